Background: an optimization exercise with open tools, aiming at small area, a short achievable clock period and few clock cycles per item. Do not read the settings as production practice.
RTL that was checked went through simulation tests only; none was proved equivalent to the original.
The runs stand in the order in which they began. Some may have run side by side, so a run need not build on the results above it, and the first need not be the original design.
The series may have gaps, and a smaller design here may also do less where the tests do not look.
The RTL of runs 4 to 6, 8 to 13, 15, 18, 33, 38, 40 and 41 was laid out without a check of its function.
No activity file was given, so power comes from the tool's default toggle rates.

<file path="flow/run.sh">
#!/bin/bash
# synth_recipe.tcl (not shown) runs the flow's synth.tcl, then flattens the netlist and writes it again
# the make line also repeats each setting of config.mk as NAME=value (left out here)
make -C /OpenROAD-flow-scripts/flow DESIGN_CONFIG=/design/flow/config.mk WORK_HOME=/design/flow/orfs CLKGATE_MAP_FILE= SYNTH_SCRIPT=/design/flow/synth_recipe.tcl finish
</file>
<file path="flow/design.v">
`default_nettype none
package sprw_pkg;
    typedef logic [8-1:0]             byte_t;
    typedef logic [16-1:0]             lane_t;
    typedef logic [32-1:0]             word_t;
    typedef logic [4*16-1:0] lanes_t;
    typedef enum logic [3:0] {
        LANE_PASS = 4'd0,
        LANE_ADD  = 4'd1,
        LANE_SUB  = 4'd2,
        LANE_MOVE = 4'd3,
        LANE_MAX  = 4'd4,
        LANE_MIN  = 4'd5,
        LANE_AND  = 4'd6,
        LANE_OR   = 4'd7,
        LANE_XOR  = 4'd8,
        LANE_NAND = 4'd9,
        LANE_NOR  = 4'd10,
        LANE_XNOR = 4'd11
    } lane_fn_t;
    typedef enum logic [2:0] {
        RED_NONE = 3'd0,
        RED_SUM  = 3'd1,
        RED_MAX  = 3'd2,
        RED_MIN  = 3'd3,
        RED_XOR  = 3'd4
    } red_fn_t;
endpackage
`default_nettype wire
`timescale 1ns/1ps
`default_nettype none
module sprw_decode (
    input  logic       clk,
    input  logic       rstn,
    input  logic       in_valid,
    input  sprw_pkg::word_t      ra,
    input  sprw_pkg::word_t      rb,
    input  logic [4:0] op1,
    input  logic [2:0] op2,
    output logic       lop_valid,
    output sprw_pkg::word_t      lop_ra,
    output sprw_pkg::word_t      lop_rb,
    output sprw_pkg::lane_fn_t   lop_lane_fn,
    output logic       lop_sign,
    output logic       lop_sat,
    output sprw_pkg::red_fn_t    lop_red_fn,
    output logic       lop_red_sign
);
    logic     logic_grp;
    sprw_pkg::lane_fn_t lane_fn;
    sprw_pkg::red_fn_t  red_fn;
    logic     sign;
    logic     sat;
    assign logic_grp = (op1[4:3] == 2'b11);
    always_comb begin
        lane_fn = sprw_pkg::LANE_PASS;
        if (logic_grp) begin
            case (op1[2:0])
                3'b111:  lane_fn = sprw_pkg::LANE_AND;
                3'b000:   lane_fn = sprw_pkg::LANE_OR;
                3'b001:  lane_fn = sprw_pkg::LANE_XOR;
                3'b010: lane_fn = sprw_pkg::LANE_NAND;
                3'b011:  lane_fn = sprw_pkg::LANE_NOR;
                3'b100: lane_fn = sprw_pkg::LANE_XNOR;
                default:        lane_fn = sprw_pkg::LANE_PASS;
            endcase
        end else begin
            case (op1[2:0])
                3'b001:  lane_fn = sprw_pkg::LANE_ADD;
                3'b010:  lane_fn = sprw_pkg::LANE_SUB;
                3'b011: lane_fn = sprw_pkg::LANE_MOVE;
                3'b101:  lane_fn = sprw_pkg::LANE_MAX;
                3'b110:  lane_fn = sprw_pkg::LANE_MIN;
                default:       lane_fn = sprw_pkg::LANE_PASS;
            endcase
        end
    end
    always_comb begin
        if (logic_grp)
            sign = 1'b0;
        else if (lane_fn == sprw_pkg::LANE_PASS || lane_fn == sprw_pkg::LANE_MOVE)
            sign = ~op2[2] && (op2 != 3'b000);
        else
            sign = ~op1[4];
    end
    assign sat = ~logic_grp & op1[3];
    always_comb begin
        case (op2)
            3'b001, 3'b101: red_fn = sprw_pkg::RED_SUM;
            3'b010, 3'b110: red_fn = sprw_pkg::RED_MAX;
            3'b011, 3'b111: red_fn = sprw_pkg::RED_MIN;
            3'b100:                  red_fn = sprw_pkg::RED_XOR;
            default:                        red_fn = sprw_pkg::RED_NONE;
        endcase
    end
    always_ff @(posedge clk) begin
        if (!rstn)
            lop_valid <= 1'b0;
        else
            lop_valid <= in_valid;
    end
    always_ff @(posedge clk) begin
        lop_ra       <= ra;
        lop_rb       <= rb;
        lop_lane_fn  <= lane_fn;
        lop_sign     <= sign;
        lop_sat      <= sat;
        lop_red_fn   <= red_fn;
        lop_red_sign <= ~op2[2];
    end
endmodule
`default_nettype wire
`timescale 1ns/1ps
`default_nettype none
module sprw_lane_alu (
    input  logic clk,
    input  logic rstn,
    input  logic     lop_valid,
    input  sprw_pkg::word_t    lop_ra,
    input  sprw_pkg::word_t    lop_rb,
    input  sprw_pkg::lane_fn_t lop_lane_fn,
    input  logic     lop_sign,
    input  logic     lop_sat,
    input  sprw_pkg::red_fn_t  lop_red_fn,
    input  logic     lop_red_sign,
    output logic     lres_valid,
    output sprw_pkg::lanes_t   lres_lanes,
    output sprw_pkg::red_fn_t  lres_red_fn,
    output logic     lres_red_sign,
    output logic     lres_sat
);
    typedef logic signed [8+1:0] wide_t;
    sprw_pkg::lanes_t lanes_nxt;
    function automatic sprw_pkg::lane_t ext_byte(input sprw_pkg::byte_t x, input logic sign);
        ext_byte = {{(16-8){sign & x[8-1]}}, x};
    endfunction
    function automatic sprw_pkg::lane_t clip_lane(input wide_t v, input logic sign, input logic sat);
        logic signed [16-1:0] w;
        w = {{(16-8-2){v[8+1]}}, v};
        if (sat && sign) begin
            if (w > 127)
                w = 16'(127);
            else if (w < (-128))
                w = 16'((-128));
        end else if (sat) begin
            if (w > 255)
                w = 16'(255);
            else if (w < 0)
                w = 16'(0);
        end
        clip_lane = 16'(w);
    endfunction
    function automatic sprw_pkg::lane_t lane_calc(input sprw_pkg::byte_t a, input sprw_pkg::byte_t b, input sprw_pkg::lane_fn_t fn,
                                        input logic sign, input logic sat);
        wide_t ea;
        wide_t eb;
        logic  gt;
        sprw_pkg::lane_t z;
        ea = {{2{sign & a[8-1]}}, a};
        eb = {{2{sign & b[8-1]}}, b};
        gt = (ea > eb);
        case (fn)
            sprw_pkg::LANE_ADD:  z = clip_lane(ea + eb, sign, sat);
            sprw_pkg::LANE_SUB:  z = clip_lane(ea - eb, sign, sat);
            sprw_pkg::LANE_MOVE: z = ext_byte(b, sign);
            sprw_pkg::LANE_MAX:  z = ext_byte(gt ? a : b, sign);
            sprw_pkg::LANE_MIN:  z = ext_byte(gt ? b : a, sign);
            sprw_pkg::LANE_AND:  z = ext_byte(a & b, 1'b0);
            sprw_pkg::LANE_OR:   z = ext_byte(a | b, 1'b0);
            sprw_pkg::LANE_XOR:  z = ext_byte(a ^ b, 1'b0);
            sprw_pkg::LANE_NAND: z = ext_byte(~(a & b), 1'b0);
            sprw_pkg::LANE_NOR:  z = ext_byte(~(a | b), 1'b0);
            sprw_pkg::LANE_XNOR: z = ext_byte(~(a ^ b), 1'b0);
            default:   z = ext_byte(a, sign);
        endcase
        lane_calc = z;
    endfunction
    always_comb begin
        for (int i = 0; i < 4; i++) begin
            lanes_nxt[i*16 +: 16] = lane_calc(
                lop_ra[i*8 +: 8],
                lop_rb[i*8 +: 8],
                lop_lane_fn, lop_sign, lop_sat);
        end
    end
    always_ff @(posedge clk) begin
        if (!rstn)
            lres_valid <= 1'b0;
        else
            lres_valid <= lop_valid;
    end
    always_ff @(posedge clk) begin
        lres_lanes    <= lanes_nxt;
        lres_red_fn   <= lop_red_fn;
        lres_red_sign <= lop_red_sign;
        lres_sat      <= lop_sat;
    end
endmodule
`default_nettype wire
`timescale 1ns/1ps
`default_nettype none
module sprw_reduce (
    input  logic  clk,
    input  logic  rstn,
    input  logic    lres_valid,
    input  sprw_pkg::lanes_t  lres_lanes,
    input  sprw_pkg::red_fn_t lres_red_fn,
    input  logic    lres_red_sign,
    input  logic    lres_sat,
    output logic  out_valid,
    output sprw_pkg::word_t result
);
    localparam int VAL_W = 16 + 1;
    localparam int ACC_W = 16 + 3;
    logic signed [VAL_W-1:0] v;
    logic signed [VAL_W-1:0] vmax;
    logic signed [VAL_W-1:0] vmin;
    logic signed [ACC_W-1:0] acc;
    sprw_pkg::byte_t                   xr;
    sprw_pkg::word_t                   pk;
    sprw_pkg::word_t                   sum_w;
    sprw_pkg::word_t                   red_res;
    always_comb begin
        acc  = '0;
        xr   = '0;
        pk   = '0;
        vmax = '0;
        vmin = '0;
        for (int i = 0; i < 4; i++) begin
            v = {lres_red_sign & lres_lanes[(i+1)*16-1],
                 lres_lanes[i*16 +: 16]};
            acc = acc + v;
            if (i == 0 || v > vmax)
                vmax = v;
            if (i == 0 || v < vmin)
                vmin = v;
            xr = xr ^ lres_lanes[i*16 +: 8];
            pk[i*8 +: 8] = lres_lanes[i*16 +: 8];
        end
    end
    always_comb begin
        sum_w = {{(32-ACC_W){acc[ACC_W-1]}}, acc};
        if (lres_sat && lres_red_sign) begin
            if (acc > 127)
                sum_w = 32'(127);
            else if (acc < (-128))
                sum_w = 32'((-128));
        end else if (lres_sat) begin
            if (acc > 255)
                sum_w = 32'(255);
            else if (acc < 0)
                sum_w = 32'(0);
        end
    end
    always_comb begin
        case (lres_red_fn)
            sprw_pkg::RED_SUM: red_res = sum_w;
            sprw_pkg::RED_MAX: red_res = {{(32-VAL_W){vmax[VAL_W-1]}}, vmax};
            sprw_pkg::RED_MIN: red_res = {{(32-VAL_W){vmin[VAL_W-1]}}, vmin};
            sprw_pkg::RED_XOR: red_res = {{(32-8){1'b0}}, xr};
            default: red_res = pk;
        endcase
    end
    always_ff @(posedge clk) begin
        if (!rstn) begin
            out_valid <= 1'b0;
            result    <= '0;
        end else begin
            out_valid <= lres_valid;
            if (lres_valid)
                result <= red_res;
        end
    end
endmodule
`default_nettype wire
`timescale 1ns/1ps
`default_nettype none
module sprw_top (
    input  logic       clk,
    input  logic       rstn,
    input  logic       in_valid,
    input  sprw_pkg::word_t      ra,
    input  sprw_pkg::word_t      rb,
    input  logic [4:0] op1,
    input  logic [2:0] op2,
    output logic       out_valid,
    output sprw_pkg::word_t      result
);
    logic     lop_valid;
    sprw_pkg::word_t    lop_ra;
    sprw_pkg::word_t    lop_rb;
    sprw_pkg::lane_fn_t lop_lane_fn;
    logic     lop_sign;
    logic     lop_sat;
    sprw_pkg::red_fn_t  lop_red_fn;
    logic     lop_red_sign;
    logic     lres_valid;
    sprw_pkg::lanes_t   lres_lanes;
    sprw_pkg::red_fn_t  lres_red_fn;
    logic     lres_red_sign;
    logic     lres_sat;
    sprw_decode sprw_decode_i (
        .clk      (clk),
        .rstn     (rstn),
        .in_valid (in_valid),
        .ra       (ra),
        .rb       (rb),
        .op1      (op1),
        .op2      (op2),
        .lop_valid     (lop_valid),
        .lop_ra        (lop_ra),
        .lop_rb        (lop_rb),
        .lop_lane_fn   (lop_lane_fn),
        .lop_sign      (lop_sign),
        .lop_sat       (lop_sat),
        .lop_red_fn    (lop_red_fn),
        .lop_red_sign  (lop_red_sign)
    );
    sprw_lane_alu sprw_lane_alu_i (
        .clk  (clk),
        .rstn (rstn),
        .lop_valid     (lop_valid),
        .lop_ra        (lop_ra),
        .lop_rb        (lop_rb),
        .lop_lane_fn   (lop_lane_fn),
        .lop_sign      (lop_sign),
        .lop_sat       (lop_sat),
        .lop_red_fn    (lop_red_fn),
        .lop_red_sign  (lop_red_sign),
        .lres_valid    (lres_valid),
        .lres_lanes    (lres_lanes),
        .lres_red_fn   (lres_red_fn),
        .lres_red_sign (lres_red_sign),
        .lres_sat      (lres_sat)
    );
    sprw_reduce sprw_reduce_i (
        .clk       (clk),
        .rstn      (rstn),
        .lres_valid    (lres_valid),
        .lres_lanes    (lres_lanes),
        .lres_red_fn   (lres_red_fn),
        .lres_red_sign (lres_red_sign),
        .lres_sat      (lres_sat),
        .out_valid (out_valid),
        .result    (result)
    );
endmodule
`default_nettype wire
</file>
<file path="flow/config.mk">
export PLATFORM = sky130hd
export DESIGN_NAME = sprw_top
export DESIGN_NICKNAME = sprw_top
export VERILOG_FILES = /design/flow/design.v
export SDC_FILE = /design/flow/constraint.sdc
export NUM_CORES = 4
export LEC_CHECK = 0
export CAP_MARGIN = 20
export CORE_MARGIN = 2
export CORE_UTILIZATION = 40
export SLEW_MARGIN = 20
</file>
<file path="flow/constraint.sdc">
create_clock -name core_clock -period 6.5 [get_ports {clk}]
set_input_delay 1.3000 -clock core_clock [delete_from_list [all_inputs] [get_ports {clk}]]
set_output_delay 1.3000 -clock core_clock [all_outputs]
set_load 0.01 [all_outputs]
</file>
==> parameters.txt, run 1 <==
Parameter                              Value

GRT
  Met2 layer usage reported by global route ... 48.7%
  Pin count of the biggest net entering global routing ... 55
  Total overflow reported by the global router ... 0
  Initial antenna violation count ... 1
  Number of global-route vias before repair ... 17.2k
  Global Route met1 Usage ... 36.1%
  GR Util met3 ... 5.20%
  GRT Resource Usage Total ... 29.0%
  Wire length of the first global-routing pass ... 98.3 mm
  Routing layer with the top usage in global route ... met2

Routing
  Residual DRC count ... 0
  Via Count ... 17.6k
  Routed len/inst ... 21.7 um
  Antenna violation net count after detailed routing ... 0
  Aggregate routed wire length ... 64.0 mm
  Starting DRC count in detailed routing ... 1,407
  First-pass iteration count of the detailed router ... 8
  DR vias/cell ... 5.97

Clock tree
  CTS HTree Levels ... 4
  Clock-pin transition on the worst setup and hold timing paths ... 0.06 ns
  Clock latency reported for the late side of the worst-skew pair ... 0.49 ns
  Number of buffers added by the clock tree synthesis step ... 17
  Count of clock tree sinks ... 154
  Clock tree from TritonCTS ... built
  Number of buffers between clock root and the deepest sink ... 2
  Cell at the root of the clock tree ... clkbuf_16

Floorplan
  Width of the die ... 209 um
  Floorplan die height ... 209 um
  Die area ... 43,600 um2
  Core region area ... 41,100 um2
  I/O Pins ... 108
  Starting density of the core ... 40.8%
  # rows ... 74

Layout
  Multi-input gate area ... 12,700 um2
  Number of fill cells in the layout ... 4,121
  Final std cells w/o fill ... 2,946
  Top library cells by usage in the layout, fill and taps aside ... 213 x inv_1, 197 x ha_1, 192 x a21oi_1
  Final Net Count ... 2,706
  Total inserted antenna cells ... 0
  Synthesis-to-finish area growth ... 19.6%
  Leading cell type in the layout, fill and taps excluded ... inv_1
  Share of post-route cells with drive strength above 1 ... 10.8%
  Post-layout util ... 48.8%
  Final instance area ... 20,000 um2
  Area occupied by registers ... 3090 um2

Setup path
  Reg2reg setup slack ... 0.22 ns
  Data arrival time of the critical path ... 6.69 ns
  Crit end category ... register
  Crit-path leading delay family ... compound AO/OA/AOI/OAI gates
  Dominant cell type by count on the critical path ... a21oi_1
  Crit path max-delay cell type ... fa_1
  Data required time of the worst path ... 6.92 ns
  Length in cells of the worst reg-to-reg path ... 29
  Crit-path max cell delay ... 0.50 ns
  Crit Path Class ... reg -> reg
  Peak fanout along the critical path ... 7
  Worst reg2reg startpoint ... sprw_lane_alu_i.lres_lanes[0]$_DFF_P_
  Crit path buf inv count ... 2
  Worst setup SP type ... register
  Reg-to-reg endpoint ... sprw_reduce_i.result[0]$_SDFFE_PN0P_

Run
  Number of maximum-capacitance constraint violations ... 0

Placement
  Placed cell areas ... 19,200 um2
  Gpl congestion ... 0.996
  Number of buffers added on ports ... 107
  Dpl hpwl ... 49.5 mm
  Number of placed instances with taps included ... 2,911

Logic synthesis
  Number of distinct standard cells referenced by the synthesized netlist ... 91
  Most used DFF post-synth ... dfxtp_1
  EDFF count, synth ... 0
  Post-synth design cell area ... 16,800 um2
  Flops & latches, synth ... 154
  Number of instances in the synthesized netlist ... 2,244
  Sequential-to-total area share from yosys stat ... 18.4%
  Asr flop ratio synth ... 0%
  Syn Nets ... 2,548
  Syn. warnings ... 3
  Mean instance size in the synthesized netlist ... 7.47 um2

Power and ir drop
  Peak supply drop ... 0.000399 V
  Total power draw ... 9560 uW
  Leakage power ... 0.00880 uW
  Power density over cell area ... 477 nW/um2

Min path
  Worst hold start ... sprw_decode_i.lop_red_fn[1]$_DFF_P_
  Path class of the lowest-slack min-delay path ... reg -> reg
  Count of cells along the worst hold path ... 0
  Hold Path Sink ... sprw_lane_alu_i.lres_red_fn[1]$_DFF_P_

Timing
  Slew margin rel. ... 23.6%
  Post-route clock skew ... 0.0191 ns
  Maximum achievable frequency ... 0.159 GHz
  Final Critical Period ... 6.28 ns
  Count of pins over their slew limit ... 0
  Final worst path period share ... 96.5%
  Transition time at the pin with the least slew margin ... 1.14 ns
  Total count of hold-check failures in the final report ... 0
  Final-layout worst hold slack ... 0.327 ns
  Final Setup Violations ... 0

Run status
  Status ... complete, no violations
## per-stage QoR
stage	setup slack [ns]	setup TNS [ns]
finish	0.225	0
detailed placement	-0.119	-1.14
global route	-0.0177	-0.0351
CTS	0.0301	0
floorplan	0.0407	0
global placement	0.104	0
## worst reg2reg max path, delay by kind of cell (launching register included)
| family | cells | cell delay (ns) |
|---|---|---|
| flip-flops | 1 | 0.39 |
| buffers and inverters | 2 | 0.21 |
| adder cells (fa/ha/maj) | 5 | 1.79 |
| AO/OA/AOI/OAI | 16 | 3.06 |
| AND/OR/NAND/NOR | 6 | 0.81 |
## sequential cells by signal (all words and copies together), names as in the netlist
| name | cells |
|---|---|
| sprw_reduce_i.result | 32 |
| sprw_decode_i.lop_sign | 1 |
| sprw_decode_i.lop_valid | 1 |
| sprw_lane_alu_i.lres_sat | 1 |
| sprw_lane_alu_i.lres_valid | 1 |
| sprw_lane_alu_i.lres_red_sign | 1 |
| sprw_decode_i.lop_rb | 32 |
| sprw_reduce_i.out_valid | 1 |
| sprw_decode_i.lop_red_sign | 1 |
| sprw_lane_alu_i.lres_lanes | 40 |
| sprw_decode_i.lop_red_fn | 3 |
| sprw_decode_i.lop_lane_fn | 4 |
| sprw_decode_i.lop_ra | 32 |
| sprw_decode_i.lop_sat | 1 |
| sprw_lane_alu_i.lres_red_fn | 3 |
## cell type report
type | instances | share of cell area (%)
timing repair buffer | 256 | 11.1
sequential | 154 | 15.4
inverter | 217 | 4.06
tap | 532 | 3.32
multi-input combinational | 1756 | 63.1
clock inverter | 11 | 0.724
clock buffer | 20 | 2.23
## worst max-delay path by stage
stage                                                       end                                   from  slack (ns)  cells after the start
after floorplan           sprw_reduce_i.result[15]$_SDFFE_PN0P_  sprw_lane_alu_i.lres_red_sign$_DFF_P_        0.04                     30
after global placement     sprw_reduce_i.result[0]$_SDFFE_PN0P_  sprw_lane_alu_i.lres_lanes[0]$_DFF_P_        0.10                     28
after detailed placement  sprw_reduce_i.result[26]$_SDFFE_PN0P_  sprw_lane_alu_i.lres_lanes[8]$_DFF_P_       -0.12                     26
after CTS                  sprw_reduce_i.result[0]$_SDFFE_PN0P_  sprw_lane_alu_i.lres_lanes[0]$_DFF_P_        0.03                     27
after global routing       sprw_reduce_i.result[4]$_SDFFE_PN0P_  sprw_lane_alu_i.lres_lanes[6]$_DFF_P_       -0.02                     31
final                      sprw_reduce_i.result[0]$_SDFFE_PN0P_  sprw_lane_alu_i.lres_lanes[0]$_DFF_P_        0.22                     29
## kinds of logic (layout without fill, tap and decap cells)
family | Yosys count | count (layout) | share of synthesized area, %
xor gates and xnor gates | 93 | 93 | 4.86
muxes | 41 | 41 | 2.56
buffers and inverters | 334 | 504 | 7.59
adders and majority gates | 229 | 229 | 18.3
and+or+nand+nor | 581 | 581 | 16.4
DFF | 154 | 154 | 18.4
AOI/OAI and AO/OA | 812 | 812 | 31.9
## per-layer routing
layer / vias up / wire [um]
li1: 8428 / -
met1: 8325 / 27000
met2: 694 / 30000
met3: 153 / 4340
met4: 2 / 2670
met5: - / 14
## synthesized netlist by cell type, types with 14 or more instances
cell	n	area (um2)
inv_1	213	800
ha_1	201	2510
a21oi_1	199	996
o21ai_0	191	956
nand2_1	178	668
nor2_1	178	668
dfxtp_1	154	3080
clkbuf_1	103	387
xnor2_1	70	613
nor3_1	36	180
o211ai_1	36	270
a21o_1	35	263
o21bai_1	33	248
mux2i_1	32	320
a221oi_1	29	254
a211oi_1	28	210
fa_1	28	561
or3_1	28	175
nand3_1	27	135
a22oi_1	25	188
nor2b_1	24	150
o221ai_1	24	210
o21a_1	23	173
xor2_1	23	201
a31oi_1	21	131
o22ai_1	21	131
nand2b_1	20	125
and2_1	17	106
nand4_1	14	87.6
## power breakdown
part	switching, uW	internal, uW
Sequential	154	1060
Combinational	4140	3160
Clock	428	609
## timing repair
action,CTS,global route
hold buffers,0,0
setup buffers,1,3
setup endpoints to repair,15,32
pin swaps,1,13
gates resized for setup,3,45
Testbench counts, summed over its fixed seeds: cycles 16,016, items 16,000.
==> inputs of run 2 (changes only) <==
==> flow/design.v (replaced) <==
`default_nettype none
package sprw_pkg;
    typedef logic [8-1:0]             byte_t;
    typedef logic [16-1:0]             lane_t;
    typedef logic [32-1:0]             word_t;
    typedef logic [4*16-1:0] lanes_t;
    typedef enum logic [3:0] {
        LANE_PASS = 4'd0,
        LANE_ADD  = 4'd1,
        LANE_SUB  = 4'd2,
        LANE_MOVE = 4'd3,
        LANE_MAX  = 4'd4,
        LANE_MIN  = 4'd5,
        LANE_AND  = 4'd6,
        LANE_OR   = 4'd7,
        LANE_XOR  = 4'd8,
        LANE_NAND = 4'd9,
        LANE_NOR  = 4'd10,
        LANE_XNOR = 4'd11
    } lane_fn_t;
    typedef enum logic [2:0] {
        RED_NONE = 3'd0,
        RED_SUM  = 3'd1,
        RED_MAX  = 3'd2,
        RED_MIN  = 3'd3,
        RED_XOR  = 3'd4
    } red_fn_t;
endpackage
`default_nettype wire
`timescale 1ns/1ps
`default_nettype none
module sprw_top (
    input  logic        clk,
    input  logic        rstn,
    input  logic        in_valid,
    input  logic [31:0] ra,
    input  logic [31:0] rb,
    input  logic [4:0]  op1,
    input  logic [2:0]  op2,
    output logic        out_valid,
    output logic [31:0] result
);
    logic lg, f_add, f_sub, f_max, f_min, f_move, f_arith, sub_m, sign, sat, rsign;
    assign lg      = op1[4] & op1[3];
    assign f_add   = ~lg & (op1[2:0] == 3'b001);
    assign f_sub   = ~lg & (op1[2:0] == 3'b010);
    assign f_max   = ~lg & (op1[2:0] == 3'b101);
    assign f_min   = ~lg & (op1[2:0] == 3'b110);
    assign f_move  = ~lg & (op1[2:0] == 3'b011);
    assign f_arith = f_add | f_sub;
    assign sub_m   = f_sub | f_max | f_min;
    assign sign    = lg ? 1'b0 :
                     (f_arith | f_max | f_min) ? ~op1[4] :
                     (~op2[2] & (op2 != 3'b000));
    assign sat     = ~lg & op1[3];
    assign rsign   = ~op2[2];
    logic [9:0] l [4];
    always_comb begin
        for (int i = 0; i < 4; i++) begin
            logic [7:0] a, b, x, lb;
            logic [9:0] ea, eb, r, rc;
            a  = ra[8*i +: 8];
            b  = rb[8*i +: 8];
            ea = {{2{sign & a[7]}}, a};
            eb = {{2{sign & b[7]}}, b};
            r  = ea + (eb ^ {10{sub_m}}) + {9'd0, sub_m};
            rc = r;
            if (sat) begin
                if (sign) begin
                    if (~r[9] & (r[8] | r[7]))
                        rc = 10'h07f;
                    else if (r[9] & ~(r[8] & r[7]))
                        rc = 10'h380;
                end else begin
                    if (r[9])
                        rc = 10'h000;
                    else if (r[8])
                        rc = 10'h0ff;
                end
            end
            if (f_max)
                x = r[9] ? b : a;
            else if (f_min)
                x = r[9] ? a : b;
            else if (f_move)
                x = b;
            else
                x = a;
            case (op1[2:0])
                3'b111:  lb = a & b;
                3'b000:  lb = a | b;
                3'b001:  lb = a ^ b;
                3'b010:  lb = ~(a & b);
                3'b011:  lb = ~(a | b);
                3'b100:  lb = ~(a ^ b);
                default: lb = a;
            endcase
            if (lg)
                l[i] = {2'b00, lb};
            else if (f_arith)
                l[i] = rc;
            else
                l[i] = {{2{sign & x[7]}}, x};
        end
    end
    logic [11:0] ssum;
    logic [2:0]  ncnt;
    logic [31:0] sum_w;
    logic [7:0]  xr;
    logic [31:0] pk;
    assign ssum = {{2{l[0][9]}}, l[0]} + {{2{l[1][9]}}, l[1]}
                + {{2{l[2][9]}}, l[2]} + {{2{l[3][9]}}, l[3]};
    assign ncnt = 3'(l[0][9]) + 3'(l[1][9]) + 3'(l[2][9]) + 3'(l[3][9]);
    always_comb begin
        if (rsign) begin
            sum_w = {{20{ssum[11]}}, ssum};
            if (sat) begin
                if (~ssum[11] & (|ssum[10:7]))
                    sum_w = 32'd127;
                else if (ssum[11] & ~(&ssum[10:7]))
                    sum_w = 32'hffffff80;
            end
        end else begin
            sum_w = {13'd0, ncnt - 3'(ssum[11]), {4{ssum[11]}}, ssum};
            if (sat && (ncnt != 3'd0 || ssum[10:8] != 3'd0))
                sum_w = 32'd255;
        end
    end
    assign xr = l[0][7:0] ^ l[1][7:0] ^ l[2][7:0] ^ l[3][7:0];
    assign pk = {l[3][7:0], l[2][7:0], l[1][7:0], l[0][7:0]};
    logic [9:0] k [4];
    logic       mn, s01, s23, sf;
    logic [9:0] w01, w23, wf;
    always_comb begin
        for (int i = 0; i < 4; i++)
            k[i] = {l[i][9] ^ rsign, l[i][8:0]};
    end
    assign mn  = op2[0];
    assign s01 = (k[1] > k[0]) ^ mn;
    assign s23 = (k[3] > k[2]) ^ mn;
    assign w01 = s01 ? l[1] : l[0];
    assign w23 = s23 ? l[3] : l[2];
    assign sf  = (({w23[9] ^ rsign, w23[8:0]}) > ({w01[9] ^ rsign, w01[8:0]})) ^ mn;
    assign wf  = sf ? w23 : w01;
    logic [31:0] red;
    always_comb begin
        case (op2)
            3'b001, 3'b101: red = sum_w;
            3'b010, 3'b110,
            3'b011, 3'b111: red = {{16{rsign & wf[9]}}, {6{wf[9]}}, wf};
            3'b100:         red = {24'd0, xr};
            default:        red = pk;
        endcase
    end
    always_ff @(posedge clk) begin
        out_valid <= rstn & in_valid;
        result    <= red;
    end
endmodule
`default_nettype wire
==> parameters.txt, run 2 <==
Parameter                              Value

Logic synthesis
  Mean instance size in the synthesized netlist ... 7.30 um2 (was 7.47 um2)
  Sequential-to-total area share from yosys stat ... 5.51% (was 18.4%)
  Synth area leader ... ha_1 (was dfxtp_1)
  Syn. warnings ... 3 (unchanged)
  EDFF count, synth ... 0 (unchanged)
  Top cell types by occurrence after synthesis ... 155 x nand2_1, 149 x ha_1, 130 x inv_1 (was 213 x inv_1, 201 x ha_1, 199 x a21oi_1)
  Syn Nets ... 1,894 (was 2,548)
  Number of instances in the synthesized netlist ... 1,644 (was 2,244)
  Synth area leaders ... ha_1 16%, dfxtp_1 5.5%, a21oi_1 5.0% (was dfxtp_1 18%, ha_1 15%, a21oi_1 5.9%)
  Most used DFF post-synth ... dfxtp_1 (unchanged)
  Post-synth design cell area ... 12,000 um2 (was 16,800 um2)
  Number of distinct standard cells referenced by the synthesized netlist ... 100 (was 91)
  Flops & latches, synth ... 33 (was 154)
  Asr flop ratio synth ... 0% (unchanged)
  Top-area cell type share of the netlist area ... 15.5% (was 18.4%)
  Cell with the most instances after synthesis ... nand2_1 (was inv_1)

Layout
  Biggest regs ... result: 32 flops, out_valid: 1 flops
  Total inserted antenna cells ... 0 (unchanged)
  Top register by number of flip-flops ... result (was sprw_lane_alu_i.lres_lanes)
  Final std cells w/o fill ... 2,762 (was 2,946)
  Final instance area ... 21,000 um2 (was 20,000 um2)
  Synthesis-to-finish area growth ... 75.2% (was 19.6%)
  Leading cell type in the layout, fill and taps excluded ... buf_4 (was inv_1)
  Share of post-route cells with drive strength above 1 ... 44.2% (was 10.8%)
  Top library cells by usage in the layout, fill and taps aside ... 655 x buf_4, 142 x nand2_1, 122 x inv_1, 122 x ha_1, 114 x nor2_1 (was 213 x inv_1, 197 x ha_1, 192 x a21oi_1)
  Flip-flop count of the largest register after layout ... 32 (was 40)
  Final Net Count ... 2,621 (was 2,706)

Timing
  Count of pins over their slew limit ... 0 (unchanged)
  Maximum achievable frequency ... 0.113 GHz (was 0.159 GHz)
  Setup WS post-layout ... -2.34 ns (was 0.225 ns)
  Unrepaired setup endpoints after global routing ... yes
  Final Critical Period ... 8.84 ns (was 6.28 ns)
  Transition time at the pin with the least slew margin ... 1.00 ns (was 1.14 ns)
  Slew margin rel. ... 32.8% (was 23.6%)
  Final Setup Violations ... 32 (was 0)
  Total count of hold-check failures in the final report ... 0 (unchanged)
  Sum of negative setup slack ... -70.85 ns (was 0 ns)
  Final-layout worst hold slack ... 1.59 ns (was 0.327 ns)
  Final worst path period share ... 136% (was 96.5%)

Routing
  Starting DRC count in detailed routing ... 1,700 (was 1,407)
  Routed len/inst ... 22.4 um (was 21.7 um)
  Aggregate routed wire length ... 61.9 mm (was 64.0 mm)
  DR vias/cell ... 6.12 (was 5.97)
  Antenna violation net count after detailed routing ... 0 (unchanged)
  Residual DRC count ... 0 (unchanged)
  First-pass iteration count of the detailed router ... 5 (was 8)
  Via Count ... 16.9k (was 17.6k)

Floorplan
  Starting density of the core ... 40.6% (was 40.8%)
  # rows ... 63 (was 74)
  Die area ... 31,400 um2 (was 43,600 um2)
  Core region area ... 29,600 um2 (was 41,100 um2)
  Width of the die ... 177 um (was 209 um)
  Floorplan die height ... 177 um (was 209 um)
  I/O Pins ... 108 (unchanged)

Clock tree
  CTS HTree Levels ... 2 (was 4)
  Clock tree from TritonCTS ... built (unchanged)
  Count of clock tree sinks ... 33 (was 154)
  Cell at the root of the clock tree ... clkbuf_16 (unchanged)
  Number of buffers added by the clock tree synthesis step ... 5 (was 17)
  Number of buffers between clock root and the deepest sink ... 2 (unchanged)
  Clock-pin transition on the worst setup and hold timing paths ... 0.06 ns (about the same)

Setup path
  Crit-path max cell delay ... 0.43 ns (was 0.50 ns)
  Peak fanout along the critical path ... 13 (was 7)
  Crit end category ... register (unchanged)
  Dominant cell type by count on the critical path ... buf_4 (was a21oi_1)
  Worst setup SP type ... input pin (was register)
  Crit Path Class ... in -> reg (was reg -> reg)
  Data arrival time of the critical path ... 8.96 ns (was 6.69 ns)
  Data required time of the worst path ... 6.61 ns (was 6.92 ns)
  Crit path max-delay cell type ... nor3_4 (was fa_1)

Run status
  Violated Checks ... setup timing
  Status ... complete, but fails checks (was complete, no violations)

Placement
  Number of placed instances with taps included ... 2,626 (was 2,911)
  Gpl congestion ... 1.03 (was 0.996)
  Dpl hpwl ... 45.5 mm (was 49.5 mm)
  Number of buffers added on ports ... 107 (unchanged)
  Placed cell areas ... 17,700 um2 (was 19,200 um2)

Min path
  Path class of the lowest-slack min-delay path ... in -> reg (was reg -> reg)

GRT
  GRT Resource Usage Total ... 36.7% (was 29.0%)
  Total overflow reported by the global router ... 0 (unchanged)
  Number of global-route vias before repair ... 16.4k (was 17.2k)
  Pin count of the biggest net entering global routing ... 64 (was 55)
  Wire length of the first global-routing pass ... 90.5 mm (was 98.3 mm)
  Initial antenna violation count ... 0 (was 1)

Run
  Number of maximum-capacitance constraint violations ... 0 (unchanged)

Power and ir drop
  Peak supply drop ... 0.000370 V (was 0.000399 V)
  Leakage power ... 0.00950 uW (was 0.00880 uW)
  Power density over cell area ... 375 nW/um2 (was 477 nW/um2)
## run 2: changes by cell type after synthesis, sizes merged, moves of 23 or more
cell	previous run	this run
clkbuf	103	70
ha	201	149
mux2i	32	57
inv	214	132
nand2	178	155
o21bai	33	7
dfxtp	154	33
nor2	178	124
o21ai	204	116
a21oi	206	122
## run 2: final cells by class
cell class                 count  area [um2]
clock buffer                   5         125
clock inverter                 3        68.8
fill                        2269        8550
inverter                     134         505
multi-input combinational   1378       12400
sequential                    33         661
tap                          390         488
timing repair buffer         819        6730
## run 2: layer usage
layer,global-route usage (%),up-vias,part of all wire (%)
li1,-,7593,-
met5,0,-,0
met1,45.6,8007,39
met3,4.55,299,8.5
met2,62.5,1001,46
met4,17.9,0,7.1
## run 2: path summary, 6_finish.rpt
check	start	to	slack, ns	cells past startpoint
min	in_valid	out_valid$_DFF_P_	1.59	2
max	op1[0]	result[29]$_DFF_P_	-2.34	43
## run 2: critical path: cells and delay by family
kind	cells	cell delay [ns]
buffers and inverters	11	1.73
XOR/XNOR	4	0.68
adder cells (fa/ha/maj)	3	0.87
AND/OR/NAND/NOR	7	1.39
AO/OA/AOI/OAI	18	2.92
## run 2: per-stage QoR
stage	worst slack (ns)	utilization (%)	total power [uW]
after floorplan	-2.14	-	3150
after global placement	-2.93	59.9	5440
after detailed placement	-3.02	59.9	5500
after CTS	-1.69	67.0	6900
after global routing	-2.52	71.1	8290
final	-2.34	71.1	7890
## run 2: kinds of logic after synthesis
| kind of cell | Yosys count | synth area share [%] |
|---|---|---|
| compound gates | 599 | 35.0 |
| xor+xnor | 76 | 5.55 |
| fa+ha+maj | 175 | 19.9 |
| buf+inv | 233 | 7.76 |
| flops | 33 | 5.51 |
| mux | 80 | 8.54 |
| simple gates | 448 | 17.8 |
## run 2: report_power, final
group | leakage, uW | internal, uW | total [uW] | switching (uW)
registers | 0.000276 | 299 | 325 | 26.0
clock network | 0.0000944 | 221 | 314 | 93.1
logic | 0.00913 | 3610 | 7250 | 3640
total | 0.00950 | 4130 | 7890 | 3760
## run 2: what timing repair did
item / 4_1_cts / 5_1_grt
hold buffers: 0 / 0
hold endpoints to repair: 0 / 0
resized for setup: 265 / 166
setup buffers: 94 / 38
endpoints found under the setup margin: 32 / 32
gates cloned: 3 / 0
pin swaps: 132 / 93
Testbench counts for the RTL of run 2, summed over its fixed seeds: cycles 16,000, items 16,000.
==> inputs of run 3 (changes only) <==
--- a/flow/design.v
+++ b/flow/design.v
@@ -103,18 +103,31 @@
                 l[i] = {{2{sign & x[7]}}, x};
         end
     end
+    logic [9:0] q [4];
+    logic       q_valid, q_sat;
+    logic [2:0] q_op2;
+    always_ff @(posedge clk) begin
+        q_valid <= rstn & in_valid;
+        q_sat   <= sat;
+        q_op2   <= op2;
+        for (int i = 0; i < 4; i++)
+            q[i] <= l[i];
+    end
+    logic r_sign, r_sat;
+    assign r_sign = ~q_op2[2];
+    assign r_sat  = q_sat;
     logic [11:0] ssum;
     logic [2:0]  ncnt;
     logic [31:0] sum_w;
     logic [7:0]  xr;
     logic [31:0] pk;
-    assign ssum = {{2{l[0][9]}}, l[0]} + {{2{l[1][9]}}, l[1]}
-                + {{2{l[2][9]}}, l[2]} + {{2{l[3][9]}}, l[3]};
-    assign ncnt = 3'(l[0][9]) + 3'(l[1][9]) + 3'(l[2][9]) + 3'(l[3][9]);
+    assign ssum = {{2{q[0][9]}}, q[0]} + {{2{q[1][9]}}, q[1]}
+                + {{2{q[2][9]}}, q[2]} + {{2{q[3][9]}}, q[3]};
+    assign ncnt = 3'(q[0][9]) + 3'(q[1][9]) + 3'(q[2][9]) + 3'(q[3][9]);
     always_comb begin
-        if (rsign) begin
+        if (r_sign) begin
             sum_w = {{20{ssum[11]}}, ssum};
-            if (sat) begin
+            if (r_sat) begin
                 if (~ssum[11] & (|ssum[10:7]))
                     sum_w = 32'd127;
                 else if (ssum[11] & ~(&ssum[10:7]))
@@ -122,38 +135,38 @@
             end
         end else begin
             sum_w = {13'd0, ncnt - 3'(ssum[11]), {4{ssum[11]}}, ssum};
-            if (sat && (ncnt != 3'd0 || ssum[10:8] != 3'd0))
+            if (r_sat && (ncnt != 3'd0 || ssum[10:8] != 3'd0))
                 sum_w = 32'd255;
         end
     end
-    assign xr = l[0][7:0] ^ l[1][7:0] ^ l[2][7:0] ^ l[3][7:0];
-    assign pk = {l[3][7:0], l[2][7:0], l[1][7:0], l[0][7:0]};
+    assign xr = q[0][7:0] ^ q[1][7:0] ^ q[2][7:0] ^ q[3][7:0];
+    assign pk = {q[3][7:0], q[2][7:0], q[1][7:0], q[0][7:0]};
     logic [9:0] k [4];
     logic       mn, s01, s23, sf;
     logic [9:0] w01, w23, wf;
     always_comb begin
         for (int i = 0; i < 4; i++)
-            k[i] = {l[i][9] ^ rsign, l[i][8:0]};
+            k[i] = {q[i][9] ^ r_sign, q[i][8:0]};
     end
-    assign mn  = op2[0];
+    assign mn  = q_op2[0];
     assign s01 = (k[1] > k[0]) ^ mn;
     assign s23 = (k[3] > k[2]) ^ mn;
-    assign w01 = s01 ? l[1] : l[0];
-    assign w23 = s23 ? l[3] : l[2];
-    assign sf  = (({w23[9] ^ rsign, w23[8:0]}) > ({w01[9] ^ rsign, w01[8:0]})) ^ mn;
+    assign w01 = s01 ? q[1] : q[0];
+    assign w23 = s23 ? q[3] : q[2];
+    assign sf  = (({w23[9] ^ r_sign, w23[8:0]}) > ({w01[9] ^ r_sign, w01[8:0]})) ^ mn;
     assign wf  = sf ? w23 : w01;
     logic [31:0] red;
     always_comb begin
-        case (op2)
+        case (q_op2)
             3'b001, 3'b101: red = sum_w;
             3'b010, 3'b110,
-            3'b011, 3'b111: red = {{16{rsign & wf[9]}}, {6{wf[9]}}, wf};
+            3'b011, 3'b111: red = {{16{r_sign & wf[9]}}, {6{wf[9]}}, wf};
             3'b100:         red = {24'd0, xr};
             default:        red = pk;
         endcase
     end
     always_ff @(posedge clk) begin
-        out_valid <= rstn & in_valid;
+        out_valid <= rstn & q_valid;
         result    <= red;
     end
 endmodule
==> parameters.txt, run 3 <==
Parameter                              Value

GRT
  Met2 layer usage reported by global route ... 43.5% (was 62.5%)
  Pin count of the biggest net entering global routing ... 54 (was 64)
  Initial antenna violation count ... 0 (unchanged)
  Total overflow reported by the global router ... 0 (unchanged)
  Routing layer with the top usage in global route ... met2 (unchanged)
  Number of global-route vias before repair ... 11.6k (was 16.4k)
  GRT Resource Usage Total ... 27.0% (was 36.7%)
  Wire length of the first global-routing pass ... 65.3 mm (was 90.5 mm)
  Global Route met1 Usage ... 35.8% (was 45.6%)
  GR Util met3 ... 4.33% (was 4.55%)

Logic synthesis
  Top cell types by occurrence after synthesis ... 140 x ha_1, 139 x a21oi_1, 134 x nand2_1 (was 155 x nand2_1, 149 x ha_1, 130 x inv_1)
  Synth area leaders ... ha_1 15%, dfxtp_1 13%, a21oi_1 6.0% (was ha_1 16%, dfxtp_1 5.5%, a21oi_1 5.0%)
  Cell with the most instances after synthesis ... ha_1 (was nand2_1)
  Synth area leader ... ha_1 (unchanged)
  Number of instances in the synthesized netlist ... 1,545 (was 1,644)
  Asr flop ratio synth ... 0% (unchanged)
  Most used DFF post-synth ... dfxtp_1 (unchanged)
  Number of distinct standard cells referenced by the synthesized netlist ... 91 (was 100)
  EDFF count, synth ... 0 (unchanged)
  Flops & latches, synth ... 78 (was 33)
  Syn Nets ... 1,786 (was 1,894)
  Mean instance size in the synthesized netlist ... 7.54 um2 (was 7.30 um2)
  Top-area cell type share of the netlist area ... 15.0% (was 15.5%)
  Post-synth design cell area ... 11,600 um2 (was 12,000 um2)
  Sequential-to-total area share from yosys stat ... 13.4% (was 5.51%)
  Syn. warnings ... 4 (was 3)

Timing
  Count of pins over their slew limit ... 0 (unchanged)
  Maximum achievable frequency ... 0.182 GHz (was 0.113 GHz)
  Final Critical Period ... 5.50 ns (was 8.84 ns)
  Final Setup Violations ... 0 (was 32)
  Post-route clock skew ... 0.0106 ns
  Final worst path period share ... 84.6% (was 136%)
  Sum of negative setup slack ... 0 ns (was -70.85 ns)
  Final-layout worst hold slack ... 0.442 ns (was 1.59 ns)
  Transition time at the pin with the least slew margin ... 1.01 ns (was 1.00 ns)
  Unrepaired setup endpoints after global routing ... no (was yes)
  Slew margin rel. ... 32.7% (was 32.8%)
  Total count of hold-check failures in the final report ... 0 (unchanged)

Routing
  Starting DRC count in detailed routing ... 978 (was 1,700)
  Routed len/inst ... 20.8 um (was 22.4 um)
  First-pass iteration count of the detailed router ... 8 (was 5)
  Residual DRC count ... 0 (unchanged)
  Antenna violation net count after detailed routing ... 0 (unchanged)
  Aggregate routed wire length ... 41.7 mm (was 61.9 mm)
  DR vias/cell ... 6.05 (was 6.12)
  Via Count ... 12.2k (was 16.9k)

Floorplan
  Core region area ... 28,700 um2 (was 29,600 um2)
  I/O Pins ... 108 (unchanged)
  Floorplan die height ... 175 um (was 177 um)
  Starting density of the core ... 40.6% (about the same)
  # rows ... 62 (was 63)
  Width of the die ... 175 um (was 177 um)
  Die area ... 30,500 um2 (was 31,400 um2)

Clock tree
  CTS HTree Levels ... 3 (was 2)
  Hold-fix buffers at CTS ... 0 (unchanged)
  Number of buffers between clock root and the deepest sink ... 2 (unchanged)
  Number of buffers added by the clock tree synthesis step ... 9 (was 5)
  Count of clock tree sinks ... 78 (was 33)
  Gates resized, CTS repair ... 0 (was 265)
  Cell at the root of the clock tree ... clkbuf_16 (unchanged)
  Clock tree from TritonCTS ... built (unchanged)
  Clock latency reported for the late side of the worst-skew pair ... 0.36 ns
  # Post-CTS Setup Buffers ... 0 (was 94)
  Clock-pin transition on the worst setup and hold timing paths ... 0.07 ns (was 0.06 ns)

Placement
  Dpl hpwl ... 32.4 mm (was 45.5 mm)
  Gpl congestion ... 0.942 (was 1.03)
  Placed cell areas ... 13,100 um2 (was 17,700 um2)
  Number of buffers added on ports ... 107 (unchanged)

Power and ir drop
  Comb power frac ... 72.6% (was 91.9%)
  Total power draw ... 4680 uW (was 7890 uW)
  Leakage power ... 0.00569 uW (was 0.00950 uW)
  Power share of the sequential group ... 16.4% (was 4.1%)
  Power density over cell area ... 348 nW/um2 (was 375 nW/um2)
  Share of power burned in the clock network ... 11.0% (was 4.0%)
  Switching Fraction ... 49.9% (was 47.7%)
  Peak supply drop ... 0.000181 V (was 0.000370 V)
  Switch Pwr ... 2340 uW (was 3760 uW)
  Pint ... 2340 uW (was 4130 uW)

Layout
  Top register by number of flip-flops ... q (was result)
  Final Net Count ... 1,861 (was 2,621)
  Leading cell type in the layout, fill and taps excluded ... ha_1 (was buf_4)
  Top library cells by usage in the layout, fill and taps aside ... 140 x ha_1, 139 x a21oi_1, 134 x nand2_1 (was 655 x buf_4, 142 x nand2_1, 122 x inv_1, 122 x ha_1, 114 x nor2_1)
  Area occupied by registers ... 1560 um2 (was 661 um2)
  Synthesis-to-finish area growth ... 15.4% (was 75.2%)
  Multi-input gate area ... 9280 um2 (was 12,400 um2)
  Share of post-route cells with drive strength above 1 ... 6.46% (was 44.2%)
  Biggest regs ... q: 40 flops, result: 32 flops, q_op2: 3 flops (was result: 32 flops, out_valid: 1 flops)
  Number of fill cells in the layout ... 2,885 (was 2,269)
  Flip-flop count of the largest register after layout ... 40 (was 32)
  Final instance area ... 13,400 um2 (was 21,000 um2)

Setup path
  Worst setup SP type ... register (was input pin)
  Data required time of the worst path ... 6.69 ns (was 6.61 ns)
  Data arrival time of the critical path ... 5.69 ns (was 8.96 ns)
  Crit Path Class ... reg -> reg (was in -> reg)
  Crit-path max cell delay ... 0.59 ns (was 0.43 ns)
  Peak fanout along the critical path ... 18 (was 13)
  Crit path buf inv count ... 2 (was 11)
  Crit path max-delay cell type ... and2_1 (was nor3_4)
  Crit-path leading delay family ... compound AO/OA/AOI/OAI gates (unchanged)
  Crit end category ... register (unchanged)
  Cell chain of the critical path ... inv_1 > ha_1 > a211oi_1 > nor2_1 > nor3_1 > and2_1 > a211oi_1 > or4_1 > ha_1 > a21o_1 > a21oi_1 > o211ai_1 > o21ai_0 > xnor2_1 > buf_4 > o211ai_1 > a2bb2oi_2 > o221ai_1

Run
  Number of maximum-capacitance constraint violations ... 0 (unchanged)

Min path
  Path class of the lowest-slack min-delay path ... reg -> reg (was in -> reg)

Run status
  Status ... complete, no violations (was complete, but fails checks)
-- run 3: changes by cell type in the layout (fill, tap and decap cells not counted), sizes merged, moves of 15 or more --
cell / before / now
a21oi: 122 / 142
buf: 716 / 39
dfxtp: 33 / 78
mux2i: 57 / 41
nand2: 155 / 134
nor2: 124 / 109
o21ai: 116 / 135
-- run 3: cells by family (layout without fill, tap and decap cells) --
family / Yosys count / after routing / share of synthesized area (%)
compound gates: 571 / 571 / 33.1
xor+xnor: 84 / 84 / 6.45
fa+ha+maj: 167 / 167 / 19.6
buf+inv: 211 / 291 / 7.00
flops: 78 / 78 / 13.4
mux: 57 / 57 / 5.65
other cells: 0 / 1 / 0
simple gates: 377 / 377 / 14.8
-- run 3: final timing paths --
| kind | slack (ns) | startpoint | depth (start not counted) | to |
|---|---|---|---|---|
| setup / recovery | 1.00 | q[0][3]$_DFF_P_ | 18 | result[17]$_DFF_P_ |
| hold / removal | 0.44 | q_valid$_DFF_P_ | 1 | out_valid$_DFF_P_ |
| setup reg to reg | 1.00 | q[0][3]$_DFF_P_ | 18 | result[17]$_DFF_P_ |
| hold reg to reg | 0.44 | q_valid$_DFF_P_ | 1 | out_valid$_DFF_P_ |
-- run 3: area by class of cell --
type | count | area share (%)
Multi-Input combinational cell | 1256 | 69.0
Sequential cell | 78 | 11.6
Timing Repair Buffer | 143 | 9.91
Inverter | 132 | 3.69
Tap cell | 384 | 3.58
Clock buffer | 9 | 1.68
Clock inverter | 7 | 0.493
Antenna cell | 1 | 0.0186
-- run 3: per-layer routing --
layer  routed length [um]  vias to the layer above
li1                     -                     5823
met1                18200                     5708
met2                18500                      530
met3                 3110                      102
met4                 1870                        0
met5                    0                        -
-- run 3: per-stage QoR --
step / std cells / util [%] / worst slack, ns
after global routing: 2009 / 46.8 / 0.612
after global placement: 1993 / 45.8 / 0.860
after floorplan: 1545 / - / 1.47
final: 2010 / 46.8 / 1.00
after detailed placement: 1993 / 45.8 / 0.831
after CTS: 2009 / 46.8 / 1.03
-- run 3: power by group through the flow --
stage          Clock, uW  Combinational (uW)  Sequential (uW)
4_1_cts              525                3360              763
6_report             516                3400              766
5_1_grt              543                3780              777
3_3_place_gp           0                3300              774
3_5_place_dp           0                3330              775
2_1_floorplan          0                2390              761
Testbench counts for the RTL of run 3, summed over its fixed seeds: cycles 16,008, items 16,000.
==> inputs of run 4 (changes only) <==
--- a/flow/design.v
+++ b/flow/design.v
@@ -40,6 +40,21 @@
     output logic        out_valid,
     output logic [31:0] result
 );
+    function automatic logic [9:0] add10(input logic [9:0] x, input logic [9:0] y, input logic ci);
+        logic c;
+        c = ci;
+        for (int j = 0; j < 10; j++) begin
+            add10[j] = x[j] ^ y[j] ^ c;
+            c = (x[j] & y[j]) | (c & (x[j] ^ y[j]));
+        end
+    endfunction
+    function automatic logic gt10(input logic [9:0] x, input logic [9:0] y);
+        logic g;
+        g = 1'b0;
+        for (int j = 0; j < 10; j++)
+            g = (x[j] & ~y[j]) | (~(x[j] ^ y[j]) & g);
+        gt10 = g;
+    endfunction
     logic lg, f_add, f_sub, f_max, f_min, f_move, f_arith, sub_m, sign, sat, rsign;
     assign lg      = op1[4] & op1[3];
     assign f_add   = ~lg & (op1[2:0] == 3'b001);
@@ -63,7 +78,7 @@
             b  = rb[8*i +: 8];
             ea = {{2{sign & a[7]}}, a};
             eb = {{2{sign & b[7]}}, b};
-            r  = ea + (eb ^ {10{sub_m}}) + {9'd0, sub_m};
+            r  = add10(ea, eb ^ {10{sub_m}}, sub_m);
             rc = r;
             if (sat) begin
                 if (sign) begin
@@ -149,11 +164,11 @@
             k[i] = {q[i][9] ^ r_sign, q[i][8:0]};
     end
     assign mn  = q_op2[0];
-    assign s01 = (k[1] > k[0]) ^ mn;
-    assign s23 = (k[3] > k[2]) ^ mn;
+    assign s01 = gt10(k[1], k[0]) ^ mn;
+    assign s23 = gt10(k[3], k[2]) ^ mn;
     assign w01 = s01 ? q[1] : q[0];
     assign w23 = s23 ? q[3] : q[2];
-    assign sf  = (({w23[9] ^ r_sign, w23[8:0]}) > ({w01[9] ^ r_sign, w01[8:0]})) ^ mn;
+    assign sf  = gt10({w23[9] ^ r_sign, w23[8:0]}, {w01[9] ^ r_sign, w01[8:0]}) ^ mn;
     assign wf  = sf ? w23 : w01;
     logic [31:0] red;
     always_comb begin
==> parameters.txt, run 4 <==
Parameter                              Value

Run status
  Status ... complete, no violations (unchanged)

Placement
  Number of buffers added on ports ... 107 (unchanged)
  Pre-CTS setup slack ... -0.480 ns (was 0.831 ns)
  Dpl hpwl ... 27.0 mm (was 32.4 mm)
  Gpl congestion ... 0.886 (was 0.942)
  Number of placed instances with taps included ... 1,822 (was 1,993)

GRT
  Total overflow reported by the global router ... 0 (unchanged)
  Wire length of the first global-routing pass ... 56.2 mm (was 65.3 mm)
  Pin count of the biggest net entering global routing ... 73 (was 54)
  Initial antenna violation count ... 0 (unchanged)
  Global Route met1 Usage ... 35.8% (about the same)
  Met2 layer usage reported by global route ... 44.6% (was 43.5%)
  Routing layer with the top usage in global route ... met2 (unchanged)
  GRT Resource Usage Total ... 26.9% (was 27.0%)
  GR Util met3 ... 2.54% (was 4.33%)
  Number of global-route vias before repair ... 10.1k (was 11.6k)

Timing
  Transition time at the pin with the least slew margin ... 1.04 ns (was 1.01 ns)
  Final Setup Violations ... 0 (unchanged)
  Final worst path period share ... 96.4% (was 84.6%)
  Count of pins over their slew limit ... 0 (unchanged)
  Final Critical Period ... 6.26 ns (was 5.50 ns)
  Final-layout worst hold slack ... 0.438 ns (was 0.442 ns)
  Maximum achievable frequency ... 0.160 GHz (was 0.182 GHz)
  Post-route clock skew ... 0.0129 ns (was 0.0106 ns)
  Slew margin rel. ... 30.8% (was 32.7%)
  Total count of hold-check failures in the final report ... 0 (unchanged)
  Setup WS post-layout ... 0.236 ns (was 1.00 ns)

Floorplan
  Die area ... 27,100 um2 (was 30,500 um2)
  # rows ... 58 (was 62)
  I/O Pins ... 108 (unchanged)
  Core region area ... 25,300 um2 (was 28,700 um2)
  Starting density of the core ... 40.8% (was 40.6%)
  Floorplan die height ... 165 um (was 175 um)
  Width of the die ... 165 um (was 175 um)

Setup path
  Crit end category ... register (unchanged)
  Worst reg2reg startpoint ... q[2][4]$_DFF_P_ (was q[0][3]$_DFF_P_)
  Stages on the worst setup path ... 26 (was 18)
  Length in cells of the worst reg-to-reg path ... 20 (was 18)
  Crit path buf inv count ... 6 (was 2)
  Crit-path leading delay family ... adder cells (was compound AO/OA/AOI/OAI gates)
  Worst setup SP type ... input pin (was register)
  Data arrival time of the critical path ... 6.49 ns (was 5.69 ns)
  Crit Path Class ... in -> reg (was reg -> reg)
  Crit path max-delay cell type ... clkdlybuf4s50_1 (was and2_1)
  Reg2reg setup slack ... 1.33 ns (was 1.00 ns)
  Data required time of the worst path ... 6.73 ns (was 6.69 ns)
  Peak fanout along the critical path ... 3 (was 18)
  Dominant cell type by count on the critical path ... fa_2
  Reg-to-reg endpoint ... result[8]$_DFF_P_ (was result[17]$_DFF_P_)
  Crit-path max cell delay ... 0.49 ns (was 0.59 ns)

Logic synthesis
  Post-synth design cell area ... 10,300 um2 (was 11,600 um2)
  Sequential-to-total area share from yosys stat ... 15.1% (was 13.4%)
  Number of distinct standard cells referenced by the synthesized netlist ... 69 (was 91)
  Compound-cell area share of the yosys netlist ... 31.8% (was 33.1%)
  Synth area leader ... dfxtp_1 (was ha_1)
  EDFF count, synth ... 0 (unchanged)
  Syn Nets ... 1,623 (was 1,786)
  Synthesized-area fraction occupied by xor and xnor cells ... 5.11% (was 6.45%)
  Main combinational cell family by area after synthesis ... compound AO/OA/AOI/OAI gates (unchanged)
  Flops & latches, synth ... 78 (unchanged)
  Number of instances in the synthesized netlist ... 1,388 (was 1,545)
  Simple-gate portion of the synthesized area ... 12.8% (was 14.8%)
  Syn. warnings ... 4 (unchanged)
  Cell with the most instances after synthesis ... a21oi_1 (was ha_1)
  Synth area leaders ... dfxtp_1 15%, ha_1 13%, fa_1 10% (was ha_1 15%, dfxtp_1 13%, a21oi_1 6.0%)
  Most used DFF post-synth ... dfxtp_1 (unchanged)
  Top cell types by occurrence after synthesis ... 184 x a21oi_1, 137 x nor2_1, 132 x nand2_1 (was 140 x ha_1, 139 x a21oi_1, 134 x nand2_1)
  Share of synthesized area spent on multiplexers ... 3.99% (was 5.65%)
  Asr flop ratio synth ... 0% (unchanged)
  Mean instance size in the synthesized netlist ... 7.43 um2 (was 7.54 um2)
  Top-area cell type share of the netlist area ... 15.1% (was 15.0%)
  Fraction of the mapped netlist area in adder cells ... 23.4% (was 19.6%)

Layout
  Leading cell type in the layout, fill and taps excluded ... a21oi_1 (was ha_1)
  Total inserted antenna cells ... 0 (was 1)
  Top register by number of flip-flops ... q (unchanged)
  Share of post-route cells with drive strength above 1 ... 12.8% (was 6.46%)
  Top library cells by usage in the layout, fill and taps aside ... 178 x a21oi_1, 135 x nor2_1, 132 x nand2_1 (was 140 x ha_1, 139 x a21oi_1, 134 x nand2_1)
  Flip-flop count of the largest register after layout ... 40 (unchanged)
  Biggest regs ... q: 40 flops, result: 32 flops, q_op2: 3 flops (unchanged)
  Synthesis-to-finish area growth ... 22.8% (was 15.4%)
  Final std cells w/o fill ... 1,843 (was 2,010)
  Final Net Count ... 1,743 (was 1,861)

Routing
  Via Count ... 10.7k (was 12.2k)
  Antenna violation net count after detailed routing ... 0 (unchanged)
  DR vias/cell ... 5.79 (was 6.05)
  Starting DRC count in detailed routing ... 765 (was 978)
  Residual DRC count ... 0 (unchanged)
  First-pass iteration count of the detailed router ... 6 (was 8)
  Routed len/inst ... 19.4 um (was 20.8 um)
  Aggregate routed wire length ... 35.8 mm (was 41.7 mm)

Min path
  Count of cells along the worst hold path ... 1 (unchanged)
  Worst hold start ... q_valid$_DFF_P_ (unchanged)
  Path class of the lowest-slack min-delay path ... reg -> reg (unchanged)
  Hold Path Sink ... out_valid$_DFF_P_ (unchanged)

Clock tree
  Number of buffers added by the clock tree synthesis step ... 9 (unchanged)
  Number of buffers between clock root and the deepest sink ... 2 (unchanged)
  Hold-fix buffers at CTS ... 0 (unchanged)
  Count of clock tree sinks ... 78 (unchanged)
  Clock-pin transition on the worst setup and hold timing paths ... 0.06 ns (was 0.07 ns)
  Clock tree from TritonCTS ... built (unchanged)
  Cell at the root of the clock tree ... clkbuf_16 (unchanged)
  CTS HTree Levels ... 3 (unchanged)
  Clock latency reported for the late side of the worst-skew pair ... 0.36 ns (about the same)

Power and ir drop
  Share of power burned in the clock network ... 13.6% (was 11.0%)
  Power share of the sequential group ... 18.7% (was 16.4%)
  Switching Fraction ... 45.5% (was 49.9%)
  Switch Pwr ... 1800 uW (was 2340 uW)
  Pint ... 2160 uW (was 2340 uW)
  Comb power frac ... 67.7% (was 72.6%)
  Peak supply drop ... 0.000217 V (was 0.000181 V)
  Leakage power ... 0.00533 uW (was 0.00569 uW)
  Power density over cell area ... 313 nW/um2 (was 348 nW/um2)

Run
  Number of maximum-capacitance constraint violations ... 0 (unchanged)
## run 4: cells by family (layout without fill, tap and decap cells)
logic type,Yosys count,after routing
AO/OA/AOI/OAI,522,522
AND/OR/NAND/NOR,321,321
XOR/XNOR,58,58
multiplexers,40,40
buffers and inverters,209,334
adder cells (fa/ha/maj),160,160
flip-flops,78,78
## run 4: worst register-to-register path, cell delays in order, from the launching register on
cell and delay [ns]:
dfxtp_1 0.57, inv_1 0.09, ha_1 0.32, a21o_1 0.16
a2111oi_0 0.41, a21oi_1 0.23, a211oi_2 0.26, nor2_1 0.10
xnor2_1 0.14, buf_4 0.20, mux2_2 0.36, ha_1 0.28
o21ai_0 0.07, a21oi_1 0.21, nand3_1 0.14, a211oi_2 0.24
o22ai_1 0.12, a31o_2 0.29, xnor2_4 0.33, mux2_1 0.37
o22ai_1 0.20
## run 4: layout make-up
cell class | instances | area [um2]
clock inverter | 6 | 68.8
inverter | 119 | 447
sequential | 78 | 1560
multi-input combinational | 1101 | 8140
timing repair buffer | 199 | 1790
fill | 2475 | 12600
tap | 330 | 413
clock buffer | 10 | 239
## run 4: through the flow
step | power [uW] | utilization [%] | cell area, um2 | setup TNS, ns
CTS | 3930 | 49.6 | 12500 | 0
floorplan | 2530 | - | 10400 | 0
global route | 4300 | 50.1 | 12700 | -0.00242
global placement | 3340 | 48.1 | 12100 | -12.90
finish | 3960 | 50.1 | 12700 | 0
detailed placement | 3360 | 48.1 | 12100 | -15.53
## run 4: metal layers
layer  vias to the layer above  routed length [um]
met5                         -                   0
li1                       5140                   -
met1                      5017               15400
met2                       425               16700
met3                        83                2270
met4                         0                1450
## run 4: worst max-delay path by stage
stage / to / slack [ns] / startpoint
6_report: q[3][8]$_SDFF_PP0_ / 0.24 / op1[0]
5_1_grt: q[3][8]$_SDFF_PP0_ / -0.002 / op1[0]
4_1_cts: q[3][8]$_SDFF_PP0_ / 0.02 / op1[0]
3_5_place_dp: q[0][1]$_DFF_P_ / -0.48 / op1[0]
3_3_place_gp: q[0][8]$_SDFF_PP0_ / -0.45 / op1[0]
2_1_floorplan: q[2][3]$_DFF_P_ / 0.007 / op1[0]
## run 4: repair_timing
item / in CTS / in global routing
pin swaps: 5 / 14
resized for setup: 11 / 37
setup endpoints to repair: 29 / 40
cloned: 0 / 0
setup buffers: 3 / 3
## run 4: power by group through the flow
stage | logic (uW) | registers, uW | clock network [uW]
6_report | 2680 | 739 | 538
5_1_grt | 2980 | 753 | 567
4_1_cts | 2640 | 738 | 552
3_5_place_dp | 2610 | 748 | 0
3_3_place_gp | 2590 | 748 | 0
2_1_floorplan | 1790 | 741 | 0
==> inputs of run 5 (changes only) <==
--- a/flow/config.mk
+++ b/flow/config.mk
@@ -8,4 +8,5 @@
 export CAP_MARGIN = 20
 export CORE_MARGIN = 2
 export CORE_UTILIZATION = 40
+export SETUP_SLACK_MARGIN = 2.5
 export SLEW_MARGIN = 20
==> parameters.txt, run 5 <==
Parameter                              Value

Setup path
  Crit Path Class ... in -> reg (unchanged)
  Data required time of the worst path ... 6.74 ns (was 6.73 ns)
  Crit-path max cell delay ... 0.38 ns (was 0.49 ns)
  Crit path max-delay cell type ... fa_2 (was clkdlybuf4s50_1)
  Dominant cell type by count on the critical path ... fa_2 (unchanged)
  Data arrival time of the critical path ... 5.96 ns (was 6.49 ns)
  Crit end category ... register (unchanged)
  Worst setup SP type ... input pin (unchanged)
  Peak fanout along the critical path ... 6 (was 3)

Power and ir drop
  Total power draw ... 4850 uW (was 3960 uW)
  Leakage power ... 0.00581 uW (was 0.00533 uW)
  Power density over cell area ... 348 nW/um2 (was 313 nW/um2)
  Peak supply drop ... 0.000334 V (was 0.000217 V)

Logic synthesis
  Most used DFF post-synth ... dfxtp_1 (unchanged)
  Top cell types by occurrence after synthesis ... 184 x a21oi_1, 137 x nor2_1, 132 x nand2_1 (unchanged)
  EDFF count, synth ... 0 (unchanged)
  Synth area leaders ... dfxtp_1 15%, ha_1 13%, fa_1 10% (unchanged)
  Cell with the most instances after synthesis ... a21oi_1 (unchanged)
  Asr flop ratio synth ... 0% (unchanged)
  Post-synth design cell area ... 10,300 um2 (unchanged)
  Synth area leader ... dfxtp_1 (unchanged)
  Number of instances in the synthesized netlist ... 1,388 (unchanged)
  Syn Nets ... 1,623 (unchanged)
  Mean instance size in the synthesized netlist ... 7.43 um2 (unchanged)
  Sequential-to-total area share from yosys stat ... 15.1% (unchanged)
  Flops & latches, synth ... 78 (unchanged)
  Number of distinct standard cells referenced by the synthesized netlist ... 69 (unchanged)
  Top-area cell type share of the netlist area ... 15.1% (unchanged)
  Syn. warnings ... 4 (unchanged)

GRT
  Pin count of the biggest net entering global routing ... 74 (was 73)
  Total overflow reported by the global router ... 0 (unchanged)
  Initial antenna violation count ... 0 (unchanged)
  Wire length of the first global-routing pass ... 58.5 mm (was 56.2 mm)
  Number of global-route vias before repair ... 10.4k (was 10.1k)
  GRT Resource Usage Total ... 28.3% (was 26.9%)

Routing
  Starting DRC count in detailed routing ... 914 (was 765)
  Aggregate routed wire length ... 39.0 mm (was 35.8 mm)
  DR vias/cell ... 5.85 (was 5.79)
  Antenna violation net count after detailed routing ... 0 (unchanged)
  Routed len/inst ... 20.6 um (was 19.4 um)
  Residual DRC count ... 0 (unchanged)
  First-pass iteration count of the detailed router ... 7 (was 6)
  Via Count ... 11.1k (was 10.7k)

Timing
  Total count of hold-check failures in the final report ... 0 (unchanged)
  Maximum achievable frequency ... 0.175 GHz (was 0.160 GHz)
  Slew margin rel. ... 28.7% (was 30.8%)
  Unrepaired setup endpoints after global routing ... yes
  Transition time at the pin with the least slew margin ... 1.07 ns (was 1.04 ns)
  Final Setup Violations ... 0 (unchanged)
  Count of pins over their slew limit ... 0 (unchanged)
  Post-route clock skew ... 0.0177 ns (was 0.0129 ns)
  Final Critical Period ... 5.72 ns (was 6.26 ns)
  Final worst path period share ... 88.0% (was 96.4%)

Layout
  Biggest regs ... q: 40 flops, result: 32 flops, q_op2: 3 flops (unchanged)
  Final instance area ... 14,000 um2 (was 12,700 um2)
  Flip-flop count of the largest register after layout ... 40 (unchanged)
  Final Net Count ... 1,794 (was 1,743)
  Total inserted antenna cells ... 0 (unchanged)
  Multi-input gate area ... 8860 um2 (was 8140 um2)
  Top library cells by usage in the layout, fill and taps aside ... 164 x a21oi_1, 132 x nand2_1, 129 x nor2_1 (was 178 x a21oi_1, 135 x nor2_1, 132 x nand2_1)
  Number of fill cells in the layout ... 2,342 (was 2,475)
  Leading cell type in the layout, fill and taps excluded ... a21oi_1 (unchanged)
  Area occupied by registers ... 1600 um2 (was 1560 um2)
  Share of post-route cells with drive strength above 1 ... 23.3% (was 12.8%)
  Top register by number of flip-flops ... q (unchanged)
  Synthesis-to-finish area growth ... 35.5% (was 22.8%)

Clock tree
  Clock tree from TritonCTS ... built (unchanged)
  Count of clock tree sinks ... 78 (unchanged)
  Number of buffers between clock root and the deepest sink ... 2 (unchanged)
  Clock-pin transition on the worst setup and hold timing paths ... 0.07 ns (was 0.06 ns)
  Hold-fix buffers at CTS ... 0 (unchanged)
  CTS HTree Levels ... 3 (unchanged)
  Clock latency reported for the late side of the worst-skew pair ... 0.36 ns (about the same)
  Cell at the root of the clock tree ... clkbuf_16 (unchanged)
  Number of buffers added by the clock tree synthesis step ... 9 (unchanged)

Placement
  Placed cell areas ... 12,400 um2 (was 12,100 um2)
  Number of buffers added on ports ... 107 (unchanged)
  Dpl hpwl ... 27.9 mm (was 27.0 mm)
  Gpl congestion ... 0.895 (was 0.886)

Run
  Number of maximum-capacitance constraint violations ... 0 (unchanged)

Floorplan
  Starting density of the core ... 40.8% (unchanged)
  Core region area ... 25,300 um2 (unchanged)
  I/O Pins ... 108 (unchanged)
  Floorplan die height ... 165 um (unchanged)
  Die area ... 27,100 um2 (unchanged)
  Width of the die ... 165 um (unchanged)
  # rows ... 58 (unchanged)

Min path
  Path class of the lowest-slack min-delay path ... reg -> reg (unchanged)

Run status
  Status ... complete, no violations (unchanged)
-- run 5: cell types whose count changed in the layout (fill, tap and decap cells not counted), sizes merged, moves of 2 or more --
cell,previous run,this run
buf,94,145
clkdlybuf4s50,105,96
dlygate4sd2,0,3
dlymetal6s2s,0,5
inv,119,121
-- run 5: path summary, 6_finish.rpt --
| kind | start | end | slack, ns | depth (start not counted) |
|---|---|---|---|---|
| worst max-delay path | op1[0] | q[0][4]$_DFF_P_ | 0.78 | 28 |
| worst min-delay path | q_valid$_DFF_P_ | out_valid$_DFF_P_ | 0.45 | 1 |
| worst max register to register | q[2][4]$_DFF_P_ | result[13]$_DFF_P_ | 2.03 | 21 |
| worst min register to register | q_valid$_DFF_P_ | out_valid$_DFF_P_ | 0.45 | 1 |
-- run 5: routing by layer --
layer | vias to the layer above | part of all wire (%) | GRT usage [%]
li1 | 5254 | - | -
met1 | 5217 | 42 | 36.2
met2 | 509 | 47 | 47.6
met3 | 96 | 6.4 | 3.54
met4 | 0 | 4.5 | 13.1
met5 | - | 0 | 0
-- run 5: where the power goes --
group	internal (uW)	total (uW)	switching (uW)
Sequential	621	748	127
Combinational	1750	3590	1830
Clock	267	519	252
-- run 5: worst max-delay path: cells and delay by family --
| family | cells | cell delay, ns |
|---|---|---|
| and+or+nand+nor | 4 | 0.28 |
| adders and majority gates | 8 | 2.54 |
| buffers and inverters | 9 | 1.02 |
| xor gates and xnor gates | 1 | 0.12 |
| AOI/OAI and AO/OA | 6 | 0.70 |
-- run 5: kinds of logic after synthesis --
kind of cell	share of synthesized area, %
compound gates	31.8
xor+xnor	5.11
fa+ha+maj	23.4
buf+inv	7.78
flops	15.1
mux	3.99
simple gates	12.8
-- run 5: what timing repair did --
item,in CTS,in global routing
gates cloned,2,0
setup endpoints to repair,72,72
pin swaps,71,59
resized for setup,108,93
setup buffers,33,30
-- run 5: cell type report --
type,instances,area share (%)
well taps,330,2.96
flip-flops and latches,78,11.5
repair buffers,249,16.8
multi-input cells,1102,63.4
clock inverters,7,0.439
clock buffers,9,1.61
inverters,119,3.30
-- run 5: through the flow --
stage | hold WS, ns | instances | worst slack [ns] | TNS (ns) | util [%]
detailed placement | 0.441 | 1813 | -0.0687 | -0.326 | 49.0
finish | 0.452 | 1894 | 0.781 | 0 | 55.3
global placement | 0.435 | 1813 | -0.00125 | -0.00125 | 49.0
global route | 0.511 | 1894 | 0.637 | 0 | 55.3
CTS | 0.461 | 1864 | 0.825 | 0 | 52.9
floorplan | 0.412 | 1388 | 0.300 | 0 | -
==> inputs of run 6 (changes only) <==
==> flow/flow/run.sh (new file) <==
#!/bin/bash
bash standard.sh > standard.log 2>&1
==> flow/standard.sh (new file) <==
#!/bin/bash
# synth_recipe.tcl (not shown) runs the flow's synth.tcl, then flattens the netlist and writes it again
# the make line also repeats each setting of config.mk as NAME=value (left out here)
make -C /OpenROAD-flow-scripts/flow DESIGN_CONFIG=/design/flow/config.mk WORK_HOME=/design/flow/orfs CLKGATE_MAP_FILE= SYNTH_SCRIPT=/design/flow/synth_recipe.tcl "${@:-finish}"
--- a/flow/config.mk
+++ b/flow/config.mk
@@ -8,5 +8,4 @@
 export CAP_MARGIN = 20
 export CORE_MARGIN = 2
 export CORE_UTILIZATION = 40
-export SETUP_SLACK_MARGIN = 2.5
 export SLEW_MARGIN = 20
removed: flow/run.sh
==> parameters.txt, run 6 <==
Parameter                              Value

Logic synthesis
  Flops & latches, synth ... 78 (unchanged)
  Asr flop ratio synth ... 0% (unchanged)
  Top-area cell type share of the netlist area ... 15.1% (unchanged)
  Most used DFF post-synth ... dfxtp_1 (unchanged)
  EDFF count, synth ... 0 (unchanged)
  Sequential-to-total area share from yosys stat ... 15.1% (unchanged)
  Synth area leaders ... dfxtp_1 15%, ha_1 13%, fa_1 10% (unchanged)
  Number of distinct standard cells referenced by the synthesized netlist ... 69 (unchanged)
  Mean instance size in the synthesized netlist ... 7.43 um2 (unchanged)
  Top cell types by occurrence after synthesis ... 184 x a21oi_1, 137 x nor2_1, 132 x nand2_1 (unchanged)
  Cell with the most instances after synthesis ... a21oi_1 (unchanged)
  Syn. warnings ... 4 (unchanged)
  Synth area leader ... dfxtp_1 (unchanged)
  Number of instances in the synthesized netlist ... 1,388 (unchanged)
  Syn Nets ... 1,623 (unchanged)
  Post-synth design cell area ... 10,300 um2 (unchanged)

Routing
  Routed len/inst ... 19.4 um (was 20.6 um)
  Starting DRC count in detailed routing ... 765 (was 914)
  Residual DRC count ... 0 (unchanged)
  DR vias/cell ... 5.79 (was 5.85)
  Aggregate routed wire length ... 35.8 mm (was 39.0 mm)
  Antenna violation net count after detailed routing ... 0 (unchanged)
  First-pass iteration count of the detailed router ... 6 (was 7)
  Via Count ... 10.7k (was 11.1k)

Layout
  Biggest regs ... q: 40 flops, result: 32 flops, q_op2: 3 flops (unchanged)
  Synthesis-to-finish area growth ... 22.8% (was 35.5%)
  Flip-flop count of the largest register after layout ... 40 (unchanged)
  Share of post-route cells with drive strength above 1 ... 12.8% (was 23.3%)
  Final Net Count ... 1,743 (was 1,794)
  Total inserted antenna cells ... 0 (unchanged)
  Leading cell type in the layout, fill and taps excluded ... a21oi_1 (unchanged)
  Top register by number of flip-flops ... q (unchanged)
  Top library cells by usage in the layout, fill and taps aside ... 178 x a21oi_1, 135 x nor2_1, 132 x nand2_1 (was 164 x a21oi_1, 132 x nand2_1, 129 x nor2_1)

Floorplan
  # rows ... 58 (unchanged)
  I/O Pins ... 108 (unchanged)
  Die area ... 27,100 um2 (unchanged)
  Starting density of the core ... 40.8% (unchanged)
  Width of the die ... 165 um (unchanged)
  Floorplan die height ... 165 um (unchanged)
  Core region area ... 25,300 um2 (unchanged)

Timing
  Maximum achievable frequency ... 0.160 GHz (was 0.175 GHz)
  Slew margin rel. ... 30.8% (was 28.7%)
  Post-route clock skew ... 0.0129 ns (was 0.0177 ns)
  Total count of hold-check failures in the final report ... 0 (unchanged)
  Transition time at the pin with the least slew margin ... 1.04 ns (was 1.07 ns)
  Sum of negative setup slack ... 0 ns (unchanged)
  Final worst path period share ... 96.4% (was 88.0%)
  Final Critical Period ... 6.26 ns (was 5.72 ns)
  Final Setup Violations ... 0 (unchanged)
  Count of pins over their slew limit ... 0 (unchanged)

Setup path
  Data required time of the worst path ... 6.73 ns (was 6.74 ns)
  Worst setup path startpoint ... op1[0] (unchanged)
  Reg-to-reg endpoint ... result[8]$_DFF_P_ (was result[13]$_DFF_P_)
  Peak fanout along the critical path ... 3 (was 6)
  Crit end category ... register (unchanged)
  Dominant cell type by count on the critical path ... fa_2 (unchanged)
  Reg2reg setup slack ... 1.33 ns (was 2.03 ns)
  Worst reg2reg startpoint ... q[2][4]$_DFF_P_ (unchanged)
  Length in cells of the worst reg-to-reg path ... 20 (was 21)
  Data arrival time of the critical path ... 6.49 ns (was 5.96 ns)
  Crit-path max cell delay ... 0.49 ns (was 0.38 ns)
  Crit path max-delay cell type ... clkdlybuf4s50_1 (was fa_2)
  Worst setup SP type ... input pin (unchanged)
  Crit Path Class ... in -> reg (unchanged)

Min path
  Path class of the lowest-slack min-delay path ... reg -> reg (unchanged)
  Worst hold start ... q_valid$_DFF_P_ (unchanged)
  Count of cells along the worst hold path ... 1 (unchanged)
  Hold Path Sink ... out_valid$_DFF_P_ (unchanged)

Clock tree
  Number of buffers between clock root and the deepest sink ... 2 (unchanged)
  Cell at the root of the clock tree ... clkbuf_16 (unchanged)
  CTS HTree Levels ... 3 (unchanged)
  Clock-pin transition on the worst setup and hold timing paths ... 0.06 ns (was 0.07 ns)
  Count of clock tree sinks ... 78 (unchanged)
  Clock latency reported for the late side of the worst-skew pair ... 0.36 ns (about the same)
  Clock tree from TritonCTS ... built (unchanged)
  Number of buffers added by the clock tree synthesis step ... 9 (unchanged)

Placement
  Dpl hpwl ... 27.0 mm (was 27.9 mm)
  Number of buffers added on ports ... 107 (unchanged)
  Gpl congestion ... 0.886 (was 0.895)

Power and ir drop
  Leakage power ... 0.00533 uW (was 0.00581 uW)
  Peak supply drop ... 0.000217 V (was 0.000334 V)
  Power density over cell area ... 313 nW/um2 (was 348 nW/um2)
  Total power draw ... 3960 uW (was 4850 uW)

Run
  Number of maximum-capacitance constraint violations ... 0 (unchanged)

GRT
  Wire length of the first global-routing pass ... 56.2 mm (was 58.5 mm)
  GRT Resource Usage Total ... 26.9% (was 28.3%)
  Pin count of the biggest net entering global routing ... 73 (was 74)
  Total overflow reported by the global router ... 0 (unchanged)
  Number of global-route vias before repair ... 10.1k (was 10.4k)
  Initial antenna violation count ... 0 (unchanged)

Run status
  Status ... complete, no violations (unchanged)
-- run 6: cell counts after synthesis --
Identical to the previous run, type by type.
-- run 6: timing repair --
action                     CTS  global route
setup buffers                3             3
cloned                       0             0
pin swaps                    5            14
gates resized for setup     11            37
setup endpoints to repair   29            40
hold buffers                 0             0
-- run 6: worst max-delay path, delay by kind of cell --
family	cells	cell delay, ns
fa+ha+maj	8	2.65
compound gates	5	0.72
simple gates	5	0.31
xor+xnor	1	0.13
buf+inv	6	1.14
mux	1	0.23
-- run 6: where the power goes --
group          total, uW  switching [uW]  leakage, uW  internal (uW)
sequential           739             124     0.000654            615
clock                538             228     0.000149            310
combinational       2680            1450      0.00452           1230
-- run 6: through the flow --
stage	area [um2]	setup WS (ns)	instances	hold slack, ns	util (%)
6_report	12700	0.236	1843	0.438	50.1
5_1_grt	12700	-0.00199	1843	0.459	50.1
4_1_cts	12500	0.0174	1841	0.441	49.6
3_5_place_dp	12100	-0.480	1822	0.419	48.1
3_3_place_gp	12100	-0.445	1822	0.425	48.1
2_1_floorplan	10400	0.00652	1388	0.412	-
-- run 6: how the worst max path moves through the flow --
stage	end	cells after the start	slack (ns)
after global placement	q[0][8]$_SDFF_PP0_	24	-0.45
final	q[3][8]$_SDFF_PP0_	26	0.24
after global routing	q[3][8]$_SDFF_PP0_	26	-0.002
after detailed placement	q[0][1]$_DFF_P_	24	-0.48
after floorplan	q[2][3]$_DFF_P_	26	0.007
after CTS	q[3][8]$_SDFF_PP0_	25	0.02
-- run 6: cells by family after synthesis --
| family | after synthesis | share of synthesized area, % |
|---|---|---|
| DFF | 78 | 15.1 |
| adders and majority gates | 160 | 23.4 |
| buffers and inverters | 209 | 7.78 |
| muxes | 40 | 3.99 |
| xor gates and xnor gates | 58 | 5.11 |
| and+or+nand+nor | 321 | 12.8 |
| AOI/OAI and AO/OA | 522 | 31.8 |
-- run 6: cell type report --
| type | count | area [um2] |
|---|---|---|
| Clock buffer | 10 | 239 |
| Fill cell | 2475 | 12600 |
| Multi-Input combinational cell | 1101 | 8140 |
| Sequential cell | 78 | 1560 |
| Clock inverter | 6 | 68.8 |
| Inverter | 119 | 447 |
| Tap cell | 330 | 413 |
| Timing Repair Buffer | 199 | 1790 |
-- run 6: routing by layer --
metal  wire length [um]  GRT usage (%)
met5                  0              0
met4               1450           11.3
met3               2270           2.54
met2              16700           44.6
met1              15400           35.8
==> inputs of run 7 (changes only) <==
--- a/flow/design.v
+++ b/flow/design.v
@@ -40,21 +40,6 @@
     output logic        out_valid,
     output logic [31:0] result
 );
-    function automatic logic [9:0] add10(input logic [9:0] x, input logic [9:0] y, input logic ci);
-        logic c;
-        c = ci;
-        for (int j = 0; j < 10; j++) begin
-            add10[j] = x[j] ^ y[j] ^ c;
-            c = (x[j] & y[j]) | (c & (x[j] ^ y[j]));
-        end
-    endfunction
-    function automatic logic gt10(input logic [9:0] x, input logic [9:0] y);
-        logic g;
-        g = 1'b0;
-        for (int j = 0; j < 10; j++)
-            g = (x[j] & ~y[j]) | (~(x[j] ^ y[j]) & g);
-        gt10 = g;
-    endfunction
     logic lg, f_add, f_sub, f_max, f_min, f_move, f_arith, sub_m, sign, sat, rsign;
     assign lg      = op1[4] & op1[3];
     assign f_add   = ~lg & (op1[2:0] == 3'b001);
@@ -78,7 +63,7 @@
             b  = rb[8*i +: 8];
             ea = {{2{sign & a[7]}}, a};
             eb = {{2{sign & b[7]}}, b};
-            r  = add10(ea, eb ^ {10{sub_m}}, sub_m);
+            r  = ea + (eb ^ {10{sub_m}}) + {9'd0, sub_m};
             rc = r;
             if (sat) begin
                 if (sign) begin
@@ -164,11 +149,11 @@
             k[i] = {q[i][9] ^ r_sign, q[i][8:0]};
     end
     assign mn  = q_op2[0];
-    assign s01 = gt10(k[1], k[0]) ^ mn;
-    assign s23 = gt10(k[3], k[2]) ^ mn;
+    assign s01 = (k[1] > k[0]) ^ mn;
+    assign s23 = (k[3] > k[2]) ^ mn;
     assign w01 = s01 ? q[1] : q[0];
     assign w23 = s23 ? q[3] : q[2];
-    assign sf  = gt10({w23[9] ^ r_sign, w23[8:0]}, {w01[9] ^ r_sign, w01[8:0]}) ^ mn;
+    assign sf  = (({w23[9] ^ r_sign, w23[8:0]}) > ({w01[9] ^ r_sign, w01[8:0]})) ^ mn;
     assign wf  = sf ? w23 : w01;
     logic [31:0] red;
     always_comb begin
==> flow/run.sh (new file) <==
#!/bin/bash
# synth_recipe.tcl (not shown) runs the flow's synth.tcl, then flattens the netlist and writes it again
# the make line also repeats each setting of config.mk as NAME=value (left out here)
make -C /OpenROAD-flow-scripts/flow DESIGN_CONFIG=/design/flow/config.mk WORK_HOME=/design/flow/orfs CLKGATE_MAP_FILE= SYNTH_SCRIPT=/design/flow/synth_recipe.tcl finish
--- a/flow/config.mk
+++ b/flow/config.mk
@@ -5,6 +5,7 @@
 export SDC_FILE = /design/flow/constraint.sdc
 export NUM_CORES = 4
 export LEC_CHECK = 0
+export ABC_CLOCK_PERIOD_IN_PS = 3000
 export CAP_MARGIN = 20
 export CORE_MARGIN = 2
 export CORE_UTILIZATION = 40
removed: flow/flow/run.sh
removed: flow/standard.sh
==> parameters.txt, run 7 <==
Parameter                              Value

Run status
  Status ... complete, no violations (unchanged)

Routing
  First-pass iteration count of the detailed router ... 8 (was 6)
  Via Count ... 12.2k (was 10.7k)
  DR vias/cell ... 6.05 (was 5.79)
  Antenna violation net count after detailed routing ... 0 (unchanged)
  Starting DRC count in detailed routing ... 978 (was 765)
  Routed len/inst ... 20.8 um (was 19.4 um)
  Residual DRC count ... 0 (unchanged)
  Aggregate routed wire length ... 41.7 mm (was 35.8 mm)

Floorplan
  Core region area ... 28,700 um2 (was 25,300 um2)
  Starting density of the core ... 40.6% (was 40.8%)
  I/O Pins ... 108 (unchanged)
  Floorplan die height ... 175 um (was 165 um)
  Die area ... 30,500 um2 (was 27,100 um2)
  # rows ... 62 (was 58)
  Width of the die ... 175 um (was 165 um)

Clock tree
  Hold-fix buffers at CTS ... 0 (unchanged)
  CTS HTree Levels ... 3 (unchanged)
  Number of buffers added by the clock tree synthesis step ... 9 (unchanged)
  Clock latency reported for the late side of the worst-skew pair ... 0.36 ns (about the same)
  # Post-CTS Setup Buffers ... 0 (was 3)
  Clock-pin transition on the worst setup and hold timing paths ... 0.07 ns (was 0.06 ns)
  Count of clock tree sinks ... 78 (unchanged)
  Clock tree from TritonCTS ... built (unchanged)
  Cell at the root of the clock tree ... clkbuf_16 (unchanged)
  Gates resized, CTS repair ... 0 (was 11)
  Number of buffers between clock root and the deepest sink ... 2 (unchanged)

Logic synthesis
  EDFF count, synth ... 0 (unchanged)
  Flops & latches, synth ... 78 (unchanged)
  Number of instances in the synthesized netlist ... 1,545 (was 1,388)
  Cell with the most instances after synthesis ... ha_1 (was a21oi_1)
  Asr flop ratio synth ... 0% (unchanged)
  Mean instance size in the synthesized netlist ... 7.54 um2 (was 7.43 um2)
  Syn. warnings ... 4 (unchanged)
  Syn Nets ... 1,786 (was 1,623)
  Top-area cell type share of the netlist area ... 15.0% (was 15.1%)
  Most used DFF post-synth ... dfxtp_1 (unchanged)
  Synth area leader ... ha_1 (was dfxtp_1)
  Top cell types by occurrence after synthesis ... 140 x ha_1, 139 x a21oi_1, 134 x nand2_1 (was 184 x a21oi_1, 137 x nor2_1, 132 x nand2_1)
  Synth area leaders ... ha_1 15%, dfxtp_1 13%, a21oi_1 6.0% (was dfxtp_1 15%, ha_1 13%, fa_1 10%)
  Sequential-to-total area share from yosys stat ... 13.4% (was 15.1%)
  Post-synth design cell area ... 11,600 um2 (was 10,300 um2)
  Number of distinct standard cells referenced by the synthesized netlist ... 91 (was 69)

Timing
  Sum of negative setup slack ... 0 ns (unchanged)
  Maximum achievable frequency ... 0.182 GHz (was 0.160 GHz)
  Total count of hold-check failures in the final report ... 0 (unchanged)
  Final Critical Period ... 5.50 ns (was 6.26 ns)
  Unrepaired setup endpoints after global routing ... no
  Final Setup Violations ... 0 (unchanged)
  Count of pins over their slew limit ... 0 (unchanged)
  Post-route clock skew ... 0.0106 ns (was 0.0129 ns)
  Transition time at the pin with the least slew margin ... 1.01 ns (was 1.04 ns)
  Slew margin rel. ... 32.7% (was 30.8%)
  Final worst path period share ... 84.6% (was 96.4%)

Setup path
  Crit Path Class ... reg -> reg (was in -> reg)
  Crit path buf inv count ... 2 (was 6)
  Worst setup path startpoint ... q[0][3]$_DFF_P_ (was op1[0])
  Length in cells of the worst reg-to-reg path ... 18 (was 20)
  Worst reg2reg startpoint ... q[0][3]$_DFF_P_ (was q[2][4]$_DFF_P_)
  Worst setup SP type ... register (was input pin)
  Reg2reg setup slack ... 1.00 ns (was 1.33 ns)
  Crit path max-delay cell type ... and2_1 (was clkdlybuf4s50_1)
  Peak fanout along the critical path ... 18 (was 3)
  Crit end category ... register (unchanged)
  Reg-to-reg endpoint ... result[17]$_DFF_P_ (was result[8]$_DFF_P_)
  Data required time of the worst path ... 6.69 ns (was 6.73 ns)
  Crit-path leading delay family ... compound AO/OA/AOI/OAI gates (was adder cells)
  Data arrival time of the critical path ... 5.69 ns (was 6.49 ns)
  Crit-path max cell delay ... 0.59 ns (was 0.49 ns)
  Cell chain of the critical path ... inv_1 > ha_1 > a211oi_1 > nor2_1 > nor3_1 > and2_1 > a211oi_1 > or4_1 > ha_1 > a21o_1 > a21oi_1 > o211ai_1 > o21ai_0 > xnor2_1 > buf_4 > o211ai_1 > a2bb2oi_2 > o221ai_1

GRT
  Number of global-route vias before repair ... 11.6k (was 10.1k)
  GRT Resource Usage Total ... 27.0% (was 26.9%)
  Wire length of the first global-routing pass ... 65.3 mm (was 56.2 mm)
  Initial antenna violation count ... 0 (unchanged)
  Total overflow reported by the global router ... 0 (unchanged)
  Pin count of the biggest net entering global routing ... 54 (was 73)

Power and ir drop
  Pint ... 2340 uW (was 2160 uW)
  Peak supply drop ... 0.000181 V (was 0.000217 V)
  Comb power frac ... 72.6% (was 67.7%)
  Power density over cell area ... 348 nW/um2 (was 313 nW/um2)
  Power share of the sequential group ... 16.4% (was 18.7%)
  Leakage power ... 0.00569 uW (was 0.00533 uW)
  Total power draw ... 4680 uW (was 3960 uW)
  Switching Fraction ... 49.9% (was 45.5%)
  Share of power burned in the clock network ... 11.0% (was 13.6%)
  Switch Pwr ... 2340 uW (was 1800 uW)

Min path
  Count of cells along the worst hold path ... 1 (unchanged)
  Path class of the lowest-slack min-delay path ... reg -> reg (unchanged)
  Hold Path Sink ... out_valid$_DFF_P_ (unchanged)
  Worst hold start ... q_valid$_DFF_P_ (unchanged)

Layout
  Top library cells by usage in the layout, fill and taps aside ... 140 x ha_1, 139 x a21oi_1, 134 x nand2_1 (was 178 x a21oi_1, 135 x nor2_1, 132 x nand2_1)
  Biggest regs ... q: 40 flops, result: 32 flops, q_op2: 3 flops (unchanged)
  Number of fill cells in the layout ... 2,885 (was 2,475)
  Flip-flop count of the largest register after layout ... 40 (unchanged)
  Synthesis-to-finish area growth ... 15.4% (was 22.8%)
  Final Net Count ... 1,861 (was 1,743)
  Leading cell type in the layout, fill and taps excluded ... ha_1 (was a21oi_1)
  Share of post-route cells with drive strength above 1 ... 6.46% (was 12.8%)
  Area occupied by registers ... 1560 um2 (unchanged)
  Top register by number of flip-flops ... q (unchanged)
  Multi-input gate area ... 9280 um2 (was 8140 um2)

Placement
  Dpl hpwl ... 32.4 mm (was 27.0 mm)
  Number of buffers added on ports ... 107 (unchanged)
  Gpl congestion ... 0.942 (was 0.886)

Run
  Number of maximum-capacitance constraint violations ... 0 (unchanged)
[run 7: cell types whose count changed after synthesis, sizes merged, moves of 20 or more]
cell / change
o211ai: +26
nor2: -28
nand3: +22
a21oi: -54
ha: +34
a211oi: +33
a21boi: -20
fa: -28
[run 7: area by class of cell]
cell class,instances,area share [%]
well taps,384,3.58
flip-flops and latches,78,11.6
inverters,132,3.69
multi-input cells,1256,69.0
diodes,1,0.0186
clock buffers,9,1.68
repair buffers,143,9.91
clock inverters,7,0.493
[run 7: logic make-up after synthesis]
| family | count (synthesis) | synth area share (%) |
|---|---|---|
| mux | 57 | 5.65 |
| simple gates | 377 | 14.8 |
| flops | 78 | 13.4 |
| buf+inv | 211 | 7.00 |
| xor+xnor | 84 | 6.45 |
| compound gates | 571 | 33.1 |
| fa+ha+maj | 167 | 19.6 |
[run 7: metal layers]
layer	up-vias	track usage, %	part of all wire (%)	wire [um]
met5	-	0	0	0
met4	0	11.9	4.5	1870
met3	102	4.33	7.5	3110
met2	530	43.5	44	18500
met1	5708	35.8	44	18200
li1	5823	-	-	-
[run 7: power by group through the flow]
stage	clock [uW]	sequential, uW	combinational (uW)
floorplan	0	761	2390
global placement	0	774	3300
detailed placement	0	775	3330
CTS	525	763	3360
global route	543	777	3780
finish	516	766	3400
[run 7: worst max-delay path by stage]
stage / endpoint / slack [ns] / cells after the start
after global routing: result[25]$_DFF_P_ / 0.61 / 18
after global placement: q[0][7]$_DFF_P_ / 0.86 / 15
after CTS: result[17]$_DFF_P_ / 1.03 / 18
after detailed placement: q[3][0]$_DFF_P_ / 0.83 / 15
after floorplan: q[3][3]$_DFF_P_ / 1.47 / 15
final: result[17]$_DFF_P_ / 1.00 / 18
[run 7: worst reg2reg max path, stage by stage (launching register included)]
cell,delay [ns]
dfxtp_1,0.55
inv_1,0.08
ha_1,0.32
a211oi_1,0.23
nor2_1,0.10
nor3_1,0.22
and2_1,0.59
a211oi_1,0.16
or4_1,0.59
ha_1,0.33
a21o_1,0.18
a21oi_1,0.17
o211ai_1,0.10
o21ai_0,0.20
xnor2_1,0.11
buf_4,0.20
o211ai_1,0.46
a2bb2oi_2,0.48
o221ai_1,0.24
[run 7: stage by stage]
stage	area (um2)	worst slack, ns	cells	hold slack, ns	util (%)
final	13400	1.00	2010	0.442	46.8
after global routing	13400	0.612	2009	0.479	46.8
after CTS	13400	1.03	2009	0.448	46.8
after detailed placement	13100	0.831	1993	0.436	45.8
after global placement	13100	0.860	1993	0.430	45.8
after floorplan	11600	1.47	1545	0.412	-
Testbench counts for the RTL of run 7, summed over its fixed seeds: cycles 16,008, items 16,000.
==> inputs of run 8 (changes only) <==
--- a/flow/design.v
+++ b/flow/design.v
@@ -40,6 +40,21 @@
     output logic        out_valid,
     output logic [31:0] result
 );
+    function automatic logic [9:0] add10(input logic [9:0] x, input logic [9:0] y, input logic ci);
+        logic c;
+        c = ci;
+        for (int j = 0; j < 10; j++) begin
+            add10[j] = x[j] ^ y[j] ^ c;
+            c = (x[j] & y[j]) | (c & (x[j] ^ y[j]));
+        end
+    endfunction
+    function automatic logic gt10(input logic [9:0] x, input logic [9:0] y);
+        logic g;
+        g = 1'b0;
+        for (int j = 0; j < 10; j++)
+            g = (x[j] & ~y[j]) | (~(x[j] ^ y[j]) & g);
+        gt10 = g;
+    endfunction
     logic lg, f_add, f_sub, f_max, f_min, f_move, f_arith, sub_m, sign, sat, rsign;
     assign lg      = op1[4] & op1[3];
     assign f_add   = ~lg & (op1[2:0] == 3'b001);
@@ -63,7 +78,7 @@
             b  = rb[8*i +: 8];
             ea = {{2{sign & a[7]}}, a};
             eb = {{2{sign & b[7]}}, b};
-            r  = ea + (eb ^ {10{sub_m}}) + {9'd0, sub_m};
+            r  = add10(ea, eb ^ {10{sub_m}}, sub_m);
             rc = r;
             if (sat) begin
                 if (sign) begin
@@ -149,11 +164,11 @@
             k[i] = {q[i][9] ^ r_sign, q[i][8:0]};
     end
     assign mn  = q_op2[0];
-    assign s01 = (k[1] > k[0]) ^ mn;
-    assign s23 = (k[3] > k[2]) ^ mn;
+    assign s01 = gt10(k[1], k[0]) ^ mn;
+    assign s23 = gt10(k[3], k[2]) ^ mn;
     assign w01 = s01 ? q[1] : q[0];
     assign w23 = s23 ? q[3] : q[2];
-    assign sf  = (({w23[9] ^ r_sign, w23[8:0]}) > ({w01[9] ^ r_sign, w01[8:0]})) ^ mn;
+    assign sf  = gt10({w23[9] ^ r_sign, w23[8:0]}, {w01[9] ^ r_sign, w01[8:0]}) ^ mn;
     assign wf  = sf ? w23 : w01;
     logic [31:0] red;
     always_comb begin
--- a/flow/config.mk
+++ b/flow/config.mk
@@ -5,8 +5,9 @@
 export SDC_FILE = /design/flow/constraint.sdc
 export NUM_CORES = 4
 export LEC_CHECK = 0
-export ABC_CLOCK_PERIOD_IN_PS = 3000
+export ABC_CLOCK_PERIOD_IN_PS = 3500
 export CAP_MARGIN = 20
 export CORE_MARGIN = 2
 export CORE_UTILIZATION = 40
+export SETUP_SLACK_MARGIN = 2.5
 export SLEW_MARGIN = 20
==> parameters.txt, run 8 <==
Parameter                              Value

Timing
  Transition time at the pin with the least slew margin ... 1.07 ns (was 1.01 ns)
  Unrepaired setup endpoints after global routing ... yes (was no)
  Post-route clock skew ... 0.0177 ns (was 0.0106 ns)
  Count of pins over their slew limit ... 0 (unchanged)
  Total count of hold-check failures in the final report ... 0 (unchanged)
  Final Setup Violations ... 0 (unchanged)
  Final worst path period share ... 88.0% (was 84.6%)
  Final Critical Period ... 5.72 ns (was 5.50 ns)
  Slew margin rel. ... 28.7% (was 32.7%)
  Maximum achievable frequency ... 0.175 GHz (was 0.182 GHz)

Routing
  Length of routed met3 wiring ... 2.50 mm (was 3.11 mm)
  Antenna violation net count after detailed routing ... 0 (unchanged)
  DR vias/cell ... 5.85 (was 6.05)
  Total routed wire length on the met1 layer ... 16.2 mm (was 18.2 mm)
  Uppermost layer routed ... met4 (unchanged)
  Routed len/inst ... 20.6 um (was 20.8 um)
  Met2 wire len ... 18.5 mm (about the same)
  Aggregate routed wire length ... 39.0 mm (was 41.7 mm)
  First-pass iteration count of the detailed router ... 7 (was 8)
  Starting DRC count in detailed routing ... 914 (was 978)
  Residual DRC count ... 0 (unchanged)
  Via Count ... 11.1k (was 12.2k)

Setup path
  Data required time of the worst path ... 6.74 ns (was 6.69 ns)
  Peak fanout along the critical path ... 6 (was 18)
  Crit Path Class ... in -> reg (was reg -> reg)
  Reg-to-reg endpoint ... result[13]$_DFF_P_ (was result[17]$_DFF_P_)
  Worst setup SP type ... input pin (was register)
  Data arrival time of the critical path ... 5.96 ns (was 5.69 ns)
  Reg2reg setup slack ... 2.03 ns (was 1.00 ns)
  Crit end category ... register (unchanged)
  Length in cells of the worst reg-to-reg path ... 21 (was 18)
  Worst reg2reg startpoint ... q[2][4]$_DFF_P_ (was q[0][3]$_DFF_P_)

Logic synthesis
  Top cell types by occurrence after synthesis ... 184 x a21oi_1, 137 x nor2_1, 132 x nand2_1 (was 140 x ha_1, 139 x a21oi_1, 134 x nand2_1)
  Top-area cell type share of the netlist area ... 15.1% (was 15.0%)
  Synth area leaders ... dfxtp_1 15%, ha_1 13%, fa_1 10% (was ha_1 15%, dfxtp_1 13%, a21oi_1 6.0%)
  Sequential-to-total area share from yosys stat ... 15.1% (was 13.4%)
  Cell with the most instances after synthesis ... a21oi_1 (was ha_1)
  Number of instances in the synthesized netlist ... 1,388 (was 1,545)
  Flops & latches, synth ... 78 (unchanged)
  Most used DFF post-synth ... dfxtp_1 (unchanged)
  Syn Nets ... 1,623 (was 1,786)
  Mean instance size in the synthesized netlist ... 7.43 um2 (was 7.54 um2)
  Asr flop ratio synth ... 0% (unchanged)
  Syn. warnings ... 4 (unchanged)
  Post-synth design cell area ... 10,300 um2 (was 11,600 um2)
  Synth area leader ... dfxtp_1 (was ha_1)
  Number of distinct standard cells referenced by the synthesized netlist ... 69 (was 91)
  EDFF count, synth ... 0 (unchanged)

Power and ir drop
  Switch Pwr ... 2210 uW (was 2340 uW)
  Comb power frac ... 73.9% (was 72.6%)
  Power density over cell area ... 348 nW/um2 (about the same)
  Pint ... 2640 uW (was 2340 uW)
  Share of power burned in the clock network ... 10.7% (was 11.0%)
  Power share of the sequential group ... 15.4% (was 16.4%)
  Leakage power ... 0.00581 uW (was 0.00569 uW)
  Switching Fraction ... 45.5% (was 49.9%)
  Peak supply drop ... 0.000334 V (was 0.000181 V)

Layout
  Biggest regs ... q: 40 flops, result: 32 flops, q_op2: 3 flops (unchanged)
  Final Net Count ... 1,794 (was 1,861)
  Leading cell type in the layout, fill and taps excluded ... a21oi_1 (was ha_1)
  Flip-flop count of the largest register after layout ... 40 (unchanged)
  Top register by number of flip-flops ... q (unchanged)
  Post-layout util ... 55.3% (was 46.8%)
  Top library cells by usage in the layout, fill and taps aside ... 164 x a21oi_1, 132 x nand2_1, 129 x nor2_1 (was 140 x ha_1, 139 x a21oi_1, 134 x nand2_1)
  Total inserted antenna cells ... 0 (was 1)
  Synthesis-to-finish area growth ... 35.5% (was 15.4%)
  Final instance area ... 14,000 um2 (was 13,400 um2)
  Share of post-route cells with drive strength above 1 ... 23.3% (was 6.46%)

Run
  Number of maximum-capacitance constraint violations ... 0 (unchanged)

Clock tree
  Count of clock tree sinks ... 78 (unchanged)
  Hold-fix buffers at CTS ... 0 (unchanged)
  Clock tree from TritonCTS ... built (unchanged)
  Clock-pin transition on the worst setup and hold timing paths ... 0.07 ns (about the same)
  CTS HTree Levels ... 3 (unchanged)
  Cell at the root of the clock tree ... clkbuf_16 (unchanged)
  Number of buffers added by the clock tree synthesis step ... 9 (unchanged)
  Number of buffers between clock root and the deepest sink ... 2 (unchanged)
  Clock latency reported for the late side of the worst-skew pair ... 0.36 ns (about the same)

Placement
  Number of buffers added on ports ... 107 (unchanged)
  Dpl hpwl ... 27.9 mm (was 32.4 mm)
  Gpl congestion ... 0.895 (was 0.942)
  Placed cell areas ... 12,400 um2 (was 13,100 um2)

GRT
  Wire length of the first global-routing pass ... 58.5 mm (was 65.3 mm)
  GRT Resource Usage Total ... 28.3% (was 27.0%)
  Total overflow reported by the global router ... 0 (unchanged)
  Initial antenna violation count ... 0 (unchanged)
  Number of global-route vias before repair ... 10.4k (was 11.6k)
  Pin count of the biggest net entering global routing ... 74 (was 54)

Min path
  Worst hold start ... q_valid$_DFF_P_ (unchanged)
  Path class of the lowest-slack min-delay path ... reg -> reg (unchanged)
  Hold Path Sink ... out_valid$_DFF_P_ (unchanged)
  Count of cells along the worst hold path ... 1 (unchanged)

Floorplan
  I/O Pins ... 108 (unchanged)
  Floorplan die height ... 165 um (was 175 um)
  Core region area ... 25,300 um2 (was 28,700 um2)
  # rows ... 58 (was 62)
  Width of the die ... 165 um (was 175 um)
  Starting density of the core ... 40.8% (was 40.6%)
  Die area ... 27,100 um2 (was 30,500 um2)

Run status
  Status ... complete, no violations (unchanged)
[run 8: changes by cell type after synthesis, sizes merged, moves of 17 or more]
cell and delta:
a211oi -33, a21boi +20, a21oi +54, clkbuf +17
fa +28, ha -34, nand3 -22, nor2 +28
o211ai -26
[run 8: repair_timing]
item                                    4_1_cts  5_1_grt
gates cloned                                  2        0
resized for setup                           108       93
pin swaps                                    71       59
setup buffers                                33       30
endpoints found under the setup margin       72       72
[run 8: worst max-delay path by stage]
stage / start / end / slack, ns
after global placement: op1[0] / q[1][8]$_SDFF_PP0_ / -0.001
final: op1[0] / q[0][4]$_DFF_P_ / 0.78
after floorplan: op1[0] / q[2][3]$_DFF_P_ / 0.30
after detailed placement: op1[0] / q[1][8]$_SDFF_PP0_ / -0.07
after CTS: op1[0] / q[2][8]$_SDFF_PP0_ / 0.82
after global routing: op1[0] / q[2][3]$_DFF_P_ / 0.64
[run 8: layer usage]
layer / global-route usage [%] / vias to the layer above
met5: 0 / -
met4: 13.1 / 0
met3: 3.54 / 96
met2: 47.6 / 509
met1: 36.2 / 5217
li1: - / 5254
[run 8: cell type report]
class | count | area, um2
multi-input combinational | 1102 | 8860
clock inverter | 7 | 61.3
timing repair buffer | 249 | 2340
fill | 2342 | 11300
clock buffer | 9 | 225
tap | 330 | 413
inverter | 119 | 460
sequential | 78 | 1600
[run 8: power groups by stage]
stage | combinational [uW] | sequential [uW] | clock (uW)
floorplan | 1930 | 742 | 0
global placement | 2730 | 748 | 0
detailed placement | 2760 | 749 | 0
CTS | 3190 | 746 | 529
global route | 3880 | 762 | 542
finish | 3590 | 748 | 519
[run 8: worst max-delay path: stages]
cell,delay [ns]
buf_6,0.09
buf_8,0.12
clkinv_8,0.04
nor2_4,0.03
a21oi_4,0.18
nor2_4,0.06
buf_12,0.14
buf_4,0.14
xnor2_2,0.12
fa_2,0.34
fa_2,0.34
fa_2,0.35
fa_2,0.38
fa_2,0.36
fa_2,0.35
inv_2,0.07
fa_2,0.20
fa_2,0.22
buf_4,0.12
o21ai_1,0.06
nand2_1,0.11
a21oi_4,0.09
buf_4,0.17
buf_6,0.13
nand2_1,0.08
o21ai_2,0.06
a221oi_2,0.24
a21oi_1,0.07
[run 8: cell families (layout without fill, tap and decap cells)]
| kind of cell | Yosys count | after routing | share of synthesized area [%] |
|---|---|---|---|
| AO/OA/AOI/OAI | 522 | 523 | 31.8 |
| flip-flops | 78 | 78 | 15.1 |
| XOR/XNOR | 58 | 58 | 5.11 |
| adder cells (fa/ha/maj) | 160 | 160 | 23.4 |
| AND/OR/NAND/NOR | 321 | 321 | 12.8 |
| multiplexers | 40 | 40 | 3.99 |
| buffers and inverters | 209 | 384 | 7.78 |
[run 8: stage by stage]
step	cells	hold WS [ns]	setup WS (ns)	total power, uW	setup TNS (ns)
2_1_floorplan	1388	0.412	0.300	2670	0
3_3_place_gp	1813	0.435	-0.00125	3480	-0.00125
3_5_place_dp	1813	0.441	-0.0687	3510	-0.326
4_1_cts	1864	0.461	0.825	4460	0
5_1_grt	1894	0.511	0.637	5180	0
6_report	1894	0.452	0.781	4850	0
==> inputs of run 9 (changes only) <==
==> flow/design.v (replaced) <==
`default_nettype none
package sprw_pkg;
    typedef logic [8-1:0]             byte_t;
    typedef logic [16-1:0]             lane_t;
    typedef logic [32-1:0]             word_t;
    typedef logic [4*16-1:0] lanes_t;
    typedef enum logic [3:0] {
        LANE_PASS = 4'd0,
        LANE_ADD  = 4'd1,
        LANE_SUB  = 4'd2,
        LANE_MOVE = 4'd3,
        LANE_MAX  = 4'd4,
        LANE_MIN  = 4'd5,
        LANE_AND  = 4'd6,
        LANE_OR   = 4'd7,
        LANE_XOR  = 4'd8,
        LANE_NAND = 4'd9,
        LANE_NOR  = 4'd10,
        LANE_XNOR = 4'd11
    } lane_fn_t;
    typedef enum logic [2:0] {
        RED_NONE = 3'd0,
        RED_SUM  = 3'd1,
        RED_MAX  = 3'd2,
        RED_MIN  = 3'd3,
        RED_XOR  = 3'd4
    } red_fn_t;
endpackage
`default_nettype wire
`timescale 1ns/1ps
`default_nettype none
module sprw_top (
    input  logic        clk,
    input  logic        rstn,
    input  logic        in_valid,
    input  logic [31:0] ra,
    input  logic [31:0] rb,
    input  logic [4:0]  op1,
    input  logic [2:0]  op2,
    output logic        out_valid,
    output logic [31:0] result
);
    logic lg, f_add, f_sub, f_max, f_min, f_move, f_arith, f_mm, sub_m, sign, sat;
    logic [3:0] t;
    assign lg      = op1[4] & op1[3];
    assign f_add   = ~lg & (op1[2:0] == 3'b001);
    assign f_sub   = ~lg & (op1[2:0] == 3'b010);
    assign f_max   = ~lg & (op1[2:0] == 3'b101);
    assign f_min   = ~lg & (op1[2:0] == 3'b110);
    assign f_move  = ~lg & (op1[2:0] == 3'b011);
    assign f_arith = f_add | f_sub;
    assign f_mm    = f_max | f_min;
    assign sub_m   = f_sub | f_mm;
    assign sign    = lg ? 1'b0 :
                     (f_arith | f_mm) ? ~op1[4] :
                     (~op2[2] & (op2 != 3'b000));
    assign sat     = ~lg & op1[3];
    always_comb begin
        if (lg) begin
            case (op1[2:0])
                3'b111:  t = 4'b1000;    
                3'b000:  t = 4'b1110;    
                3'b001:  t = 4'b0110;    
                3'b010:  t = 4'b0111;    
                3'b011:  t = 4'b0001;    
                3'b100:  t = 4'b1001;    
                default: t = 4'b1100;    
            endcase
        end else if (f_move)
            t = 4'b1010;                 
        else
            t = 4'b1100;                 
    end
    logic [9:0] l [4];
    always_comb begin
        for (int i = 0; i < 4; i++) begin
            logic [7:0] a, b, y;
            logic [9:0] ea, eb, r;
            logic [3:0] tl;
            logic       ov, c7, clo;
            a  = ra[8*i +: 8];
            b  = rb[8*i +: 8];
            ea = {{2{sign & a[7]}}, a};
            eb = {{2{sign & b[7]}}, b};
            r  = ea + (eb ^ {10{sub_m}}) + {9'd0, sub_m};
            if (f_mm)
                tl = (r[9] ^ f_min) ? 4'b1010 : 4'b1100;
            else
                tl = t;
            for (int j = 0; j < 8; j++)
                y[j] = tl[{a[j], b[j]}];
            if (sign) begin
                ov  = (r[9] != r[8]) | (r[8] != r[7]);
                c7  = r[9];
                clo = ~r[9];
            end else begin
                ov  = r[9] | r[8];
                c7  = ~r[9];
                clo = ~r[9];
            end
            if (f_arith) begin
                if (sat & ov)
                    l[i] = {{2{sign & c7}}, c7, {7{clo}}};
                else
                    l[i] = r;
            end else
                l[i] = {{2{sign & y[7]}}, y};
        end
    end
    logic [9:0] q [4];
    logic       q_valid, q_sat;
    logic [2:0] q_op2;
    always_ff @(posedge clk) begin
        q_valid <= rstn & in_valid;
        q_sat   <= sat;
        q_op2   <= op2;
        for (int i = 0; i < 4; i++)
            q[i] <= l[i];
    end
    logic        q_rsign;
    logic [11:0] x [4];
    logic [11:0] s1, c1, s2, c2, ssum;
    logic [2:0]  ncnt;
    logic [31:0] sum_w;
    logic [7:0]  xr;
    logic [9:0]  k [4];
    logic        s01, s23;
    logic [9:0]  w01, w23;
    logic [31:0] m_nxt;
    assign q_rsign = ~q_op2[2];
    always_comb begin
        for (int i = 0; i < 4; i++)
            x[i] = {{2{q[i][9]}}, q[i]};
        s1 = x[0] ^ x[1] ^ x[2];
        c1 = {(x[0][10:0] & x[1][10:0]) | (x[0][10:0] & x[2][10:0]) | (x[1][10:0] & x[2][10:0]), 1'b0};
        s2 = s1 ^ c1 ^ x[3];
        c2 = {(s1[10:0] & c1[10:0]) | (s1[10:0] & x[3][10:0]) | (c1[10:0] & x[3][10:0]), 1'b0};
    end
    assign ssum = s2 + c2;
    assign ncnt = 3'(q[0][9]) + 3'(q[1][9]) + 3'(q[2][9]) + 3'(q[3][9]);
    always_comb begin
        if (q_rsign) begin
            sum_w = {{20{ssum[11]}}, ssum};
            if (q_sat) begin
                if (~ssum[11] & (|ssum[10:7]))
                    sum_w = 32'd127;
                else if (ssum[11] & ~(&ssum[10:7]))
                    sum_w = 32'hffffff80;
            end
        end else begin
            sum_w = {13'd0, ncnt - 3'(ssum[11]), {4{ssum[11]}}, ssum};
            if (q_sat && (ncnt != 3'd0 || ssum[10:8] != 3'd0))
                sum_w = 32'd255;
        end
    end
    assign xr = q[0][7:0] ^ q[1][7:0] ^ q[2][7:0] ^ q[3][7:0];
    always_comb begin
        for (int i = 0; i < 4; i++)
            k[i] = {q[i][9] ^ q_rsign, q[i][8:0]};
    end
    assign s01 = (k[1] > k[0]) ^ q_op2[0];
    assign s23 = (k[3] > k[2]) ^ q_op2[0];
    assign w01 = s01 ? q[1] : q[0];
    assign w23 = s23 ? q[3] : q[2];
    always_comb begin
        case (q_op2)
            3'b001, 3'b101: m_nxt = sum_w;
            3'b010, 3'b110,
            3'b011, 3'b111: m_nxt = {12'd0, w23, w01};
            3'b100:         m_nxt = {24'd0, xr};
            default:        m_nxt = {q[3][7:0], q[2][7:0], q[1][7:0], q[0][7:0]};
        endcase
    end
    logic [31:0] m;
    logic        m_valid, m_mm, m_rsign, m_mn;
    always_ff @(posedge clk) begin
        m_valid <= rstn & q_valid;
        m       <= m_nxt;
        m_mm    <= q_op2[1];
        m_rsign <= q_rsign;
        m_mn    <= q_op2[0];
    end
    logic [9:0]  v01, v23, wf;
    logic        sf;
    logic [31:0] red;
    assign v01 = m[9:0];
    assign v23 = m[19:10];
    assign sf  = ({v23[9] ^ m_rsign, v23[8:0]} > {v01[9] ^ m_rsign, v01[8:0]}) ^ m_mn;
    assign wf  = sf ? v23 : v01;
    assign red = m_mm ? {{16{m_rsign & wf[9]}}, {6{wf[9]}}, wf} : m;
    always_ff @(posedge clk) begin
        out_valid <= rstn & m_valid;
        result    <= red;
    end
endmodule
`default_nettype wire
==> flow/config.mk (replaced) <==
export PLATFORM = sky130hd
export DESIGN_NAME = sprw_top
export DESIGN_NICKNAME = sprw_top
export VERILOG_FILES = /design/flow/design.v
export SDC_FILE = /design/flow/constraint.sdc
export NUM_CORES = 4
export LEC_CHECK = 0
export CAP_MARGIN = 20
export CORE_MARGIN = 2
export CORE_UTILIZATION = 40
export SLEW_MARGIN = 20
==> parameters.txt, run 9 <==
Parameter                              Value

Layout
  Biggest regs ... q: 40 flops, m: 32 flops, result: 32 flops (was q: 40 flops, result: 32 flops, q_op2: 3 flops)
  Final instance area ... 12,500 um2 (was 14,000 um2)
  Synthesis-to-finish area growth ... 20.1% (was 35.5%)
  Top register by number of flip-flops ... q (unchanged)
  Post-layout util ... 48.5% (was 55.3%)
  Final Net Count ... 1,598 (was 1,794)
  Flip-flop count of the largest register after layout ... 40 (unchanged)
  Share of post-route cells with drive strength above 1 ... 7.46% (was 23.3%)
  Top library cells by usage in the layout, fill and taps aside ... 114 x dfxtp_1, 109 x nand2_1, 107 x clkdlybuf4s50_1 (was 164 x a21oi_1, 132 x nand2_1, 129 x nor2_1)
  Leading cell type in the layout, fill and taps excluded ... dfxtp_1 (was a21oi_1)
  Total inserted antenna cells ... 0 (unchanged)

Placement
  Number of buffers added on ports ... 107 (unchanged)
  Gpl congestion ... 0.944 (was 0.895)
  Dpl hpwl ... 26.7 mm (was 27.9 mm)
  Pre-CTS setup slack ... 0.323 ns (was -0.0687 ns)
  Placed cell areas ... 11,900 um2 (was 12,400 um2)

Clock tree
  Number of buffers added by the clock tree synthesis step ... 17 (was 9)
  Gates resized, CTS repair ... 0 (was 108)
  Number of buffers between clock root and the deepest sink ... 2 (unchanged)
  Clock latency reported for the late side of the worst-skew pair ... 0.42 ns (was 0.36 ns)
  # Post-CTS Setup Buffers ... 0 (was 33)
  Clock-pin transition on the worst setup and hold timing paths ... 0.06 ns (was 0.07 ns)
  Clock tree from TritonCTS ... built (unchanged)
  Count of clock tree sinks ... 114 (was 78)
  CTS HTree Levels ... 4 (was 3)
  Hold-fix buffers at CTS ... 0 (unchanged)
  Cell at the root of the clock tree ... clkbuf_16 (unchanged)

Logic synthesis
  Cell with the most instances after synthesis ... dfxtp_1 (was a21oi_1)
  Syn. warnings ... 5 (was 4)
  Most used DFF post-synth ... dfxtp_1 (unchanged)
  Top cell types by occurrence after synthesis ... 114 x dfxtp_1, 109 x nand2_1, 106 x inv_1 (was 184 x a21oi_1, 137 x nor2_1, 132 x nand2_1)
  Mean instance size in the synthesized netlist ... 7.94 um2 (was 7.43 um2)
  Syn Nets ... 1,501 (was 1,623)
  Sequential-to-total area share from yosys stat ... 21.9% (was 15.1%)
  Synth area leader ... dfxtp_1 (unchanged)
  Number of distinct standard cells referenced by the synthesized netlist ... 86 (was 69)
  Number of instances in the synthesized netlist ... 1,310 (was 1,388)
  Synth area leaders ... dfxtp_1 22%, ha_1 11%, fa_1 5.0% (was dfxtp_1 15%, ha_1 13%, fa_1 10%)
  Flops & latches, synth ... 114 (was 78)
  Top-area cell type share of the netlist area ... 21.9% (was 15.1%)
  Asr flop ratio synth ... 0% (unchanged)
  Post-synth design cell area ... 10,400 um2 (was 10,300 um2)
  EDFF count, synth ... 0 (unchanged)

Timing
  Unrepaired setup endpoints after global routing ... no (was yes)
  Sum of negative setup slack ... 0 ns (unchanged)
  Final Critical Period ... 5.78 ns (was 5.72 ns)
  Slew margin rel. ... 26.9% (was 28.7%)
  Setup WS post-layout ... 0.722 ns (was 0.781 ns)
  Post-route clock skew ... 0.0115 ns (was 0.0177 ns)
  Final worst path period share ... 88.9% (was 88.0%)
  Maximum achievable frequency ... 0.173 GHz (was 0.175 GHz)
  Transition time at the pin with the least slew margin ... 1.10 ns (was 1.07 ns)
  Count of pins over their slew limit ... 0 (unchanged)
  Total count of hold-check failures in the final report ... 0 (unchanged)
  Final Setup Violations ... 0 (unchanged)

Routing
  Via Count ... 10.2k (was 11.1k)
  Antenna violation net count after detailed routing ... 0 (unchanged)
  Residual DRC count ... 0 (unchanged)
  Aggregate routed wire length ... 33.5 mm (was 39.0 mm)
  Routed len/inst ... 19.1 um (was 20.6 um)
  First-pass iteration count of the detailed router ... 5 (was 7)
  Starting DRC count in detailed routing ... 781 (was 914)
  DR vias/cell ... 5.80 (was 5.85)

GRT
  Pin count of the biggest net entering global routing ... 39 (was 74)
  Initial antenna violation count ... 0 (unchanged)
  GRT Resource Usage Total ... 25.0% (was 28.3%)
  Wire length of the first global-routing pass ... 52.5 mm (was 58.5 mm)
  Number of global-route vias before repair ... 9,806 (was 10.4k)
  Total overflow reported by the global router ... 0 (unchanged)

Floorplan
  # rows ... 59 (was 58)
  Width of the die ... 165 um (about the same)
  Starting density of the core ... 40.4% (was 40.8%)
  Floorplan die height ... 165 um (about the same)
  I/O Pins ... 108 (unchanged)
  Core region area ... 25,800 um2 (was 25,300 um2)
  Die area ... 27,300 um2 (was 27,100 um2)

Power and ir drop
  Total power draw ... 5060 uW (was 4850 uW)
  Share of power burned in the clock network ... 18.6% (was 10.7%)
  Power density over cell area ... 405 nW/um2 (was 348 nW/um2)
  Peak supply drop ... 0.000244 V (was 0.000334 V)
  Comb power frac ... 59.9% (was 73.9%)
  Power share of the sequential group ... 21.5% (was 15.4%)
  Switch Pwr ... 2230 uW (was 2210 uW)
  Pint ... 2830 uW (was 2640 uW)
  Switching Fraction ... 44.1% (was 45.5%)
  Leakage power ... 0.00545 uW (was 0.00581 uW)

Run status
  Status ... complete, no violations (unchanged)

Setup path
  Peak fanout along the critical path ... 10 (was 6)
  Data arrival time of the critical path ... 6.03 ns (was 5.96 ns)
  Crit Path Class ... in -> reg (unchanged)
  Crit end category ... register (unchanged)
  Worst setup SP type ... input pin (unchanged)
  Data required time of the worst path ... 6.75 ns (was 6.74 ns)

Min path
  Path class of the lowest-slack min-delay path ... reg -> reg (unchanged)

Run
  Number of maximum-capacitance constraint violations ... 0 (unchanged)
## run 9: cell types whose count changed in the layout (fill, tap and decap cells not counted), moves of 30 or more
| cell | delta |
|---|---|
| dfxtp_1 | +56 |
| a21oi_1 | -81 |
| xor2_1 | +30 |
| nor2_1 | -32 |
| buf_4 | -82 |
| fa_2 | -32 |
## run 9: cell families after synthesis
| family | share of synthesized area (%) |
|---|---|
| DFF | 21.9 |
| muxes | 5.03 |
| xor gates and xnor gates | 6.73 |
| AOI/OAI and AO/OA | 26.7 |
| adders and majority gates | 16.0 |
| and+or+nand+nor | 17.5 |
| buffers and inverters | 6.06 |
## run 9: cell type report
cell class | count | area, um2
fill | 2522 | 13300
multi-input combinational | 1031 | 7510
sequential | 114 | 2280
timing repair buffer | 135 | 1280
clock buffer | 17 | 425
tap | 335 | 419
inverter | 108 | 405
clock inverter | 15 | 171
## run 9: through the flow
step,hold slack (ns),std cells
3_5_place_dp,0.424,1723
2_1_floorplan,0.329,1310
3_3_place_gp,0.416,1723
5_1_grt,0.451,1755
4_1_cts,0.431,1755
6_report,0.428,1755
## run 9: worst paths after layout
check	start	end	slack, ns	cells after the start
worst min-delay path	q_valid$_DFF_P_	m_valid$_DFF_P_	0.43	1
worst min register to register	q_valid$_DFF_P_	m_valid$_DFF_P_	0.43	1
worst max-delay path	op1[0]	q[1][3]$_DFF_P_	0.72	19
worst max register to register	q[1][1]$_DFF_P_	m[11]$_DFF_P_	1.68	14
## run 9: power by group through the flow
stage               clock network, uW  logic [uW]  registers [uW]
CTS                               957        3000            1080
floorplan                           0        2110            1060
detailed placement                  0        2980            1100
global placement                    0        2940            1100
finish                            941        3030            1090
global route                      991        3390            1110
## run 9: critical path, cell delays in order
cell and delay (ns):
clkdlybuf4s50_1 0.52, xnor2_1 0.44, a21oi_1 0.14, nand2b_1 0.18, inv_1 0.14, nand2_1 0.09, xnor2_1 0.14, ha_1 0.34
or3b_2 0.49, a2111oi_0 0.35, nand3_1 0.15, nand2_1 0.20, inv_2 0.12, ha_1 0.32, or3_1 0.44, o21ai_4 0.33
nor2_2 0.12, nor2_4 0.12, a22oi_1 0.10
## run 9: routing by layer
layer / wire length, um / vias to the layer above / GRT usage, %
li1: - / 4935 / -
met2: 16100 / 397 / 43.8
met5: 0 / - / 0
met1: 13900 / 4759 / 29.7
met4: 1500 / 0 / 11.1
met3: 2050 / 96 / 4.50
==> inputs of run 10 (changes only) <==
==> flow/flow/run.sh (new file) <==
#!/bin/bash
set -euo pipefail
W=$PWD
D=$(cat $W/flow/abc_delay_ps)
cat > $W/my_synth.tcl <<EOS
proc abc {args} {
  set i [lsearch -exact \$args -script]
  if {\$i >= 0} { lset args [expr {\$i + 1}] $W/flow/abc.script }
  set j [lsearch -exact \$args -D]
  if {\$j >= 0} { lset args [expr {\$j + 1}] $D } else { lappend args -D $D }
  yosys abc {*}\$args
}
EOS
cat $W/synth_recipe.tcl >> $W/my_synth.tcl
bash $W/standard.sh SYNTH_SCRIPT=$W/my_synth.tcl finish > $W/standard.log 2>&1
==> flow/flow/abc.script (new file) <==
strash
dc2
dch -f
map {D}
topo
buffer -c
upsize -c {D}
dnsize -c {D}
==> flow/flow/abc_delay_ps (new file) <==
2500
==> flow/standard.sh (new file) <==
#!/bin/bash
# synth_recipe.tcl (not shown) runs the flow's synth.tcl, then flattens the netlist and writes it again
# the make line also repeats each setting of config.mk as NAME=value (left out here)
make -C /OpenROAD-flow-scripts/flow DESIGN_CONFIG=/design/flow/config.mk WORK_HOME=/design/flow/orfs CLKGATE_MAP_FILE= SYNTH_SCRIPT=/design/flow/synth_recipe.tcl "${@:-finish}"
--- a/flow/config.mk
+++ b/flow/config.mk
@@ -8,4 +8,5 @@
 export CAP_MARGIN = 20
 export CORE_MARGIN = 2
 export CORE_UTILIZATION = 40
+export SETUP_SLACK_MARGIN = 2.5
 export SLEW_MARGIN = 20
removed: flow/run.sh
==> parameters.txt, run 10 <==
Parameter                              Value

Run status
  Status ... complete, no violations (unchanged)

Logic synthesis
  Mean instance size in the synthesized netlist ... 7.12 um2 (was 7.94 um2)
  Top-area cell type share of the netlist area ... 23.8% (was 21.9%)
  Number of instances in the synthesized netlist ... 1,346 (was 1,310)
  EDFF count, synth ... 0 (unchanged)
  Most used DFF post-synth ... dfxtp_1 (unchanged)
  Syn. warnings ... 5 (unchanged)
  Synth area leaders ... dfxtp_1 24%, ha_1 12%, nand2_1 9.3% (was dfxtp_1 22%, ha_1 11%, fa_1 5.0%)
  Sequential-to-total area share from yosys stat ... 23.8% (was 21.9%)
  Post-synth design cell area ... 9580 um2 (was 10,400 um2)
  Cell with the most instances after synthesis ... nand2_1 (was dfxtp_1)
  Asr flop ratio synth ... 0% (unchanged)
  Top cell types by occurrence after synthesis ... 238 x nand2_1, 190 x inv_1, 114 x dfxtp_1 (was 114 x dfxtp_1, 109 x nand2_1, 106 x inv_1)
  Flops & latches, synth ... 114 (unchanged)
  Syn Nets ... 1,537 (was 1,501)
  Synth area leader ... dfxtp_1 (unchanged)
  Number of distinct standard cells referenced by the synthesized netlist ... 63 (was 86)

Setup path
  Worst setup SP type ... input pin (unchanged)
  Crit end category ... register (unchanged)
  Peak fanout along the critical path ... 4 (was 10)
  Data required time of the worst path ... 6.84 ns (was 6.75 ns)
  Crit Path Class ... in -> reg (unchanged)
  Data arrival time of the critical path ... 4.71 ns (was 6.03 ns)

Clock tree
  Number of buffers between clock root and the deepest sink ... 2 (unchanged)
  Count of clock tree sinks ... 114 (unchanged)
  Clock tree from TritonCTS ... built (unchanged)
  Clock latency reported for the late side of the worst-skew pair ... 0.42 ns (about the same)
  Hold-fix buffers at CTS ... 0 (unchanged)
  Cell at the root of the clock tree ... clkbuf_16 (unchanged)
  Number of buffers added by the clock tree synthesis step ... 17 (unchanged)
  CTS HTree Levels ... 4 (unchanged)
  Clock-pin transition on the worst setup and hold timing paths ... 0.06 ns (about the same)

Timing
  Slew margin rel. ... 27.5% (was 26.9%)
  Final Critical Period ... 4.37 ns (was 5.78 ns)
  Final worst path period share ... 67.2% (was 88.9%)
  Unrepaired setup endpoints after global routing ... yes (was no)
  Final-layout worst hold slack ... 0.400 ns (was 0.428 ns)
  Final Setup Violations ... 0 (unchanged)
  Sum of negative setup slack ... 0 ns (unchanged)
  Transition time at the pin with the least slew margin ... 1.09 ns (was 1.10 ns)
  Count of pins over their slew limit ... 0 (unchanged)
  Setup WS post-layout ... 2.13 ns (was 0.722 ns)
  Total count of hold-check failures in the final report ... 0 (unchanged)
  Maximum achievable frequency ... 0.229 GHz (was 0.173 GHz)
  Post-route clock skew ... 0.0103 ns (was 0.0115 ns)

Layout
  Synthesis-to-finish area growth ... 51.5% (was 20.1%)
  Share of post-route cells with drive strength above 1 ... 30.6% (was 7.46%)
  Post-layout util ... 61.8% (was 48.5%)
  Top library cells by usage in the layout, fill and taps aside ... 196 x nand2_1, 168 x inv_1, 125 x buf_4 (was 114 x dfxtp_1, 109 x nand2_1, 107 x clkdlybuf4s50_1)
  Total inserted antenna cells ... 0 (unchanged)
  Flip-flop count of the largest register after layout ... 40 (unchanged)
  Leading cell type in the layout, fill and taps excluded ... nand2_1 (was dfxtp_1)
  Final Net Count ... 1,799 (was 1,598)
  Top register by number of flip-flops ... q (unchanged)
  Biggest regs ... q: 40 flops, m: 32 flops, result: 32 flops (unchanged)

Routing
  Routed len/inst ... 18.2 um (was 19.1 um)
  Aggregate routed wire length ... 35.3 mm (was 33.5 mm)
  Antenna violation net count after detailed routing ... 0 (unchanged)
  Via Count ... 10.8k (was 10.2k)
  Starting DRC count in detailed routing ... 1,023 (was 781)
  First-pass iteration count of the detailed router ... 6 (was 5)
  Residual DRC count ... 0 (unchanged)
  DR vias/cell ... 5.55 (was 5.80)

Placement
  Pre-CTS setup slack ... 0.741 ns (was 0.323 ns)
  Number of buffers added on ports ... 107 (unchanged)
  Dpl hpwl ... 24.4 mm (was 26.7 mm)
  Gpl congestion ... 0.936 (was 0.944)

Floorplan
  Floorplan die height ... 159 um (was 165 um)
  I/O Pins ... 108 (unchanged)
  Die area ... 25,200 um2 (was 27,300 um2)
  Starting density of the core ... 40.8% (was 40.4%)
  Core region area ... 23,500 um2 (was 25,800 um2)
  Width of the die ... 159 um (was 165 um)
  # rows ... 56 (was 59)

Power and ir drop
  Pint ... 3110 uW (was 2830 uW)
  Share of power burned in the clock network ... 15.8% (was 18.6%)
  Power share of the sequential group ... 19.3% (was 21.5%)
  Switching Fraction ... 44.4% (was 44.1%)
  Switch Pwr ... 2480 uW (was 2230 uW)
  Leakage power ... 0.00650 uW (was 0.00545 uW)
  Comb power frac ... 64.9% (was 59.9%)
  Power density over cell area ... 386 nW/um2 (was 405 nW/um2)
  Peak supply drop ... 0.000294 V (was 0.000244 V)

GRT
  Wire length of the first global-routing pass ... 54.0 mm (was 52.5 mm)
  Total overflow reported by the global router ... 0 (unchanged)
  Pin count of the biggest net entering global routing ... 33 (was 39)
  GRT Resource Usage Total ... 26.8% (was 25.0%)
  Number of global-route vias before repair ... 10.4k (was 9,806)
  Initial antenna violation count ... 0 (unchanged)

Min path
  Path class of the lowest-slack min-delay path ... reg -> reg (unchanged)

Run
  Number of maximum-capacitance constraint violations ... 0 (unchanged)
## run 10: cell families (layout without fill, tap and decap cells)
logic type                 after synthesis  count (layout)  synth area share (%)
adders and majority gates              116             116                  17.2
and+or+nand+nor                        489             491                  22.0
AOI/OAI and AO/OA                      360             360                  24.4
DFF                                    114             114                  23.8
xor gates and xnor gates                40              40                  3.66
buffers and inverters                  227             499                  8.91
## run 10: cell type report
cell class / instances / area, um2
clock inverter: 12 / 110
inverter: 194 / 746
sequential: 114 / 2300
timing repair buffer: 274 / 2600
fill: 1969 / 8960
multi-input combinational: 1007 / 7910
clock buffer: 19 / 453
tap: 319 / 399
## run 10: final timing paths
path / endpoint / cells after the start / from / slack (ns)
setup / recovery: q[0][1]$_DFF_P_ / 24 / op1[0] / 2.13
hold / removal: out_valid$_DFF_P_ / 2 / m_valid$_DFF_P_ / 0.40
setup reg to reg: m[3]$_DFF_P_ / 24 / q[0][0]$_DFF_P_ / 2.21
hold reg to reg: out_valid$_DFF_P_ / 2 / m_valid$_DFF_P_ / 0.40
## run 10: repair_timing
action | 4_1_cts | 5_1_grt
cloned | 3 | 1
resized for setup | 258 | 131
setup endpoints to repair | 72 | 72
setup buffers | 126 | 31
pin swaps | 137 | 110
## run 10: worst max-delay path, stage by stage
cell      delay [ns]
buf_12          0.12
a21oi_4         0.18
nor2_4          0.08
buf_6           0.12
buf_12          0.13
xor2_4          0.15
fa_2            0.37
o21bai_1        0.19
nand2_1         0.10
nand2_1         0.10
nand2_2         0.08
nand2_2         0.06
a21o_1          0.14
nand2_2         0.08
a21oi_2         0.16
o21ai_2         0.09
nand2_2         0.10
ha_4            0.21
nor2_4          0.13
a31oi_4         0.14
buf_6           0.15
buf_6           0.11
or2_1           0.24
a22oi_2         0.15
## run 10: power groups by stage
stage	combinational, uW	sequential (uW)	clock (uW)
after floorplan	1770	1070	0
final	3630	1080	884
after global routing	3960	1100	922
after detailed placement	2520	1090	0
after CTS	3240	1070	891
after global placement	2490	1090	0
## run 10: metal layers
metal	share of wire, %	GRT usage, %	vias up
met3	7.0	5.69	109
met2	48	45.9	476
met4	4.7	12.6	0
li1	-	-	5155
met5	0	0	-
met1	40	31.9	5022
## run 10: through the flow
stage	std cells	cell area, um2	power (uW)
after floorplan	1346	9900	2840
after global placement	1747	11300	3580
after detailed placement	1747	11300	3610
after CTS	1907	13700	5210
after global routing	1939	14500	5980
final	1939	14500	5600
==> inputs of run 11 (changes only) <==
--- a/flow/config.mk
+++ b/flow/config.mk
@@ -8,5 +8,4 @@
 export CAP_MARGIN = 20
 export CORE_MARGIN = 2
 export CORE_UTILIZATION = 40
-export SETUP_SLACK_MARGIN = 2.5
 export SLEW_MARGIN = 20
==> parameters.txt, run 11 <==
Parameter                              Value

Run status
  Status ... complete, no violations (unchanged)

Logic synthesis
  Top-area cell type share of the netlist area ... 23.8% (unchanged)
  Mean instance size in the synthesized netlist ... 7.12 um2 (unchanged)
  Synth area leader ... dfxtp_1 (unchanged)
  Top cell types by occurrence after synthesis ... 238 x nand2_1, 190 x inv_1, 114 x dfxtp_1 (unchanged)
  Flops & latches, synth ... 114 (unchanged)
  Fraction of the mapped netlist area in adder cells ... 17.2% (unchanged)
  Syn. warnings ... 5 (unchanged)
  Asr flop ratio synth ... 0% (unchanged)
  Most used DFF post-synth ... dfxtp_1 (unchanged)
  Number of distinct standard cells referenced by the synthesized netlist ... 63 (unchanged)
  Sequential-to-total area share from yosys stat ... 23.8% (unchanged)
  Syn Nets ... 1,537 (unchanged)
  EDFF count, synth ... 0 (unchanged)
  Synth area leaders ... dfxtp_1 24%, ha_1 12%, nand2_1 9.3% (unchanged)
  Share of synthesized area spent on multiplexers ... 0% (unchanged)
  Number of instances in the synthesized netlist ... 1,346 (unchanged)
  Post-synth design cell area ... 9580 um2 (unchanged)
  Cell with the most instances after synthesis ... nand2_1 (unchanged)
  Main combinational cell family by area after synthesis ... compound AO/OA/AOI/OAI gates (unchanged)
  Simple-gate portion of the synthesized area ... 22.0% (unchanged)
  Compound-cell area share of the yosys netlist ... 24.4% (unchanged)
  Synthesized-area fraction occupied by xor and xnor cells ... 3.66% (unchanged)

Min path
  Hold Path Sink ... m_valid$_DFF_P_ (was out_valid$_DFF_P_)
  Path class of the lowest-slack min-delay path ... reg -> reg (unchanged)
  Worst hold start ... q_valid$_DFF_P_ (was m_valid$_DFF_P_)
  Count of cells along the worst hold path ... 2 (unchanged)

Timing
  Setup WS post-layout ... 0.983 ns (was 2.13 ns)
  Post-route clock skew ... 0.00672 ns (was 0.0103 ns)
  Count of pins over their slew limit ... 0 (unchanged)
  Slew margin rel. ... 29.7% (was 27.5%)
  Unrepaired setup endpoints after global routing ... no (was yes)
  Final-layout worst hold slack ... 0.398 ns (was 0.400 ns)
  Transition time at the pin with the least slew margin ... 1.05 ns (was 1.09 ns)
  Maximum achievable frequency ... 0.181 GHz (was 0.229 GHz)
  Final Critical Period ... 5.52 ns (was 4.37 ns)
  Sum of negative setup slack ... 0 ns (unchanged)
  Final worst path period share ... 84.9% (was 67.2%)
  Total count of hold-check failures in the final report ... 0 (unchanged)
  Final Setup Violations ... 0 (unchanged)

Floorplan
  I/O Pins ... 108 (unchanged)
  Starting density of the core ... 40.8% (unchanged)
  Die area ... 25,200 um2 (unchanged)
  Width of the die ... 159 um (unchanged)
  Core region area ... 23,500 um2 (unchanged)
  # rows ... 56 (unchanged)
  Floorplan die height ... 159 um (unchanged)

Routing
  DR vias/cell ... 5.43 (was 5.55)
  Aggregate routed wire length ... 31.3 mm (was 35.3 mm)
  First-pass iteration count of the detailed router ... 5 (was 6)
  Via Count ... 9,650 (was 10.8k)
  Residual DRC count ... 0 (unchanged)
  Routed len/inst ... 17.6 um (was 18.2 um)
  Starting DRC count in detailed routing ... 843 (was 1,023)
  Antenna violation net count after detailed routing ... 0 (unchanged)

Layout
  Final instance area ... 11,700 um2 (was 14,500 um2)
  Synthesis-to-finish area growth ... 21.7% (was 51.5%)
  Top register by number of flip-flops ... q (unchanged)
  Leading cell type in the layout, fill and taps excluded ... nand2_1 (unchanged)
  Top library cells by usage in the layout, fill and taps aside ... 238 x nand2_1, 190 x inv_1, 114 x dfxtp_1 (was 196 x nand2_1, 168 x inv_1, 125 x buf_4)
  Biggest regs ... q: 40 flops, m: 32 flops, result: 32 flops (unchanged)
  Share of post-route cells with drive strength above 1 ... 6.17% (was 30.6%)
  Total inserted antenna cells ... 0 (unchanged)
  Multi-input gate area ... 6470 um2 (was 7910 um2)
  Flip-flop count of the largest register after layout ... 40 (unchanged)
  Final Net Count ... 1,637 (was 1,799)
  Number of fill cells in the layout ... 2,324 (was 1,969)
  Area occupied by registers ... 2280 um2 (was 2300 um2)

Setup path
  Crit path max-delay cell type ... a21oi_1 (was fa_2)
  Data arrival time of the critical path ... 5.78 ns (was 4.71 ns)
  Crit end category ... register (unchanged)
  Crit Path Class ... in -> reg (unchanged)
  Reg2reg setup slack ... 1.59 ns (was 2.21 ns)
  Crit path buf inv count ... 3 (was 5)
  Data required time of the worst path ... 6.77 ns (was 6.84 ns)
  Stages on the worst setup path ... 22 (was 24)
  Crit-path max cell delay ... 0.52 ns (was 0.37 ns)
  Length in cells of the worst reg-to-reg path ... 23 (was 24)
  Dominant cell type by count on the critical path ... nand2_1 (was nand2_2)
  Worst reg2reg startpoint ... q[1][1]$_DFF_P_ (was q[0][0]$_DFF_P_)
  Reg-to-reg endpoint ... m[18]$_DFF_P_ (was m[3]$_DFF_P_)
  Cell chain of the critical path ... clkdlybuf4s50_1 > nand2_1 > nand2_4 > nor2_4 > buf_12 > xor2_1 > ha_1 > inv_1 > nor2_1 > o21ai_1 > nand2_1 > nand2_1 > a21boi_0 > o21ai_1 > a21oi_1 > o21ai_0 > nand2_1 > ha_1 > nor2_1 > a31oi_2 > a21oi_1 > a22oi_1 (was buf_12 > a21oi_4 > nor2_4 > buf_6 > buf_12 > xor2_4 > fa_2 > o21bai_1 > nand2_1 > nand2_1 > nand2_2 > nand2_2 > a21o_1 > nand2_2 > a21oi_2 > o21ai_2 > nand2_2 > ha_4 > nor2_4 > a31oi_4 > buf_6 > buf_6 > or2_1 > a22oi_2)
  Peak fanout along the critical path ... 21 (was 4)
  Crit-path leading delay family ... compound AO/OA/AOI/OAI gates (unchanged)
  Worst setup SP type ... input pin (unchanged)

Clock tree
  Cell at the root of the clock tree ... clkbuf_16 (unchanged)
  Clock tree from TritonCTS ... built (unchanged)
  Hold-fix buffers at CTS ... 0 (unchanged)
  Count of clock tree sinks ... 114 (unchanged)
  # Post-CTS Setup Buffers ... 0 (was 126)
  Clock-pin transition on the worst setup and hold timing paths ... 0.06 ns (about the same)
  Clock latency reported for the late side of the worst-skew pair ... 0.42 ns (about the same)
  Number of buffers added by the clock tree synthesis step ... 17 (unchanged)
  Number of buffers between clock root and the deepest sink ... 2 (unchanged)
  CTS HTree Levels ... 4 (unchanged)
  Gates resized, CTS repair ... 0 (was 258)

GRT
  GRT Resource Usage Total ... 24.7% (was 26.8%)
  Wire length of the first global-routing pass ... 49.1 mm (was 54.0 mm)
  Number of global-route vias before repair ... 9,119 (was 10.4k)
  Initial antenna violation count ... 0 (unchanged)
  Total overflow reported by the global router ... 0 (unchanged)
  Pin count of the biggest net entering global routing ... 33 (unchanged)

Run
  Number of maximum-capacitance constraint violations ... 0 (unchanged)

Placement
  Gpl congestion ... 0.953 (was 0.936)
  Number of buffers added on ports ... 107 (unchanged)
  Placed cell areas ... 11,000 um2 (was 11,300 um2)
  Pre-CTS setup slack ... 0.623 ns (was 0.741 ns)
  Dpl hpwl ... 24.9 mm (was 24.4 mm)

Power and ir drop
  Power density over cell area ... 393 nW/um2 (was 386 nW/um2)
  Leakage power ... 0.00544 uW (was 0.00650 uW)
  Total power draw ... 4580 uW (was 5600 uW)
  Peak supply drop ... 0.000209 V (was 0.000294 V)
-- run 11: how the worst max path moves through the flow --
stage | start | endpoint | slack [ns]
CTS | op1[3] | q[1][5]$_DFF_P_ | 1.05
global route | op1[1] | q[1][5]$_DFF_P_ | 0.50
detailed placement | op1[3] | q[1][5]$_DFF_P_ | 0.62
floorplan | op1[4] | q[3][2]$_DFF_P_ | 1.29
global placement | op1[4] | q[1][5]$_DFF_P_ | 0.72
finish | op1[3] | q[3][2]$_DFF_P_ | 0.98
-- run 11: worst reg2reg max path, cell delays in order (launching register included) --
cell,delay [ns]
dfxtp_1,0.51
fa_1,0.53
fa_1,0.56
ha_1,0.17
inv_1,0.06
fa_1,0.38
inv_1,0.06
nand2_1,0.06
a21oi_1,0.17
o21ai_1,0.10
a21oi_1,0.26
o21ai_2,0.11
a21oi_1,0.15
o21ai_1,0.13
a21oi_1,0.21
o21ai_2,0.17
nand2_1,0.16
inv_1,0.06
ha_1,0.20
ha_1,0.18
and2_1,0.15
o21ai_0,0.14
nand3_1,0.15
a22oi_1,0.16
-- run 11: kinds of logic (layout without fill, tap and decap cells) --
kind of cell,count (synthesis),after routing
buffers and inverters,227,340
AO/OA/AOI/OAI,360,360
AND/OR/NAND/NOR,489,489
adder cells (fa/ha/maj),116,116
XOR/XNOR,40,40
flip-flops,114,114
-- run 11: metal layers --
| metal | vias to the layer above | routed length [um] | track usage [%] |
|---|---|---|---|
| met4 | 0 | 1150 | 10.3 |
| met1 | 4412 | 13900 | 31.4 |
| met5 | - | 0 | 0 |
| met2 | 352 | 14500 | 41.6 |
| li1 | 4832 | - | - |
| met3 | 54 | 1700 | 3.68 |
-- run 11: layout make-up --
| cell class | count | area share [%] |
|---|---|---|
| Clock inverter | 14 | 1.73 |
| Multi-Input combinational cell | 1005 | 55.5 |
| Timing Repair Buffer | 114 | 9.74 |
| Clock buffer | 18 | 3.77 |
| Sequential cell | 114 | 19.6 |
| Tap cell | 319 | 3.42 |
| Inverter | 194 | 6.25 |
-- run 11: report_power, final --
part / leakage [uW] / internal (uW) / switching, uW
registers: 0.000954 / 923 / 152
clock network: 0.000313 / 658 / 361
logic: 0.00418 / 997 / 1490
-- run 11: stage by stage --
step	util (%)	instances
2_1_floorplan	-	1346
3_3_place_gp	46.9	1746
3_5_place_dp	46.9	1746
4_1_cts	49.7	1778
5_1_grt	49.7	1778
6_report	49.7	1778
==> inputs of run 12 (changes only) <==
--- a/flow/design.v
+++ b/flow/design.v
@@ -40,36 +40,54 @@
     output logic        out_valid,
     output logic [31:0] result
 );
-    logic lg, f_add, f_sub, f_max, f_min, f_move, f_arith, f_mm, sub_m, sign, sat;
-    logic [3:0] t;
+    logic lg, f_add, f_sub, f_max, f_mn, f_move, f_arith_d, f_mm_d, f_min_d, sub_m_d, sign_d, sat_d;
+    logic [3:0] t_d;
     assign lg      = op1[4] & op1[3];
     assign f_add   = ~lg & (op1[2:0] == 3'b001);
     assign f_sub   = ~lg & (op1[2:0] == 3'b010);
     assign f_max   = ~lg & (op1[2:0] == 3'b101);
-    assign f_min   = ~lg & (op1[2:0] == 3'b110);
+    assign f_mn    = ~lg & (op1[2:0] == 3'b110);
     assign f_move  = ~lg & (op1[2:0] == 3'b011);
-    assign f_arith = f_add | f_sub;
-    assign f_mm    = f_max | f_min;
-    assign sub_m   = f_sub | f_mm;
-    assign sign    = lg ? 1'b0 :
-                     (f_arith | f_mm) ? ~op1[4] :
+    assign f_arith_d = f_add | f_sub;
+    assign f_mm_d  = f_max | f_mn;
+    assign f_min_d = f_mn;
+    assign sub_m_d = f_sub | f_mm_d;
+    assign sign_d  = lg ? 1'b0 :
+                     (f_arith_d | f_mm_d) ? ~op1[4] :
                      (~op2[2] & (op2 != 3'b000));
-    assign sat     = ~lg & op1[3];
+    assign sat_d   = ~lg & op1[3];
     always_comb begin
         if (lg) begin
             case (op1[2:0])
-                3'b111:  t = 4'b1000;    
-                3'b000:  t = 4'b1110;    
-                3'b001:  t = 4'b0110;    
-                3'b010:  t = 4'b0111;    
-                3'b011:  t = 4'b0001;    
-                3'b100:  t = 4'b1001;    
-                default: t = 4'b1100;    
+                3'b111:  t_d = 4'b1000;    
+                3'b000:  t_d = 4'b1110;    
+                3'b001:  t_d = 4'b0110;    
+                3'b010:  t_d = 4'b0111;    
+                3'b011:  t_d = 4'b0001;    
+                3'b100:  t_d = 4'b1001;    
+                default: t_d = 4'b1100;    
             endcase
         end else if (f_move)
-            t = 4'b1010;                 
+            t_d = 4'b1010;                 
         else
-            t = 4'b1100;                 
+            t_d = 4'b1100;                 
+    end
+    logic [31:0] pa, pb;
+    logic        p_valid, f_arith, f_mm, f_min, sub_m, sign, sat;
+    logic [3:0]  t;
+    logic [2:0]  p_op2;
+    always_ff @(posedge clk) begin
+        p_valid <= rstn & in_valid;
+        pa      <= ra;
+        pb      <= rb;
+        f_arith <= f_arith_d;
+        f_mm    <= f_mm_d;
+        f_min   <= f_min_d;
+        sub_m   <= sub_m_d;
+        sign    <= sign_d;
+        sat     <= sat_d;
+        t       <= t_d;
+        p_op2   <= op2;
     end
     logic [9:0] l [4];
     always_comb begin
@@ -78,8 +96,8 @@
             logic [9:0] ea, eb, r;
             logic [3:0] tl;
             logic       ov, c7, clo;
-            a  = ra[8*i +: 8];
-            b  = rb[8*i +: 8];
+            a  = pa[8*i +: 8];
+            b  = pb[8*i +: 8];
             ea = {{2{sign & a[7]}}, a};
             eb = {{2{sign & b[7]}}, b};
             r  = ea + (eb ^ {10{sub_m}}) + {9'd0, sub_m};
@@ -111,9 +129,9 @@
     logic       q_valid, q_sat;
     logic [2:0] q_op2;
     always_ff @(posedge clk) begin
-        q_valid <= rstn & in_valid;
+        q_valid <= rstn & p_valid;
         q_sat   <= sat;
-        q_op2   <= op2;
+        q_op2   <= p_op2;
         for (int i = 0; i < 4; i++)
             q[i] <= l[i];
     end
--- a/flow/config.mk
+++ b/flow/config.mk
@@ -8,4 +8,5 @@
 export CAP_MARGIN = 20
 export CORE_MARGIN = 2
 export CORE_UTILIZATION = 40
+export SETUP_SLACK_MARGIN = 2.5
 export SLEW_MARGIN = 20
==> parameters.txt, run 12 <==
Parameter                              Value

Run status
  Status ... complete, no violations (unchanged)

Routing
  DR vias/cell ... 5.21 (was 5.43)
  Starting DRC count in detailed routing ... 627 (was 843)
  Aggregate routed wire length ... 32.2 mm (was 31.3 mm)
  First-pass iteration count of the detailed router ... 6 (was 5)
  Residual DRC count ... 0 (unchanged)
  Antenna violation net count after detailed routing ... 0 (unchanged)
  Via Count ... 10.3k (was 9,650)
  Routed len/inst ... 16.2 um (was 17.6 um)

Clock tree
  Cell at the root of the clock tree ... clkbuf_16 (unchanged)
  Clock-pin transition on the worst setup and hold timing paths ... 0.08 ns (was 0.06 ns)
  Clock latency reported for the late side of the worst-skew pair ... 0.45 ns (was 0.42 ns)
  Number of buffers between clock root and the deepest sink ... 2 (unchanged)
  Number of buffers added by the clock tree synthesis step ... 17 (unchanged)
  CTS HTree Levels ... 4 (unchanged)
  Clock tree from TritonCTS ... built (unchanged)
  Count of clock tree sinks ... 192 (was 114)
  Hold-fix buffers at CTS ... 0 (unchanged)

Logic synthesis
  Flops & latches, synth ... 192 (was 114)
  Synth area leaders ... dfxtp_1 33%, ha_1 9.5%, inv_1 7.0% (was dfxtp_1 24%, ha_1 12%, nand2_1 9.3%)
  Compound-cell area share of the yosys netlist ... 25.3% (was 24.4%)
  Mean instance size in the synthesized netlist ... 8.02 um2 (was 7.12 um2)
  Asr flop ratio synth ... 0% (unchanged)
  Share of synthesized area spent on multiplexers ... 0% (unchanged)
  Main combinational cell family by area after synthesis ... compound AO/OA/AOI/OAI gates (unchanged)
  EDFF count, synth ... 0 (unchanged)
  Top-area cell type share of the netlist area ... 32.5% (was 23.8%)
  Post-synth design cell area ... 11,800 um2 (was 9580 um2)
  Cell with the most instances after synthesis ... inv_1 (was nand2_1)
  Fraction of the mapped netlist area in adder cells ... 13.9% (was 17.2%)
  Number of instances in the synthesized netlist ... 1,474 (was 1,346)
  Synthesized-area fraction occupied by xor and xnor cells ... 3.11% (was 3.66%)
  Syn. warnings ... 5 (unchanged)
  Sequential-to-total area share from yosys stat ... 32.5% (was 23.8%)
  Most used DFF post-synth ... dfxtp_1 (unchanged)
  Simple-gate portion of the synthesized area ... 16.6% (was 22.0%)
  Synth area leader ... dfxtp_1 (unchanged)
  Top cell types by occurrence after synthesis ... 221 x inv_1, 218 x nand2_1, 192 x dfxtp_1 (was 238 x nand2_1, 190 x inv_1, 114 x dfxtp_1)
  Number of distinct standard cells referenced by the synthesized netlist ... 59 (was 63)
  Syn Nets ... 1,665 (was 1,537)

Setup path
  Data required time of the worst path ... 6.81 ns (was 6.77 ns)
  Crit Path Class ... reg -> reg (was in -> reg)
  Peak fanout along the critical path ... 4 (was 21)
  Worst setup SP type ... register (was input pin)
  Reg2reg setup slack ... 2.53 ns (was 1.59 ns)
  Data arrival time of the critical path ... 4.27 ns (was 5.78 ns)
  Crit end category ... register (unchanged)

Floorplan
  Core region area ... 28,900 um2 (was 23,500 um2)
  I/O Pins ... 108 (unchanged)
  Width of the die ... 176 um (was 159 um)
  Starting density of the core ... 40.9% (was 40.8%)
  # rows ... 62 (was 56)
  Die area ... 30,900 um2 (was 25,200 um2)
  Floorplan die height ... 176 um (was 159 um)

Layout
  Top register by number of flip-flops ... q (unchanged)
  Leading cell type in the layout, fill and taps excluded ... inv_1 (was nand2_1)
  Synthesis-to-finish area growth ... 19.9% (was 21.7%)
  Flip-flop count of the largest register after layout ... 40 (unchanged)
  Top library cells by usage in the layout, fill and taps aside ... 221 x inv_1, 217 x nand2_1, 186 x dfxtp_1 (was 238 x nand2_1, 190 x inv_1, 114 x dfxtp_1)
  Total inserted antenna cells ... 0 (unchanged)
  Share of post-route cells with drive strength above 1 ... 11.4% (was 6.17%)
  Final Net Count ... 1,778 (was 1,637)
  Final instance area ... 14,200 um2 (was 11,700 um2)

GRT
  Pin count of the biggest net entering global routing ... 40 (was 33)
  Total overflow reported by the global router ... 0 (unchanged)
  Wire length of the first global-routing pass ... 51.2 mm (was 49.1 mm)
  GRT Resource Usage Total ... 21.0% (was 24.7%)
  Initial antenna violation count ... 0 (unchanged)
  Number of global-route vias before repair ... 9,967 (was 9,119)

Power and ir drop
  Total power draw ... 5570 uW (was 4580 uW)
  Power density over cell area ... 393 nW/um2 (about the same)
  Leakage power ... 0.00652 uW (was 0.00544 uW)
  Peak supply drop ... 0.000231 V (was 0.000209 V)

Timing
  Final worst path period share ... 61.0% (was 84.9%)
  Slew margin rel. ... 35.6% (was 29.7%)
  Count of pins over their slew limit ... 0 (unchanged)
  Final Setup Violations ... 0 (unchanged)
  Final Critical Period ... 3.97 ns (was 5.52 ns)
  Setup WS post-layout ... 2.53 ns (was 0.983 ns)
  Post-route clock skew ... 0.0137 ns (was 0.00672 ns)
  Total count of hold-check failures in the final report ... 0 (unchanged)
  Unrepaired setup endpoints after global routing ... yes (was no)
  Transition time at the pin with the least slew margin ... 0.964 ns (was 1.05 ns)
  Sum of negative setup slack ... 0 ns (unchanged)
  Maximum achievable frequency ... 0.252 GHz (was 0.181 GHz)

Placement
  Pre-CTS setup slack ... 2.21 ns (was 0.623 ns)
  Number of buffers added on ports ... 107 (unchanged)
  Placed cell areas ... 13,300 um2 (was 11,000 um2)
  Dpl hpwl ... 24.8 mm (was 24.9 mm)
  Gpl congestion ... 0.862 (was 0.953)

Run
  Number of maximum-capacitance constraint violations ... 0 (unchanged)

Min path
  Path class of the lowest-slack min-delay path ... reg -> reg (unchanged)
==> run 12: what timing repair did <==
item | 4_1_cts | 5_1_grt
endpoints found under the setup margin | 19 | 49
setup buffers | 4 | 11
pin swaps | 2 | 27
gates resized for setup | 8 | 34
==> run 12: kinds of logic after synthesis <==
| group | after synthesis |
|---|---|
| compound gates | 434 |
| xor+xnor | 42 |
| fa+ha+maj | 116 |
| buf+inv | 262 |
| flops | 192 |
| simple gates | 428 |
==> run 12: layer usage <==
layer	GRT usage [%]	vias to the layer above	routed length, um
li1	-	5223	-
met1	26.7	4742	14300
met2	36.1	300	15300
met3	2.66	64	1540
met4	8.85	0	1120
met5	0	-	0
==> run 12: cell type report <==
class	count	area (um2)
repair buffers	130	1270
well taps	384	480
multi-input cells	1020	7110
clock buffers	17	425
clock inverters	15	173
inverters	226	848
fillers	2856	14700
flip-flops and latches	192	3850
==> run 12: through the flow <==
stage | instances | hold WS [ns] | util [%]
after floorplan | 1474 | 0.310 | -
final | 1984 | 0.330 | 49.1
after global placement | 1937 | 0.313 | 46.0
after CTS | 1973 | 0.330 | 48.3
after global routing | 1984 | 0.343 | 49.1
after detailed placement | 1937 | 0.312 | 46.0
==> run 12: worst max-delay path, stage by stage, from the launching register on <==
cell	delay, ns
dfxtp_2	0.33
fa_1	0.53
fa_1	0.50
ha_2	0.22
fa_2	0.37
a21oi_2	0.16
o21bai_2	0.10
a21oi_2	0.14
o21bai_2	0.10
a21oi_2	0.15
o21ai_1	0.07
nand2_1	0.10
a21oi_2	0.09
o21ai_2	0.13
nand2_2	0.09
ha_2	0.21
ha_4	0.16
xor2_1	0.15
o21ai_1	0.12
a22oi_1	0.09
==> run 12: path summary, 6_finish.rpt <==
check                                 startpoint                to  depth (start not counted)
worst max-delay path             q[0][1]$_DFF_P_     m[18]$_DFF_P_                         19
worst min-delay path            p_op2[1]$_DFF_P_  q_op2[1]$_DFF_P_                          0
worst max register to register   q[0][1]$_DFF_P_     m[18]$_DFF_P_                         19
worst min register to register  p_op2[1]$_DFF_P_  q_op2[1]$_DFF_P_                          0
==> run 12: where the power goes <==
group,internal (uW),switching [uW]
registers,1420,170
logic,1270,1640
clock network,550,526
total,3240,2330
==> inputs of run 13 (changes only) <==
--- a/flow/config.mk
+++ b/flow/config.mk
@@ -8,5 +8,5 @@
 export CAP_MARGIN = 20
 export CORE_MARGIN = 2
 export CORE_UTILIZATION = 40
-export SETUP_SLACK_MARGIN = 2.5
+export SETUP_SLACK_MARGIN = 3.5
 export SLEW_MARGIN = 20
==> parameters.txt, run 13 <==
Parameter                              Value

Run status
  Status ... complete, no violations (unchanged)

Floorplan
  Starting density of the core ... 40.9% (unchanged)
  I/O Pins ... 108 (unchanged)
  Width of the die ... 176 um (unchanged)
  Core region area ... 28,900 um2 (unchanged)
  Die area ... 30,900 um2 (unchanged)
  # rows ... 62 (unchanged)
  Floorplan die height ... 176 um (unchanged)

Routing
  Routed len/inst ... 16.9 um (was 16.2 um)
  Starting DRC count in detailed routing ... 660 (was 627)
  Antenna violation net count after detailed routing ... 0 (unchanged)
  First-pass iteration count of the detailed router ... 5 (was 6)
  DR vias/cell ... 5.25 (was 5.21)
  Via Count ... 10.9k (was 10.3k)
  Aggregate routed wire length ... 34.9 mm (was 32.2 mm)
  Residual DRC count ... 0 (unchanged)

GRT
  GRT Resource Usage Total ... 22.4% (was 21.0%)
  Initial antenna violation count ... 0 (unchanged)
  Pin count of the biggest net entering global routing ... 40 (unchanged)
  Total overflow reported by the global router ... 0 (unchanged)
  Number of global-route vias before repair ... 10.7k (was 9,967)
  Wire length of the first global-routing pass ... 54.7 mm (was 51.2 mm)

Setup path
  Peak fanout along the critical path ... 5 (was 4)
  Crit Path Class ... reg -> reg (unchanged)
  Reg2reg setup slack ... 2.53 ns (about the same)
  Crit end category ... register (unchanged)
  Data required time of the worst path ... 6.85 ns (was 6.81 ns)
  Reg-to-reg endpoint ... m[18]$_DFF_P_ (unchanged)
  Length in cells of the worst reg-to-reg path ... 19 (unchanged)
  Worst setup SP type ... register (unchanged)
  Worst reg2reg startpoint ... q[2][1]$_DFF_P_ (was q[0][1]$_DFF_P_)
  Data arrival time of the critical path ... 4.32 ns (was 4.27 ns)

Power and ir drop
  Comb power frac ... 56.0% (was 52.1%)
  Pint ... 3490 uW (was 3240 uW)
  Switching Fraction ... 42.2% (was 41.9%)
  Share of power burned in the clock network ... 17.3% (was 19.3%)
  Power density over cell area ... 382 nW/um2 (was 393 nW/um2)
  Switch Pwr ... 2540 uW (was 2330 uW)
  Peak supply drop ... 0.000219 V (was 0.000231 V)
  Leakage power ... 0.00710 uW (was 0.00652 uW)
  Power share of the sequential group ... 26.6% (was 28.6%)

Run
  Number of maximum-capacitance constraint violations ... 0 (unchanged)

Min path
  Path class of the lowest-slack min-delay path ... reg -> reg (unchanged)
  Hold Path Sink ... q_op2[2]$_DFF_P_ (was q_op2[1]$_DFF_P_)
  Count of cells along the worst hold path ... 0 (unchanged)
  Worst hold start ... p_op2[2]$_DFF_P_ (was p_op2[1]$_DFF_P_)

Logic synthesis
  Number of distinct standard cells referenced by the synthesized netlist ... 59 (unchanged)
  Most used DFF post-synth ... dfxtp_1 (unchanged)
  Syn Nets ... 1,665 (unchanged)
  Flops & latches, synth ... 192 (unchanged)
  Number of instances in the synthesized netlist ... 1,474 (unchanged)
  Top cell types by occurrence after synthesis ... 221 x inv_1, 218 x nand2_1, 192 x dfxtp_1 (unchanged)
  Asr flop ratio synth ... 0% (unchanged)
  Post-synth design cell area ... 11,800 um2 (unchanged)
  Synth area leaders ... dfxtp_1 33%, ha_1 9.5%, inv_1 7.0% (unchanged)
  Synth area leader ... dfxtp_1 (unchanged)
  Sequential-to-total area share from yosys stat ... 32.5% (unchanged)
  EDFF count, synth ... 0 (unchanged)
  Mean instance size in the synthesized netlist ... 8.02 um2 (unchanged)
  Cell with the most instances after synthesis ... inv_1 (unchanged)
  Syn. warnings ... 5 (unchanged)
  Top-area cell type share of the netlist area ... 32.5% (unchanged)

Layout
  Total inserted antenna cells ... 0 (unchanged)
  Final instance area ... 15,800 um2 (was 14,200 um2)
  Final Net Count ... 1,862 (was 1,778)
  Top register by number of flip-flops ... q (unchanged)
  Post-layout util ... 54.7% (was 49.1%)
  Flip-flop count of the largest register after layout ... 40 (unchanged)
  Top library cells by usage in the layout, fill and taps aside ... 207 x inv_1, 190 x nand2_1, 183 x dfxtp_1 (was 221 x inv_1, 217 x nand2_1, 186 x dfxtp_1)
  Synthesis-to-finish area growth ... 33.7% (was 19.9%)
  Leading cell type in the layout, fill and taps excluded ... inv_1 (unchanged)
  Number of fill cells in the layout ... 2,623 (was 2,856)
  Share of post-route cells with drive strength above 1 ... 24.2% (was 11.4%)

Timing
  Final Critical Period ... 3.97 ns (about the same)
  Count of pins over their slew limit ... 0 (unchanged)
  Slew margin rel. ... 29.5% (was 35.6%)
  Transition time at the pin with the least slew margin ... 1.06 ns (was 0.964 ns)
  Unrepaired setup endpoints after global routing ... yes (unchanged)
  Maximum achievable frequency ... 0.252 GHz (about the same)
  Final worst path period share ... 61.0% (about the same)
  Final Setup Violations ... 0 (unchanged)
  Total count of hold-check failures in the final report ... 0 (unchanged)
  Sum of negative setup slack ... 0 ns (unchanged)
  Post-route clock skew ... 0.0157 ns (was 0.0137 ns)

Clock tree
  Clock latency reported for the late side of the worst-skew pair ... 0.44 ns (was 0.45 ns)
  CTS HTree Levels ... 4 (unchanged)
  Clock-pin transition on the worst setup and hold timing paths ... 0.08 ns (about the same)
  Count of clock tree sinks ... 192 (unchanged)
  Number of buffers between clock root and the deepest sink ... 2 (unchanged)
  Number of buffers added by the clock tree synthesis step ... 17 (unchanged)
  Clock tree from TritonCTS ... built (unchanged)
  Hold-fix buffers at CTS ... 0 (unchanged)
  Cell at the root of the clock tree ... clkbuf_16 (unchanged)

Placement
  Gpl congestion ... 0.890 (was 0.862)
  Dpl hpwl ... 24.6 mm (was 24.8 mm)
  Number of buffers added on ports ... 107 (unchanged)
  Placed cell areas ... 13,400 um2 (was 13,300 um2)
## run 13: cell count changes in the layout (fill, tap and decap cells not counted), moves of 14 or more
| cell | before | now |
|---|---|---|
| nand2_2 | 13 | 32 |
| buf_6 | 1 | 21 |
| buf_4 | 20 | 71 |
| nand2_1 | 217 | 190 |
| o21ai_2 | 11 | 29 |
| nand3_1 | 75 | 60 |
| a21oi_1 | 110 | 95 |
| inv_1 | 221 | 207 |
| o21ai_0 | 66 | 44 |
## run 13: layer usage
metal	part of all wire (%)	track usage, %	vias up
met1	42	27.7	5008
li1	-	-	5399
met2	49	38.8	367
met5	0	0	-
met4	3.9	10.1	0
met3	4.7	2.97	86
## run 13: final cells by class
| class | count | area (um2) | area share [%] |
|---|---|---|---|
| Timing Repair Buffer | 213 | 2090 | 13.2 |
| Multi-Input combinational cell | 1021 | 7930 | 50.2 |
| Tap cell | 384 | 480 | 3.04 |
| Sequential cell | 192 | 3860 | 24.4 |
| Clock buffer | 18 | 429 | 2.72 |
| Clock inverter | 14 | 143 | 0.903 |
| Inverter | 226 | 860 | 5.44 |
## run 13: how the worst max path moves through the flow
stage,end,start,cells after the start,slack [ns]
floorplan,m[18]$_DFF_P_,q[2][1]$_DFF_P_,20,2.76
global placement,m[9]$_DFF_P_,q[1][2]$_DFF_P_,17,2.34
detailed placement,m[18]$_DFF_P_,q[1][1]$_DFF_P_,18,2.34
CTS,m[18]$_DFF_P_,q[2][1]$_DFF_P_,19,2.54
global route,m[18]$_DFF_P_,q[2][1]$_DFF_P_,19,2.34
finish,m[18]$_DFF_P_,q[2][1]$_DFF_P_,19,2.53
## run 13: timing repair
item                       CTS  global route
cloned                       2             0
setup endpoints to repair   72            73
pin swaps                  119            93
resized for setup          146            83
setup buffers               73            25
hold endpoints to repair     0             0
## run 13: stage by stage
stage / power, uW / hold WS [ns] / worst slack (ns) / cells
3_5_place_dp: 4300 / 0.318 / 2.34 / 1936
6_report: 6030 / 0.333 / 2.53 / 2068
5_1_grt: 6460 / 0.340 / 2.34 / 2068
4_1_cts: 5820 / 0.336 / 2.54 / 2043
3_3_place_gp: 4270 / 0.311 / 2.34 / 1936
2_1_floorplan: 3590 / 0.310 / 2.76 / 1474
## run 13: power by group through the flow
stage | combinational, uW | clock [uW] | sequential (uW)
finish | 3380 | 1050 | 1610
global route | 3710 | 1120 | 1630
CTS | 3140 | 1070 | 1610
detailed placement | 2670 | 0 | 1640
global placement | 2640 | 0 | 1630
floorplan | 1980 | 0 | 1600
## run 13: critical path, stage by stage, from the launching register on
cell	delay, ns
dfxtp_4	0.39
fa_2	0.61
fa_1	0.41
ha_2	0.20
fa_2	0.36
a21oi_2	0.16
o21bai_2	0.09
a21oi_2	0.15
o21bai_2	0.09
a21oi_2	0.19
o21ai_2	0.07
nand2_2	0.09
a21oi_4	0.07
nand3b_1	0.20
nand2_4	0.13
buf_6	0.11
nand3_4	0.08
o211ai_1	0.16
o21ai_1	0.11
a22oi_1	0.20
## run 13: logic make-up (layout without fill, tap and decap cells)
| logic type | after synthesis | after routing | synth area share (%) |
|---|---|---|---|
| buffers and inverters | 262 | 471 | 8.55 |
| AND/OR/NAND/NOR | 428 | 429 | 16.6 |
| AO/OA/AOI/OAI | 434 | 434 | 25.3 |
| adder cells (fa/ha/maj) | 116 | 116 | 13.9 |
| flip-flops | 192 | 192 | 32.5 |
| XOR/XNOR | 42 | 42 | 3.11 |
==> inputs of run 14 (changes only) <==
--- a/flow/design.v
+++ b/flow/design.v
@@ -40,6 +40,33 @@
     output logic        out_valid,
     output logic [31:0] result
 );
+    function automatic logic [11:0] pfx_add(input logic [11:0] x, input logic [11:0] y, input logic ci);
+        logic [11:0] p, g, pp, gg;
+        p  = x ^ y;
+        g  = x & y;
+        gg = g;
+        gg[0] = g[0] | (p[0] & ci);
+        pp = p;
+        for (int d = 1; d < 12; d = d * 2)
+            for (int i = 11; i >= d; i--) begin
+                gg[i] = gg[i] | (pp[i] & gg[i-d]);
+                pp[i] = pp[i] & pp[i-d];
+            end
+        pfx_add[0] = p[0] ^ ci;
+        for (int i = 1; i < 12; i++)
+            pfx_add[i] = p[i] ^ gg[i-1];
+    endfunction
+    function automatic logic pfx_gt(input logic [9:0] x, input logic [9:0] y);
+        logic [9:0] pp, gg;
+        pp = x | ~y;
+        gg = x & ~y;
+        for (int d = 1; d < 10; d = d * 2)
+            for (int i = 9; i >= d; i--) begin
+                gg[i] = gg[i] | (pp[i] & gg[i-d]);
+                pp[i] = pp[i] & pp[i-d];
+            end
+        pfx_gt = gg[9];
+    endfunction
     logic lg, f_add, f_sub, f_max, f_mn, f_move, f_arith_d, f_mm_d, f_min_d, sub_m_d, sign_d, sat_d;
     logic [3:0] t_d;
     assign lg      = op1[4] & op1[3];
@@ -100,7 +127,7 @@
             b  = pb[8*i +: 8];
             ea = {{2{sign & a[7]}}, a};
             eb = {{2{sign & b[7]}}, b};
-            r  = ea + (eb ^ {10{sub_m}}) + {9'd0, sub_m};
+            r  = 10'(pfx_add({2'b00, ea}, {2'b00, eb ^ {10{sub_m}}}, sub_m));
             if (f_mm)
                 tl = (r[9] ^ f_min) ? 4'b1010 : 4'b1100;
             else
@@ -154,7 +181,7 @@
         s2 = s1 ^ c1 ^ x[3];
         c2 = {(s1[10:0] & c1[10:0]) | (s1[10:0] & x[3][10:0]) | (c1[10:0] & x[3][10:0]), 1'b0};
     end
-    assign ssum = s2 + c2;
+    assign ssum = pfx_add(s2, c2, 1'b0);
     assign ncnt = 3'(q[0][9]) + 3'(q[1][9]) + 3'(q[2][9]) + 3'(q[3][9]);
     always_comb begin
         if (q_rsign) begin
@@ -176,8 +203,8 @@
         for (int i = 0; i < 4; i++)
             k[i] = {q[i][9] ^ q_rsign, q[i][8:0]};
     end
-    assign s01 = (k[1] > k[0]) ^ q_op2[0];
-    assign s23 = (k[3] > k[2]) ^ q_op2[0];
+    assign s01 = pfx_gt(k[1], k[0]) ^ q_op2[0];
+    assign s23 = pfx_gt(k[3], k[2]) ^ q_op2[0];
     assign w01 = s01 ? q[1] : q[0];
     assign w23 = s23 ? q[3] : q[2];
     always_comb begin
@@ -203,7 +230,7 @@
     logic [31:0] red;
     assign v01 = m[9:0];
     assign v23 = m[19:10];
-    assign sf  = ({v23[9] ^ m_rsign, v23[8:0]} > {v01[9] ^ m_rsign, v01[8:0]}) ^ m_mn;
+    assign sf  = pfx_gt({v23[9] ^ m_rsign, v23[8:0]}, {v01[9] ^ m_rsign, v01[8:0]}) ^ m_mn;
     assign wf  = sf ? v23 : v01;
     assign red = m_mm ? {{16{m_rsign & wf[9]}}, {6{wf[9]}}, wf} : m;
     always_ff @(posedge clk) begin
--- a/flow/config.mk
+++ b/flow/config.mk
@@ -8,5 +8,5 @@
 export CAP_MARGIN = 20
 export CORE_MARGIN = 2
 export CORE_UTILIZATION = 40
-export SETUP_SLACK_MARGIN = 3.5
+export SETUP_SLACK_MARGIN = 2.5
 export SLEW_MARGIN = 20
==> parameters.txt, run 14 <==
Parameter                              Value

Routing
  Antenna violation net count after detailed routing ... 0 (unchanged)
  Aggregate routed wire length ... 31.2 mm (was 34.9 mm)
  DR vias/cell ... 5.26 (was 5.25)
  Residual DRC count ... 0 (unchanged)
  Starting DRC count in detailed routing ... 701 (was 660)
  First-pass iteration count of the detailed router ... 5 (unchanged)
  Routed len/inst ... 15.8 um (was 16.9 um)
  Via Count ... 10.4k (was 10.9k)

Placement
  Pre-CTS setup slack ... 2.08 ns (was 2.34 ns)
  Dpl hpwl ... 23.6 mm (was 24.6 mm)
  Number of buffers added on ports ... 107 (unchanged)
  Number of placed instances with taps included ... 1,927 (was 1,936)
  Gpl congestion ... 0.879 (was 0.890)

GRT
  Number of global-route vias before repair ... 9,774 (was 10.7k)
  Total overflow reported by the global router ... 0 (unchanged)
  Global Route met1 Usage ... 26.6% (was 27.7%)
  Met2 layer usage reported by global route ... 33.9% (was 38.8%)
  Wire length of the first global-routing pass ... 49.9 mm (was 54.7 mm)
  GRT Resource Usage Total ... 20.4% (was 22.4%)
  Pin count of the biggest net entering global routing ... 70 (was 40)
  GR Util met3 ... 3.05% (was 2.97%)
  Routing layer with the top usage in global route ... met2 (unchanged)
  Initial antenna violation count ... 0 (unchanged)

Timing
  Total count of hold-check failures in the final report ... 0 (unchanged)
  Post-route clock skew ... 0.0158 ns (was 0.0157 ns)
  Final Setup Violations ... 0 (unchanged)
  Sum of negative setup slack ... 0 ns (unchanged)
  Maximum achievable frequency ... 0.251 GHz (was 0.252 GHz)
  Setup WS post-layout ... 2.51 ns (was 2.53 ns)
  Unrepaired setup endpoints after global routing ... yes (unchanged)
  Slew margin rel. ... 35.4% (was 29.5%)
  Final Critical Period ... 3.99 ns (was 3.97 ns)
  Final worst path period share ... 61.3% (was 61.0%)
  Transition time at the pin with the least slew margin ... 0.966 ns (was 1.06 ns)
  Count of pins over their slew limit ... 0 (unchanged)

Floorplan
  I/O Pins ... 108 (unchanged)
  # rows ... 62 (unchanged)
  Die area ... 30,700 um2 (was 30,900 um2)
  Starting density of the core ... 40.8% (was 40.9%)
  Floorplan die height ... 175 um (was 176 um)
  Core region area ... 28,800 um2 (was 28,900 um2)
  Width of the die ... 175 um (was 176 um)

Logic synthesis
  Syn. warnings ... 5 (unchanged)
  Top-area cell type share of the netlist area ... 32.7% (was 32.5%)
  Asr flop ratio synth ... 0% (unchanged)
  Flops & latches, synth ... 192 (unchanged)
  Syn Nets ... 1,651 (was 1,665)
  Number of distinct standard cells referenced by the synthesized netlist ... 59 (unchanged)
  Top cell types by occurrence after synthesis ... 224 x inv_1, 192 x dfxtp_1, 187 x nand2_1 (was 221 x inv_1, 218 x nand2_1, 192 x dfxtp_1)
  Synth area leaders ... dfxtp_1 33%, ha_1 8.4%, inv_1 7.2% (was dfxtp_1 33%, ha_1 9.5%, inv_1 7.0%)
  Mean instance size in the synthesized netlist ... 7.98 um2 (was 8.02 um2)
  Number of instances in the synthesized netlist ... 1,471 (was 1,474)
  Synth area leader ... dfxtp_1 (unchanged)
  Sequential-to-total area share from yosys stat ... 32.7% (was 32.5%)
  Most used DFF post-synth ... dfxtp_1 (unchanged)
  Post-synth design cell area ... 11,700 um2 (was 11,800 um2)
  EDFF count, synth ... 0 (unchanged)
  Cell with the most instances after synthesis ... inv_1 (unchanged)

Clock tree
  Clock tree from TritonCTS ... built (unchanged)
  Clock-pin transition on the worst setup and hold timing paths ... 0.08 ns (about the same)
  Count of clock tree sinks ... 192 (unchanged)
  Number of buffers added by the clock tree synthesis step ... 17 (unchanged)
  Number of buffers between clock root and the deepest sink ... 2 (unchanged)
  Hold-fix buffers at CTS ... 0 (unchanged)
  Cell at the root of the clock tree ... clkbuf_16 (unchanged)
  CTS HTree Levels ... 4 (unchanged)
  Clock latency reported for the late side of the worst-skew pair ... 0.44 ns (about the same)

Layout
  Total inserted antenna cells ... 0 (unchanged)
  Synthesis-to-finish area growth ... 19.4% (was 33.7%)
  Post-layout util ... 48.7% (was 54.7%)
  Number of fill cells in the layout ... 2,831 (was 2,623)
  Top register by number of flip-flops ... q (unchanged)
  Flip-flop count of the largest register after layout ... 40 (unchanged)
  Leading cell type in the layout, fill and taps excluded ... inv_1 (unchanged)
  Final Net Count ... 1,756 (was 1,862)
  Top library cells by usage in the layout, fill and taps aside ... 222 x inv_1, 186 x dfxtp_1, 183 x nand2_1 (was 207 x inv_1, 190 x nand2_1, 183 x dfxtp_1)
  Share of post-route cells with drive strength above 1 ... 12.3% (was 24.2%)
  Final std cells w/o fill ... 1,973 (was 2,068)

Power and ir drop
  Total power draw ... 5420 uW (was 6030 uW)
  Leakage power ... 0.00638 uW (was 0.00710 uW)
  Power density over cell area ... 387 nW/um2 (was 382 nW/um2)
  Peak supply drop ... 0.000204 V (was 0.000219 V)

Min path
  Path class of the lowest-slack min-delay path ... reg -> reg (unchanged)

Setup path
  Data required time of the worst path ... 6.85 ns (about the same)
  Crit Path Class ... reg -> reg (unchanged)
  Crit end category ... register (unchanged)
  Peak fanout along the critical path ... 2 (was 5)
  Worst setup SP type ... register (unchanged)
  Data arrival time of the critical path ... 4.33 ns (was 4.32 ns)

Run
  Number of maximum-capacitance constraint violations ... 0 (unchanged)

Run status
  Status ... complete, no violations (unchanged)
-- run 14: changes by cell type in the layout (fill, tap and decap cells not counted), sizes merged, moves of 11 or more --
cell | before | now
buf | 106 | 19
a32oi | 8 | 30
ha | 90 | 79
a22oi | 33 | 21
o22ai | 0 | 11
nand3 | 84 | 109
nand2 | 234 | 193
-- run 14: worst paths after layout --
path | start | endpoint | slack, ns | cells after the start
setup / recovery | q[2][1]$_DFF_P_ | m[9]$_DFF_P_ | 2.51 | 18
hold / removal | p_op2[2]$_DFF_P_ | q_op2[2]$_DFF_P_ | 0.33 | 0
setup reg to reg | q[2][1]$_DFF_P_ | m[9]$_DFF_P_ | 2.51 | 18
hold reg to reg | p_op2[2]$_DFF_P_ | q_op2[2]$_DFF_P_ | 0.33 | 0
-- run 14: repair_timing --
action | 4_1_cts | 5_1_grt
gates resized for setup | 13 | 27
endpoints found under the setup margin | 59 | 64
pin swaps | 4 | 7
setup buffers | 3 | 11
-- run 14: cell type report --
type                       count  area (um2)  area share, %
multi-input combinational   1003        6970           49.7
sequential                   192        3860           27.5
timing repair buffer         126        1220           8.73
inverter                     236         890           6.34
tap                          384         480           3.43
clock buffer                  19         443           3.16
clock inverter                13         161           1.15
-- run 14: report_power, final --
| part | switching [uW] | internal [uW] |
|---|---|---|
| Sequential | 176 | 1430 |
| Clock | 486 | 592 |
| Combinational | 1590 | 1150 |
-- run 14: stage by stage --
stage,hold WS [ns],area (um2)
finish,0.333,14000
global route,0.337,14000
CTS,0.338,13800
detailed placement,0.315,13200
global placement,0.314,13200
floorplan,0.310,11700
-- run 14: layer usage --
| metal | vias to the layer above | part of all wire, % |
|---|---|---|
| met5 | - | 0 |
| met4 | 0 | 2.3 |
| met3 | 37 | 5.4 |
| met2 | 311 | 47 |
| met1 | 4780 | 46 |
| li1 | 5245 | - |
-- run 14: cell families after synthesis --
logic type	count (synthesis)	synth area share, %
AO/OA/AOI/OAI	450	26.3
XOR/XNOR	44	3.28
adder cells (fa/ha/maj)	105	12.8
buffers and inverters	276	9.02
flip-flops	192	32.7
AND/OR/NAND/NOR	404	15.9
-- run 14: worst max-delay path, cell delays in order, from the launching register on --
cell and delay (ns):
dfxtp_4 0.38, fa_1 0.53, inv_2 0.05, fa_1 0.48
inv_1 0.05, ha_2 0.17, fa_2 0.36, a21oi_2 0.14
o21bai_2 0.09, a21oi_2 0.13, o21bai_2 0.09, a21oi_2 0.15
o21bai_2 0.08, or2_4 0.24, a22oi_2 0.17, nand4_1 0.18
a31oi_2 0.25, nand2_1 0.11, a32oi_2 0.25
Testbench counts for the RTL of run 14, summed over its fixed seeds: cycles 16,024, items 16,000.
==> inputs of run 15 (changes only) <==
--- a/flow/design.v
+++ b/flow/design.v
@@ -210,31 +210,18 @@
     always_comb begin
         case (q_op2)
             3'b001, 3'b101: m_nxt = sum_w;
-            3'b010, 3'b110,
-            3'b011, 3'b111: m_nxt = {12'd0, w23, w01};
             3'b100:         m_nxt = {24'd0, xr};
             default:        m_nxt = {q[3][7:0], q[2][7:0], q[1][7:0], q[0][7:0]};
         endcase
     end
-    logic [31:0] m;
-    logic        m_valid, m_mm, m_rsign, m_mn;
-    always_ff @(posedge clk) begin
-        m_valid <= rstn & q_valid;
-        m       <= m_nxt;
-        m_mm    <= q_op2[1];
-        m_rsign <= q_rsign;
-        m_mn    <= q_op2[0];
-    end
-    logic [9:0]  v01, v23, wf;
+    logic [9:0]  wf;
     logic        sf;
     logic [31:0] red;
-    assign v01 = m[9:0];
-    assign v23 = m[19:10];
-    assign sf  = pfx_gt({v23[9] ^ m_rsign, v23[8:0]}, {v01[9] ^ m_rsign, v01[8:0]}) ^ m_mn;
-    assign wf  = sf ? v23 : v01;
-    assign red = m_mm ? {{16{m_rsign & wf[9]}}, {6{wf[9]}}, wf} : m;
+    assign sf  = pfx_gt({w23[9] ^ q_rsign, w23[8:0]}, {w01[9] ^ q_rsign, w01[8:0]}) ^ q_op2[0];
+    assign wf  = sf ? w23 : w01;
+    assign red = q_op2[1] ? {{16{q_rsign & wf[9]}}, {6{wf[9]}}, wf} : m_nxt;
     always_ff @(posedge clk) begin
-        out_valid <= rstn & m_valid;
+        out_valid <= rstn & q_valid;
         result    <= red;
     end
 endmodule
==> parameters.txt, run 15 <==
Parameter                              Value

Run status
  Status ... complete, no violations (unchanged)

Clock tree
  CTS HTree Levels ... 4 (unchanged)
  Number of buffers added by the clock tree synthesis step ... 17 (unchanged)
  Count of clock tree sinks ... 156 (was 192)
  Clock-pin transition on the worst setup and hold timing paths ... 0.07 ns (was 0.08 ns)
  Clock latency reported for the late side of the worst-skew pair ... 0.43 ns (was 0.44 ns)
  Clock tree from TritonCTS ... built (unchanged)
  Number of buffers between clock root and the deepest sink ... 2 (unchanged)
  Cell at the root of the clock tree ... clkbuf_16 (unchanged)

Min path
  Path class of the lowest-slack min-delay path ... reg -> reg (unchanged)

Timing
  Sum of negative setup slack ... 0 ns (unchanged)
  Final Critical Period ... 4.59 ns (was 3.99 ns)
  Slew margin rel. ... 35.6% (was 35.4%)
  Total count of hold-check failures in the final report ... 0 (unchanged)
  Maximum achievable frequency ... 0.218 GHz (was 0.251 GHz)
  Post-route clock skew ... 0.0100 ns (was 0.0158 ns)
  Final worst path period share ... 70.6% (was 61.3%)
  Unrepaired setup endpoints after global routing ... yes (unchanged)
  Final Setup Violations ... 0 (unchanged)
  Count of pins over their slew limit ... 0 (unchanged)
  Transition time at the pin with the least slew margin ... 0.964 ns (was 0.966 ns)

GRT
  GRT Resource Usage Total ... 22.2% (was 20.4%)
  Initial antenna violation count ... 0 (unchanged)
  Number of global-route vias before repair ... 8,697 (was 9,774)
  Total overflow reported by the global router ... 0 (unchanged)
  Pin count of the biggest net entering global routing ... 45 (was 70)
  Wire length of the first global-routing pass ... 45.6 mm (was 49.9 mm)

Setup path
  Dominant cell type by count on the critical path ... nor2_1
  Crit-path leading delay family ... adder cells (unchanged)
  Crit path buf inv count ... 2 (unchanged)
  Data arrival time of the critical path ... 4.96 ns (was 4.33 ns)
  Crit Path Class ... reg -> reg (unchanged)
  Stages on the worst setup path ... 24 (was 18)
  Length in cells of the worst reg-to-reg path ... 24 (was 18)
  Worst reg2reg startpoint ... q[1][1]$_DFF_P_ (was q[2][1]$_DFF_P_)
  Reg-to-reg endpoint ... result[3]$_DFF_P_ (was m[9]$_DFF_P_)
  Reg2reg setup slack ... 1.91 ns (was 2.51 ns)
  Crit path max-delay cell type ... fa_1 (unchanged)
  Crit-path max cell delay ... 0.57 ns (was 0.53 ns)
  CP Capture Point ... result[3]$_DFF_P_ (was m[9]$_DFF_P_)
  Peak fanout along the critical path ... 7 (was 2)
  Worst setup SP type ... register (unchanged)
  Crit end category ... register (unchanged)
  Worst setup path startpoint ... q[1][1]$_DFF_P_ (was q[2][1]$_DFF_P_)
  Data required time of the worst path ... 6.87 ns (was 6.85 ns)
  Cell chain of the critical path ... fa_1 > inv_2 > fa_1 > inv_1 > ha_2 > fa_2 > a21o_1 > a21oi_2 > nor2_1 > nor2_1 > nor2_1 > nor2_1 > nor2_2 > o21ai_2 > nand2_2 > nand2_2 > nand2_2 > a21oi_4 > xnor2_4 > o21ai_4 > a21oi_2 > nor3_1 > o21ai_1 > nand2_1 (was fa_1 > inv_2 > fa_1 > inv_1 > ha_2 > fa_2 > a21oi_2 > o21bai_2 > a21oi_2 > o21bai_2 > a21oi_2 > o21bai_2 > or2_4 > a22oi_2 > nand4_1 > a31oi_2 > nand2_1 > a32oi_2)

Floorplan
  Width of the die ... 161 um (was 175 um)
  Starting density of the core ... 40.8% (about the same)
  Floorplan die height ... 161 um (was 175 um)
  # rows ... 57 (was 62)
  Die area ... 26,100 um2 (was 30,700 um2)
  I/O Pins ... 108 (unchanged)
  Core region area ... 24,300 um2 (was 28,800 um2)

Routing
  DR vias/cell ... 5.33 (was 5.26)
  Starting DRC count in detailed routing ... 749 (was 701)
  Aggregate routed wire length ... 29.5 mm (was 31.2 mm)
  Routed len/inst ... 16.8 um (was 15.8 um)
  Via Count ... 9,362 (was 10.4k)
  Residual DRC count ... 0 (unchanged)
  Antenna violation net count after detailed routing ... 0 (unchanged)
  First-pass iteration count of the detailed router ... 8 (was 5)

Logic synthesis
  Compound-cell area share of the yosys netlist ... 23.1% (was 26.3%)
  Number of distinct standard cells referenced by the synthesized netlist ... 56 (was 59)
  Mean instance size in the synthesized netlist ... 7.70 um2 (was 7.98 um2)
  Asr flop ratio synth ... 0% (unchanged)
  Cell with the most instances after synthesis ... nand2_1 (was inv_1)
  Number of instances in the synthesized netlist ... 1,288 (was 1,471)
  Post-synth design cell area ... 9910 um2 (was 11,700 um2)
  Simple-gate portion of the synthesized area ... 17.8% (was 15.9%)
  Main combinational cell family by area after synthesis ... compound AO/OA/AOI/OAI gates (unchanged)
  Top cell types by occurrence after synthesis ... 178 x nand2_1, 167 x inv_1, 156 x dfxtp_1 (was 224 x inv_1, 192 x dfxtp_1, 187 x nand2_1)
  Top-area cell type share of the netlist area ... 31.5% (was 32.7%)
  Synth area leaders ... dfxtp_1 32%, ha_1 10%, nand2_1 6.7% (was dfxtp_1 33%, ha_1 8.4%, inv_1 7.2%)
  EDFF count, synth ... 0 (unchanged)
  Syn. warnings ... 5 (unchanged)
  Synthesized-area fraction occupied by xor and xnor cells ... 4.33% (was 3.28%)
  Flops & latches, synth ... 156 (was 192)
  Sequential-to-total area share from yosys stat ... 31.5% (was 32.7%)
  Share of synthesized area spent on multiplexers ... 0% (unchanged)
  Syn Nets ... 1,468 (was 1,651)
  Fraction of the mapped netlist area in adder cells ... 15.2% (was 12.8%)
  Most used DFF post-synth ... dfxtp_1 (unchanged)
  Synth area leader ... dfxtp_1 (unchanged)

Layout
  Top register by number of flip-flops ... q (unchanged)
  Leading cell type in the layout, fill and taps excluded ... nand2_1 (was inv_1)
  Number of fill cells in the layout ... 2,310 (was 2,831)
  Final Net Count ... 1,601 (was 1,756)
  Share of post-route cells with drive strength above 1 ... 14.2% (was 12.3%)
  Flip-flop count of the largest register after layout ... 40 (unchanged)
  Total inserted antenna cells ... 0 (unchanged)
  Multi-input gate area ... 6400 um2 (was 6970 um2)
  Area occupied by registers ... 3150 um2 (was 3860 um2)
  Synthesis-to-finish area growth ... 27.7% (was 19.4%)
  Top library cells by usage in the layout, fill and taps aside ... 167 x nand2_1, 161 x inv_1, 148 x dfxtp_1 (was 222 x inv_1, 186 x dfxtp_1, 183 x nand2_1)

Placement
  Number of buffers added on ports ... 107 (unchanged)
  Gpl congestion ... 0.910 (was 0.879)
  Dpl hpwl ... 21.8 mm (was 23.6 mm)

Power and ir drop
  Peak supply drop ... 0.000257 V (was 0.000204 V)
  Power density over cell area ... 422 nW/um2 (was 387 nW/um2)
  Leakage power ... 0.00568 uW (was 0.00638 uW)
  Total power draw ... 5350 uW (was 5420 uW)

Run
  Number of maximum-capacitance constraint violations ... 0 (unchanged)
[run 15: metrics by stage]
step                      instance area [um2]  instances  setup slack (ns)  utilization [%]  hold WS [ns]
after floorplan                          9960       1288              2.38                -         0.310
after global placement                  11400       1695              1.76             46.7         0.314
after detailed placement                11400       1695              1.73             46.7         0.312
after CTS                               12300       1738              2.14             50.5         0.326
after global routing                    12700       1757              1.78             52.0         0.341
final                                   12700       1757              1.91             52.0         0.327
[run 15: cell families after synthesis]
| logic type | after synthesis |
|---|---|
| AOI/OAI and AO/OA | 374 |
| xor gates and xnor gates | 49 |
| adders and majority gates | 105 |
| buffers and inverters | 206 |
| DFF | 156 |
| and+or+nand+nor | 398 |
[run 15: layer usage]
layer,vias up,share of wire (%),GRT usage (%)
met5,-,0,0
met4,0,4.1,10.3
met3,69,6.3,3.26
met2,379,45,35.1
met1,4281,45,29.8
li1,4633,-,-
[run 15: area by class of cell]
cell class                      count  area share, %
Sequential cell                   156           24.9
Timing Repair Buffer              142           11.2
Clock inverter                     12           1.28
Tap cell                          324           3.20
Inverter                          178           5.34
Clock buffer                       19           3.58
Multi-Input combinational cell    926           50.6
[run 15: repair_timing]
action                                  CTS  global route
resized for setup                        52            54
pin swaps                                17            31
hold buffers                              0             0
gates cloned                              0             1
setup buffers                            12            18
endpoints found under the setup margin   71            72
[run 15: where the power goes]
part	internal, uW	switching, uW	total (uW)
combinational	1310	1720	3040
sequential	1120	144	1260
clock	627	423	1050
[run 15: how the worst min path moves through the flow]
stage / cells after the start / slack [ns] / to / start
floorplan: 0 / 0.31 / q_op2[0]$_DFF_P_ / p_op2[0]$_DFF_P_
detailed placement: 0 / 0.31 / q_op2[1]$_DFF_P_ / p_op2[1]$_DFF_P_
global route: 0 / 0.34 / q_op2[0]$_DFF_P_ / p_op2[0]$_DFF_P_
finish: 0 / 0.33 / q_op2[1]$_DFF_P_ / p_op2[1]$_DFF_P_
CTS: 0 / 0.33 / q_op2[2]$_DFF_P_ / p_op2[2]$_DFF_P_
global placement: 0 / 0.31 / q_op2[1]$_DFF_P_ / p_op2[1]$_DFF_P_
==> inputs of run 16 (changes only) <==
--- a/flow/design.v
+++ b/flow/design.v
@@ -210,18 +210,31 @@
     always_comb begin
         case (q_op2)
             3'b001, 3'b101: m_nxt = sum_w;
+            3'b010, 3'b110,
+            3'b011, 3'b111: m_nxt = {12'd0, w23, w01};
             3'b100:         m_nxt = {24'd0, xr};
             default:        m_nxt = {q[3][7:0], q[2][7:0], q[1][7:0], q[0][7:0]};
         endcase
     end
-    logic [9:0]  wf;
+    logic [31:0] m;
+    logic        m_valid, m_mm, m_rsign, m_mn;
+    always_ff @(posedge clk) begin
+        m_valid <= rstn & q_valid;
+        m       <= m_nxt;
+        m_mm    <= q_op2[1];
+        m_rsign <= q_rsign;
+        m_mn    <= q_op2[0];
+    end
+    logic [9:0]  v01, v23, wf;
     logic        sf;
     logic [31:0] red;
-    assign sf  = pfx_gt({w23[9] ^ q_rsign, w23[8:0]}, {w01[9] ^ q_rsign, w01[8:0]}) ^ q_op2[0];
-    assign wf  = sf ? w23 : w01;
-    assign red = q_op2[1] ? {{16{q_rsign & wf[9]}}, {6{wf[9]}}, wf} : m_nxt;
-    always_ff @(posedge clk) begin
-        out_valid <= rstn & q_valid;
+    assign v01 = m[9:0];
+    assign v23 = m[19:10];
+    assign sf  = pfx_gt({v23[9] ^ m_rsign, v23[8:0]}, {v01[9] ^ m_rsign, v01[8:0]}) ^ m_mn;
+    assign wf  = sf ? v23 : v01;
+    assign red = m_mm ? {{16{m_rsign & wf[9]}}, {6{wf[9]}}, wf} : m;
+    always_ff @(posedge clk) begin
+        out_valid <= rstn & m_valid;
         result    <= red;
     end
 endmodule
--- a/flow/config.mk
+++ b/flow/config.mk
@@ -8,5 +8,5 @@
 export CAP_MARGIN = 20
 export CORE_MARGIN = 2
 export CORE_UTILIZATION = 40
-export SETUP_SLACK_MARGIN = 2.5
+export SETUP_SLACK_MARGIN = 3
 export SLEW_MARGIN = 20
==> parameters.txt, run 16 <==
Parameter                              Value

Floorplan
  Starting density of the core ... 40.8% (about the same)
  I/O Pins ... 108 (unchanged)
  Floorplan die height ... 175 um (was 161 um)
  Core region area ... 28,800 um2 (was 24,300 um2)
  Width of the die ... 175 um (was 161 um)
  # rows ... 62 (was 57)
  Die area ... 30,700 um2 (was 26,100 um2)

Setup path
  Worst reg2reg startpoint ... q[0][1]$_DFF_P_ (was q[1][1]$_DFF_P_)
  Reg2reg setup slack ... 2.47 ns (was 1.91 ns)
  Peak fanout along the critical path ... 8 (was 7)
  Worst setup path startpoint ... q[0][1]$_DFF_P_ (was q[1][1]$_DFF_P_)
  Crit end category ... register (unchanged)
  Crit Path Class ... reg -> reg (unchanged)
  Data arrival time of the critical path ... 4.35 ns (was 4.96 ns)
  Data required time of the worst path ... 6.82 ns (was 6.87 ns)
  CP Capture Point ... m[7]$_DFF_P_ (was result[3]$_DFF_P_)
  Reg-to-reg endpoint ... m[7]$_DFF_P_ (was result[3]$_DFF_P_)
  Worst setup SP type ... register (unchanged)
  Length in cells of the worst reg-to-reg path ... 20 (was 24)

GRT
  Pin count of the biggest net entering global routing ... 70 (was 45)
  GRT Resource Usage Total ... 21.1% (was 22.2%)
  Wire length of the first global-routing pass ... 51.3 mm (was 45.6 mm)
  Initial antenna violation count ... 0 (unchanged)
  Total overflow reported by the global router ... 0 (unchanged)
  Number of global-route vias before repair ... 9,931 (was 8,697)

Logic synthesis
  Flops & latches, synth ... 192 (was 156)
  Number of instances in the synthesized netlist ... 1,471 (was 1,288)
  Sequential-to-total area share from yosys stat ... 32.7% (was 31.5%)
  Top cell types by occurrence after synthesis ... 224 x inv_1, 192 x dfxtp_1, 187 x nand2_1 (was 178 x nand2_1, 167 x inv_1, 156 x dfxtp_1)
  Asr flop ratio synth ... 0% (unchanged)
  Synth area leaders ... dfxtp_1 33%, ha_1 8.4%, inv_1 7.2% (was dfxtp_1 32%, ha_1 10%, nand2_1 6.7%)
  Top-area cell type share of the netlist area ... 32.7% (was 31.5%)
  Mean instance size in the synthesized netlist ... 7.98 um2 (was 7.70 um2)
  EDFF count, synth ... 0 (unchanged)
  Syn. warnings ... 5 (unchanged)
  Synth area leader ... dfxtp_1 (unchanged)
  Syn Nets ... 1,651 (was 1,468)
  Cell with the most instances after synthesis ... inv_1 (was nand2_1)
  Most used DFF post-synth ... dfxtp_1 (unchanged)
  Post-synth design cell area ... 11,700 um2 (was 9910 um2)
  Number of distinct standard cells referenced by the synthesized netlist ... 59 (was 56)

Placement
  Number of placed instances with taps included ... 1,927 (was 1,695)
  Dpl hpwl ... 24.2 mm (was 21.8 mm)
  Gpl congestion ... 0.927 (was 0.910)
  Number of buffers added on ports ... 107 (unchanged)

Clock tree
  Clock-pin transition on the worst setup and hold timing paths ... 0.08 ns (was 0.07 ns)
  Number of buffers between clock root and the deepest sink ... 2 (unchanged)
  Clock tree from TritonCTS ... built (unchanged)
  Number of buffers added by the clock tree synthesis step ... 17 (unchanged)
  Cell at the root of the clock tree ... clkbuf_16 (unchanged)
  CTS HTree Levels ... 4 (unchanged)
  Clock latency reported for the late side of the worst-skew pair ... 0.45 ns (was 0.43 ns)
  Count of clock tree sinks ... 192 (was 156)

Timing
  Post-route clock skew ... 0.0137 ns (was 0.0100 ns)
  Unrepaired setup endpoints after global routing ... yes (unchanged)
  Final-layout worst hold slack ... 0.329 ns (was 0.327 ns)
  Final Setup Violations ... 0 (unchanged)
  Count of pins over their slew limit ... 0 (unchanged)
  Transition time at the pin with the least slew margin ... 0.963 ns (was 0.964 ns)
  Sum of negative setup slack ... 0 ns (unchanged)
  Slew margin rel. ... 35.7% (was 35.6%)
  Final Critical Period ... 4.03 ns (was 4.59 ns)
  Maximum achievable frequency ... 0.248 GHz (was 0.218 GHz)
  Final worst path period share ... 62.0% (was 70.6%)
  Total count of hold-check failures in the final report ... 0 (unchanged)

Layout
  Final Net Count ... 1,803 (was 1,601)
  Top library cells by usage in the layout, fill and taps aside ... 217 x inv_1, 184 x dfxtp_1, 173 x nand2_1 (was 167 x nand2_1, 161 x inv_1, 148 x dfxtp_1)
  Synthesis-to-finish area growth ... 29.3% (was 27.7%)
  Share of post-route cells with drive strength above 1 ... 20.5% (was 14.2%)
  Top register by number of flip-flops ... q (unchanged)
  Leading cell type in the layout, fill and taps excluded ... inv_1 (was nand2_1)
  Flip-flop count of the largest register after layout ... 40 (unchanged)
  Post-layout util ... 52.8% (was 52.0%)
  Total inserted antenna cells ... 0 (unchanged)
  Final std cells w/o fill ... 2,020 (was 1,757)
  Number of fill cells in the layout ... 2,614 (was 2,310)

Run status
  Status ... complete, no violations (unchanged)

Routing
  DR vias/cell ... 5.30 (was 5.33)
  Routed len/inst ... 16.7 um (was 16.8 um)
  Residual DRC count ... 0 (unchanged)
  Antenna violation net count after detailed routing ... 0 (unchanged)
  Starting DRC count in detailed routing ... 680 (was 749)
  Via Count ... 10.7k (was 9,362)
  First-pass iteration count of the detailed router ... 5 (was 8)
  Aggregate routed wire length ... 33.7 mm (was 29.5 mm)

Power and ir drop
  Leakage power ... 0.00674 uW (was 0.00568 uW)
  Peak supply drop ... 0.000217 V (was 0.000257 V)
  Power density over cell area ... 392 nW/um2 (was 422 nW/um2)

Min path
  Path class of the lowest-slack min-delay path ... reg -> reg (unchanged)

Run
  Number of maximum-capacitance constraint violations ... 0 (unchanged)
[run 16: cells by family (layout without fill, tap and decap cells)]
kind of cell / count (synthesis) / count (layout) / share of synthesized area (%)
compound gates: 450 / 450 / 26.3
simple gates: 404 / 405 / 15.9
buf+inv: 276 / 440 / 9.02
flops: 192 / 192 / 32.7
fa+ha+maj: 105 / 105 / 12.8
xor+xnor: 44 / 44 / 3.28
[run 16: worst min path at each step]
stage | depth (start not counted) | end | from
3_5_place_dp | 0 | q_op2[0]$_DFF_P_ | p_op2[0]$_DFF_P_
2_1_floorplan | 0 | q_op2[0]$_DFF_P_ | p_op2[0]$_DFF_P_
6_report | 0 | q_op2[1]$_DFF_P_ | p_op2[1]$_DFF_P_
5_1_grt | 0 | q_op2[0]$_DFF_P_ | p_op2[0]$_DFF_P_
3_3_place_gp | 0 | q_op2[0]$_DFF_P_ | p_op2[0]$_DFF_P_
4_1_cts | 0 | q_op2[1]$_DFF_P_ | p_op2[1]$_DFF_P_
[run 16: through the flow]
| stage | power (uW) | setup WS, ns | instance area, um2 |
|---|---|---|---|
| finish | 5950 | 2.47 | 15200 |
| global route | 6370 | 2.33 | 15200 |
| CTS | 5600 | 2.54 | 14200 |
| detailed placement | 4270 | 2.27 | 13200 |
| global placement | 4250 | 2.36 | 13200 |
| floorplan | 3550 | 2.60 | 11800 |
[run 16: final cells by class]
type,instances,area [um2],area share [%]
Sequential cell,192,3860,25.4
Multi-Input combinational cell,1004,7680,50.6
Clock inverter,15,165,1.09
Timing Repair Buffer,172,1690,11.1
Clock buffer,17,425,2.80
Tap cell,384,480,3.16
Inverter,236,890,5.86
[run 16: routing by layer]
metal	routed length, um	GRT usage [%]	vias up
met4	1100	8.85	0
met2	16200	35.5	319
li1	-	-	5345
met3	1540	2.73	65
met1	14900	27.2	4968
met5	0	0	-
[run 16: critical path, cell delays in order, from the launching register on]
cell and delay, ns:
dfxtp_2 0.34, fa_1 0.56, inv_1 0.06, fa_1 0.49
inv_2 0.05, ha_4 0.16, fa_2 0.37, a21oi_2 0.14
o21bai_2 0.09, a21oi_2 0.13, o21bai_2 0.08, a21oi_2 0.14
o21bai_2 0.08, or2_1 0.26, a22oi_2 0.22, nand4_4 0.16
buf_12 0.17, nand2_8 0.09, nand3_2 0.08, nand3_2 0.13
a32oi_1 0.10
[run 16: what timing repair did]
action / CTS / global route
hold endpoints to repair: 0 / 0
gates cloned: 0 / 2
hold buffers: 0 / 0
gates resized for setup: 47 / 136
endpoints found under the setup margin: 72 / 72
pin swaps: 20 / 82
setup buffers: 17 / 42
[run 16: where the power goes]
part / switching [uW] / internal, uW
sequential: 178 / 1430
combinational: 1860 / 1430
clock: 541 / 516
Testbench counts for the RTL of run 16, summed over its fixed seeds: cycles 16,024, items 16,000.
==> inputs of run 17 (changes only) <==
--- a/flow/flow/run.sh
+++ b/flow/flow/run.sh
@@ -3,6 +3,7 @@
 W=$PWD
 D=$(cat $W/flow/abc_delay_ps)
 cat > $W/my_synth.tcl <<EOS
+proc extract_fa {args} { puts "extract_fa skipped by flow/run.sh" }
 proc abc {args} {
   set i [lsearch -exact \$args -script]
   if {\$i >= 0} { lset args [expr {\$i + 1}] $W/flow/abc.script }
==> flow/flow/abc_delay_ps (replaced) <==
3000
--- a/flow/config.mk
+++ b/flow/config.mk
@@ -8,5 +8,4 @@
 export CAP_MARGIN = 20
 export CORE_MARGIN = 2
 export CORE_UTILIZATION = 40
-export SETUP_SLACK_MARGIN = 3
 export SLEW_MARGIN = 20
==> parameters.txt, run 17 <==
Parameter                              Value

Run status
  Status ... complete, no violations (unchanged)

Logic synthesis
  Synth area leaders ... dfxtp_1 38%, nand2_1 9.3%, a21oi_1 8.3% (was dfxtp_1 33%, ha_1 8.4%, inv_1 7.2%)
  Asr flop ratio synth ... 0% (unchanged)
  Number of distinct standard cells referenced by the synthesized netlist ... 62 (was 59)
  Cell with the most instances after synthesis ... nand2_1 (was inv_1)
  Mean instance size in the synthesized netlist ... 7.17 um2 (was 7.98 um2)
  Number of instances in the synthesized netlist ... 1,428 (was 1,471)
  Post-synth design cell area ... 10,200 um2 (was 11,700 um2)
  EDFF count, synth ... 0 (unchanged)
  Top-area cell type share of the netlist area ... 37.5% (was 32.7%)
  Syn. warnings ... 5 (unchanged)
  Flops & latches, synth ... 192 (unchanged)
  Syn Nets ... 1,503 (was 1,651)
  Sequential-to-total area share from yosys stat ... 37.5% (was 32.7%)
  Synth area leader ... dfxtp_1 (unchanged)
  Top cell types by occurrence after synthesis ... 254 x nand2_1, 192 x dfxtp_1, 170 x inv_1 (was 224 x inv_1, 192 x dfxtp_1, 187 x nand2_1)
  Most used DFF post-synth ... dfxtp_1 (unchanged)

Clock tree
  Hold-fix buffers at CTS ... 0 (unchanged)
  Gates resized, CTS repair ... 0 (was 47)
  Count of clock tree sinks ... 192 (unchanged)
  Number of buffers between clock root and the deepest sink ... 2 (unchanged)
  Clock latency reported for the late side of the worst-skew pair ... 0.44 ns (was 0.45 ns)
  Number of buffers added by the clock tree synthesis step ... 17 (unchanged)
  Clock tree from TritonCTS ... built (unchanged)
  Clock-pin transition on the worst setup and hold timing paths ... 0.08 ns (about the same)
  # Post-CTS Setup Buffers ... 0 (was 17)
  CTS HTree Levels ... 4 (unchanged)
  Cell at the root of the clock tree ... clkbuf_16 (unchanged)

Run
  Number of maximum-capacitance constraint violations ... 0 (unchanged)

Setup path
  Crit path max-delay cell type ... dfxtp_1 (was fa_1)
  Crit Path Class ... reg -> reg (unchanged)
  Crit-path max cell delay ... 0.88 ns (was 0.56 ns)
  Data arrival time of the critical path ... 4.60 ns (was 4.35 ns)
  Worst setup SP type ... register (unchanged)
  Crit end category ... register (unchanged)
  Length in cells of the worst reg-to-reg path ... 17 (was 20)
  Crit-path leading delay family ... compound AO/OA/AOI/OAI gates (was adder cells)
  Reg-to-reg endpoint ... q[1][5]$_DFF_P_ (was m[7]$_DFF_P_)
  Cell chain of the critical path ... buf_4 > xnor2_1 > xor2_1 > nand2_1 > o21ai_0 > nand2_1 > o21ai_0 > a21oi_1 > nand2_1 > nand2_1 > a21oi_1 > o21bai_1 > o21a_1 > inv_1 > o311ai_2 > o21a_1 > a32oi_1 (was fa_1 > inv_1 > fa_1 > inv_2 > ha_4 > fa_2 > a21oi_2 > o21bai_2 > a21oi_2 > o21bai_2 > a21oi_2 > o21bai_2 > or2_1 > a22oi_2 > nand4_4 > buf_12 > nand2_8 > nand3_2 > nand3_2 > a32oi_1)
  Peak fanout along the critical path ... 15 (was 8)
  Data required time of the worst path ... 6.78 ns (was 6.82 ns)
  Worst reg2reg startpoint ... sub_m$_DFF_P_ (was q[0][1]$_DFF_P_)
  Reg2reg setup slack ... 2.17 ns (was 2.47 ns)
  Crit path buf inv count ... 2 (was 3)
  Dominant cell type by count on the critical path ... nand2_1

Timing
  Unrepaired setup endpoints after global routing ... no (was yes)
  Transition time at the pin with the least slew margin ... 0.926 ns (was 0.963 ns)
  Sum of negative setup slack ... 0 ns (unchanged)
  Final Setup Violations ... 0 (unchanged)
  Total count of hold-check failures in the final report ... 0 (unchanged)
  Post-route clock skew ... 0.0110 ns (was 0.0137 ns)
  Setup WS post-layout ... 2.17 ns (was 2.47 ns)
  Final Critical Period ... 4.33 ns (was 4.03 ns)
  Count of pins over their slew limit ... 0 (unchanged)
  Slew margin rel. ... 38.1% (was 35.7%)
  Maximum achievable frequency ... 0.231 GHz (was 0.248 GHz)
  Final worst path period share ... 66.6% (was 62.0%)

Floorplan
  Core region area ... 25,200 um2 (was 28,800 um2)
  Width of the die ... 164 um (was 175 um)
  # rows ... 58 (was 62)
  Die area ... 26,900 um2 (was 30,700 um2)
  Starting density of the core ... 40.7% (was 40.8%)
  I/O Pins ... 108 (unchanged)
  Floorplan die height ... 164 um (was 175 um)

Layout
  Flip-flop count of the largest register after layout ... 40 (unchanged)
  Multi-input gate area ... 5580 um2 (was 7680 um2)
  Final instance area ... 12,200 um2 (was 15,200 um2)
  Final Net Count ... 1,595 (was 1,803)
  Leading cell type in the layout, fill and taps excluded ... nand2_1 (was inv_1)
  Synthesis-to-finish area growth ... 19.4% (was 29.3%)
  Top library cells by usage in the layout, fill and taps aside ... 254 x nand2_1, 192 x dfxtp_1, 170 x inv_1 (was 217 x inv_1, 184 x dfxtp_1, 173 x nand2_1)
  Top register by number of flip-flops ... q (unchanged)
  Area occupied by registers ... 3840 um2 (was 3860 um2)
  Number of fill cells in the layout ... 2,445 (was 2,614)
  Total inserted antenna cells ... 0 (unchanged)
  Share of post-route cells with drive strength above 1 ... 6.26% (was 20.5%)

Power and ir drop
  Peak supply drop ... 0.000204 V (was 0.000217 V)
  Power density over cell area ... 382 nW/um2 (was 392 nW/um2)
  Leakage power ... 0.00550 uW (was 0.00674 uW)

GRT
  Wire length of the first global-routing pass ... 44.2 mm (was 51.3 mm)
  Pin count of the biggest net entering global routing ... 30 (was 70)
  GRT Resource Usage Total ... 20.8% (was 21.1%)
  Total overflow reported by the global router ... 0 (unchanged)
  Initial antenna violation count ... 0 (unchanged)
  Number of global-route vias before repair ... 8,600 (was 9,931)

Placement
  Number of buffers added on ports ... 107 (unchanged)
  Gpl congestion ... 0.907 (was 0.927)
  Pre-CTS setup slack ... 2.22 ns (was 2.27 ns)
  Dpl hpwl ... 21.4 mm (was 24.2 mm)
  Placed cell areas ... 11,600 um2 (was 13,200 um2)

Routing
  DR vias/cell ... 5.12 (was 5.30)
  Routed len/inst ... 14.8 um (was 16.7 um)
  First-pass iteration count of the detailed router ... 6 (was 5)
  Starting DRC count in detailed routing ... 700 (was 680)
  Via Count ... 9,543 (was 10.7k)
  Aggregate routed wire length ... 27.6 mm (was 33.7 mm)
  Residual DRC count ... 0 (unchanged)
  Antenna violation net count after detailed routing ... 0 (unchanged)

Min path
  Path class of the lowest-slack min-delay path ... reg -> reg (unchanged)
  Hold Path Sink ... q_op2[2]$_DFF_P_ (was q_op2[1]$_DFF_P_)
  Count of cells along the worst hold path ... 0 (unchanged)
  Worst hold start ... p_op2[2]$_DFF_P_ (was p_op2[1]$_DFF_P_)
-- run 17: cell types whose count changed after synthesis, sizes merged, moves of 14 or more --
cell / previous run / this run
ha: 79 / 0
xor2: 39 / 58
nor2: 61 / 140
fa: 26 / 0
o21bai: 36 / 11
inv: 233 / 173
a21oi: 134 / 176
a32oi: 30 / 16
xnor2: 5 / 25
nand2: 193 / 259
a31oi: 45 / 13
o21ai: 113 / 136
nand3: 109 / 47
a21boi: 24 / 5
-- run 17: logic make-up (layout without fill, tap and decap cells) --
| kind of cell | after synthesis | count (layout) | share of synthesized area (%) |
|---|---|---|---|
| AO/OA/AOI/OAI | 442 | 442 | 26.4 |
| XOR/XNOR | 84 | 84 | 7.33 |
| buffers and inverters | 213 | 318 | 8.02 |
| flip-flops | 192 | 192 | 37.5 |
| AND/OR/NAND/NOR | 497 | 497 | 20.7 |
-- run 17: power breakdown --
| part | internal [uW] | switching [uW] | total (uW) |
|---|---|---|---|
| combinational | 813 | 1190 | 2000 |
| sequential | 1400 | 158 | 1560 |
| clock | 592 | 516 | 1110 |
| total | 2800 | 1860 | 4660 |
-- run 17: worst max-delay path by stage --
stage / from / to / slack [ns] / cells past startpoint
after floorplan: q[0][2]$_DFF_P_ / m[4]$_DFF_P_ / 3.55 / 18
after global placement: sub_m$_DFF_P_ / q[1][8]$_DFF_P_ / 2.28 / 18
after detailed placement: sub_m$_DFF_P_ / q[1][8]$_DFF_P_ / 2.22 / 18
after CTS: sub_m$_DFF_P_ / q[1][8]$_DFF_P_ / 2.19 / 18
after global routing: sub_m$_DFF_P_ / q[1][8]$_DFF_P_ / 1.70 / 18
final: sub_m$_DFF_P_ / q[1][5]$_DFF_P_ / 2.17 / 17
-- run 17: layer usage --
metal  wire length (um)  up-vias  global-route usage, %
li1                   -     4964                      -
met1              12400     4238                   25.7
met2              13100      294                   36.7
met3               1480       47                   3.56
met4                669        0                   6.82
met5                  0        -                      0
-- run 17: worst reg2reg max path: cells and delay by family (launching register included) --
family          cells  cell delay [ns]
flops               1             0.88
simple gates        4             0.34
xor+xnor            2             0.31
compound gates      9             2.09
buf+inv             2             0.53
-- run 17: layout make-up --
cell class | instances | area share [%]
clock buffer | 18 | 3.51
tap | 330 | 3.38
clock inverter | 14 | 1.62
multi-input combinational | 1023 | 45.6
inverter | 174 | 5.34
sequential | 192 | 31.4
timing repair buffer | 112 | 9.07
-- run 17: through the flow --
stage	cells	utilization, %	hold slack (ns)	power, uW
4_1_cts	1863	48.5	0.331	4670
5_1_grt	1863	48.5	0.333	5000
3_5_place_dp	1831	46.0	0.314	3570
2_1_floorplan	1428	-	0.310	3010
3_3_place_gp	1831	46.0	0.312	3550
6_report	1863	48.5	0.328	4660
==> inputs of run 18 (changes only) <==
--- a/flow/design.v
+++ b/flow/design.v
@@ -210,31 +210,18 @@
     always_comb begin
         case (q_op2)
             3'b001, 3'b101: m_nxt = sum_w;
-            3'b010, 3'b110,
-            3'b011, 3'b111: m_nxt = {12'd0, w23, w01};
             3'b100:         m_nxt = {24'd0, xr};
             default:        m_nxt = {q[3][7:0], q[2][7:0], q[1][7:0], q[0][7:0]};
         endcase
     end
-    logic [31:0] m;
-    logic        m_valid, m_mm, m_rsign, m_mn;
-    always_ff @(posedge clk) begin
-        m_valid <= rstn & q_valid;
-        m       <= m_nxt;
-        m_mm    <= q_op2[1];
-        m_rsign <= q_rsign;
-        m_mn    <= q_op2[0];
-    end
-    logic [9:0]  v01, v23, wf;
+    logic [9:0]  wf;
     logic        sf;
     logic [31:0] red;
-    assign v01 = m[9:0];
-    assign v23 = m[19:10];
-    assign sf  = pfx_gt({v23[9] ^ m_rsign, v23[8:0]}, {v01[9] ^ m_rsign, v01[8:0]}) ^ m_mn;
-    assign wf  = sf ? v23 : v01;
-    assign red = m_mm ? {{16{m_rsign & wf[9]}}, {6{wf[9]}}, wf} : m;
+    assign sf  = pfx_gt({w23[9] ^ q_rsign, w23[8:0]}, {w01[9] ^ q_rsign, w01[8:0]}) ^ q_op2[0];
+    assign wf  = sf ? w23 : w01;
+    assign red = q_op2[1] ? {{16{q_rsign & wf[9]}}, {6{wf[9]}}, wf} : m_nxt;
     always_ff @(posedge clk) begin
-        out_valid <= rstn & m_valid;
+        out_valid <= rstn & q_valid;
         result    <= red;
     end
 endmodule
--- a/flow/config.mk
+++ b/flow/config.mk
@@ -8,4 +8,5 @@
 export CAP_MARGIN = 20
 export CORE_MARGIN = 2
 export CORE_UTILIZATION = 40
+export SETUP_SLACK_MARGIN = 3
 export SLEW_MARGIN = 20
==> parameters.txt, run 18 <==
Parameter                              Value

Run status
  Status ... complete, no violations (unchanged)

Clock tree
  Clock latency reported for the late side of the worst-skew pair ... 0.44 ns (about the same)
  CTS HTree Levels ... 4 (unchanged)
  Count of clock tree sinks ... 156 (was 192)
  Clock-pin transition on the worst setup and hold timing paths ... 0.07 ns (was 0.08 ns)
  Number of buffers between clock root and the deepest sink ... 2 (unchanged)
  Cell at the root of the clock tree ... clkbuf_16 (unchanged)
  Number of buffers added by the clock tree synthesis step ... 17 (unchanged)
  Clock tree from TritonCTS ... built (unchanged)

Timing
  Final-layout worst hold slack ... 0.326 ns (was 0.328 ns)
  Sum of negative setup slack ... 0 ns (unchanged)
  Post-route clock skew ... 0.0143 ns (was 0.0110 ns)
  Final Setup Violations ... 0 (unchanged)
  Total count of hold-check failures in the final report ... 0 (unchanged)
  Transition time at the pin with the least slew margin ... 0.942 ns (was 0.926 ns)
  Slew margin rel. ... 37.1% (was 38.1%)
  Count of pins over their slew limit ... 0 (unchanged)
  Unrepaired setup endpoints after global routing ... yes (was no)
  Final worst path period share ... 57.8% (was 66.6%)
  Final Critical Period ... 3.76 ns (was 4.33 ns)
  Maximum achievable frequency ... 0.266 GHz (was 0.231 GHz)

Floorplan
  I/O Pins ... 108 (unchanged)
  # rows ... 56 (was 58)
  Width of the die ... 158 um (was 164 um)
  Floorplan die height ... 158 um (was 164 um)
  Starting density of the core ... 40.6% (was 40.7%)
  Core region area ... 23,300 um2 (was 25,200 um2)
  Die area ... 24,900 um2 (was 26,900 um2)

Layout
  Leading cell type in the layout, fill and taps excluded ... nand2_1 (unchanged)
  Final Net Count ... 1,560 (was 1,595)
  Synthesis-to-finish area growth ... 34.6% (was 19.4%)
  Number of fill cells in the layout ... 2,200 (was 2,445)
  Area occupied by registers ... 3170 um2 (was 3840 um2)
  Top library cells by usage in the layout, fill and taps aside ... 217 x nand2_1, 137 x dfxtp_1, 124 x inv_1 (was 254 x nand2_1, 192 x dfxtp_1, 170 x inv_1)
  Multi-input gate area ... 6430 um2 (was 5580 um2)
  Total inserted antenna cells ... 0 (unchanged)
  Share of post-route cells with drive strength above 1 ... 21.0% (was 6.26%)
  Flip-flop count of the largest register after layout ... 40 (unchanged)
  Top register by number of flip-flops ... q (unchanged)

Min path
  Count of cells along the worst hold path ... 0 (unchanged)
  Worst hold start ... p_op2[0]$_DFF_P_ (was p_op2[2]$_DFF_P_)
  Path class of the lowest-slack min-delay path ... reg -> reg (unchanged)
  Hold Path Sink ... q_op2[0]$_DFF_P_ (was q_op2[2]$_DFF_P_)

Setup path
  Crit-path max cell delay ... 0.46 ns (was 0.88 ns)
  Reg2reg setup slack ... 2.74 ns (was 2.17 ns)
  Data arrival time of the critical path ... 4.07 ns (was 4.60 ns)
  Worst setup SP type ... register (unchanged)
  Length in cells of the worst reg-to-reg path ... 19 (was 17)
  Worst reg2reg startpoint ... q[1][1]$_DFF_P_ (was sub_m$_DFF_P_)
  Peak fanout along the critical path ... 8 (was 15)
  Crit end category ... register (unchanged)
  Crit Path Class ... reg -> reg (unchanged)
  Reg-to-reg endpoint ... result[22]$_DFF_P_ (was q[1][5]$_DFF_P_)
  Data required time of the worst path ... 6.82 ns (was 6.78 ns)
  Crit path max-delay cell type ... a211oi_1 (was dfxtp_1)
  Cell chain of the critical path ... inv_4 > o22ai_2 > nand3_2 > a31oi_4 > o21ai_2 > a31oi_2 > o21ai_2 > a211oi_1 > o21ai_1 > nand2_2 > o211ai_1 > a31oi_1 > o21bai_4 > a21boi_4 > o21bai_4 > a21oi_4 > o22ai_4 > nand4_4 > nand2_1 (was buf_4 > xnor2_1 > xor2_1 > nand2_1 > o21ai_0 > nand2_1 > o21ai_0 > a21oi_1 > nand2_1 > nand2_1 > a21oi_1 > o21bai_1 > o21a_1 > inv_1 > o311ai_2 > o21a_1 > a32oi_1)

Logic synthesis
  Synth area leaders ... dfxtp_1 33%, nand2_1 9.7%, xor2_1 7.2% (was dfxtp_1 38%, nand2_1 9.3%, a21oi_1 8.3%)
  Synth area leader ... dfxtp_1 (unchanged)
  Post-synth design cell area ... 9460 um2 (was 10,200 um2)
  Top-area cell type share of the netlist area ... 33.0% (was 37.5%)
  Sequential-to-total area share from yosys stat ... 33.0% (was 37.5%)
  Asr flop ratio synth ... 0% (unchanged)
  Syn. warnings ... 5 (unchanged)
  Top cell types by occurrence after synthesis ... 245 x nand2_1, 156 x dfxtp_1, 133 x a21oi_1 (was 254 x nand2_1, 192 x dfxtp_1, 170 x inv_1)
  Mean instance size in the synthesized netlist ... 7.08 um2 (was 7.17 um2)
  Syn Nets ... 1,411 (was 1,503)
  Most used DFF post-synth ... dfxtp_1 (unchanged)
  Number of distinct standard cells referenced by the synthesized netlist ... 63 (was 62)
  Cell with the most instances after synthesis ... nand2_1 (unchanged)
  Flops & latches, synth ... 156 (was 192)
  EDFF count, synth ... 0 (unchanged)
  Number of instances in the synthesized netlist ... 1,336 (was 1,428)

Routing
  Aggregate routed wire length ... 30.9 mm (was 27.6 mm)
  Starting DRC count in detailed routing ... 887 (was 700)
  DR vias/cell ... 5.40 (was 5.12)
  First-pass iteration count of the detailed router ... 8 (was 6)
  Routed len/inst ... 17.0 um (was 14.8 um)
  Residual DRC count ... 0 (unchanged)
  Antenna violation net count after detailed routing ... 0 (unchanged)
  Via Count ... 9,803 (was 9,543)

GRT
  GRT Resource Usage Total ... 23.3% (was 20.8%)
  Met2 layer usage reported by global route ... 37.4% (was 36.7%)
  Initial antenna violation count ... 0 (unchanged)
  Number of global-route vias before repair ... 8,420 (was 8,600)
  GR Util met3 ... 4.13% (was 3.56%)
  Wire length of the first global-routing pass ... 44.5 mm (was 44.2 mm)
  Total overflow reported by the global router ... 0 (unchanged)
  Global Route met1 Usage ... 30.7% (was 25.7%)
  Pin count of the biggest net entering global routing ... 40 (was 30)
  Routing layer with the top usage in global route ... met2 (unchanged)

Placement
  Dpl hpwl ... 21.3 mm (was 21.4 mm)
  Number of buffers added on ports ... 107 (unchanged)
  Gpl congestion ... 0.971 (was 0.907)

Power and ir drop
  Switching Fraction ... 42.9% (was 39.9%)
  Comb power frac ... 52.9% (was 42.9%)
  Power share of the sequential group ... 26.5% (was 33.3%)
  Peak supply drop ... 0.000182 V (was 0.000204 V)
  Leakage power ... 0.00553 uW (was 0.00550 uW)
  Share of power burned in the clock network ... 20.6% (was 23.7%)
  Power density over cell area ... 381 nW/um2 (was 382 nW/um2)
  Switch Pwr ... 2080 uW (was 1860 uW)
  Pint ... 2770 uW (was 2800 uW)

Run
  Number of maximum-capacitance constraint violations ... 0 (unchanged)
[run 18: area by class of cell]
cell class	count	share of cell area (%)
clock buffers	18	3.45
multi-input cells	1001	50.5
flip-flops and latches	156	24.9
well taps	319	3.13
repair buffers	169	12.7
inverters	140	4.17
clock inverters	13	1.10
[run 18: critical path, delay by kind of cell, from the launching register on]
family	cells	cell delay, ns
flip-flops	1	0.40
buffers and inverters	1	0.05
AO/OA/AOI/OAI	14	2.61
AND/OR/NAND/NOR	4	0.55
[run 18: metal layers]
metal  vias up  part of all wire (%)
li1       4853                     -
met1      4432                    43
met2       419                    46
met3        99                   7.0
met4         0                   4.4
met5         -                     0
[run 18: timing repair]
item | 4_1_cts | 5_1_grt
cloned | 1 | 3
endpoints found under the setup margin | 72 | 72
gates resized for setup | 59 | 160
hold buffers | 0 | 0
pin swaps | 10 | 85
setup buffers | 17 | 41
[run 18: how the worst max path moves through the flow]
stage,start,to,slack (ns),cells past startpoint
floorplan,q[0][2]$_DFF_P_,result[3]$_DFF_P_,3.54,22
global placement,sub_m$_DFF_P_,q[0][2]$_DFF_P_,2.07,18
detailed placement,sub_m$_DFF_P_,q[0][2]$_DFF_P_,2.04,18
CTS,sub_m$_DFF_P_,q[0][2]$_DFF_P_,2.90,19
global route,q[1][1]$_DFF_P_,result[6]$_DFF_P_,2.62,19
finish,q[1][1]$_DFF_P_,result[22]$_DFF_P_,2.74,19
[run 18: cells by family (layout without fill, tap and decap cells)]
group	Yosys count	after routing	synth area share, %
xor+xnor	95	95	9.02
compound gates	422	422	27.6
buf+inv	183	340	8.24
simple gates	480	484	22.1
flops	156	156	33.0
[run 18: power groups by stage]
stage / Clock [uW] / Sequential [uW] / Combinational [uW]
3_3_place_gp: 0 / 1300 / 1970
5_1_grt: 1050 / 1300 / 2770
3_5_place_dp: 0 / 1290 / 1980
2_1_floorplan: 0 / 1250 / 1440
4_1_cts: 1010 / 1280 / 2100
6_report: 998 / 1290 / 2570
[run 18: per-stage QoR]
| step | total power, uW | setup slack, ns | area [um2] | utilization [%] | cells |
|---|---|---|---|---|---|
| 2_1_floorplan | 2690 | 3.54 | 9460 | - | 1336 |
| 3_3_place_gp | 3260 | 2.07 | 10700 | 45.9 | 1722 |
| 3_5_place_dp | 3270 | 2.04 | 10700 | 45.9 | 1722 |
| 4_1_cts | 4390 | 2.90 | 11700 | 50.0 | 1771 |
| 5_1_grt | 5130 | 2.62 | 12700 | 54.6 | 1816 |
| 6_report | 4850 | 2.74 | 12700 | 54.6 | 1816 |
==> inputs of run 19 (changes only) <==
--- a/flow/design.v
+++ b/flow/design.v
@@ -210,18 +210,31 @@
     always_comb begin
         case (q_op2)
             3'b001, 3'b101: m_nxt = sum_w;
+            3'b010, 3'b110,
+            3'b011, 3'b111: m_nxt = {12'd0, w23, w01};
             3'b100:         m_nxt = {24'd0, xr};
             default:        m_nxt = {q[3][7:0], q[2][7:0], q[1][7:0], q[0][7:0]};
         endcase
     end
-    logic [9:0]  wf;
+    logic [31:0] m;
+    logic        m_valid, m_mm, m_rsign, m_mn;
+    always_ff @(posedge clk) begin
+        m_valid <= rstn & q_valid;
+        m       <= m_nxt;
+        m_mm    <= q_op2[1];
+        m_rsign <= q_rsign;
+        m_mn    <= q_op2[0];
+    end
+    logic [9:0]  v01, v23, wf;
     logic        sf;
     logic [31:0] red;
-    assign sf  = pfx_gt({w23[9] ^ q_rsign, w23[8:0]}, {w01[9] ^ q_rsign, w01[8:0]}) ^ q_op2[0];
-    assign wf  = sf ? w23 : w01;
-    assign red = q_op2[1] ? {{16{q_rsign & wf[9]}}, {6{wf[9]}}, wf} : m_nxt;
-    always_ff @(posedge clk) begin
-        out_valid <= rstn & q_valid;
+    assign v01 = m[9:0];
+    assign v23 = m[19:10];
+    assign sf  = pfx_gt({v23[9] ^ m_rsign, v23[8:0]}, {v01[9] ^ m_rsign, v01[8:0]}) ^ m_mn;
+    assign wf  = sf ? v23 : v01;
+    assign red = m_mm ? {{16{m_rsign & wf[9]}}, {6{wf[9]}}, wf} : m;
+    always_ff @(posedge clk) begin
+        out_valid <= rstn & m_valid;
         result    <= red;
     end
 endmodule
--- a/flow/config.mk
+++ b/flow/config.mk
@@ -8,5 +8,5 @@
 export CAP_MARGIN = 20
 export CORE_MARGIN = 2
 export CORE_UTILIZATION = 40
-export SETUP_SLACK_MARGIN = 3
+export SETUP_SLACK_MARGIN = 3.5
 export SLEW_MARGIN = 20
==> parameters.txt, run 19 <==
Parameter                              Value

Power and ir drop
  Switching Fraction ... 41.0% (was 42.9%)
  Leakage power ... 0.00644 uW (was 0.00553 uW)
  Pint ... 3290 uW (was 2770 uW)
  Comb power frac ... 51.7% (was 52.9%)
  Power share of the sequential group ... 28.2% (was 26.5%)
  Share of power burned in the clock network ... 20.1% (was 20.6%)
  Power density over cell area ... 378 nW/um2 (was 381 nW/um2)
  Switch Pwr ... 2280 uW (was 2080 uW)
  Peak supply drop ... 0.000209 V (was 0.000182 V)

Logic synthesis
  Compound-cell area share of the yosys netlist ... 26.4% (was 27.6%)
  Syn Nets ... 1,503 (was 1,411)
  Fraction of the mapped netlist area in adder cells ... 0% (unchanged)
  Top cell types by occurrence after synthesis ... 254 x nand2_1, 192 x dfxtp_1, 170 x inv_1 (was 245 x nand2_1, 156 x dfxtp_1, 133 x a21oi_1)
  Most used DFF post-synth ... dfxtp_1 (unchanged)
  Synth area leaders ... dfxtp_1 38%, nand2_1 9.3%, a21oi_1 8.3% (was dfxtp_1 33%, nand2_1 9.7%, xor2_1 7.2%)
  Asr flop ratio synth ... 0% (unchanged)
  Syn. warnings ... 5 (unchanged)
  Share of synthesized area spent on multiplexers ... 0% (unchanged)
  Flops & latches, synth ... 192 (was 156)
  Number of distinct standard cells referenced by the synthesized netlist ... 62 (was 63)
  Top-area cell type share of the netlist area ... 37.5% (was 33.0%)
  EDFF count, synth ... 0 (unchanged)
  Main combinational cell family by area after synthesis ... compound AO/OA/AOI/OAI gates (unchanged)
  Cell with the most instances after synthesis ... nand2_1 (unchanged)
  Post-synth design cell area ... 10,200 um2 (was 9460 um2)
  Simple-gate portion of the synthesized area ... 20.7% (was 22.1%)
  Mean instance size in the synthesized netlist ... 7.17 um2 (was 7.08 um2)
  Synth area leader ... dfxtp_1 (unchanged)
  Sequential-to-total area share from yosys stat ... 37.5% (was 33.0%)
  Number of instances in the synthesized netlist ... 1,428 (was 1,336)
  Synthesized-area fraction occupied by xor and xnor cells ... 7.33% (was 9.02%)

Min path
  Count of cells along the worst hold path ... 0 (unchanged)
  Worst hold start ... p_op2[2]$_DFF_P_ (was p_op2[0]$_DFF_P_)
  Hold Path Sink ... q_op2[2]$_DFF_P_ (was q_op2[0]$_DFF_P_)
  Path class of the lowest-slack min-delay path ... reg -> reg (unchanged)

Timing
  Final Critical Period ... 3.40 ns (was 3.76 ns)
  Post-route clock skew ... 0.0130 ns (was 0.0143 ns)
  Maximum achievable frequency ... 0.295 GHz (was 0.266 GHz)
  Final-layout worst hold slack ... 0.329 ns (was 0.326 ns)
  Slew margin rel. ... 34.3% (was 37.1%)
  Unrepaired setup endpoints after global routing ... yes (unchanged)
  Transition time at the pin with the least slew margin ... 0.985 ns (was 0.942 ns)
  Total count of hold-check failures in the final report ... 0 (unchanged)
  Final worst path period share ... 52.2% (was 57.8%)
  Sum of negative setup slack ... 0 ns (unchanged)
  Count of pins over their slew limit ... 0 (unchanged)
  Final Setup Violations ... 0 (unchanged)

Clock tree
  Cell at the root of the clock tree ... clkbuf_16 (unchanged)
  Number of buffers between clock root and the deepest sink ... 2 (unchanged)
  CTS HTree Levels ... 4 (unchanged)
  Number of buffers added by the clock tree synthesis step ... 17 (unchanged)
  Clock tree from TritonCTS ... built (unchanged)
  Hold-fix buffers at CTS ... 0 (unchanged)
  Clock latency reported for the late side of the worst-skew pair ... 0.45 ns (was 0.44 ns)
  Count of clock tree sinks ... 192 (was 156)
  Clock-pin transition on the worst setup and hold timing paths ... 0.08 ns (was 0.07 ns)

Setup path
  Crit Path Class ... reg -> reg (unchanged)
  Data arrival time of the critical path ... 3.72 ns (was 4.07 ns)
  Peak fanout along the critical path ... 7 (was 8)
  Reg2reg setup slack ... 3.10 ns (was 2.74 ns)
  Reg-to-reg endpoint ... m[1]$_DFF_P_ (was result[22]$_DFF_P_)
  Length in cells of the worst reg-to-reg path ... 19 (unchanged)
  Worst reg2reg startpoint ... q[1][0]$_DFF_P_ (was q[1][1]$_DFF_P_)
  Data required time of the worst path ... 6.83 ns (was 6.82 ns)
  Worst setup SP type ... register (unchanged)
  Crit end category ... register (unchanged)

Layout
  Total inserted antenna cells ... 0 (unchanged)
  Share of post-route cells with drive strength above 1 ... 28.5% (was 21.0%)
  Flip-flop count of the largest register after layout ... 40 (unchanged)
  Number of fill cells in the layout ... 2,162 (was 2,200)
  Top library cells by usage in the layout, fill and taps aside ... 209 x nand2_1, 171 x dfxtp_1, 155 x inv_1 (was 217 x nand2_1, 137 x dfxtp_1, 124 x inv_1)
  Leading cell type in the layout, fill and taps excluded ... nand2_1 (unchanged)
  Final Net Count ... 1,730 (was 1,560)
  Top register by number of flip-flops ... q (unchanged)
  Synthesis-to-finish area growth ... 44.0% (was 34.6%)

Run
  Number of maximum-capacitance constraint violations ... 0 (unchanged)

Floorplan
  Floorplan die height ... 164 um (was 158 um)
  Die area ... 26,900 um2 (was 24,900 um2)
  I/O Pins ... 108 (unchanged)
  Width of the die ... 164 um (was 158 um)
  Starting density of the core ... 40.7% (was 40.6%)
  Core region area ... 25,200 um2 (was 23,300 um2)
  # rows ... 58 (was 56)

Routing
  Antenna violation net count after detailed routing ... 0 (unchanged)
  Routed len/inst ... 16.2 um (was 17.0 um)
  DR vias/cell ... 5.32 (was 5.40)
  Starting DRC count in detailed routing ... 875 (was 887)
  Aggregate routed wire length ... 32.4 mm (was 30.9 mm)
  Via Count ... 10.6k (was 9,803)
  First-pass iteration count of the detailed router ... 6 (was 8)
  Residual DRC count ... 0 (unchanged)

Placement
  Gpl congestion ... 0.907 (was 0.971)
  Dpl hpwl ... 21.4 mm (was 21.3 mm)
  Number of buffers added on ports ... 107 (unchanged)

GRT
  GRT Resource Usage Total ... 22.5% (was 23.3%)
  Number of global-route vias before repair ... 9,398 (was 8,420)
  Wire length of the first global-routing pass ... 47.7 mm (was 44.5 mm)
  Total overflow reported by the global router ... 0 (unchanged)
  Pin count of the biggest net entering global routing ... 30 (was 40)
  Initial antenna violation count ... 0 (unchanged)

Run status
  Status ... complete, no violations (unchanged)
-- run 19: cell types whose count changed after synthesis, sizes merged, moves of 10 or more --
| cell | change |
|---|---|
| a21oi | +37 |
| a31oi | -48 |
| a32oi | +14 |
| buf | -13 |
| clkbuf | +10 |
| dfxtp | +36 |
| inv | +36 |
| nand3 | -19 |
| nor2 | +35 |
| o21ai | +14 |
| xor2 | -20 |
-- run 19: timing repair --
item | 4_1_cts | 5_1_grt
endpoints found under the setup margin | 72 | 75
gates resized for setup | 176 | 199
setup buffers | 94 | 41
gates cloned | 0 | 0
pin swaps | 57 | 115
hold endpoints to repair | 0 | 0
-- run 19: cell type report --
class | count | area, um2 | area share (%)
Sequential cell | 192 | 3900 | 26.5
Clock inverter | 14 | 198 | 1.34
Multi-Input combinational cell | 1023 | 6860 | 46.5
Timing Repair Buffer | 247 | 2280 | 15.5
Inverter | 174 | 659 | 4.47
Clock buffer | 18 | 429 | 2.91
Tap cell | 330 | 413 | 2.80
-- run 19: logic make-up after synthesis --
| group | count (synthesis) |
|---|---|
| xor+xnor | 84 |
| flops | 192 |
| compound gates | 442 |
| buf+inv | 213 |
| simple gates | 497 |
-- run 19: how the worst max path moves through the flow --
stage / start / end / cells past startpoint
floorplan: q[0][2]$_DFF_P_ / m[4]$_DFF_P_ / 18
detailed placement: sub_m$_DFF_P_ / q[1][8]$_DFF_P_ / 18
global placement: sub_m$_DFF_P_ / q[1][8]$_DFF_P_ / 18
CTS: q[2][3]$_DFF_P_ / m[3]$_DFF_P_ / 19
global route: q[0][2]$_DFF_P_ / m[1]$_DFF_P_ / 20
finish: q[1][0]$_DFF_P_ / m[1]$_DFF_P_ / 19
-- run 19: per-stage QoR --
| step | instance area (um2) | std cells | setup slack [ns] | total power [uW] | utilization (%) |
|---|---|---|---|---|---|
| 5_1_grt | 14700 | 1998 | 2.98 | 5880 | 58.5 |
| 3_5_place_dp | 11600 | 1831 | 2.22 | 3570 | 46.0 |
| 3_3_place_gp | 11600 | 1831 | 2.28 | 3550 | 46.0 |
| 2_1_floorplan | 10200 | 1428 | 3.55 | 3010 | - |
| 6_report | 14700 | 1998 | 3.10 | 5570 | 58.5 |
| 4_1_cts | 13600 | 1957 | 3.23 | 5080 | 54.0 |
-- run 19: power groups by stage --
stage | clock network (uW) | logic (uW) | registers (uW)
3_3_place_gp | 0 | 1970 | 1580
5_1_grt | 1180 | 3120 | 1590
4_1_cts | 1130 | 2390 | 1560
2_1_floorplan | 0 | 1440 | 1560
3_5_place_dp | 0 | 1980 | 1580
6_report | 1120 | 2880 | 1570
-- run 19: per-layer routing --
metal	share of wire, %	track usage, %
met5	0	0
met4	3.2	8.93
met3	6.5	3.61
met2	50	40.5
met1	41	26.7
-- run 19: critical path, cell delays in order, from the launching register on --
cell and delay (ns):
dfxtp_4 0.39, a21oi_4 0.21, o21ai_2 0.12, a31oi_4 0.24, buf_4 0.16, a21oi_4 0.04
a21oi_4 0.15, o21bai_4 0.09, a21oi_4 0.19, o21bai_4 0.09, a21oi_4 0.19, o21bai_4 0.12
buf_6 0.14, a211oi_4 0.27, o22ai_2 0.10, a211oi_2 0.28, o21ai_4 0.09, buf_12 0.19
o21ai_2 0.15, a21oi_2 0.08
Testbench counts for the RTL of run 19, summed over its fixed seeds: cycles 16,024, items 16,000.
==> inputs of run 20 (changes only) <==
--- a/flow/design.v
+++ b/flow/design.v
@@ -106,7 +106,7 @@
     always_ff @(posedge clk) begin
         p_valid <= rstn & in_valid;
         pa      <= ra;
-        pb      <= rb;
+        pb      <= rb ^ {32{sub_m_d}};
         f_arith <= f_arith_d;
         f_mm    <= f_mm_d;
         f_min   <= f_min_d;
@@ -124,12 +124,12 @@
             logic [3:0] tl;
             logic       ov, c7, clo;
             a  = pa[8*i +: 8];
-            b  = pb[8*i +: 8];
+            b  = pb[8*i +: 8];             
             ea = {{2{sign & a[7]}}, a};
-            eb = {{2{sign & b[7]}}, b};
-            r  = 10'(pfx_add({2'b00, ea}, {2'b00, eb ^ {10{sub_m}}}, sub_m));
+            eb = {{2{(sign & (b[7] ^ sub_m)) ^ sub_m}}, b};
+            r  = 10'(pfx_add({2'b00, ea}, {2'b00, eb}, sub_m));
             if (f_mm)
-                tl = (r[9] ^ f_min) ? 4'b1010 : 4'b1100;
+                tl = (r[9] ^ f_min) ? 4'b0101 : 4'b1100;
             else
                 tl = t;
             for (int j = 0; j < 8; j++)
@@ -166,7 +166,6 @@
     logic [11:0] x [4];
     logic [11:0] s1, c1, s2, c2, ssum;
     logic [2:0]  ncnt;
-    logic [31:0] sum_w;
     logic [7:0]  xr;
     logic [9:0]  k [4];
     logic        s01, s23;
@@ -183,21 +182,6 @@
     end
     assign ssum = pfx_add(s2, c2, 1'b0);
     assign ncnt = 3'(q[0][9]) + 3'(q[1][9]) + 3'(q[2][9]) + 3'(q[3][9]);
-    always_comb begin
-        if (q_rsign) begin
-            sum_w = {{20{ssum[11]}}, ssum};
-            if (q_sat) begin
-                if (~ssum[11] & (|ssum[10:7]))
-                    sum_w = 32'd127;
-                else if (ssum[11] & ~(&ssum[10:7]))
-                    sum_w = 32'hffffff80;
-            end
-        end else begin
-            sum_w = {13'd0, ncnt - 3'(ssum[11]), {4{ssum[11]}}, ssum};
-            if (q_sat && (ncnt != 3'd0 || ssum[10:8] != 3'd0))
-                sum_w = 32'd255;
-        end
-    end
     assign xr = q[0][7:0] ^ q[1][7:0] ^ q[2][7:0] ^ q[3][7:0];
     always_comb begin
         for (int i = 0; i < 4; i++)
@@ -209,7 +193,7 @@
     assign w23 = s23 ? q[3] : q[2];
     always_comb begin
         case (q_op2)
-            3'b001, 3'b101: m_nxt = sum_w;
+            3'b001, 3'b101: m_nxt = {17'd0, ncnt, ssum};
             3'b010, 3'b110,
             3'b011, 3'b111: m_nxt = {12'd0, w23, w01};
             3'b100:         m_nxt = {24'd0, xr};
@@ -217,22 +201,45 @@
         endcase
     end
     logic [31:0] m;
-    logic        m_valid, m_mm, m_rsign, m_mn;
+    logic        m_valid, m_mm, m_sum, m_sat, m_rsign, m_mn;
     always_ff @(posedge clk) begin
         m_valid <= rstn & q_valid;
         m       <= m_nxt;
         m_mm    <= q_op2[1];
+        m_sum   <= q_op2[1:0] == 2'b01;
+        m_sat   <= q_sat;
         m_rsign <= q_rsign;
         m_mn    <= q_op2[0];
     end
     logic [9:0]  v01, v23, wf;
     logic        sf;
     logic [31:0] red;
+    logic [11:0] msum;
+    logic [2:0]  mcnt;
+    logic [31:0] sum_w;
+    assign msum = m[11:0];
+    assign mcnt = m[14:12];
+    always_comb begin
+        if (m_rsign) begin
+            sum_w = {{20{msum[11]}}, msum};
+            if (m_sat) begin
+                if (~msum[11] & (|msum[10:7]))
+                    sum_w = 32'd127;
+                else if (msum[11] & ~(&msum[10:7]))
+                    sum_w = 32'hffffff80;
+            end
+        end else begin
+            sum_w = {13'd0, mcnt - 3'(msum[11]), {4{msum[11]}}, msum};
+            if (m_sat && (mcnt != 3'd0 || msum[10:8] != 3'd0))
+                sum_w = 32'd255;
+        end
+    end
     assign v01 = m[9:0];
     assign v23 = m[19:10];
     assign sf  = pfx_gt({v23[9] ^ m_rsign, v23[8:0]}, {v01[9] ^ m_rsign, v01[8:0]}) ^ m_mn;
     assign wf  = sf ? v23 : v01;
-    assign red = m_mm ? {{16{m_rsign & wf[9]}}, {6{wf[9]}}, wf} : m;
+    assign red = m_mm  ? {{16{m_rsign & wf[9]}}, {6{wf[9]}}, wf} :
+                 m_sum ? sum_w : m;
     always_ff @(posedge clk) begin
         out_valid <= rstn & m_valid;
         result    <= red;
--- a/flow/config.mk
+++ b/flow/config.mk
@@ -8,5 +8,5 @@
 export CAP_MARGIN = 20
 export CORE_MARGIN = 2
 export CORE_UTILIZATION = 40
-export SETUP_SLACK_MARGIN = 3.5
+export SETUP_SLACK_MARGIN = 2.5
 export SLEW_MARGIN = 20
==> parameters.txt, run 20 <==
Parameter                              Value

Run status
  Status ... complete, no violations (unchanged)

Routing
  Starting DRC count in detailed routing ... 845 (was 875)
  Residual DRC count ... 0 (unchanged)
  Antenna violation net count after detailed routing ... 0 (unchanged)
  DR vias/cell ... 5.37 (was 5.32)
  Aggregate routed wire length ... 30.4 mm (was 32.4 mm)
  Routed len/inst ... 16.1 um (was 16.2 um)
  Via Count ... 10.1k (was 10.6k)
  First-pass iteration count of the detailed router ... 6 (unchanged)

Layout
  Area occupied by registers ... 3880 um2 (was 3900 um2)
  Flip-flop count of the largest register after layout ... 40 (unchanged)
  Multi-input gate area ... 5560 um2 (was 6860 um2)
  Top register by number of flip-flops ... q (unchanged)
  Final Net Count ... 1,616 (was 1,730)
  Synthesis-to-finish area growth ... 18.8% (was 44.0%)
  Leading cell type in the layout, fill and taps excluded ... nand2_1 (unchanged)
  Top library cells by usage in the layout, fill and taps aside ... 216 x nand2_1, 194 x dfxtp_1, 187 x inv_1 (was 209 x nand2_1, 171 x dfxtp_1, 155 x inv_1)
  Final std cells w/o fill ... 1,885 (was 1,998)
  Share of post-route cells with drive strength above 1 ... 6.76% (was 28.5%)
  Number of fill cells in the layout ... 2,562 (was 2,162)

GRT
  GRT Resource Usage Total ... 22.5% (about the same)
  Total overflow reported by the global router ... 0 (unchanged)
  Initial antenna violation count ... 0 (unchanged)
  Number of global-route vias before repair ... 9,277 (was 9,398)
  Pin count of the biggest net entering global routing ... 34 (was 30)
  Wire length of the first global-routing pass ... 47.5 mm (was 47.7 mm)

Setup path
  Peak fanout along the critical path ... 16 (was 7)
  Crit end category ... register (unchanged)
  Data required time of the worst path ... 6.86 ns (was 6.83 ns)
  Worst setup SP type ... register (unchanged)
  Worst setup path startpoint ... m[11]$_DFF_P_ (was q[1][0]$_DFF_P_)
  Data arrival time of the critical path ... 3.75 ns (was 3.72 ns)
  Worst reg2reg startpoint ... m[11]$_DFF_P_ (was q[1][0]$_DFF_P_)
  Crit Path Class ... reg -> reg (unchanged)

Logic synthesis
  Syn Nets ... 1,525 (was 1,503)
  Top-area cell type share of the netlist area ... 37.6% (was 37.5%)
  Flops & latches, synth ... 194 (was 192)
  Number of distinct standard cells referenced by the synthesized netlist ... 58 (was 62)
  Synth area leaders ... dfxtp_1 38%, nand2_1 7.9%, o21ai_0 7.0% (was dfxtp_1 38%, nand2_1 9.3%, a21oi_1 8.3%)
  Sequential-to-total area share from yosys stat ... 37.6% (was 37.5%)
  Post-synth design cell area ... 10,300 um2 (was 10,200 um2)
  Most used DFF post-synth ... dfxtp_1 (unchanged)
  Mean instance size in the synthesized netlist ... 7.12 um2 (was 7.17 um2)
  Synth area leader ... dfxtp_1 (unchanged)
  Asr flop ratio synth ... 0% (unchanged)
  Top cell types by occurrence after synthesis ... 216 x nand2_1, 194 x dfxtp_1, 187 x inv_1 (was 254 x nand2_1, 192 x dfxtp_1, 170 x inv_1)
  Syn. warnings ... 5 (unchanged)
  Cell with the most instances after synthesis ... nand2_1 (unchanged)
  Number of instances in the synthesized netlist ... 1,450 (was 1,428)
  EDFF count, synth ... 0 (unchanged)

Run
  Number of maximum-capacitance constraint violations ... 0 (unchanged)

Clock tree
  Clock tree from TritonCTS ... built (unchanged)
  Count of clock tree sinks ... 194 (was 192)
  Clock-pin transition on the worst setup and hold timing paths ... 0.07 ns (was 0.08 ns)
  Number of buffers added by the clock tree synthesis step ... 17 (unchanged)
  # Post-CTS Setup Buffers ... 0 (was 94)
  Gates resized, CTS repair ... 0 (was 176)
  Clock latency reported for the late side of the worst-skew pair ... 0.45 ns (about the same)
  Cell at the root of the clock tree ... clkbuf_16 (unchanged)
  Number of buffers between clock root and the deepest sink ... 2 (unchanged)
  Hold-fix buffers at CTS ... 0 (unchanged)
  CTS HTree Levels ... 4 (unchanged)

Floorplan
  I/O Pins ... 108 (unchanged)
  Die area ... 27,100 um2 (was 26,900 um2)
  Width of the die ... 165 um (was 164 um)
  Starting density of the core ... 40.9% (was 40.7%)
  # rows ... 58 (unchanged)
  Core region area ... 25,300 um2 (was 25,200 um2)
  Floorplan die height ... 165 um (was 164 um)

Timing
  Final-layout worst hold slack ... 0.328 ns (was 0.329 ns)
  Final Critical Period ... 3.39 ns (was 3.40 ns)
  Maximum achievable frequency ... 0.295 GHz (about the same)
  Slew margin rel. ... 29.1% (was 34.3%)
  Count of pins over their slew limit ... 0 (unchanged)
  Final worst path period share ... 52.1% (was 52.2%)
  Post-route clock skew ... 0.0104 ns (was 0.0130 ns)
  Unrepaired setup endpoints after global routing ... no (was yes)
  Transition time at the pin with the least slew margin ... 1.06 ns (was 0.985 ns)
  Total count of hold-check failures in the final report ... 0 (unchanged)
  Final Setup Violations ... 0 (unchanged)
  Sum of negative setup slack ... 0 ns (unchanged)

Placement
  Number of placed instances with taps included ... 1,852 (was 1,831)
  Gpl congestion ... 0.911 (was 0.907)
  Dpl hpwl ... 23.2 mm (was 21.4 mm)
  Number of buffers added on ports ... 107 (unchanged)

Power and ir drop
  Power density over cell area ... 358 nW/um2 (was 378 nW/um2)
  Total power draw ... 4390 uW (was 5570 uW)
  Leakage power ... 0.00539 uW (was 0.00644 uW)
  Peak supply drop ... 0.000187 V (was 0.000209 V)

Min path
  Worst hold start ... p_op2[0]$_DFF_P_ (was p_op2[2]$_DFF_P_)
  Path class of the lowest-slack min-delay path ... reg -> reg (unchanged)
==> run 20: cell types whose count changed after synthesis, sizes merged, moves of 8 or more <==
cell and change:
a32oi -9, xnor2 -18, o21ai +34, inv +15
a21oi -65, nand3 +48, nand2 -40, o211ai -10
nor3 +8, a31oi +71
==> run 20: worst paths after layout <==
kind,to,slack (ns),cells after the start
max,result[26]$_DFF_P_,3.11,15
max reg2reg,result[26]$_DFF_P_,3.11,15
min reg2reg,q_op2[0]$_DFF_P_,0.33,0
min,q_op2[0]$_DFF_P_,0.33,0
==> run 20: cells by family after synthesis <==
logic type | synth area share, %
flip-flops | 37.6
XOR/XNOR | 4.92
AO/OA/AOI/OAI | 26.9
buffers and inverters | 8.60
AND/OR/NAND/NOR | 21.9
==> run 20: per-stage QoR <==
stage / worst slack [ns] / util [%] / instance area [um2]
final: 3.11 / 48.6 / 12300
after global routing: 2.75 / 48.6 / 12300
after CTS: 3.10 / 48.6 / 12300
after detailed placement: 3.11 / 46.3 / 11700
after global placement: 3.14 / 46.3 / 11700
after floorplan: 3.75 / - / 10300
==> run 20: metal layers <==
metal  GRT usage (%)  routed length, um  part of all wire, %  up-vias
li1                -                  -                    -     5137
met1            27.9              13500                   45     4590
met2            39.6              14600                   48      333
met3            3.01               1350                  4.5       61
met4            8.38                876                  2.9        0
met5               0                  0                    0        -
==> run 20: layout make-up <==
cell class	count	area share, %
inverters	190	5.81
repair buffers	114	9.16
flip-flops and latches	194	31.7
clock buffers	18	3.50
diodes	1	0.0204
clock inverters	14	1.18
multi-input cells	1024	45.3
well taps	330	3.37
==> run 20: report_power, final <==
part	internal (uW)	leakage, uW	switching (uW)
clock	511	0.000274	522
sequential	1430	0.00163	216
combinational	707	0.00349	1010
total	2650	0.00539	1750
==> run 20: worst max-delay path, stage by stage, from the launching register on <==
cell      delay, ns
dfxtp_1        0.44
inv_1          0.16
a221oi_1       0.32
a221oi_1       0.09
nor2_1         0.11
o22ai_1        0.07
a21oi_1        0.12
a21oi_1        0.05
o21ai_0        0.08
a21oi_1        0.09
a211oi_1       0.22
xor2_1         0.65
o21ai_0        0.16
a21oi_1        0.23
nand2_1        0.32
o21ai_0        0.18
Testbench counts for the RTL of run 20, summed over its fixed seeds: cycles 16,024, items 16,000.
==> inputs of run 21 (changes only) <==
==> flow/design.v: back to that of run 14 <==
==> parameters.txt, run 21 <==
Parameter                              Value

GRT
  Pin count of the biggest net entering global routing ... 30 (was 34)
  Number of global-route vias before repair ... 8,595 (was 9,277)
  Initial antenna violation count ... 0 (unchanged)
  Total overflow reported by the global router ... 0 (unchanged)
  GRT Resource Usage Total ... 20.8% (was 22.5%)
  Wire length of the first global-routing pass ... 44.2 mm (was 47.5 mm)

Floorplan
  Floorplan die height ... 164 um (was 165 um)
  Width of the die ... 164 um (was 165 um)
  # rows ... 58 (unchanged)
  I/O Pins ... 108 (unchanged)
  Starting density of the core ... 40.7% (was 40.9%)
  Core region area ... 25,200 um2 (was 25,300 um2)
  Die area ... 26,900 um2 (was 27,100 um2)

Timing
  Count of pins over their slew limit ... 0 (unchanged)
  Setup WS post-layout ... 2.81 ns (was 3.11 ns)
  Final Setup Violations ... 0 (unchanged)
  Sum of negative setup slack ... 0 ns (unchanged)
  Final Critical Period ... 3.69 ns (was 3.39 ns)
  Total count of hold-check failures in the final report ... 0 (unchanged)
  Post-route clock skew ... 0.0118 ns (was 0.0104 ns)
  Unrepaired setup endpoints after global routing ... no (unchanged)
  Transition time at the pin with the least slew margin ... 0.927 ns (was 1.06 ns)
  Maximum achievable frequency ... 0.271 GHz (was 0.295 GHz)
  Final-layout worst hold slack ... 0.328 ns (about the same)
  Slew margin rel. ... 38.0% (was 29.1%)
  Final worst path period share ... 56.8% (was 52.1%)

Clock tree
  Number of buffers between clock root and the deepest sink ... 2 (unchanged)
  Cell at the root of the clock tree ... clkbuf_16 (unchanged)
  Number of buffers added by the clock tree synthesis step ... 17 (unchanged)
  Clock-pin transition on the worst setup and hold timing paths ... 0.07 ns (about the same)
  Clock tree from TritonCTS ... built (unchanged)
  CTS HTree Levels ... 4 (unchanged)
  Clock latency reported for the late side of the worst-skew pair ... 0.44 ns (was 0.45 ns)
  Count of clock tree sinks ... 192 (was 194)

Setup path
  Worst setup SP type ... register (unchanged)
  Data required time of the worst path ... 6.79 ns (was 6.86 ns)
  Worst setup path startpoint ... q[0][2]$_DFF_P_ (was m[11]$_DFF_P_)
  Reg2reg setup slack ... 2.81 ns (was 3.11 ns)
  Peak fanout along the critical path ... 9 (was 16)
  Crit Path Class ... reg -> reg (unchanged)
  Crit end category ... register (unchanged)
  Data arrival time of the critical path ... 3.98 ns (was 3.75 ns)
  Reg-to-reg endpoint ... m[10]$_DFF_P_ (was result[26]$_DFF_P_)
  Worst reg2reg startpoint ... q[0][2]$_DFF_P_ (was m[11]$_DFF_P_)
  Length in cells of the worst reg-to-reg path ... 19 (was 15)

Logic synthesis
  Asr flop ratio synth ... 0% (unchanged)
  Sequential-to-total area share from yosys stat ... 37.5% (was 37.6%)
  Top cell types by occurrence after synthesis ... 254 x nand2_1, 192 x dfxtp_1, 170 x inv_1 (was 216 x nand2_1, 194 x dfxtp_1, 187 x inv_1)
  Cell with the most instances after synthesis ... nand2_1 (unchanged)
  Synth area leader ... dfxtp_1 (unchanged)
  Simple-gate portion of the synthesized area ... 20.7% (was 21.9%)
  Syn. warnings ... 5 (unchanged)
  Number of distinct standard cells referenced by the synthesized netlist ... 62 (was 58)
  Share of synthesized area spent on multiplexers ... 0% (unchanged)
  Post-synth design cell area ... 10,200 um2 (was 10,300 um2)
  Main combinational cell family by area after synthesis ... compound AO/OA/AOI/OAI gates (unchanged)
  Most used DFF post-synth ... dfxtp_1 (unchanged)
  Top-area cell type share of the netlist area ... 37.5% (was 37.6%)
  Fraction of the mapped netlist area in adder cells ... 0% (unchanged)
  Flops & latches, synth ... 192 (was 194)
  Synthesized-area fraction occupied by xor and xnor cells ... 7.33% (was 4.92%)
  Compound-cell area share of the yosys netlist ... 26.4% (was 26.9%)
  Mean instance size in the synthesized netlist ... 7.17 um2 (was 7.12 um2)
  Number of instances in the synthesized netlist ... 1,428 (was 1,450)
  EDFF count, synth ... 0 (unchanged)
  Syn Nets ... 1,503 (was 1,525)
  Synth area leaders ... dfxtp_1 38%, nand2_1 9.3%, a21oi_1 8.3% (was dfxtp_1 38%, nand2_1 7.9%, o21ai_0 7.0%)

Routing
  Aggregate routed wire length ... 27.7 mm (was 30.4 mm)
  Antenna violation net count after detailed routing ... 0 (unchanged)
  DR vias/cell ... 5.14 (was 5.37)
  Starting DRC count in detailed routing ... 717 (was 845)
  Routed len/inst ... 14.8 um (was 16.1 um)
  Residual DRC count ... 0 (unchanged)
  First-pass iteration count of the detailed router ... 5 (was 6)
  Via Count ... 9,574 (was 10.1k)

Run status
  Status ... complete, no violations (unchanged)

Min path
  Count of cells along the worst hold path ... 0 (unchanged)
  Hold Path Sink ... q_op2[2]$_DFF_P_ (was q_op2[0]$_DFF_P_)
  Path class of the lowest-slack min-delay path ... reg -> reg (unchanged)
  Worst hold start ... p_op2[2]$_DFF_P_ (was p_op2[0]$_DFF_P_)

Layout
  Leading cell type in the layout, fill and taps excluded ... nand2_1 (unchanged)
  Synthesis-to-finish area growth ... 19.8% (was 18.8%)
  Final Net Count ... 1,596 (was 1,616)
  Final instance area ... 12,300 um2 (unchanged)
  Share of post-route cells with drive strength above 1 ... 6.52% (was 6.76%)
  Top library cells by usage in the layout, fill and taps aside ... 254 x nand2_1, 191 x dfxtp_1, 170 x inv_1 (was 216 x nand2_1, 194 x dfxtp_1, 187 x inv_1)
  Flip-flop count of the largest register after layout ... 40 (unchanged)
  Top register by number of flip-flops ... q (unchanged)
  Total inserted antenna cells ... 0 (was 1)

Power and ir drop
  Switching Fraction ... 40.0% (was 39.8%)
  Comb power frac ... 43.0% (was 39.1%)
  Peak supply drop ... 0.000204 V (was 0.000187 V)
  Leakage power ... 0.00551 uW (was 0.00539 uW)
  Power density over cell area ... 381 nW/um2 (was 358 nW/um2)
  Pint ... 2810 uW (was 2650 uW)
  Switch Pwr ... 1870 uW (was 1750 uW)
  Share of power burned in the clock network ... 23.7% (was 23.5%)
  Power share of the sequential group ... 33.3% (was 37.4%)

Run
  Number of maximum-capacitance constraint violations ... 0 (unchanged)

Placement
  Dpl hpwl ... 21.4 mm (was 23.2 mm)
  Pre-CTS setup slack ... 2.22 ns (was 3.11 ns)
  Placed cell areas ... 11,600 um2 (was 11,700 um2)
  Gpl congestion ... 0.907 (was 0.911)
  Number of buffers added on ports ... 107 (unchanged)
==> run 21: changes by cell type after synthesis, sizes merged, moves of 15 or more <==
cell | before | now
a21oi | 111 | 176
a31oi | 84 | 13
inv | 188 | 173
nand2 | 219 | 259
nand3 | 95 | 47
o21ai | 170 | 136
xnor2 | 7 | 25
==> run 21: cell families after synthesis <==
logic type / count (synthesis)
buffers and inverters: 213
DFF: 192
and+or+nand+nor: 497
xor gates and xnor gates: 84
AOI/OAI and AO/OA: 442
==> run 21: worst max-delay path: stages (launching register included) <==
cell	delay, ns
dfxtp_1	0.62
nor2_2	0.13
o21ai_1	0.22
nand3_1	0.12
nand2_1	0.12
nand2_1	0.07
a21oi_1	0.19
a21oi_2	0.08
o21bai_4	0.18
a21oi_4	0.09
o21bai_4	0.16
a21oi_4	0.09
o21bai_4	0.21
nor2_1	0.11
nor3_2	0.25
nand4_4	0.23
nand2_1	0.11
a21oi_1	0.05
o22ai_1	0.34
a22oi_1	0.14
==> run 21: metrics by stage <==
stage | power (uW) | cells | util (%)
after floorplan | 3010 | 1428 | -
after global placement | 3550 | 1831 | 46.0
after detailed placement | 3570 | 1831 | 46.0
after CTS | 4680 | 1863 | 48.6
after global routing | 5010 | 1864 | 48.7
final | 4680 | 1864 | 48.7
==> run 21: per-layer routing <==
metal | global-route usage, % | share of wire, % | vias to the layer above
li1 | - | - | 4967
met1 | 25.8 | 45 | 4219
met2 | 36.7 | 47 | 343
met3 | 3.51 | 6.0 | 45
met4 | 6.70 | 2.4 | 0
met5 | 0 | 0 | -
==> run 21: how the worst max path moves through the flow <==
stage	to	cells past startpoint
after floorplan	m[4]$_DFF_P_	18
after global placement	q[1][8]$_DFF_P_	18
after detailed placement	q[1][8]$_DFF_P_	18
after CTS	q[2][8]$_DFF_P_	19
after global routing	m[10]$_DFF_P_	19
final	m[10]$_DFF_P_	19
==> run 21: layout make-up <==
class | instances | area [um2]
Fill cell | 2436 | 12900
Inverter | 174 | 653
Multi-Input combinational cell | 1023 | 5600
Sequential cell | 192 | 3850
Tap cell | 330 | 413
Clock buffer | 18 | 429
Clock inverter | 14 | 198
Timing Repair Buffer | 113 | 1130
==> run 21: power groups by stage <==
stage	clock, uW	combinational (uW)	sequential [uW]
final	1110	2010	1560
after global routing	1170	2260	1580
after global placement	0	1970	1580
after detailed placement	0	1980	1580
after CTS	1130	2000	1550
after floorplan	0	1440	1560
==> run 21: repair_timing <==
action	CTS	global route
setup buffers	0	1
hold endpoints to repair	0	0
resized for setup	2	5
endpoints found under the setup margin	26	29
hold buffers	0	0
pin swaps	0	1
Testbench counts for the RTL of run 21, summed over its fixed seeds: cycles 16,024, items 16,000.
==> inputs of run 22 (changes only) <==
==> flow/design.v: back to that of run 20 <==
--- a/flow/config.mk
+++ b/flow/config.mk
@@ -8,5 +8,5 @@
 export CAP_MARGIN = 20
 export CORE_MARGIN = 2
 export CORE_UTILIZATION = 40
-export SETUP_SLACK_MARGIN = 2.5
+export SETUP_SLACK_MARGIN = 3
 export SLEW_MARGIN = 20
==> parameters.txt, run 22 <==
Parameter                              Value

Run status
  Status ... complete, no violations (unchanged)

Clock tree
  Clock tree from TritonCTS ... built (unchanged)
  Number of buffers added by the clock tree synthesis step ... 17 (unchanged)
  Count of clock tree sinks ... 194 (was 192)
  Cell at the root of the clock tree ... clkbuf_16 (unchanged)
  Clock latency reported for the late side of the worst-skew pair ... 0.45 ns (was 0.44 ns)
  Number of buffers between clock root and the deepest sink ... 2 (unchanged)
  CTS HTree Levels ... 4 (unchanged)
  Clock-pin transition on the worst setup and hold timing paths ... 0.08 ns (was 0.07 ns)

Logic synthesis
  Synth area leader ... dfxtp_1 (unchanged)
  Sequential-to-total area share from yosys stat ... 37.6% (was 37.5%)
  EDFF count, synth ... 0 (unchanged)
  Asr flop ratio synth ... 0% (unchanged)
  Number of instances in the synthesized netlist ... 1,450 (was 1,428)
  Cell with the most instances after synthesis ... nand2_1 (unchanged)
  Syn Nets ... 1,525 (was 1,503)
  Number of distinct standard cells referenced by the synthesized netlist ... 58 (was 62)
  Mean instance size in the synthesized netlist ... 7.12 um2 (was 7.17 um2)
  Most used DFF post-synth ... dfxtp_1 (unchanged)
  Top cell types by occurrence after synthesis ... 216 x nand2_1, 194 x dfxtp_1, 187 x inv_1 (was 254 x nand2_1, 192 x dfxtp_1, 170 x inv_1)
  Flops & latches, synth ... 194 (was 192)
  Post-synth design cell area ... 10,300 um2 (was 10,200 um2)
  Syn. warnings ... 5 (unchanged)
  Top-area cell type share of the netlist area ... 37.6% (was 37.5%)
  Synth area leaders ... dfxtp_1 38%, nand2_1 7.9%, o21ai_0 7.0% (was dfxtp_1 38%, nand2_1 9.3%, a21oi_1 8.3%)

Timing
  Final Critical Period ... 3.23 ns (was 3.69 ns)
  Slew margin rel. ... 28.9% (was 38.0%)
  Transition time at the pin with the least slew margin ... 1.07 ns (was 0.927 ns)
  Post-route clock skew ... 0.00974 ns (was 0.0118 ns)
  Sum of negative setup slack ... 0 ns (unchanged)
  Maximum achievable frequency ... 0.309 GHz (was 0.271 GHz)
  Total count of hold-check failures in the final report ... 0 (unchanged)
  Count of pins over their slew limit ... 0 (unchanged)
  Unrepaired setup endpoints after global routing ... no (unchanged)
  Final worst path period share ... 49.7% (was 56.8%)
  Final Setup Violations ... 0 (unchanged)

Layout
  Share of post-route cells with drive strength above 1 ... 7.44% (was 6.52%)
  Top register by number of flip-flops ... q (unchanged)
  Flip-flop count of the largest register after layout ... 40 (unchanged)
  Top library cells by usage in the layout, fill and taps aside ... 216 x nand2_1, 194 x dfxtp_1, 187 x inv_1 (was 254 x nand2_1, 191 x dfxtp_1, 170 x inv_1)
  Total inserted antenna cells ... 0 (unchanged)
  Synthesis-to-finish area growth ... 19.7% (was 19.8%)
  Post-layout util ... 48.9% (was 48.7%)
  Leading cell type in the layout, fill and taps excluded ... nand2_1 (unchanged)
  Final Net Count ... 1,621 (was 1,596)

Routing
  Aggregate routed wire length ... 30.3 mm (was 27.7 mm)
  Routed len/inst ... 16.1 um (was 14.8 um)
  DR vias/cell ... 5.36 (was 5.14)
  Antenna violation net count after detailed routing ... 0 (unchanged)
  First-pass iteration count of the detailed router ... 6 (was 5)
  Starting DRC count in detailed routing ... 841 (was 717)
  Via Count ... 10.1k (was 9,574)
  Residual DRC count ... 0 (unchanged)

GRT
  GRT Resource Usage Total ... 22.5% (was 20.8%)
  Number of global-route vias before repair ... 9,277 (was 8,595)
  Total overflow reported by the global router ... 0 (unchanged)
  Pin count of the biggest net entering global routing ... 34 (was 30)
  Initial antenna violation count ... 0 (unchanged)
  Wire length of the first global-routing pass ... 47.5 mm (was 44.2 mm)

Power and ir drop
  Total power draw ... 4430 uW (was 4680 uW)
  Comb power frac ... 39.6% (was 43.0%)
  Share of power burned in the clock network ... 23.3% (was 23.7%)
  Switch Pwr ... 1760 uW (was 1870 uW)
  Leakage power ... 0.00542 uW (was 0.00551 uW)
  Peak supply drop ... 0.000185 V (was 0.000204 V)
  Pint ... 2670 uW (was 2810 uW)
  Power density over cell area ... 359 nW/um2 (was 381 nW/um2)
  Power share of the sequential group ... 37.1% (was 33.3%)
  Switching Fraction ... 39.7% (was 40.0%)

Setup path
  Worst setup SP type ... register (unchanged)
  Crit path max-delay cell type ... dfxtp_1 (unchanged)
  Crit path buf inv count ... 1 (was 0)
  Crit-path max cell delay ... 0.55 ns (was 0.62 ns)
  Data arrival time of the critical path ... 3.60 ns (was 3.98 ns)
  Crit end category ... register (unchanged)
  Crit Path Class ... reg -> reg (unchanged)
  Data required time of the worst path ... 6.87 ns (was 6.79 ns)
  Peak fanout along the critical path ... 5 (was 9)
  Dominant cell type by count on the critical path ... nand2_1
  Reg2reg setup slack ... 3.27 ns (was 2.81 ns)
  Crit-path leading delay family ... compound AO/OA/AOI/OAI gates (unchanged)
  Stages on the worst setup path ... 19 (unchanged)
  Cell chain of the critical path ... inv_1 > nand2_1 > nand2_1 > nand2_1 > nand3_1 > nand2_1 > nand2_1 > nand4_1 > nand2_1 > o21bai_2 > a21oi_2 > o21bai_2 > a21oi_2 > o21bai_2 > a21oi_1 > o21bai_1 > a21oi_1 > nand3b_1 > a22oi_1 (was nor2_2 > o21ai_1 > nand3_1 > nand2_1 > nand2_1 > a21oi_1 > a21oi_2 > o21bai_4 > a21oi_4 > o21bai_4 > a21oi_4 > o21bai_4 > nor2_1 > nor3_2 > nand4_4 > nand2_1 > a21oi_1 > o22ai_1 > a22oi_1)
  Length in cells of the worst reg-to-reg path ... 19 (unchanged)

Floorplan
  Width of the die ... 165 um (was 164 um)
  Floorplan die height ... 165 um (was 164 um)
  Starting density of the core ... 40.9% (was 40.7%)
  # rows ... 58 (unchanged)
  Core region area ... 25,300 um2 (was 25,200 um2)
  I/O Pins ... 108 (unchanged)
  Die area ... 27,100 um2 (was 26,900 um2)

Placement
  Gpl congestion ... 0.911 (was 0.907)
  Number of buffers added on ports ... 107 (unchanged)
  Dpl hpwl ... 23.2 mm (was 21.4 mm)

Run
  Number of maximum-capacitance constraint violations ... 0 (unchanged)

Min path
  Path class of the lowest-slack min-delay path ... reg -> reg (unchanged)
  Count of cells along the worst hold path ... 0 (unchanged)
==> run 22: cell type report <==
cell class,instances,area [um2]
Multi-Input combinational cell,1024,5610
Timing Repair Buffer,119,1160
Clock inverter,14,145
Inverter,190,713
Clock buffer,18,429
Fill cell,2555,12900
Sequential cell,194,3880
Tap cell,330,413
==> run 22: worst paths after layout <==
path,from,endpoint
worst min register to register,p_op2[0]$_DFF_P_,q_op2[0]$_DFF_P_
worst max register to register,q[1][3]$_DFF_P_,m[10]$_DFF_P_
worst max-delay path,q[1][3]$_DFF_P_,m[10]$_DFF_P_
worst min-delay path,p_op2[0]$_DFF_P_,q_op2[0]$_DFF_P_
==> run 22: through the flow <==
step / cells / area, um2 / setup slack [ns] / hold slack, ns
after floorplan: 1450 / 10300 / 3.75 / 0.310
after global placement: 1852 / 11700 / 3.14 / 0.314
after detailed placement: 1852 / 11700 / 3.11 / 0.313
after CTS: 1884 / 12300 / 3.10 / 0.331
after global routing: 1889 / 12400 / 3.01 / 0.347
final: 1889 / 12400 / 3.27 / 0.328
==> run 22: kinds of logic (layout without fill, tap and decap cells) <==
| logic type | after synthesis | after routing | share of synthesized area, % |
|---|---|---|---|
| AO/OA/AOI/OAI | 455 | 455 | 26.9 |
| buffers and inverters | 232 | 341 | 8.60 |
| AND/OR/NAND/NOR | 511 | 511 | 21.9 |
| flip-flops | 194 | 194 | 37.6 |
| XOR/XNOR | 58 | 58 | 4.92 |
==> run 22: power by group through the flow <==
| stage | logic, uW | registers [uW] | clock network (uW) |
|---|---|---|---|
| finish | 1760 | 1650 | 1030 |
| global route | 1960 | 1670 | 1100 |
| detailed placement | 1700 | 1670 | 0 |
| floorplan | 1170 | 1620 | 0 |
| global placement | 1690 | 1670 | 0 |
| CTS | 1710 | 1640 | 1060 |
==> run 22: metal layers <==
metal  track usage, %  up-vias  routed length (um)
li1                 -     5139                   -
met1             27.9     4599               13600
met2             39.6      312               14500
met3             3.01       69                1250
met4             8.38        0                 964
met5                0        -                   0
==> run 22: repair_timing <==
item | 4_1_cts | 5_1_grt
resized for setup | 0 | 9
setup buffers | 0 | 5
setup endpoints to repair | 0 | 38
hold buffers | 0 | 0
Testbench counts for the RTL of run 22, summed over its fixed seeds: cycles 16,024, items 16,000.
==> inputs of run 23 (changes only) <==
==> flow/flow/abc.script (replaced) <==
strash
&get -n
&st
&syn2
&if -g -K 6
&synch2
&put
dch -f
map {D}
topo
buffer -c
upsize -c {D}
dnsize -c {D}
--- a/flow/config.mk
+++ b/flow/config.mk
@@ -8,5 +8,5 @@
 export CAP_MARGIN = 20
 export CORE_MARGIN = 2
 export CORE_UTILIZATION = 40
-export SETUP_SLACK_MARGIN = 3
+export SETUP_SLACK_MARGIN = 2.5
 export SLEW_MARGIN = 20
==> parameters.txt, run 23 <==
Parameter                              Value

Clock tree
  CTS HTree Levels ... 4 (unchanged)
  Number of buffers between clock root and the deepest sink ... 2 (unchanged)
  Hold-fix buffers at CTS ... 0 (unchanged)
  Clock tree from TritonCTS ... built (unchanged)
  Number of buffers added by the clock tree synthesis step ... 17 (unchanged)
  Clock latency reported for the late side of the worst-skew pair ... 0.45 ns (about the same)
  Gates resized, CTS repair ... 0 (unchanged)
  # Post-CTS Setup Buffers ... 0 (unchanged)
  Count of clock tree sinks ... 194 (unchanged)
  Clock-pin transition on the worst setup and hold timing paths ... 0.08 ns (about the same)
  Cell at the root of the clock tree ... clkbuf_16 (unchanged)

Routing
  Routed len/inst ... 17.1 um (was 16.1 um)
  Antenna violation net count after detailed routing ... 0 (unchanged)
  First-pass iteration count of the detailed router ... 5 (was 6)
  Residual DRC count ... 0 (unchanged)
  Starting DRC count in detailed routing ... 957 (was 841)
  DR vias/cell ... 5.41 (was 5.36)
  Aggregate routed wire length ... 37.5 mm (was 30.3 mm)
  Via Count ... 11.9k (was 10.1k)

Floorplan
  Width of the die ... 175 um (was 165 um)
  # rows ... 62 (was 58)
  Starting density of the core ... 40.7% (was 40.9%)
  Die area ... 30,600 um2 (was 27,100 um2)
  Core region area ... 28,700 um2 (was 25,300 um2)
  I/O Pins ... 108 (unchanged)
  Floorplan die height ... 175 um (was 165 um)

Run
  Number of maximum-capacitance constraint violations ... 0 (unchanged)

Setup path
  Worst setup SP type ... register (unchanged)
  Crit-path leading delay family ... simple AND/OR/NAND/NOR gates (was compound AO/OA/AOI/OAI gates)
  Crit path max-delay cell type ... dfxtp_1 (unchanged)
  Cell chain of the critical path ... inv_1 > nand2_2 > inv_2 > nor2_1 > o21ai_1 > o21a_1 > nor2_1 > nor2_1 > nor2_2 > inv_1 > o21ai_0 > o221ai_1 (was inv_1 > nand2_1 > nand2_1 > nand2_1 > nand3_1 > nand2_1 > nand2_1 > nand4_1 > nand2_1 > o21bai_2 > a21oi_2 > o21bai_2 > a21oi_2 > o21bai_2 > a21oi_1 > o21bai_1 > a21oi_1 > nand3b_1 > a22oi_1)
  Crit-path max cell delay ... 0.80 ns (was 0.55 ns)
  Dominant cell type by count on the critical path ... nor2_1 (was nand2_1)
  Crit end category ... register (unchanged)
  Data required time of the worst path ... 6.78 ns (was 6.87 ns)
  Data arrival time of the critical path ... 3.55 ns (was 3.60 ns)
  Peak fanout along the critical path ... 18 (was 5)
  Reg2reg setup slack ... 3.24 ns (was 3.27 ns)
  Crit path buf inv count ... 3 (was 1)
  Crit Path Class ... reg -> reg (unchanged)

Logic synthesis
  Top-area cell type share of the netlist area ... 33.2% (was 37.6%)
  Syn. warnings ... 5 (unchanged)
  Flops & latches, synth ... 194 (unchanged)
  Synth area leaders ... dfxtp_1 33%, nand2_1 9.7%, nor2_1 7.8% (was dfxtp_1 38%, nand2_1 7.9%, o21ai_0 7.0%)
  Number of instances in the synthesized netlist ... 1,710 (was 1,450)
  Top cell types by occurrence after synthesis ... 302 x nand2_1, 243 x nor2_1, 194 x dfxtp_1 (was 216 x nand2_1, 194 x dfxtp_1, 187 x inv_1)
  Synth area leader ... dfxtp_1 (unchanged)
  Most used DFF post-synth ... dfxtp_1 (unchanged)
  Cell with the most instances after synthesis ... nand2_1 (unchanged)
  Asr flop ratio synth ... 0% (unchanged)
  Syn Nets ... 1,785 (was 1,525)
  Mean instance size in the synthesized netlist ... 6.83 um2 (was 7.12 um2)
  EDFF count, synth ... 0 (unchanged)
  Number of distinct standard cells referenced by the synthesized netlist ... 78 (was 58)
  Post-synth design cell area ... 11,700 um2 (was 10,300 um2)
  Sequential-to-total area share from yosys stat ... 33.2% (was 37.6%)

Layout
  Top register by number of flip-flops ... q (unchanged)
  Multi-input gate area ... 6800 um2 (was 5610 um2)
  Top library cells by usage in the layout, fill and taps aside ... 301 x nand2_1, 243 x nor2_1, 194 x dfxtp_1 (was 216 x nand2_1, 194 x dfxtp_1, 187 x inv_1)
  Number of fill cells in the layout ... 2,910 (was 2,555)
  Final instance area ... 13,700 um2 (was 12,400 um2)
  Area occupied by registers ... 3880 um2 (unchanged)
  Synthesis-to-finish area growth ... 16.9% (was 19.7%)
  Flip-flop count of the largest register after layout ... 40 (unchanged)
  Final Net Count ... 1,873 (was 1,621)
  Final std cells w/o fill ... 2,195 (was 1,889)
  Leading cell type in the layout, fill and taps excluded ... nand2_1 (unchanged)
  Total inserted antenna cells ... 0 (unchanged)
  Share of post-route cells with drive strength above 1 ... 7.34% (was 7.44%)

Timing
  Slew margin rel. ... 32.5% (was 28.9%)
  Maximum achievable frequency ... 0.307 GHz (was 0.309 GHz)
  Final Critical Period ... 3.26 ns (was 3.23 ns)
  Sum of negative setup slack ... 0 ns (unchanged)
  Final worst path period share ... 50.2% (was 49.7%)
  Transition time at the pin with the least slew margin ... 1.01 ns (was 1.07 ns)
  Total count of hold-check failures in the final report ... 0 (unchanged)
  Final-layout worst hold slack ... 0.333 ns (was 0.328 ns)
  Unrepaired setup endpoints after global routing ... no (unchanged)
  Count of pins over their slew limit ... 0 (unchanged)
  Post-route clock skew ... 0.0149 ns (was 0.00974 ns)
  Final Setup Violations ... 0 (unchanged)

Power and ir drop
  Switching Fraction ... 42.9% (was 39.7%)
  Peak supply drop ... 0.000169 V (was 0.000185 V)
  Switch Pwr ... 2050 uW (was 1760 uW)
  Power share of the sequential group ... 35.0% (was 37.1%)
  Leakage power ... 0.00599 uW (was 0.00542 uW)
  Power density over cell area ... 350 nW/um2 (was 359 nW/um2)
  Share of power burned in the clock network ... 22.3% (was 23.3%)
  Pint ... 2730 uW (was 2670 uW)
  Comb power frac ... 42.7% (was 39.6%)

GRT
  Total overflow reported by the global router ... 0 (unchanged)
  GRT Resource Usage Total ... 24.6% (was 22.5%)
  Initial antenna violation count ... 1 (was 0)
  Number of global-route vias before repair ... 11.1k (was 9,277)
  Wire length of the first global-routing pass ... 59.3 mm (was 47.5 mm)
  Pin count of the biggest net entering global routing ... 34 (unchanged)

Placement
  Number of buffers added on ports ... 107 (unchanged)
  Number of placed instances with taps included ... 2,162 (was 1,852)
  Placed cell areas ... 13,000 um2 (was 11,700 um2)
  Dpl hpwl ... 29.3 mm (was 23.2 mm)
  Gpl congestion ... 0.916 (was 0.911)

Run status
  Status ... complete, no violations (unchanged)

Min path
  Path class of the lowest-slack min-delay path ... reg -> reg (unchanged)
[run 23: final timing paths]
check             depth (start not counted)          endpoint        startpoint
setup reg to reg                         12   q[3][5]$_DFF_P_   sign$_SDFF_PP0_
hold / removal                            0  q_op2[2]$_DFF_P_  p_op2[2]$_DFF_P_
setup / recovery                         12   q[3][5]$_DFF_P_   sign$_SDFF_PP0_
hold reg to reg                           0  q_op2[2]$_DFF_P_  p_op2[2]$_DFF_P_
[run 23: cell families (layout without fill, tap and decap cells)]
| group | after synthesis | in the layout | synth area share, % |
|---|---|---|---|
| adders and majority gates | 1 | 1 | 0.0857 |
| and+or+nand+nor | 717 | 717 | 26.4 |
| xor gates and xnor gates | 64 | 64 | 4.86 |
| DFF | 194 | 194 | 33.2 |
| buffers and inverters | 249 | 350 | 8.59 |
| AOI/OAI and AO/OA | 485 | 485 | 26.9 |
[run 23: stage by stage]
stage / setup WS (ns) / util, % / total power, uW
floorplan: 3.99 / - / 3040
global route: 2.92 / 47.6 / 5130
CTS: 3.27 / 47.5 / 4780
finish: 3.24 / 47.6 / 4780
global placement: 3.23 / 45.4 / 3710
detailed placement: 3.15 / 45.4 / 3710
[run 23: final cells by class]
cell class,instances,share of cell area (%)
clock buffer,17,3.12
inverter,205,5.63
tap,384,3.52
multi-input combinational,1267,49.8
timing repair buffer,113,8.32
sequential,194,28.4
clock inverter,15,1.19
[run 23: worst register-to-register path: stages, from the launching register on]
cell and delay, ns:
dfxtp_1 0.80, inv_1 0.38, nand2_2 0.25, inv_2 0.11
nor2_1 0.17, o21ai_1 0.11, o21a_1 0.25, nor2_1 0.13
nor2_1 0.07, nor2_2 0.31, inv_1 0.17, o21ai_0 0.17
o221ai_1 0.19
[run 23: power groups by stage]
stage          combinational (uW)  sequential [uW]  clock (uW)
2_1_floorplan                1430             1610           0
3_3_place_gp                 2010             1700           0
3_5_place_dp                 2010             1700           0
4_1_cts                      2020             1670        1090
5_1_grt                      2280             1700        1150
6_report                     2040             1670        1070
[run 23: layer usage]
metal	global-route usage [%]	part of all wire, %	up-vias
li1	-	-	5978
met1	30.5	44	5375
met2	42.3	47	425
met3	3.96	5.4	86
met4	10.3	3.6	0
met5	0	0	-
==> inputs of run 24 (changes only) <==
==> flow/flow/run.sh (replaced) <==
#!/bin/bash
set -euo pipefail
W=$PWD
BUF=$(cat $W/flow/port_buffer)
cat > $W/my_synth.tcl <<EOS
proc extract_fa {args} { puts "extract_fa skipped by flow/run.sh" }
proc abc {args} {
  set i [lsearch -exact \$args -script]
  if {\$i >= 0} { lset args [expr {\$i + 1}] $W/flow/abc.script }
  yosys abc {*}\$args
}
EOS
cat $W/synth_recipe.tcl >> $W/my_synth.tcl
bash $W/standard.sh SYNTH_SCRIPT=$W/my_synth.tcl "BUFFER_PORTS_ARGS=-buffer_cell $BUF" finish > $W/standard.log 2>&1
==> flow/flow/abc.script (replaced) <==
strash
dc2
dch -f
map
topo
buffer -c
upsize -c
dnsize -c
==> flow/flow/port_buffer (new file) <==
sky130_fd_sc_hd__buf_1
removed: flow/flow/abc_delay_ps
==> parameters.txt, run 24 <==
Parameter                              Value

Setup path
  Worst reg2reg startpoint ... m[11]$_DFF_P_ (was sign$_SDFF_PP0_)
  Length in cells of the worst reg-to-reg path ... 15 (was 12)
  Crit-path max cell delay ... 0.70 ns (was 0.80 ns)
  Dominant cell type by count on the critical path ... a21oi_1 (was nor2_1)
  Cell chain of the critical path ... inv_1 > a221oi_1 > a221oi_1 > nor2_1 > o22ai_1 > a21oi_1 > a21oi_1 > o21ai_0 > a21oi_1 > a211oi_1 > xor2_1 > o21ai_0 > a21oi_1 > nand2_1 > o21ai_0 (was inv_1 > nand2_2 > inv_2 > nor2_1 > o21ai_1 > o21a_1 > nor2_1 > nor2_1 > nor2_2 > inv_1 > o21ai_0 > o221ai_1)
  Peak fanout along the critical path ... 16 (was 18)
  Worst setup SP type ... register (unchanged)
  Reg2reg setup slack ... 2.93 ns (was 3.24 ns)
  Data required time of the worst path ... 6.85 ns (was 6.78 ns)
  Data arrival time of the critical path ... 3.92 ns (was 3.55 ns)
  Crit path max-delay cell type ... xor2_1 (was dfxtp_1)
  Reg-to-reg endpoint ... result[27]$_DFF_P_ (was q[3][5]$_DFF_P_)
  Crit-path leading delay family ... compound AO/OA/AOI/OAI gates (was simple AND/OR/NAND/NOR gates)
  Crit Path Class ... reg -> reg (unchanged)
  Crit path buf inv count ... 1 (was 3)
  Crit end category ... register (unchanged)

Floorplan
  Floorplan die height ... 165 um (was 175 um)
  I/O Pins ... 108 (unchanged)
  Starting density of the core ... 40.9% (was 40.7%)
  Core region area ... 25,300 um2 (was 28,700 um2)
  Width of the die ... 165 um (was 175 um)
  Die area ... 27,100 um2 (was 30,600 um2)
  # rows ... 58 (was 62)

Routing
  Residual DRC count ... 0 (unchanged)
  DR vias/cell ... 5.41 (about the same)
  Via Count ... 10.2k (was 11.9k)
  Starting DRC count in detailed routing ... 913 (was 957)
  Aggregate routed wire length ... 30.5 mm (was 37.5 mm)
  First-pass iteration count of the detailed router ... 6 (was 5)
  Antenna violation net count after detailed routing ... 0 (unchanged)
  Routed len/inst ... 16.2 um (was 17.1 um)

Layout
  Flip-flop count of the largest register after layout ... 40 (unchanged)
  Top register by number of flip-flops ... q (unchanged)
  Leading cell type in the layout, fill and taps excluded ... nand2_1 (unchanged)
  Total inserted antenna cells ... 0 (unchanged)
  Share of post-route cells with drive strength above 1 ... 6.82% (was 7.34%)
  Number of fill cells in the layout ... 2,632 (was 2,910)
  Top library cells by usage in the layout, fill and taps aside ... 216 x nand2_1, 194 x dfxtp_1, 187 x inv_1 (was 301 x nand2_1, 243 x nor2_1, 194 x dfxtp_1)
  Final Net Count ... 1,618 (was 1,873)
  Synthesis-to-finish area growth ... 12.6% (was 16.9%)

Min path
  Worst hold start ... p_op2[1]$_DFF_P_ (was p_op2[2]$_DFF_P_)
  Count of cells along the worst hold path ... 0 (unchanged)
  Hold Path Sink ... q_op2[1]$_DFF_P_ (was q_op2[2]$_DFF_P_)
  Path class of the lowest-slack min-delay path ... reg -> reg (unchanged)

Timing
  Post-route clock skew ... 0.0171 ns (was 0.0149 ns)
  Count of pins over their slew limit ... 0 (unchanged)
  Final Setup Violations ... 0 (unchanged)
  Final-layout worst hold slack ... 0.330 ns (was 0.333 ns)
  Transition time at the pin with the least slew margin ... 0.977 ns (was 1.01 ns)
  Final Critical Period ... 3.57 ns (was 3.26 ns)
  Maximum achievable frequency ... 0.280 GHz (was 0.307 GHz)
  Slew margin rel. ... 34.7% (was 32.5%)
  Sum of negative setup slack ... 0 ns (unchanged)
  Unrepaired setup endpoints after global routing ... no (unchanged)
  Final worst path period share ... 54.9% (was 50.2%)
  Total count of hold-check failures in the final report ... 0 (unchanged)

Logic synthesis
  Mean instance size in the synthesized netlist ... 7.12 um2 (was 6.83 um2)
  Flops & latches, synth ... 194 (unchanged)
  Asr flop ratio synth ... 0% (unchanged)
  Number of instances in the synthesized netlist ... 1,450 (was 1,710)
  Synth area leader ... dfxtp_1 (unchanged)
  Syn. warnings ... 5 (unchanged)
  Top-area cell type share of the netlist area ... 37.6% (was 33.2%)
  Cell with the most instances after synthesis ... nand2_1 (unchanged)
  Most used DFF post-synth ... dfxtp_1 (unchanged)
  Syn Nets ... 1,525 (was 1,785)
  Number of distinct standard cells referenced by the synthesized netlist ... 58 (was 78)
  Sequential-to-total area share from yosys stat ... 37.6% (was 33.2%)
  Synth area leaders ... dfxtp_1 38%, nand2_1 7.9%, o21ai_0 7.0% (was dfxtp_1 33%, nand2_1 9.7%, nor2_1 7.8%)
  Post-synth design cell area ... 10,300 um2 (was 11,700 um2)
  EDFF count, synth ... 0 (unchanged)
  Top cell types by occurrence after synthesis ... 216 x nand2_1, 194 x dfxtp_1, 187 x inv_1 (was 302 x nand2_1, 243 x nor2_1, 194 x dfxtp_1)

Power and ir drop
  Peak supply drop ... 0.000171 V (was 0.000169 V)
  Power density over cell area ... 369 nW/um2 (was 350 nW/um2)
  Leakage power ... 0.00513 uW (was 0.00599 uW)

Clock tree
  Clock tree from TritonCTS ... built (unchanged)
  Clock latency reported for the late side of the worst-skew pair ... 0.45 ns (about the same)
  Number of buffers between clock root and the deepest sink ... 2 (unchanged)
  Cell at the root of the clock tree ... clkbuf_16 (unchanged)
  Gates resized, CTS repair ... 0 (unchanged)
  Count of clock tree sinks ... 194 (unchanged)
  Number of buffers added by the clock tree synthesis step ... 17 (unchanged)
  Clock-pin transition on the worst setup and hold timing paths ... 0.07 ns (was 0.08 ns)
  # Post-CTS Setup Buffers ... 0 (unchanged)
  CTS HTree Levels ... 4 (unchanged)
  Hold-fix buffers at CTS ... 0 (unchanged)

Placement
  Number of buffers added on ports ... 107 (unchanged)
  Dpl hpwl ... 23.3 mm (was 29.3 mm)
  Gpl congestion ... 0.977 (was 0.916)

GRT
  Wire length of the first global-routing pass ... 47.2 mm (was 59.3 mm)
  Total overflow reported by the global router ... 0 (unchanged)
  Pin count of the biggest net entering global routing ... 34 (unchanged)
  GRT Resource Usage Total ... 22.5% (was 24.6%)
  Number of global-route vias before repair ... 9,154 (was 11.1k)
  Initial antenna violation count ... 0 (was 1)

Run
  Number of maximum-capacitance constraint violations ... 0 (unchanged)

Run status
  Status ... complete, no violations (unchanged)
## run 24: changes by cell type after synthesis, moves of 27 or more
cell	delta
xor2_1	+27
a31oi_1	+57
xnor2_1	-32
nand2_1	-86
a22oi_1	-30
nor2_1	-104
## run 24: power by group
part	total (uW)	switching (uW)	internal (uW)
Clock	1050	494	551
Combinational	1600	1020	576
Sequential	1650	222	1430
Total	4290	1740	2560
## run 24: worst max path at each step
stage | depth (start not counted) | from | to | slack (ns)
6_report | 15 | m[11]$_DFF_P_ | result[27]$_DFF_P_ | 2.93
5_1_grt | 15 | m[11]$_DFF_P_ | result[27]$_DFF_P_ | 2.58
2_1_floorplan | 7 | op1[1] | pb[10]$_DFF_P_ | 3.75
4_1_cts | 15 | m[11]$_DFF_P_ | result[27]$_DFF_P_ | 2.92
3_3_place_gp | 15 | m[11]$_DFF_P_ | result[25]$_DFF_P_ | 2.98
3_5_place_dp | 15 | m[11]$_DFF_P_ | result[27]$_DFF_P_ | 2.93
## run 24: through the flow
step	std cells	utilization, %	area (um2)	power (uW)	setup WS, ns
2_1_floorplan	1450	-	10300	2800	3.75
3_3_place_gp	1853	43.7	11000	3240	2.98
3_5_place_dp	1854	43.7	11000	3260	2.93
4_1_cts	1885	46.0	11600	4310	2.92
5_1_grt	1885	46.0	11600	4590	2.58
6_report	1885	46.0	11600	4290	2.93
## run 24: layout make-up
cell class | count | area [um2] | share of cell area [%]
multi-input cells | 1024 | 5560 | 47.8
clock buffers | 18 | 439 | 3.78
clock inverters | 13 | 144 | 1.24
inverters | 190 | 713 | 6.13
flip-flops and latches | 194 | 3880 | 33.4
repair buffers | 116 | 477 | 4.10
well taps | 330 | 413 | 3.55
## run 24: per-layer routing
metal  vias up  routed length, um  part of all wire [%]  track usage [%]
met3        73               1610                   5.3             3.79
met4         0               1330                   4.4             11.3
li1       5125                  -                     -                -
met2       344              14200                    47             38.2
met5         -                  0                     0                0
met1      4653              13400                    44             27.5
## run 24: cell families after synthesis
family / share of synthesized area [%]
simple gates: 21.9
compound gates: 26.9
buf+inv: 8.60
flops: 37.6
xor+xnor: 4.92
==> inputs of run 25 (changes only) <==
==> flow/flow/port_buffer (replaced) <==
sky130_fd_sc_hd__buf_2
==> parameters.txt, run 25 <==
Parameter                              Value

Run status
  Status ... complete, no violations (unchanged)

Floorplan
  Starting density of the core ... 40.9% (unchanged)
  Floorplan die height ... 165 um (unchanged)
  I/O Pins ... 108 (unchanged)
  Die area ... 27,100 um2 (unchanged)
  Core region area ... 25,300 um2 (unchanged)
  Width of the die ... 165 um (unchanged)
  # rows ... 58 (unchanged)

GRT
  Number of global-route vias before repair ... 9,280 (was 9,154)
  Met2 layer usage reported by global route ... 39.8% (was 38.2%)
  GR Util met3 ... 2.96% (was 3.79%)
  Pin count of the biggest net entering global routing ... 34 (unchanged)
  Total overflow reported by the global router ... 0 (unchanged)
  GRT Resource Usage Total ... 22.7% (was 22.5%)
  Routing layer with the top usage in global route ... met2 (unchanged)
  Wire length of the first global-routing pass ... 48.0 mm (was 47.2 mm)
  Initial antenna violation count ... 0 (unchanged)
  Global Route met1 Usage ... 28.3% (was 27.5%)

Logic synthesis
  Top-area cell type share of the netlist area ... 37.6% (unchanged)
  Synth area leader ... dfxtp_1 (unchanged)
  Mean instance size in the synthesized netlist ... 7.12 um2 (unchanged)
  Sequential-to-total area share from yosys stat ... 37.6% (unchanged)
  Syn Nets ... 1,525 (unchanged)
  Top cell types by occurrence after synthesis ... 216 x nand2_1, 194 x dfxtp_1, 187 x inv_1 (unchanged)
  EDFF count, synth ... 0 (unchanged)
  Asr flop ratio synth ... 0% (unchanged)
  Synth area leaders ... dfxtp_1 38%, nand2_1 7.9%, o21ai_0 7.0% (unchanged)
  Post-synth design cell area ... 10,300 um2 (unchanged)
  Number of instances in the synthesized netlist ... 1,450 (unchanged)
  Number of distinct standard cells referenced by the synthesized netlist ... 58 (unchanged)
  Cell with the most instances after synthesis ... nand2_1 (unchanged)
  Most used DFF post-synth ... dfxtp_1 (unchanged)
  Syn. warnings ... 5 (unchanged)
  Flops & latches, synth ... 194 (unchanged)

Power and ir drop
  Peak supply drop ... 0.000207 V (was 0.000171 V)
  Power density over cell area ... 369 nW/um2 (about the same)
  Leakage power ... 0.00543 uW (was 0.00513 uW)

Timing
  Post-route clock skew ... 0.0137 ns (was 0.0171 ns)
  Total count of hold-check failures in the final report ... 0 (unchanged)
  Slew margin rel. ... 34.3% (was 34.7%)
  Final Setup Violations ... 0 (unchanged)
  Sum of negative setup slack ... 0 ns (unchanged)
  Count of pins over their slew limit ... 0 (unchanged)
  Maximum achievable frequency ... 0.293 GHz (was 0.280 GHz)
  Unrepaired setup endpoints after global routing ... no (unchanged)
  Final worst path period share ... 52.6% (was 54.9%)
  Final Critical Period ... 3.42 ns (was 3.57 ns)
  Transition time at the pin with the least slew margin ... 0.981 ns (was 0.977 ns)

Routing
  DR vias/cell ... 5.39 (was 5.41)
  Aggregate routed wire length ... 30.7 mm (was 30.5 mm)
  Antenna violation net count after detailed routing ... 0 (unchanged)
  Via Count ... 10.2k (about the same)
  Starting DRC count in detailed routing ... 790 (was 913)
  Routed len/inst ... 16.3 um (was 16.2 um)
  Residual DRC count ... 0 (unchanged)
  First-pass iteration count of the detailed router ... 6 (unchanged)

Run
  Number of maximum-capacitance constraint violations ... 0 (unchanged)

Placement
  Placed cell areas ... 11,200 um2 (was 11,000 um2)
  Gpl congestion ... 0.950 (was 0.977)
  Number of buffers added on ports ... 107 (unchanged)
  Number of placed instances with taps included ... 1,853 (was 1,854)
  Dpl hpwl ... 23.3 mm (about the same)

Layout
  Post-layout util ... 46.5% (was 46.0%)
  Synthesis-to-finish area growth ... 13.9% (was 12.6%)
  Flip-flop count of the largest register after layout ... 40 (unchanged)
  Leading cell type in the layout, fill and taps excluded ... nand2_1 (unchanged)
  Final std cells w/o fill ... 1,884 (was 1,885)
  Top register by number of flip-flops ... q (unchanged)
  Top library cells by usage in the layout, fill and taps aside ... 216 x nand2_1, 194 x dfxtp_1, 187 x inv_1 (unchanged)
  Final Net Count ... 1,617 (was 1,618)
  Final instance area ... 11,800 um2 (was 11,600 um2)
  Number of fill cells in the layout ... 2,586 (was 2,632)
  Total inserted antenna cells ... 0 (unchanged)
  Share of post-route cells with drive strength above 1 ... 13.7% (was 6.82%)

Clock tree
  Clock tree from TritonCTS ... built (unchanged)
  Number of buffers between clock root and the deepest sink ... 2 (unchanged)
  Number of buffers added by the clock tree synthesis step ... 17 (unchanged)
  Clock-pin transition on the worst setup and hold timing paths ... 0.07 ns (about the same)
  Count of clock tree sinks ... 194 (unchanged)
  CTS HTree Levels ... 4 (unchanged)
  Hold-fix buffers at CTS ... 0 (unchanged)
  Gates resized, CTS repair ... 0 (unchanged)
  Clock latency reported for the late side of the worst-skew pair ... 0.44 ns (was 0.45 ns)
  # Post-CTS Setup Buffers ... 0 (unchanged)
  Cell at the root of the clock tree ... clkbuf_16 (unchanged)

Setup path
  Reg2reg setup slack ... 3.08 ns (was 2.93 ns)
  Crit Path Class ... reg -> reg (unchanged)
  Worst setup path startpoint ... m[11]$_DFF_P_ (unchanged)
  Data arrival time of the critical path ... 3.77 ns (was 3.92 ns)
  Worst setup SP type ... register (unchanged)
  Length in cells of the worst reg-to-reg path ... 15 (unchanged)
  Data required time of the worst path ... 6.85 ns (about the same)
  Peak fanout along the critical path ... 16 (unchanged)
  Reg-to-reg endpoint ... result[21]$_DFF_P_ (was result[27]$_DFF_P_)
  Worst reg2reg startpoint ... m[11]$_DFF_P_ (unchanged)
  CP Capture Point ... result[21]$_DFF_P_ (was result[27]$_DFF_P_)
  Crit end category ... register (unchanged)

Min path
  Path class of the lowest-slack min-delay path ... reg -> reg (unchanged)
  Worst hold start ... p_op2[0]$_DFF_P_ (was p_op2[1]$_DFF_P_)
run 25: cell counts after synthesis:
Identical to the previous run, type by type.
run 25: worst max-delay path: stages (launching register included):
cell      delay (ns)
dfxtp_1         0.43
inv_1           0.17
a221oi_1        0.32
a221oi_1        0.10
nor2_1          0.13
o22ai_1         0.07
a21oi_1         0.12
a21oi_1         0.05
o21ai_0         0.08
a21oi_1         0.08
a211oi_1        0.22
xor2_1          0.68
o21ai_0         0.15
a21oi_1         0.24
nand2_1         0.31
o21ai_0         0.18
run 25: cell families (layout without fill, tap and decap cells):
kind of cell           Yosys count  after routing  share of synthesized area, %
AND/OR/NAND/NOR                511            511                          21.9
AO/OA/AOI/OAI                  455            455                          26.9
buffers and inverters          232            336                          8.60
flip-flops                     194            194                          37.6
XOR/XNOR                        58             58                          4.92
run 25: per-stage QoR:
stage          hold slack [ns]  setup WS [ns]  power (uW)
2_1_floorplan            0.310           3.75        2800
3_3_place_gp             0.315           3.05        3260
3_5_place_dp             0.315           3.11        3270
4_1_cts                  0.332           3.09        4340
5_1_grt                  0.339           2.62        4640
6_report                 0.330           3.08        4330
run 25: layout make-up:
| class | count | area [um2] | share of cell area [%] |
|---|---|---|---|
| clock inverters | 12 | 138 | 1.17 |
| well taps | 330 | 413 | 3.51 |
| clock buffers | 19 | 453 | 3.85 |
| multi-input cells | 1024 | 5560 | 47.3 |
| inverters | 190 | 713 | 6.07 |
| flip-flops and latches | 194 | 3880 | 33.0 |
| repair buffers | 115 | 596 | 5.07 |
run 25: power breakdown:
group	switching (uW)	internal, uW	leakage, uW
sequential	214	1430	0.00163
combinational	1020	603	0.00353
clock	504	565	0.000283
run 25: worst min-delay path by stage:
stage               slack, ns  cells after the start          endpoint
floorplan                0.31                      0     m_sat$_DFF_P_
global placement         0.32                      0  q_op2[2]$_DFF_P_
detailed placement       0.32                      0  q_op2[0]$_DFF_P_
CTS                      0.33                      0  q_op2[0]$_DFF_P_
global route             0.34                      0  q_op2[1]$_DFF_P_
finish                   0.33                      0  q_op2[0]$_DFF_P_
run 25: metal layers:
layer  wire, um  vias to the layer above
met5          0                        -
li1           -                     5120
met1      13600                     4622
met2      14700                      361
met3       1430                       59
met4       1010                        0
==> inputs of run 26 (changes only) <==
--- a/flow/config.mk
+++ b/flow/config.mk
@@ -8,5 +8,5 @@
 export CAP_MARGIN = 20
 export CORE_MARGIN = 2
 export CORE_UTILIZATION = 40
-export SETUP_SLACK_MARGIN = 2.5
+export SETUP_SLACK_MARGIN = 3
 export SLEW_MARGIN = 20
==> parameters.txt, run 26 <==
Parameter                              Value

Run status
  Status ... complete, no violations (unchanged)

Power and ir drop
  Power density over cell area ... 369 nW/um2 (about the same)
  Switch Pwr ... 1750 uW (was 1740 uW)
  Power share of the sequential group ... 37.7% (was 37.9%)
  Peak supply drop ... 0.000207 V (about the same)
  Comb power frac ... 37.9% (was 37.4%)
  Pint ... 2620 uW (was 2600 uW)
  Switching Fraction ... 40.0% (was 40.1%)
  Share of power burned in the clock network ... 24.4% (was 24.7%)
  Leakage power ... 0.00545 uW (was 0.00543 uW)

Clock tree
  Clock tree from TritonCTS ... built (unchanged)
  Number of buffers added by the clock tree synthesis step ... 17 (unchanged)
  Count of clock tree sinks ... 194 (unchanged)
  Cell at the root of the clock tree ... clkbuf_16 (unchanged)
  Number of buffers between clock root and the deepest sink ... 2 (unchanged)
  Clock latency reported for the late side of the worst-skew pair ... 0.44 ns (about the same)
  CTS HTree Levels ... 4 (unchanged)
  Clock-pin transition on the worst setup and hold timing paths ... 0.07 ns (about the same)

GRT
  GRT Resource Usage Total ... 22.7% (unchanged)
  Initial antenna violation count ... 0 (unchanged)
  Wire length of the first global-routing pass ... 48.0 mm (unchanged)
  Number of global-route vias before repair ... 9,280 (unchanged)
  Total overflow reported by the global router ... 0 (unchanged)
  Pin count of the biggest net entering global routing ... 34 (unchanged)

Logic synthesis
  Synth area leaders ... dfxtp_1 38%, nand2_1 7.9%, o21ai_0 7.0% (unchanged)
  Mean instance size in the synthesized netlist ... 7.12 um2 (unchanged)
  Number of distinct standard cells referenced by the synthesized netlist ... 58 (unchanged)
  Syn. warnings ... 5 (unchanged)
  Most used DFF post-synth ... dfxtp_1 (unchanged)
  Sequential-to-total area share from yosys stat ... 37.6% (unchanged)
  Post-synth design cell area ... 10,300 um2 (unchanged)
  Top-area cell type share of the netlist area ... 37.6% (unchanged)
  Number of instances in the synthesized netlist ... 1,450 (unchanged)
  Top cell types by occurrence after synthesis ... 216 x nand2_1, 194 x dfxtp_1, 187 x inv_1 (unchanged)
  Syn Nets ... 1,525 (unchanged)
  Synth area leader ... dfxtp_1 (unchanged)
  EDFF count, synth ... 0 (unchanged)
  Cell with the most instances after synthesis ... nand2_1 (unchanged)
  Flops & latches, synth ... 194 (unchanged)
  Asr flop ratio synth ... 0% (unchanged)

Layout
  Top register by number of flip-flops ... q (unchanged)
  Multi-input gate area ... 5610 um2 (was 5560 um2)
  Post-layout util ... 46.8% (was 46.5%)
  Area occupied by registers ... 3890 um2 (was 3880 um2)
  Number of fill cells in the layout ... 2,580 (was 2,586)
  Share of post-route cells with drive strength above 1 ... 14.4% (was 13.7%)
  Top library cells by usage in the layout, fill and taps aside ... 215 x nand2_1, 191 x dfxtp_1, 187 x inv_1 (was 216 x nand2_1, 194 x dfxtp_1, 187 x inv_1)
  Final Net Count ... 1,619 (was 1,617)
  Flip-flop count of the largest register after layout ... 40 (unchanged)
  Leading cell type in the layout, fill and taps excluded ... nand2_1 (unchanged)
  Synthesis-to-finish area growth ... 14.5% (was 13.9%)
  Total inserted antenna cells ... 0 (unchanged)

Timing
  Post-route clock skew ... 0.0119 ns (was 0.0137 ns)
  Count of pins over their slew limit ... 0 (unchanged)
  Maximum achievable frequency ... 0.308 GHz (was 0.293 GHz)
  Final-layout worst hold slack ... 0.329 ns (was 0.330 ns)
  Slew margin rel. ... 34.8% (was 34.3%)
  Unrepaired setup endpoints after global routing ... yes (was no)
  Transition time at the pin with the least slew margin ... 0.975 ns (was 0.981 ns)
  Sum of negative setup slack ... 0 ns (unchanged)
  Total count of hold-check failures in the final report ... 0 (unchanged)
  Final worst path period share ... 50.0% (was 52.6%)
  Setup WS post-layout ... 3.25 ns (was 3.08 ns)
  Final Critical Period ... 3.25 ns (was 3.42 ns)
  Final Setup Violations ... 0 (unchanged)

Setup path
  Crit-path max cell delay ... 0.48 ns (was 0.68 ns)
  Cell chain of the critical path ... nor2_2 > o21ai_2 > nand2_1 > o21a_1 > or2_1 > o21ai_2 > nand3_2 > nand2_2 > o21ai_2 > a21oi_4 > o22ai_2 > o211ai_2 > a31oi_4 > nand3_2 > nand3_4 > o21ai_4 > a31oi_1 > a31oi_1 (was inv_1 > a221oi_1 > a221oi_1 > nor2_1 > o22ai_1 > a21oi_1 > a21oi_1 > o21ai_0 > a21oi_1 > a211oi_1 > xor2_1 > o21ai_0 > a21oi_1 > nand2_1 > o21ai_0)
  Reg2reg setup slack ... 3.25 ns (was 3.08 ns)
  Dominant cell type by count on the critical path ... o21ai_2 (was a21oi_1)
  Worst setup SP type ... register (unchanged)
  Crit end category ... register (unchanged)
  Peak fanout along the critical path ... 11 (was 16)
  Length in cells of the worst reg-to-reg path ... 18 (was 15)
  Crit path max-delay cell type ... dfxtp_1 (was xor2_1)
  Crit Path Class ... reg -> reg (unchanged)
  Worst reg2reg startpoint ... pb[8]$_DFF_P_ (was m[11]$_DFF_P_)
  Data required time of the worst path ... 6.80 ns (was 6.85 ns)
  Crit path buf inv count ... 0 (was 1)
  Data arrival time of the critical path ... 3.55 ns (was 3.77 ns)
  Crit-path leading delay family ... compound AO/OA/AOI/OAI gates (unchanged)
  Reg-to-reg endpoint ... q[1][5]$_DFF_P_ (was result[21]$_DFF_P_)

Min path
  Hold Path Sink ... q_op2[0]$_DFF_P_ (unchanged)
  Count of cells along the worst hold path ... 0 (unchanged)
  Worst hold start ... p_op2[0]$_DFF_P_ (unchanged)
  Path class of the lowest-slack min-delay path ... reg -> reg (unchanged)

Routing
  First-pass iteration count of the detailed router ... 6 (unchanged)
  Starting DRC count in detailed routing ... 876 (was 790)
  Residual DRC count ... 0 (unchanged)
  Antenna violation net count after detailed routing ... 0 (unchanged)
  Via Count ... 10.1k (was 10.2k)
  Routed len/inst ... 16.3 um (about the same)
  Aggregate routed wire length ... 30.7 mm (about the same)
  DR vias/cell ... 5.35 (was 5.39)

Floorplan
  Width of the die ... 165 um (unchanged)
  Die area ... 27,100 um2 (unchanged)
  Floorplan die height ... 165 um (unchanged)
  # rows ... 58 (unchanged)
  Core region area ... 25,300 um2 (unchanged)
  Starting density of the core ... 40.9% (unchanged)
  I/O Pins ... 108 (unchanged)

Placement
  Gpl congestion ... 0.950 (unchanged)
  Number of buffers added on ports ... 107 (unchanged)
  Pre-CTS setup slack ... 3.11 ns (unchanged)
  Dpl hpwl ... 23.3 mm (unchanged)

Run
  Number of maximum-capacitance constraint violations ... 0 (unchanged)
==> run 26: cell types whose count changed in the layout (fill, tap and decap cells not counted), moves of 2 or more <==
cell     previous run  this run
dfxtp_1           194       191
o21a_1             11         9
dfxtp_2             0         3
buf_4               8        10
==> run 26: worst max path at each step <==
stage,from,to,slack (ns),depth (start not counted)
2_1_floorplan,op1[1],pb[10]$_DFF_P_,3.75,7
3_3_place_gp,m[11]$_DFF_P_,result[16]$_DFF_P_,3.05,15
3_5_place_dp,m[11]$_DFF_P_,result[21]$_DFF_P_,3.11,15
4_1_cts,m[11]$_DFF_P_,result[16]$_DFF_P_,3.09,15
5_1_grt,m[11]$_DFF_P_,result[21]$_DFF_P_,2.99,16
6_report,pb[8]$_DFF_P_,q[1][5]$_DFF_P_,3.25,18
==> run 26: metal layers <==
layer	wire length (um)	GRT usage [%]	up-vias
met2	14800	39.8	354
met3	1450	2.96	56
li1	-	-	5125
met4	954	8.93	0
met1	13500	28.3	4550
met5	0	0	-
==> run 26: power by group through the flow <==
stage / Sequential, uW / Clock [uW] / Combinational [uW]
finish: 1640 / 1070 / 1650
global route: 1670 / 1140 / 1860
floorplan: 1620 / 0 / 1170
global placement: 1670 / 0 / 1590
CTS: 1640 / 1090 / 1610
detailed placement: 1670 / 0 / 1600
==> run 26: timing repair <==
item | CTS | global route
setup endpoints to repair | 0 | 48
hold buffers | 0 | 0
setup buffers | 0 | 2
gates resized for setup | 0 | 12
==> run 26: kinds of logic after synthesis <==
family / count (synthesis) / synth area share (%)
compound gates: 455 / 26.9
flops: 194 / 37.6
xor+xnor: 58 / 4.92
simple gates: 511 / 21.9
buf+inv: 232 / 8.60
==> run 26: metrics by stage <==
step / cells / total power, uW / cell area (um2)
5_1_grt: 1886 / 4670 / 11800
2_1_floorplan: 1450 / 2800 / 10300
3_5_place_dp: 1853 / 3270 / 11200
4_1_cts: 1884 / 4340 / 11800
3_3_place_gp: 1853 / 3260 / 11200
6_report: 1886 / 4360 / 11800
==> run 26: area by class of cell <==
cell class / count / area share [%]
flip-flops and latches: 194 / 32.9
inverters: 190 / 6.03
repair buffers: 117 / 5.17
well taps: 330 / 3.49
clock inverters: 12 / 1.16
clock buffers: 19 / 3.83
multi-input cells: 1024 / 47.4
==> inputs of run 27 (changes only) <==
==> flow/flow/port_buffer (replaced) <==
sky130_fd_sc_hd__buf_1
--- a/flow/config.mk
+++ b/flow/config.mk
@@ -7,6 +7,6 @@
 export LEC_CHECK = 0
 export CAP_MARGIN = 20
 export CORE_MARGIN = 2
-export CORE_UTILIZATION = 40
+export CORE_UTILIZATION = 60
 export SETUP_SLACK_MARGIN = 3
 export SLEW_MARGIN = 20
==> parameters.txt, run 27 <==
Parameter                              Value

Min path
  Path class of the lowest-slack min-delay path ... reg -> reg (unchanged)
  Count of cells along the worst hold path ... 0 (unchanged)
  Hold Path Sink ... q_op2[2]$_DFF_P_ (was q_op2[0]$_DFF_P_)
  Worst hold start ... p_op2[2]$_DFF_P_ (was p_op2[0]$_DFF_P_)

Setup path
  Reg2reg setup slack ... 3.14 ns (was 3.25 ns)
  Crit Path Class ... reg -> reg (unchanged)
  Reg-to-reg endpoint ... q[1][0]$_DFF_P_ (was q[1][5]$_DFF_P_)
  Crit end category ... register (unchanged)
  Data arrival time of the critical path ... 3.65 ns (was 3.55 ns)
  Length in cells of the worst reg-to-reg path ... 18 (unchanged)
  Worst setup path startpoint ... sub_m$_DFF_P_ (was pb[8]$_DFF_P_)
  Worst setup SP type ... register (unchanged)
  Peak fanout along the critical path ... 11 (unchanged)
  Data required time of the worst path ... 6.79 ns (was 6.80 ns)
  Worst reg2reg startpoint ... sub_m$_DFF_P_ (was pb[8]$_DFF_P_)

GRT
  Total overflow reported by the global router ... 0 (unchanged)
  GRT Resource Usage Total ... 32.5% (was 22.7%)
  Pin count of the biggest net entering global routing ... 33 (was 34)
  Number of global-route vias before repair ... 9,483 (was 9,280)
  Wire length of the first global-routing pass ... 46.5 mm (was 48.0 mm)
  Initial antenna violation count ... 2 (was 0)

Logic synthesis
  Flops & latches, synth ... 194 (unchanged)
  Asr flop ratio synth ... 0% (unchanged)
  Most used DFF post-synth ... dfxtp_1 (unchanged)
  EDFF count, synth ... 0 (unchanged)
  Number of distinct standard cells referenced by the synthesized netlist ... 58 (unchanged)
  Synth area leader ... dfxtp_1 (unchanged)
  Mean instance size in the synthesized netlist ... 7.12 um2 (unchanged)
  Syn. warnings ... 5 (unchanged)
  Top cell types by occurrence after synthesis ... 216 x nand2_1, 194 x dfxtp_1, 187 x inv_1 (unchanged)
  Sequential-to-total area share from yosys stat ... 37.6% (unchanged)
  Synth area leaders ... dfxtp_1 38%, nand2_1 7.9%, o21ai_0 7.0% (unchanged)
  Syn Nets ... 1,525 (unchanged)
  Top-area cell type share of the netlist area ... 37.6% (unchanged)
  Number of instances in the synthesized netlist ... 1,450 (unchanged)
  Post-synth design cell area ... 10,300 um2 (unchanged)
  Cell with the most instances after synthesis ... nand2_1 (unchanged)

Layout
  Top register by number of flip-flops ... q (unchanged)
  Share of post-route cells with drive strength above 1 ... 7.83% (was 14.4%)
  Top library cells by usage in the layout, fill and taps aside ... 215 x nand2_1, 192 x dfxtp_1, 187 x inv_1 (was 215 x nand2_1, 191 x dfxtp_1, 187 x inv_1)
  Flip-flop count of the largest register after layout ... 40 (unchanged)
  Final Net Count ... 1,621 (was 1,619)
  Post-layout util ... 69.5% (was 46.8%)
  Synthesis-to-finish area growth ... 12.4% (was 14.5%)
  Leading cell type in the layout, fill and taps excluded ... nand2_1 (unchanged)
  Final std cells w/o fill ... 1,781 (was 1,886)

Timing
  Final Critical Period ... 3.36 ns (was 3.25 ns)
  Count of pins over their slew limit ... 0 (unchanged)
  Maximum achievable frequency ... 0.298 GHz (was 0.308 GHz)
  Unrepaired setup endpoints after global routing ... yes (unchanged)
  Final-layout worst hold slack ... 0.331 ns (was 0.329 ns)
  Post-route clock skew ... 0.00835 ns (was 0.0119 ns)
  Transition time at the pin with the least slew margin ... 1.00 ns (was 0.975 ns)
  Total count of hold-check failures in the final report ... 0 (unchanged)
  Final worst path period share ... 51.7% (was 50.0%)
  Slew margin rel. ... 32.9% (was 34.8%)
  Final Setup Violations ... 0 (unchanged)
  Sum of negative setup slack ... 0 ns (unchanged)

Run status
  Status ... complete, no violations (unchanged)

Power and ir drop
  Leakage power ... 0.00515 uW (was 0.00545 uW)
  Pint ... 2610 uW (was 2620 uW)
  Peak supply drop ... 0.000211 V (was 0.000207 V)
  Total power draw ... 4350 uW (was 4360 uW)
  Share of power burned in the clock network ... 24.9% (was 24.4%)
  Power share of the sequential group ... 37.6% (was 37.7%)
  Switching Fraction ... 40.0% (about the same)
  Comb power frac ... 37.4% (was 37.9%)
  Switch Pwr ... 1740 uW (was 1750 uW)
  Power density over cell area ... 375 nW/um2 (was 369 nW/um2)

Clock tree
  Count of clock tree sinks ... 194 (unchanged)
  Number of buffers between clock root and the deepest sink ... 2 (unchanged)
  Clock-pin transition on the worst setup and hold timing paths ... 0.07 ns (about the same)
  Clock latency reported for the late side of the worst-skew pair ... 0.44 ns (about the same)
  Clock tree from TritonCTS ... built (unchanged)
  Cell at the root of the clock tree ... clkbuf_16 (unchanged)
  Number of buffers added by the clock tree synthesis step ... 17 (unchanged)
  Hold-fix buffers at CTS ... 0 (unchanged)
  CTS HTree Levels ... 4 (unchanged)

Routing
  First-pass iteration count of the detailed router ... 7 (was 6)
  Routed len/inst ... 16.7 um (was 16.3 um)
  Antenna violation net count after detailed routing ... 0 (unchanged)
  Aggregate routed wire length ... 29.7 mm (was 30.7 mm)
  DR vias/cell ... 5.90 (was 5.35)
  Via Count ... 10.5k (was 10.1k)
  Residual DRC count ... 0 (unchanged)
  Starting DRC count in detailed routing ... 1,004 (was 876)

Floorplan
  Width of the die ... 135 um (was 165 um)
  Core region area ... 16,700 um2 (was 25,300 um2)
  # rows ... 47 (was 58)
  Die area ... 18,300 um2 (was 27,100 um2)
  Floorplan die height ... 135 um (was 165 um)
  Starting density of the core ... 61.8% (was 40.9%)
  I/O Pins ... 108 (unchanged)

Run
  Number of maximum-capacitance constraint violations ... 0 (unchanged)

Placement
  Number of placed instances with taps included ... 1,744 (was 1,853)
  Dpl hpwl ... 22.5 mm (was 23.3 mm)
  Number of buffers added on ports ... 107 (unchanged)
  Gpl congestion ... 0.992 (was 0.950)
run 27: cell types whose count changed in the layout (fill, tap and decap cells not counted), sizes merged:
cell / delta
clkinv: +5
inv: -3
buf: +2
diode: +2
bufinv: +1
clkbuf: -1
clkinvlp: -1
run 27: logic make-up (layout without fill, tap and decap cells):
logic type | Yosys count | after routing | share of synthesized area, %
AOI/OAI and AO/OA | 455 | 455 | 26.9
xor gates and xnor gates | 58 | 58 | 4.92
buffers and inverters | 232 | 341 | 8.60
DFF | 194 | 194 | 37.6
other | 0 | 2 | 0
and+or+nand+nor | 511 | 511 | 21.9
run 27: worst max-delay path by stage:
stage / endpoint / slack [ns]
2_1_floorplan: pb[10]$_DFF_P_ / 3.75
3_3_place_gp: result[16]$_DFF_P_ / 3.05
3_5_place_dp: result[24]$_DFF_P_ / 3.01
4_1_cts: result[24]$_DFF_P_ / 3.14
5_1_grt: q[3][9]$_DFF_P_ / 2.95
6_report: q[1][0]$_DFF_P_ / 3.14
run 27: metal layers:
metal | vias up | share of wire, % | track usage [%]
li1 | 5139 | - | -
met1 | 4735 | 40 | 38.1
met2 | 516 | 48 | 56.3
met3 | 119 | 7.0 | 5.99
met4 | 0 | 5.1 | 17.9
met5 | - | 0 | 0
run 27: layout make-up:
| cell class | instances | area (um2) |
|---|---|---|
| Tap cell | 220 | 275 |
| Antenna cell | 2 | 5.00 |
| Clock inverter | 14 | 174 |
| Multi-Input combinational cell | 1024 | 5620 |
| Clock buffer | 18 | 439 |
| Timing Repair Buffer | 119 | 489 |
| Sequential cell | 194 | 3890 |
| Fill cell | 1496 | 5100 |
| Inverter | 190 | 713 |
run 27: power by group through the flow:
stage | combinational (uW) | sequential [uW] | clock (uW)
after CTS | 1580 | 1630 | 1090
after floorplan | 1170 | 1620 | 0
after detailed placement | 1570 | 1660 | 0
after global routing | 1830 | 1660 | 1150
after global placement | 1540 | 1650 | 0
final | 1630 | 1640 | 1090
run 27: stage by stage:
| step | setup WS (ns) | area [um2] |
|---|---|---|
| after floorplan | 3.75 | 10300 |
| after global placement | 3.05 | 10900 |
| after detailed placement | 3.01 | 10900 |
| after CTS | 3.14 | 11500 |
| after global routing | 2.95 | 11600 |
| final | 3.14 | 11600 |
run 27: worst max-delay path: stages, from the launching register on:
cell	delay [ns]
dfxtp_2	0.38
inv_2	0.10
o21ai_2	0.17
nand2_1	0.09
o21a_1	0.13
or2_1	0.24
o21ai_2	0.09
nand3_2	0.10
nand2_2	0.08
o21ai_2	0.08
a21oi_4	0.16
o22ai_2	0.11
o211ai_2	0.13
a31oi_2	0.23
nand3_2	0.18
nand3_4	0.19
o21ai_4	0.30
a31oi_1	0.07
a31oi_1	0.38
run 27: repair_timing:
item | CTS | global route
gates resized for setup | 1 | 11
setup buffers | 0 | 3
pin swaps | 0 | 3
cloned | 0 | 0
setup endpoints to repair | 3 | 44
==> inputs of run 28 (changes only) <==
--- a/flow/config.mk
+++ b/flow/config.mk
@@ -7,6 +7,6 @@
 export LEC_CHECK = 0
 export CAP_MARGIN = 20
 export CORE_MARGIN = 2
-export CORE_UTILIZATION = 60
-export SETUP_SLACK_MARGIN = 3
+export CORE_UTILIZATION = 40
+export SETUP_SLACK_MARGIN = 3.5
 export SLEW_MARGIN = 20
==> parameters.txt, run 28 <==
Parameter                              Value

Setup path
  Crit path max-delay cell type ... dfxtp_4 (was dfxtp_2)
  Crit-path leading delay family ... compound AO/OA/AOI/OAI gates (unchanged)
  Peak fanout along the critical path ... 8 (was 11)
  Crit path buf inv count ... 2 (was 1)
  Dominant cell type by count on the critical path ... nand2_2 (was o21ai_2)
  Cell chain of the critical path ... inv_6 > o21ai_4 > nand2_2 > o21a_1 > or2_4 > nand2_2 > nand3_2 > nand2_2 > o21ai_4 > a21oi_2 > o22ai_2 > o211ai_2 > nand3_2 > nand2_2 > o21ai_4 > o211ai_1 > nand2_2 > buf_6 > a31oi_1 > a31oi_1 (was inv_2 > o21ai_2 > nand2_1 > o21a_1 > or2_1 > o21ai_2 > nand3_2 > nand2_2 > o21ai_2 > a21oi_4 > o22ai_2 > o211ai_2 > a31oi_2 > nand3_2 > nand3_4 > o21ai_4 > a31oi_1 > a31oi_1)
  Data required time of the worst path ... 6.83 ns (was 6.79 ns)
  Crit end category ... register (unchanged)
  Worst setup SP type ... register (unchanged)
  Data arrival time of the critical path ... 3.44 ns (was 3.65 ns)
  Crit-path max cell delay ... 0.38 ns (about the same)
  Crit Path Class ... reg -> reg (unchanged)

Power and ir drop
  Leakage power ... 0.00538 uW (was 0.00515 uW)
  Switch Pwr ... 1870 uW (was 1740 uW)
  Power density over cell area ... 367 nW/um2 (was 375 nW/um2)
  Peak supply drop ... 0.000183 V (was 0.000211 V)
  Comb power frac ... 40.8% (was 37.4%)
  Pint ... 2710 uW (was 2610 uW)
  Power share of the sequential group ... 36.3% (was 37.6%)
  Switching Fraction ... 40.9% (was 40.0%)
  Share of power burned in the clock network ... 22.9% (was 24.9%)

Routing
  Aggregate routed wire length ... 31.8 mm (was 29.7 mm)
  Antenna violation net count after detailed routing ... 0 (unchanged)
  Starting DRC count in detailed routing ... 892 (was 1,004)
  Residual DRC count ... 0 (unchanged)
  Routed len/inst ... 16.6 um (was 16.7 um)
  First-pass iteration count of the detailed router ... 7 (unchanged)
  DR vias/cell ... 5.43 (was 5.90)
  Via Count ... 10.4k (was 10.5k)

Clock tree
  Clock-pin transition on the worst setup and hold timing paths ... 0.07 ns (about the same)
  Count of clock tree sinks ... 194 (unchanged)
  CTS HTree Levels ... 4 (unchanged)
  Number of buffers added by the clock tree synthesis step ... 17 (unchanged)
  Clock latency reported for the late side of the worst-skew pair ... 0.45 ns (was 0.44 ns)
  Clock tree from TritonCTS ... built (unchanged)
  Hold-fix buffers at CTS ... 0 (unchanged)
  Cell at the root of the clock tree ... clkbuf_16 (unchanged)
  Number of buffers between clock root and the deepest sink ... 2 (unchanged)

Timing
  Transition time at the pin with the least slew margin ... 0.964 ns (was 1.00 ns)
  Final worst path period share ... 47.9% (was 51.7%)
  Final-layout worst hold slack ... 0.330 ns (was 0.331 ns)
  Unrepaired setup endpoints after global routing ... yes (unchanged)
  Maximum achievable frequency ... 0.321 GHz (was 0.298 GHz)
  Final Critical Period ... 3.11 ns (was 3.36 ns)
  Sum of negative setup slack ... 0 ns (unchanged)
  Total count of hold-check failures in the final report ... 0 (unchanged)
  Final Setup Violations ... 0 (unchanged)
  Slew margin rel. ... 35.5% (was 32.9%)
  Count of pins over their slew limit ... 0 (unchanged)
  Post-route clock skew ... 0.0147 ns (was 0.00835 ns)

Floorplan
  Starting density of the core ... 40.9% (was 61.8%)
  Die area ... 27,100 um2 (was 18,300 um2)
  I/O Pins ... 108 (unchanged)
  Core region area ... 25,300 um2 (was 16,700 um2)
  # rows ... 58 (was 47)
  Width of the die ... 165 um (was 135 um)
  Floorplan die height ... 165 um (was 135 um)

Logic synthesis
  Flops & latches, synth ... 194 (unchanged)
  Syn. warnings ... 5 (unchanged)
  Synthesized-area fraction occupied by xor and xnor cells ... 4.92% (unchanged)
  Synth area leader ... dfxtp_1 (unchanged)
  Share of synthesized area spent on multiplexers ... 0% (unchanged)
  Simple-gate portion of the synthesized area ... 21.9% (unchanged)
  Sequential-to-total area share from yosys stat ... 37.6% (unchanged)
  Syn Nets ... 1,525 (unchanged)
  Cell with the most instances after synthesis ... nand2_1 (unchanged)
  Number of distinct standard cells referenced by the synthesized netlist ... 58 (unchanged)
  Number of instances in the synthesized netlist ... 1,450 (unchanged)
  EDFF count, synth ... 0 (unchanged)
  Most used DFF post-synth ... dfxtp_1 (unchanged)
  Fraction of the mapped netlist area in adder cells ... 0% (unchanged)
  Synth area leaders ... dfxtp_1 38%, nand2_1 7.9%, o21ai_0 7.0% (unchanged)
  Top cell types by occurrence after synthesis ... 216 x nand2_1, 194 x dfxtp_1, 187 x inv_1 (unchanged)
  Asr flop ratio synth ... 0% (unchanged)
  Post-synth design cell area ... 10,300 um2 (unchanged)
  Mean instance size in the synthesized netlist ... 7.12 um2 (unchanged)
  Main combinational cell family by area after synthesis ... compound AO/OA/AOI/OAI gates (unchanged)
  Compound-cell area share of the yosys netlist ... 26.9% (unchanged)
  Top-area cell type share of the netlist area ... 37.6% (unchanged)

Min path
  Path class of the lowest-slack min-delay path ... reg -> reg (unchanged)

GRT
  Pin count of the biggest net entering global routing ... 34 (was 33)
  Number of global-route vias before repair ... 9,254 (was 9,483)
  Initial antenna violation count ... 0 (was 2)
  GRT Resource Usage Total ... 22.8% (was 32.5%)
  Total overflow reported by the global router ... 0 (unchanged)
  Wire length of the first global-routing pass ... 47.8 mm (was 46.5 mm)

Layout
  Number of fill cells in the layout ... 2,587 (was 1,496)
  Post-layout util ... 49.4% (was 69.5%)
  Top register by number of flip-flops ... q (unchanged)
  Share of post-route cells with drive strength above 1 ... 15.1% (was 7.83%)
  Top library cells by usage in the layout, fill and taps aside ... 195 x nand2_1, 179 x inv_1, 174 x dfxtp_1 (was 215 x nand2_1, 192 x dfxtp_1, 187 x inv_1)
  Flip-flop count of the largest register after layout ... 40 (unchanged)
  Total inserted antenna cells ... 0 (was 2)
  Final Net Count ... 1,650 (was 1,621)
  Leading cell type in the layout, fill and taps excluded ... nand2_1 (unchanged)
  Synthesis-to-finish area growth ... 20.8% (was 12.4%)

Run
  Number of maximum-capacitance constraint violations ... 0 (unchanged)

Placement
  Gpl congestion ... 0.977 (was 0.992)
  Dpl hpwl ... 23.3 mm (was 22.5 mm)
  Number of buffers added on ports ... 107 (unchanged)

Run status
  Status ... complete, no violations (unchanged)
run 28: stage by stage:
step	power (uW)	setup slack (ns)	cell area, um2	instances
after floorplan	2800	3.75	10300	1450
after global placement	3240	2.98	11000	1853
after detailed placement	3260	2.93	11000	1854
after CTS	4370	3.48	11800	1896
after global routing	4880	3.26	12500	1917
final	4580	3.39	12500	1917
run 28: metal layers:
| layer | share of wire (%) | global-route usage [%] |
|---|---|---|
| met4 | 4.4 | 11.3 |
| met5 | 0 | 0 |
| met2 | 48 | 39.2 |
| met1 | 43 | 27.7 |
| met3 | 4.9 | 3.82 |
run 28: cell families after synthesis:
| family | count (synthesis) |
|---|---|
| compound gates | 455 |
| simple gates | 511 |
| xor+xnor | 58 |
| flops | 194 |
| buf+inv | 232 |
run 28: worst paths after layout:
kind	slack (ns)	start	cells after the start	to
worst max-delay path	3.39	sub_m$_DFF_P_	20	q[2][6]$_DFF_P_
worst min-delay path	0.33	p_op2[1]$_DFF_P_	0	q_op2[1]$_DFF_P_
worst max register to register	3.39	sub_m$_DFF_P_	20	q[2][6]$_DFF_P_
worst min register to register	0.33	p_op2[1]$_DFF_P_	0	q_op2[1]$_DFF_P_
run 28: power by group through the flow:
stage	sequential [uW]	combinational, uW	clock [uW]
after CTS	1650	1650	1070
after global routing	1690	2070	1120
final	1670	1870	1050
after global placement	1680	1560	0
after floorplan	1620	1170	0
after detailed placement	1680	1580	0
run 28: cell type report:
cell class	instances	area (um2)	area share, %
clock buffers	18	439	3.52
clock inverters	13	144	1.15
inverters	190	722	5.79
multi-input cells	1025	6090	48.8
flip-flops and latches	194	3930	31.5
well taps	330	413	3.31
repair buffers	147	732	5.87
run 28: what timing repair did:
| action | CTS | global route |
|---|---|---|
| resized for setup | 31 | 133 |
| endpoints found under the setup margin | 63 | 80 |
| pin swaps | 8 | 35 |
| endpoints found under the hold margin | 0 | 0 |
| setup buffers | 10 | 21 |
| cloned | 1 | 0 |
==> inputs of run 29 (changes only) <==
--- a/flow/config.mk
+++ b/flow/config.mk
@@ -8,5 +8,6 @@
 export CAP_MARGIN = 20
 export CORE_MARGIN = 2
 export CORE_UTILIZATION = 40
-export SETUP_SLACK_MARGIN = 3.5
+export CTS_BUF_LIST = sky130_fd_sc_hd__clkbuf_4 sky130_fd_sc_hd__clkbuf_8
+export SETUP_SLACK_MARGIN = 3
 export SLEW_MARGIN = 20
==> parameters.txt, run 29 <==
Parameter                              Value

Routing
  Antenna violation net count after detailed routing ... 0 (unchanged)
  Routed len/inst ... 16.2 um (was 16.6 um)
  Residual DRC count ... 0 (unchanged)
  First-pass iteration count of the detailed router ... 5 (was 7)
  Aggregate routed wire length ... 30.6 mm (was 31.8 mm)
  Via Count ... 10.3k (was 10.4k)
  Starting DRC count in detailed routing ... 903 (was 892)
  DR vias/cell ... 5.43 (about the same)

Setup path
  Crit Path Class ... reg -> reg (unchanged)
  Dominant cell type by count on the critical path ... o21ai_2 (was nand2_2)
  Length in cells of the worst reg-to-reg path ... 19 (was 20)
  Data required time of the worst path ... 6.90 ns (was 6.83 ns)
  Peak fanout along the critical path ... 11 (was 8)
  Reg2reg setup slack ... 3.19 ns (was 3.39 ns)
  Data arrival time of the critical path ... 3.71 ns (was 3.44 ns)
  Stages on the worst setup path ... 19 (was 20)
  Cell chain of the critical path ... inv_2 > o21ai_2 > nand2_1 > o21a_1 > or2_1 > o21ai_2 > nand3_2 > nand2_2 > o21ai_2 > a21oi_4 > o22ai_2 > o211ai_2 > a31oi_2 > nand3_2 > nand3_4 > o21ai_4 > buf_4 > a31oi_1 > a31oi_1 (was inv_6 > o21ai_4 > nand2_2 > o21a_1 > or2_4 > nand2_2 > nand3_2 > nand2_2 > o21ai_4 > a21oi_2 > o22ai_2 > o211ai_2 > nand3_2 > nand2_2 > o21ai_4 > o211ai_1 > nand2_2 > buf_6 > a31oi_1 > a31oi_1)
  Worst setup SP type ... register (unchanged)
  Crit path max-delay cell type ... dfxtp_1 (was dfxtp_4)
  Crit-path max cell delay ... 0.42 ns (was 0.38 ns)
  Crit path buf inv count ... 2 (unchanged)
  Crit-path leading delay family ... compound AO/OA/AOI/OAI gates (unchanged)
  Crit end category ... register (unchanged)

Layout
  Flip-flop count of the largest register after layout ... 40 (unchanged)
  Final Net Count ... 1,623 (was 1,650)
  Share of post-route cells with drive strength above 1 ... 7.82% (was 15.1%)
  Synthesis-to-finish area growth ... 11.7% (was 20.8%)
  Total inserted antenna cells ... 0 (unchanged)
  Top library cells by usage in the layout, fill and taps aside ... 214 x nand2_1, 192 x dfxtp_1, 187 x inv_1 (was 195 x nand2_1, 179 x inv_1, 174 x dfxtp_1)
  Top register by number of flip-flops ... q (unchanged)
  Leading cell type in the layout, fill and taps excluded ... nand2_1 (unchanged)
  Number of fill cells in the layout ... 2,658 (was 2,587)

Logic synthesis
  Top-area cell type share of the netlist area ... 37.6% (unchanged)
  Fraction of the mapped netlist area in adder cells ... 0% (unchanged)
  Number of instances in the synthesized netlist ... 1,450 (unchanged)
  Synth area leaders ... dfxtp_1 38%, nand2_1 7.9%, o21ai_0 7.0% (unchanged)
  Asr flop ratio synth ... 0% (unchanged)
  Synth area leader ... dfxtp_1 (unchanged)
  Main combinational cell family by area after synthesis ... compound AO/OA/AOI/OAI gates (unchanged)
  Cell with the most instances after synthesis ... nand2_1 (unchanged)
  Syn. warnings ... 5 (unchanged)
  Synthesized-area fraction occupied by xor and xnor cells ... 4.92% (unchanged)
  Compound-cell area share of the yosys netlist ... 26.9% (unchanged)
  Simple-gate portion of the synthesized area ... 21.9% (unchanged)
  Top cell types by occurrence after synthesis ... 216 x nand2_1, 194 x dfxtp_1, 187 x inv_1 (unchanged)
  EDFF count, synth ... 0 (unchanged)
  Sequential-to-total area share from yosys stat ... 37.6% (unchanged)
  Number of distinct standard cells referenced by the synthesized netlist ... 58 (unchanged)
  Most used DFF post-synth ... dfxtp_1 (unchanged)
  Syn Nets ... 1,525 (unchanged)
  Flops & latches, synth ... 194 (unchanged)
  Share of synthesized area spent on multiplexers ... 0% (unchanged)
  Mean instance size in the synthesized netlist ... 7.12 um2 (unchanged)
  Post-synth design cell area ... 10,300 um2 (unchanged)

Timing
  Total count of hold-check failures in the final report ... 0 (unchanged)
  Sum of negative setup slack ... 0 ns (unchanged)
  Count of pins over their slew limit ... 0 (unchanged)
  Maximum achievable frequency ... 0.302 GHz (was 0.321 GHz)
  Final Setup Violations ... 0 (unchanged)
  Final worst path period share ... 51.0% (was 47.9%)
  Transition time at the pin with the least slew margin ... 0.970 ns (was 0.964 ns)
  Slew margin rel. ... 35.1% (was 35.5%)
  Unrepaired setup endpoints after global routing ... yes (unchanged)
  Post-route clock skew ... 0.0142 ns (was 0.0147 ns)
  Final Critical Period ... 3.31 ns (was 3.11 ns)

Power and ir drop
  Peak supply drop ... 0.000167 V (was 0.000183 V)
  Total power draw ... 4080 uW (was 4580 uW)
  Leakage power ... 0.00507 uW (was 0.00538 uW)
  Power density over cell area ... 354 nW/um2 (was 367 nW/um2)

Clock tree
  Count of clock tree sinks ... 194 (unchanged)
  Clock-pin transition on the worst setup and hold timing paths ... 0.11 ns (was 0.07 ns)
  Number of buffers added by the clock tree synthesis step ... 17 (unchanged)
  Hold-fix buffers at CTS ... 0 (unchanged)
  CTS HTree Levels ... 4 (unchanged)
  Cell at the root of the clock tree ... clkbuf_8 (was clkbuf_16)
  Number of buffers between clock root and the deepest sink ... 2 (unchanged)
  Clock tree from TritonCTS ... built (unchanged)
  Clock latency reported for the late side of the worst-skew pair ... 0.48 ns (was 0.45 ns)

Min path
  Count of cells along the worst hold path ... 0 (unchanged)
  Path class of the lowest-slack min-delay path ... reg -> reg (unchanged)

Floorplan
  # rows ... 58 (unchanged)
  Width of the die ... 165 um (unchanged)
  Starting density of the core ... 40.9% (unchanged)
  Core region area ... 25,300 um2 (unchanged)
  I/O Pins ... 108 (unchanged)
  Floorplan die height ... 165 um (unchanged)
  Die area ... 27,100 um2 (unchanged)

GRT
  GRT Resource Usage Total ... 22.5% (was 22.8%)
  Wire length of the first global-routing pass ... 47.3 mm (was 47.8 mm)
  Pin count of the biggest net entering global routing ... 34 (unchanged)
  Initial antenna violation count ... 0 (unchanged)
  Total overflow reported by the global router ... 0 (unchanged)
  Number of global-route vias before repair ... 9,150 (was 9,254)

Run
  Number of maximum-capacitance constraint violations ... 0 (unchanged)

Placement
  Dpl hpwl ... 23.3 mm (unchanged)
  Number of buffers added on ports ... 107 (unchanged)
  Gpl congestion ... 0.977 (unchanged)

Run status
  Status ... complete, no violations (unchanged)
## run 29: cell families (layout without fill, tap and decap cells)
group | after synthesis | in the layout
flops | 194 | 194
buf+inv | 232 | 342
compound gates | 455 | 455
simple gates | 511 | 511
xor+xnor | 58 | 58
## run 29: what timing repair did
item,CTS,global route
setup buffers,0,5
resized for setup,1,13
pin swaps,0,2
setup endpoints to repair,14,33
## run 29: layer usage
layer	vias up	global-route usage [%]	share of wire (%)
met5	-	0	0
met4	0	9.33	3.4
met3	66	3.39	4.8
met2	345	39.1	48
met1	4718	27.8	44
li1	5128	-	-
## run 29: path summary, 6_finish.rpt
| path | end | startpoint |
|---|---|---|
| hold / removal | q_op2[1]$_DFF_P_ | p_op2[1]$_DFF_P_ |
| hold reg to reg | q_op2[1]$_DFF_P_ | p_op2[1]$_DFF_P_ |
| setup / recovery | q[1][2]$_DFF_P_ | sub_m$_DFF_P_ |
| setup reg to reg | q[1][2]$_DFF_P_ | sub_m$_DFF_P_ |
## run 29: worst reg2reg max path, cell delays in order (launching register included)
cell and delay [ns]:
dfxtp_1 0.42, inv_2 0.13, o21ai_2 0.17, nand2_1 0.09
o21a_1 0.11, or2_1 0.23, o21ai_2 0.09, nand3_2 0.10
nand2_2 0.08, o21ai_2 0.09, a21oi_4 0.17, o22ai_2 0.12
o211ai_2 0.13, a31oi_2 0.22, nand3_2 0.18, nand3_4 0.18
o21ai_4 0.33, buf_4 0.16, a31oi_1 0.03, a31oi_1 0.20
## run 29: through the flow
step	hold slack, ns	worst slack, ns	util, %	instance area (um2)	instances
2_1_floorplan	0.310	3.75	-	10300	1450
3_3_place_gp	0.314	2.98	43.7	11000	1853
3_5_place_dp	0.312	2.93	43.7	11000	1854
4_1_cts	0.338	3.06	45.3	11400	1885
5_1_grt	0.341	2.99	45.7	11500	1890
6_report	0.338	3.19	45.7	11500	1890
## run 29: cell type report
type | instances | area (um2) | share of cell area [%]
multi-input combinational | 1024 | 5610 | 48.7
inverter | 190 | 713 | 6.19
timing repair buffer | 121 | 514 | 4.46
clock buffer | 18 | 248 | 2.15
clock inverter | 13 | 144 | 1.25
tap | 330 | 413 | 3.58
sequential | 194 | 3890 | 33.7
## run 29: where the power goes
part	switching [uW]	internal (uW)	total, uW
Clock	466	326	792
Combinational	1040	604	1640
Sequential	223	1430	1650
==> inputs of run 30 (changes only) <==
--- a/flow/design.v
+++ b/flow/design.v
@@ -163,8 +163,9 @@
             q[i] <= l[i];
     end
     logic        q_rsign;
-    logic [11:0] x [4];
-    logic [11:0] s1, c1, s2, c2, ssum;
+    logic [10:0] x [4];
+    logic [10:0] s1, c1, s2, c2, usum;
+    logic [11:0] ssum;
     logic [2:0]  ncnt;
     logic [7:0]  xr;
     logic [9:0]  k [4];
@@ -174,23 +175,24 @@
     assign q_rsign = ~q_op2[2];
     always_comb begin
         for (int i = 0; i < 4; i++)
-            x[i] = {{2{q[i][9]}}, q[i]};
+            x[i] = {2'b00, q[i][8:0]};
         s1 = x[0] ^ x[1] ^ x[2];
-        c1 = {(x[0][10:0] & x[1][10:0]) | (x[0][10:0] & x[2][10:0]) | (x[1][10:0] & x[2][10:0]), 1'b0};
+        c1 = {(x[0][9:0] & x[1][9:0]) | (x[0][9:0] & x[2][9:0]) | (x[1][9:0] & x[2][9:0]), 1'b0};
         s2 = s1 ^ c1 ^ x[3];
-        c2 = {(s1[10:0] & c1[10:0]) | (s1[10:0] & x[3][10:0]) | (c1[10:0] & x[3][10:0]), 1'b0};
-    end
-    assign ssum = pfx_add(s2, c2, 1'b0);
+        c2 = {(s1[9:0] & c1[9:0]) | (s1[9:0] & x[3][9:0]) | (c1[9:0] & x[3][9:0]), 1'b0};
+    end
+    assign usum = 11'(pfx_add({1'b0, s2}, {1'b0, c2}, 1'b0));
     assign ncnt = 3'(q[0][9]) + 3'(q[1][9]) + 3'(q[2][9]) + 3'(q[3][9]);
+    assign ssum = {3'({1'b0, usum[10:9]} - ncnt), usum[8:0]};
     assign xr = q[0][7:0] ^ q[1][7:0] ^ q[2][7:0] ^ q[3][7:0];
     always_comb begin
         for (int i = 0; i < 4; i++)
             k[i] = {q[i][9] ^ q_rsign, q[i][8:0]};
     end
-    assign s01 = pfx_gt(k[1], k[0]) ^ q_op2[0];
-    assign s23 = pfx_gt(k[3], k[2]) ^ q_op2[0];
-    assign w01 = s01 ? q[1] : q[0];
-    assign w23 = s23 ? q[3] : q[2];
+    assign s01 = pfx_gt(k[1], k[0]);
+    assign s23 = pfx_gt(k[3], k[2]);
+    assign w01 = s01 ? (q_op2[0] ? q[0] : q[1]) : (q_op2[0] ? q[1] : q[0]);
+    assign w23 = s23 ? (q_op2[0] ? q[2] : q[3]) : (q_op2[0] ? q[3] : q[2]);
     always_comb begin
         case (q_op2)
             3'b001, 3'b101: m_nxt = {17'd0, ncnt, ssum};
@@ -236,8 +238,8 @@
     end
     assign v01 = m[9:0];
     assign v23 = m[19:10];
-    assign sf  = pfx_gt({v23[9] ^ m_rsign, v23[8:0]}, {v01[9] ^ m_rsign, v01[8:0]}) ^ m_mn;
-    assign wf  = sf ? v23 : v01;
+    assign sf  = pfx_gt({v23[9] ^ m_rsign, v23[8:0]}, {v01[9] ^ m_rsign, v01[8:0]});
+    assign wf  = sf ? (m_mn ? v01 : v23) : (m_mn ? v23 : v01);
     assign red = m_mm  ? {{16{m_rsign & wf[9]}}, {6{wf[9]}}, wf} :
                  m_sum ? sum_w : m;
     always_ff @(posedge clk) begin
--- a/flow/config.mk
+++ b/flow/config.mk
@@ -8,6 +8,5 @@
 export CAP_MARGIN = 20
 export CORE_MARGIN = 2
 export CORE_UTILIZATION = 40
-export CTS_BUF_LIST = sky130_fd_sc_hd__clkbuf_4 sky130_fd_sc_hd__clkbuf_8
 export SETUP_SLACK_MARGIN = 3
 export SLEW_MARGIN = 20
==> parameters.txt, run 30 <==
Parameter                              Value

Run status
  Status ... complete, no violations (unchanged)

Logic synthesis
  Mean instance size in the synthesized netlist ... 7.30 um2 (was 7.12 um2)
  Top cell types by occurrence after synthesis ... 206 x nand2_1, 194 x dfxtp_1, 173 x inv_1 (was 216 x nand2_1, 194 x dfxtp_1, 187 x inv_1)
  Cell with the most instances after synthesis ... nand2_1 (unchanged)
  Number of distinct standard cells referenced by the synthesized netlist ... 67 (was 58)
  Number of instances in the synthesized netlist ... 1,444 (was 1,450)
  Synth area leader ... dfxtp_1 (unchanged)
  Syn. warnings ... 5 (unchanged)
  Synth area leaders ... dfxtp_1 37%, nand2_1 7.3%, a21oi_1 6.8% (was dfxtp_1 38%, nand2_1 7.9%, o21ai_0 7.0%)
  EDFF count, synth ... 0 (unchanged)
  Syn Nets ... 1,519 (was 1,525)
  Post-synth design cell area ... 10,500 um2 (was 10,300 um2)
  Most used DFF post-synth ... dfxtp_1 (unchanged)
  Top-area cell type share of the netlist area ... 36.8% (was 37.6%)
  Flops & latches, synth ... 194 (unchanged)
  Asr flop ratio synth ... 0% (unchanged)
  Sequential-to-total area share from yosys stat ... 36.8% (was 37.6%)

Clock tree
  Clock-pin transition on the worst setup and hold timing paths ... 0.08 ns (was 0.11 ns)
  Count of clock tree sinks ... 194 (unchanged)
  Cell at the root of the clock tree ... clkbuf_16 (was clkbuf_8)
  Hold-fix buffers at CTS ... 0 (unchanged)
  Clock latency reported for the late side of the worst-skew pair ... 0.44 ns (was 0.48 ns)
  Clock tree from TritonCTS ... built (unchanged)
  Number of buffers between clock root and the deepest sink ... 2 (unchanged)
  Number of buffers added by the clock tree synthesis step ... 17 (unchanged)
  CTS HTree Levels ... 4 (unchanged)

Setup path
  Crit path max-delay cell type ... dfxtp_1 (unchanged)
  Peak fanout along the critical path ... 16 (was 11)
  Crit-path max cell delay ... 0.46 ns (was 0.42 ns)
  Worst reg2reg startpoint ... m[11]$_DFF_P_ (was sub_m$_DFF_P_)
  Crit-path leading delay family ... compound AO/OA/AOI/OAI gates (unchanged)
  Dominant cell type by count on the critical path ... o21ai_1 (was o21ai_2)
  Data arrival time of the critical path ... 3.43 ns (was 3.71 ns)
  Length in cells of the worst reg-to-reg path ... 17 (was 19)
  Crit Path Class ... reg -> reg (unchanged)
  Crit end category ... register (unchanged)
  Crit path buf inv count ... 2 (unchanged)
  Stages on the worst setup path ... 17 (was 19)
  Worst setup path startpoint ... m[11]$_DFF_P_ (was sub_m$_DFF_P_)
  Worst setup SP type ... register (unchanged)
  Data required time of the worst path ... 6.78 ns (was 6.90 ns)
  Cell chain of the critical path ... inv_2 > o22ai_1 > o221ai_1 > nand2_1 > o221ai_1 > o21ai_1 > a21oi_1 > o221a_1 > o21ai_1 > o21ai_1 > or2_1 > nand2_2 > inv_2 > o21ai_0 > a21oi_2 > nand2_1 > o21ai_0 (was inv_2 > o21ai_2 > nand2_1 > o21a_1 > or2_1 > o21ai_2 > nand3_2 > nand2_2 > o21ai_2 > a21oi_4 > o22ai_2 > o211ai_2 > a31oi_2 > nand3_2 > nand3_4 > o21ai_4 > buf_4 > a31oi_1 > a31oi_1)

Routing
  Residual DRC count ... 0 (unchanged)
  Aggregate routed wire length ... 29.9 mm (was 30.6 mm)
  Total routed wire length on the met1 layer ... 13.7 mm (was 13.4 mm)
  Antenna violation net count after detailed routing ... 0 (unchanged)
  Routed len/inst ... 15.8 um (was 16.2 um)
  Met2 wire len ... 14.0 mm (was 14.7 mm)
  DR vias/cell ... 5.25 (was 5.43)
  First-pass iteration count of the detailed router ... 6 (was 5)
  Uppermost layer routed ... met4 (unchanged)
  Starting DRC count in detailed routing ... 856 (was 903)
  Length of routed met3 wiring ... 1.36 mm (was 1.48 mm)
  Via Count ... 9,930 (was 10.3k)

Run
  Number of maximum-capacitance constraint violations ... 0 (unchanged)

Placement
  Number of buffers added on ports ... 107 (unchanged)
  Dpl hpwl ... 23.0 mm (was 23.3 mm)
  Gpl congestion ... 1.00 (was 0.977)
  Placed cell areas ... 11,300 um2 (was 11,000 um2)

Power and ir drop
  Comb power frac ... 39.3% (was 40.2%)
  Power density over cell area ... 376 nW/um2 (was 354 nW/um2)
  Share of power burned in the clock network ... 24.5% (was 19.4%)
  Power share of the sequential group ... 36.1% (was 40.4%)
  Pint ... 2640 uW (was 2360 uW)
  Leakage power ... 0.00526 uW (was 0.00507 uW)
  Peak supply drop ... 0.000184 V (was 0.000167 V)
  Switching Fraction ... 41.1% (was 42.2%)
  Switch Pwr ... 1850 uW (was 1720 uW)

Timing
  Maximum achievable frequency ... 0.318 GHz (was 0.302 GHz)
  Final-layout worst hold slack ... 0.325 ns (was 0.338 ns)
  Transition time at the pin with the least slew margin ... 0.882 ns (was 0.970 ns)
  Final Setup Violations ... 0 (unchanged)
  Final worst path period share ... 48.4% (was 51.0%)
  Final Critical Period ... 3.15 ns (was 3.31 ns)
  Unrepaired setup endpoints after global routing ... no (was yes)
  Sum of negative setup slack ... 0 ns (unchanged)
  Count of pins over their slew limit ... 0 (unchanged)
  Slew margin rel. ... 41.0% (was 35.1%)
  Total count of hold-check failures in the final report ... 0 (unchanged)
  Post-route clock skew ... 0.0156 ns (was 0.0142 ns)

GRT
  Total overflow reported by the global router ... 0 (unchanged)
  Pin count of the biggest net entering global routing ... 34 (unchanged)
  Number of global-route vias before repair ... 9,072 (was 9,150)
  GRT Resource Usage Total ... 21.2% (was 22.5%)
  Initial antenna violation count ... 0 (unchanged)
  Wire length of the first global-routing pass ... 47.6 mm (was 47.3 mm)

Min path
  Count of cells along the worst hold path ... 0 (unchanged)
  Worst hold start ... p_op2[1]$_DFF_P_ (unchanged)
  Path class of the lowest-slack min-delay path ... reg -> reg (unchanged)

Layout
  Final instance area ... 11,900 um2 (was 11,500 um2)
  Synthesis-to-finish area growth ... 13.2% (was 11.7%)
  Flip-flop count of the largest register after layout ... 40 (unchanged)
  Share of post-route cells with drive strength above 1 ... 11.1% (was 7.82%)
  Top library cells by usage in the layout, fill and taps aside ... 206 x nand2_1, 193 x dfxtp_1, 173 x inv_1 (was 214 x nand2_1, 192 x dfxtp_1, 187 x inv_1)
  Number of fill cells in the layout ... 2,647 (was 2,658)
  Leading cell type in the layout, fill and taps excluded ... nand2_1 (unchanged)
  Final Net Count ... 1,620 (was 1,623)
  Total inserted antenna cells ... 0 (unchanged)
  Top register by number of flip-flops ... q (unchanged)

Floorplan
  # rows ... 59 (was 58)
  Width of the die ... 166 um (was 165 um)
  Starting density of the core ... 40.6% (was 40.9%)
  Die area ... 27,700 um2 (was 27,100 um2)
  I/O Pins ... 108 (unchanged)
  Core region area ... 26,000 um2 (was 25,300 um2)
  Floorplan die height ... 166 um (was 165 um)
==> run 30: changes by cell type after synthesis, sizes merged, moves of 6 or more <==
cell,previous run,this run
a31oi,84,26
a21oi,111,161
nand3,95,57
xor2,51,63
a32oi,7,17
nor2,140,148
nand2,219,226
a221oi,6,0
o211ai,12,18
o21bai,6,12
==> run 30: cell type report <==
type                       instances  area, um2  share of cell area [%]
inverter                         186        698                    5.85
timing repair buffer             118        484                    4.05
tap                              335        419                    3.51
clock buffer                      17        425                    3.56
sequential                       194       3880                    32.5
clock inverter                    14        189                    1.58
multi-input combinational       1028       5840                    48.9
==> run 30: repair_timing <==
item                       4_1_cts  5_1_grt
gates resized for setup          0        3
setup buffers                    0        0
setup endpoints to repair        0        4
==> run 30: worst register-to-register path, cell delays in order (launching register included) <==
cell      delay [ns]
dfxtp_1         0.46
inv_2           0.13
o22ai_1         0.16
o221ai_1        0.12
nand2_1         0.08
o221ai_1        0.10
o21ai_1         0.10
a21oi_1         0.06
o221a_1         0.23
o21ai_1         0.13
o21ai_1         0.09
or2_1           0.22
nand2_2         0.17
inv_2           0.14
o21ai_0         0.21
a21oi_2         0.07
nand2_1         0.33
o21ai_0         0.22
==> run 30: power by group through the flow <==
stage	sequential (uW)	clock (uW)	combinational [uW]
3_5_place_dp	1650	0	1740
3_3_place_gp	1650	0	1730
4_1_cts	1620	1120	1750
2_1_floorplan	1620	0	1320
6_report	1620	1100	1770
5_1_grt	1650	1170	1970
==> run 30: worst paths after layout <==
check,end,slack (ns)
worst min-delay path,q_op2[1]$_DFF_P_,0.32
worst min register to register,q_op2[1]$_DFF_P_,0.32
worst max-delay path,result[26]$_DFF_P_,3.35
worst max register to register,result[26]$_DFF_P_,3.35
==> run 30: per-stage QoR <==
step | worst slack, ns | power, uW | std cells | util [%]
after floorplan | 3.75 | 2930 | 1444 | -
after global routing | 3.04 | 4800 | 1892 | 46.0
after detailed placement | 3.24 | 3390 | 1861 | 43.5
after CTS | 3.20 | 4500 | 1892 | 45.9
final | 3.35 | 4490 | 1892 | 46.0
after global placement | 3.29 | 3380 | 1861 | 43.5
==> run 30: logic make-up (layout without fill, tap and decap cells) <==
group	Yosys count	in the layout	synth area share, %
AO/OA/AOI/OAI	470	470	28.0
XOR/XNOR	72	72	6.50
buffers and inverters	222	335	8.00
flip-flops	194	194	36.8
AND/OR/NAND/NOR	486	486	20.7
==> run 30: per-layer routing <==
layer  vias to the layer above  global-route usage (%)
met3                        53                    2.69
met2                       316                    35.6
met5                         -                       0
met1                      4491                    28.2
met4                         0                    7.46
li1                       5070                       -
Testbench counts for the RTL of run 30, summed over its fixed seeds: cycles 16,024, items 16,000.
==> inputs of run 31 (changes only) <==
--- a/flow/design.v
+++ b/flow/design.v
@@ -163,9 +163,8 @@
             q[i] <= l[i];
     end
     logic        q_rsign;
-    logic [10:0] x [4];
-    logic [10:0] s1, c1, s2, c2, usum;
-    logic [11:0] ssum;
+    logic [11:0] x [4];
+    logic [11:0] s1, c1, s2, c2, ssum;
     logic [2:0]  ncnt;
     logic [7:0]  xr;
     logic [9:0]  k [4];
@@ -175,24 +174,23 @@
     assign q_rsign = ~q_op2[2];
     always_comb begin
         for (int i = 0; i < 4; i++)
-            x[i] = {2'b00, q[i][8:0]};
+            x[i] = {{2{q[i][9]}}, q[i]};
         s1 = x[0] ^ x[1] ^ x[2];
-        c1 = {(x[0][9:0] & x[1][9:0]) | (x[0][9:0] & x[2][9:0]) | (x[1][9:0] & x[2][9:0]), 1'b0};
+        c1 = {(x[0][10:0] & x[1][10:0]) | (x[0][10:0] & x[2][10:0]) | (x[1][10:0] & x[2][10:0]), 1'b0};
         s2 = s1 ^ c1 ^ x[3];
-        c2 = {(s1[9:0] & c1[9:0]) | (s1[9:0] & x[3][9:0]) | (c1[9:0] & x[3][9:0]), 1'b0};
-    end
-    assign usum = 11'(pfx_add({1'b0, s2}, {1'b0, c2}, 1'b0));
+        c2 = {(s1[10:0] & c1[10:0]) | (s1[10:0] & x[3][10:0]) | (c1[10:0] & x[3][10:0]), 1'b0};
+    end
+    assign ssum = pfx_add(s2, c2, 1'b0);
     assign ncnt = 3'(q[0][9]) + 3'(q[1][9]) + 3'(q[2][9]) + 3'(q[3][9]);
-    assign ssum = {3'({1'b0, usum[10:9]} - ncnt), usum[8:0]};
     assign xr = q[0][7:0] ^ q[1][7:0] ^ q[2][7:0] ^ q[3][7:0];
     always_comb begin
         for (int i = 0; i < 4; i++)
             k[i] = {q[i][9] ^ q_rsign, q[i][8:0]};
     end
-    assign s01 = pfx_gt(k[1], k[0]);
-    assign s23 = pfx_gt(k[3], k[2]);
-    assign w01 = s01 ? (q_op2[0] ? q[0] : q[1]) : (q_op2[0] ? q[1] : q[0]);
-    assign w23 = s23 ? (q_op2[0] ? q[2] : q[3]) : (q_op2[0] ? q[3] : q[2]);
+    assign s01 = pfx_gt(k[1], k[0]) ^ q_op2[0];
+    assign s23 = pfx_gt(k[3], k[2]) ^ q_op2[0];
+    assign w01 = s01 ? q[1] : q[0];
+    assign w23 = s23 ? q[3] : q[2];
     always_comb begin
         case (q_op2)
             3'b001, 3'b101: m_nxt = {17'd0, ncnt, ssum};
@@ -238,8 +236,8 @@
     end
     assign v01 = m[9:0];
     assign v23 = m[19:10];
-    assign sf  = pfx_gt({v23[9] ^ m_rsign, v23[8:0]}, {v01[9] ^ m_rsign, v01[8:0]});
-    assign wf  = sf ? (m_mn ? v01 : v23) : (m_mn ? v23 : v01);
+    assign sf  = pfx_gt({v23[9] ^ m_rsign, v23[8:0]}, {v01[9] ^ m_rsign, v01[8:0]}) ^ m_mn;
+    assign wf  = sf ? v23 : v01;
     assign red = m_mm  ? {{16{m_rsign & wf[9]}}, {6{wf[9]}}, wf} :
                  m_sum ? sum_w : m;
     always_ff @(posedge clk) begin
==> parameters.txt, run 31 <==
Parameter                              Value

Run status
  Status ... complete, no violations (unchanged)

Power and ir drop
  Comb power frac ... 37.8% (was 39.3%)
  Power share of the sequential group ... 38.1% (was 36.1%)
  Power density over cell area ... 370 nW/um2 (was 376 nW/um2)
  Switching Fraction ... 40.3% (was 41.1%)
  Share of power burned in the clock network ... 24.1% (was 24.5%)
  Peak supply drop ... 0.000170 V (was 0.000184 V)
  Switch Pwr ... 1750 uW (was 1850 uW)
  Leakage power ... 0.00516 uW (was 0.00526 uW)
  Pint ... 2590 uW (was 2640 uW)

Layout
  Top register by number of flip-flops ... q (unchanged)
  Leading cell type in the layout, fill and taps excluded ... nand2_1 (unchanged)
  Number of fill cells in the layout ... 2,633 (was 2,647)
  Total inserted antenna cells ... 0 (unchanged)
  Top library cells by usage in the layout, fill and taps aside ... 214 x nand2_1, 193 x dfxtp_1, 187 x inv_1 (was 206 x nand2_1, 193 x dfxtp_1, 173 x inv_1)
  Post-layout util ... 46.4% (was 46.0%)
  Share of post-route cells with drive strength above 1 ... 7.76% (was 11.1%)
  Flip-flop count of the largest register after layout ... 40 (unchanged)
  Final Net Count ... 1,623 (was 1,620)
  Synthesis-to-finish area growth ... 13.5% (was 13.2%)

GRT
  GRT Resource Usage Total ... 22.5% (was 21.2%)
  Wire length of the first global-routing pass ... 47.2 mm (was 47.6 mm)
  Initial antenna violation count ... 0 (unchanged)
  Pin count of the biggest net entering global routing ... 34 (unchanged)
  Total overflow reported by the global router ... 0 (unchanged)
  Number of global-route vias before repair ... 9,154 (was 9,072)

Placement
  Number of buffers added on ports ... 107 (unchanged)
  Dpl hpwl ... 23.3 mm (was 23.0 mm)
  Gpl congestion ... 0.977 (was 1.00)

Routing
  DR vias/cell ... 5.40 (was 5.25)
  First-pass iteration count of the detailed router ... 5 (was 6)
  Starting DRC count in detailed routing ... 879 (was 856)
  Routed len/inst ... 16.2 um (was 15.8 um)
  Residual DRC count ... 0 (unchanged)
  Aggregate routed wire length ... 30.6 mm (was 29.9 mm)
  Antenna violation net count after detailed routing ... 0 (unchanged)
  Via Count ... 10.2k (was 9,930)

Logic synthesis
  Synth area leader ... dfxtp_1 (unchanged)
  Sequential-to-total area share from yosys stat ... 37.6% (was 36.8%)
  Number of distinct standard cells referenced by the synthesized netlist ... 58 (was 67)
  Synth area leaders ... dfxtp_1 38%, nand2_1 7.9%, o21ai_0 7.0% (was dfxtp_1 37%, nand2_1 7.3%, a21oi_1 6.8%)
  Asr flop ratio synth ... 0% (unchanged)
  Syn. warnings ... 5 (unchanged)
  Syn Nets ... 1,525 (was 1,519)
  Post-synth design cell area ... 10,300 um2 (was 10,500 um2)
  EDFF count, synth ... 0 (unchanged)
  Top cell types by occurrence after synthesis ... 216 x nand2_1, 194 x dfxtp_1, 187 x inv_1 (was 206 x nand2_1, 194 x dfxtp_1, 173 x inv_1)
  Mean instance size in the synthesized netlist ... 7.12 um2 (was 7.30 um2)
  Top-area cell type share of the netlist area ... 37.6% (was 36.8%)
  Number of instances in the synthesized netlist ... 1,450 (was 1,444)
  Flops & latches, synth ... 194 (unchanged)
  Most used DFF post-synth ... dfxtp_1 (unchanged)
  Cell with the most instances after synthesis ... nand2_1 (unchanged)

Timing
  Unrepaired setup endpoints after global routing ... no (unchanged)
  Final Critical Period ... 3.27 ns (was 3.15 ns)
  Post-route clock skew ... 0.0179 ns (was 0.0156 ns)
  Transition time at the pin with the least slew margin ... 0.968 ns (was 0.882 ns)
  Maximum achievable frequency ... 0.306 GHz (was 0.318 GHz)
  Final worst path period share ... 50.2% (was 48.4%)
  Count of pins over their slew limit ... 0 (unchanged)
  Slew margin rel. ... 35.4% (was 41.0%)
  Final Setup Violations ... 0 (unchanged)
  Total count of hold-check failures in the final report ... 0 (unchanged)
  Sum of negative setup slack ... 0 ns (unchanged)

Floorplan
  Width of the die ... 165 um (was 166 um)
  # rows ... 58 (was 59)
  Die area ... 27,100 um2 (was 27,700 um2)
  Core region area ... 25,300 um2 (was 26,000 um2)
  Floorplan die height ... 165 um (was 166 um)
  Starting density of the core ... 40.9% (was 40.6%)
  I/O Pins ... 108 (unchanged)

Setup path
  Crit end category ... register (unchanged)
  Worst setup SP type ... register (unchanged)
  Length in cells of the worst reg-to-reg path ... 19 (was 17)
  Data arrival time of the critical path ... 3.62 ns (was 3.43 ns)
  Data required time of the worst path ... 6.86 ns (was 6.78 ns)
  Peak fanout along the critical path ... 11 (was 16)
  Crit Path Class ... reg -> reg (unchanged)

Clock tree
  Number of buffers added by the clock tree synthesis step ... 17 (unchanged)
  Clock latency reported for the late side of the worst-skew pair ... 0.45 ns (was 0.44 ns)
  Clock-pin transition on the worst setup and hold timing paths ... 0.07 ns (was 0.08 ns)
  Clock tree from TritonCTS ... built (unchanged)
  Number of buffers between clock root and the deepest sink ... 2 (unchanged)
  Hold-fix buffers at CTS ... 0 (unchanged)
  Cell at the root of the clock tree ... clkbuf_16 (unchanged)
  Count of clock tree sinks ... 194 (unchanged)
  CTS HTree Levels ... 4 (unchanged)

Min path
  Count of cells along the worst hold path ... 0 (unchanged)
  Path class of the lowest-slack min-delay path ... reg -> reg (unchanged)

Run
  Number of maximum-capacitance constraint violations ... 0 (unchanged)
[run 31: path summary, 6_finish.rpt]
kind	startpoint	to	slack, ns
worst min-delay path	p_op2[1]$_DFF_P_	q_op2[1]$_DFF_P_	0.33
worst max-delay path	sub_m$_DFF_P_	q[1][2]$_DFF_P_	3.23
worst min register to register	p_op2[1]$_DFF_P_	q_op2[1]$_DFF_P_	0.33
worst max register to register	sub_m$_DFF_P_	q[1][2]$_DFF_P_	3.23
[run 31: area by class of cell]
type                       instances  area (um2)  share of cell area, %
clock buffer                      18         439                   3.75
clock inverter                    13         144                   1.23
inverter                         190         713                   6.09
multi-input combinational       1024        5610                   47.9
sequential                       194        3880                   33.2
tap                              330         413                   3.52
timing repair buffer             121         514                   4.39
[run 31: routing by layer]
layer,vias to the layer above,part of all wire (%),track usage (%)
met4,0,4.6,11.3
met3,77,5.5,3.79
met5,-,0,0
met2,357,47,38.2
met1,4640,43,27.5
li1,5140,-,-
[run 31: per-stage QoR]
stage / instance area, um2 / instances / hold WS [ns] / total power [uW] / setup slack, ns
after detailed placement: 11000 / 1854 / 0.312 / 3260 / 2.93
after CTS: 11600 / 1885 / 0.330 / 4310 / 3.07
after global routing: 11700 / 1890 / 0.332 / 4640 / 3.00
after global placement: 11000 / 1853 / 0.314 / 3240 / 2.98
final: 11700 / 1890 / 0.330 / 4330 / 3.23
after floorplan: 10300 / 1450 / 0.310 / 2800 / 3.75
[run 31: repair_timing]
action                     in CTS  in global routing
setup endpoints to repair      14                 32
gates resized for setup         1                 11
pin swaps                       0                  2
setup buffers                   0                  5
[run 31: kinds of logic after synthesis]
family	count (synthesis)	share of synthesized area [%]
AO/OA/AOI/OAI	455	26.9
XOR/XNOR	58	4.92
buffers and inverters	232	8.60
AND/OR/NAND/NOR	511	21.9
flip-flops	194	37.6
[run 31: power by group through the flow]
stage | Sequential, uW | Clock, uW | Combinational [uW]
2_1_floorplan | 1620 | 0 | 1170
3_3_place_gp | 1680 | 0 | 1560
3_5_place_dp | 1680 | 0 | 1580
4_1_cts | 1650 | 1070 | 1590
5_1_grt | 1680 | 1120 | 1840
6_report | 1650 | 1040 | 1640
[run 31: critical path, cell delays in order (launching register included)]
cell,delay [ns]
dfxtp_1,0.41
inv_2,0.13
o21ai_2,0.17
nand2_1,0.09
o21a_1,0.11
or2_1,0.23
o21ai_2,0.09
nand3_2,0.10
nand2_2,0.08
o21ai_2,0.09
a21oi_4,0.16
o22ai_2,0.12
o211ai_2,0.13
a31oi_2,0.22
nand3_2,0.18
nand3_4,0.18
o21ai_4,0.31
buf_4,0.15
a31oi_1,0.03
a31oi_1,0.20
Testbench counts for the RTL of run 31, summed over its fixed seeds: cycles 16,024, items 16,000.
==> inputs of run 32 (changes only) <==
--- a/flow/design.v
+++ b/flow/design.v
@@ -163,8 +163,9 @@
             q[i] <= l[i];
     end
     logic        q_rsign;
-    logic [11:0] x [4];
-    logic [11:0] s1, c1, s2, c2, ssum;
+    logic [10:0] x [4];
+    logic [10:0] s1, c1, s2, c2, usum;
+    logic [11:0] ssum;
     logic [2:0]  ncnt;
     logic [7:0]  xr;
     logic [9:0]  k [4];
@@ -174,23 +175,24 @@
     assign q_rsign = ~q_op2[2];
     always_comb begin
         for (int i = 0; i < 4; i++)
-            x[i] = {{2{q[i][9]}}, q[i]};
+            x[i] = {2'b00, q[i][8:0]};
         s1 = x[0] ^ x[1] ^ x[2];
-        c1 = {(x[0][10:0] & x[1][10:0]) | (x[0][10:0] & x[2][10:0]) | (x[1][10:0] & x[2][10:0]), 1'b0};
+        c1 = {(x[0][9:0] & x[1][9:0]) | (x[0][9:0] & x[2][9:0]) | (x[1][9:0] & x[2][9:0]), 1'b0};
         s2 = s1 ^ c1 ^ x[3];
-        c2 = {(s1[10:0] & c1[10:0]) | (s1[10:0] & x[3][10:0]) | (c1[10:0] & x[3][10:0]), 1'b0};
-    end
-    assign ssum = pfx_add(s2, c2, 1'b0);
+        c2 = {(s1[9:0] & c1[9:0]) | (s1[9:0] & x[3][9:0]) | (c1[9:0] & x[3][9:0]), 1'b0};
+    end
+    assign usum = 11'(pfx_add({1'b0, s2}, {1'b0, c2}, 1'b0));
     assign ncnt = 3'(q[0][9]) + 3'(q[1][9]) + 3'(q[2][9]) + 3'(q[3][9]);
+    assign ssum = {3'({1'b0, usum[10:9]} - ncnt), usum[8:0]};
     assign xr = q[0][7:0] ^ q[1][7:0] ^ q[2][7:0] ^ q[3][7:0];
     always_comb begin
         for (int i = 0; i < 4; i++)
             k[i] = {q[i][9] ^ q_rsign, q[i][8:0]};
     end
-    assign s01 = pfx_gt(k[1], k[0]) ^ q_op2[0];
-    assign s23 = pfx_gt(k[3], k[2]) ^ q_op2[0];
-    assign w01 = s01 ? q[1] : q[0];
-    assign w23 = s23 ? q[3] : q[2];
+    assign s01 = pfx_gt(k[1], k[0]);
+    assign s23 = pfx_gt(k[3], k[2]);
+    assign w01 = s01 ? (q_op2[0] ? q[0] : q[1]) : (q_op2[0] ? q[1] : q[0]);
+    assign w23 = s23 ? (q_op2[0] ? q[2] : q[3]) : (q_op2[0] ? q[3] : q[2]);
     always_comb begin
         case (q_op2)
             3'b001, 3'b101: m_nxt = {17'd0, ncnt, ssum};
@@ -236,8 +238,8 @@
     end
     assign v01 = m[9:0];
     assign v23 = m[19:10];
-    assign sf  = pfx_gt({v23[9] ^ m_rsign, v23[8:0]}, {v01[9] ^ m_rsign, v01[8:0]}) ^ m_mn;
-    assign wf  = sf ? v23 : v01;
+    assign sf  = pfx_gt({v23[9] ^ m_rsign, v23[8:0]}, {v01[9] ^ m_rsign, v01[8:0]});
+    assign wf  = sf ? (m_mn ? v01 : v23) : (m_mn ? v23 : v01);
     assign red = m_mm  ? {{16{m_rsign & wf[9]}}, {6{wf[9]}}, wf} :
                  m_sum ? sum_w : m;
     always_ff @(posedge clk) begin
--- a/flow/config.mk
+++ b/flow/config.mk
@@ -8,5 +8,6 @@
 export CAP_MARGIN = 20
 export CORE_MARGIN = 2
 export CORE_UTILIZATION = 40
+export CTS_BUF_LIST = sky130_fd_sc_hd__clkbuf_4 sky130_fd_sc_hd__clkbuf_8
 export SETUP_SLACK_MARGIN = 3
 export SLEW_MARGIN = 20
==> parameters.txt, run 32 <==
Parameter                              Value

GRT
  Total overflow reported by the global router ... 0 (unchanged)
  GRT Resource Usage Total ... 21.1% (was 22.5%)
  Initial antenna violation count ... 0 (unchanged)
  Pin count of the biggest net entering global routing ... 34 (unchanged)
  Number of global-route vias before repair ... 9,045 (was 9,154)
  Wire length of the first global-routing pass ... 47.4 mm (was 47.2 mm)

Clock tree
  Clock-pin transition on the worst setup and hold timing paths ... 0.10 ns (was 0.07 ns)
  # Post-CTS Setup Buffers ... 0 (unchanged)
  Count of clock tree sinks ... 194 (unchanged)
  Clock latency reported for the late side of the worst-skew pair ... 0.47 ns (was 0.45 ns)
  Clock tree from TritonCTS ... built (unchanged)
  CTS HTree Levels ... 4 (unchanged)
  Hold-fix buffers at CTS ... 0 (unchanged)
  Number of buffers added by the clock tree synthesis step ... 17 (unchanged)
  Gates resized, CTS repair ... 0 (was 1)
  Cell at the root of the clock tree ... clkbuf_8 (was clkbuf_16)
  Number of buffers between clock root and the deepest sink ... 2 (unchanged)

Logic synthesis
  Top cell types by occurrence after synthesis ... 206 x nand2_1, 194 x dfxtp_1, 173 x inv_1 (was 216 x nand2_1, 194 x dfxtp_1, 187 x inv_1)
  Syn Nets ... 1,519 (was 1,525)
  EDFF count, synth ... 0 (unchanged)
  Most used DFF post-synth ... dfxtp_1 (unchanged)
  Top-area cell type share of the netlist area ... 36.8% (was 37.6%)
  Sequential-to-total area share from yosys stat ... 36.8% (was 37.6%)
  Post-synth design cell area ... 10,500 um2 (was 10,300 um2)
  Flops & latches, synth ... 194 (unchanged)
  Number of instances in the synthesized netlist ... 1,444 (was 1,450)
  Number of distinct standard cells referenced by the synthesized netlist ... 67 (was 58)
  Syn. warnings ... 5 (unchanged)
  Synth area leader ... dfxtp_1 (unchanged)
  Mean instance size in the synthesized netlist ... 7.30 um2 (was 7.12 um2)
  Synth area leaders ... dfxtp_1 37%, nand2_1 7.3%, a21oi_1 6.8% (was dfxtp_1 38%, nand2_1 7.9%, o21ai_0 7.0%)
  Asr flop ratio synth ... 0% (unchanged)
  Cell with the most instances after synthesis ... nand2_1 (unchanged)

Layout
  Share of post-route cells with drive strength above 1 ... 11.0% (was 7.76%)
  Final Net Count ... 1,620 (was 1,623)
  Number of fill cells in the layout ... 2,672 (was 2,633)
  Synthesis-to-finish area growth ... 11.5% (was 13.5%)
  Total inserted antenna cells ... 0 (unchanged)
  Top library cells by usage in the layout, fill and taps aside ... 206 x nand2_1, 194 x dfxtp_1, 173 x inv_1 (was 214 x nand2_1, 193 x dfxtp_1, 187 x inv_1)
  Leading cell type in the layout, fill and taps excluded ... nand2_1 (unchanged)
  Flip-flop count of the largest register after layout ... 40 (unchanged)
  Final instance area ... 11,800 um2 (was 11,700 um2)
  Top register by number of flip-flops ... q (unchanged)

Routing
  First-pass iteration count of the detailed router ... 5 (unchanged)
  Starting DRC count in detailed routing ... 800 (was 879)
  Residual DRC count ... 0 (unchanged)
  Aggregate routed wire length ... 29.9 mm (was 30.6 mm)
  Via Count ... 9,936 (was 10.2k)
  Antenna violation net count after detailed routing ... 0 (unchanged)
  DR vias/cell ... 5.25 (was 5.40)
  Routed len/inst ... 15.8 um (was 16.2 um)

Timing
  Sum of negative setup slack ... 0 ns (unchanged)
  Final Setup Violations ... 0 (unchanged)
  Unrepaired setup endpoints after global routing ... yes (was no)
  Post-route clock skew ... 0.0252 ns (was 0.0179 ns)
  Transition time at the pin with the least slew margin ... 0.881 ns (was 0.968 ns)
  Final Critical Period ... 3.29 ns (was 3.27 ns)
  Maximum achievable frequency ... 0.304 GHz (was 0.306 GHz)
  Total count of hold-check failures in the final report ... 0 (unchanged)
  Final worst path period share ... 50.6% (was 50.2%)
  Slew margin rel. ... 41.1% (was 35.4%)
  Count of pins over their slew limit ... 0 (unchanged)

Run
  Number of maximum-capacitance constraint violations ... 0 (unchanged)

Power and ir drop
  Switching Fraction ... 42.9% (was 40.3%)
  Switch Pwr ... 1820 uW (was 1750 uW)
  Peak supply drop ... 0.000169 V (was 0.000170 V)
  Total power draw ... 4230 uW (was 4330 uW)
  Share of power burned in the clock network ... 19.9% (was 24.1%)
  Power share of the sequential group ... 38.4% (was 38.1%)
  Pint ... 2420 uW (was 2590 uW)
  Leakage power ... 0.00518 uW (was 0.00516 uW)
  Power density over cell area ... 360 nW/um2 (was 370 nW/um2)
  Comb power frac ... 41.8% (was 37.8%)

Placement
  Number of buffers added on ports ... 107 (unchanged)
  Dpl hpwl ... 23.0 mm (was 23.3 mm)
  Placed cell areas ... 11,300 um2 (was 11,000 um2)
  Gpl congestion ... 1.00 (was 0.977)

Min path
  Path class of the lowest-slack min-delay path ... reg -> reg (unchanged)

Setup path
  Crit-path max cell delay ... 0.54 ns (was 0.41 ns)
  Worst setup SP type ... register (unchanged)
  Data arrival time of the critical path ... 3.63 ns (was 3.62 ns)
  Cell chain of the critical path ... inv_2 > o21ai_2 > nand2_1 > o21ai_2 > nand2_1 > nand2_1 > nand2_1 > o21a_1 > nand2_1 > nand2_1 > nor2_2 > a21oi_2 > o21ai_2 > nand3_2 > nand2_2 > nand2_1 > a21oi_4 > o21ai_0 > a32oi_1 (was inv_2 > o21ai_2 > nand2_1 > o21a_1 > or2_1 > o21ai_2 > nand3_2 > nand2_2 > o21ai_2 > a21oi_4 > o22ai_2 > o211ai_2 > a31oi_2 > nand3_2 > nand3_4 > o21ai_4 > buf_4 > a31oi_1 > a31oi_1)
  Data required time of the worst path ... 6.85 ns (was 6.86 ns)
  Dominant cell type by count on the critical path ... nand2_1 (was o21ai_2)
  Peak fanout along the critical path ... 9 (was 11)
  Crit end category ... register (unchanged)
  Crit path max-delay cell type ... dfxtp_1 (unchanged)
  Crit Path Class ... reg -> reg (unchanged)

Run status
  Status ... complete, no violations (unchanged)

Floorplan
  Floorplan die height ... 166 um (was 165 um)
  Die area ... 27,700 um2 (was 27,100 um2)
  I/O Pins ... 108 (unchanged)
  Starting density of the core ... 40.6% (was 40.9%)
  Width of the die ... 166 um (was 165 um)
  # rows ... 59 (was 58)
  Core region area ... 26,000 um2 (was 25,300 um2)
[run 32: cell types whose count changed after synthesis, sizes merged, moves of 5 or more]
cell and delta:
a21oi +50, o221ai +5, a32oi +10, a31oi -58
o211ai +6, nand3 -38, nand4 +5, o21bai +6
xor2 +12, a221oi -6, nand2 +7, o21ai +5
nor2 +8
[run 32: cells by family (layout without fill, tap and decap cells)]
kind of cell           after synthesis  in the layout  share of synthesized area, %
AND/OR/NAND/NOR                    486            486                          20.7
AO/OA/AOI/OAI                      470            470                          28.0
buffers and inverters              222            335                          8.00
flip-flops                         194            194                          36.8
XOR/XNOR                            72             72                          6.50
[run 32: cell type report]
cell class              count  area, um2  area share, %
clock buffers              17        234           1.99
well taps                 335        419           3.56
repair buffers            118        484           4.12
clock inverters            14        189           1.61
multi-input cells        1028       5850           49.8
inverters                 186        698           5.94
flip-flops and latches    194       3880           33.0
[run 32: final timing paths]
kind	from	cells after the start	slack [ns]	endpoint
worst max-delay path	sub_m$_DFF_P_	19	3.21	q[1][2]$_DFF_P_
worst max register to register	sub_m$_DFF_P_	19	3.21	q[1][2]$_DFF_P_
worst min register to register	p_op2[1]$_DFF_P_	0	0.33	q_op2[1]$_DFF_P_
worst min-delay path	p_op2[1]$_DFF_P_	0	0.33	q_op2[1]$_DFF_P_
[run 32: metrics by stage]
step           util, %  hold WS [ns]  setup slack, ns  std cells
3_3_place_gp      43.5         0.312             3.29       1861
5_1_grt           45.3         0.338             2.97       1892
4_1_cts           45.2         0.333             3.20       1892
6_report          45.3         0.332             3.21       1892
2_1_floorplan        -         0.310             3.75       1444
3_5_place_dp      43.5         0.312             3.24       1861
[run 32: critical path: cells and delay by family (launching register included)]
family,cells,cell delay [ns]
AO/OA/AOI/OAI,8,1.40
AND/OR/NAND/NOR,10,1.02
flip-flops,1,0.54
buffers and inverters,1,0.21
[run 32: layer usage]
layer / vias to the layer above / global-route usage [%] / wire [um]
li1: 5062 / - / -
met3: 57 / 2.76 / 1520
met4: 0 / 7.16 / 851
met1: 4478 / 27.9 / 13500
met5: - / 0 / 0
met2: 339 / 35.5 / 14000
[run 32: power groups by stage]
stage | clock network, uW | logic [uW] | registers, uW
global route | 912 | 1970 | 1650
detailed placement | 0 | 1740 | 1650
floorplan | 0 | 1320 | 1620
CTS | 867 | 1750 | 1620
global placement | 0 | 1730 | 1650
finish | 842 | 1770 | 1620
Testbench counts for the RTL of run 32, summed over its fixed seeds: cycles 16,024, items 16,000.
==> inputs of run 33 (changes only) <==
--- a/flow/design.v
+++ b/flow/design.v
@@ -164,8 +164,7 @@
     end
     logic        q_rsign;
     logic [10:0] x [4];
-    logic [10:0] s1, c1, s2, c2, usum;
-    logic [11:0] ssum;
+    logic [10:0] s1, c1, s2, c2;
     logic [2:0]  ncnt;
     logic [7:0]  xr;
     logic [9:0]  k [4];
@@ -181,9 +180,7 @@
         s2 = s1 ^ c1 ^ x[3];
         c2 = {(s1[9:0] & c1[9:0]) | (s1[9:0] & x[3][9:0]) | (c1[9:0] & x[3][9:0]), 1'b0};
     end
-    assign usum = 11'(pfx_add({1'b0, s2}, {1'b0, c2}, 1'b0));
     assign ncnt = 3'(q[0][9]) + 3'(q[1][9]) + 3'(q[2][9]) + 3'(q[3][9]);
-    assign ssum = {3'({1'b0, usum[10:9]} - ncnt), usum[8:0]};
     assign xr = q[0][7:0] ^ q[1][7:0] ^ q[2][7:0] ^ q[3][7:0];
     always_comb begin
         for (int i = 0; i < 4; i++)
@@ -195,7 +192,7 @@
     assign w23 = s23 ? (q_op2[0] ? q[2] : q[3]) : (q_op2[0] ? q[3] : q[2]);
     always_comb begin
         case (q_op2)
-            3'b001, 3'b101: m_nxt = {17'd0, ncnt, ssum};
+            3'b001, 3'b101: m_nxt = {8'd0, ncnt, c2[10:1], s2};
             3'b010, 3'b110,
             3'b011, 3'b111: m_nxt = {12'd0, w23, w01};
             3'b100:         m_nxt = {24'd0, xr};
@@ -219,8 +216,10 @@
     logic [11:0] msum;
     logic [2:0]  mcnt;
     logic [31:0] sum_w;
-    assign msum = m[11:0];
-    assign mcnt = m[14:12];
+    logic [10:0] usum;
+    assign mcnt = m[23:21];
+    assign usum = 11'(pfx_add({1'b0, m[10:0]}, {1'b0, m[20:11], 1'b0}, 1'b0));
+    assign msum = {3'({1'b0, usum[10:9]} - mcnt), usum[8:0]};
     always_comb begin
         if (m_rsign) begin
             sum_w = {{20{msum[11]}}, msum};
--- a/flow/config.mk
+++ b/flow/config.mk
@@ -8,6 +8,5 @@
 export CAP_MARGIN = 20
 export CORE_MARGIN = 2
 export CORE_UTILIZATION = 40
-export CTS_BUF_LIST = sky130_fd_sc_hd__clkbuf_4 sky130_fd_sc_hd__clkbuf_8
 export SETUP_SLACK_MARGIN = 3
 export SLEW_MARGIN = 20
==> parameters.txt, run 33 <==
Parameter                              Value

Layout
  Number of fill cells in the layout ... 2,661 (was 2,672)
  Top library cells by usage in the layout, fill and taps aside ... 200 x nand2_1, 194 x dfxtp_1, 173 x inv_1 (was 206 x nand2_1, 194 x dfxtp_1, 173 x inv_1)
  Total inserted antenna cells ... 0 (unchanged)
  Post-layout util ... 46.1% (was 45.3%)
  Final Net Count ... 1,624 (was 1,620)
  Synthesis-to-finish area growth ... 13.4% (was 11.5%)
  Share of post-route cells with drive strength above 1 ... 9.41% (was 11.0%)
  Top register by number of flip-flops ... q (unchanged)
  Leading cell type in the layout, fill and taps excluded ... nand2_1 (unchanged)
  Flip-flop count of the largest register after layout ... 40 (unchanged)

Setup path
  Peak fanout along the critical path ... 14 (was 9)
  Crit path max-delay cell type ... a21oi_2 (was dfxtp_1)
  Crit-path leading delay family ... compound AO/OA/AOI/OAI gates (unchanged)
  Crit end category ... register (unchanged)
  Crit path buf inv count ... 1 (unchanged)
  Crit Path Class ... reg -> reg (unchanged)
  Worst setup SP type ... register (unchanged)
  Length in cells of the worst reg-to-reg path ... 17 (was 19)
  Cell chain of the critical path ... inv_1 > nor2_2 > o21ai_4 > a21oi_4 > o22ai_4 > nand3_2 > nand3_4 > nand3_4 > a31oi_4 > o211ai_1 > nand3_2 > a21boi_2 > nand2_1 > nand2_2 > a21oi_2 > o22ai_1 > o2bb2ai_1 (was inv_2 > o21ai_2 > nand2_1 > o21ai_2 > nand2_1 > nand2_1 > nand2_1 > o21a_1 > nand2_1 > nand2_1 > nor2_2 > a21oi_2 > o21ai_2 > nand3_2 > nand2_2 > nand2_1 > a21oi_4 > o21ai_0 > a32oi_1)
  Worst setup path startpoint ... m[11]$_DFF_P_ (was sub_m$_DFF_P_)
  Data arrival time of the critical path ... 3.53 ns (was 3.63 ns)
  Worst reg2reg startpoint ... m[11]$_DFF_P_ (was sub_m$_DFF_P_)
  Crit-path max cell delay ... 0.55 ns (was 0.54 ns)
  Reg2reg setup slack ... 3.29 ns (was 3.21 ns)
  Reg-to-reg endpoint ... result[17]$_DFF_P_ (was q[1][2]$_DFF_P_)
  Data required time of the worst path ... 6.81 ns (was 6.85 ns)

Logic synthesis
  Synth area leaders ... dfxtp_1 37%, nand2_1 7.1%, a21oi_1 6.8% (was dfxtp_1 37%, nand2_1 7.3%, a21oi_1 6.8%)
  Most used DFF post-synth ... dfxtp_1 (unchanged)
  Mean instance size in the synthesized netlist ... 7.28 um2 (was 7.30 um2)
  Flops & latches, synth ... 194 (unchanged)
  Top cell types by occurrence after synthesis ... 200 x nand2_1, 194 x dfxtp_1, 173 x inv_1 (was 206 x nand2_1, 194 x dfxtp_1, 173 x inv_1)
  Syn. warnings ... 5 (unchanged)
  Number of distinct standard cells referenced by the synthesized netlist ... 65 (was 67)
  Sequential-to-total area share from yosys stat ... 36.8% (about the same)
  Synth area leader ... dfxtp_1 (unchanged)
  Syn Nets ... 1,527 (was 1,519)
  EDFF count, synth ... 0 (unchanged)
  Cell with the most instances after synthesis ... nand2_1 (unchanged)
  Post-synth design cell area ... 10,600 um2 (was 10,500 um2)
  Asr flop ratio synth ... 0% (unchanged)
  Number of instances in the synthesized netlist ... 1,452 (was 1,444)
  Top-area cell type share of the netlist area ... 36.8% (about the same)

Routing
  First-pass iteration count of the detailed router ... 5 (unchanged)
  Routed len/inst ... 15.5 um (was 15.8 um)
  Aggregate routed wire length ... 29.3 mm (was 29.9 mm)
  Residual DRC count ... 0 (unchanged)
  Antenna violation net count after detailed routing ... 0 (unchanged)
  Starting DRC count in detailed routing ... 791 (was 800)
  DR vias/cell ... 5.35 (was 5.25)
  Via Count ... 10.1k (was 9,936)

Timing
  Post-route clock skew ... 0.0118 ns (was 0.0252 ns)
  Final-layout worst hold slack ... 0.328 ns (was 0.332 ns)
  Final Setup Violations ... 0 (unchanged)
  Sum of negative setup slack ... 0 ns (unchanged)
  Unrepaired setup endpoints after global routing ... no (was yes)
  Final worst path period share ... 49.5% (was 50.6%)
  Slew margin rel. ... 31.7% (was 41.1%)
  Count of pins over their slew limit ... 0 (unchanged)
  Final Critical Period ... 3.21 ns (was 3.29 ns)
  Transition time at the pin with the least slew margin ... 1.02 ns (was 0.881 ns)
  Maximum achievable frequency ... 0.311 GHz (was 0.304 GHz)
  Total count of hold-check failures in the final report ... 0 (unchanged)

Clock tree
  Cell at the root of the clock tree ... clkbuf_16 (was clkbuf_8)
  Count of clock tree sinks ... 194 (unchanged)
  Clock tree from TritonCTS ... built (unchanged)
  Number of buffers added by the clock tree synthesis step ... 17 (unchanged)
  CTS HTree Levels ... 4 (unchanged)
  Clock latency reported for the late side of the worst-skew pair ... 0.43 ns (was 0.47 ns)
  Number of buffers between clock root and the deepest sink ... 2 (unchanged)
  Clock-pin transition on the worst setup and hold timing paths ... 0.07 ns (was 0.10 ns)

Run status
  Status ... complete, no violations (unchanged)

Floorplan
  # rows ... 59 (unchanged)
  Core region area ... 26,000 um2 (unchanged)
  Die area ... 27,700 um2 (about the same)
  I/O Pins ... 108 (unchanged)
  Width of the die ... 167 um (was 166 um)
  Floorplan die height ... 167 um (was 166 um)
  Starting density of the core ... 40.7% (was 40.6%)

Power and ir drop
  Switch Pwr ... 1630 uW (was 1820 uW)
  Share of power burned in the clock network ... 26.7% (was 19.9%)
  Peak supply drop ... 0.000174 V (was 0.000169 V)
  Power density over cell area ... 351 nW/um2 (was 360 nW/um2)
  Switching Fraction ... 38.8% (was 42.9%)
  Power share of the sequential group ... 38.0% (was 38.4%)
  Comb power frac ... 35.3% (was 41.8%)
  Leakage power ... 0.00513 uW (was 0.00518 uW)
  Pint ... 2570 uW (was 2420 uW)

GRT
  Number of global-route vias before repair ... 9,355 (was 9,045)
  Initial antenna violation count ... 0 (unchanged)
  GRT Resource Usage Total ... 20.9% (was 21.1%)
  Total overflow reported by the global router ... 0 (unchanged)
  Pin count of the biggest net entering global routing ... 37 (was 34)
  Wire length of the first global-routing pass ... 47.3 mm (was 47.4 mm)

Min path
  Worst hold start ... p_op2[1]$_DFF_P_ (unchanged)
  Count of cells along the worst hold path ... 0 (unchanged)
  Path class of the lowest-slack min-delay path ... reg -> reg (unchanged)
  Hold Path Sink ... q_op2[1]$_DFF_P_ (unchanged)

Placement
  Dpl hpwl ... 22.1 mm (was 23.0 mm)
  Gpl congestion ... 0.940 (was 1.00)
  Number of buffers added on ports ... 107 (unchanged)

Run
  Number of maximum-capacitance constraint violations ... 0 (unchanged)
## run 33: kinds of logic (layout without fill, tap and decap cells)
family                    after synthesis  count (layout)  synth area share [%]
and+or+nand+nor                       492             492                  21.1
AOI/OAI and AO/OA                     474             474                  28.1
buffers and inverters                 221             331                  7.95
DFF                                   194             194                  36.8
xor gates and xnor gates               71              71                  6.02
## run 33: metal layers
layer | up-vias | share of wire (%) | track usage [%]
met5 | - | 0 | 0
met4 | 0 | 2.9 | 8.32
met3 | 56 | 5.0 | 2.59
met2 | 346 | 48 | 36.0
met1 | 4616 | 44 | 26.6
li1 | 5122 | - | -
## run 33: how the worst max path moves through the flow
stage,slack [ns],to,cells past startpoint
6_report,3.29,result[17]$_DFF_P_,17
5_1_grt,3.02,result[17]$_DFF_P_,17
4_1_cts,3.28,result[17]$_DFF_P_,17
3_5_place_dp,3.30,result[17]$_DFF_P_,17
3_3_place_gp,3.33,result[17]$_DFF_P_,17
2_1_floorplan,3.79,pb[10]$_DFF_P_,8
## run 33: stage by stage
stage,worst slack [ns],instances,power (uW),instance area (um2)
6_report,3.29,1897,4200,12000
5_1_grt,3.02,1897,4470,12000
4_1_cts,3.28,1895,4200,11900
3_5_place_dp,3.30,1863,3080,11300
3_3_place_gp,3.33,1863,3060,11300
2_1_floorplan,3.79,1452,2690,10600
## run 33: area by class of cell
type	count	area [um2]	area share, %
Clock inverter	13	193	1.61
Inverter	182	683	5.70
Sequential cell	194	3880	32.4
Timing Repair Buffer	117	477	3.98
Clock buffer	19	443	3.70
Tap cell	335	419	3.50
Multi-Input combinational cell	1037	5880	49.1
## run 33: power by group through the flow
stage | registers, uW | logic [uW] | clock network (uW)
6_report | 1590 | 1480 | 1120
5_1_grt | 1620 | 1660 | 1190
2_1_floorplan | 1580 | 1110 | 0
3_3_place_gp | 1620 | 1440 | 0
4_1_cts | 1590 | 1470 | 1140
3_5_place_dp | 1620 | 1460 | 0
## run 33: repair_timing
item,4_1_cts,5_1_grt
endpoints found under the setup margin,0,5
gates resized for setup,0,3
setup buffers,0,2
hold buffers,0,0
==> inputs of run 34 (changes only) <==
--- a/flow/design.v
+++ b/flow/design.v
@@ -164,7 +164,8 @@
     end
     logic        q_rsign;
     logic [10:0] x [4];
-    logic [10:0] s1, c1, s2, c2;
+    logic [10:0] s1, c1, s2, c2, usum;
+    logic [11:0] ssum;
     logic [2:0]  ncnt;
     logic [7:0]  xr;
     logic [9:0]  k [4];
@@ -180,7 +181,9 @@
         s2 = s1 ^ c1 ^ x[3];
         c2 = {(s1[9:0] & c1[9:0]) | (s1[9:0] & x[3][9:0]) | (c1[9:0] & x[3][9:0]), 1'b0};
     end
+    assign usum = 11'(pfx_add({1'b0, s2}, {1'b0, c2}, 1'b0));
     assign ncnt = 3'(q[0][9]) + 3'(q[1][9]) + 3'(q[2][9]) + 3'(q[3][9]);
+    assign ssum = {3'({1'b0, usum[10:9]} - ncnt), usum[8:0]};
     assign xr = q[0][7:0] ^ q[1][7:0] ^ q[2][7:0] ^ q[3][7:0];
     always_comb begin
         for (int i = 0; i < 4; i++)
@@ -192,7 +195,7 @@
     assign w23 = s23 ? (q_op2[0] ? q[2] : q[3]) : (q_op2[0] ? q[3] : q[2]);
     always_comb begin
         case (q_op2)
-            3'b001, 3'b101: m_nxt = {8'd0, ncnt, c2[10:1], s2};
+            3'b001, 3'b101: m_nxt = {17'd0, ncnt, ssum};
             3'b010, 3'b110,
             3'b011, 3'b111: m_nxt = {12'd0, w23, w01};
             3'b100:         m_nxt = {24'd0, xr};
@@ -216,10 +219,8 @@
     logic [11:0] msum;
     logic [2:0]  mcnt;
     logic [31:0] sum_w;
-    logic [10:0] usum;
-    assign mcnt = m[23:21];
-    assign usum = 11'(pfx_add({1'b0, m[10:0]}, {1'b0, m[20:11], 1'b0}, 1'b0));
-    assign msum = {3'({1'b0, usum[10:9]} - mcnt), usum[8:0]};
+    assign msum = m[11:0];
+    assign mcnt = m[14:12];
     always_comb begin
         if (m_rsign) begin
             sum_w = {{20{msum[11]}}, msum};
==> flow/flow/abc.script (replaced) <==
strash
dc2
&get -n
&dch -f
&nf
&put
topo
buffer -c
upsize -c
dnsize -c
==> parameters.txt, run 34 <==
Parameter                              Value

Setup path
  Cell chain of the critical path ... xor3_2 > buf_6 > maj3_2 > maj3_2 > maj3_2 > maj3_2 > nand2b_4 > a21o_1 > a21o_1 > a21o_1 > a21o_1 > buf_6 > a21oi_4 > buf_6 > maj3_2 > o21ai_2 > a22oi_2 (was inv_1 > nor2_2 > o21ai_4 > a21oi_4 > o22ai_4 > nand3_2 > nand3_4 > nand3_4 > a31oi_4 > o211ai_1 > nand3_2 > a21boi_2 > nand2_1 > nand2_2 > a21oi_2 > o22ai_1 > o2bb2ai_1)
  Crit path max-delay cell type ... xor3_2 (was a21oi_2)
  Crit end category ... register (unchanged)
  Worst setup SP type ... register (unchanged)
  Dominant cell type by count on the critical path ... maj3_2
  Crit Path Class ... reg -> reg (unchanged)
  Stages on the worst setup path ... 17 (unchanged)
  Peak fanout along the critical path ... 3 (was 14)
  Length in cells of the worst reg-to-reg path ... 17 (unchanged)
  Data required time of the worst path ... 6.80 ns (was 6.81 ns)
  Crit-path leading delay family ... adder cells (was compound AO/OA/AOI/OAI gates)
  Crit path buf inv count ... 3 (was 1)
  Crit-path max cell delay ... 0.45 ns (was 0.55 ns)
  Data arrival time of the critical path ... 4.29 ns (was 3.53 ns)

Timing
  Maximum achievable frequency ... 0.251 GHz (was 0.311 GHz)
  Transition time at the pin with the least slew margin ... 0.925 ns (was 1.02 ns)
  Final Critical Period ... 3.99 ns (was 3.21 ns)
  Count of pins over their slew limit ... 0 (unchanged)
  Final-layout worst hold slack ... 0.336 ns (was 0.328 ns)
  Unrepaired setup endpoints after global routing ... yes (was no)
  Final Setup Violations ... 0 (unchanged)
  Sum of negative setup slack ... 0 ns (unchanged)
  Slew margin rel. ... 38.3% (was 31.7%)
  Total count of hold-check failures in the final report ... 0 (unchanged)
  Post-route clock skew ... 0.0115 ns (was 0.0118 ns)
  Final worst path period share ... 61.4% (was 49.5%)
  Setup WS post-layout ... 2.51 ns (was 3.29 ns)

Min path
  Path class of the lowest-slack min-delay path ... reg -> reg (unchanged)
  Count of cells along the worst hold path ... 0 (unchanged)

Layout
  Top register by number of flip-flops ... q (unchanged)
  Final Net Count ... 1,380 (was 1,624)
  Total inserted antenna cells ... 0 (unchanged)
  Leading cell type in the layout, fill and taps excluded ... dfxtp_1 (was nand2_1)
  Number of fill cells in the layout ... 2,177 (was 2,661)
  Area occupied by registers ... 3920 um2 (was 3880 um2)
  Final std cells w/o fill ... 1,637 (was 1,897)
  Top library cells by usage in the layout, fill and taps aside ... 180 x dfxtp_1, 107 x buf_1, 95 x a21oi_1 (was 200 x nand2_1, 194 x dfxtp_1, 173 x inv_1)
  Synthesis-to-finish area growth ... 29.4% (was 13.4%)
  Share of post-route cells with drive strength above 1 ... 23.1% (was 9.41%)
  Multi-input gate area ... 6150 um2 (was 5880 um2)
  Flip-flop count of the largest register after layout ... 40 (unchanged)

GRT
  GRT Resource Usage Total ... 19.9% (was 20.9%)
  Wire length of the first global-routing pass ... 40.7 mm (was 47.3 mm)
  Number of global-route vias before repair ... 7,867 (was 9,355)
  Total overflow reported by the global router ... 0 (unchanged)
  Initial antenna violation count ... 0 (unchanged)
  Pin count of the biggest net entering global routing ... 46 (was 37)

Floorplan
  Die area ... 25,500 um2 (was 27,700 um2)
  Floorplan die height ... 160 um (was 167 um)
  # rows ... 56 (was 59)
  Starting density of the core ... 41.1% (was 40.7%)
  Width of the die ... 160 um (was 167 um)
  I/O Pins ... 108 (unchanged)
  Core region area ... 23,600 um2 (was 26,000 um2)

Run
  Number of maximum-capacitance constraint violations ... 0 (unchanged)

Routing
  Via Count ... 8,641 (was 10.1k)
  First-pass iteration count of the detailed router ... 5 (unchanged)
  Routed len/inst ... 16.3 um (was 15.5 um)
  Residual DRC count ... 0 (unchanged)
  Starting DRC count in detailed routing ... 674 (was 791)
  Antenna violation net count after detailed routing ... 0 (unchanged)
  Aggregate routed wire length ... 26.7 mm (was 29.3 mm)
  DR vias/cell ... 5.28 (was 5.35)

Power and ir drop
  Power density over cell area ... 445 nW/um2 (was 351 nW/um2)
  Comb power frac ... 50.1% (was 35.3%)
  Share of power burned in the clock network ... 19.0% (was 26.7%)
  Leakage power ... 0.00481 uW (was 0.00513 uW)
  Pint ... 3440 uW (was 2570 uW)
  Power share of the sequential group ... 30.9% (was 38.0%)
  Switch Pwr ... 2130 uW (was 1630 uW)
  Peak supply drop ... 0.000255 V (was 0.000174 V)
  Switching Fraction ... 38.2% (was 38.8%)

Clock tree
  Clock-pin transition on the worst setup and hold timing paths ... 0.08 ns (was 0.07 ns)
  CTS HTree Levels ... 4 (unchanged)
  Number of buffers between clock root and the deepest sink ... 2 (unchanged)
  Hold-fix buffers at CTS ... 0 (unchanged)
  Clock latency reported for the late side of the worst-skew pair ... 0.45 ns (was 0.43 ns)
  Number of buffers added by the clock tree synthesis step ... 17 (unchanged)
  Clock tree from TritonCTS ... built (unchanged)
  Count of clock tree sinks ... 194 (unchanged)
  Cell at the root of the clock tree ... clkbuf_16 (unchanged)

Placement
  Pre-CTS setup slack ... 1.99 ns (was 3.30 ns)
  Number of buffers added on ports ... 107 (unchanged)
  Number of placed instances with taps included ... 1,505 (was 1,863)
  Dpl hpwl ... 17.5 mm (was 22.1 mm)
  Gpl congestion ... 0.897 (was 0.940)

Logic synthesis
  Most used DFF post-synth ... dfxtp_1 (unchanged)
  Syn. warnings ... 5 (unchanged)
  Synth area leader ... dfxtp_1 (unchanged)
  Number of distinct standard cells referenced by the synthesized netlist ... 64 (was 65)
  Top cell types by occurrence after synthesis ... 194 x dfxtp_1, 111 x a21oi_1, 107 x nor2_1 (was 200 x nand2_1, 194 x dfxtp_1, 173 x inv_1)
  Syn Nets ... 1,191 (was 1,527)
  EDFF count, synth ... 0 (unchanged)
  Post-synth design cell area ... 9700 um2 (was 10,600 um2)
  Synth area leaders ... dfxtp_1 40%, xnor2_1 8.9%, a21oi_1 5.7% (was dfxtp_1 37%, nand2_1 7.1%, a21oi_1 6.8%)
  Asr flop ratio synth ... 0% (unchanged)
  Flops & latches, synth ... 194 (unchanged)
  Number of instances in the synthesized netlist ... 1,116 (was 1,452)
  Mean instance size in the synthesized netlist ... 8.69 um2 (was 7.28 um2)
  Cell with the most instances after synthesis ... dfxtp_1 (was nand2_1)
  Top-area cell type share of the netlist area ... 40.1% (was 36.8%)
  Sequential-to-total area share from yosys stat ... 40.1% (was 36.8%)

Run status
  Status ... complete, no violations (unchanged)
[run 34: cell count changes in the layout (fill, tap and decap cells not counted), moves of 23 or more]
cell / delta
inv_1: -136
o21ai_0: -45
nand2_1: -137
nand3_1: -41
xnor2_1: +55
buf_4: +67
maj3_2: +33
nor2_1: -73
o32a_1: +29
a32oi_1: -24
buf_6: +25
a21oi_1: -49
a211oi_1: +23
[run 34: logic make-up (layout without fill, tap and decap cells)]
kind of cell / count (synthesis) / count (layout) / synth area share (%)
flip-flops: 194 / 194 / 40.1
multiplexers: 3 / 3 / 0.348
AO/OA/AOI/OAI: 372 / 375 / 24.3
AND/OR/NAND/NOR: 260 / 261 / 12.3
adder cells (fa/ha/maj): 49 / 49 / 5.16
buffers and inverters: 88 / 286 / 3.50
XOR/XNOR: 150 / 150 / 14.4
[run 34: worst register-to-register path, delay by kind of cell (launching register included)]
family,cells,cell delay (ns)
AOI/OAI and AO/OA,7,0.88
buffers and inverters,3,0.40
xor gates and xnor gates,1,0.46
DFF,1,0.36
and+or+nand+nor,1,0.08
adders and majority gates,5,1.68
[run 34: power groups by stage]
| stage | sequential, uW | clock [uW] | combinational [uW] |
|---|---|---|---|
| final | 1720 | 1060 | 2790 |
| after global routing | 1750 | 1130 | 3010 |
| after CTS | 1700 | 1080 | 2280 |
| after detailed placement | 1730 | 0 | 1830 |
| after global placement | 1720 | 0 | 1800 |
| after floorplan | 1660 | 0 | 1480 |
[run 34: path summary, 6_finish.rpt]
check | startpoint | endpoint | slack (ns)
max | q[2][1]$_DFF_P_ | m[11]$_DFF_P_ | 2.51
min | p_op2[0]$_DFF_P_ | q_op2[0]$_DFF_P_ | 0.34
max reg2reg | q[2][1]$_DFF_P_ | m[11]$_DFF_P_ | 2.51
min reg2reg | p_op2[0]$_DFF_P_ | q_op2[0]$_DFF_P_ | 0.34
[run 34: layout make-up]
class,count,share of cell area [%]
clock buffers,17,3.39
clock inverters,15,1.38
inverters,42,1.26
multi-input cells,838,49.0
flip-flops and latches,194,31.2
well taps,319,3.18
repair buffers,212,10.5
[run 34: metal layers]
metal  global-route usage (%)  part of all wire (%)  wire length (um)
met1                     25.4                    44             11800
met2                     33.6                    48             12900
met3                     3.35                   4.9              1310
met4                     7.73                   2.3               627
met5                        0                     0                 0
[run 34: metrics by stage]
step / total power (uW) / area, um2 / util (%)
floorplan: 3130 / 9780 / -
global placement: 3520 / 10500 / 44.3
detailed placement: 3550 / 10500 / 44.3
CTS: 5070 / 11900 / 50.6
global route: 5890 / 12500 / 53.1
finish: 5580 / 12500 / 53.1
[run 34: repair_timing]
action | 4_1_cts | 5_1_grt
endpoints found under the setup margin | 76 | 84
pin swaps | 72 | 64
setup buffers | 65 | 31
gates resized for setup | 92 | 103
cloned | 1 | 3
Testbench counts for the RTL of run 34, summed over its fixed seeds: cycles 16,024, items 16,000.
==> inputs of run 35 (changes only) <==
==> flow/flow/abc.script (replaced) <==
strash
dc2
dch -f
&get -n
&nf -R 1000
&put
topo
buffer -c
upsize -c
dnsize -c
==> parameters.txt, run 35 <==
Parameter                              Value

Run status
  Status ... complete, no violations (unchanged)

Setup path
  Worst reg2reg startpoint ... q[0][2]$_DFF_P_ (was q[2][1]$_DFF_P_)
  Reg2reg setup slack ... 2.49 ns (was 2.51 ns)
  Data arrival time of the critical path ... 4.30 ns (was 4.29 ns)
  Crit-path leading delay family ... simple AND/OR/NAND/NOR gates (was adder cells)
  Reg-to-reg endpoint ... m[11]$_DFF_P_ (unchanged)
  Crit end category ... register (unchanged)
  Peak fanout along the critical path ... 4 (was 3)
  Data required time of the worst path ... 6.78 ns (was 6.80 ns)
  Crit path max-delay cell type ... dfxtp_4 (was xor3_2)
  Crit-path max cell delay ... 0.37 ns (was 0.45 ns)
  CP Capture Point ... m[11]$_DFF_P_ (unchanged)
  Dominant cell type by count on the critical path ... a21o_1 (was maj3_2)
  Cell chain of the critical path ... xor2_1 > or2_1 > and3_4 > nor2_4 > xor2_2 > xnor2_1 > or2_1 > a21o_1 > a21o_1 > o21ai_2 > nand2_2 > a21oi_4 > a21oi_2 > or2_4 > a21o_1 > and2_4 > xor2_4 > nor2_4 > maj3_2 > o21ai_2 > a31oi_1 (was xor3_2 > buf_6 > maj3_2 > maj3_2 > maj3_2 > maj3_2 > nand2b_4 > a21o_1 > a21o_1 > a21o_1 > a21o_1 > buf_6 > a21oi_4 > buf_6 > maj3_2 > o21ai_2 > a22oi_2)
  Length in cells of the worst reg-to-reg path ... 21 (was 17)
  Worst setup path startpoint ... q[0][2]$_DFF_P_ (was q[2][1]$_DFF_P_)
  Crit Path Class ... reg -> reg (unchanged)
  Stages on the worst setup path ... 21 (was 17)
  Worst setup SP type ... register (unchanged)
  Crit path buf inv count ... 0 (was 3)

Clock tree
  Clock-pin transition on the worst setup and hold timing paths ... 0.08 ns (about the same)
  Cell at the root of the clock tree ... clkbuf_16 (unchanged)
  Clock tree from TritonCTS ... built (unchanged)
  Number of buffers added by the clock tree synthesis step ... 17 (unchanged)
  Count of clock tree sinks ... 194 (unchanged)
  CTS HTree Levels ... 4 (unchanged)
  Number of buffers between clock root and the deepest sink ... 2 (unchanged)
  Clock latency reported for the late side of the worst-skew pair ... 0.44 ns (was 0.45 ns)
  Hold-fix buffers at CTS ... 0 (unchanged)

Logic synthesis
  Syn Nets ... 1,228 (was 1,191)
  EDFF count, synth ... 0 (unchanged)
  Post-synth design cell area ... 9680 um2 (was 9700 um2)
  Mean instance size in the synthesized netlist ... 8.40 um2 (was 8.69 um2)
  Synth area leader ... dfxtp_1 (unchanged)
  Synth area leaders ... dfxtp_1 40%, xnor2_1 8.2%, o21ai_0 5.5% (was dfxtp_1 40%, xnor2_1 8.9%, a21oi_1 5.7%)
  Flops & latches, synth ... 194 (unchanged)
  Top cell types by occurrence after synthesis ... 194 x dfxtp_1, 108 x nor2_1, 107 x o21ai_0 (was 194 x dfxtp_1, 111 x a21oi_1, 107 x nor2_1)
  Number of instances in the synthesized netlist ... 1,153 (was 1,116)
  Sequential-to-total area share from yosys stat ... 40.1% (about the same)
  Top-area cell type share of the netlist area ... 40.1% (about the same)
  Syn. warnings ... 5 (unchanged)
  Asr flop ratio synth ... 0% (unchanged)
  Number of distinct standard cells referenced by the synthesized netlist ... 60 (was 64)
  Most used DFF post-synth ... dfxtp_1 (unchanged)
  Cell with the most instances after synthesis ... dfxtp_1 (unchanged)

GRT
  Pin count of the biggest net entering global routing ... 46 (unchanged)
  Initial antenna violation count ... 0 (unchanged)
  GRT Resource Usage Total ... 21.1% (was 19.9%)
  Total overflow reported by the global router ... 0 (unchanged)
  Number of global-route vias before repair ... 8,176 (was 7,867)
  Wire length of the first global-routing pass ... 43.1 mm (was 40.7 mm)

Routing
  First-pass iteration count of the detailed router ... 5 (unchanged)
  Aggregate routed wire length ... 28.1 mm (was 26.7 mm)
  Residual DRC count ... 0 (unchanged)
  Via Count ... 8,971 (was 8,641)
  Routed len/inst ... 17.0 um (was 16.3 um)
  DR vias/cell ... 5.41 (was 5.28)
  Starting DRC count in detailed routing ... 713 (was 674)
  Antenna violation net count after detailed routing ... 0 (unchanged)

Floorplan
  Core region area ... 23,600 um2 (unchanged)
  Width of the die ... 160 um (about the same)
  Starting density of the core ... 41.0% (was 41.1%)
  Floorplan die height ... 160 um (about the same)
  # rows ... 56 (unchanged)
  Die area ... 25,500 um2 (about the same)
  I/O Pins ... 108 (unchanged)

Timing
  Sum of negative setup slack ... 0 ns (unchanged)
  Transition time at the pin with the least slew margin ... 0.906 ns (was 0.925 ns)
  Post-route clock skew ... 0.0108 ns (was 0.0115 ns)
  Total count of hold-check failures in the final report ... 0 (unchanged)
  Count of pins over their slew limit ... 0 (unchanged)
  Maximum achievable frequency ... 0.249 GHz (was 0.251 GHz)
  Final Critical Period ... 4.01 ns (was 3.99 ns)
  Final Setup Violations ... 0 (unchanged)
  Final worst path period share ... 61.7% (was 61.4%)
  Unrepaired setup endpoints after global routing ... yes (unchanged)
  Slew margin rel. ... 39.6% (was 38.3%)

Placement
  Gpl congestion ... 0.888 (was 0.897)
  Dpl hpwl ... 19.3 mm (was 17.5 mm)
  Number of buffers added on ports ... 107 (unchanged)

Min path
  Count of cells along the worst hold path ... 0 (unchanged)
  Path class of the lowest-slack min-delay path ... reg -> reg (unchanged)

Layout
  Total inserted antenna cells ... 0 (unchanged)
  Share of post-route cells with drive strength above 1 ... 21.1% (was 23.1%)
  Flip-flop count of the largest register after layout ... 40 (unchanged)
  Final Net Count ... 1,401 (was 1,380)
  Leading cell type in the layout, fill and taps excluded ... dfxtp_1 (unchanged)
  Synthesis-to-finish area growth ... 27.9% (was 29.4%)
  Top register by number of flip-flops ... q (unchanged)
  Top library cells by usage in the layout, fill and taps aside ... 184 x dfxtp_1, 107 x buf_1, 98 x o21ai_0 (was 180 x dfxtp_1, 107 x buf_1, 95 x a21oi_1)

Power and ir drop
  Total power draw ... 5040 uW (was 5580 uW)
  Leakage power ... 0.00478 uW (was 0.00481 uW)
  Peak supply drop ... 0.000192 V (was 0.000255 V)
  Power density over cell area ... 407 nW/um2 (was 445 nW/um2)

Run
  Number of maximum-capacitance constraint violations ... 0 (unchanged)
## run 35: cell families after synthesis
logic type,after synthesis,synth area share [%]
muxes,6,0.659
xor gates and xnor gates,146,13.3
DFF,194,40.1
AOI/OAI and AO/OA,375,24.8
and+or+nand+nor,303,13.9
buffers and inverters,97,3.85
adders and majority gates,32,3.40
## run 35: worst min-delay path by stage
stage | from | to
detailed placement | p_op2[0]$_DFF_P_ | q_op2[0]$_DFF_P_
floorplan | q_sat$_DFF_P_ | m_sat$_DFF_P_
global placement | p_op2[1]$_DFF_P_ | q_op2[1]$_DFF_P_
finish | p_op2[0]$_DFF_P_ | q_op2[0]$_DFF_P_
CTS | p_op2[0]$_DFF_P_ | q_op2[0]$_DFF_P_
global route | p_op2[2]$_DFF_P_ | q_op2[2]$_DFF_P_
## run 35: layout make-up
cell class	instances	area (um2)
clock buffer	17	425
clock inverter	15	190
fill	2207	11200
inverter	48	180
multi-input combinational	862	6080
sequential	194	3910
tap	319	399
timing repair buffer	203	1200
## run 35: per-layer routing
layer  part of all wire (%)  vias to the layer above  GRT usage, %  wire, um
met2                     47                      380          35.0     13300
met4                    3.6                        0          10.5      1010
met5                      0                        -             0         0
li1                       -                     4394             -         -
met1                     44                     4134          26.7     12300
met3                    5.6                       63          3.46      1580
## run 35: metrics by stage
stage / cells / hold slack, ns / util [%] / instance area (um2) / worst slack [ns]
2_1_floorplan: 1153 / 0.310 / - / 9750 / 2.57
3_3_place_gp: 1537 / 0.315 / 44.1 / 10400 / 2.05
3_5_place_dp: 1537 / 0.313 / 44.1 / 10400 / 1.98
4_1_cts: 1630 / 0.331 / 50.3 / 11900 / 2.52
5_1_grt: 1658 / 0.339 / 52.4 / 12400 / 2.30
6_report: 1658 / 0.329 / 52.4 / 12400 / 2.49
## run 35: worst reg2reg max path: stages (launching register included)
cell and delay (ns):
dfxtp_4 0.37, xor2_1 0.17, or2_1 0.22, and3_4 0.19, nor2_4 0.15, xor2_2 0.19
xnor2_1 0.11, or2_1 0.26, a21o_1 0.20, a21o_1 0.18, o21ai_2 0.09, nand2_2 0.11
a21oi_4 0.16, a21oi_2 0.05, or2_4 0.24, a21o_1 0.17, and2_4 0.18, xor2_4 0.19
nor2_4 0.06, maj3_2 0.31, o21ai_2 0.18, a31oi_1 0.10
## run 35: timing repair
item	in CTS	in global routing
resized for setup	104	61
setup buffers	61	28
pin swaps	98	60
setup endpoints to repair	59	60
## run 35: where the power goes
part           switching, uW  internal [uW]
clock network            513            588
registers                278           1430
logic                   1170           1060
total                   1960           3080
==> inputs of run 36 (changes only) <==
==> flow/flow/abc.script (replaced) <==
strash
dc2
dch -f
map
topo
buffer -c
upsize -c
dnsize -c
--- a/flow/config.mk
+++ b/flow/config.mk
@@ -8,5 +8,6 @@
 export CAP_MARGIN = 20
 export CORE_MARGIN = 2
 export CORE_UTILIZATION = 40
+export PLACE_DENSITY = 0.75
 export SETUP_SLACK_MARGIN = 3
 export SLEW_MARGIN = 20
==> parameters.txt, run 36 <==
Parameter                              Value

Clock tree
  Gates resized, CTS repair ... 0 (was 104)
  Number of buffers added by the clock tree synthesis step ... 17 (unchanged)
  Count of clock tree sinks ... 194 (unchanged)
  CTS HTree Levels ... 4 (unchanged)
  Clock latency reported for the late side of the worst-skew pair ... 0.44 ns (about the same)
  Clock tree from TritonCTS ... built (unchanged)
  # Post-CTS Setup Buffers ... 0 (was 61)
  Clock-pin transition on the worst setup and hold timing paths ... 0.08 ns (about the same)
  Cell at the root of the clock tree ... clkbuf_16 (unchanged)
  Number of buffers between clock root and the deepest sink ... 2 (unchanged)
  Hold-fix buffers at CTS ... 0 (unchanged)

Min path
  Worst hold start ... p_op2[2]$_DFF_P_ (was p_op2[0]$_DFF_P_)
  Count of cells along the worst hold path ... 0 (unchanged)
  Hold Path Sink ... q_op2[2]$_DFF_P_ (was q_op2[0]$_DFF_P_)
  Path class of the lowest-slack min-delay path ... reg -> reg (unchanged)

Logic synthesis
  Most used DFF post-synth ... dfxtp_1 (unchanged)
  Number of distinct standard cells referenced by the synthesized netlist ... 67 (was 60)
  Top cell types by occurrence after synthesis ... 206 x nand2_1, 194 x dfxtp_1, 173 x inv_1 (was 194 x dfxtp_1, 108 x nor2_1, 107 x o21ai_0)
  Synth area leaders ... dfxtp_1 37%, nand2_1 7.3%, a21oi_1 6.8% (was dfxtp_1 40%, xnor2_1 8.2%, o21ai_0 5.5%)
  Syn Nets ... 1,519 (was 1,228)
  Syn. warnings ... 5 (unchanged)
  Post-synth design cell area ... 10,500 um2 (was 9680 um2)
  Top-area cell type share of the netlist area ... 36.8% (was 40.1%)
  Asr flop ratio synth ... 0% (unchanged)
  Cell with the most instances after synthesis ... nand2_1 (was dfxtp_1)
  Sequential-to-total area share from yosys stat ... 36.8% (was 40.1%)
  Number of instances in the synthesized netlist ... 1,444 (was 1,153)
  Mean instance size in the synthesized netlist ... 7.30 um2 (was 8.40 um2)
  Synth area leader ... dfxtp_1 (unchanged)
  Flops & latches, synth ... 194 (unchanged)
  EDFF count, synth ... 0 (unchanged)

Routing
  Starting DRC count in detailed routing ... 1,062 (was 713)
  Antenna violation net count after detailed routing ... 0 (unchanged)
  Residual DRC count ... 0 (unchanged)
  Routed len/inst ... 15.2 um (was 17.0 um)
  Via Count ... 10.1k (was 8,971)
  First-pass iteration count of the detailed router ... 6 (was 5)
  DR vias/cell ... 5.37 (was 5.41)
  Aggregate routed wire length ... 28.8 mm (was 28.1 mm)

Floorplan
  # rows ... 59 (was 56)
  Floorplan die height ... 166 um (was 160 um)
  I/O Pins ... 108 (unchanged)
  Core region area ... 26,000 um2 (was 23,600 um2)
  Die area ... 27,700 um2 (was 25,500 um2)
  Width of the die ... 166 um (was 160 um)
  Starting density of the core ... 40.6% (was 41.0%)

Setup path
  Peak fanout along the critical path ... 9 (was 4)
  Worst reg2reg startpoint ... sub_m$_DFF_P_ (was q[0][2]$_DFF_P_)
  Length in cells of the worst reg-to-reg path ... 21 (unchanged)
  Data required time of the worst path ... 6.81 ns (was 6.78 ns)
  Dominant cell type by count on the critical path ... o21ai_2 (was a21o_1)
  Crit Path Class ... reg -> reg (unchanged)
  Data arrival time of the critical path ... 3.52 ns (was 4.30 ns)
  Crit-path max cell delay ... 0.40 ns (was 0.37 ns)
  Worst setup path startpoint ... sub_m$_DFF_P_ (was q[0][2]$_DFF_P_)
  Reg2reg setup slack ... 3.29 ns (was 2.49 ns)
  Reg-to-reg endpoint ... q[3][1]$_DFF_P_ (was m[11]$_DFF_P_)
  Crit end category ... register (unchanged)
  Crit path max-delay cell type ... dfxtp_1 (was dfxtp_4)
  Cell chain of the critical path ... inv_2 > o21ai_2 > nand2_1 > o21ai_2 > nand2_2 > o21ai_2 > nand2_1 > o21a_2 > o21ai_2 > nand3_1 > o21a_1 > nand2_1 > nand2_2 > nor3_2 > nor2_2 > a21oi_2 > o21ai_2 > nand2_2 > nand2_1 > a21oi_1 > a21oi_1 (was xor2_1 > or2_1 > and3_4 > nor2_4 > xor2_2 > xnor2_1 > or2_1 > a21o_1 > a21o_1 > o21ai_2 > nand2_2 > a21oi_4 > a21oi_2 > or2_4 > a21o_1 > and2_4 > xor2_4 > nor2_4 > maj3_2 > o21ai_2 > a31oi_1)
  Worst setup SP type ... register (unchanged)

Layout
  Final Net Count ... 1,617 (was 1,401)
  Leading cell type in the layout, fill and taps excluded ... nand2_1 (was dfxtp_1)
  Total inserted antenna cells ... 0 (unchanged)
  Top library cells by usage in the layout, fill and taps aside ... 205 x nand2_1, 194 x dfxtp_1, 173 x inv_1 (was 184 x dfxtp_1, 107 x buf_1, 98 x o21ai_0)
  Area occupied by registers ... 3880 um2 (was 3910 um2)
  Synthesis-to-finish area growth ... 12.7% (was 27.9%)
  Flip-flop count of the largest register after layout ... 40 (unchanged)
  Top register by number of flip-flops ... q (unchanged)
  Final instance area ... 11,900 um2 (was 12,400 um2)
  Number of fill cells in the layout ... 2,601 (was 2,207)
  Share of post-route cells with drive strength above 1 ... 10.9% (was 21.1%)
  Multi-input gate area ... 5830 um2 (was 6080 um2)

Timing
  Transition time at the pin with the least slew margin ... 1.08 ns (was 0.906 ns)
  Final Critical Period ... 3.21 ns (was 4.01 ns)
  Unrepaired setup endpoints after global routing ... no (was yes)
  Total count of hold-check failures in the final report ... 0 (unchanged)
  Final Setup Violations ... 0 (unchanged)
  Maximum achievable frequency ... 0.311 GHz (was 0.249 GHz)
  Final worst path period share ... 49.4% (was 61.7%)
  Sum of negative setup slack ... 0 ns (unchanged)
  Count of pins over their slew limit ... 0 (unchanged)
  Slew margin rel. ... 28.0% (was 39.6%)
  Post-route clock skew ... 0.0153 ns (was 0.0108 ns)

Power and ir drop
  Power share of the sequential group ... 37.0% (was 34.0%)
  Switch Pwr ... 1820 uW (was 1960 uW)
  Power density over cell area ... 371 nW/um2 (was 407 nW/um2)
  Comb power frac ... 39.3% (was 44.2%)
  Peak supply drop ... 0.000186 V (was 0.000192 V)
  Switching Fraction ... 41.1% (was 39.0%)
  Pint ... 2600 uW (was 3080 uW)
  Total power draw ... 4420 uW (was 5040 uW)
  Leakage power ... 0.00523 uW (was 0.00478 uW)
  Share of power burned in the clock network ... 23.7% (was 21.8%)

Placement
  Dpl hpwl ... 22.2 mm (was 19.3 mm)
  Placed cell areas ... 11,300 um2 (was 10,400 um2)
  Gpl congestion ... 1.06 (was 0.888)
  Number of buffers added on ports ... 107 (unchanged)

GRT
  GRT Resource Usage Total ... 20.2% (was 21.1%)
  Wire length of the first global-routing pass ... 45.8 mm (was 43.1 mm)
  Pin count of the biggest net entering global routing ... 33 (was 46)
  Initial antenna violation count ... 0 (unchanged)
  Total overflow reported by the global router ... 0 (unchanged)
  Number of global-route vias before repair ... 9,183 (was 8,176)

Run
  Number of maximum-capacitance constraint violations ... 0 (unchanged)

Run status
  Status ... complete, no violations (unchanged)
## run 36: layout make-up
cell class	instances	area share, %
Clock inverter	15	1.45
Sequential cell	194	32.7
Clock buffer	17	3.58
Tap cell	335	3.53
Timing Repair Buffer	115	3.88
Inverter	186	5.87
Multi-Input combinational cell	1028	49.0
## run 36: power groups by stage
stage	combinational [uW]	sequential (uW)	clock, uW
floorplan	1320	1620	0
global placement	1670	1650	0
detailed placement	1710	1650	0
CTS	1720	1630	1070
global route	1940	1660	1120
finish	1730	1630	1050
## run 36: kinds of logic after synthesis
kind of cell	Yosys count	share of synthesized area, %
XOR/XNOR	72	6.50
AND/OR/NAND/NOR	486	20.7
AO/OA/AOI/OAI	470	28.0
buffers and inverters	222	8.00
flip-flops	194	36.8
## run 36: stage by stage
stage,hold slack [ns],setup slack [ns],std cells,utilization [%]
6_report,0.329,3.29,1890,45.8
5_1_grt,0.336,3.08,1890,45.8
4_1_cts,0.330,3.33,1890,45.7
3_5_place_dp,0.312,3.29,1858,43.4
3_3_place_gp,0.313,3.36,1858,43.4
2_1_floorplan,0.310,3.75,1444,-
## run 36: how the worst max path moves through the flow
stage / cells past startpoint / to / slack (ns)
3_5_place_dp: 7 / pb[14]$_DFF_P_ / 3.29
4_1_cts: 19 / q[3][1]$_DFF_P_ / 3.33
3_3_place_gp: 8 / pb[19]$_DFF_P_ / 3.36
5_1_grt: 17 / result[28]$_DFF_P_ / 3.08
2_1_floorplan: 7 / pb[10]$_DFF_P_ / 3.75
6_report: 21 / q[3][1]$_DFF_P_ / 3.29
## run 36: routing by layer
metal | vias up | GRT usage, % | part of all wire [%]
met5 | - | 0 | 0
met4 | 0 | 8.73 | 3.0
met3 | 62 | 2.88 | 6.6
met2 | 451 | 33.0 | 46
met1 | 4561 | 26.6 | 44
li1 | 5067 | - | -
## run 36: critical path: cells and delay by family, from the launching register on
| family | cells | cell delay [ns] |
|---|---|---|
| compound gates | 10 | 1.31 |
| simple gates | 10 | 1.13 |
| flops | 1 | 0.40 |
| buf+inv | 1 | 0.23 |
==> inputs of run 37 (changes only) <==
--- a/flow/config.mk
+++ b/flow/config.mk
@@ -8,6 +8,5 @@
 export CAP_MARGIN = 20
 export CORE_MARGIN = 2
 export CORE_UTILIZATION = 40
-export PLACE_DENSITY = 0.75
-export SETUP_SLACK_MARGIN = 3
+export SETUP_SLACK_MARGIN = 3.5
 export SLEW_MARGIN = 20
==> parameters.txt, run 37 <==
Parameter                              Value

GRT
  GRT Resource Usage Total ... 21.3% (was 20.2%)
  Total overflow reported by the global router ... 0 (unchanged)
  Initial antenna violation count ... 0 (unchanged)
  Number of global-route vias before repair ... 9,128 (was 9,183)
  Pin count of the biggest net entering global routing ... 34 (was 33)
  Wire length of the first global-routing pass ... 47.7 mm (was 45.8 mm)

Run status
  Status ... complete, no violations (unchanged)

Logic synthesis
  Flops & latches, synth ... 194 (unchanged)
  Number of instances in the synthesized netlist ... 1,444 (unchanged)
  Top-area cell type share of the netlist area ... 36.8% (unchanged)
  Synth area leader ... dfxtp_1 (unchanged)
  Synth area leaders ... dfxtp_1 37%, nand2_1 7.3%, a21oi_1 6.8% (unchanged)
  Most used DFF post-synth ... dfxtp_1 (unchanged)
  Sequential-to-total area share from yosys stat ... 36.8% (unchanged)
  Mean instance size in the synthesized netlist ... 7.30 um2 (unchanged)
  Syn Nets ... 1,519 (unchanged)
  EDFF count, synth ... 0 (unchanged)
  Top cell types by occurrence after synthesis ... 206 x nand2_1, 194 x dfxtp_1, 173 x inv_1 (unchanged)
  Asr flop ratio synth ... 0% (unchanged)
  Post-synth design cell area ... 10,500 um2 (unchanged)
  Cell with the most instances after synthesis ... nand2_1 (unchanged)
  Syn. warnings ... 5 (unchanged)
  Number of distinct standard cells referenced by the synthesized netlist ... 67 (unchanged)

Timing
  Post-route clock skew ... 0.0146 ns (was 0.0153 ns)
  Slew margin rel. ... 43.9% (was 28.0%)
  Final Critical Period ... 2.95 ns (was 3.21 ns)
  Unrepaired setup endpoints after global routing ... yes (was no)
  Total count of hold-check failures in the final report ... 0 (unchanged)
  Maximum achievable frequency ... 0.339 GHz (was 0.311 GHz)
  Final Setup Violations ... 0 (unchanged)
  Final worst path period share ... 45.4% (was 49.4%)
  Count of pins over their slew limit ... 0 (unchanged)
  Transition time at the pin with the least slew margin ... 0.836 ns (was 1.08 ns)
  Sum of negative setup slack ... 0 ns (unchanged)

Setup path
  Dominant cell type by count on the critical path ... o21bai_2 (was o21ai_2)
  Crit-path max cell delay ... 0.37 ns (was 0.40 ns)
  Crit path max-delay cell type ... dfxtp_4 (was dfxtp_1)
  Worst setup SP type ... register (unchanged)
  Peak fanout along the critical path ... 5 (was 9)
  Crit end category ... register (unchanged)
  Data required time of the worst path ... 6.79 ns (was 6.81 ns)
  Data arrival time of the critical path ... 3.24 ns (was 3.52 ns)
  Crit Path Class ... reg -> reg (unchanged)
  Cell chain of the critical path ... nor2b_4 > o21ai_2 > nand3_4 > o2bb2ai_4 > a21oi_4 > a31oi_4 > o21bai_2 > a21oi_2 > o21bai_2 > a21oi_2 > o21bai_2 > nand2_2 > a21oi_4 > o21a_1 > o21ai_2 > nand3_2 > a31oi_1 (was inv_2 > o21ai_2 > nand2_1 > o21ai_2 > nand2_2 > o21ai_2 > nand2_1 > o21a_2 > o21ai_2 > nand3_1 > o21a_1 > nand2_1 > nand2_2 > nor3_2 > nor2_2 > a21oi_2 > o21ai_2 > nand2_2 > nand2_1 > a21oi_1 > a21oi_1)

Layout
  Top library cells by usage in the layout, fill and taps aside ... 187 x nand2_1, 167 x inv_1, 165 x dfxtp_1 (was 205 x nand2_1, 194 x dfxtp_1, 173 x inv_1)
  Flip-flop count of the largest register after layout ... 40 (unchanged)
  Total inserted antenna cells ... 0 (unchanged)
  Share of post-route cells with drive strength above 1 ... 19.7% (was 10.9%)
  Post-layout util ... 49.0% (was 45.8%)
  Final Net Count ... 1,651 (was 1,617)
  Top register by number of flip-flops ... q (unchanged)
  Synthesis-to-finish area growth ... 20.7% (was 12.7%)
  Leading cell type in the layout, fill and taps excluded ... nand2_1 (unchanged)

Clock tree
  Clock latency reported for the late side of the worst-skew pair ... 0.43 ns (was 0.44 ns)
  Hold-fix buffers at CTS ... 0 (unchanged)
  Number of buffers between clock root and the deepest sink ... 2 (unchanged)
  Clock tree from TritonCTS ... built (unchanged)
  Count of clock tree sinks ... 194 (unchanged)
  Cell at the root of the clock tree ... clkbuf_16 (unchanged)
  Clock-pin transition on the worst setup and hold timing paths ... 0.08 ns (about the same)
  Number of buffers added by the clock tree synthesis step ... 17 (unchanged)
  CTS HTree Levels ... 4 (unchanged)

Routing
  Routed len/inst ... 16.2 um (was 15.2 um)
  Aggregate routed wire length ... 31.1 mm (was 28.8 mm)
  Residual DRC count ... 0 (unchanged)
  Starting DRC count in detailed routing ... 771 (was 1,062)
  DR vias/cell ... 5.25 (was 5.37)
  Antenna violation net count after detailed routing ... 0 (unchanged)
  First-pass iteration count of the detailed router ... 6 (unchanged)
  Via Count ... 10.1k (about the same)

Floorplan
  Width of the die ... 166 um (unchanged)
  Die area ... 27,700 um2 (unchanged)
  # rows ... 59 (unchanged)
  Starting density of the core ... 40.6% (unchanged)
  Core region area ... 26,000 um2 (unchanged)
  Floorplan die height ... 166 um (unchanged)
  I/O Pins ... 108 (unchanged)

Power and ir drop
  Power density over cell area ... 376 nW/um2 (was 371 nW/um2)
  Peak supply drop ... 0.000184 V (was 0.000186 V)
  Leakage power ... 0.00553 uW (was 0.00523 uW)

Placement
  Dpl hpwl ... 23.0 mm (was 22.2 mm)
  Number of buffers added on ports ... 107 (unchanged)
  Gpl congestion ... 1.00 (was 1.06)

Run
  Number of maximum-capacitance constraint violations ... 0 (unchanged)

Min path
  Path class of the lowest-slack min-delay path ... reg -> reg (unchanged)
==> run 37: cell counts after synthesis <==
No cell type changed its count.
==> run 37: worst max-delay path: cells and delay by family (launching register included) <==
| kind | cells | cell delay (ns) |
|---|---|---|
| compound gates | 13 | 1.98 |
| flops | 1 | 0.37 |
| simple gates | 4 | 0.46 |
==> run 37: stage by stage <==
stage	setup slack [ns]	hold slack [ns]	area (um2)	total power (uW)	std cells
final	3.55	0.323	12700	4780	1923
after global routing	3.37	0.335	12700	5090	1923
after CTS	3.51	0.327	12000	4510	1892
after detailed placement	3.24	0.312	11300	3390	1861
after global placement	3.29	0.312	11300	3380	1861
after floorplan	3.75	0.310	10500	2930	1444
==> run 37: path summary, 6_finish.rpt <==
kind	start	end	slack, ns	cells past startpoint
max	q[0][2]$_DFF_P_	m[10]$_DFF_P_	3.55	17
max reg2reg	q[0][2]$_DFF_P_	m[10]$_DFF_P_	3.55	17
min	p_op2[1]$_DFF_P_	q_op2[1]$_DFF_P_	0.32	0
min reg2reg	p_op2[1]$_DFF_P_	q_op2[1]$_DFF_P_	0.32	0
==> run 37: final cells by class <==
cell class | instances | area, um2
clock buffers | 17 | 425
clock inverters | 14 | 189
fillers | 2582 | 13300
inverters | 186 | 708
multi-input cells | 1028 | 6290
flip-flops and latches | 194 | 3940
well taps | 335 | 419
repair buffers | 149 | 754
==> run 37: timing repair <==
item                       CTS  global route
setup endpoints to repair   56            76
resized for setup           14           140
pin swaps                    2            58
setup buffers                0            31
gates cloned                 0             0
==> run 37: layer usage <==
metal	wire length (um)	GRT usage [%]
met3	1350	2.69
met4	979	8.06
met1	13900	28.2
met5	0	0
met2	14900	35.4
==> run 37: logic make-up (layout without fill, tap and decap cells) <==
logic type,Yosys count,in the layout,share of synthesized area [%]
buf+inv,222,366,8.00
compound gates,470,470,28.0
xor+xnor,72,72,6.50
simple gates,486,486,20.7
flops,194,194,36.8
==> run 37: report_power, final <==
part | switching, uW | total (uW) | internal [uW] | leakage, uW
clock network | 513 | 1100 | 588 | 0.000298
logic | 1250 | 2040 | 792 | 0.00360
registers | 217 | 1640 | 1430 | 0.00163
total | 1980 | 4780 | 2810 | 0.00553
==> inputs of run 38 (changes only) <==
--- a/flow/design.v
+++ b/flow/design.v
@@ -103,19 +103,17 @@
     logic        p_valid, f_arith, f_mm, f_min, sub_m, sign, sat;
     logic [3:0]  t;
     logic [2:0]  p_op2;
-    always_ff @(posedge clk) begin
-        p_valid <= rstn & in_valid;
-        pa      <= ra;
-        pb      <= rb ^ {32{sub_m_d}};
-        f_arith <= f_arith_d;
-        f_mm    <= f_mm_d;
-        f_min   <= f_min_d;
-        sub_m   <= sub_m_d;
-        sign    <= sign_d;
-        sat     <= sat_d;
-        t       <= t_d;
-        p_op2   <= op2;
-    end
+    assign p_valid = in_valid;
+    assign pa      = ra;
+    assign pb      = rb ^ {32{sub_m_d}};
+    assign f_arith = f_arith_d;
+    assign f_mm    = f_mm_d;
+    assign f_min   = f_min_d;
+    assign sub_m   = sub_m_d;
+    assign sign    = sign_d;
+    assign sat     = sat_d;
+    assign t       = t_d;
+    assign p_op2   = op2;
     logic [9:0] l [4];
     always_comb begin
         for (int i = 0; i < 4; i++) begin
--- a/flow/config.mk
+++ b/flow/config.mk
@@ -8,5 +8,5 @@
 export CAP_MARGIN = 20
 export CORE_MARGIN = 2
 export CORE_UTILIZATION = 40
-export SETUP_SLACK_MARGIN = 3.5
+export SETUP_SLACK_MARGIN = 2.5
 export SLEW_MARGIN = 20
==> parameters.txt, run 38 <==
Parameter                              Value

Run status
  Status ... complete, no violations (unchanged)

Setup path
  Crit path buf inv count ... 3 (was 0)
  Data arrival time of the critical path ... 4.31 ns (was 3.24 ns)
  Worst setup SP type ... input pin (was register)
  Crit path max-delay cell type ... nor2_4 (was dfxtp_4)
  Data required time of the worst path ... 6.84 ns (was 6.79 ns)
  Peak fanout along the critical path ... 7 (was 5)
  Crit-path max cell delay ... 0.28 ns (was 0.37 ns)
  Crit-path leading delay family ... compound AO/OA/AOI/OAI gates (unchanged)
  Cell chain of the critical path ... buf_8 > nand2_4 > nand2_4 > nor2_4 > buf_12 > xor2_4 > nand2_2 > a21oi_4 > o21ai_2 > a21oi_2 > o21ai_2 > a21oi_4 > o21ai_1 > nand2_1 > nand2_2 > a31o_4 > nand3_4 > buf_8 > o21a_1 > nor2_4 > a31oi_2 (was nor2b_4 > o21ai_2 > nand3_4 > o2bb2ai_4 > a21oi_4 > a31oi_4 > o21bai_2 > a21oi_2 > o21bai_2 > a21oi_2 > o21bai_2 > nand2_2 > a21oi_4 > o21a_1 > o21ai_2 > nand3_2 > a31oi_1)
  Crit end category ... register (unchanged)
  Crit Path Class ... in -> reg (was reg -> reg)

Clock tree
  Cell at the root of the clock tree ... clkbuf_16 (unchanged)
  CTS HTree Levels ... 4 (unchanged)
  Clock latency reported for the late side of the worst-skew pair ... 0.43 ns (about the same)
  Clock-pin transition on the worst setup and hold timing paths ... 0.05 ns (was 0.08 ns)
  Clock tree from TritonCTS ... built (unchanged)
  Number of buffers between clock root and the deepest sink ... 2 (unchanged)
  Count of clock tree sinks ... 116 (was 194)
  Number of buffers added by the clock tree synthesis step ... 17 (unchanged)

Timing
  Slew margin rel. ... 23.8% (was 43.9%)
  Maximum achievable frequency ... 0.252 GHz (was 0.339 GHz)
  Count of pins over their slew limit ... 0 (unchanged)
  Final worst path period share ... 61.0% (was 45.4%)
  Total count of hold-check failures in the final report ... 0 (unchanged)
  Unrepaired setup endpoints after global routing ... yes (unchanged)
  Final Critical Period ... 3.96 ns (was 2.95 ns)
  Final-layout worst hold slack ... 0.326 ns (was 0.323 ns)
  Post-route clock skew ... 0.0129 ns (was 0.0146 ns)
  Final Setup Violations ... 0 (unchanged)
  Transition time at the pin with the least slew margin ... 1.14 ns (was 0.836 ns)
  Sum of negative setup slack ... 0 ns (unchanged)

Logic synthesis
  Synth area leaders ... dfxtp_1 26%, nand2_1 9.3%, inv_1 8.6% (was dfxtp_1 37%, nand2_1 7.3%, a21oi_1 6.8%)
  EDFF count, synth ... 0 (unchanged)
  Syn Nets ... 1,496 (was 1,519)
  Asr flop ratio synth ... 0% (unchanged)
  Sequential-to-total area share from yosys stat ... 25.6% (was 36.8%)
  Number of distinct standard cells referenced by the synthesized netlist ... 61 (was 67)
  Top-area cell type share of the netlist area ... 25.6% (was 36.8%)
  Number of instances in the synthesized netlist ... 1,421 (was 1,444)
  Most used DFF post-synth ... dfxtp_1 (unchanged)
  Post-synth design cell area ... 9080 um2 (was 10,500 um2)
  Top cell types by occurrence after synthesis ... 226 x nand2_1, 208 x inv_1, 158 x nor2_1 (was 206 x nand2_1, 194 x dfxtp_1, 173 x inv_1)
  Mean instance size in the synthesized netlist ... 6.39 um2 (was 7.30 um2)
  Cell with the most instances after synthesis ... nand2_1 (unchanged)
  Synth area leader ... dfxtp_1 (unchanged)
  Flops & latches, synth ... 116 (was 194)
  Syn. warnings ... 5 (unchanged)

Placement
  Placed cell areas ... 9850 um2 (was 11,300 um2)
  Dpl hpwl ... 22.6 mm (was 23.0 mm)
  Gpl congestion ... 0.968 (was 1.00)
  Number of buffers added on ports ... 107 (unchanged)

Routing
  DR vias/cell ... 5.45 (was 5.25)
  Aggregate routed wire length ... 30.3 mm (was 31.1 mm)
  Residual DRC count ... 0 (unchanged)
  Antenna violation net count after detailed routing ... 0 (unchanged)
  Via Count ... 10.2k (was 10.1k)
  Starting DRC count in detailed routing ... 740 (was 771)
  First-pass iteration count of the detailed router ... 5 (was 6)
  Routed len/inst ... 16.2 um (about the same)

Min path
  Path class of the lowest-slack min-delay path ... reg -> reg (unchanged)

Layout
  Area occupied by registers ... 2320 um2 (was 3940 um2)
  Final Net Count ... 1,648 (was 1,651)
  Post-layout util ... 51.6% (was 49.0%)
  Final instance area ... 11,600 um2 (was 12,700 um2)
  Leading cell type in the layout, fill and taps excluded ... nand2_1 (unchanged)
  Flip-flop count of the largest register after layout ... 40 (unchanged)
  Biggest regs ... q: 40 flops, m: 32 flops, result: 32 flops
  Share of post-route cells with drive strength above 1 ... 16.2% (was 19.7%)
  Number of fill cells in the layout ... 2,224 (was 2,582)
  Top library cells by usage in the layout, fill and taps aside ... 207 x nand2_1, 205 x inv_1, 141 x nor2_1 (was 187 x nand2_1, 167 x inv_1, 165 x dfxtp_1)
  Top register by number of flip-flops ... q (unchanged)
  Total inserted antenna cells ... 0 (unchanged)
  Synthesis-to-finish area growth ... 27.4% (was 20.7%)
  Multi-input gate area ... 6450 um2 (was 6290 um2)

Power and ir drop
  Power density over cell area ... 332 nW/um2 (was 376 nW/um2)
  Leakage power ... 0.00521 uW (was 0.00553 uW)
  Peak supply drop ... 0.000197 V (was 0.000184 V)

Floorplan
  Width of the die ... 155 um (was 166 um)
  Starting density of the core ... 40.5% (was 40.6%)
  # rows ... 55 (was 59)
  Floorplan die height ... 155 um (was 166 um)
  Die area ... 23,900 um2 (was 27,700 um2)
  I/O Pins ... 108 (unchanged)
  Core region area ... 22,400 um2 (was 26,000 um2)

GRT
  Initial antenna violation count ... 0 (unchanged)
  GRT Resource Usage Total ... 24.9% (was 21.3%)
  Total overflow reported by the global router ... 0 (unchanged)
  Routing layer with the top usage in global route ... met2 (unchanged)
  Met2 layer usage reported by global route ... 42.9% (was 35.4%)
  Wire length of the first global-routing pass ... 47.3 mm (was 47.7 mm)
  GR Util met3 ... 2.86% (was 2.69%)
  Number of global-route vias before repair ... 9,265 (was 9,128)
  Global Route met1 Usage ... 31.7% (was 28.2%)
  Pin count of the biggest net entering global routing ... 39 (was 34)

Run
  Number of maximum-capacitance constraint violations ... 0 (unchanged)
run 38: cell count changes in the layout (fill, tap and decap cells not counted), sizes merged, moves of 12 or more:
cell | previous run | this run
inv | 193 | 216
nand3 | 57 | 78
xor2 | 63 | 51
nor2 | 148 | 164
buf | 149 | 169
a31oi | 26 | 38
dfxtp | 194 | 116
run 38: final timing paths:
| kind | cells past startpoint | endpoint | start | slack, ns |
|---|---|---|---|---|
| max | 21 | q[1][0]$_DFF_P_ | op1[0] | 2.54 |
| min | 0 | m_sat$_DFF_P_ | q_sat$_DFF_P_ | 0.33 |
| max reg2reg | 14 | result[27]$_DFF_P_ | m[11]$_DFF_P_ | 2.97 |
| min reg2reg | 0 | m_sat$_DFF_P_ | q_sat$_DFF_P_ | 0.33 |
run 38: cells by family (layout without fill, tap and decap cells):
group,Yosys count,in the layout,share of synthesized area (%)
AO/OA/AOI/OAI,467,467,31.3
AND/OR/NAND/NOR,530,530,25.6
buffers and inverters,249,414,10.7
XOR/XNOR,58,58,6.69
flip-flops,116,116,25.6
adder cells (fa/ha/maj),1,1,0.110
run 38: final cells by class:
cell class	instances	area share, %
clock buffers	18	3.79
well taps	285	3.08
multi-input cells	1056	55.7
inverters	213	6.96
flip-flops and latches	116	20.1
clock inverters	14	1.71
repair buffers	169	8.66
run 38: worst reg2reg max path, cell delays in order, from the launching register on:
cell	delay, ns
dfxtp_1	0.37
inv_1	0.21
a221oi_1	0.12
a221oi_1	0.23
nor2_1	0.06
a221oi_1	0.22
o221ai_1	0.15
a21oi_1	0.14
a211oi_1	0.07
xnor2_1	0.61
inv_1	0.38
o21ai_0	0.24
a21oi_1	0.08
nand2_1	0.33
o21ai_0	0.16
run 38: stage by stage:
step                      setup slack [ns]  total power (uW)  cells
after CTS                             2.50              3730   1841
after detailed placement              1.41              2670   1790
after floorplan                       2.53              2230   1421
after global routing                  2.35              4130   1871
final                                 2.54              3850   1871
after global placement                1.50              2650   1790
run 38: power by group:
part,total [uW],internal (uW),switching [uW]
clock network,1000,655,347
logic,1790,661,1130
registers,1050,901,152
run 38: timing repair:
item | 4_1_cts | 5_1_grt
gates cloned | 1 | 0
hold buffers | 0 | 0
setup endpoints to repair | 40 | 40
setup buffers | 18 | 30
gates resized for setup | 44 | 132
pin swaps | 14 | 41
run 38: layer usage:
layer,vias to the layer above,routed length (um)
met2,404,14900
met5,-,0
met1,4641,12700
met4,0,1010
met3,58,1790
li1,5103,-
==> inputs of run 39 (changes only) <==
--- a/flow/design.v
+++ b/flow/design.v
@@ -103,17 +103,19 @@
     logic        p_valid, f_arith, f_mm, f_min, sub_m, sign, sat;
     logic [3:0]  t;
     logic [2:0]  p_op2;
-    assign p_valid = in_valid;
-    assign pa      = ra;
-    assign pb      = rb ^ {32{sub_m_d}};
-    assign f_arith = f_arith_d;
-    assign f_mm    = f_mm_d;
-    assign f_min   = f_min_d;
-    assign sub_m   = sub_m_d;
-    assign sign    = sign_d;
-    assign sat     = sat_d;
-    assign t       = t_d;
-    assign p_op2   = op2;
+    always_ff @(posedge clk) begin
+        p_valid <= rstn & in_valid;
+        pa      <= ra;
+        pb      <= rb ^ {32{sub_m_d}};
+        f_arith <= f_arith_d;
+        f_mm    <= f_mm_d;
+        f_min   <= f_min_d;
+        sub_m   <= sub_m_d;
+        sign    <= sign_d;
+        sat     <= sat_d;
+        t       <= t_d;
+        p_op2   <= op2;
+    end
     logic [9:0] l [4];
     always_comb begin
         for (int i = 0; i < 4; i++) begin
--- a/flow/config.mk
+++ b/flow/config.mk
@@ -8,5 +8,5 @@
 export CAP_MARGIN = 20
 export CORE_MARGIN = 2
 export CORE_UTILIZATION = 40
-export SETUP_SLACK_MARGIN = 2.5
+export SETUP_SLACK_MARGIN = 3.25
 export SLEW_MARGIN = 20
==> parameters.txt, run 39 <==
Parameter                              Value

Floorplan
  I/O Pins ... 108 (unchanged)
  Die area ... 27,700 um2 (was 23,900 um2)
  Width of the die ... 166 um (was 155 um)
  Core region area ... 26,000 um2 (was 22,400 um2)
  Floorplan die height ... 166 um (was 155 um)
  # rows ... 59 (was 55)
  Starting density of the core ... 40.6% (was 40.5%)

Clock tree
  Number of buffers added by the clock tree synthesis step ... 17 (unchanged)
  CTS HTree Levels ... 4 (unchanged)
  Cell at the root of the clock tree ... clkbuf_16 (unchanged)
  Clock tree from TritonCTS ... built (unchanged)
  Count of clock tree sinks ... 194 (was 116)
  Number of buffers between clock root and the deepest sink ... 2 (unchanged)
  Clock-pin transition on the worst setup and hold timing paths ... 0.08 ns (was 0.05 ns)
  Hold-fix buffers at CTS ... 0 (unchanged)
  Clock latency reported for the late side of the worst-skew pair ... 0.43 ns (about the same)

Timing
  Slew margin rel. ... 39.7% (was 23.8%)
  Count of pins over their slew limit ... 0 (unchanged)
  Total count of hold-check failures in the final report ... 0 (unchanged)
  Post-route clock skew ... 0.0134 ns (was 0.0129 ns)
  Unrepaired setup endpoints after global routing ... yes (unchanged)
  Final Setup Violations ... 0 (unchanged)
  Final-layout worst hold slack ... 0.324 ns (was 0.326 ns)
  Maximum achievable frequency ... 0.331 GHz (was 0.252 GHz)
  Final worst path period share ... 46.5% (was 61.0%)
  Final Critical Period ... 3.02 ns (was 3.96 ns)
  Transition time at the pin with the least slew margin ... 0.902 ns (was 1.14 ns)
  Sum of negative setup slack ... 0 ns (unchanged)
  Setup WS post-layout ... 3.48 ns (was 2.54 ns)

Logic synthesis
  Most used DFF post-synth ... dfxtp_1 (unchanged)
  Compound-cell area share of the yosys netlist ... 28.0% (was 31.3%)
  Simple-gate portion of the synthesized area ... 20.7% (was 25.6%)
  Mean instance size in the synthesized netlist ... 7.30 um2 (was 6.39 um2)
  Post-synth design cell area ... 10,500 um2 (was 9080 um2)
  Synth area leader ... dfxtp_1 (unchanged)
  Cell with the most instances after synthesis ... nand2_1 (unchanged)
  Flops & latches, synth ... 194 (was 116)
  EDFF count, synth ... 0 (unchanged)
  Asr flop ratio synth ... 0% (unchanged)
  Synth area leaders ... dfxtp_1 37%, nand2_1 7.3%, a21oi_1 6.8% (was dfxtp_1 26%, nand2_1 9.3%, inv_1 8.6%)
  Number of distinct standard cells referenced by the synthesized netlist ... 67 (was 61)
  Sequential-to-total area share from yosys stat ... 36.8% (was 25.6%)
  Main combinational cell family by area after synthesis ... compound AO/OA/AOI/OAI gates (unchanged)
  Top-area cell type share of the netlist area ... 36.8% (was 25.6%)
  Synthesized-area fraction occupied by xor and xnor cells ... 6.50% (was 6.69%)
  Share of synthesized area spent on multiplexers ... 0% (unchanged)
  Syn Nets ... 1,519 (was 1,496)
  Syn. warnings ... 5 (unchanged)
  Number of instances in the synthesized netlist ... 1,444 (was 1,421)
  Top cell types by occurrence after synthesis ... 206 x nand2_1, 194 x dfxtp_1, 173 x inv_1 (was 226 x nand2_1, 208 x inv_1, 158 x nor2_1)
  Fraction of the mapped netlist area in adder cells ... 0% (was 0.110%)

Setup path
  CP Capture Point ... q[1][2]$_DFF_P_ (was q[1][0]$_DFF_P_)
  Crit path max-delay cell type ... dfxtp_1 (was nor2_4)
  Reg2reg setup slack ... 3.48 ns (was 2.97 ns)
  Worst setup SP type ... register (was input pin)
  Stages on the worst setup path ... 20 (was 21)
  Crit end category ... register (unchanged)
  Crit-path max cell delay ... 0.36 ns (was 0.28 ns)
  Crit path buf inv count ... 1 (was 3)
  Crit Path Class ... reg -> reg (was in -> reg)
  Crit-path leading delay family ... compound AO/OA/AOI/OAI gates (unchanged)
  Data arrival time of the critical path ... 3.35 ns (was 4.31 ns)
  Dominant cell type by count on the critical path ... nand2_1
  Data required time of the worst path ... 6.83 ns (was 6.84 ns)
  Reg-to-reg endpoint ... q[1][2]$_DFF_P_ (was result[27]$_DFF_P_)
  Length in cells of the worst reg-to-reg path ... 20 (was 14)
  Worst setup path startpoint ... pb[8]$_DFF_P_ (was op1[0])
  Peak fanout along the critical path ... 8 (was 7)
  Worst reg2reg startpoint ... pb[8]$_DFF_P_ (was m[11]$_DFF_P_)
  Cell chain of the critical path ... nor2_1 > o21ai_2 > nand2_1 > o21ai_2 > nand2_1 > nand2_1 > nand2_1 > o21a_1 > nand2_1 > nand2_1 > nor2_2 > a21oi_2 > o21ai_2 > nand3_2 > nand2_2 > inv_1 > a21oi_4 > a21oi_4 > o21ai_0 > a32oi_2 (was buf_8 > nand2_4 > nand2_4 > nor2_4 > buf_12 > xor2_4 > nand2_2 > a21oi_4 > o21ai_2 > a21oi_2 > o21ai_2 > a21oi_4 > o21ai_1 > nand2_1 > nand2_2 > a31o_4 > nand3_4 > buf_8 > o21a_1 > nor2_4 > a31oi_2)

Layout
  Share of post-route cells with drive strength above 1 ... 11.6% (was 16.2%)
  Synthesis-to-finish area growth ... 13.9% (was 27.4%)
  Area occupied by registers ... 3890 um2 (was 2320 um2)
  Multi-input gate area ... 5890 um2 (was 6450 um2)
  Number of fill cells in the layout ... 2,641 (was 2,224)
  Leading cell type in the layout, fill and taps excluded ... nand2_1 (unchanged)
  Final std cells w/o fill ... 1,893 (was 1,871)
  Flip-flop count of the largest register after layout ... 40 (unchanged)
  Total inserted antenna cells ... 0 (unchanged)
  Top library cells by usage in the layout, fill and taps aside ... 204 x nand2_1, 193 x dfxtp_1, 173 x inv_1 (was 207 x nand2_1, 205 x inv_1, 141 x nor2_1)
  Top register by number of flip-flops ... q (unchanged)
  Final Net Count ... 1,621 (was 1,648)

Routing
  Aggregate routed wire length ... 29.9 mm (was 30.3 mm)
  DR vias/cell ... 5.23 (was 5.45)
  First-pass iteration count of the detailed router ... 6 (was 5)
  Residual DRC count ... 0 (unchanged)
  Antenna violation net count after detailed routing ... 0 (unchanged)
  Starting DRC count in detailed routing ... 824 (was 740)
  Via Count ... 9,894 (was 10.2k)
  Routed len/inst ... 15.8 um (was 16.2 um)

Placement
  Dpl hpwl ... 23.0 mm (was 22.6 mm)
  Number of buffers added on ports ... 107 (unchanged)
  Pre-CTS setup slack ... 3.24 ns (was 1.41 ns)
  Gpl congestion ... 1.00 (was 0.968)
  Number of placed instances with taps included ... 1,861 (was 1,790)

Power and ir drop
  Power density over cell area ... 375 nW/um2 (was 332 nW/um2)
  Peak supply drop ... 0.000185 V (was 0.000197 V)
  Total power draw ... 4500 uW (was 3850 uW)
  Leakage power ... 0.00528 uW (was 0.00521 uW)

GRT
  Number of global-route vias before repair ... 9,080 (was 9,265)
  Wire length of the first global-routing pass ... 47.6 mm (was 47.3 mm)
  Total overflow reported by the global router ... 0 (unchanged)
  Initial antenna violation count ... 0 (unchanged)
  Pin count of the biggest net entering global routing ... 34 (was 39)
  GRT Resource Usage Total ... 21.2% (was 24.9%)

Run status
  Status ... complete, no violations (unchanged)

Min path
  Path class of the lowest-slack min-delay path ... reg -> reg (unchanged)

Run
  Number of maximum-capacitance constraint violations ... 0 (unchanged)
==> run 39: cell types whose count changed in the layout (fill, tap and decap cells not counted), moves of 11 or more <==
cell and delta:
dfxtp_1 +77, buf_4 -40, xor2_1 +35, inv_1 -32, nand3_1 -22, o21ai_1 -17, o21ai_0 +15, o21ai_2 +12
xor2_4 -12, a31oi_1 -11, nor2_2 -11, xor2_2 -11
==> run 39: how the worst min path moves through the flow <==
stage                                 from          endpoint  slack (ns)  cells after the start
final                     p_op2[1]$_DFF_P_  q_op2[1]$_DFF_P_        0.32                      0
after detailed placement  p_op2[2]$_DFF_P_  q_op2[2]$_DFF_P_        0.31                      0
after global routing      p_op2[1]$_DFF_P_  q_op2[1]$_DFF_P_        0.33                      0
after CTS                 p_op2[1]$_DFF_P_  q_op2[1]$_DFF_P_        0.33                      0
after floorplan              q_sat$_DFF_P_     m_sat$_DFF_P_        0.31                      0
after global placement    p_op2[1]$_DFF_P_  q_op2[1]$_DFF_P_        0.31                      0
==> run 39: cells by family (layout without fill, tap and decap cells) <==
logic type | count (synthesis) | count (layout)
and+or+nand+nor | 486 | 486
AOI/OAI and AO/OA | 470 | 470
buffers and inverters | 222 | 336
DFF | 194 | 194
xor gates and xnor gates | 72 | 72
==> run 39: cell type report <==
class	count	area share, %
repair buffers	119	4.20
well taps	335	3.49
inverters	186	5.83
multi-input cells	1028	49.0
clock inverters	14	1.57
flip-flops and latches	194	32.4
clock buffers	17	3.54
==> run 39: repair_timing <==
action                     in CTS  in global routing
setup endpoints to repair       3                 59
setup buffers                   0                  1
gates resized for setup         3                 13
pin swaps                       0                  1
==> run 39: where the power goes <==
part | total (uW) | switching, uW | internal [uW]
sequential | 1620 | 205 | 1420
clock | 1100 | 508 | 588
combinational | 1780 | 1140 | 644
==> run 39: layer usage <==
layer,track usage [%],vias to the layer above,part of all wire (%)
li1,-,5075,-
met1,28.2,4478,46
met2,35.6,292,47
met3,2.69,49,4.1
met4,7.46,0,2.7
met5,0,-,0
==> run 39: stage by stage <==
| stage | area [um2] | utilization (%) |
|---|---|---|
| floorplan | 10500 | - |
| global route | 12000 | 46.2 |
| finish | 12000 | 46.2 |
| global placement | 11300 | 43.5 |
| detailed placement | 11300 | 43.5 |
| CTS | 11900 | 46.0 |
Testbench counts for the RTL of run 39, summed over its fixed seeds: cycles 16,024, items 16,000.
==> inputs of run 40 (changes only) <==
--- a/flow/design.v
+++ b/flow/design.v
@@ -163,9 +163,8 @@
             q[i] <= l[i];
     end
     logic        q_rsign;
-    logic [10:0] x [4];
-    logic [10:0] s1, c1, s2, c2, usum;
-    logic [11:0] ssum;
+    logic [11:0] x [4];
+    logic [11:0] s1, c1, s2, c2, ssum;
     logic [2:0]  ncnt;
     logic [7:0]  xr;
     logic [9:0]  k [4];
@@ -175,15 +174,14 @@
     assign q_rsign = ~q_op2[2];
     always_comb begin
         for (int i = 0; i < 4; i++)
-            x[i] = {2'b00, q[i][8:0]};
+            x[i] = {{2{q[i][9]}}, q[i]};
         s1 = x[0] ^ x[1] ^ x[2];
-        c1 = {(x[0][9:0] & x[1][9:0]) | (x[0][9:0] & x[2][9:0]) | (x[1][9:0] & x[2][9:0]), 1'b0};
+        c1 = {(x[0][10:0] & x[1][10:0]) | (x[0][10:0] & x[2][10:0]) | (x[1][10:0] & x[2][10:0]), 1'b0};
         s2 = s1 ^ c1 ^ x[3];
-        c2 = {(s1[9:0] & c1[9:0]) | (s1[9:0] & x[3][9:0]) | (c1[9:0] & x[3][9:0]), 1'b0};
-    end
-    assign usum = 11'(pfx_add({1'b0, s2}, {1'b0, c2}, 1'b0));
+        c2 = {(s1[10:0] & c1[10:0]) | (s1[10:0] & x[3][10:0]) | (c1[10:0] & x[3][10:0]), 1'b0};
+    end
+    assign ssum = pfx_add(s2, c2, 1'b0);
     assign ncnt = 3'(q[0][9]) + 3'(q[1][9]) + 3'(q[2][9]) + 3'(q[3][9]);
-    assign ssum = {3'({1'b0, usum[10:9]} - ncnt), usum[8:0]};
     assign xr = q[0][7:0] ^ q[1][7:0] ^ q[2][7:0] ^ q[3][7:0];
     always_comb begin
         for (int i = 0; i < 4; i++)
==> parameters.txt, run 40 <==
Parameter                              Value

Timing
  Maximum achievable frequency ... 0.321 GHz (was 0.331 GHz)
  Count of pins over their slew limit ... 0 (unchanged)
  Final worst path period share ... 47.9% (was 46.5%)
  Transition time at the pin with the least slew margin ... 1.08 ns (was 0.902 ns)
  Final Setup Violations ... 0 (unchanged)
  Post-route clock skew ... 0.0119 ns (was 0.0134 ns)
  Final-layout worst hold slack ... 0.331 ns (was 0.324 ns)
  Unrepaired setup endpoints after global routing ... yes (unchanged)
  Slew margin rel. ... 27.5% (was 39.7%)
  Final Critical Period ... 3.12 ns (was 3.02 ns)
  Total count of hold-check failures in the final report ... 0 (unchanged)
  Sum of negative setup slack ... 0 ns (unchanged)

Layout
  Top register by number of flip-flops ... q (unchanged)
  Area occupied by registers ... 3900 um2 (was 3890 um2)
  Number of fill cells in the layout ... 2,577 (was 2,641)
  Multi-input gate area ... 5870 um2 (was 5890 um2)
  Final std cells w/o fill ... 1,900 (was 1,893)
  Flip-flop count of the largest register after layout ... 40 (unchanged)
  Synthesis-to-finish area growth ... 18.0% (was 13.9%)
  Final instance area ... 12,200 um2 (was 12,000 um2)
  Total inserted antenna cells ... 0 (unchanged)
  Top library cells by usage in the layout, fill and taps aside ... 201 x nand2_1, 184 x dfxtp_1, 179 x inv_1 (was 204 x nand2_1, 193 x dfxtp_1, 173 x inv_1)
  Final Net Count ... 1,632 (was 1,621)
  Leading cell type in the layout, fill and taps excluded ... nand2_1 (unchanged)
  Share of post-route cells with drive strength above 1 ... 11.5% (was 11.6%)

Logic synthesis
  Sequential-to-total area share from yosys stat ... 37.7% (was 36.8%)
  Mean instance size in the synthesized netlist ... 7.16 um2 (was 7.30 um2)
  Synth area leaders ... dfxtp_1 38%, nand2_1 7.7%, o21ai_0 6.8% (was dfxtp_1 37%, nand2_1 7.3%, a21oi_1 6.8%)
  Number of instances in the synthesized netlist ... 1,438 (was 1,444)
  Top cell types by occurrence after synthesis ... 212 x nand2_1, 194 x dfxtp_1, 181 x inv_1 (was 206 x nand2_1, 194 x dfxtp_1, 173 x inv_1)
  Cell with the most instances after synthesis ... nand2_1 (unchanged)
  Top-area cell type share of the netlist area ... 37.7% (was 36.8%)
  Flops & latches, synth ... 194 (unchanged)
  Asr flop ratio synth ... 0% (unchanged)
  EDFF count, synth ... 0 (unchanged)
  Syn Nets ... 1,513 (was 1,519)
  Synth area leader ... dfxtp_1 (unchanged)
  Most used DFF post-synth ... dfxtp_1 (unchanged)
  Post-synth design cell area ... 10,300 um2 (was 10,500 um2)
  Number of distinct standard cells referenced by the synthesized netlist ... 61 (was 67)
  Syn. warnings ... 5 (unchanged)

Setup path
  Data arrival time of the critical path ... 3.43 ns (was 3.35 ns)
  Crit Path Class ... reg -> reg (unchanged)
  Worst setup SP type ... register (unchanged)
  Crit end category ... register (unchanged)
  Data required time of the worst path ... 6.81 ns (was 6.83 ns)
  Peak fanout along the critical path ... 8 (unchanged)

Clock tree
  Clock tree from TritonCTS ... built (unchanged)
  Count of clock tree sinks ... 194 (unchanged)
  Number of buffers added by the clock tree synthesis step ... 17 (unchanged)
  Number of buffers between clock root and the deepest sink ... 2 (unchanged)
  CTS HTree Levels ... 4 (unchanged)
  Cell at the root of the clock tree ... clkbuf_16 (unchanged)
  Clock-pin transition on the worst setup and hold timing paths ... 0.07 ns (was 0.08 ns)
  Clock latency reported for the late side of the worst-skew pair ... 0.44 ns (was 0.43 ns)
  Hold-fix buffers at CTS ... 0 (unchanged)

Placement
  Dpl hpwl ... 22.2 mm (was 23.0 mm)
  Number of placed instances with taps included ... 1,842 (was 1,861)
  Placed cell areas ... 11,000 um2 (was 11,300 um2)
  Gpl congestion ... 0.939 (was 1.00)
  Number of buffers added on ports ... 107 (unchanged)

Min path
  Path class of the lowest-slack min-delay path ... reg -> reg (unchanged)

Floorplan
  Starting density of the core ... 40.8% (was 40.6%)
  Width of the die ... 164 um (was 166 um)
  Die area ... 27,100 um2 (was 27,700 um2)
  Core region area ... 25,300 um2 (was 26,000 um2)
  Floorplan die height ... 164 um (was 166 um)
  # rows ... 58 (was 59)
  I/O Pins ... 108 (unchanged)

Run status
  Status ... complete, no violations (unchanged)

Power and ir drop
  Leakage power ... 0.00527 uW (was 0.00528 uW)
  Comb power frac ... 38.2% (was 39.6%)
  Power share of the sequential group ... 36.8% (was 36.1%)
  Share of power burned in the clock network ... 25.0% (was 24.3%)
  Switch Pwr ... 1780 uW (was 1850 uW)
  Switching Fraction ... 40.1% (was 41.1%)
  Pint ... 2650 uW (about the same)
  Power density over cell area ... 364 nW/um2 (was 375 nW/um2)
  Peak supply drop ... 0.000189 V (was 0.000185 V)

GRT
  Number of global-route vias before repair ... 9,145 (was 9,080)
  Wire length of the first global-routing pass ... 46.6 mm (was 47.6 mm)
  Total overflow reported by the global router ... 0 (unchanged)
  Pin count of the biggest net entering global routing ... 34 (unchanged)
  Initial antenna violation count ... 0 (unchanged)
  GRT Resource Usage Total ... 21.8% (was 21.2%)

Routing
  DR vias/cell ... 5.38 (was 5.23)
  Antenna violation net count after detailed routing ... 0 (unchanged)
  Residual DRC count ... 0 (unchanged)
  First-pass iteration count of the detailed router ... 6 (unchanged)
  Routed len/inst ... 15.9 um (was 15.8 um)
  Aggregate routed wire length ... 30.3 mm (was 29.9 mm)
  Starting DRC count in detailed routing ... 821 (was 824)
  Via Count ... 10.2k (was 9,894)

Run
  Number of maximum-capacitance constraint violations ... 0 (unchanged)
==> run 40: cell types whose count changed after synthesis, moves of 8 or more <==
cell	previous run	this run
a21oi_1	143	103
a21oi_2	14	5
a221oi_1	0	9
a31oi_1	24	77
a32oi_1	17	8
inv_1	173	181
inv_2	12	2
nand2_2	17	3
nand3_1	46	79
xor2_1	61	49
==> run 40: routing by layer <==
metal | global-route usage, % | part of all wire, % | vias up
met5 | 0 | 0 | -
met4 | 6.36 | 1.8 | 0
met3 | 3.39 | 7.0 | 48
met2 | 37.3 | 47 | 420
met1 | 28.5 | 44 | 4607
li1 | - | - | 5147
==> run 40: repair_timing <==
item                       CTS  global route
setup buffers                1            23
setup endpoints to repair   20            68
gates cloned                 0             2
pin swaps                    1            25
resized for setup            8            68
==> run 40: area by class of cell <==
| class | instances | share of cell area, % |
|---|---|---|
| well taps | 330 | 3.40 |
| clock inverters | 13 | 1.40 |
| repair buffers | 139 | 5.32 |
| flip-flops and latches | 194 | 32.1 |
| inverters | 186 | 5.76 |
| multi-input cells | 1019 | 48.3 |
| clock buffers | 19 | 3.73 |
==> run 40: cells by family (layout without fill, tap and decap cells) <==
logic type                after synthesis  after routing  synth area share, %
DFF                                   194            194                 37.7
AOI/OAI and AO/OA                     459            460                 27.4
xor gates and xnor gates               58             58                 5.06
and+or+nand+nor                       500            501                 21.4
buffers and inverters                 227            357                 8.43
==> run 40: metrics by stage <==
stage / power [uW] / util (%) / worst slack (ns)
2_1_floorplan: 2770 / - / 3.75
3_3_place_gp: 3180 / 43.6 / 2.85
3_5_place_dp: 3200 / 43.6 / 2.86
4_1_cts: 4320 / 46.3 / 3.27
5_1_grt: 4740 / 48.1 / 3.21
6_report: 4430 / 48.1 / 3.38
==> run 40: worst paths after layout <==
check,from,depth (start not counted),slack [ns],endpoint
max,sub_m$_DFF_P_,19,3.38,q[3][3]$_DFF_P_
min,p_op2[0]$_DFF_P_,0,0.33,q_op2[0]$_DFF_P_
max reg2reg,sub_m$_DFF_P_,19,3.38,q[3][3]$_DFF_P_
min reg2reg,p_op2[0]$_DFF_P_,0,0.33,q_op2[0]$_DFF_P_
==> run 40: power groups by stage <==
stage               Sequential, uW  Clock [uW]  Combinational (uW)
detailed placement            1650           0                1550
global route                  1660        1180                1890
global placement              1650           0                1530
CTS                           1620        1120                1570
floorplan                     1620           0                1150
finish                        1630        1110                1690
==> run 40: critical path, cell delays in order (launching register included) <==
cell      delay, ns
dfxtp_4        0.38
inv_4          0.07
o21ai_2        0.14
nand2_1        0.09
o21a_1         0.12
or2_1          0.26
nand2_1        0.07
nand3_1        0.09
nand2_2        0.12
o21ai_4        0.08
a21oi_4        0.20
o22ai_4        0.12
o211ai_4       0.14
nand3_2        0.13
nand2_2        0.13
nand2_1        0.09
nand3_4        0.11
o21a_4         0.19
o21ai_0        0.10
a31oi_2        0.35
==> inputs of run 41 (changes only) <==
--- a/flow/design.v
+++ b/flow/design.v
@@ -163,8 +163,8 @@
             q[i] <= l[i];
     end
     logic        q_rsign;
-    logic [11:0] x [4];
-    logic [11:0] s1, c1, s2, c2, ssum;
+    logic [10:0] x [4];
+    logic [10:0] s1, c1, s2, c2;
     logic [2:0]  ncnt;
     logic [7:0]  xr;
     logic [9:0]  k [4];
@@ -174,13 +174,12 @@
     assign q_rsign = ~q_op2[2];
     always_comb begin
         for (int i = 0; i < 4; i++)
-            x[i] = {{2{q[i][9]}}, q[i]};
+            x[i] = {2'b00, q[i][8:0]};
         s1 = x[0] ^ x[1] ^ x[2];
-        c1 = {(x[0][10:0] & x[1][10:0]) | (x[0][10:0] & x[2][10:0]) | (x[1][10:0] & x[2][10:0]), 1'b0};
+        c1 = {(x[0][9:0] & x[1][9:0]) | (x[0][9:0] & x[2][9:0]) | (x[1][9:0] & x[2][9:0]), 1'b0};
         s2 = s1 ^ c1 ^ x[3];
-        c2 = {(s1[10:0] & c1[10:0]) | (s1[10:0] & x[3][10:0]) | (c1[10:0] & x[3][10:0]), 1'b0};
-    end
-    assign ssum = pfx_add(s2, c2, 1'b0);
+        c2 = {(s1[9:0] & c1[9:0]) | (s1[9:0] & x[3][9:0]) | (c1[9:0] & x[3][9:0]), 1'b0};
+    end
     assign ncnt = 3'(q[0][9]) + 3'(q[1][9]) + 3'(q[2][9]) + 3'(q[3][9]);
     assign xr = q[0][7:0] ^ q[1][7:0] ^ q[2][7:0] ^ q[3][7:0];
     always_comb begin
@@ -193,7 +192,7 @@
     assign w23 = s23 ? (q_op2[0] ? q[2] : q[3]) : (q_op2[0] ? q[3] : q[2]);
     always_comb begin
         case (q_op2)
-            3'b001, 3'b101: m_nxt = {17'd0, ncnt, ssum};
+            3'b001, 3'b101: m_nxt = {8'd0, ncnt, c2[10:1], s2};
             3'b010, 3'b110,
             3'b011, 3'b111: m_nxt = {12'd0, w23, w01};
             3'b100:         m_nxt = {24'd0, xr};
@@ -217,8 +216,10 @@
     logic [11:0] msum;
     logic [2:0]  mcnt;
     logic [31:0] sum_w;
-    assign msum = m[11:0];
-    assign mcnt = m[14:12];
+    logic [10:0] usum;
+    assign mcnt = m[23:21];
+    assign usum = 11'(pfx_add({1'b0, m[10:0]}, {1'b0, m[20:11], 1'b0}, 1'b0));
+    assign msum = {3'({1'b0, usum[10:9]} - mcnt), usum[8:0]};
     always_comb begin
         if (m_rsign) begin
             sum_w = {{20{msum[11]}}, msum};
==> parameters.txt, run 41 <==
Parameter                              Value

Run status
  Status ... complete, no violations (unchanged)

Logic synthesis
  Synth area leader ... dfxtp_1 (unchanged)
  Syn. warnings ... 5 (unchanged)
  Number of distinct standard cells referenced by the synthesized netlist ... 65 (was 61)
  Mean instance size in the synthesized netlist ... 7.28 um2 (was 7.16 um2)
  Most used DFF post-synth ... dfxtp_1 (unchanged)
  EDFF count, synth ... 0 (unchanged)
  Cell with the most instances after synthesis ... nand2_1 (unchanged)
  Top-area cell type share of the netlist area ... 36.8% (was 37.7%)
  Number of instances in the synthesized netlist ... 1,452 (was 1,438)
  Syn Nets ... 1,527 (was 1,513)
  Top cell types by occurrence after synthesis ... 200 x nand2_1, 194 x dfxtp_1, 173 x inv_1 (was 212 x nand2_1, 194 x dfxtp_1, 181 x inv_1)
  Synth area leaders ... dfxtp_1 37%, nand2_1 7.1%, a21oi_1 6.8% (was dfxtp_1 38%, nand2_1 7.7%, o21ai_0 6.8%)
  Sequential-to-total area share from yosys stat ... 36.8% (was 37.7%)
  Post-synth design cell area ... 10,600 um2 (was 10,300 um2)
  Flops & latches, synth ... 194 (unchanged)
  Asr flop ratio synth ... 0% (unchanged)

Routing
  Residual DRC count ... 0 (unchanged)
  DR vias/cell ... 5.35 (was 5.38)
  Routed len/inst ... 15.5 um (was 15.9 um)
  Starting DRC count in detailed routing ... 797 (was 821)
  Met2 wire len ... 14.1 mm (was 14.3 mm)
  First-pass iteration count of the detailed router ... 5 (was 6)
  Uppermost layer routed ... met4 (unchanged)
  Via Count ... 10.2k (about the same)
  Length of routed met3 wiring ... 1.34 mm (was 2.11 mm)
  Aggregate routed wire length ... 29.4 mm (was 30.3 mm)
  Total routed wire length on the met1 layer ... 13.0 mm (was 13.3 mm)
  Antenna violation net count after detailed routing ... 0 (unchanged)

Timing
  Sum of negative setup slack ... 0 ns (unchanged)
  Final Critical Period ... 3.01 ns (was 3.12 ns)
  Unrepaired setup endpoints after global routing ... yes (unchanged)
  Total count of hold-check failures in the final report ... 0 (unchanged)
  Count of pins over their slew limit ... 0 (unchanged)
  Final worst path period share ... 46.3% (was 47.9%)
  Final-layout worst hold slack ... 0.328 ns (was 0.331 ns)
  Transition time at the pin with the least slew margin ... 1.02 ns (was 1.08 ns)
  Post-route clock skew ... 0.0122 ns (was 0.0119 ns)
  Maximum achievable frequency ... 0.332 GHz (was 0.321 GHz)
  Final Setup Violations ... 0 (unchanged)
  Slew margin rel. ... 31.6% (was 27.5%)

Floorplan
  Starting density of the core ... 40.7% (was 40.8%)
  Die area ... 27,700 um2 (was 27,100 um2)
  Width of the die ... 167 um (was 164 um)
  I/O Pins ... 108 (unchanged)
  # rows ... 59 (was 58)
  Core region area ... 26,000 um2 (was 25,300 um2)
  Floorplan die height ... 167 um (was 164 um)

Layout
  Leading cell type in the layout, fill and taps excluded ... nand2_1 (unchanged)
  Top register by number of flip-flops ... q (unchanged)
  Number of fill cells in the layout ... 2,658 (was 2,577)
  Final Net Count ... 1,626 (was 1,632)
  Area occupied by registers ... 3880 um2 (was 3900 um2)
  Final std cells w/o fill ... 1,899 (was 1,900)
  Total inserted antenna cells ... 0 (unchanged)
  Flip-flop count of the largest register after layout ... 40 (unchanged)
  Synthesis-to-finish area growth ... 14.0% (was 18.0%)
  Share of post-route cells with drive strength above 1 ... 9.78% (was 11.5%)
  Top library cells by usage in the layout, fill and taps aside ... 199 x nand2_1, 193 x dfxtp_1, 172 x inv_1 (was 201 x nand2_1, 184 x dfxtp_1, 179 x inv_1)
  Multi-input gate area ... 5910 um2 (was 5870 um2)
  Post-layout util ... 46.3% (was 48.1%)

Placement
  Dpl hpwl ... 22.1 mm (was 22.2 mm)
  Gpl congestion ... 0.940 (was 0.939)
  Number of buffers added on ports ... 107 (unchanged)
  Number of placed instances with taps included ... 1,863 (was 1,842)

GRT
  GRT Resource Usage Total ... 20.9% (was 21.8%)
  Pin count of the biggest net entering global routing ... 37 (was 34)
  Number of global-route vias before repair ... 9,355 (was 9,145)
  Total overflow reported by the global router ... 0 (unchanged)
  Wire length of the first global-routing pass ... 47.3 mm (was 46.6 mm)
  Initial antenna violation count ... 0 (unchanged)

Setup path
  Worst setup SP type ... register (unchanged)
  Worst setup path startpoint ... pb[8]$_DFF_P_ (was sub_m$_DFF_P_)
  Peak fanout along the critical path ... 7 (was 8)
  Worst reg2reg startpoint ... pb[8]$_DFF_P_ (was sub_m$_DFF_P_)
  Data required time of the worst path ... 6.79 ns (was 6.81 ns)
  Data arrival time of the critical path ... 3.30 ns (was 3.43 ns)
  Length in cells of the worst reg-to-reg path ... 20 (was 19)
  Crit Path Class ... reg -> reg (unchanged)
  Crit end category ... register (unchanged)

Clock tree
  Count of clock tree sinks ... 194 (unchanged)
  Cell at the root of the clock tree ... clkbuf_16 (unchanged)
  Number of buffers between clock root and the deepest sink ... 2 (unchanged)
  Clock tree from TritonCTS ... built (unchanged)
  CTS HTree Levels ... 4 (unchanged)
  Clock-pin transition on the worst setup and hold timing paths ... 0.07 ns (about the same)
  Number of buffers added by the clock tree synthesis step ... 17 (unchanged)
  Clock latency reported for the late side of the worst-skew pair ... 0.43 ns (was 0.44 ns)

Min path
  Worst hold start ... p_op2[1]$_DFF_P_ (was p_op2[0]$_DFF_P_)
  Count of cells along the worst hold path ... 0 (unchanged)
  Path class of the lowest-slack min-delay path ... reg -> reg (unchanged)

Power and ir drop
  Total power draw ... 4210 uW (was 4430 uW)
  Power density over cell area ... 350 nW/um2 (was 364 nW/um2)
  Leakage power ... 0.00514 uW (was 0.00527 uW)
  Peak supply drop ... 0.000174 V (was 0.000189 V)

Run
  Number of maximum-capacitance constraint violations ... 0 (unchanged)
-- run 41: cell types whose count changed in the layout (fill, tap and decap cells not counted), moves of 14 or more --
cell,change
a21oi_1,+48
a31oi_1,-63
a32oi_1,+16
buf_4,-20
nand3_1,-34
nor2_1,+21
o21ai_0,-14
o21ai_1,+27
xnor2_1,+29
xor2_1,-15
-- run 41: metal layers --
layer  global-route usage, %  up-vias
li1                        -     5126
met1                    26.6     4620
met2                    36.0      349
met3                    2.59       58
met4                    8.32        0
met5                       0        -
-- run 41: path summary, 6_finish.rpt --
| kind | end | slack [ns] |
|---|---|---|
| worst min register to register | q_op2[1]$_DFF_P_ | 0.33 |
| worst max register to register | q[1][5]$_DFF_P_ | 3.49 |
| worst min-delay path | q_op2[1]$_DFF_P_ | 0.33 |
| worst max-delay path | q[1][5]$_DFF_P_ | 3.49 |
-- run 41: worst max-delay path: stages, from the launching register on --
cell      delay, ns
dfxtp_1        0.44
nor2_1         0.08
o21ai_1        0.18
nand2_1        0.10
nand2_1        0.10
nand2_1        0.08
o21ai_1        0.10
nand2_1        0.09
nand2_1        0.12
a21oi_1        0.11
nor2_2         0.13
a21oi_2        0.06
o21ai_2        0.21
nand2_2        0.14
nand2_2        0.12
nand2_1        0.15
a21oi_4        0.23
buf_12         0.14
nand2_1        0.05
o211ai_1       0.10
a32oi_1        0.14
-- run 41: what timing repair did --
action | CTS | global route
resized for setup | 0 | 12
setup buffers | 0 | 4
setup endpoints to repair | 0 | 38
hold buffers | 0 | 0
-- run 41: kinds of logic after synthesis --
logic type	count (synthesis)	synth area share (%)
AND/OR/NAND/NOR	492	21.1
AO/OA/AOI/OAI	474	28.1
buffers and inverters	221	7.95
flip-flops	194	36.8
XOR/XNOR	71	6.02
-- run 41: through the flow --
step | area [um2] | setup WS, ns
detailed placement | 11300 | 3.30
CTS | 11900 | 3.28
global route | 12000 | 3.19
global placement | 11300 | 3.33
finish | 12000 | 3.49
floorplan | 10600 | 3.79
-- run 41: report_power, final --
part / internal (uW) / switching (uW)
sequential: 1390 / 200
combinational: 548 / 945
clock: 633 / 491
total: 2580 / 1640
-- run 41: area by class of cell --
| class | instances | share of cell area, % |
|---|---|---|
| timing repair buffer | 119 | 4.19 |
| clock inverter | 13 | 1.60 |
| sequential | 194 | 32.3 |
| clock buffer | 19 | 3.68 |
| inverter | 182 | 5.67 |
| multi-input combinational | 1037 | 49.1 |
| tap | 335 | 3.48 |
==> inputs of run 42 (changes only) <==
--- a/flow/design.v
+++ b/flow/design.v
@@ -164,7 +164,8 @@
     end
     logic        q_rsign;
     logic [10:0] x [4];
-    logic [10:0] s1, c1, s2, c2;
+    logic [10:0] s1, c1, s2, c2, usum;
+    logic [11:0] ssum;
     logic [2:0]  ncnt;
     logic [7:0]  xr;
     logic [9:0]  k [4];
@@ -180,7 +181,9 @@
         s2 = s1 ^ c1 ^ x[3];
         c2 = {(s1[9:0] & c1[9:0]) | (s1[9:0] & x[3][9:0]) | (c1[9:0] & x[3][9:0]), 1'b0};
     end
+    assign usum = 11'(pfx_add({1'b0, s2}, {1'b0, c2}, 1'b0));
     assign ncnt = 3'(q[0][9]) + 3'(q[1][9]) + 3'(q[2][9]) + 3'(q[3][9]);
+    assign ssum = {3'({1'b0, usum[10:9]} - ncnt), usum[8:0]};
     assign xr = q[0][7:0] ^ q[1][7:0] ^ q[2][7:0] ^ q[3][7:0];
     always_comb begin
         for (int i = 0; i < 4; i++)
@@ -192,7 +195,7 @@
     assign w23 = s23 ? (q_op2[0] ? q[2] : q[3]) : (q_op2[0] ? q[3] : q[2]);
     always_comb begin
         case (q_op2)
-            3'b001, 3'b101: m_nxt = {8'd0, ncnt, c2[10:1], s2};
+            3'b001, 3'b101: m_nxt = {17'd0, ncnt, ssum};
             3'b010, 3'b110,
             3'b011, 3'b111: m_nxt = {12'd0, w23, w01};
             3'b100:         m_nxt = {24'd0, xr};
@@ -216,10 +219,8 @@
     logic [11:0] msum;
     logic [2:0]  mcnt;
     logic [31:0] sum_w;
-    logic [10:0] usum;
-    assign mcnt = m[23:21];
-    assign usum = 11'(pfx_add({1'b0, m[10:0]}, {1'b0, m[20:11], 1'b0}, 1'b0));
-    assign msum = {3'({1'b0, usum[10:9]} - mcnt), usum[8:0]};
+    assign msum = m[11:0];
+    assign mcnt = m[14:12];
     always_comb begin
         if (m_rsign) begin
             sum_w = {{20{msum[11]}}, msum};
--- a/flow/config.mk
+++ b/flow/config.mk
@@ -8,5 +8,7 @@
 export CAP_MARGIN = 20
 export CORE_MARGIN = 2
 export CORE_UTILIZATION = 40
+export CTS_CLUSTER_DIAMETER = 100
+export CTS_CLUSTER_SIZE = 40
 export SETUP_SLACK_MARGIN = 3.25
 export SLEW_MARGIN = 20
==> parameters.txt, run 42 <==
Parameter                              Value

Logic synthesis
  Post-synth design cell area ... 10,500 um2 (was 10,600 um2)
  Number of distinct standard cells referenced by the synthesized netlist ... 67 (was 65)
  Syn. warnings ... 5 (unchanged)
  EDFF count, synth ... 0 (unchanged)
  Mean instance size in the synthesized netlist ... 7.30 um2 (was 7.28 um2)
  Number of instances in the synthesized netlist ... 1,444 (was 1,452)
  Most used DFF post-synth ... dfxtp_1 (unchanged)
  Syn Nets ... 1,519 (was 1,527)
  Top-area cell type share of the netlist area ... 36.8% (about the same)
  Synth area leader ... dfxtp_1 (unchanged)
  Cell with the most instances after synthesis ... nand2_1 (unchanged)
  Top cell types by occurrence after synthesis ... 206 x nand2_1, 194 x dfxtp_1, 173 x inv_1 (was 200 x nand2_1, 194 x dfxtp_1, 173 x inv_1)
  Flops & latches, synth ... 194 (unchanged)
  Asr flop ratio synth ... 0% (unchanged)
  Synth area leaders ... dfxtp_1 37%, nand2_1 7.3%, a21oi_1 6.8% (was dfxtp_1 37%, nand2_1 7.1%, a21oi_1 6.8%)
  Sequential-to-total area share from yosys stat ... 36.8% (about the same)

Timing
  Slew margin rel. ... 39.7% (was 31.6%)
  Post-route clock skew ... 0.0134 ns (was 0.0122 ns)
  Final-layout worst hold slack ... 0.324 ns (was 0.328 ns)
  Final Setup Violations ... 0 (unchanged)
  Maximum achievable frequency ... 0.331 GHz (was 0.332 GHz)
  Unrepaired setup endpoints after global routing ... yes (unchanged)
  Final Critical Period ... 3.02 ns (was 3.01 ns)
  Count of pins over their slew limit ... 0 (unchanged)
  Final worst path period share ... 46.5% (was 46.3%)
  Transition time at the pin with the least slew margin ... 0.902 ns (was 1.02 ns)
  Total count of hold-check failures in the final report ... 0 (unchanged)
  Sum of negative setup slack ... 0 ns (unchanged)

Layout
  Multi-input gate area ... 5890 um2 (was 5910 um2)
  Synthesis-to-finish area growth ... 13.9% (was 14.0%)
  Final Net Count ... 1,621 (was 1,626)
  Area occupied by registers ... 3890 um2 (was 3880 um2)
  Post-layout util ... 46.2% (was 46.3%)
  Total inserted antenna cells ... 0 (unchanged)
  Flip-flop count of the largest register after layout ... 40 (unchanged)
  Number of fill cells in the layout ... 2,641 (was 2,658)
  Top register by number of flip-flops ... q (unchanged)
  Final std cells w/o fill ... 1,893 (was 1,899)
  Share of post-route cells with drive strength above 1 ... 11.6% (was 9.78%)
  Top library cells by usage in the layout, fill and taps aside ... 204 x nand2_1, 193 x dfxtp_1, 173 x inv_1 (was 199 x nand2_1, 193 x dfxtp_1, 172 x inv_1)
  Leading cell type in the layout, fill and taps excluded ... nand2_1 (unchanged)

Clock tree
  Hold-fix buffers at CTS ... 0 (unchanged)
  Count of clock tree sinks ... 194 (unchanged)
  Clock tree from TritonCTS ... built (unchanged)
  Number of buffers added by the clock tree synthesis step ... 17 (unchanged)
  Number of buffers between clock root and the deepest sink ... 2 (unchanged)
  Clock-pin transition on the worst setup and hold timing paths ... 0.08 ns (was 0.07 ns)
  CTS HTree Levels ... 4 (unchanged)
  Clock latency reported for the late side of the worst-skew pair ... 0.43 ns (about the same)
  Cell at the root of the clock tree ... clkbuf_16 (unchanged)

Routing
  Starting DRC count in detailed routing ... 824 (was 797)
  Aggregate routed wire length ... 29.9 mm (was 29.4 mm)
  First-pass iteration count of the detailed router ... 6 (was 5)
  Antenna violation net count after detailed routing ... 0 (unchanged)
  Routed len/inst ... 15.8 um (was 15.5 um)
  Via Count ... 9,894 (was 10.2k)
  Residual DRC count ... 0 (unchanged)
  DR vias/cell ... 5.23 (was 5.35)

Placement
  Gpl congestion ... 1.00 (was 0.940)
  Number of buffers added on ports ... 107 (unchanged)
  Dpl hpwl ... 23.0 mm (was 22.1 mm)
  Number of placed instances with taps included ... 1,861 (was 1,863)

Setup path
  Crit Path Class ... reg -> reg (unchanged)
  Peak fanout along the critical path ... 8 (was 7)
  Worst setup SP type ... register (unchanged)
  Data arrival time of the critical path ... 3.35 ns (was 3.30 ns)
  Data required time of the worst path ... 6.83 ns (was 6.79 ns)
  Crit end category ... register (unchanged)

Floorplan
  Floorplan die height ... 166 um (was 167 um)
  Starting density of the core ... 40.6% (was 40.7%)
  Core region area ... 26,000 um2 (unchanged)
  # rows ... 59 (unchanged)
  Die area ... 27,700 um2 (about the same)
  I/O Pins ... 108 (unchanged)
  Width of the die ... 166 um (was 167 um)

GRT
  Pin count of the biggest net entering global routing ... 34 (was 37)
  Wire length of the first global-routing pass ... 47.6 mm (was 47.3 mm)
  Initial antenna violation count ... 0 (unchanged)
  GRT Resource Usage Total ... 21.2% (was 20.9%)
  Total overflow reported by the global router ... 0 (unchanged)
  Number of global-route vias before repair ... 9,080 (was 9,355)

Power and ir drop
  Total power draw ... 4500 uW (was 4210 uW)
  Leakage power ... 0.00528 uW (was 0.00514 uW)
  Peak supply drop ... 0.000185 V (was 0.000174 V)
  Power density over cell area ... 375 nW/um2 (was 350 nW/um2)

Run status
  Status ... complete, no violations (unchanged)

Run
  Number of maximum-capacitance constraint violations ... 0 (unchanged)

Min path
  Path class of the lowest-slack min-delay path ... reg -> reg (unchanged)
-- run 42: worst max-delay path, cell delays in order, from the launching register on --
cell	delay, ns
dfxtp_1	0.36
nor2_1	0.19
o21ai_2	0.08
nand2_1	0.09
o21ai_2	0.06
nand2_1	0.07
nand2_1	0.07
nand2_1	0.08
o21a_1	0.19
nand2_1	0.08
nand2_1	0.11
nor2_2	0.06
a21oi_2	0.18
o21ai_2	0.12
nand3_2	0.08
nand2_2	0.11
inv_1	0.14
a21oi_4	0.09
a21oi_4	0.29
o21ai_0	0.16
a32oi_2	0.30
-- run 42: timing repair --
action,4_1_cts,5_1_grt
resized for setup,3,13
pin swaps,0,1
endpoints found under the setup margin,3,59
hold endpoints to repair,0,0
setup buffers,0,1
-- run 42: area by class of cell --
class / instances / share of cell area, %
multi-input combinational: 1028 / 49.0
sequential: 194 / 32.4
inverter: 186 / 5.83
timing repair buffer: 119 / 4.20
clock buffer: 17 / 3.54
tap: 335 / 3.49
clock inverter: 14 / 1.57
-- run 42: worst paths after layout --
check | to | cells past startpoint | start | slack (ns)
max reg2reg | q[1][2]$_DFF_P_ | 20 | pb[8]$_DFF_P_ | 3.48
max | q[1][2]$_DFF_P_ | 20 | pb[8]$_DFF_P_ | 3.48
min reg2reg | q_op2[1]$_DFF_P_ | 0 | p_op2[1]$_DFF_P_ | 0.32
min | q_op2[1]$_DFF_P_ | 0 | p_op2[1]$_DFF_P_ | 0.32
-- run 42: cells by family after synthesis --
| group | count (synthesis) | share of synthesized area, % |
|---|---|---|
| flip-flops | 194 | 36.8 |
| AO/OA/AOI/OAI | 470 | 28.0 |
| AND/OR/NAND/NOR | 486 | 20.7 |
| XOR/XNOR | 72 | 6.50 |
| buffers and inverters | 222 | 8.00 |
-- run 42: routing by layer --
| metal | GRT usage (%) | vias up | routed length, um |
|---|---|---|---|
| met4 | 7.46 | 0 | 794 |
| li1 | - | 5075 | - |
| met5 | 0 | - | 0 |
| met2 | 35.6 | 292 | 14100 |
| met3 | 2.69 | 49 | 1210 |
| met1 | 28.2 | 4478 | 13800 |
-- run 42: where the power goes --
group,switching [uW],internal (uW)
logic,1140,644
clock network,508,588
registers,205,1420
-- run 42: through the flow --
step                      instance area [um2]  setup WS [ns]
final                                   12000           3.48
after floorplan                         10500           3.75
after global routing                    12000           3.22
after global placement                  11300           3.29
after CTS                               11900           3.26
after detailed placement                11300           3.24
Testbench counts for the RTL of run 42, summed over its fixed seeds: cycles 16,024, items 16,000.
==> inputs of run 43 (changes only) <==
--- a/flow/config.mk
+++ b/flow/config.mk
@@ -8,7 +8,6 @@
 export CAP_MARGIN = 20
 export CORE_MARGIN = 2
 export CORE_UTILIZATION = 40
-export CTS_CLUSTER_DIAMETER = 100
-export CTS_CLUSTER_SIZE = 40
+export CTS_BUF_LIST = sky130_fd_sc_hd__clkbuf_8
 export SETUP_SLACK_MARGIN = 3.25
 export SLEW_MARGIN = 20
==> parameters.txt, run 43 <==
Parameter                              Value

Run status
  Status ... complete, no violations (unchanged)

Timing
  Total count of hold-check failures in the final report ... 0 (unchanged)
  Post-route clock skew ... 0.0240 ns (was 0.0134 ns)
  Final-layout worst hold slack ... 0.333 ns (was 0.324 ns)
  Sum of negative setup slack ... 0 ns (unchanged)
  Slew margin rel. ... 41.8% (was 39.7%)
  Unrepaired setup endpoints after global routing ... yes (unchanged)
  Final Setup Violations ... 0 (unchanged)
  Maximum achievable frequency ... 0.327 GHz (was 0.331 GHz)
  Count of pins over their slew limit ... 0 (unchanged)
  Transition time at the pin with the least slew margin ... 0.870 ns (was 0.902 ns)
  Final Critical Period ... 3.06 ns (was 3.02 ns)
  Final worst path period share ... 47.1% (was 46.5%)

Floorplan
  Die area ... 27,700 um2 (unchanged)
  I/O Pins ... 108 (unchanged)
  Floorplan die height ... 166 um (unchanged)
  Core region area ... 26,000 um2 (unchanged)
  # rows ... 59 (unchanged)
  Width of the die ... 166 um (unchanged)
  Starting density of the core ... 40.6% (unchanged)

Setup path
  Data required time of the worst path ... 6.87 ns (was 6.83 ns)
  Crit Path Class ... reg -> reg (unchanged)
  Data arrival time of the critical path ... 3.43 ns (was 3.35 ns)
  Crit end category ... register (unchanged)
  Length in cells of the worst reg-to-reg path ... 19 (was 20)
  Peak fanout along the critical path ... 9 (was 8)
  Worst setup SP type ... register (unchanged)

Min path
  Count of cells along the worst hold path ... 0 (unchanged)
  Path class of the lowest-slack min-delay path ... reg -> reg (unchanged)

Power and ir drop
  Share of power burned in the clock network ... 19.8% (was 24.3%)
  Power share of the sequential group ... 38.2% (was 36.1%)
  Power density over cell area ... 360 nW/um2 (was 375 nW/um2)
  Switch Pwr ... 1830 uW (was 1850 uW)
  Comb power frac ... 41.9% (was 39.6%)
  Leakage power ... 0.00518 uW (was 0.00528 uW)
  Peak supply drop ... 0.000170 V (was 0.000185 V)
  Switching Fraction ... 43.0% (was 41.1%)
  Pint ... 2420 uW (was 2650 uW)

Clock tree
  Number of buffers added by the clock tree synthesis step ... 17 (unchanged)
  Number of buffers between clock root and the deepest sink ... 2 (unchanged)
  Hold-fix buffers at CTS ... 0 (unchanged)
  CTS HTree Levels ... 4 (unchanged)
  Cell at the root of the clock tree ... clkbuf_8 (was clkbuf_16)
  Count of clock tree sinks ... 194 (unchanged)
  Clock-pin transition on the worst setup and hold timing paths ... 0.10 ns (was 0.08 ns)
  # Post-CTS Setup Buffers ... 0 (unchanged)
  Clock latency reported for the late side of the worst-skew pair ... 0.48 ns (was 0.43 ns)
  Clock tree from TritonCTS ... built (unchanged)

Layout
  Multi-input gate area ... 5900 um2 (was 5890 um2)
  Synthesis-to-finish area growth ... 12.0% (was 13.9%)
  Top register by number of flip-flops ... q (unchanged)
  Area occupied by registers ... 3890 um2 (about the same)
  Final Net Count ... 1,620 (was 1,621)
  Total inserted antenna cells ... 0 (unchanged)
  Share of post-route cells with drive strength above 1 ... 11.8% (was 11.6%)
  Number of fill cells in the layout ... 2,672 (was 2,641)
  Leading cell type in the layout, fill and taps excluded ... nand2_1 (unchanged)
  Flip-flop count of the largest register after layout ... 40 (unchanged)
  Top library cells by usage in the layout, fill and taps aside ... 204 x nand2_1, 192 x dfxtp_1, 173 x inv_1 (was 204 x nand2_1, 193 x dfxtp_1, 173 x inv_1)

Routing
  Via Count ... 9,924 (was 9,894)
  Antenna violation net count after detailed routing ... 0 (unchanged)
  DR vias/cell ... 5.25 (was 5.23)
  Starting DRC count in detailed routing ... 878 (was 824)
  Residual DRC count ... 0 (unchanged)
  Routed len/inst ... 15.8 um (about the same)
  First-pass iteration count of the detailed router ... 8 (was 6)
  Aggregate routed wire length ... 30.0 mm (was 29.9 mm)

Logic synthesis
  Post-synth design cell area ... 10,500 um2 (unchanged)
  Synth area leader ... dfxtp_1 (unchanged)
  Syn Nets ... 1,519 (unchanged)
  Most used DFF post-synth ... dfxtp_1 (unchanged)
  Syn. warnings ... 5 (unchanged)
  Sequential-to-total area share from yosys stat ... 36.8% (unchanged)
  Mean instance size in the synthesized netlist ... 7.30 um2 (unchanged)
  Flops & latches, synth ... 194 (unchanged)
  Synth area leaders ... dfxtp_1 37%, nand2_1 7.3%, a21oi_1 6.8% (unchanged)
  Number of instances in the synthesized netlist ... 1,444 (unchanged)
  Number of distinct standard cells referenced by the synthesized netlist ... 67 (unchanged)
  Cell with the most instances after synthesis ... nand2_1 (unchanged)
  Top-area cell type share of the netlist area ... 36.8% (unchanged)
  EDFF count, synth ... 0 (unchanged)
  Top cell types by occurrence after synthesis ... 206 x nand2_1, 194 x dfxtp_1, 173 x inv_1 (unchanged)
  Asr flop ratio synth ... 0% (unchanged)

GRT
  Global Route met1 Usage ... 27.9% (was 28.2%)
  GR Util met3 ... 2.76% (was 2.69%)
  Wire length of the first global-routing pass ... 47.4 mm (was 47.6 mm)
  Initial antenna violation count ... 0 (unchanged)
  Number of global-route vias before repair ... 9,046 (was 9,080)
  GRT Resource Usage Total ... 21.1% (was 21.2%)
  Routing layer with the top usage in global route ... met2 (unchanged)
  Met2 layer usage reported by global route ... 35.5% (was 35.6%)
  Total overflow reported by the global router ... 0 (unchanged)
  Pin count of the biggest net entering global routing ... 34 (unchanged)

Placement
  Dpl hpwl ... 23.0 mm (unchanged)
  Number of buffers added on ports ... 107 (unchanged)
  Gpl congestion ... 1.00 (unchanged)

Run
  Number of maximum-capacitance constraint violations ... 0 (unchanged)
-- run 43: per-stage QoR --
stage,util (%),total power [uW],std cells,area [um2],setup slack (ns)
2_1_floorplan,-,2930,1444,10500,3.75
3_3_place_gp,43.5,3380,1861,11300,3.29
3_5_place_dp,43.5,3390,1861,11300,3.24
4_1_cts,45.2,4240,1892,11800,3.27
5_1_grt,45.5,4550,1892,11800,3.21
6_report,45.5,4250,1892,11800,3.44
-- run 43: power groups by stage --
stage          Sequential (uW)  Combinational, uW  Clock, uW
2_1_floorplan             1620               1320          0
3_3_place_gp              1650               1730          0
3_5_place_dp              1650               1740          0
4_1_cts                   1620               1750        867
5_1_grt                   1650               1980        912
6_report                  1630               1780        844
-- run 43: worst max-delay path, stage by stage, from the launching register on --
cell	delay [ns]
dfxtp_2	0.46
inv_4	0.12
o21ai_2	0.17
nand2_1	0.09
o21ai_2	0.07
nand2_1	0.08
nand2_1	0.09
nand2_1	0.07
o21a_1	0.16
nand2_1	0.08
nand2_1	0.08
nor2_2	0.12
a21oi_2	0.07
o21ai_2	0.12
nand3_2	0.10
nand2_2	0.15
nand2_1	0.16
a21oi_4	0.32
o21ai_0	0.16
a32oi_2	0.30
-- run 43: area by class of cell --
type	count	area share, %
clock buffers	17	1.98
clock inverters	14	1.60
inverters	186	5.93
multi-input cells	1028	49.9
flip-flops and latches	194	32.9
well taps	335	3.55
repair buffers	118	4.10
-- run 43: worst paths after layout --
path | from | slack, ns | endpoint
min | p_op2[1]$_DFF_P_ | 0.33 | q_op2[1]$_DFF_P_
min reg2reg | p_op2[1]$_DFF_P_ | 0.33 | q_op2[1]$_DFF_P_
max reg2reg | sub_m$_DFF_P_ | 3.44 | q[1][2]$_DFF_P_
max | sub_m$_DFF_P_ | 3.44 | q[1][2]$_DFF_P_
-- run 43: cell families after synthesis --
kind of cell    synth area share (%)
flops                           36.8
compound gates                  28.0
simple gates                    20.7
xor+xnor                        6.50
buf+inv                         8.00
-- run 43: metal layers --
| metal | part of all wire, % | vias to the layer above | wire [um] |
|---|---|---|---|
| met3 | 4.5 | 58 | 1360 |
| met5 | 0 | - | 0 |
| met4 | 2.8 | 0 | 831 |
| met2 | 47 | 338 | 14100 |
| met1 | 46 | 4470 | 13700 |
| li1 | - | 5058 | - |
-- run 43: repair_timing --
item,4_1_cts,5_1_grt
gates cloned,0,0
setup endpoints to repair,4,60
gates resized for setup,3,16
pin swaps,0,3
==> inputs of run 44 (changes only) <==
--- a/flow/config.mk
+++ b/flow/config.mk
@@ -8,6 +8,5 @@
 export CAP_MARGIN = 20
 export CORE_MARGIN = 2
 export CORE_UTILIZATION = 40
-export CTS_BUF_LIST = sky130_fd_sc_hd__clkbuf_8
-export SETUP_SLACK_MARGIN = 3.25
+export SETUP_SLACK_MARGIN = 3.1
 export SLEW_MARGIN = 20
==> parameters.txt, run 44 <==
Parameter                              Value

Layout
  Top register by number of flip-flops ... q (unchanged)
  Final instance area ... 11,900 um2 (was 11,800 um2)
  Leading cell type in the layout, fill and taps excluded ... nand2_1 (unchanged)
  Total inserted antenna cells ... 0 (unchanged)
  Flip-flop count of the largest register after layout ... 40 (unchanged)
  Synthesis-to-finish area growth ... 13.3% (was 12.0%)
  Final std cells w/o fill ... 1,892 (unchanged)
  Final Net Count ... 1,620 (unchanged)
  Share of post-route cells with drive strength above 1 ... 11.2% (was 11.8%)
  Top library cells by usage in the layout, fill and taps aside ... 205 x nand2_1, 193 x dfxtp_1, 173 x inv_1 (was 204 x nand2_1, 192 x dfxtp_1, 173 x inv_1)

Logic synthesis
  Number of distinct standard cells referenced by the synthesized netlist ... 67 (unchanged)
  Asr flop ratio synth ... 0% (unchanged)
  Sequential-to-total area share from yosys stat ... 36.8% (unchanged)
  Cell with the most instances after synthesis ... nand2_1 (unchanged)
  Number of instances in the synthesized netlist ... 1,444 (unchanged)
  Most used DFF post-synth ... dfxtp_1 (unchanged)
  Syn. warnings ... 5 (unchanged)
  Top-area cell type share of the netlist area ... 36.8% (unchanged)
  Syn Nets ... 1,519 (unchanged)
  Flops & latches, synth ... 194 (unchanged)
  Synth area leader ... dfxtp_1 (unchanged)
  Post-synth design cell area ... 10,500 um2 (unchanged)
  Mean instance size in the synthesized netlist ... 7.30 um2 (unchanged)
  Top cell types by occurrence after synthesis ... 206 x nand2_1, 194 x dfxtp_1, 173 x inv_1 (unchanged)
  Synth area leaders ... dfxtp_1 37%, nand2_1 7.3%, a21oi_1 6.8% (unchanged)
  EDFF count, synth ... 0 (unchanged)

Setup path
  Data arrival time of the critical path ... 3.43 ns (about the same)
  Peak fanout along the critical path ... 9 (unchanged)
  Crit Path Class ... reg -> reg (unchanged)
  Crit end category ... register (unchanged)
  Worst setup SP type ... register (unchanged)
  Data required time of the worst path ... 6.81 ns (was 6.87 ns)

Placement
  Dpl hpwl ... 23.0 mm (unchanged)
  Placed cell areas ... 11,300 um2 (unchanged)
  Number of buffers added on ports ... 107 (unchanged)
  Number of placed instances with taps included ... 1,861 (unchanged)
  Gpl congestion ... 1.00 (unchanged)
  Pre-CTS setup slack ... 3.24 ns (unchanged)

Routing
  Antenna violation net count after detailed routing ... 0 (unchanged)
  First-pass iteration count of the detailed router ... 12 (was 8)
  Starting DRC count in detailed routing ... 843 (was 878)
  DR vias/cell ... 5.25 (about the same)
  Residual DRC count ... 0 (unchanged)
  Routed len/inst ... 15.8 um (about the same)
  Via Count ... 9,936 (was 9,924)
  Aggregate routed wire length ... 29.9 mm (was 30.0 mm)

GRT
  Pin count of the biggest net entering global routing ... 34 (unchanged)
  Number of global-route vias before repair ... 9,072 (was 9,046)
  GRT Resource Usage Total ... 21.2% (was 21.1%)
  Wire length of the first global-routing pass ... 47.6 mm (was 47.4 mm)
  Total overflow reported by the global router ... 0 (unchanged)
  Initial antenna violation count ... 0 (unchanged)

Floorplan
  Core region area ... 26,000 um2 (unchanged)
  I/O Pins ... 108 (unchanged)
  Die area ... 27,700 um2 (unchanged)
  Floorplan die height ... 166 um (unchanged)
  # rows ... 59 (unchanged)
  Width of the die ... 166 um (unchanged)
  Starting density of the core ... 40.6% (unchanged)

Timing
  Final worst path period share ... 47.9% (was 47.1%)
  Final Setup Violations ... 0 (unchanged)
  Sum of negative setup slack ... 0 ns (unchanged)
  Final Critical Period ... 3.11 ns (was 3.06 ns)
  Count of pins over their slew limit ... 0 (unchanged)
  Slew margin rel. ... 40.9% (was 41.8%)
  Transition time at the pin with the least slew margin ... 0.883 ns (was 0.870 ns)
  Post-route clock skew ... 0.0174 ns (was 0.0240 ns)
  Unrepaired setup endpoints after global routing ... no (was yes)
  Setup WS post-layout ... 3.39 ns (was 3.44 ns)
  Maximum achievable frequency ... 0.321 GHz (was 0.327 GHz)
  Total count of hold-check failures in the final report ... 0 (unchanged)

Min path
  Path class of the lowest-slack min-delay path ... reg -> reg (unchanged)

Clock tree
  CTS HTree Levels ... 4 (unchanged)
  Number of buffers between clock root and the deepest sink ... 2 (unchanged)
  Count of clock tree sinks ... 194 (unchanged)
  # Post-CTS Setup Buffers ... 0 (unchanged)
  Cell at the root of the clock tree ... clkbuf_16 (was clkbuf_8)
  Clock latency reported for the late side of the worst-skew pair ... 0.44 ns (was 0.48 ns)
  Number of buffers added by the clock tree synthesis step ... 17 (unchanged)
  Gates resized, CTS repair ... 0 (was 3)
  Clock tree from TritonCTS ... built (unchanged)
  Hold-fix buffers at CTS ... 0 (unchanged)
  Clock-pin transition on the worst setup and hold timing paths ... 0.07 ns (was 0.10 ns)

Power and ir drop
  Peak supply drop ... 0.000184 V (was 0.000170 V)
  Total power draw ... 4490 uW (was 4250 uW)
  Power density over cell area ... 376 nW/um2 (was 360 nW/um2)
  Leakage power ... 0.00526 uW (was 0.00518 uW)

Run status
  Status ... complete, no violations (unchanged)

Run
  Number of maximum-capacitance constraint violations ... 0 (unchanged)
==> run 44: cell count changes in the layout (fill, tap and decap cells not counted), moves of 2 or more <==
| cell | before | now |
|---|---|---|
| clkbuf_16 | 0 | 17 |
| o21ai_0 | 138 | 140 |
| clkbuf_8 | 17 | 0 |
| o21ai_1 | 17 | 15 |
| nor2_1 | 139 | 141 |
| a32oi_1 | 15 | 17 |
| a21oi_1 | 141 | 143 |
| a32oi_2 | 2 | 0 |
| nor2_2 | 9 | 7 |
==> run 44: power breakdown <==
group / leakage [uW] / switching [uW] / internal, uW
Combinational: 0.00333 / 1130 / 638
Sequential: 0.00163 / 205 / 1420
Clock: 0.000298 / 514 / 588
==> run 44: per-layer routing <==
metal,track usage (%),vias up,part of all wire [%]
li1,-,5072,-
met1,28.2,4494,46
met2,35.6,315,47
met3,2.69,55,4.3
met4,7.46,0,2.9
met5,0,-,0
==> run 44: kinds of logic (layout without fill, tap and decap cells) <==
family	count (synthesis)	in the layout	share of synthesized area (%)
compound gates	470	470	28.0
buf+inv	222	335	8.00
xor+xnor	72	72	6.50
flops	194	194	36.8
simple gates	486	486	20.7
==> run 44: cell type report <==
type | count | area (um2)
clock inverter | 14 | 189
clock buffer | 17 | 425
timing repair buffer | 118 | 484
tap | 335 | 419
sequential | 194 | 3880
inverter | 186 | 698
multi-input combinational | 1028 | 5850
fill | 2645 | 14000
==> run 44: critical path, cell delays in order (launching register included) <==
cell     delay [ns]
dfxtp_2        0.38
inv_2          0.23
o21ai_2        0.11
nand2_1        0.10
o21ai_2        0.06
nand2_1        0.07
nand2_1        0.07
nand2_1        0.08
o21a_1         0.20
nand2_1        0.08
nand2_1        0.11
nor2_2         0.05
a21oi_2        0.18
o21ai_2        0.12
nand3_2        0.08
nand2_2        0.11
nor2_1         0.18
nand2_1        0.22
nand2_4        0.20
nand3_1        0.09
a32oi_1        0.28
==> run 44: worst paths after layout <==
kind | start | to | slack (ns) | cells after the start
max | sub_m$_DFF_P_ | q[1][1]$_DFF_P_ | 3.39 | 20
min | p_op2[1]$_DFF_P_ | q_op2[1]$_DFF_P_ | 0.32 | 0
max reg2reg | sub_m$_DFF_P_ | q[1][1]$_DFF_P_ | 3.39 | 20
min reg2reg | p_op2[1]$_DFF_P_ | q_op2[1]$_DFF_P_ | 0.32 | 0
==> run 44: stage by stage <==
stage          hold slack (ns)  utilization, %
6_report                 0.325            46.0
3_3_place_gp             0.312            43.5
3_5_place_dp             0.312            43.5
2_1_floorplan            0.310               -
4_1_cts                  0.327            45.9
5_1_grt                  0.335            46.0
==> inputs of run 45 (changes only) <==
==> flow/config.mk (replaced) <==
export PLATFORM = sky130hd
export DESIGN_NAME = sprw_top
export DESIGN_NICKNAME = sprw_top
export VERILOG_FILES = /design/flow/design.v
export SDC_FILE = /design/flow/constraint.sdc
export NUM_CORES = 4
export LEC_CHECK = 0
export CAP_MARGIN = 5
export CORE_MARGIN = 2
export CORE_UTILIZATION = 40
export SETUP_SLACK_MARGIN = 3.25
export SLEW_MARGIN = 5
==> parameters.txt, run 45 <==
Parameter                              Value

Clock tree
  Hold-fix buffers at CTS ... 0 (unchanged)
  Cell at the root of the clock tree ... clkbuf_16 (unchanged)
  Clock latency reported for the late side of the worst-skew pair ... 0.43 ns (was 0.44 ns)
  Number of buffers between clock root and the deepest sink ... 2 (unchanged)
  Clock tree from TritonCTS ... built (unchanged)
  CTS HTree Levels ... 4 (unchanged)
  Clock-pin transition on the worst setup and hold timing paths ... 0.08 ns (was 0.07 ns)
  Count of clock tree sinks ... 194 (unchanged)
  Number of buffers added by the clock tree synthesis step ... 17 (unchanged)

Logic synthesis
  Top-area cell type share of the netlist area ... 36.8% (unchanged)
  Fraction of the mapped netlist area in adder cells ... 0% (unchanged)
  Cell with the most instances after synthesis ... nand2_1 (unchanged)
  Synthesized-area fraction occupied by xor and xnor cells ... 6.50% (unchanged)
  Mean instance size in the synthesized netlist ... 7.30 um2 (unchanged)
  Most used DFF post-synth ... dfxtp_1 (unchanged)
  EDFF count, synth ... 0 (unchanged)
  Asr flop ratio synth ... 0% (unchanged)
  Number of instances in the synthesized netlist ... 1,444 (unchanged)
  Post-synth design cell area ... 10,500 um2 (unchanged)
  Simple-gate portion of the synthesized area ... 20.7% (unchanged)
  Synth area leader ... dfxtp_1 (unchanged)
  Main combinational cell family by area after synthesis ... compound AO/OA/AOI/OAI gates (unchanged)
  Syn. warnings ... 5 (unchanged)
  Flops & latches, synth ... 194 (unchanged)
  Top cell types by occurrence after synthesis ... 206 x nand2_1, 194 x dfxtp_1, 173 x inv_1 (unchanged)
  Synth area leaders ... dfxtp_1 37%, nand2_1 7.3%, a21oi_1 6.8% (unchanged)
  Sequential-to-total area share from yosys stat ... 36.8% (unchanged)
  Share of synthesized area spent on multiplexers ... 0% (unchanged)
  Syn Nets ... 1,519 (unchanged)
  Number of distinct standard cells referenced by the synthesized netlist ... 67 (unchanged)
  Compound-cell area share of the yosys netlist ... 28.0% (unchanged)

GRT
  Pin count of the biggest net entering global routing ... 34 (unchanged)
  Number of global-route vias before repair ... 9,080 (was 9,072)
  Wire length of the first global-routing pass ... 47.6 mm (about the same)
  Initial antenna violation count ... 0 (unchanged)
  Total overflow reported by the global router ... 0 (unchanged)
  GRT Resource Usage Total ... 21.2% (about the same)

Floorplan
  # rows ... 59 (unchanged)
  Floorplan die height ... 166 um (unchanged)
  Core region area ... 26,000 um2 (unchanged)
  Starting density of the core ... 40.6% (unchanged)
  Die area ... 27,700 um2 (unchanged)
  I/O Pins ... 108 (unchanged)
  Width of the die ... 166 um (unchanged)

Power and ir drop
  Comb power frac ... 39.6% (was 39.3%)
  Share of power burned in the clock network ... 24.3% (was 24.5%)
  Leakage power ... 0.00528 uW (was 0.00526 uW)
  Peak supply drop ... 0.000185 V (was 0.000184 V)
  Switching Fraction ... 41.1% (about the same)
  Pint ... 2650 uW (about the same)
  Switch Pwr ... 1850 uW (about the same)
  Power share of the sequential group ... 36.1% (about the same)
  Power density over cell area ... 375 nW/um2 (was 376 nW/um2)

Timing
  Final worst path period share ... 46.5% (was 47.9%)
  Final Setup Violations ... 0 (unchanged)
  Maximum achievable frequency ... 0.331 GHz (was 0.321 GHz)
  Final-layout worst hold slack ... 0.324 ns (was 0.325 ns)
  Unrepaired setup endpoints after global routing ... yes (was no)
  Sum of negative setup slack ... 0 ns (unchanged)
  Final Critical Period ... 3.02 ns (was 3.11 ns)
  Slew margin rel. ... 39.7% (was 40.9%)
  Total count of hold-check failures in the final report ... 0 (unchanged)
  Transition time at the pin with the least slew margin ... 0.902 ns (was 0.883 ns)
  Count of pins over their slew limit ... 0 (unchanged)
  Post-route clock skew ... 0.0134 ns (was 0.0174 ns)

Placement
  Dpl hpwl ... 23.0 mm (unchanged)
  Number of buffers added on ports ... 107 (unchanged)
  Gpl congestion ... 1.00 (unchanged)

Run status
  Status ... complete, no violations (unchanged)

Layout
  Top register by number of flip-flops ... q (unchanged)
  Number of fill cells in the layout ... 2,641 (was 2,645)
  Total inserted antenna cells ... 0 (unchanged)
  Flip-flop count of the largest register after layout ... 40 (unchanged)
  Multi-input gate area ... 5890 um2 (was 5850 um2)
  Post-layout util ... 46.2% (was 46.0%)
  Share of post-route cells with drive strength above 1 ... 11.6% (was 11.2%)
  Leading cell type in the layout, fill and taps excluded ... nand2_1 (unchanged)
  Area occupied by registers ... 3890 um2 (was 3880 um2)
  Final Net Count ... 1,621 (was 1,620)
  Top library cells by usage in the layout, fill and taps aside ... 204 x nand2_1, 193 x dfxtp_1, 173 x inv_1 (was 205 x nand2_1, 193 x dfxtp_1, 173 x inv_1)
  Synthesis-to-finish area growth ... 13.9% (was 13.3%)

Setup path
  Worst setup SP type ... register (unchanged)
  Crit Path Class ... reg -> reg (unchanged)
  Worst reg2reg startpoint ... pb[8]$_DFF_P_ (was sub_m$_DFF_P_)
  Peak fanout along the critical path ... 8 (was 9)
  Crit end category ... register (unchanged)
  Data arrival time of the critical path ... 3.35 ns (was 3.43 ns)
  Worst setup path startpoint ... pb[8]$_DFF_P_ (was sub_m$_DFF_P_)
  Data required time of the worst path ... 6.83 ns (was 6.81 ns)

Run
  Number of maximum-capacitance constraint violations ... 0 (unchanged)

Routing
  Via Count ... 9,894 (was 9,936)
  Routed len/inst ... 15.8 um (about the same)
  Starting DRC count in detailed routing ... 824 (was 843)
  Aggregate routed wire length ... 29.9 mm (about the same)
  Residual DRC count ... 0 (unchanged)
  Antenna violation net count after detailed routing ... 0 (unchanged)
  First-pass iteration count of the detailed router ... 6 (was 12)
  DR vias/cell ... 5.23 (was 5.25)

Min path
  Worst hold start ... p_op2[1]$_DFF_P_ (unchanged)
  Path class of the lowest-slack min-delay path ... reg -> reg (unchanged)
-- run 45: layout make-up --
cell class / count / area share, %
multi-input cells: 1028 / 49.0
flip-flops and latches: 194 / 32.4
inverters: 186 / 5.83
repair buffers: 119 / 4.20
clock buffers: 17 / 3.54
well taps: 335 / 3.49
clock inverters: 14 / 1.57
-- run 45: logic make-up after synthesis --
family	count (synthesis)
xor+xnor	72
flops	194
compound gates	470
buf+inv	222
simple gates	486
-- run 45: final timing paths --
| path | slack [ns] | to | cells past startpoint |
|---|---|---|---|
| worst max-delay path | 3.48 | q[1][2]$_DFF_P_ | 20 |
| worst min-delay path | 0.32 | q_op2[1]$_DFF_P_ | 0 |
| worst max register to register | 3.48 | q[1][2]$_DFF_P_ | 20 |
| worst min register to register | 0.32 | q_op2[1]$_DFF_P_ | 0 |
-- run 45: repair_timing --
| item | CTS | global route |
|---|---|---|
| pin swaps | 0 | 1 |
| endpoints found under the setup margin | 3 | 59 |
| setup buffers | 0 | 1 |
| resized for setup | 3 | 13 |
-- run 45: critical path, stage by stage, from the launching register on --
cell and delay (ns):
dfxtp_1 0.36, nor2_1 0.19, o21ai_2 0.08, nand2_1 0.09
o21ai_2 0.06, nand2_1 0.07, nand2_1 0.07, nand2_1 0.08
o21a_1 0.19, nand2_1 0.08, nand2_1 0.11, nor2_2 0.06
a21oi_2 0.18, o21ai_2 0.12, nand3_2 0.08, nand2_2 0.11
inv_1 0.14, a21oi_4 0.09, a21oi_4 0.29, o21ai_0 0.16
a32oi_2 0.30
-- run 45: metrics by stage --
step	power, uW	worst slack [ns]	cell area (um2)	cells
finish	4500	3.48	12000	1893
global route	4810	3.22	12000	1893
CTS	4500	3.26	11900	1892
detailed placement	3390	3.24	11300	1861
global placement	3380	3.29	11300	1861
floorplan	2930	3.75	10500	1444
-- run 45: metal layers --
layer	vias to the layer above	GRT usage (%)	wire (um)
li1	5075	-	-
met1	4478	28.2	13800
met2	292	35.6	14100
met3	49	2.69	1210
met4	0	7.46	794
met5	-	0	0
-- run 45: power groups by stage --
stage / logic [uW] / clock network [uW] / registers, uW
2_1_floorplan: 1320 / 0 / 1620
3_3_place_gp: 1730 / 0 / 1650
3_5_place_dp: 1740 / 0 / 1650
4_1_cts: 1750 / 1120 / 1620
5_1_grt: 1990 / 1170 / 1650
6_report: 1780 / 1100 / 1620
==> inputs of run 46 (changes only) <==
==> flow/flow/abc.script (replaced) <==
strash
dc2
dch -f
map
topo
dnsize -c
--- a/flow/config.mk
+++ b/flow/config.mk
@@ -5,8 +5,8 @@
 export SDC_FILE = /design/flow/constraint.sdc
 export NUM_CORES = 4
 export LEC_CHECK = 0
-export CAP_MARGIN = 5
+export CAP_MARGIN = 20
 export CORE_MARGIN = 2
 export CORE_UTILIZATION = 40
 export SETUP_SLACK_MARGIN = 3.25
-export SLEW_MARGIN = 5
+export SLEW_MARGIN = 20
==> parameters.txt, run 46 <==
Parameter                              Value

Timing
  Transition time at the pin with the least slew margin ... 0.870 ns (was 0.902 ns)
  Final Setup Violations ... 0 (unchanged)
  Maximum achievable frequency ... 0.321 GHz (was 0.331 GHz)
  Setup WS post-layout ... 3.38 ns (was 3.48 ns)
  Unrepaired setup endpoints after global routing ... yes (unchanged)
  Final Critical Period ... 3.12 ns (was 3.02 ns)
  Post-route clock skew ... 0.0131 ns (was 0.0134 ns)
  Total count of hold-check failures in the final report ... 0 (unchanged)
  Slew margin rel. ... 41.5% (was 39.7%)
  Final-layout worst hold slack ... 0.329 ns (was 0.324 ns)
  Sum of negative setup slack ... 0 ns (unchanged)
  Final worst path period share ... 48.0% (was 46.5%)
  Count of pins over their slew limit ... 0 (unchanged)

Logic synthesis
  Top-area cell type share of the netlist area ... 39.1% (was 36.8%)
  Post-synth design cell area ... 9930 um2 (was 10,500 um2)
  Fraction of the mapped netlist area in adder cells ... 0% (unchanged)
  Main combinational cell family by area after synthesis ... compound AO/OA/AOI/OAI gates (unchanged)
  Mean instance size in the synthesized netlist ... 7.05 um2 (was 7.30 um2)
  Syn Nets ... 1,483 (was 1,519)
  Compound-cell area share of the yosys netlist ... 27.0% (was 28.0%)
  Asr flop ratio synth ... 0% (unchanged)
  Synth area leader ... dfxtp_1 (unchanged)
  Synth area leaders ... dfxtp_1 39%, o21ai_0 8.8%, nand2_1 8.5% (was dfxtp_1 37%, nand2_1 7.3%, a21oi_1 6.8%)
  Flops & latches, synth ... 194 (unchanged)
  Syn. warnings ... 5 (unchanged)
  Most used DFF post-synth ... dfxtp_1 (unchanged)
  Synthesized-area fraction occupied by xor and xnor cells ... 6.49% (was 6.50%)
  EDFF count, synth ... 0 (unchanged)
  Cell with the most instances after synthesis ... nand2_1 (unchanged)
  Top cell types by occurrence after synthesis ... 226 x nand2_1, 194 x dfxtp_1, 186 x clkinv_1 (was 206 x nand2_1, 194 x dfxtp_1, 173 x inv_1)
  Number of instances in the synthesized netlist ... 1,408 (was 1,444)
  Sequential-to-total area share from yosys stat ... 39.1% (was 36.8%)
  Simple-gate portion of the synthesized area ... 20.4% (was 20.7%)
  Share of synthesized area spent on multiplexers ... 0% (unchanged)
  Number of distinct standard cells referenced by the synthesized netlist ... 35 (was 67)

Layout
  Share of post-route cells with drive strength above 1 ... 12.0% (was 11.6%)
  Top register by number of flip-flops ... q (unchanged)
  Leading cell type in the layout, fill and taps excluded ... nand2_1 (unchanged)
  Final Net Count ... 1,639 (was 1,621)
  Total inserted antenna cells ... 0 (unchanged)
  Final instance area ... 12,100 um2 (was 12,000 um2)
  Synthesis-to-finish area growth ... 21.6% (was 13.9%)
  Top library cells by usage in the layout, fill and taps aside ... 215 x nand2_1, 176 x dfxtp_1, 171 x clkinv_1 (was 204 x nand2_1, 193 x dfxtp_1, 173 x inv_1)
  Flip-flop count of the largest register after layout ... 40 (unchanged)

Run
  Number of maximum-capacitance constraint violations ... 0 (unchanged)

Floorplan
  Core region area ... 24,300 um2 (was 26,000 um2)
  I/O Pins ... 108 (unchanged)
  Width of the die ... 162 um (was 166 um)
  Starting density of the core ... 40.8% (was 40.6%)
  Die area ... 26,100 um2 (was 27,700 um2)
  # rows ... 57 (was 59)
  Floorplan die height ... 162 um (was 166 um)

Setup path
  Crit path max-delay cell type ... nor2_1 (was dfxtp_1)
  Crit-path leading delay family ... buffers and inverters (was compound AO/OA/AOI/OAI gates)
  Worst setup SP type ... register (unchanged)
  Crit end category ... register (unchanged)
  Crit-path max cell delay ... 0.63 ns (was 0.36 ns)
  Dominant cell type by count on the critical path ... clkinv_1 (was nand2_1)
  Data required time of the worst path ... 6.82 ns (was 6.83 ns)
  Crit path buf inv count ... 3 (was 1)
  Crit Path Class ... reg -> reg (unchanged)
  Cell chain of the critical path ... nor2_1 > clkinv_1 > nor2_2 > buf_4 > clkinv_1 > o22ai_1 (was nor2_1 > o21ai_2 > nand2_1 > o21ai_2 > nand2_1 > nand2_1 > nand2_1 > o21a_1 > nand2_1 > nand2_1 > nor2_2 > a21oi_2 > o21ai_2 > nand3_2 > nand2_2 > inv_1 > a21oi_4 > a21oi_4 > o21ai_0 > a32oi_2)
  Data arrival time of the critical path ... 3.44 ns (was 3.35 ns)
  Peak fanout along the critical path ... 24 (was 8)

Clock tree
  Number of buffers between clock root and the deepest sink ... 2 (unchanged)
  Cell at the root of the clock tree ... clkbuf_16 (unchanged)
  Number of buffers added by the clock tree synthesis step ... 17 (unchanged)
  Clock latency reported for the late side of the worst-skew pair ... 0.45 ns (was 0.43 ns)
  Clock-pin transition on the worst setup and hold timing paths ... 0.07 ns (was 0.08 ns)
  CTS HTree Levels ... 4 (unchanged)
  Hold-fix buffers at CTS ... 0 (unchanged)
  Clock tree from TritonCTS ... built (unchanged)
  Count of clock tree sinks ... 194 (unchanged)

GRT
  Initial antenna violation count ... 0 (unchanged)
  GRT Resource Usage Total ... 22.5% (was 21.2%)
  Wire length of the first global-routing pass ... 46.7 mm (was 47.6 mm)
  Total overflow reported by the global router ... 0 (unchanged)
  Pin count of the biggest net entering global routing ... 33 (was 34)
  Number of global-route vias before repair ... 9,048 (was 9,080)

Placement
  Pre-CTS setup slack ... 2.55 ns (was 3.24 ns)
  Dpl hpwl ... 21.8 mm (was 23.0 mm)
  Number of buffers added on ports ... 107 (unchanged)
  Gpl congestion ... 0.925 (was 1.00)
  Placed cell areas ... 10,800 um2 (was 11,300 um2)

Power and ir drop
  Total power draw ... 4530 uW (was 4500 uW)
  Peak supply drop ... 0.000173 V (was 0.000185 V)
  Leakage power ... 0.00470 uW (was 0.00528 uW)
  Power density over cell area ... 375 nW/um2 (about the same)

Routing
  First-pass iteration count of the detailed router ... 5 (was 6)
  Antenna violation net count after detailed routing ... 0 (unchanged)
  Starting DRC count in detailed routing ... 656 (was 824)
  Via Count ... 9,999 (was 9,894)
  Residual DRC count ... 0 (unchanged)
  Routed len/inst ... 15.6 um (was 15.8 um)
  Aggregate routed wire length ... 29.7 mm (was 29.9 mm)
  DR vias/cell ... 5.26 (was 5.23)

Min path
  Path class of the lowest-slack min-delay path ... reg -> reg (unchanged)

Run status
  Status ... complete, no violations (unchanged)
[run 46: path summary, 6_finish.rpt]
path	slack, ns	from	cells after the start	to
max	3.38	q_op2[1]$_DFF_P_	6	m[18]$_DFF_P_
min	0.33	p_op2[1]$_DFF_P_	0	q_op2[1]$_DFF_P_
max reg2reg	3.38	q_op2[1]$_DFF_P_	6	m[18]$_DFF_P_
min reg2reg	0.33	p_op2[1]$_DFF_P_	0	q_op2[1]$_DFF_P_
[run 46: where the power goes]
| part | total, uW | internal (uW) | switching (uW) |
|---|---|---|---|
| sequential | 1660 | 1420 | 234 |
| combinational | 1800 | 677 | 1130 |
| clock | 1070 | 553 | 512 |
[run 46: layout make-up]
cell class              instances  area, um2
fillers                      2430      12200
multi-input cells            1030       5780
inverters                     186        727
repair buffers                135        637
clock inverters                15        189
flip-flops and latches        194       3910
well taps                     324        405
clock buffers                  17        425
[run 46: what timing repair did]
action	4_1_cts	5_1_grt
endpoints found under the setup margin	67	82
resized for setup	45	121
pin swaps	3	33
gates cloned	0	2
setup buffers	2	18
[run 46: per-layer routing]
layer	vias to the layer above	global-route usage, %	wire [um]
met5	-	0	0
met4	0	7.51	757
met3	50	2.75	1330
met2	314	39.2	14500
met1	4479	28.8	13100
li1	5156	-	-
[run 46: logic make-up after synthesis]
kind of cell	Yosys count
AO/OA/AOI/OAI	470
XOR/XNOR	72
buffers and inverters	186
flip-flops	194
AND/OR/NAND/NOR	486
[run 46: stage by stage]
step	std cells	utilization [%]
final	1901	49.6
after global placement	1847	44.5
after floorplan	1408	-
after detailed placement	1847	44.5
after global routing	1901	49.6
after CTS	1881	47.5
==> inputs of run 47 (changes only) <==
==> flow/flow/abc.script (replaced) <==
strash
dc2
dch -f
map
topo
==> parameters.txt, run 47 <==
Parameter                              Value

Min path
  Count of cells along the worst hold path ... 0 (unchanged)
  Path class of the lowest-slack min-delay path ... reg -> reg (unchanged)

GRT
  GRT Resource Usage Total ... 22.4% (was 22.5%)
  Total overflow reported by the global router ... 0 (unchanged)
  Number of global-route vias before repair ... 9,158 (was 9,048)
  Wire length of the first global-routing pass ... 46.5 mm (was 46.7 mm)
  Pin count of the biggest net entering global routing ... 33 (unchanged)
  Initial antenna violation count ... 1 (was 0)

Floorplan
  Starting density of the core ... 40.8% (about the same)
  Die area ... 26,100 um2 (about the same)
  Core region area ... 24,400 um2 (was 24,300 um2)
  Width of the die ... 162 um (about the same)
  I/O Pins ... 108 (unchanged)
  # rows ... 57 (unchanged)
  Floorplan die height ... 162 um (about the same)

Logic synthesis
  Syn Nets ... 1,483 (unchanged)
  Flops & latches, synth ... 194 (unchanged)
  Syn. warnings ... 5 (unchanged)
  Share of synthesized area spent on multiplexers ... 0% (unchanged)
  Post-synth design cell area ... 9950 um2 (was 9930 um2)
  Synth area leaders ... dfxtp_1 39%, o21ai_0 8.8%, nand2_1 8.5% (unchanged)
  Number of instances in the synthesized netlist ... 1,408 (unchanged)
  EDFF count, synth ... 0 (unchanged)
  Top cell types by occurrence after synthesis ... 226 x nand2_1, 194 x dfxtp_1, 186 x clkinv_1 (unchanged)
  Top-area cell type share of the netlist area ... 39.0% (was 39.1%)
  Compound-cell area share of the yosys netlist ... 26.9% (was 27.0%)
  Mean instance size in the synthesized netlist ... 7.07 um2 (was 7.05 um2)
  Synthesized-area fraction occupied by xor and xnor cells ... 6.51% (was 6.49%)
  Sequential-to-total area share from yosys stat ... 39.0% (was 39.1%)
  Number of distinct standard cells referenced by the synthesized netlist ... 35 (unchanged)
  Cell with the most instances after synthesis ... nand2_1 (unchanged)
  Most used DFF post-synth ... dfxtp_1 (unchanged)
  Asr flop ratio synth ... 0% (unchanged)
  Simple-gate portion of the synthesized area ... 20.5% (was 20.4%)
  Synth area leader ... dfxtp_1 (unchanged)
  Main combinational cell family by area after synthesis ... compound AO/OA/AOI/OAI gates (unchanged)
  Fraction of the mapped netlist area in adder cells ... 0% (unchanged)

Routing
  Met2 wire len ... 14.2 mm (was 14.5 mm)
  Uppermost layer routed ... met5 (was met4)
  Total routed wire length on the met1 layer ... 12.8 mm (was 13.1 mm)
  Aggregate routed wire length ... 29.7 mm (about the same)
  Length of routed met3 wiring ... 1.70 mm (was 1.33 mm)
  DR vias/cell ... 5.30 (was 5.26)
  First-pass iteration count of the detailed router ... 5 (unchanged)
  Antenna violation net count after detailed routing ... 0 (unchanged)
  Starting DRC count in detailed routing ... 718 (was 656)
  Routed len/inst ... 15.6 um (about the same)
  Via Count ... 10.1k (was 9,999)
  Residual DRC count ... 0 (unchanged)

Setup path
  Crit end category ... register (unchanged)
  Length in cells of the worst reg-to-reg path ... 17 (was 6)
  Worst setup SP type ... register (unchanged)
  Data required time of the worst path ... 6.87 ns (was 6.82 ns)
  Peak fanout along the critical path ... 6 (was 24)
  Crit Path Class ... reg -> reg (unchanged)
  Data arrival time of the critical path ... 3.51 ns (was 3.44 ns)

Clock tree
  Number of buffers between clock root and the deepest sink ... 2 (unchanged)
  Number of buffers added by the clock tree synthesis step ... 17 (unchanged)
  CTS HTree Levels ... 4 (unchanged)
  Clock latency reported for the late side of the worst-skew pair ... 0.44 ns (was 0.45 ns)
  Cell at the root of the clock tree ... clkbuf_16 (unchanged)
  Clock-pin transition on the worst setup and hold timing paths ... 0.07 ns (about the same)
  Clock tree from TritonCTS ... built (unchanged)
  Count of clock tree sinks ... 194 (unchanged)
  Hold-fix buffers at CTS ... 0 (unchanged)

Layout
  Final Net Count ... 1,640 (was 1,639)
  Share of post-route cells with drive strength above 1 ... 14.3% (was 12.0%)
  Top register by number of flip-flops ... q (unchanged)
  Flip-flop count of the largest register after layout ... 40 (unchanged)
  Total inserted antenna cells ... 0 (unchanged)
  Top library cells by usage in the layout, fill and taps aside ... 209 x nand2_1, 177 x dfxtp_1, 168 x clkinv_1 (was 215 x nand2_1, 176 x dfxtp_1, 171 x clkinv_1)
  Synthesis-to-finish area growth ... 22.6% (was 21.6%)
  Leading cell type in the layout, fill and taps excluded ... nand2_1 (unchanged)

Run status
  Status ... complete, no violations (unchanged)

Run
  Number of maximum-capacitance constraint violations ... 0 (unchanged)

Power and ir drop
  Leakage power ... 0.00474 uW (was 0.00470 uW)
  Total power draw ... 4620 uW (was 4530 uW)
  Power density over cell area ... 379 nW/um2 (was 375 nW/um2)
  Peak supply drop ... 0.000152 V (was 0.000173 V)

Timing
  Transition time at the pin with the least slew margin ... 0.946 ns (was 0.870 ns)
  Final Setup Violations ... 0 (unchanged)
  Total count of hold-check failures in the final report ... 0 (unchanged)
  Final worst path period share ... 48.3% (was 48.0%)
  Slew margin rel. ... 36.9% (was 41.5%)
  Sum of negative setup slack ... 0 ns (unchanged)
  Count of pins over their slew limit ... 0 (unchanged)
  Maximum achievable frequency ... 0.318 GHz (was 0.321 GHz)
  Post-route clock skew ... 0.0155 ns (was 0.0131 ns)
  Unrepaired setup endpoints after global routing ... yes (unchanged)
  Final Critical Period ... 3.14 ns (was 3.12 ns)

Placement
  Gpl congestion ... 0.943 (was 0.925)
  Dpl hpwl ... 21.9 mm (was 21.8 mm)
  Number of buffers added on ports ... 107 (unchanged)
run 47: cell count changes in the layout (fill, tap and decap cells not counted), moves of 4 or more:
| cell | previous run | this run |
|---|---|---|
| clkinv_8 | 5 | 0 |
| nand2_1 | 215 | 209 |
| and2b_2 | 0 | 5 |
| nand3_2 | 8 | 4 |
| nand3_4 | 0 | 6 |
| nor2b_1 | 4 | 0 |
| o21ai_0 | 143 | 134 |
| buf_4 | 26 | 30 |
| o21ai_2 | 6 | 15 |
| nand2_2 | 9 | 15 |
run 47: area by class of cell:
| type | count | area, um2 |
|---|---|---|
| clock buffer | 20 | 467 |
| multi-input combinational | 1029 | 5910 |
| fill | 2497 | 12200 |
| sequential | 194 | 3920 |
| tap | 324 | 405 |
| inverter | 186 | 731 |
| clock inverter | 12 | 131 |
| timing repair buffer | 137 | 627 |
run 47: cells by family (layout without fill, tap and decap cells):
group / Yosys count / in the layout
AO/OA/AOI/OAI: 470 / 470
XOR/XNOR: 72 / 72
buffers and inverters: 186 / 355
flip-flops: 194 / 194
AND/OR/NAND/NOR: 486 / 487
run 47: worst max-delay path: stages, from the launching register on:
cell	delay, ns
dfxtp_4	0.41
and2b_2	0.25
o21ai_2	0.18
nand3_4	0.15
o2bb2ai_2	0.18
a21oi_2	0.24
a31oi_4	0.06
o21bai_2	0.17
a21oi_2	0.09
o21bai_2	0.19
a21oi_2	0.09
o21bai_1	0.19
nand2_1	0.12
a21oi_4	0.19
o21bai_1	0.12
a21oi_1	0.16
o21bai_1	0.10
a21oi_2	0.16
run 47: path summary, 6_finish.rpt:
| check | start | end | slack [ns] |
|---|---|---|---|
| setup reg to reg | q[1][2]$_DFF_P_ | m[11]$_DFF_P_ | 3.36 |
| hold / removal | q_sat$_DFF_P_ | m_sat$_DFF_P_ | 0.33 |
| setup / recovery | q[1][2]$_DFF_P_ | m[11]$_DFF_P_ | 3.36 |
| hold reg to reg | q_sat$_DFF_P_ | m_sat$_DFF_P_ | 0.33 |
run 47: timing repair:
| item | 4_1_cts | 5_1_grt |
|---|---|---|
| pin swaps | 4 | 49 |
| setup endpoints to repair | 68 | 78 |
| gates resized for setup | 56 | 149 |
| setup buffers | 2 | 20 |
| cloned | 0 | 1 |
run 47: through the flow:
step           setup WS [ns]  util, %  instances  instance area (um2)  hold slack (ns)
6_report                3.36     50.0       1902                12200            0.328
3_5_place_dp            2.68     44.4       1847                10800            0.312
4_1_cts                 3.23     47.5       1881                11600            0.329
2_1_floorplan           3.53        -       1408                 9960            0.310
5_1_grt                 3.15     50.0       1902                12200            0.340
3_3_place_gp            2.71     44.4       1847                10800            0.311
run 47: power breakdown:
| part | leakage, uW | internal [uW] | switching (uW) |
|---|---|---|---|
| clock network | 0.000296 | 576 | 493 |
| logic | 0.00281 | 733 | 1160 |
| registers | 0.00163 | 1430 | 237 |
| total | 0.00474 | 2730 | 1890 |
run 47: per-layer routing:
metal / track usage (%) / vias up
met3: 3.78 / 61
met4: 9.41 / 2
met2: 37.8 / 320
met1: 28.3 / 4547
li1: - / 5153
met5: 0 / -

==> static timing again, ports no longer ideal <==
The flow's constraints put no driver on any port. The routed layouts listed below were extracted and timed again, unchanged, in two steps.
Step 1, drivers: a clkbuf_16 drives clk and a buf_2 each remaining input, both assumed.
Step 2 times the ports against the registers' clock, not the clock port: input delays grow and output delays shrink by t, the midpoint of the rising clock arrivals with the driver on.
a / b / c = no drivers / after step 1 / after step 2; a / b = the first two.
| run | shift t [ns] | setup WS [ns] | hold WS [ns] | clock arrival spread, ns |
|---|---|---|---|---|
| run 1 | 0.543 | 0.225 / 0.225 / 0.225 | 0.327 / 0.327 / 0.327 | 0.020 / 0.020 |
| run 2 | 0.318 | -2.345 / -2.337 / -2.655 | 1.588 / 1.572 / 1.889 | 0.004 / 0.003 |
| run 3 | 0.399 | 1.003 / 1.003 / 0.698 | 0.442 / 0.442 / 0.442 | 0.011 / 0.011 |
| run 4 | 0.399 | 0.236 / 0.257 / -0.142 | 0.438 / 0.438 / 0.438 | 0.013 / 0.013 |
| run 5 | 0.403 | 0.781 / 0.797 / 0.394 | 0.452 / 0.452 / 0.452 | 0.017 / 0.018 |
| run 6 | 0.399 | 0.236 / 0.257 / -0.142 | 0.438 / 0.438 / 0.438 | 0.013 / 0.013 |
| run 7 | 0.399 | 1.003 / 1.003 / 0.698 | 0.442 / 0.442 / 0.442 | 0.011 / 0.011 |
| run 8 | 0.403 | 0.781 / 0.797 / 0.394 | 0.452 / 0.452 / 0.452 | 0.017 / 0.018 |
| run 9 | 0.463 | 0.722 / 0.750 / 0.287 | 0.428 / 0.428 / 0.428 | 0.013 / 0.014 |
| run 10 | 0.457 | 2.130 / 2.125 / 1.668 | 0.400 / 0.400 / 0.400 | 0.010 / 0.010 |
| run 11 | 0.460 | 0.983 / 1.008 / 0.549 | 0.398 / 0.398 / 0.398 | 0.007 / 0.007 |
| run 12 | 0.492 | 2.532 / 2.532 / 2.532 | 0.330 / 0.330 / 0.330 | 0.014 / 0.014 |
| run 13 | 0.485 | 2.535 / 2.535 / 2.535 | 0.333 / 0.333 / 0.333 | 0.016 / 0.017 |
| run 14 | 0.483 | 2.515 / 2.515 / 2.515 | 0.333 / 0.333 / 0.333 | 0.017 / 0.018 |
| run 15 | 0.472 | 1.908 / 1.908 / 1.908 | 0.327 / 0.327 / 0.327 | 0.013 / 0.013 |
| run 16 | 0.495 | 2.471 / 2.471 / 2.471 | 0.329 / 0.329 / 0.329 | 0.014 / 0.014 |
| run 17 | 0.482 | 2.171 / 2.171 / 2.171 | 0.328 / 0.328 / 0.328 | 0.012 / 0.013 |
| run 18 | 0.478 | 2.742 / 2.742 / 2.742 | 0.326 / 0.326 / 0.326 | 0.014 / 0.014 |
| run 19 | 0.486 | 3.105 / 3.105 / 3.105 | 0.329 / 0.329 / 0.329 | 0.013 / 0.013 |
| run 20 | 0.488 | 3.113 / 3.113 / 3.113 | 0.328 / 0.328 / 0.328 | 0.011 / 0.011 |
| run 21 | 0.481 | 2.811 / 2.811 / 2.811 | 0.328 / 0.328 / 0.328 | 0.012 / 0.012 |
| run 22 | 0.487 | 3.268 / 3.268 / 3.268 | 0.328 / 0.328 / 0.328 | 0.010 / 0.011 |
| run 23 | 0.494 | 3.239 / 3.239 / 3.171 | 0.333 / 0.333 / 0.333 | 0.015 / 0.015 |
| run 24 | 0.489 | 2.934 / 2.934 / 2.934 | 0.330 / 0.330 / 0.330 | 0.017 / 0.017 |
| run 25 | 0.476 | 3.082 / 3.082 / 3.082 | 0.330 / 0.330 / 0.330 | 0.015 / 0.015 |
| run 26 | 0.477 | 3.251 / 3.251 / 3.251 | 0.329 / 0.329 / 0.329 | 0.013 / 0.014 |
| run 27 | 0.480 | 3.140 / 3.140 / 3.140 | 0.331 / 0.331 / 0.331 | 0.009 / 0.008 |
| run 28 | 0.494 | 3.389 / 3.389 / 3.389 | 0.330 / 0.330 / 0.330 | 0.015 / 0.014 |
| run 29 | 0.520 | 3.186 / 3.186 / 3.186 | 0.338 / 0.338 / 0.338 | 0.015 / 0.015 |
| run 30 | 0.477 | 3.352 / 3.352 / 3.352 | 0.325 / 0.325 / 0.325 | 0.016 / 0.016 |
| run 31 | 0.489 | 3.234 / 3.234 / 3.234 | 0.330 / 0.330 / 0.330 | 0.018 / 0.018 |
| run 32 | 0.499 | 3.212 / 3.212 / 3.212 | 0.332 / 0.332 / 0.332 | 0.025 / 0.026 |
| run 33 | 0.473 | 3.286 / 3.286 / 3.286 | 0.328 / 0.328 / 0.328 | 0.013 / 0.014 |
| run 34 | 0.491 | 2.509 / 2.509 / 2.509 | 0.336 / 0.336 / 0.336 | 0.013 / 0.013 |
| run 35 | 0.482 | 2.486 / 2.486 / 2.486 | 0.329 / 0.329 / 0.329 | 0.013 / 0.013 |
| run 36 | 0.486 | 3.289 / 3.289 / 3.289 | 0.329 / 0.329 / 0.329 | 0.016 / 0.017 |
| run 37 | 0.477 | 3.546 / 3.546 / 3.546 | 0.323 / 0.323 / 0.323 | 0.015 / 0.015 |
| run 38 | 0.466 | 2.537 / 2.540 / 2.074 | 0.326 / 0.326 / 0.326 | 0.013 / 0.013 |
| run 39 | 0.473 | 3.476 / 3.476 / 3.476 | 0.324 / 0.324 / 0.324 | 0.014 / 0.014 |
| run 40 | 0.482 | 3.384 / 3.384 / 3.384 | 0.331 / 0.331 / 0.331 | 0.013 / 0.013 |
| run 41 | 0.473 | 3.490 / 3.490 / 3.490 | 0.328 / 0.328 / 0.328 | 0.014 / 0.013 |
| run 42 | 0.473 | 3.476 / 3.476 / 3.476 | 0.324 / 0.324 / 0.324 | 0.014 / 0.014 |
| run 43 | 0.506 | 3.439 / 3.439 / 3.439 | 0.333 / 0.333 / 0.333 | 0.025 / 0.025 |
| run 44 | 0.477 | 3.388 / 3.388 / 3.388 | 0.325 / 0.325 / 0.325 | 0.018 / 0.018 |
| run 45 | 0.473 | 3.476 / 3.476 / 3.476 | 0.324 / 0.324 / 0.324 | 0.014 / 0.014 |
| run 46 | 0.489 | 3.383 / 3.383 / 3.383 | 0.329 / 0.329 / 0.329 | 0.014 / 0.014 |
| run 47 | 0.480 | 3.360 / 3.360 / 3.360 | 0.328 / 0.328 / 0.328 | 0.017 / 0.016 |
Met with ideal ports but missed after step 2: setup timing in run 4 and run 6. The setup slack of run 38, which loses most, moves by +0.003 ns with the drivers and by -0.463 ns with both steps.
